This design comes from an exercise in tuning for small area and a short achievable clock period on the open sky130 flow, not from production work. At most, simulation tests tie the RTL to the original design; equivalence was not proved. Order is by start time. A run may have started before the one above it ended, and the first run may already hold edits. The series may have gaps, and a smaller design here may also do less where the tests do not look. No functional check of the RTL was part of runs 5 to 12, 20 and 27. Power figures rest on the tool's default switching activity, not on a simulated workload.

===== flow/design.v =====
`timescale 1ns / 1ps
`default_nettype none
package crcfr_pkg;
	localparam int MAX_FRAME_BYTES = 2048;
	localparam int POS_W = 12;
	localparam logic [POS_W-1:0] POS_MAX = '1;
	localparam logic [POS_W-1:0] MAX_LEN = POS_W'(MAX_FRAME_BYTES);
	localparam logic [POS_W-1:0] CRC_LAG = 12'd4;
	localparam logic [31:0] CRC_POLY = 32'hEDB8_8320;
	localparam logic [31:0] CRC_INIT = 32'hFFFF_FFFF;
	localparam logic [7:0] TYPE_INPUT = 8'h01;
	localparam logic [7:0] TYPE_EMPTY = 8'h02;
	localparam logic [POS_W-1:0] MIN_LEN_INPUT = 12'd37;
	localparam logic [POS_W-1:0] MIN_LEN_BASE  = 12'd21;
	localparam logic [10:0] PLEN_MAX = 11'h7FF;
	typedef enum logic [2:0] {
		STATUS_OK        = 3'd0,
		STATUS_SHORT     = 3'd1,
		STATUS_BAD_MAGIC = 3'd2,
		STATUS_BAD_CRC   = 3'd3,
		STATUS_EMPTY     = 3'd4,
		STATUS_TOO_LONG  = 3'd5
	} status_t;
	typedef struct packed {
		logic [15:0] magic;
		logic [7:0]  msg_type;
		logic [31:0] seq;
		logic [63:0] time_bits;
		logic [79:0] keys;
		logic [15:0] dx;
		logic [15:0] dy;
		logic [7:0]  buttons;
		logic [7:0]  scroll;
	} frame_cap_t;
	typedef struct packed {
		frame_cap_t        cap;
		logic [POS_W-1:0]  len;
		logic              crc_ok;
	} frame_view_t;
	function automatic logic [31:0] crc32_byte(input logic [31:0] crc, input logic [7:0] b);
		logic [31:0] c;
		c = crc ^ {24'd0, b};
		for (int i = 0; i < 8; i++) begin
			c = c[0] ? ((c >> 1) ^ CRC_POLY) : (c >> 1);
		end
		crc32_byte = c;
	endfunction
endpackage
`default_nettype wire
`timescale 1ns / 1ps
`default_nettype none
import crcfr_pkg::*;
module crcfr_frame_state (
	input  wire logic        clk,
	input  wire logic        arst_n,
	input  wire logic        step,
	input  wire logic [7:0]  data_byte,
	input  wire logic        last_byte,
	output crcfr_pkg::frame_view_t view
);
	logic [POS_W-1:0] pos_q;
	logic [31:0]      crc_q;
	logic [7:0]       tail_q [0:3];
	crcfr_pkg::frame_cap_t       cap_q;
	logic [POS_W-1:0] len;
	logic [31:0]      crc_nxt;
	logic [31:0]      received;
	crcfr_pkg::frame_cap_t       cap_nxt;
	logic [POS_W-1:0] off_seq, off_time, off_keys, off_dx, off_dy;
	assign len      = (pos_q < POS_MAX) ? pos_q + 1'b1 : POS_MAX;
	assign crc_nxt  = (pos_q >= CRC_LAG) ? crcfr_pkg::crc32_byte(crc_q, tail_q[0]) : crc_q;
	assign received = {data_byte, tail_q[3], tail_q[2], tail_q[1]};
	assign off_seq  = pos_q - 12'd5;
	assign off_time = pos_q - 12'd9;
	assign off_keys = pos_q - 12'd17;
	assign off_dx   = pos_q - 12'd27;
	assign off_dy   = pos_q - 12'd29;
	always_comb begin
		cap_nxt = cap_q;
		if (pos_q < 12'd2) begin
			cap_nxt.magic[8*pos_q[0] +: 8] = data_byte;
		end else if (pos_q == 12'd3) begin
			cap_nxt.msg_type = data_byte;
		end else if (pos_q >= 12'd5 && pos_q <= 12'd8) begin
			cap_nxt.seq[8*off_seq[1:0] +: 8] = data_byte;
		end else if (pos_q >= 12'd9 && pos_q <= 12'd16) begin
			cap_nxt.time_bits[8*off_time[2:0] +: 8] = data_byte;
		end else if (pos_q >= 12'd17 && pos_q <= 12'd26) begin
			cap_nxt.keys[8*off_keys[3:0] +: 8] = data_byte;
		end else if (pos_q == 12'd27 || pos_q == 12'd28) begin
			cap_nxt.dx[8*off_dx[0] +: 8] = data_byte;
		end else if (pos_q == 12'd29 || pos_q == 12'd30) begin
			cap_nxt.dy[8*off_dy[0] +: 8] = data_byte;
		end else if (pos_q == 12'd31) begin
			cap_nxt.buttons = data_byte;
		end else if (pos_q == 12'd32) begin
			cap_nxt.scroll = data_byte;
		end
	end
	assign view.cap    = cap_nxt;
	assign view.len    = len;
	assign view.crc_ok = ((crc_nxt ^ CRC_INIT) == received);
	always_ff @(posedge clk or negedge arst_n) begin
		if (!arst_n) begin
			pos_q <= '0;
			crc_q <= CRC_INIT;
			for (int i = 0; i < 4; i++) tail_q[i] <= '0;
			cap_q <= '0;
		end else if (step) begin
			if (last_byte) begin
				pos_q <= '0;
				crc_q <= CRC_INIT;
				for (int i = 0; i < 4; i++) tail_q[i] <= '0;
				cap_q <= '0;
			end else begin
				pos_q     <= len;
				crc_q     <= crc_nxt;
				tail_q[0] <= tail_q[1];
				tail_q[1] <= tail_q[2];
				tail_q[2] <= tail_q[3];
				tail_q[3] <= data_byte;
				cap_q     <= cap_nxt;
			end
		end
	end
endmodule
`default_nettype wire
`timescale 1ns / 1ps
`default_nettype none
import crcfr_pkg::*;
module crc_frame_receiver_core (
	input  wire logic               clk,
	input  wire logic               arst_n,
	input  wire logic               magic_wr_en,
	input  wire logic [15:0]        magic_wr_data,
	input  wire logic               in_valid,
	output logic                    in_ready,
	input  wire logic [7:0]         data_byte,
	input  wire logic               last_byte,
	output logic                    out_valid,
	input  wire logic               out_ready,
	output logic [2:0]              status,
	output logic [7:0]              msg_type,
	output logic [31:0]             seq_number,
	output logic [63:0]             timestamp_bits,
	output logic [63:0]             keys_low,
	output logic [15:0]             keys_high,
	output logic signed [15:0]      cursor_dx,
	output logic signed [15:0]      cursor_dy,
	output logic [7:0]              buttons,
	output logic signed [7:0]       scroll,
	output logic [10:0]             payload_length
);
	logic [15:0]  magic_q;
	crcfr_pkg::frame_view_t  view;
	logic         in_xfer;
	crcfr_pkg::status_t      stat_c;
	logic [11:0]  body_len;
	logic [10:0]  plen_c;
	logic [7:0]   min_type;
	logic [11:0]  min_len;
	logic         is_input;
	crcfr_pkg::frame_cap_t   res_c;
	logic [10:0]  plen_sel;
	logic         out_valid_q;
	crcfr_pkg::status_t      status_q;
	crcfr_pkg::frame_cap_t   res_q;
	logic [10:0]  plen_q;
	assign in_ready = !out_valid_q || out_ready;
	assign in_xfer  = in_valid && in_ready;
	crcfr_frame_state u_state (
		.clk       (clk),
		.arst_n    (arst_n),
		.step      (in_xfer),
		.data_byte (data_byte),
		.last_byte (last_byte),
		.view      (view)
	);
	always_ff @(posedge clk or negedge arst_n) begin
		if (!arst_n) begin
			magic_q <= '0;
		end else if (magic_wr_en) begin
			magic_q <= magic_wr_data;
		end
	end
	assign min_type = view.cap.msg_type;
	assign is_input = (min_type == TYPE_INPUT);
	assign min_len  = is_input ? MIN_LEN_INPUT : MIN_LEN_BASE;
	always_comb begin
		if (view.len > MAX_LEN) begin
			stat_c = STATUS_TOO_LONG;
		end else if (view.len < min_len) begin
			stat_c = STATUS_SHORT;
		end else if (view.cap.magic != magic_q) begin
			stat_c = STATUS_BAD_MAGIC;
		end else if (!view.crc_ok) begin
			stat_c = STATUS_BAD_CRC;
		end else if (min_type == TYPE_EMPTY && view.len == MIN_LEN_BASE) begin
			stat_c = STATUS_EMPTY;
		end else begin
			stat_c = STATUS_OK;
		end
	end
	assign body_len = view.len - MIN_LEN_BASE;
	assign plen_c   = (body_len > {1'b0, PLEN_MAX}) ? PLEN_MAX : body_len[10:0];
	always_comb begin
		res_c    = '0;
		plen_sel = '0;
		if (stat_c == STATUS_OK) begin
			res_c.msg_type  = view.cap.msg_type;
			res_c.seq       = view.cap.seq;
			res_c.time_bits = view.cap.time_bits;
			plen_sel        = plen_c;
			if (is_input) begin
				res_c.keys    = view.cap.keys;
				res_c.dx      = view.cap.dx;
				res_c.dy      = view.cap.dy;
				res_c.buttons = view.cap.buttons;
				res_c.scroll  = view.cap.scroll;
			end
		end
	end
	always_ff @(posedge clk or negedge arst_n) begin
		if (!arst_n) begin
			out_valid_q <= 1'b0;
		end else if (in_xfer && last_byte) begin
			out_valid_q <= 1'b1;
		end else if (out_ready) begin
			out_valid_q <= 1'b0;
		end
	end
	always_ff @(posedge clk or negedge arst_n) begin
		if (!arst_n) begin
			status_q <= STATUS_OK;
			res_q    <= '0;
			plen_q   <= '0;
		end else if (in_xfer && last_byte) begin
			status_q <= stat_c;
			res_q    <= res_c;
			plen_q   <= plen_sel;
		end
	end
	assign out_valid      = out_valid_q;
	assign status         = status_q;
	assign msg_type       = res_q.msg_type;
	assign seq_number     = res_q.seq;
	assign timestamp_bits = res_q.time_bits;
	assign keys_low       = res_q.keys[63:0];
	assign keys_high      = res_q.keys[79:64];
	assign cursor_dx      = res_q.dx;
	assign cursor_dy      = res_q.dy;
	assign buttons        = res_q.buttons;
	assign scroll         = res_q.scroll;
	assign payload_length = plen_q;
endmodule
`default_nettype wire

===== flow/run.sh =====
#!/bin/bash
# synth_recipe.tcl (not shown) runs the flow's synth.tcl, then flattens the netlist and writes it again
# the make line also repeats each setting of config.mk as NAME=value (left out here)
make -C /OpenROAD-flow-scripts/flow DESIGN_CONFIG=/design/flow/config.mk WORK_HOME=/design/flow/orfs CLKGATE_MAP_FILE= SYNTH_SCRIPT=/design/flow/synth_recipe.tcl finish

===== flow/config.mk =====
export PLATFORM = sky130hd
export DESIGN_NAME = crc_frame_receiver_core
export DESIGN_NICKNAME = crc_frame_receiver_core
export VERILOG_FILES = /design/flow/design.v
export SDC_FILE = /design/flow/constraint.sdc
export NUM_CORES = 4
export LEC_CHECK = 0
export CAP_MARGIN = 20
export CORE_MARGIN = 2
export CORE_UTILIZATION = 40
export SLEW_MARGIN = 20

===== flow/constraint.sdc =====
create_clock -name core_clock -period 5.0 [get_ports {clk}]
set_input_delay 1.0000 -clock core_clock [delete_from_list [all_inputs] [get_ports {clk}]]
set_output_delay 1.0000 -clock core_clock [all_outputs]
set_load 0.01 [all_outputs]

==> run summary, run 1 <==
crit start category register; Vias/cell 5.89; status complete, no violations; largest family of logic cells by synthesized area compound AO/OA/AOI/OAI gates; post-synthesis mux area share 3.21%; H-tree levels 3; compound-gate portion of the synthesized area 21.4%; root buf cell clkbuf_16; DP HPWL 66.9 mm; xor-xnor portion of the synthesized cell area 4.63%; CTS Buf Count 68; Power Density 440 nW/µm²; # IOs 278; TritonRoute pass-1 iters 8; post_cts resized 0; CORE AREA 77100 µm²; distinct cell type count after synthesis 77; Slew Viols, Final 0; ant diodes 0; row cnt 102; detailed router's first-iteration violation count 2834; routability cong. 0.886; final hold viol count 0; Max Cap Viol 0; GRT Util Overall 26.2%; hold_ws 0.280 ns; CTS tree built; worst-path fanout max 52; worst hold path type in -> async; P&R area growth vs syn 19.5%; PortBufs 277; Post-synth EDFFs 0; Final TNS setup 0 ns; fraction of the cycle the final worst path needs 89.7%; chip width 282 µm; initial antenna violation count 1; mean area per synthesized cell 9.00 µm²; antenna-violating nets left 0; hold_buf cts 0; post-CTS setup buffer count 0; fraction of layout cells with a size suffix above 1 9.88%; Initial Util 40.2%; total number of vias 27319; Die Y 282 µm; post-synthesis simple-gate area fraction 17.4%; Util after Layout 48.0%; relative slew slack 3.76%; min Tclk post-route 4.48 ns; die area 79700 µm²; pin count of the biggest net entering global routing 181; Nets 3601; fmax 0.223 GHz; register bit total from synthesis 587; Crit path required time 5.52 ns; vias in the first global route 26089; clk buf depth 3; CTS sink cnt 587; LEAKAGE 15.1 nW; worst skew pair latency 0.62 ns; Detailed Route WL 106 mm; global-route wire length before repair 162 mm; Setup-failing EPs final 0; unrepaired setup endpoints after global routing no; fraction of registers with async set/reset 100%; Tightest Pin Transition 1.44 ns; reg2reg path depth 10; Fin Clk Skew 0.0280 ns; Synth Net Count 3488; Arr. time, crit path 5.00 ns; WS Path Type reg -> reg; main flop type after synthesis dfrtp_1; Cells after Synth 3441; WL per Instance 22.8 µm; CP Capture Type register; worst vdd rail ir drop 0.323 mV; register area share after synthesis 47.6%; YS warnings 3; Remaining Overflow, GRT 0; synthesized area 31000 µm²; Adder-Cell Fraction of Synth Area 0.687%; DRC Markers 0; clock transition at the registers of the reported paths 0.07 ns
synthesized netlist by cell type (66+ instances only):
cell type	count	area share [%]
a22oi_1	108	2.6
nor2_1	126	1.5
nand3_1	86	1.4
a21oi_1	133	2.1
a22o_1	155	4.4
dfrtp_1	555	45
inv_1	67	0.81
o21ai_1	177	2.9
o22ai_1	73	1.5
o21ai_0	262	4.2
xnor2_1	66	1.9
nand2_1	596	7.2
mux2_2	74	2.7
clkbuf_1	298	3.6
nand4_1	186	3.8
per-stage QoR:
stage | setup slack [ns] | area [µm²] | std cells | power (mW)
after floorplan | 0.510 | 31000 | 3441 | 9.61
after global placement | 0.305 | 34800 | 4524 | 11.1
after detailed placement | 0.229 | 34800 | 4524 | 11.1
after CTS | 0.585 | 37000 | 4642 | 16.3
after global routing | 0.230 | 37000 | 4642 | 17.1
final | 0.517 | 37000 | 4642 | 16.3
power breakdown:
group / switching [mW] / leakage, nW / internal [mW]
clock network: 2.08 / 1.12 / 3.06
registers: 0.501 / 7.91 / 5.39
logic: 3.05 / 6.13 / 2.20
total: 5.63 / 15.1 / 10.7
state kept, by name, summed over array words and instances, names as in the netlist:
name,flops
res_q,232
u_state.pos_q,12
out_valid_q,1
magic_q,16
u_state.tail_q,32
plen_q,11
u_state.cap_q,248
u_state.crc_q,32
status_q,3
logic make-up after synthesis:
kind of cell | count (synthesis)
AO/OA/AOI/OAI | 1051
XOR/XNOR | 129
adder cells (fa/ha/maj) | 17
buffers and inverters | 409
flip-flops | 587
multiplexers | 90
AND/OR/NAND/NOR | 1158
worst max-delay path, cell delays in order (launching register included):
cell,delay [ns]
dfrtp_1,0.46
or4_1,0.72
or4_1,0.79
o31a_1,0.18
a311o_1,0.27
or4_1,0.57
a211oi_4,0.37
buf_12,0.30
buf_4,0.33
nand4_1,0.14
o21ai_0,0.20
cell usage in the layout (no fill, tap or decap), types with 73 or more instances in the layout:
| cell | n |
|---|---|
| o21ai_1 | 177 |
| nand4_1 | 186 |
| mux2_2 | 74 |
| o22ai_1 | 73 |
| nor2_1 | 125 |
| a21oi_1 | 133 |
| clkdlybuf4s50_1 | 267 |
| o21ai_0 | 262 |
| a22o_1 | 155 |
| dfrtp_1 | 555 |
| nand3_1 | 86 |
| buf_4 | 89 |
| a22oi_1 | 108 |
| nand2_1 | 594 |
layout make-up:
class / count / area [µm²]
clock buffers: 91 / 1920
flip-flops and latches: 587 / 14700
fillers: 7398 / 40100
well taps: 1040 / 1300
repair buffers: 381 / 3720
clock inverters: 27 / 338
multi-input cells: 2445 / 14700
inverters: 71 / 267
metal layers:
metal	global-route usage [%]	vias up	part of all wire, %
met5	0	-	0
met4	8.61	0	2.8
li1	-	12581	-
met1	37.8	13629	45
met3	3.75	156	6.2
met2	40.5	953	46
path summary, 6_finish.rpt:
path | endpoint | start | slack [ns]
max reg2reg | res_q[76]$_DFFE_PN0P_ | u_state.pos_q[10]$_DFFE_PN0P_ | 0.52
min in group core_clock | u_state.cap_q[25]$_DFFE_PN0P_ | u_state.cap_q[25]$_DFFE_PN0P_ | 0.48
max in group asynchronous | u_state.cap_q[38]$_DFFE_PN0P_ | arst_n | 3.48
min | res_q[225]$_DFFE_PN0P_ | arst_n | 0.28
max | res_q[76]$_DFFE_PN0P_ | u_state.pos_q[10]$_DFFE_PN0P_ | 0.52
min reg2reg | u_state.cap_q[25]$_DFFE_PN0P_ | u_state.cap_q[25]$_DFFE_PN0P_ | 0.48
==> inputs of run 2 (changes only) <==
==> flow/design.v (replaced) <==
`timescale 1ns / 1ps
`default_nettype none
package crcfr_pkg;
	localparam logic [31:0] CRC_POLY = 32'hEDB8_8320;
	localparam logic [31:0] CRC_INIT = 32'hFFFF_FFFF;
	localparam logic [31:0] CRC_RESIDUE  = 32'hDEBB_20E3;
	localparam logic [7:0]  RES_LOW_KEY  = 8'hED;
	localparam logic [23:0] RES_HIGH_KEY = 24'h00BE26;
	localparam logic [7:0] TYPE_INPUT = 8'h01;
	localparam logic [7:0] TYPE_EMPTY = 8'h02;
	localparam logic [2:0] STATUS_OK        = 3'd0;
	localparam logic [2:0] STATUS_SHORT     = 3'd1;
	localparam logic [2:0] STATUS_BAD_MAGIC = 3'd2;
	localparam logic [2:0] STATUS_BAD_CRC   = 3'd3;
	localparam logic [2:0] STATUS_EMPTY     = 3'd4;
	localparam logic [2:0] STATUS_TOO_LONG  = 3'd5;
	function automatic logic [31:0] crc32_byte(input logic [31:0] crc, input logic [7:0] b);
		logic [31:0] c;
		c = crc ^ {24'd0, b};
		for (int i = 0; i < 8; i++) begin
			c = c[0] ? ((c >> 1) ^ CRC_POLY) : (c >> 1);
		end
		crc32_byte = c;
	endfunction
endpackage
`default_nettype wire
`timescale 1ns / 1ps
`default_nettype none
module crc_frame_receiver_core (
	input  wire logic               clk,
	input  wire logic               arst_n,
	input  wire logic               magic_wr_en,
	input  wire logic [15:0]        magic_wr_data,
	input  wire logic               in_valid,
	output logic                    in_ready,
	input  wire logic [7:0]         data_byte,
	input  wire logic               last_byte,
	output logic                    out_valid,
	input  wire logic               out_ready,
	output logic [2:0]              status,
	output logic [7:0]              msg_type,
	output logic [31:0]             seq_number,
	output logic [63:0]             timestamp_bits,
	output logic [63:0]             keys_low,
	output logic [15:0]             keys_high,
	output logic signed [15:0]      cursor_dx,
	output logic signed [15:0]      cursor_dy,
	output logic [7:0]              buttons,
	output logic signed [7:0]       scroll,
	output logic [10:0]             payload_length
);
	localparam logic [10:0] CNT_BYTE0 = 11'd2027;
	logic [15:0]  magic_q;
	logic         out_valid_q;
	logic         mid_q;
	logic [10:0]  cnt_q;
	logic         long_q;
	logic         magic_ok_q;
	logic [31:0]  crc_q;
	logic [2:0]   status_q;
	logic [7:0]   type_nq;
	logic [31:0]  seq_nq;
	logic [63:0]  time_nq;
	logic [79:0]  keys_nq;
	logic [15:0]  dx_nq;
	logic [15:0]  dy_nq;
	logic [7:0]   buttons_nq;
	logic [7:0]   scroll_nq;
	logic         in_xfer;
	logic         first;
	logic [32:0]  at;
	logic         long_c;
	logic         len_lt21, len_lt37, len_eq21;
	logic         is_input, is_empty;
	logic         crc_ok;
	logic [2:0]   stat_c;
	logic         keep_ok, keep_input;
	assign in_ready = !out_valid_q || out_ready;
	assign in_xfer  = in_valid && in_ready;
	assign first    = !mid_q;
	assign at[0] = first;
	for (genvar k = 1; k <= 32; k++) begin : g_at
		assign at[k] = mid_q && (cnt_q == 11'((k + 2027) % 2048));
	end
	assign long_c   = mid_q && (long_q || cnt_q == CNT_BYTE0);
	assign len_lt21 = first || (cnt_q >= 11'd2028 && cnt_q <= 11'd2046);
	assign len_eq21 = mid_q && (cnt_q == 11'd2047);
	assign len_lt37 = first || cnt_q >= 11'd2028 || cnt_q <= 11'd14;
	assign is_input = (type_nq == ~crcfr_pkg::TYPE_INPUT);
	assign is_empty = (type_nq == ~crcfr_pkg::TYPE_EMPTY);
	assign crc_ok = ((crc_q[7:0] ^ data_byte) == crcfr_pkg::RES_LOW_KEY)
	             && (crc_q[31:8] == crcfr_pkg::RES_HIGH_KEY);
	always_comb begin
		if (long_c) begin
			stat_c = crcfr_pkg::STATUS_TOO_LONG;
		end else if (len_lt21 || (is_input && len_lt37)) begin
			stat_c = crcfr_pkg::STATUS_SHORT;
		end else if (!magic_ok_q) begin
			stat_c = crcfr_pkg::STATUS_BAD_MAGIC;
		end else if (!crc_ok) begin
			stat_c = crcfr_pkg::STATUS_BAD_CRC;
		end else if (is_empty && len_eq21) begin
			stat_c = crcfr_pkg::STATUS_EMPTY;
		end else begin
			stat_c = crcfr_pkg::STATUS_OK;
		end
	end
	always_ff @(posedge clk or negedge arst_n) begin
		if (!arst_n) begin
			magic_q <= '0;
		end else if (magic_wr_en) begin
			magic_q <= magic_wr_data;
		end
	end
	always_ff @(posedge clk or negedge arst_n) begin
		if (!arst_n) begin
			out_valid_q <= 1'b0;
		end else if (in_xfer && last_byte) begin
			out_valid_q <= 1'b1;
		end else if (out_ready) begin
			out_valid_q <= 1'b0;
		end
	end
	always_ff @(posedge clk or negedge arst_n) begin
		if (!arst_n) begin
			mid_q <= 1'b0;
		end else if (in_xfer) begin
			mid_q <= !last_byte;
		end
	end
	always_ff @(posedge clk) begin
		if (in_xfer) begin
			cnt_q  <= (first ? CNT_BYTE0 : cnt_q) + 11'd1;
			long_q <= long_c;
			crc_q  <= crcfr_pkg::crc32_byte(first ? crcfr_pkg::CRC_INIT : crc_q, data_byte);
			if (at[0]) magic_ok_q <= (data_byte == magic_q[7:0]);
			if (at[1]) magic_ok_q <= magic_ok_q && (data_byte == magic_q[15:8]);
			if (last_byte) status_q <= stat_c;
			if (at[3]) type_nq <= ~data_byte;
			for (int i = 0; i < 4; i++) begin
				if (at[5 + i]) seq_nq[8*i +: 8] <= ~data_byte;
			end
			for (int i = 0; i < 8; i++) begin
				if (at[9 + i]) time_nq[8*i +: 8] <= ~data_byte;
			end
			for (int i = 0; i < 10; i++) begin
				if (at[17 + i]) keys_nq[8*i +: 8] <= ~data_byte;
			end
			for (int i = 0; i < 2; i++) begin
				if (at[27 + i]) dx_nq[8*i +: 8] <= ~data_byte;
				if (at[29 + i]) dy_nq[8*i +: 8] <= ~data_byte;
			end
			if (at[31]) buttons_nq <= ~data_byte;
			if (at[32]) scroll_nq  <= ~data_byte;
		end
	end
	assign keep_ok    = (status_q == crcfr_pkg::STATUS_OK);
	assign keep_input = keep_ok && is_input;
	assign out_valid      = out_valid_q;
	assign status         = status_q;
	assign msg_type       = ~type_nq    & {8{keep_ok}};
	assign seq_number     = ~seq_nq     & {32{keep_ok}};
	assign timestamp_bits = ~time_nq    & {64{keep_ok}};
	assign payload_length = cnt_q       & {11{keep_ok}};
	assign keys_low       = ~keys_nq[63:0]  & {64{keep_input}};
	assign keys_high      = ~keys_nq[79:64] & {16{keep_input}};
	assign cursor_dx      = ~dx_nq      & {16{keep_input}};
	assign cursor_dy      = ~dy_nq      & {16{keep_input}};
	assign buttons        = ~buttons_nq & {8{keep_input}};
	assign scroll         = ~scroll_nq  & {8{keep_input}};
endmodule
`default_nettype wire
==> run summary, run 2 <==
status complete, no violations; H-tree levels 2 (-1); most frequent cells in the layout 280 x edfxtp_1, 277 x clkdlybuf4s50_1, 255 x nor2_1; Largest register FFs 80 (-68%); root buf cell clkbuf_16; Nets 1232 (-66%); fraction of registers with async set/reset 6.04% (-94 points); Largest regs keys_nq: 80 flops, time_nq: 64 flops; WS Path Type in -> reg; worst setup margin 1.24 ns (+0.724 ns); top-count cell post-synth edfxtp_1; P&R area growth vs syn 35.2%; routability cong. 0.800 (-9.6%); Post-synth EDFFs 280 (+280); chip width 181 µm (-36%); Final Non-Filler Cells 1622 (-65%); die area 32600 µm² (-59%); min Tclk post-route 3.76 ns (-0.724 ns); CTS sink cnt 298 (-49%); unrepaired setup endpoints after global routing no; Slew Viols, Final 0 (unchanged); fmax 0.266 GHz (+19%); antenna-violating nets left 0 (unchanged); Cells after Synth 919 (-73%); DRC Markers 0 (unchanged); total number of vias 8008 (-71%); Placed Cells 1560 (-66%); min-delay src magic_q[5]$_DFFE_PN0P_; Tot Pwr 7.29 mW (-55%); worst vdd rail ir drop 0.329 mV (+1.8%); Biggest register keys_nq; clock transition at the registers of the reported paths 0.06 ns (about the same); reg2reg path depth 6 (-4); top cells by count, synth 280 x edfxtp_1, 255 x nor2_1, 73 x xnor2_1; CORE AREA 30700 µm² (-60%); CTS Buf Count 34 (-50%); commonest non-fill, non-tap cell in the layout edfxtp_1; Tightest Pin Transition 0.955 ns (-0.489 ns); register area share after synthesis 70.9% (+23 points); synth top area cells edfxtp_1 67%, nor2_1 7.7%, xnor2_1 5.1%; hold_buf cts 0 (unchanged); Final TNS setup 0 ns (unchanged); worst skew pair latency 0.50 ns (-0.12 ns); final hold viol count 0 (unchanged); Setup-failing EPs final 0 (unchanged); Detailed Route WL 33.6 mm (-68%); RR Endpoint dy_nq[6]$_DFFE_PP_; main flop type after synthesis edfxtp_1; Synth top area share 67.3% (+22 points); DP Worst Slack 0.714 ns (+0.485 ns); Die Y 181 µm (-36%); distinct cell type count after synthesis 51 (-34%); initial antenna violation count 0 (-1); fraction of layout cells with a size suffix above 1 9.14% (-0.75 points); setup slack, reg-to-reg 1.84 ns (+1.32 ns); synthesized area 12500 µm² (-60%); Remaining Overflow, GRT 0 (unchanged); worst hold path type reg -> reg; ant diodes 0 (unchanged); Max Cap Viol 0 (unchanged); TritonRoute pass-1 iters 6 (-2); Arr. time, crit path 3.89 ns (-1.11 ns); Crit path required time 5.13 ns (-0.39 ns); crit start category input port; detailed router's first-iteration violation count 591 (-79%); Power Density 432 nW/µm² (-1.8%); Synth Net Count 950 (-73%); # IOs 278 (unchanged); clk buf depth 3 (unchanged); DP HPWL 22.6 mm (-66%); fraction of the cycle the final worst path needs 75.2% (-14 points); GRT Util Overall 20.4% (-5.8 points); YS warnings 1 (-2); biggest area consumer among synthesized cells edfxtp_1; design area 16900 µm² (-54%); CP Capture Type register; reg2reg start out_valid_q$_DFFE_PN0P_; post-CTS setup buffer count 0 (unchanged); WL per Instance 20.7 µm (-9.4%); mean area per synthesized cell 13.6 µm² (+51%); CTS tree built; Initial Util 40.7% (+0.54 points); hold path cells 1; post_cts resized 0 (unchanged); relative slew slack 36.2% (+32 points); LEAKAGE 5.84 nW (-61%); Hold EP magic_q[5]$_DFFE_PN0P_; vias in the first global route 7974 (-69%); register bit total from synthesis 298 (-49%); Cell Area, Placed 15700 µm² (-55%); pin count of the biggest net entering global routing 129 (-29%); row cnt 64 (-37%); PortBufs 277 (unchanged); Vias/cell 4.94 (-16%); Fillers 2604 (-65%); worst-path fanout max 12 (-77%); Fin Clk Skew 0.0130 ns (-0.0150 ns); global-route wire length before repair 50.4 mm (-69%)
run 2: changes by cell type after synthesis, sizes merged, moves of 58 or more:
cell,delta
nand2,-550
o21ai,-435
nor2,+129
nand4,-173
a22oi,-108
dfrtp,-537
clkbuf,-262
nand3,-82
o22ai,-73
mux2,-58
a22o,-155
edfxtp,+280
a21oi,-131
run 2: cells by family (layout without fill, tap and decap cells):
| group | count (synthesis) | after routing | share of synthesized area, % |
|---|---|---|---|
| flops | 298 | 298 | 70.9 |
| simple gates | 387 | 387 | 13.5 |
| buf+inv | 71 | 378 | 2.52 |
| mux | 16 | 16 | 1.44 |
| compound gates | 17 | 17 | 0.942 |
| fa+ha+maj | 1 | 1 | 0.100 |
| xor+xnor | 129 | 129 | 10.5 |
run 2: metal layers:
| metal | vias up | part of all wire, % | global-route usage [%] |
|---|---|---|---|
| met2 | 305 | 47 | 33.3 |
| li1 | 3725 | - | - |
| met5 | - | 0 | 0 |
| met1 | 3937 | 44 | 27.8 |
| met4 | 0 | 1.8 | 5.06 |
| met3 | 41 | 6.6 | 4.63 |
run 2: critical path: stages:
cell	delay (ns)
clkdlybuf4s50_1	0.45
nand2b_1	0.13
nand2_1	0.16
inv_1	0.39
nand4_1	0.61
or3_1	0.60
nor2_1	0.53
run 2: worst max path at each step:
stage                              startpoint               endpoint  slack, ns
floorplan                           out_ready  keys_nq[32]$_DFFE_PP_       0.82
global placement                    out_ready     dy_nq[0]$_DFFE_PP_       0.85
detailed placement                  out_ready    dy_nq[14]$_DFFE_PP_       0.71
CTS                 status_q[1]$_SDFFCE_PP0P_      payload_length[6]       1.23
global route                        out_ready     dy_nq[8]$_DFFE_PP_       1.06
finish                              out_ready     dy_nq[6]$_DFFE_PP_       1.24
run 2: final cells by class:
type / count / area [µm²] / area share (%)
repair buffers: 301 / 2990 / 17.7
well taps: 396 / 495 / 2.94
multi-input cells: 550 / 3360 / 19.9
clock inverters: 17 / 166 / 0.986
clock buffers: 44 / 952 / 5.64
inverters: 16 / 60.1 / 0.356
flip-flops and latches: 298 / 8860 / 52.5
run 2: per-stage QoR:
step           util [%]  hold slack [ns]
6_report           55.0            0.527
5_1_grt            55.0            0.549
4_1_cts            54.9            0.531
3_5_place_dp       51.3            0.516
3_3_place_gp       51.3            0.513
2_1_floorplan         -            0.501
run 2: power by group:
| part | switching (mW) | leakage, nW | internal [mW] |
|---|---|---|---|
| Combinational | 0.742 | 2.56 | 0.827 |
| Sequential | 0.217 | 2.75 | 3.06 |
| Clock | 0.945 | 0.532 | 1.50 |
| Total | 1.90 | 5.84 | 5.38 |
==> inputs of run 3 (changes only) <==
--- a/flow/config.mk
+++ b/flow/config.mk
@@ -9,3 +9,5 @@
 export CORE_MARGIN = 2
 export CORE_UTILIZATION = 40
+export CTS_BUF_LIST = sky130_fd_sc_hd__clkbuf_4
+export SETUP_SLACK_MARGIN = 2.5
 export SLEW_MARGIN = 20
==> run summary, run 3 <==
worst-path fanout max 5 (-7); Tightest Pin Transition 0.948 ns (-0.00673 ns); root buf cell clkbuf_4; worst hold path type reg -> reg; Remaining Overflow, GRT 0 (unchanged); Initial Util 40.7% (unchanged); distinct cell type count after synthesis 51 (unchanged); most frequent cells in the layout 280 x edfxtp_1, 203 x buf_6, 166 x nor2_4; detailed router's first-iteration violation count 909 (+54%); hold_ws 0.529 ns (+0.00163 ns); worst setup margin 1.32 ns (+0.0743 ns); Post-synth EDFFs 280 (unchanged); CORE AREA 30700 µm² (unchanged); pin count of the biggest net entering global routing 49 (-62%); DP HPWL 23.1 mm (+2.0%); unrepaired setup endpoints after global routing yes; register bit total from synthesis 298 (unchanged); Final Non-Filler Cells 1829 (+13%); DRC Markers 0 (unchanged); main flop type after synthesis edfxtp_1; Largest regs keys_nq: 80 flops, time_nq: 64 flops; hold_buf cts 0 (unchanged); Detailed Route WL 41.7 mm (+24%); synthesized area 12500 µm² (unchanged); Tot Pwr 7.19 mW (-1.4%); clk buf depth 3 (unchanged); fraction of layout cells with a size suffix above 1 58.0% (+49 points); GRT Util Overall 23.3% (+2.9 points); relative slew slack 36.3% (+0.089 points); Synth top area share 67.3% (unchanged); min Tclk post-route 3.68 ns (-0.0743 ns); CP Capture Type output pin; antenna-violating nets left 0 (unchanged); Arr. time, crit path 2.68 ns (-1.21 ns); top-count cell post-synth edfxtp_1; YS warnings 1 (unchanged); P&R area growth vs syn 61.1%; fraction of the cycle the final worst path needs 73.7% (-1.5 points); chip width 181 µm (unchanged); TritonRoute pass-1 iters 5 (-1); worst skew pair latency 0.72 ns (+0.22 ns); CTS Buf Count 76 (+120%); commonest non-fill, non-tap cell in the layout edfxtp_1; Fillers 2193 (-16%); worst vdd rail ir drop 0.209 mV (-36%); LEAKAGE 7.63 nW (+31%); total number of vias 9334 (+17%); Setup-failing EPs final 0 (unchanged); status complete, no violations; PortBufs 277 (unchanged); hold path cells 1 (unchanged); Fin Clk Skew 0.0472 ns (+0.0342 ns); routability cong. 0.814 (+1.7%); Die Y 181 µm (unchanged); Max Cap Viol 0 (unchanged); Largest register FFs 80 (unchanged); CTS tree built; Biggest register keys_nq; # IOs 278 (unchanged); mean area per synthesized cell 13.6 µm² (unchanged); area of the multi-input gates 5090 µm² (+51%); vias in the first global route 8980 (+13%); clock transition at the registers of the reported paths 0.06 ns (about the same); top cells by count, synth 280 x edfxtp_1, 255 x nor2_1, 73 x xnor2_1; fraction of registers with async set/reset 6.04% (unchanged); Synth Net Count 950 (unchanged); reg2reg path depth 7 (+1); WS Path Type reg -> out; initial antenna violation count 2 (+2); DP Worst Slack 1.30 ns (+0.584 ns); die area 32600 µm² (unchanged); H-tree levels 3 (+1); fmax 0.271 GHz (+2.0%); synth top area cells edfxtp_1 67%, nor2_1 7.7%, xnor2_1 5.1%; Vias/cell 5.10 (+3.4%); biggest area consumer among synthesized cells edfxtp_1; crit start category register; Crit path required time 4.00 ns (-1.13 ns); final hold viol count 0 (unchanged); Placed Cells 1554 (-0.38%); Slew Viols, Final 0 (unchanged); CTS sink cnt 298 (unchanged); FF/Latch Area 8860 µm² (about the same); Nets 1415 (+15%); register area share after synthesis 70.9% (unchanged); Final TNS setup 0 ns (unchanged); row cnt 64 (unchanged); global-route wire length before repair 56.8 mm (+13%); Cells after Synth 919 (unchanged); WL per Instance 22.8 µm (+10%); Power Density 357 nW/µm² (-17%)
[run 3: cell counts after synthesis]
Identical to the previous run, type by type.
[run 3: area by class of cell]
| class | instances | share of cell area (%) |
|---|---|---|
| clock inverter | 19 | 0.721 |
| tap | 396 | 2.46 |
| inverter | 16 | 0.466 |
| sequential | 298 | 44.1 |
| multi-input combinational | 556 | 25.3 |
| clock buffer | 107 | 3.99 |
| antenna | 1 | 0.0124 |
| timing repair buffer | 436 | 23.0 |
[run 3: logic make-up after synthesis]
group,after synthesis,synth area share (%)
compound gates,17,0.942
flops,298,70.9
simple gates,387,13.5
buf+inv,71,2.52
mux,16,1.44
fa+ha+maj,1,0.100
xor+xnor,129,10.5
[run 3: stage by stage]
| stage | utilization, % | cell area, µm² |
|---|---|---|
| global placement | 52.2 | 16000 |
| global route | 65.6 | 20100 |
| CTS | 57.4 | 17600 |
| floorplan | - | 12900 |
| finish | 65.6 | 20100 |
| detailed placement | 52.2 | 16000 |
[run 3: worst max-delay path, stage by stage, from the launching register on]
cell and delay, ns:
edfxtp_1 0.44, nor3_4 0.26, nand4_1 0.13, buf_6 0.15, buf_6 0.11, buf_6 0.11, buf_12 0.13, buf_6 0.12
buf_6 0.12, buf_16 0.13, buf_6 0.11, nor2_4 0.10, buf_6 0.10
[run 3: routing by layer]
layer  share of wire, %  GRT usage (%)  up-vias
met1                 40           30.4     4662
met2                 50           37.6      434
met5                  0              0        -
met4                2.2           8.16        0
met3                7.7           6.31       74
li1                   -              -     4164
[run 3: path summary, 6_finish.rpt]
check                                          start                     end  slack, ns
setup / recovery           status_q[2]$_SDFFCE_PP1P_            keys_low[43]       1.32
hold / removal                magic_q[6]$_DFFE_PN0P_  magic_q[6]$_DFFE_PN0P_       0.53
setup reg to reg                  cnt_q[8]$_DFFE_PP_     seq_nq[1]$_DFFE_PP_       2.55
hold reg to reg               magic_q[6]$_DFFE_PN0P_  magic_q[6]$_DFFE_PN0P_       0.53
max in group asynchronous                     arst_n       mid_q$_DFFE_PN0P_       3.59
min in group asynchronous                     arst_n  magic_q[5]$_DFFE_PN0P_       0.77
[run 3: repair_timing]
action,4_1_cts,5_1_grt
pin swaps,11,24
setup buffers,61,58
cloned,16,13
endpoints found under the setup margin,423,367
gates resized for setup,754,833
[run 3: where the power goes]
part,internal (mW),total [mW],switching [mW]
Sequential,3.05,3.25,0.192
Clock,1.09,2.08,0.986
Combinational,0.985,1.86,0.879
==> inputs of run 4 (changes only) <==
--- a/flow/config.mk
+++ b/flow/config.mk
@@ -9,5 +9,5 @@
 export CORE_MARGIN = 2
 export CORE_UTILIZATION = 40
-export CTS_BUF_LIST = sky130_fd_sc_hd__clkbuf_4
-export SETUP_SLACK_MARGIN = 2.5
+export CTS_BUF_LIST = sky130_fd_sc_hd__clkbuf_8
+export SETUP_SLACK_MARGIN = 1.5
 export SLEW_MARGIN = 20
==> run summary, run 4 <==
clock share of power 29.9% (+1.0 points); Final TNS setup 0 ns (unchanged); synthesized area 12500 µm² (unchanged); detailed router's first-iteration violation count 631 (-31%); CORE AREA 30700 µm² (unchanged); switching pwr 1.92 mW (-6.7%); biggest area consumer among synthesized cells edfxtp_1; crit start category input port; fraction of layout cells with a size suffix above 1 11.9% (-46 points); clk buf depth 3 (unchanged); worst vdd rail ir drop 0.229 mV (+9.2%); DP Worst Slack 1.02 ns (-0.280 ns); worst hold path type reg -> reg; Max Cap Viol 0 (unchanged); Biggest register keys_nq; fmax 0.290 GHz (+6.9%); internal power 5.02 mW (-2.2%); hold_buf cts 0 (unchanged); pin count of the biggest net entering global routing 49 (unchanged); H-tree levels 2 (-1); vias in the first global route 8380 (-6.7%); total number of vias 8250 (-12%); GRT Util Overall 21.8% (-1.5 points); ant diodes 0 (-1); P&R area growth vs syn 36.4%; Power Density 407 nW/µm² (+14%); Sw Ratio 27.7% (-0.96 points); global-route wire length before repair 53.5 mm (-5.8%); status complete, no violations; routability cong. 0.803 (-1.4%); worst skew pair latency 0.56 ns (-0.16 ns); fraction of the cycle the final worst path needs 68.9% (-4.8 points); most frequent cells in the layout 280 x edfxtp_1, 246 x nor2_1, 149 x dlygate4sd2_1; DP HPWL 22.9 mm (-0.58%); Largest regs keys_nq: 80 flops, time_nq: 64 flops; main flop type after synthesis edfxtp_1; fraction of registers with async set/reset 6.04% (unchanged); CTS sink cnt 298 (unchanged); antenna-violating nets left 0 (unchanged); Fillers 2640 (+20%); CP Capture Type register; DRC Markers 0 (unchanged); row cnt 64 (unchanged); top cells by count, synth 280 x edfxtp_1, 255 x nor2_1, 73 x xnor2_1; synth top area cells edfxtp_1 67%, nor2_1 7.7%, xnor2_1 5.1%; LEAKAGE 8.07 nW (+5.9%); TritonRoute pass-1 iters 4 (-1); distinct cell type count after synthesis 51 (unchanged); # IOs 278 (unchanged); commonest non-fill, non-tap cell in the layout edfxtp_1; root buf cell clkbuf_8; mean area per synthesized cell 13.6 µm² (unchanged); Initial Util 40.7% (unchanged); WL per Instance 21.7 µm (-4.7%); Post-synth EDFFs 280 (unchanged); worst setup margin 1.55 ns (+0.239 ns); Comb power frac 23.1% (-2.8 points); Tightest Pin Transition 1.04 ns (+0.0936 ns); Slew Viols, Final 0 (unchanged); CTS Buf Count 48 (-37%); die area 32600 µm² (unchanged); Detailed Route WL 36.0 mm (-13%); area of the multi-input gates 3420 µm² (-33%); WS Path Type in -> reg; Arr. time, crit path 3.63 ns (+0.95 ns); Setup-failing EPs final 0 (unchanged); Synth Net Count 950 (unchanged); worst-path fanout max 9 (+4); Synth top area share 67.3% (unchanged); chip width 181 µm (unchanged); Crit path required time 5.18 ns (+1.18 ns); YS warnings 1 (unchanged); Cells after Synth 919 (unchanged); initial antenna violation count 0 (-2); CTS tree built; Die Y 181 µm (unchanged); Util after Layout 55.5% (-10 points); register bit total from synthesis 298 (unchanged); PortBufs 277 (unchanged); top-count cell post-synth edfxtp_1; unrepaired setup endpoints after global routing yes; Vias/cell 4.97 (-2.7%); Fin Clk Skew 0.0225 ns (-0.0247 ns); clock transition at the registers of the reported paths 0.06 ns (about the same); hold_ws 0.528 ns (-0.00132 ns); FF/Latch Area 8860 µm² (about the same); Nets 1259 (-11%); register area share after synthesis 70.9% (unchanged); min Tclk post-route 3.45 ns (-0.239 ns); relative slew slack 30.0% (-6.2 points); Remaining Overflow, GRT 0 (unchanged); Seq pwr share 47.0% (+1.8 points); final hold viol count 0 (unchanged); Largest register FFs 80 (unchanged)
run 4: cell counts after synthesis:
Identical to the previous run, type by type.
run 4: cell type report:
type	count	area share (%)
Tap cell	396	2.91
Clock inverter	37	1.51
Sequential cell	298	52.0
Clock buffer	50	4.04
Timing Repair Buffer	314	19.0
Multi-Input combinational cell	550	20.1
Inverter	16	0.375
run 4: timing repair:
item,in CTS,in global routing
setup endpoints to repair,202,111
setup buffers,8,2
pin swaps,3,2
gates cloned,6,0
resized for setup,170,81
run 4: metrics by stage:
step	std cells	instance area, µm²	total power [mW]
3_3_place_gp	1558	15700	4.89
5_1_grt	1661	17000	7.29
6_report	1661	17000	6.94
3_5_place_dp	1558	15700	4.93
4_1_cts	1659	16800	7.02
2_1_floorplan	919	12500	4.54
run 4: kinds of logic after synthesis:
kind of cell,share of synthesized area (%)
buf+inv,2.52
simple gates,13.5
fa+ha+maj,0.100
flops,70.9
compound gates,0.942
xor+xnor,10.5
mux,1.44
run 4: routing by layer:
layer | track usage, % | part of all wire (%)
met4 | 5.10 | 1.8
met2 | 35.8 | 47
met3 | 4.30 | 7.3
met1 | 29.9 | 44
met5 | 0 | 0
run 4: final timing paths:
check / slack, ns / from / cells after the start / endpoint
max: 1.55 / out_ready / 7 / keys_nq[36]$_DFFE_PP_
min: 0.53 / magic_q[2]$_DFFE_PN0P_ / 1 / magic_q[2]$_DFFE_PN0P_
max reg2reg: 1.67 / cnt_q[9]$_DFFE_PP_ / 4 / keys_nq[36]$_DFFE_PP_
min reg2reg: 0.53 / magic_q[2]$_DFFE_PN0P_ / 1 / magic_q[2]$_DFFE_PN0P_
max in group asynchronous: 3.55 / arst_n / 1 / magic_q[8]$_DFFE_PN0P_
min in group asynchronous: 0.92 / arst_n / 1 / out_valid_q$_DFFE_PN0P_
run 4: worst max-delay path: stages:
cell and delay [ns]:
clkdlybuf4s50_1 0.45, nand2b_1 0.14, nand2_1 0.19, clkinvlp_4 0.17, nand4_1 0.49, or3_1 0.64
nor3_2 0.54
run 4: power groups by stage:
stage | Clock, mW | Combinational, mW | Sequential [mW]
2_1_floorplan | 0 | 1.35 | 3.18
3_3_place_gp | 0 | 1.58 | 3.31
3_5_place_dp | 0 | 1.62 | 3.31
4_1_cts | 2.13 | 1.62 | 3.26
5_1_grt | 2.23 | 1.77 | 3.29
6_report | 2.07 | 1.60 | 3.26
==> inputs of run 5 (changes only) <==
--- a/flow/design.v
+++ b/flow/design.v
@@ -59,4 +59,6 @@
 	logic [31:0]  crc_q;
 	logic [2:0]   status_q;
+	logic         drop_hdr_q;
+	logic         drop_input_q;
 	logic [7:0]   type_nq;
 	logic [31:0]  seq_nq;
@@ -136,5 +138,9 @@
 			if (at[0]) magic_ok_q <= (data_byte == magic_q[7:0]);
 			if (at[1]) magic_ok_q <= magic_ok_q && (data_byte == magic_q[15:8]);
-			if (last_byte) status_q <= stat_c;
+			if (last_byte) begin
+				status_q     <= stat_c;
+				drop_hdr_q   <= (stat_c != crcfr_pkg::STATUS_OK);
+				drop_input_q <= (stat_c != crcfr_pkg::STATUS_OK) || !is_input;
+			end
 			if (at[3]) type_nq <= ~data_byte;
 			for (int i = 0; i < 4; i++) begin
@@ -155,6 +161,6 @@
 		end
 	end
-	assign keep_ok    = (status_q == crcfr_pkg::STATUS_OK);
-	assign keep_input = keep_ok && is_input;
+	assign keep_ok    = !drop_hdr_q;
+	assign keep_input = !drop_input_q;
 	assign out_valid      = out_valid_q;
 	assign status         = status_q;
--- a/flow/config.mk
+++ b/flow/config.mk
@@ -10,4 +10,5 @@
 export CORE_UTILIZATION = 40
 export CTS_BUF_LIST = sky130_fd_sc_hd__clkbuf_8
-export SETUP_SLACK_MARGIN = 1.5
+export SETUP_SLACK_MARGIN = 2.6
 export SLEW_MARGIN = 20
+export TNS_END_PERCENT = 0
==> run summary, run 5 <==
CTS Buf Count 50 (+4.2%); clk buf depth 3 (unchanged); register area share after synthesis 70.6% (-0.35 points); Slew Viols, Final 0 (unchanged); Biggest register keys_nq; most frequent cells in the layout 282 x edfxtp_1, 201 x nor2_1, 131 x clkbuf_2; routability cong. 0.822 (+2.4%); PortBufs 277 (unchanged); Largest regs keys_nq: 80 flops, time_nq: 64 flops; top cells by count, synth 291 x nor2_1, 282 x edfxtp_1, 86 x xnor2_1; main flop type after synthesis edfxtp_1; DP HPWL 24.0 mm (+4.8%); Detailed Route WL 38.6 mm (+7.0%); P&R area growth vs syn 34.1%; worst-path fanout max 3 (-6); min-delay src magic_q[10]$_DFFE_PN0P_; Tightest Pin Transition 0.845 ns (-0.197 ns); mean area per synthesized cell 13.6 µm² (+0.20%); commonest non-fill, non-tap cell in the layout edfxtp_1; CP Capture Type output pin; LEAKAGE 7.80 nW (-3.4%); DRC Markers 0 (unchanged); synth top area cells edfxtp_1 67%, nor2_1 8.6%, xnor2_1 6.0%; total number of vias 8456 (+2.5%); GRT Util Overall 21.8% (+0.070 points); hold_ws 0.532 ns (+0.00467 ns); Die Y 182 µm (+0.58%); distinct cell type count after synthesis 50 (-2.0%); Setup-failing EPs final 0 (unchanged); Cell Area, Placed 15800 µm² (+0.75%); Initial Util 40.3% (-0.36 points); min Tclk post-route 2.70 ns (-0.744 ns); worst skew pair latency 0.58 ns (+0.02 ns); WS Path Type in -> out; Vias/cell 5.04 (+1.5%); CTS tree built; # IOs 278 (unchanged); unrepaired setup endpoints after global routing yes; final hold viol count 0 (unchanged); Max Cap Viol 0 (unchanged); Remaining Overflow, GRT 0 (unchanged); reg2reg start mid_q$_DFFE_PN0P_; ant diodes 0 (unchanged); Largest register FFs 80 (unchanged); reg2reg path depth 7 (+3); Post-synth EDFFs 282 (+0.71%); status complete, no violations; Fin Clk Skew 0.0310 ns (+0.00848 ns); die area 33000 µm² (+1.2%); root buf cell clkbuf_8; vias in the first global route 8407 (+0.32%); top-count cell post-synth nor2_1; crit start category input port; fraction of the cycle the final worst path needs 54.0% (-15 points); Cells after Synth 928 (+0.98%); Synth Net Count 959 (+0.95%); worst hold path type reg -> reg; synthesized area 12600 µm² (+1.2%); H-tree levels 2 (unchanged); Critical Path Source out_ready; Power Density 412 nW/µm² (+1.1%); Synth top area share 67.0% (-0.31 points); row cnt 65 (+1.6%); chip width 182 µm (+0.58%); pin count of the biggest net entering global routing 70 (+43%); design area 16900 µm² (-0.56%); initial antenna violation count 0 (unchanged); clock transition at the registers of the reported paths 0.06 ns (about the same); biggest area consumer among synthesized cells edfxtp_1; TritonRoute pass-1 iters 5 (+1); antenna-violating nets left 0 (unchanged); Final TNS setup 0 ns (unchanged); Arr. time, crit path 1.70 ns (-1.93 ns); worst vdd rail ir drop 0.206 mV (-9.8%); relative slew slack 43.5% (+13 points); detailed router's first-iteration violation count 693 (+9.8%); fraction of registers with async set/reset 6.00% (-0.040 points); YS warnings 1 (unchanged); CTS sink cnt 300 (+0.67%); fmax 0.370 GHz (+28%); WL per Instance 23.0 µm (+6.0%); Fillers 2687 (+1.8%); CORE AREA 31300 µm² (+2.1%); hold path cells 1 (unchanged); Tot Pwr 6.97 mW (+0.51%); Nets 1271 (+0.95%); global-route wire length before repair 53.5 mm (+0.10%); fraction of layout cells with a size suffix above 1 29.9% (+18 points); register bit total from synthesis 300 (+0.67%); Crit path required time 4.00 ns (-1.18 ns)
[run 5: cell count changes after synthesis, moves of 6 or more]
cell and change:
and2_1 -6, nor4_1 -8, xor2_1 -19, nor2_1 +36, buf_2 -8, nand2_1 -22, xnor2_1 +13
[run 5: critical path, cell delays in order]
cell             delay [ns]
clkdlybuf4s50_1        0.46
nand2b_4               0.14
buf_6                  0.10
[run 5: worst paths after layout]
check / endpoint / slack, ns
setup / recovery: in_ready / 2.30
hold / removal: magic_q[10]$_DFFE_PN0P_ / 0.53
setup reg to reg: crc_q[24]$_DFFE_PP_ / 2.48
hold reg to reg: magic_q[10]$_DFFE_PN0P_ / 0.53
max in group asynchronous: magic_q[7]$_DFFE_PN0P_ / 3.55
min in group asynchronous: magic_q[9]$_DFFE_PN0P_ / 0.92
[run 5: power by group]
| group | switching [mW] | internal [mW] | total [mW] |
|---|---|---|---|
| Sequential | 0.227 | 3.07 | 3.30 |
| Clock | 0.972 | 1.00 | 1.97 |
| Combinational | 0.777 | 0.921 | 1.70 |
| Total | 1.98 | 5.00 | 6.97 |
[run 5: kinds of logic (layout without fill, tap and decap cells)]
| logic type | Yosys count | after routing | synth area share (%) |
|---|---|---|---|
| buffers and inverters | 69 | 416 | 2.58 |
| AO/OA/AOI/OAI | 23 | 23 | 1.13 |
| AND/OR/NAND/NOR | 391 | 391 | 13.3 |
| adder cells (fa/ha/maj) | 1 | 1 | 0.0990 |
| XOR/XNOR | 128 | 128 | 10.8 |
| flip-flops | 300 | 300 | 70.6 |
| multiplexers | 16 | 16 | 1.43 |
[run 5: layer usage]
layer	vias to the layer above	wire length [µm]	track usage (%)
met5	-	0	0
met4	0	1050	5.98
met3	70	2800	4.53
met2	380	18500	37.1
met1	4199	16300	28.6
li1	3807	-	-
[run 5: final cells by class]
cell class                 instances  area, µm²  area share [%]
clock buffer                      51        702            4.14
clock inverter                    36        188            1.11
inverter                          16       63.8           0.377
multi-input combinational        559       3790            22.4
sequential                       300       8920            52.7
tap                              402        503            2.97
timing repair buffer             313       2770            16.4
[run 5: metrics by stage]
step	setup slack, ns	util, %	instances
after CTS	1.87	53.8	1661
after global placement	1.61	50.6	1569
after global routing	2.24	54.1	1677
final	2.30	54.1	1677
after floorplan	2.26	-	928
after detailed placement	1.58	50.6	1569
[run 5: repair_timing]
action	CTS	global route
gates resized for setup	51	517
cloned	2	8
endpoints found under the hold margin	0	0
setup buffers	3	8
endpoints found under the setup margin	450	496
hold buffers	0	0
==> inputs of run 6 (changes only) <==
==> flow/flow/run.sh (new file) <==
#!/bin/bash
# Layout: the standard ORFS flow, with the port buffers that buffer_ports
# inserts made sky130_fd_sc_hd__buf_1 (the resizer may upsize them later).
set -euo pipefail
export BUFFER_PORTS_ARGS="-buffer_cell sky130_fd_sc_hd__buf_1"
bash standard.sh > standard_flow.log 2>&1
==> flow/standard.sh (new file) <==
#!/bin/bash
# synth_recipe.tcl (not shown) runs the flow's synth.tcl, then flattens the netlist and writes it again
# the make line also repeats each setting of config.mk as NAME=value (left out here)
make -C /OpenROAD-flow-scripts/flow DESIGN_CONFIG=/design/flow/config.mk WORK_HOME=/design/flow/orfs CLKGATE_MAP_FILE= SYNTH_SCRIPT=/design/flow/synth_recipe.tcl "${@:-finish}"
removed: flow/run.sh
==> run summary, run 6 <==
ant diodes 0 (unchanged); reg2reg start cnt_q[4]$_DFFE_PP_; DRC Markers 0 (unchanged); biggest area consumer among synthesized cells edfxtp_1; register area share after synthesis 70.6% (unchanged); DP HPWL 22.3 mm (-7.0%); most frequent cells in the layout 282 x edfxtp_1, 224 x nor2_1, 143 x buf_2; Synth top area share 67.0% (unchanged); die area 33000 µm² (unchanged); initial antenna violation count 1 (+1); met2 Usage GRT 34.0% (-3.0 points); vias in the first global route 8262 (-1.7%); CORE AREA 31300 µm² (unchanged); synthesized area 12600 µm² (unchanged); Nets 1262 (-0.71%); Max Cap Viol 0 (unchanged); P&R area growth vs syn 23.7%; crit start category register; pin count of the biggest net entering global routing 50 (-29%); antenna-violating nets left 0 (unchanged); WS Path Type reg -> out; CP Capture Type output pin; mean area per synthesized cell 13.6 µm² (unchanged); fmax 0.377 GHz (+1.8%); Arr. time, crit path 1.65 ns (-0.05 ns); Largest register FFs 80 (unchanged); Synth Net Count 959 (unchanged); setup slack, reg-to-reg 2.57 ns (+0.09 ns); status complete, no violations; CP peak stage delay 0.41 ns (-0.05 ns); Post-synth EDFFs 282 (unchanged); fraction of the cycle the final worst path needs 53.1% (-0.97 points); LEAKAGE 5.83 nW (-25%); top-count cell post-synth nor2_1; area of the multi-input gates 3650 µm² (-3.8%); met3 GRT Util 4.07% (-0.46 points); CTS tree built; worst skew pair latency 0.57 ns (about the same); hold_ws 0.384 ns (-0.148 ns); H-tree levels 2 (unchanged); YS warnings 1 (unchanged); Detailed Route WL 34.6 mm (-10%); top cells by count, synth 291 x nor2_1, 282 x edfxtp_1, 86 x xnor2_1; worst hold path type in -> async; Fin Clk Skew 0.0224 ns (-0.00859 ns); PortBufs 277 (unchanged); CTS sink cnt 300 (unchanged); Slew Viols, Final 0 (unchanged); grt peak-use layer met2; Power Density 440 nW/µm² (+7.0%); WL per Instance 20.8 µm (-9.8%); unrepaired setup endpoints after global routing yes; register bit total from synthesis 300 (unchanged); RR Endpoint keys_nq[8]$_DFFE_PP_; Final Non-Filler Cells 1668 (-0.54%); synth top area cells edfxtp_1 67%, nor2_1 8.6%, xnor2_1 6.0%; relative slew slack 41.5% (-2.0 points); final hold viol count 0 (unchanged); Placed Cells 1572 (+0.19%); clock transition at the registers of the reported paths 0.06 ns (about the same); min Tclk post-route 2.65 ns (-0.0487 ns); total number of vias 8238 (-2.6%); Tot Pwr 6.88 mW (-1.3%); worst vdd rail ir drop 0.197 mV (-4.6%); Final TNS setup 0 ns (unchanged); Cells after Synth 928 (unchanged); reg2reg path depth 3 (-4); global-route wire length before repair 50.8 mm (-5.1%); clk buf depth 3 (unchanged); commonest non-fill, non-tap cell in the layout edfxtp_1; fraction of registers with async set/reset 6.00% (unchanged); GRT Util Overall 20.6% (-1.2 points); FF/Latch Area 8920 µm² (unchanged); Tightest Pin Transition 0.878 ns (+0.0330 ns); # IOs 278 (unchanged); Biggest register keys_nq; row cnt 65 (unchanged); Remaining Overflow, GRT 0 (unchanged); TritonRoute pass-1 iters 5 (unchanged); met1 GRT Util 27.0% (-1.6 points); Die Y 182 µm (unchanged); Crit path required time 4.00 ns (about the same); root buf cell clkbuf_8; fraction of layout cells with a size suffix above 1 29.2% (-0.66 points); main flop type after synthesis edfxtp_1; Largest regs keys_nq: 80 flops, time_nq: 64 flops; Fillers 2811 (+4.6%); Max stage delay cell, worst path edfxtp_1; Vias/cell 4.94 (-2.1%); CTS Buf Count 49 (-2.0%); routability cong. 0.804 (-2.2%); crit-path cells buf_6 > buf_16 > nor2_2 > buf_2; distinct cell type count after synthesis 50 (unchanged); chip width 182 µm (unchanged); Setup-failing EPs final 0 (unchanged); hold_buf cts 0 (unchanged); detailed router's first-iteration violation count 606 (-13%); Initial Util 40.3% (unchanged); worst-path fanout max 25 (+22)
## run 6: worst max path at each step
stage                                    start  slack (ns)  cells after the start                  end
final                     drop_hdr_q$_DFFE_PP_        2.35                      4        seq_number[3]
after global routing      drop_hdr_q$_DFFE_PP_        2.27                      4   timestamp_bits[20]
after CTS                 drop_hdr_q$_DFFE_PP_        2.31                      4   timestamp_bits[18]
after detailed placement          data_byte[1]        1.84                      5  crc_q[26]$_DFFE_PP_
after global placement            data_byte[1]        1.91                      5  crc_q[23]$_DFFE_PP_
after floorplan                      out_ready        2.26                      6   dy_nq[0]$_DFFE_PP_
## run 6: power by group
group          switching [mW]  total [mW]  internal (mW)
Combinational           0.769        1.66          0.889
Sequential              0.220        3.29           3.07
Clock                   0.947        1.93          0.984
Total                    1.94        6.88           4.95
## run 6: cells by family (layout without fill, tap and decap cells)
kind of cell / count (synthesis) / count (layout) / share of synthesized area (%)
simple gates: 391 / 391 / 13.3
flops: 300 / 300 / 70.6
xor+xnor: 128 / 128 / 10.8
buf+inv: 69 / 407 / 2.58
compound gates: 23 / 23 / 1.13
mux: 16 / 16 / 1.43
fa+ha+maj: 1 / 1 / 0.0990
## run 6: repair_timing
item | 4_1_cts | 5_1_grt
gates cloned | 2 | 1
resized for setup | 204 | 53
setup buffers | 7 | 0
setup endpoints to repair | 372 | 468
## run 6: layout make-up
cell class                 count  area share [%]
clock buffer                  50            4.40
clock inverter                36            1.21
inverter                      16           0.424
multi-input combinational    559            23.3
sequential                   300            57.1
tap                          402            3.22
timing repair buffer         305            10.3
## run 6: through the flow
step	instance area [µm²]	util, %	setup slack, ns
2_1_floorplan	12700	-	2.26
3_3_place_gp	14100	45.1	1.91
3_5_place_dp	14100	45.1	1.84
4_1_cts	15500	49.4	2.31
5_1_grt	15600	49.9	2.27
6_report	15600	49.9	2.35
## run 6: worst max-delay path: cells and delay by family (launching register included)
family | cells | cell delay [ns]
and+or+nand+nor | 1 | 0.15
buffers and inverters | 3 | 0.51
DFF | 1 | 0.41
## run 6: per-layer routing
metal | wire length [µm] | vias up
met4 | 1170 | 0
li1 | - | 3782
met1 | 14600 | 4012
met5 | 0 | -
met3 | 2430 | 70
met2 | 16400 | 374
==> inputs of run 7 (changes only) <==
--- a/flow/design.v
+++ b/flow/design.v
@@ -59,17 +59,16 @@
 	logic [31:0]  crc_q;
 	logic [2:0]   status_q;
-	logic         drop_hdr_q;
-	logic         drop_input_q;
-	logic [7:0]   type_nq;
-	logic [31:0]  seq_nq;
-	logic [63:0]  time_nq;
-	logic [79:0]  keys_nq;
-	logic [15:0]  dx_nq;
-	logic [15:0]  dy_nq;
-	logic [7:0]   buttons_nq;
-	logic [7:0]   scroll_nq;
+	logic [7:0]   type_q;
+	logic [31:0]  seq_q;
+	logic [63:0]  time_q;
+	logic [79:0]  keys_q;
+	logic [15:0]  dx_q;
+	logic [15:0]  dy_q;
+	logic [7:0]   buttons_q;
+	logic [7:0]   scroll_q;
 	logic         in_xfer;
 	logic         first;
 	logic [32:0]  at;
+	logic [10:0]  cnt_inc;
 	logic         long_c;
 	logic         len_lt21, len_lt37, len_eq21;
@@ -77,5 +76,7 @@
 	logic         crc_ok;
 	logic [2:0]   stat_c;
-	logic         keep_ok, keep_input;
+	logic         drop_hdr, drop_input;
+	logic [7:0]   fill;
+	logic [32:0]  wr;
 	assign in_ready = !out_valid_q || out_ready;
 	assign in_xfer  = in_valid && in_ready;
@@ -85,10 +86,11 @@
 		assign at[k] = mid_q && (cnt_q == 11'((k + 2027) % 2048));
 	end
+	assign cnt_inc  = (first ? CNT_BYTE0 : cnt_q) + 11'd1;
 	assign long_c   = mid_q && (long_q || cnt_q == CNT_BYTE0);
 	assign len_lt21 = first || (cnt_q >= 11'd2028 && cnt_q <= 11'd2046);
 	assign len_eq21 = mid_q && (cnt_q == 11'd2047);
 	assign len_lt37 = first || cnt_q >= 11'd2028 || cnt_q <= 11'd14;
-	assign is_input = (type_nq == ~crcfr_pkg::TYPE_INPUT);
-	assign is_empty = (type_nq == ~crcfr_pkg::TYPE_EMPTY);
+	assign is_input = (type_q == crcfr_pkg::TYPE_INPUT);
+	assign is_empty = (type_q == crcfr_pkg::TYPE_EMPTY);
 	assign crc_ok = ((crc_q[7:0] ^ data_byte) == crcfr_pkg::RES_LOW_KEY)
 	             && (crc_q[31:8] == crcfr_pkg::RES_HIGH_KEY);
@@ -106,4 +108,14 @@
 		end else begin
 			stat_c = crcfr_pkg::STATUS_OK;
+		end
+	end
+	assign drop_hdr   = (stat_c != crcfr_pkg::STATUS_OK);
+	assign drop_input = drop_hdr || !is_input;
+	assign fill       = last_byte ? 8'd0 : data_byte;
+	for (genvar k = 0; k <= 32; k++) begin : g_wr
+		if (k >= 17) begin : g_in
+			assign wr[k] = at[k] || (last_byte && drop_input);
+		end else begin : g_hdr
+			assign wr[k] = at[k] || (last_byte && drop_hdr);
 		end
 	end
@@ -133,46 +145,40 @@
 	always_ff @(posedge clk) begin
 		if (in_xfer) begin
-			cnt_q  <= (first ? CNT_BYTE0 : cnt_q) + 11'd1;
+			cnt_q  <= (last_byte && drop_hdr) ? 11'd0 : cnt_inc;
 			long_q <= long_c;
 			crc_q  <= crcfr_pkg::crc32_byte(first ? crcfr_pkg::CRC_INIT : crc_q, data_byte);
 			if (at[0]) magic_ok_q <= (data_byte == magic_q[7:0]);
 			if (at[1]) magic_ok_q <= magic_ok_q && (data_byte == magic_q[15:8]);
-			if (last_byte) begin
-				status_q     <= stat_c;
-				drop_hdr_q   <= (stat_c != crcfr_pkg::STATUS_OK);
-				drop_input_q <= (stat_c != crcfr_pkg::STATUS_OK) || !is_input;
-			end
-			if (at[3]) type_nq <= ~data_byte;
+			if (last_byte) status_q <= stat_c;
+			if (wr[3]) type_q <= fill;
 			for (int i = 0; i < 4; i++) begin
-				if (at[5 + i]) seq_nq[8*i +: 8] <= ~data_byte;
+				if (wr[5 + i]) seq_q[8*i +: 8] <= fill;
 			end
 			for (int i = 0; i < 8; i++) begin
-				if (at[9 + i]) time_nq[8*i +: 8] <= ~data_byte;
+				if (wr[9 + i]) time_q[8*i +: 8] <= fill;
 			end
 			for (int i = 0; i < 10; i++) begin
-				if (at[17 + i]) keys_nq[8*i +: 8] <= ~data_byte;
+				if (wr[17 + i]) keys_q[8*i +: 8] <= fill;
 			end
 			for (int i = 0; i < 2; i++) begin
-				if (at[27 + i]) dx_nq[8*i +: 8] <= ~data_byte;
-				if (at[29 + i]) dy_nq[8*i +: 8] <= ~data_byte;
+				if (wr[27 + i]) dx_q[8*i +: 8] <= fill;
+				if (wr[29 + i]) dy_q[8*i +: 8] <= fill;
 			end
-			if (at[31]) buttons_nq <= ~data_byte;
-			if (at[32]) scroll_nq  <= ~data_byte;
+			if (wr[31]) buttons_q <= fill;
+			if (wr[32]) scroll_q  <= fill;
 		end
 	end
-	assign keep_ok    = !drop_hdr_q;
-	assign keep_input = !drop_input_q;
 	assign out_valid      = out_valid_q;
 	assign status         = status_q;
-	assign msg_type       = ~type_nq    & {8{keep_ok}};
-	assign seq_number     = ~seq_nq     & {32{keep_ok}};
-	assign timestamp_bits = ~time_nq    & {64{keep_ok}};
-	assign payload_length = cnt_q       & {11{keep_ok}};
-	assign keys_low       = ~keys_nq[63:0]  & {64{keep_input}};
-	assign keys_high      = ~keys_nq[79:64] & {16{keep_input}};
-	assign cursor_dx      = ~dx_nq      & {16{keep_input}};
-	assign cursor_dy      = ~dy_nq      & {16{keep_input}};
-	assign buttons        = ~buttons_nq & {8{keep_input}};
-	assign scroll         = ~scroll_nq  & {8{keep_input}};
+	assign msg_type       = type_q;
+	assign seq_number     = seq_q;
+	assign timestamp_bits = time_q;
+	assign payload_length = cnt_q;
+	assign keys_low       = keys_q[63:0];
+	assign keys_high      = keys_q[79:64];
+	assign cursor_dx      = dx_q;
+	assign cursor_dy      = dy_q;
+	assign buttons        = buttons_q;
+	assign scroll         = scroll_q;
 endmodule
 `default_nettype wire
==> run summary, run 7 <==
Tot Pwr 7.36 mW (+7.0%); Placed Cells 1338 (-15%); reg2reg path depth 8 (+5); vias in the first global route 7002 (-15%); Remaining Overflow, GRT 0 (unchanged); PortBufs 277 (unchanged); worst vdd rail ir drop 0.416 mV (+110%); GRT Util Overall 19.4% (-1.2 points); hold_buf cts 0 (unchanged); DP HPWL 20.2 mm (-9.4%); pin count of the biggest net entering global routing 44 (-12%); ant diodes 0 (unchanged); TritonRoute pass-1 iters 5 (unchanged); root buf cell clkbuf_8; CTS sink cnt 298 (-0.67%); Die Y 175 µm (-3.5%); Arr. time, crit path 2.75 ns (+1.10 ns); mean area per synthesized cell 17.1 µm² (+26%); routability cong. 0.794 (-1.2%); Fin Clk Skew 0.0199 ns (-0.00254 ns); top-count cell post-synth edfxtp_1; # IOs 278 (unchanged); Synth top area share 71.5% (+4.5 points); Power Density 482 nW/µm² (+9.5%); Final Non-Filler Cells 1480 (-11%); crit start category register; Vias/cell 4.83 (-2.2%); fraction of the cycle the final worst path needs 50.2% (-2.9 points); Initial Util 40.7% (+0.39 points); reg2reg start cnt_q[6]$_SDFFCE_PN0P_; clock transition at the registers of the reported paths 0.07 ns (about the same); post-synthesis simple-gate area fraction 7.11% (-6.2 points); main flop type after synthesis edfxtp_1; Detailed Route WL 31.2 mm (-9.9%); Fillers 2445 (-13%); DRC Markers 0 (unchanged); worst skew pair latency 0.57 ns (about the same); CTS Buf Count 48 (-2.0%); status complete, no violations; Largest regs keys_q: 80 flops, time_q: 64 flops; compound-gate portion of the synthesized area 3.45% (+2.3 points); WS Path Type reg -> reg; WL per Instance 21.1 µm (+1.5%); worst hold path type in -> async; worst-path fanout max 8 (-68%); xor-xnor portion of the synthesized cell area 10.6% (-0.22 points); synth top area cells edfxtp_1 72%, xnor2_1 4.9%, dfrtp_1 3.8%; Adder-Cell Fraction of Synth Area 0.106% (+0.0074 points); Crit path required time 5.24 ns (+1.24 ns); largest family of logic cells by synthesized area XOR/XNOR gates; Nets 1089 (-14%); register bit total from synthesis 298 (-0.67%); detailed router's first-iteration violation count 525 (-13%); row cnt 62 (-4.6%); commonest non-fill, non-tap cell in the layout edfxtp_1; die area 30800 µm² (-6.8%); unrepaired setup endpoints after global routing yes; relative slew slack 45.7% (+4.2 points); most frequent cells in the layout 280 x edfxtp_1, 272 x buf_1, 65 x xnor2_1; min Tclk post-route 2.51 ns (-0.144 ns); Cells after Synth 687 (-26%); Slew Viols, Final 0 (unchanged); post-synthesis mux area share 1.53% (+0.11 points); setup slack, reg-to-reg 2.49 ns (-0.08 ns); Setup-failing EPs final 0 (unchanged); antenna-violating nets left 0 (unchanged); LEAKAGE 5.26 nW (-9.7%); CP Capture Type register; Largest register FFs 80 (unchanged); fraction of registers with async set/reset 6.04% (+0.040 points); Post-synth EDFFs 280 (-0.71%); total number of vias 7148 (-13%); hold_ws 0.379 ns (-0.00470 ns); biggest area consumer among synthesized cells edfxtp_1; Synth Net Count 718 (-25%); H-tree levels 2 (unchanged); P&R area growth vs syn 29.8%; register area share after synthesis 75.4% (+4.8 points); chip width 175 µm (-3.5%); CTS tree built; YS warnings 1 (unchanged); distinct cell type count after synthesis 58 (+16%); top cells by count, synth 280 x edfxtp_1, 66 x xnor2_1, 49 x xor2_1; final hold viol count 0 (unchanged); fraction of layout cells with a size suffix above 1 21.7% (-7.5 points); clk buf depth 3 (unchanged); initial antenna violation count 0 (-1); Biggest register keys_q; synthesized area 11800 µm² (-7.0%); RR Endpoint time_q[29]$_DFFE_PP_; fmax 0.399 GHz (+5.7%); Final TNS setup 0 ns (unchanged); Tightest Pin Transition 0.815 ns (-0.0630 ns); Max Cap Viol 0 (unchanged); CORE AREA 28900 µm² (-7.8%); global-route wire length before repair 44.2 mm (-13%)
## run 7: cell count changes after synthesis, sizes merged, moves of 5 or more
cell,before,now
inv,16,10
clkbuf,31,8
xor2,26,52
o21ai,6,20
nand2,23,38
nor2,294,27
a21oi,7,20
nand3,6,11
xnor2,97,73
nor4,6,11
## run 7: layout make-up
class,instances,area (µm²),area share (%)
Timing Repair Buffer,351,1690,11.1
Multi-Input combinational cell,349,3190,20.9
Clock buffer,48,661,4.33
Tap cell,384,480,3.15
Inverter,10,43.8,0.287
Clock inverter,40,342,2.24
Sequential cell,298,8860,58.0
## run 7: worst max-delay path by stage
stage                            from                   end  cells after the start
6_report       cnt_q[6]$_SDFFCE_PN0P_  time_q[29]$_DFFE_PP_                      8
5_1_grt           crc_q[29]$_DFFE_PP_   seq_q[28]$_DFFE_PP_                      8
2_1_floorplan               out_ready    dx_q[10]$_DFFE_PP_                      7
3_5_place_dp             data_byte[6]   type_q[4]$_DFFE_PP_                      7
4_1_cts        cnt_q[1]$_SDFFCE_PN0P_     payload_length[1]                      2
3_3_place_gp             data_byte[6]   type_q[7]$_DFFE_PP_                      7
## run 7: report_power, final
part | total [mW] | internal (mW) | switching, mW
combinational | 1.81 | 0.872 | 0.939
sequential | 3.38 | 3.16 | 0.219
clock | 2.17 | 1.22 | 0.954
total | 7.36 | 5.25 | 2.11
## run 7: metal layers
metal  global-route usage [%]  vias to the layer above  share of wire (%)  routed length, µm
met5                        0                        -                  0                  0
met4                     6.44                        0                2.7                832
met3                     4.44                       56                6.2               1940
met2                     34.1                      268                 52              16200
met1                     23.8                     3543                 39              12200
li1                         -                     3281                  -                  -
## run 7: cells by family after synthesis
group	Yosys count
buffers and inverters	41
AO/OA/AOI/OAI	55
XOR/XNOR	127
adder cells (fa/ha/maj)	1
AND/OR/NAND/NOR	149
flip-flops	298
multiplexers	16
## run 7: metrics by stage
step	setup WS, ns	util [%]	area [µm²]
after floorplan	2.21	-	11900
after global placement	1.48	46.5	13400
after detailed placement	1.45	46.5	13400
after CTS	2.54	52.0	15000
after global routing	2.42	52.9	15300
final	2.49	52.9	15300
## run 7: repair_timing
action                     in CTS  in global routing
setup buffers                  42                 10
setup endpoints to repair     252                249
pin swaps                      13                 12
resized for setup              44                 22
cloned                          1                  1
## run 7: worst max-delay path, stage by stage, from the launching register on
cell and delay (ns):
edfxtp_1 0.47, buf_4 0.18, nor4_4 0.29, nand3b_1 0.21
a311oi_2 0.29, o211a_4 0.23, nor2_4 0.07, buf_8 0.17
a21oi_4 0.28
==> inputs of run 8 (changes only) <==
--- a/flow/config.mk
+++ b/flow/config.mk
@@ -9,6 +9,6 @@
 export CORE_MARGIN = 2
 export CORE_UTILIZATION = 40
-export CTS_BUF_LIST = sky130_fd_sc_hd__clkbuf_8
-export SETUP_SLACK_MARGIN = 2.6
+export CTS_BUF_LIST = sky130_fd_sc_hd__clkbuf_4
+export SETUP_SLACK_MARGIN = 2.7
 export SLEW_MARGIN = 20
 export TNS_END_PERCENT = 0
==> run summary, run 8 <==
status complete, no violations; Die Y 175 µm (unchanged); Max Cap Viol 0 (unchanged); worst setup margin 2.43 ns (-0.0578 ns); Slew Viols, Final 0 (unchanged); initial antenna violation count 0 (unchanged); fraction of the cycle the final worst path needs 51.3% (+1.2 points); distinct cell type count after synthesis 58 (unchanged); Largest regs keys_q: 80 flops, time_q: 64 flops; PortBufs 277 (unchanged); worst-path fanout max 7 (-1); Nets 1098 (+0.83%); worst hold path type in -> async; # IOs 278 (unchanged); TritonRoute pass-1 iters 5 (unchanged); CORE AREA 28900 µm² (unchanged); Largest register FFs 80 (unchanged); final hold viol count 0 (unchanged); detailed router's first-iteration violation count 618 (+18%); DP Worst Slack 1.45 ns (unchanged); Vias/cell 4.80 (-0.71%); YS warnings 1 (unchanged); Util after Layout 51.8% (-1.1 points); WL met2 15.8 mm (-2.5%); most frequent cells in the layout 280 x edfxtp_1, 272 x buf_1, 110 x clkbuf_4; Power Density 487 nW/µm² (+0.88%); hold_ws 0.277 ns (-0.102 ns); global-route wire length before repair 44.1 mm (-0.42%); min Tclk post-route 2.57 ns (+0.0578 ns); metal3 WL 2.16 mm (+11%); Initial Util 40.7% (unchanged); Post-Route M1 WL 12.0 mm (-2.0%); Detailed Route WL 30.7 mm (-1.6%); Post-synth EDFFs 280 (unchanged); Biggest register keys_q; fraction of registers with async set/reset 6.04% (unchanged); Tightest Pin Transition 0.814 ns (-0.000854 ns); commonest non-fill, non-tap cell in the layout edfxtp_1; biggest area consumer among synthesized cells edfxtp_1; clock transition at the registers of the reported paths 0.07 ns (about the same); main flop type after synthesis edfxtp_1; CTS tree built; fmax 0.390 GHz (-2.3%); unrepaired setup endpoints after global routing yes; routability cong. 0.794 (unchanged); Crit path required time 5.42 ns (+0.18 ns); synthesized area 11800 µm² (unchanged); total number of vias 7246 (+1.4%); Synth top area share 71.5% (unchanged); CTS sink cnt 298 (unchanged); LEAKAGE 5.18 nW (-1.6%); Final TNS setup 0 ns (unchanged); ant diodes 0 (unchanged); vias in the first global route 7087 (+1.2%); register area share after synthesis 75.4% (unchanged); fraction of layout cells with a size suffix above 1 24.2% (+2.5 points); WL per Instance 20.3 µm (-3.6%); mean area per synthesized cell 17.1 µm² (unchanged); P&R area growth vs syn 27.2%; H-tree levels 3 (+1); Cells after Synth 687 (unchanged); WS Path Type reg -> reg; relative slew slack 45.7% (+0.057 points); Arr. time, crit path 2.98 ns (+0.23 ns); DP HPWL 20.2 mm (unchanged); register bit total from synthesis 298 (unchanged); Fillers 2518 (+3.0%); top cells by count, synth 280 x edfxtp_1, 66 x xnor2_1, 49 x xor2_1; GRT Util Overall 19.4% (-0.038 points); pin count of the biggest net entering global routing 44 (unchanged); Remaining Overflow, GRT 0 (unchanged); highest metal used met4; Setup-failing EPs final 0 (unchanged); worst vdd rail ir drop 0.367 mV (-12%); die area 30800 µm² (unchanged); DRC Markers 0 (unchanged); CP Capture Type register; top-count cell post-synth edfxtp_1; Fin Clk Skew 0.0499 ns (+0.0300 ns); root buf cell clkbuf_4; clk buf depth 3 (unchanged); crit start category register; CTS Buf Count 75 (+56%); worst skew pair latency 0.71 ns (+0.14 ns); chip width 175 µm (unchanged); antenna-violating nets left 0 (unchanged); synth top area cells edfxtp_1 72%, xnor2_1 4.9%, dfrtp_1 3.8%; row cnt 62 (unchanged); Synth Net Count 718 (unchanged)
==> run 8: cell count changes in the layout (fill, tap and decap cells not counted), moves of 3 or more <==
cell       delta
o21ai_2      +12
clkbuf_4    +110
buf_4        -13
clkbuf_8     -48
clkinv_1      +4
a21oi_4       -3
inv_6         +3
o21ai_4      -12
inv_1        -14
a21oi_2       +3
bufinv_16     -3
==> run 8: routing by layer <==
metal	GRT usage (%)	vias up
met5	0	-
met3	5.30	55
met1	23.4	3539
met4	6.47	0
met2	33.7	311
li1	-	3341
==> run 8: repair_timing <==
action	4_1_cts	5_1_grt
pin swaps	11	5
setup buffers	32	3
cloned	1	0
hold buffers	0	0
endpoints found under the setup margin	295	367
resized for setup	36	3
==> run 8: area by class of cell <==
cell class / count / area (µm²) / area share [%]
timing repair buffer: 333 / 1510 / 10.1
clock inverter: 27 / 210 / 1.41
clock buffer: 110 / 826 / 5.52
sequential: 298 / 8860 / 59.3
tap: 384 / 480 / 3.21
multi-input combinational: 349 / 3020 / 20.2
inverter: 10 / 43.8 / 0.293
==> run 8: final timing paths <==
check                                  startpoint  slack (ns)  cells after the start                     end
max in group asynchronous                  arst_n        4.38                      1       mid_q$_DFFE_PN0P_
setup reg to reg           cnt_q[2]$_SDFFCE_PN0P_        2.43                      9     seq_q[19]$_DFFE_PP_
hold / removal                             arst_n        0.28                      1       mid_q$_DFFE_PN0P_
hold reg to reg            magic_q[1]$_DFFE_PN0P_        0.53                      1  magic_q[1]$_DFFE_PN0P_
min in group core_clock    magic_q[1]$_DFFE_PN0P_        0.53                      1  magic_q[1]$_DFFE_PN0P_
setup / recovery           cnt_q[2]$_SDFFCE_PN0P_        2.43                      9     seq_q[19]$_DFFE_PP_
==> run 8: critical path: stages (launching register included) <==
cell,delay (ns)
edfxtp_1,0.47
buf_4,0.20
and4_1,0.21
nand3b_1,0.23
a311oi_2,0.34
o211a_4,0.25
nor2_4,0.10
buf_8,0.17
a21oi_4,0.18
buf_12,0.14
==> run 8: kinds of logic after synthesis <==
| family | synth area share, % |
|---|---|
| compound gates | 3.45 |
| simple gates | 7.11 |
| buf+inv | 1.82 |
| flops | 75.4 |
| fa+ha+maj | 0.106 |
| xor+xnor | 10.6 |
| mux | 1.53 |
==> run 8: through the flow <==
step           area [µm²]  total power [mW]  std cells
6_report            15000              7.28       1511
3_5_place_dp        13400              5.10       1338
2_1_floorplan       11900              4.69        687
4_1_cts             14900              7.35       1508
5_1_grt             15000              7.65       1511
3_3_place_gp        13400              5.09       1338
==> run 8: report_power, final <==
group | leakage, nW | total (mW) | switching, mW | internal, mW
Sequential | 2.88 | 3.36 | 0.208 | 3.16
Clock | 0.601 | 2.16 | 0.976 | 1.18
Combinational | 1.69 | 1.75 | 0.916 | 0.838
==> inputs of run 9 (changes only) <==
--- a/flow/design.v
+++ b/flow/design.v
@@ -55,5 +55,5 @@
 	logic         mid_q;
 	logic [10:0]  cnt_q;
-	logic         long_q;
+	logic         nx_long_q, nx_lt21_q, nx_lt37_q, nx_eq21_q;
 	logic         magic_ok_q;
 	logic [31:0]  crc_q;
@@ -87,8 +87,8 @@
 	end
 	assign cnt_inc  = (first ? CNT_BYTE0 : cnt_q) + 11'd1;
-	assign long_c   = mid_q && (long_q || cnt_q == CNT_BYTE0);
-	assign len_lt21 = first || (cnt_q >= 11'd2028 && cnt_q <= 11'd2046);
-	assign len_eq21 = mid_q && (cnt_q == 11'd2047);
-	assign len_lt37 = first || cnt_q >= 11'd2028 || cnt_q <= 11'd14;
+	assign long_c   = mid_q && nx_long_q;
+	assign len_lt21 = first || nx_lt21_q;
+	assign len_eq21 = mid_q && nx_eq21_q;
+	assign len_lt37 = first || nx_lt37_q;
 	assign is_input = (type_q == crcfr_pkg::TYPE_INPUT);
 	assign is_empty = (type_q == crcfr_pkg::TYPE_EMPTY);
@@ -146,5 +146,8 @@
 		if (in_xfer) begin
 			cnt_q  <= (last_byte && drop_hdr) ? 11'd0 : cnt_inc;
-			long_q <= long_c;
+			nx_long_q <= long_c || (mid_q && cnt_q == 11'd2026);
+			nx_lt21_q <= first || (cnt_q >= 11'd2027 && cnt_q <= 11'd2045);
+			nx_eq21_q <= mid_q && cnt_q == 11'd2046;
+			nx_lt37_q <= first || cnt_q >= 11'd2027 || cnt_q <= 11'd13;
 			crc_q  <= crcfr_pkg::crc32_byte(first ? crcfr_pkg::CRC_INIT : crc_q, data_byte);
 			if (at[0]) magic_ok_q <= (data_byte == magic_q[7:0]);
--- a/flow/config.mk
+++ b/flow/config.mk
@@ -9,6 +9,6 @@
 export CORE_MARGIN = 2
 export CORE_UTILIZATION = 40
-export CTS_BUF_LIST = sky130_fd_sc_hd__clkbuf_4
-export SETUP_SLACK_MARGIN = 2.7
+export CTS_BUF_LIST = sky130_fd_sc_hd__clkbuf_8
+export SETUP_SLACK_MARGIN = 2.6
 export SLEW_MARGIN = 20
 export TNS_END_PERCENT = 0
==> run summary, run 9 <==
top cells by count, synth 283 x edfxtp_1, 97 x xnor2_1, 44 x nand2_1; Remaining Overflow, GRT 0 (unchanged); commonest non-fill, non-tap cell in the layout edfxtp_1; status complete, no violations; hold_ws 0.375 ns (+0.0981 ns); total number of vias 7287 (+0.57%); PortBufs 277 (unchanged); worst skew pair latency 0.58 ns (-0.13 ns); design area 14900 µm² (-0.49%); Initial Util 40.4% (-0.36 points); post-synthesis mux area share 1.51% (-0.019 points); row cnt 63 (+1.6%); Power Density 491 nW/µm² (+0.86%); DP HPWL 22.5 mm (+11%); Post-synth EDFFs 283 (+1.1%); worst vdd rail ir drop 0.352 mV (-4.2%); WS Path Type reg -> reg; antenna-violating nets left 0 (unchanged); biggest area consumer among synthesized cells edfxtp_1; ant diodes 0 (unchanged); xor-xnor portion of the synthesized cell area 10.5% (-0.090 points); vias in the first global route 7304 (+3.1%); CP Capture Type register; distinct cell type count after synthesis 58 (unchanged); synthesized area 11900 µm² (+1.3%); CTS sink cnt 301 (+1.0%); worst-path fanout max 15 (+8); synth top area cells edfxtp_1 71%, xnor2_1 7.1%, dfrtp_1 3.8%; LEAKAGE 4.94 nW (-4.6%); register bit total from synthesis 301 (+1.0%); Largest register FFs 80 (unchanged); Max Cap Viol 0 (unchanged); hold_buf cts 0 (unchanged); Util after Layout 50.5% (-1.3 points); Biggest register keys_q; H-tree levels 2 (-1); Tightest Pin Transition 1.13 ns (+0.318 ns); YS warnings 1 (unchanged); GRT Util Overall 20.6% (+1.2 points); main flop type after synthesis edfxtp_1; register area share after synthesis 75.2% (-0.18 points); Adder-Cell Fraction of Synth Area 0.105% (-0.0013 points); clk buf depth 3 (unchanged); initial antenna violation count 0 (unchanged); chip width 177 µm (+0.61%); clock transition at the registers of the reported paths 0.06 ns (about the same); Cell Area, Placed 13500 µm² (+0.69%); Vias/cell 4.94 (+3.1%); Setup-failing EPs final 0 (unchanged); pin count of the biggest net entering global routing 60 (+36%); top-count cell post-synth edfxtp_1; Max stage delay cell, worst path or4_4; worst hold path type in -> async; Crit path max-delay family simple AND/OR/NAND/NOR gates; fraction of layout cells with a size suffix above 1 17.1% (-7.2 points); min Tclk post-route 2.56 ns (-0.00227 ns); final hold viol count 0 (unchanged); largest family of logic cells by synthesized area XOR/XNOR gates; unrepaired setup endpoints after global routing yes; Tot Pwr 7.30 mW (+0.37%); crit-path cells nor4b_2 > nand4_1 > or4_4 > buf_4 > o31ai_4 > buf_12 > a21oi_4; Arr. time, crit path 2.86 ns (-0.12 ns); most frequent cells in the layout 283 x edfxtp_1, 272 x buf_1, 97 x xnor2_1; TritonRoute pass-1 iters 5 (unchanged); Largest regs keys_q: 80 flops, time_q: 64 flops; Fillers 2548 (+1.2%); Final TNS setup 0 ns (unchanged); Nets 1077 (-1.9%); crit start category register; DRC Markers 0 (unchanged); root buf cell clkbuf_8; relative slew slack 24.3% (-21 points); WP buf/inv 2 (-1); CORE AREA 29500 µm² (+2.2%); # IOs 278 (unchanged); Synth Net Count 747 (+4.0%); die area 31200 µm² (+1.2%); post-synthesis simple-gate area fraction 7.41% (+0.30 points); Fin Clk Skew 0.0370 ns (-0.0129 ns); Cells after Synth 716 (+4.2%); WL per Instance 22.1 µm (+9.0%); routability cong. 0.808 (+1.7%); compound-gate portion of the synthesized area 3.26% (-0.19 points); Detailed Route WL 32.6 mm (+6.3%); global-route wire length before repair 46.7 mm (+6.0%); fraction of registers with async set/reset 5.98% (-0.060 points); mean area per synthesized cell 16.6 µm² (-2.8%); fraction of the cycle the final worst path needs 51.3% (about the same); fmax 0.390 GHz (about the same); CTS Buf Count 48 (-36%); P&R area growth vs syn 25.0%; CTS tree built; Slew Viols, Final 0 (unchanged); Synth top area share 71.4% (-0.13 points); CP peak stage delay 0.58 ns (+0.11 ns); Crit path required time 5.29 ns (-0.13 ns); detailed router's first-iteration violation count 751 (+22%); Die Y 177 µm (+0.61%)
run 9: cells by family after synthesis:
| family | after synthesis |
|---|---|
| compound gates | 60 |
| buf+inv | 41 |
| mux | 16 |
| simple gates | 166 |
| xor+xnor | 131 |
| fa+ha+maj | 1 |
| flops | 301 |
run 9: power breakdown:
part	internal (mW)	switching (mW)
Sequential	3.19	0.231
Combinational	0.875	0.920
Clock	1.12	0.970
Total	5.18	2.12
run 9: worst reg2reg max path, delay by kind of cell (launching register included):
family	cells	cell delay (ns)
AOI/OAI and AO/OA	2	0.37
buffers and inverters	2	0.42
DFF	1	0.39
and+or+nand+nor	3	1.09
run 9: metal layers:
layer	part of all wire (%)	global-route usage (%)
met1	41	26.2
met2	49	34.6
met3	7.5	4.91
met4	2.5	7.27
met5	0	0
run 9: final timing paths:
check	startpoint	to	slack, ns	depth (start not counted)
worst min-delay path	arst_n	mid_q$_DFFE_PN0P_	0.37	1
worst max-delay path	crc_q[14]$_DFFE_PP_	time_q[40]$_DFFE_PP_	2.44	7
worst min register to register	magic_q[8]$_DFFE_PN0P_	magic_q[8]$_DFFE_PN0P_	0.53	1
min in group core_clock	magic_q[8]$_DFFE_PN0P_	magic_q[8]$_DFFE_PN0P_	0.53	1
worst max register to register	crc_q[14]$_DFFE_PP_	time_q[40]$_DFFE_PP_	2.44	7
max in group asynchronous	arst_n	magic_q[2]$_DFFE_PN0P_	4.27	1
run 9: stage by stage:
step / instances / setup WS, ns
6_report: 1474 / 2.44
5_1_grt: 1474 / 2.38
4_1_cts: 1470 / 2.43
3_5_place_dp: 1369 / 1.38
3_3_place_gp: 1369 / 1.35
2_1_floorplan: 716 / 2.15
run 9: cell type report:
type                    count  area, µm²  area share (%)
flip-flops and latches    301       8950            60.1
multi-input cells         374       3070            20.6
repair buffers            313       1400            9.41
clock buffers              48        661            4.44
well taps                 390        488            3.28
clock inverters            40        288            1.93
inverters                   8       30.0           0.202
run 9: what timing repair did:
action | in CTS | in global routing
gates cloned | 1 | 0
hold endpoints to repair | 0 | 0
resized for setup | 49 | 3
pin swaps | 11 | 2
endpoints found under the setup margin | 254 | 261
setup buffers | 12 | 4
==> inputs of run 10 (changes only) <==
--- a/flow/design.v
+++ b/flow/design.v
@@ -58,4 +58,6 @@
 	logic         magic_ok_q;
 	logic [31:0]  crc_q;
+	logic         crc_hi_ok_q;
+	logic [31:0]  crc_nxt;
 	logic [2:0]   status_q;
 	logic [7:0]   type_q;
@@ -93,6 +95,6 @@
 	assign is_input = (type_q == crcfr_pkg::TYPE_INPUT);
 	assign is_empty = (type_q == crcfr_pkg::TYPE_EMPTY);
-	assign crc_ok = ((crc_q[7:0] ^ data_byte) == crcfr_pkg::RES_LOW_KEY)
-	             && (crc_q[31:8] == crcfr_pkg::RES_HIGH_KEY);
+	assign crc_nxt = crcfr_pkg::crc32_byte(first ? crcfr_pkg::CRC_INIT : crc_q, data_byte);
+	assign crc_ok  = ((crc_q[7:0] ^ data_byte) == crcfr_pkg::RES_LOW_KEY) && crc_hi_ok_q;
 	always_comb begin
 		if (long_c) begin
@@ -150,5 +152,6 @@
 			nx_eq21_q <= mid_q && cnt_q == 11'd2046;
 			nx_lt37_q <= first || cnt_q >= 11'd2027 || cnt_q <= 11'd13;
-			crc_q  <= crcfr_pkg::crc32_byte(first ? crcfr_pkg::CRC_INIT : crc_q, data_byte);
+			crc_q  <= crc_nxt;
+			crc_hi_ok_q <= (crc_nxt[31:8] == crcfr_pkg::RES_HIGH_KEY);
 			if (at[0]) magic_ok_q <= (data_byte == magic_q[7:0]);
 			if (at[1]) magic_ok_q <= magic_ok_q && (data_byte == magic_q[15:8]);
==> run summary, run 10 <==
fmax 0.365 GHz (-6.4%); antenna-violating nets left 0 (unchanged); # IOs 278 (unchanged); Detailed Route WL 32.5 mm (-0.35%); Nets 1116 (+3.6%); unrepaired setup endpoints after global routing yes; most frequent cells in the layout 284 x edfxtp_1, 276 x buf_1, 72 x xnor2_1; distinct cell type count after synthesis 54 (-6.9%); Largest regs keys_q: 80 flops, time_q: 64 flops; Synth Net Count 770 (+3.1%); Crit path required time 5.27 ns (-0.02 ns); CTS sink cnt 302 (+0.33%); internal power 5.40 mW (+4.1%); Tightest Pin Transition 0.927 ns (-0.205 ns); commonest non-fill, non-tap cell in the layout edfxtp_1; fraction of the cycle the final worst path needs 54.8% (+3.5 points); biggest area consumer among synthesized cells edfxtp_1; vias in the first global route 7439 (+1.8%); clock share of power 28.3% (-0.3 points); hold_buf cts 0 (unchanged); Synth top area share 70.2% (-1.2 points); met2 Usage GRT 34.3% (-0.21 points); fraction of layout cells with a size suffix above 1 18.4% (+1.4 points); worst vdd rail ir drop 0.371 mV (+5.4%); worst hold path type in -> async; register bit total from synthesis 302 (+0.33%); YS warnings 1 (unchanged); synth top area cells edfxtp_1 70%, xnor2_1 5.4%, xor2_1 4.0%; Remaining Overflow, GRT 0 (unchanged); WL per Instance 21.5 µm (-2.9%); top-count cell post-synth edfxtp_1; setup slack, reg-to-reg 2.34 ns (-0.10 ns); DP Worst Slack 1.11 ns (-0.273 ns); ant diodes 0 (unchanged); routability cong. 0.770 (-4.7%); relative slew slack 38.2% (+14 points); Fin Clk Skew 0.0256 ns (-0.0114 ns); Max Cap Viol 0 (unchanged); DRC Markers 0 (unchanged); Initial Util 40.8% (+0.43 points); TritonRoute pass-1 iters 5 (unchanged); Placed Cells 1391 (+1.6%); worst skew pair latency 0.58 ns (about the same); Slew Viols, Final 0 (unchanged); CP peak stage delay 0.57 ns (about the same); worst setup margin 2.26 ns (-0.176 ns); Arr. time, crit path 3.01 ns (+0.15 ns); DP HPWL 21.5 mm (-4.4%); status complete, no violations; Setup-failing EPs final 0 (unchanged); Power Density 503 nW/µm² (+2.4%); LEAKAGE 5.27 nW (+6.7%); WS Path Type in -> reg; synthesized area 12200 µm² (+2.1%); CTS tree built; final hold viol count 0 (unchanged); Crit path max-delay family simple AND/OR/NAND/NOR gates; Max stage delay cell, worst path or4_4; Final Non-Filler Cells 1513 (+2.6%); CORE AREA 29800 µm² (+1.1%); chip width 178 µm (+1.0%); fraction of registers with async set/reset 5.96% (-0.020 points); Post-synth EDFFs 284 (+0.35%); pin count of the biggest net entering global routing 45 (-25%); detailed router's first-iteration violation count 525 (-30%); WP buf/inv 4 (+2); root buf cell clkbuf_8; met3 GRT Util 4.07% (-0.84 points); row cnt 63 (unchanged); GRT Util Overall 20.1% (-0.54 points); Largest register FFs 80 (unchanged); CTS Buf Count 50 (+4.2%); Vias/cell 4.88 (-1.2%); met1 GRT Util 25.2% (-0.99 points); main flop type after synthesis edfxtp_1; crit start category input port; crit-path cells buf_1 > buf_6 > xnor2_1 > nand4_1 > or4_4 > or3_4 > o21ai_4 > buf_12 > buf_16 > a21oi_4; switching pwr 2.34 mW (+11%); die area 31800 µm² (+2.1%); Cells after Synth 738 (+3.1%); min Tclk post-route 2.74 ns (+0.176 ns); initial antenna violation count 0 (unchanged); top cells by count, synth 284 x edfxtp_1, 75 x xnor2_1, 73 x nand2_1; Final TNS setup 0 ns (unchanged); clock transition at the registers of the reported paths 0.06 ns (about the same); Die Y 178 µm (+1.0%); worst-path fanout max 8 (-7); clk buf depth 3 (unchanged); Comb power frac 28.1% (+3.5 points); global-route wire length before repair 46.6 mm (-0.27%); Biggest register keys_q; P&R area growth vs syn 26.6%; register area share after synthesis 73.9% (-1.3 points); H-tree levels 2 (unchanged); Fillers 2561 (+0.51%); mean area per synthesized cell 16.5 µm² (-0.91%); total number of vias 7388 (+1.4%); CP Capture Type register; PortBufs 277 (unchanged); Sw Ratio 30.3% (+1.3 points); grt peak-use layer met2; Seq pwr share 43.6% (-3.3 points)
==> run 10: changes by cell type in the layout (fill, tap and decap cells not counted), moves of 11 or more <==
cell | previous run | this run
xnor2_1 | 97 | 72
nor2_1 | 35 | 10
a21oi_4 | 13 | 28
nand2_1 | 42 | 71
and3_1 | 0 | 11
xor2_1 | 25 | 54
==> run 10: worst paths after layout <==
path                                          end              startpoint  cells after the start
min                        magic_q[8]$_DFFE_PN0P_                  arst_n                      1
min reg2reg                magic_q[0]$_DFFE_PN0P_  magic_q[0]$_DFFE_PN0P_                      1
min in group core_clock    magic_q[0]$_DFFE_PN0P_  magic_q[0]$_DFFE_PN0P_                      1
max in group asynchronous       mid_q$_DFFE_PN0P_                  arst_n                      1
max reg2reg                   seq_q[19]$_DFFE_PP_     type_q[3]$_DFFE_PP_                      9
max                             dx_q[6]$_DFFE_PP_            data_byte[1]                     10
==> run 10: layout make-up <==
cell class / instances / area [µm²] / area share (%)
clock buffer: 55 / 757 / 4.92
clock inverter: 36 / 268 / 1.74
tap: 390 / 488 / 3.17
sequential: 302 / 8980 / 58.4
inverter: 12 / 47.5 / 0.309
multi-input combinational: 390 / 3290 / 21.4
timing repair buffer: 328 / 1560 / 10.1
==> run 10: timing repair <==
action / 4_1_cts / 5_1_grt
cloned: 2 / 0
setup buffers: 28 / 1
gates resized for setup: 54 / 5
pin swaps: 10 / 7
setup endpoints to repair: 247 / 254
==> run 10: stage by stage <==
step                util (%)  total power, mW  instance area [µm²]  hold slack (ns)
floorplan                  -             4.95                12200            0.501
global placement        45.9             5.43                13700            0.518
detailed placement      45.9             5.44                13700            0.521
CTS                     51.5             7.77                15300            0.534
global route            51.7             8.15                15400            0.402
finish                  51.7             7.74                15400            0.380
==> run 10: cells by family after synthesis <==
group | Yosys count | share of synthesized area, %
AOI/OAI and AO/OA | 57 | 3.31
xor gates and xnor gates | 143 | 11.6
adders and majority gates | 2 | 0.206
buffers and inverters | 46 | 2.20
DFF | 302 | 73.9
muxes | 20 | 1.82
and+or+nand+nor | 168 | 7.00
==> run 10: worst register-to-register path: stages (launching register included) <==
cell	delay [ns]
edfxtp_1	0.38
or4_1	0.55
nor3_2	0.18
nand3b_1	0.14
o21ai_2	0.18
or3_4	0.19
o21ai_4	0.07
buf_4	0.21
buf_16	0.15
a21oi_4	0.30
==> run 10: power by group through the flow <==
stage,Clock (mW),Sequential (mW),Combinational [mW]
finish,2.19,3.37,2.18
global route,2.36,3.41,2.39
CTS,2.24,3.38,2.15
detailed placement,0,3.47,1.96
global placement,0,3.47,1.96
floorplan,0,3.38,1.57
==> run 10: routing by layer <==
layer	part of all wire [%]	vias up	wire length [µm]
met3	6.7	59	2190
li1	-	3373	-
met5	0	-	0
met2	50	333	16300
met4	2.9	0	944
met1	40	3623	13100
==> inputs of run 11 (changes only) <==
--- a/flow/design.v
+++ b/flow/design.v
@@ -24,4 +24,43 @@
 	endfunction
 endpackage
+`default_nettype wire
+`timescale 1ns / 1ps
+`default_nettype none
+module crcfr_frame_state (
+	input  wire logic        in_valid,
+	input  wire logic        out_ready,
+	input  wire logic        out_valid_q,
+	input  wire logic [7:0]  data_byte,
+	input  wire logic        last_byte,
+	input  wire logic [7:0]  crc_lo,       
+	input  wire logic        pre_chk,      
+	input  wire logic [2:0]  pre_status,   
+	input  wire logic        pre_in,       
+	input  wire logic [32:0] at,           
+	output logic             in_ready,
+	output logic             in_xfer,
+	output logic             drop_hdr,     
+	output logic [2:0]       stat,
+	output logic [7:0]       fill,
+	output logic [32:0]      wr
+);
+	logic lo_match, xlast, keep_hdr, keep_in;
+	assign in_ready = !out_valid_q || out_ready;
+	assign in_xfer  = in_valid && in_ready;
+	assign xlast    = in_xfer && last_byte;
+	assign lo_match = ((crc_lo ^ data_byte) == crcfr_pkg::RES_LOW_KEY);
+	assign keep_hdr = pre_chk && (pre_status == crcfr_pkg::STATUS_OK) && lo_match;
+	assign keep_in  = keep_hdr && pre_in;
+	assign drop_hdr = last_byte && !keep_hdr;
+	assign stat     = (pre_chk && !lo_match) ? crcfr_pkg::STATUS_BAD_CRC : pre_status;
+	assign fill     = last_byte ? 8'd0 : data_byte;
+	for (genvar k = 0; k <= 32; k++) begin : g_wr
+		if (k >= 17) begin : g_in
+			assign wr[k] = (in_xfer && at[k]) || (xlast && !keep_in);
+		end else begin : g_hdr
+			assign wr[k] = (in_xfer && at[k]) || (xlast && !keep_hdr);
+		end
+	end
+endmodule
 `default_nettype wire
 `timescale 1ns / 1ps
@@ -59,5 +98,4 @@
 	logic [31:0]  crc_q;
 	logic         crc_hi_ok_q;
-	logic [31:0]  crc_nxt;
 	logic [2:0]   status_q;
 	logic [7:0]   type_q;
@@ -76,12 +114,12 @@
 	logic         len_lt21, len_lt37, len_eq21;
 	logic         is_input, is_empty;
-	logic         crc_ok;
+	logic [31:0]  crc_nxt;
+	logic         pre_chk;
+	logic [2:0]   pre_status;
 	logic [2:0]   stat_c;
-	logic         drop_hdr, drop_input;
+	logic         drop_hdr;
 	logic [7:0]   fill;
 	logic [32:0]  wr;
-	assign in_ready = !out_valid_q || out_ready;
-	assign in_xfer  = in_valid && in_ready;
-	assign first    = !mid_q;
+	assign first = !mid_q;
 	assign at[0] = first;
 	for (genvar k = 1; k <= 32; k++) begin : g_at
@@ -96,30 +134,41 @@
 	assign is_empty = (type_q == crcfr_pkg::TYPE_EMPTY);
 	assign crc_nxt = crcfr_pkg::crc32_byte(first ? crcfr_pkg::CRC_INIT : crc_q, data_byte);
-	assign crc_ok  = ((crc_q[7:0] ^ data_byte) == crcfr_pkg::RES_LOW_KEY) && crc_hi_ok_q;
 	always_comb begin
+		pre_chk = 1'b0;
 		if (long_c) begin
-			stat_c = crcfr_pkg::STATUS_TOO_LONG;
+			pre_status = crcfr_pkg::STATUS_TOO_LONG;
 		end else if (len_lt21 || (is_input && len_lt37)) begin
-			stat_c = crcfr_pkg::STATUS_SHORT;
+			pre_status = crcfr_pkg::STATUS_SHORT;
 		end else if (!magic_ok_q) begin
-			stat_c = crcfr_pkg::STATUS_BAD_MAGIC;
-		end else if (!crc_ok) begin
-			stat_c = crcfr_pkg::STATUS_BAD_CRC;
-		end else if (is_empty && len_eq21) begin
-			stat_c = crcfr_pkg::STATUS_EMPTY;
+			pre_status = crcfr_pkg::STATUS_BAD_MAGIC;
+		end else if (!crc_hi_ok_q) begin
+			pre_status = crcfr_pkg::STATUS_BAD_CRC;
 		end else begin
-			stat_c = crcfr_pkg::STATUS_OK;
-		end
-	end
-	assign drop_hdr   = (stat_c != crcfr_pkg::STATUS_OK);
-	assign drop_input = drop_hdr || !is_input;
-	assign fill       = last_byte ? 8'd0 : data_byte;
-	for (genvar k = 0; k <= 32; k++) begin : g_wr
-		if (k >= 17) begin : g_in
-			assign wr[k] = at[k] || (last_byte && drop_input);
-		end else begin : g_hdr
-			assign wr[k] = at[k] || (last_byte && drop_hdr);
-		end
-	end
+			pre_chk = 1'b1;
+			if (is_empty && len_eq21) begin
+				pre_status = crcfr_pkg::STATUS_EMPTY;
+			end else begin
+				pre_status = crcfr_pkg::STATUS_OK;
+			end
+		end
+	end
+	crcfr_frame_state u_xfer (
+		.in_valid    (in_valid),
+		.out_ready   (out_ready),
+		.out_valid_q (out_valid_q),
+		.data_byte   (data_byte),
+		.last_byte   (last_byte),
+		.crc_lo      (crc_q[7:0]),
+		.pre_chk     (pre_chk),
+		.pre_status  (pre_status),
+		.pre_in      (is_input),
+		.at          (at),
+		.in_ready    (in_ready),
+		.in_xfer     (in_xfer),
+		.drop_hdr    (drop_hdr),
+		.stat        (stat_c),
+		.fill        (fill),
+		.wr          (wr)
+	);
 	always_ff @(posedge clk or negedge arst_n) begin
 		if (!arst_n) begin
@@ -147,31 +196,33 @@
 	always_ff @(posedge clk) begin
 		if (in_xfer) begin
-			cnt_q  <= (last_byte && drop_hdr) ? 11'd0 : cnt_inc;
-			nx_long_q <= long_c || (mid_q && cnt_q == 11'd2026);
-			nx_lt21_q <= first || (cnt_q >= 11'd2027 && cnt_q <= 11'd2045);
-			nx_eq21_q <= mid_q && cnt_q == 11'd2046;
-			nx_lt37_q <= first || cnt_q >= 11'd2027 || cnt_q <= 11'd13;
-			crc_q  <= crc_nxt;
+			cnt_q       <= drop_hdr ? 11'd0 : cnt_inc;
+			nx_long_q   <= long_c || (mid_q && cnt_q == 11'd2026);
+			nx_lt21_q   <= first || (cnt_q >= 11'd2027 && cnt_q <= 11'd2045);
+			nx_eq21_q   <= mid_q && cnt_q == 11'd2046;
+			nx_lt37_q   <= first || cnt_q >= 11'd2027 || cnt_q <= 11'd13;
+			crc_q       <= crc_nxt;
 			crc_hi_ok_q <= (crc_nxt[31:8] == crcfr_pkg::RES_HIGH_KEY);
 			if (at[0]) magic_ok_q <= (data_byte == magic_q[7:0]);
 			if (at[1]) magic_ok_q <= magic_ok_q && (data_byte == magic_q[15:8]);
 			if (last_byte) status_q <= stat_c;
-			if (wr[3]) type_q <= fill;
-			for (int i = 0; i < 4; i++) begin
-				if (wr[5 + i]) seq_q[8*i +: 8] <= fill;
-			end
-			for (int i = 0; i < 8; i++) begin
-				if (wr[9 + i]) time_q[8*i +: 8] <= fill;
-			end
-			for (int i = 0; i < 10; i++) begin
-				if (wr[17 + i]) keys_q[8*i +: 8] <= fill;
-			end
-			for (int i = 0; i < 2; i++) begin
-				if (wr[27 + i]) dx_q[8*i +: 8] <= fill;
-				if (wr[29 + i]) dy_q[8*i +: 8] <= fill;
-			end
-			if (wr[31]) buttons_q <= fill;
-			if (wr[32]) scroll_q  <= fill;
-		end
+		end
+	end
+	always_ff @(posedge clk) begin
+		if (wr[3]) type_q <= fill;
+		for (int i = 0; i < 4; i++) begin
+			if (wr[5 + i]) seq_q[8*i +: 8] <= fill;
+		end
+		for (int i = 0; i < 8; i++) begin
+			if (wr[9 + i]) time_q[8*i +: 8] <= fill;
+		end
+		for (int i = 0; i < 10; i++) begin
+			if (wr[17 + i]) keys_q[8*i +: 8] <= fill;
+		end
+		for (int i = 0; i < 2; i++) begin
+			if (wr[27 + i]) dx_q[8*i +: 8] <= fill;
+			if (wr[29 + i]) dy_q[8*i +: 8] <= fill;
+		end
+		if (wr[31]) buttons_q <= fill;
+		if (wr[32]) scroll_q  <= fill;
 	end
 	assign out_valid      = out_valid_q;
==> flow/flow/run.sh (replaced) <==
#!/bin/bash
# Layout: the standard ORFS flow (standard.sh, which also runs the
# standard synthesis), with two changes made through ORFS's own variables:
# - buffer_ports inserts sky130_fd_sc_hd__buf_1 as every port's buffer (the
#   resizer may still upsize them);
# - clock tree synthesis inserts no dummy loads.
# Each tool's full output is in standard_flow.log here and in ORFS's logs
# under orfs/logs.
set -euo pipefail
export BUFFER_PORTS_ARGS="-buffer_cell sky130_fd_sc_hd__buf_1"
export CTS_ARGS="-sink_clustering_enable -repair_clock_nets -buf_list sky130_fd_sc_hd__clkbuf_8 -dont_use_dummy_load"
bash standard.sh > standard_flow.log 2>&1
--- a/flow/config.mk
+++ b/flow/config.mk
@@ -9,6 +9,6 @@
 export CORE_MARGIN = 2
 export CORE_UTILIZATION = 40
-export CTS_BUF_LIST = sky130_fd_sc_hd__clkbuf_8
 export SETUP_SLACK_MARGIN = 2.6
 export SLEW_MARGIN = 20
+export SYNTH_HIERARCHICAL = 1
 export TNS_END_PERCENT = 0
==> run summary, run 11 <==
status complete, no violations; H-tree levels 2 (unchanged); Max stage delay cell, worst path or4bb_1; Fin Clk Skew 0.0918 ns (+0.0661 ns); Largest register FFs 80 (unchanged); Tot Pwr 6.99 mW (-9.7%); Placed Cells 1445 (+3.9%); Seq pwr share 47.8% (+4.2 points); Final TNS setup 0 ns (unchanged); row cnt 64 (+1.6%); LEAKAGE 5.09 nW (-3.5%); fraction of the cycle the final worst path needs 61.1% (+6.3 points); WS Path Type in -> reg; mean area per synthesized cell 15.4 µm² (-6.4%); CP peak stage delay 0.47 ns (-0.10 ns); Final Non-Filler Cells 1528 (+0.99%); Largest regs keys_q: 80 flops, time_q: 64 flops; switching pwr 2.09 mW (-11%); Cell Area, Placed 13700 µm² (+0.43%); Cells after Synth 794 (+7.6%); Comb power frac 27.6% (-0.5 points); global-route wire length before repair 45.6 mm (-2.2%); Arr. time, crit path 3.40 ns (+0.39 ns); Sw Ratio 29.9% (-0.39 points); total number of vias 7643 (+3.5%); initial antenna violation count 1 (+1); antenna-violating nets left 0 (unchanged); Remaining Overflow, GRT 0 (unchanged); Detailed Route WL 32.6 mm (+0.30%); Slew Viols, Final 0 (unchanged); Crit path required time 5.35 ns (+0.08 ns); Nets 1165 (+4.4%); design area 15100 µm² (-1.9%); fraction of layout cells with a size suffix above 1 16.6% (-1.8 points); clock share of power 24.6% (-3.7 points); TritonRoute pass-1 iters 5 (unchanged); WL per Instance 21.3 µm (-0.69%); DRC Markers 0 (unchanged); hold_ws 0.441 ns (+0.0602 ns); clk buf depth 3 (unchanged); commonest non-fill, non-tap cell in the layout edfxtp_1; internal power 4.90 mW (-9.2%); Synth Net Count 826 (+7.3%); CTS sink cnt 302 (unchanged); worst skew pair latency 0.59 ns (about the same); GRT Util Overall 19.5% (-0.53 points); Die Y 179 µm (+0.33%); pin count of the biggest net entering global routing 50 (+11%); DP Worst Slack 0.975 ns (-0.134 ns); PortBufs 277 (unchanged); routability cong. 0.828 (+7.6%); YS warnings 7 (+6); CTS tree built; worst hold path type in -> async; Crit path max-delay family simple AND/OR/NAND/NOR gates; root buf cell clkbuf_8; Power Density 463 nW/µm² (-7.9%); WP buf/inv 3 (-1); CP Capture Type register; chip width 179 µm (+0.33%); fmax 0.327 GHz (-10%); Max Cap Viol 0 (unchanged); Initial Util 40.3% (-0.48 points); worst setup margin 1.94 ns (-0.316 ns); Vias/cell 5.00 (+2.4%); min Tclk post-route 3.06 ns (+0.316 ns); detailed router's first-iteration violation count 619 (+18%); DP HPWL 21.5 mm (about the same); vias in the first global route 7124 (-4.2%); crit start category input port; Setup-failing EPs final 0 (unchanged); most frequent cells in the layout 284 x edfxtp_1, 270 x buf_1, 66 x xnor2_1, 66 x nor2_1, 50 x clkbuf_8; Util after Layout 49.8% (-1.9 points); worst vdd rail ir drop 0.219 mV (-41%); # IOs 278 (unchanged); CORE AREA 30300 µm² (+1.9%); die area 32000 µm² (+0.66%); CTS Buf Count 50 (unchanged); unrepaired setup endpoints after global routing yes; final hold viol count 0 (unchanged); relative slew slack 42.0% (+3.8 points); P&R area growth vs syn 23.4%; clock transition at the registers of the reported paths 0.06 ns (about the same); Biggest register keys_q; synthesized area 12200 µm² (+0.67%); worst-path fanout max 10 (+2); Tightest Pin Transition 0.870 ns (-0.0573 ns); crit-path cells clkbuf_4 > xor2_1 > a21oi_2 > nor2_8 > inv_2 > ha_1 > inv_1 > or4bb_1 > or4_1 > a2111o_1 > nor4_2
[run 11: timing repair]
item / 4_1_cts / 5_1_grt
resized for setup: 40 / 31
pin swaps: 10 / 6
setup buffers: 9 / 21
hold buffers: 0 / 0
cloned: 1 / 1
setup endpoints to repair: 252 / 292
hold endpoints to repair: 0 / 0
[run 11: power groups by stage]
stage	clock network [mW]	registers, mW	logic, mW
after global placement	0	3.40	1.77
after CTS	1.76	3.35	1.83
after detailed placement	0	3.41	1.77
after floorplan	0	3.37	1.33
final	1.72	3.34	1.93
after global routing	1.87	3.38	2.09
[run 11: final cells by class]
cell class	count	area, µm²
diodes	1	2.50
inverters	41	158
fillers	2628	15200
multi-input cells	413	3230
flip-flops and latches	302	8980
well taps	396	495
clock buffers	50	688
repair buffers	325	1550
[run 11: path summary, 6_finish.rpt]
kind	cells after the start	slack [ns]	endpoint	startpoint
setup / recovery	11	1.94	crc_hi_ok_q$_DFFE_PP_	data_byte[1]
hold / removal	1	0.44	magic_q[12]$_DFFE_PN0P_	arst_n
hold reg to reg	1	0.53	magic_q[6]$_DFFE_PN0P_	magic_q[6]$_DFFE_PN0P_
max in group asynchronous	1	4.20	mid_q$_DFFE_PN0P_	arst_n
setup reg to reg	11	2.00	cnt_q[4]$_SDFFCE_PP0P_	type_q[5]$_DFFE_PP_
min in group core_clock	1	0.53	magic_q[6]$_DFFE_PN0P_	magic_q[6]$_DFFE_PN0P_
[run 11: worst reg2reg max path: stages, from the launching register on]
cell and delay [ns]:
edfxtp_1 0.43, nor4_4 0.33, nand2_2 0.12, nor3b_4 0.21
a2111o_1 0.22, a21oi_2 0.05, or4b_4 0.56, o31ai_4 0.30
buf_12 0.18, clkinvlp_4 0.13, nand2b_1 0.18, nor2_1 0.13
[run 11: routing by layer]
| layer | routed length, µm | vias to the layer above | track usage (%) |
|---|---|---|---|
| met5 | 0 | - | 0 |
| met3 | 2470 | 49 | 4.09 |
| met1 | 13200 | 3752 | 25.1 |
| li1 | - | 3507 | - |
| met2 | 16400 | 335 | 33.5 |
| met4 | 629 | 0 | 5.32 |
==> inputs of run 12 (changes only) <==
--- a/flow/config.mk
+++ b/flow/config.mk
@@ -11,4 +11,3 @@
 export SETUP_SLACK_MARGIN = 2.6
 export SLEW_MARGIN = 20
-export SYNTH_HIERARCHICAL = 1
 export TNS_END_PERCENT = 0
==> run summary, run 12 <==
Max Cap Viol 0 (unchanged); root buf cell clkbuf_8; Largest regs keys_q: 80 flops, time_q: 64 flops; fraction of layout cells with a size suffix above 1 18.7% (+2.1 points); CTS tree built; Slew Viols, Final 0 (unchanged); Nets 1093 (-6.2%); Initial Util 40.5% (+0.15 points); Fillers 2564 (-2.4%); biggest area consumer among synthesized cells edfxtp_1; Cells after Synth 707 (-11%); top cells by count, synth 284 x edfxtp_1, 68 x xnor2_1, 48 x xor2_1; CORE AREA 29600 µm² (-2.6%); final hold viol count 0 (unchanged); commonest non-fill, non-tap cell in the layout edfxtp_1; Biggest register keys_q; detailed router's first-iteration violation count 573 (-7.4%); Detailed Route WL 30.1 mm (-7.6%); routability cong. 0.793 (-4.3%); global-route wire length before repair 43.1 mm (-5.4%); Power Density 498 nW/µm² (+7.6%); hold_buf cts 0 (unchanged); P&R area growth vs syn 24.6%; top-count cell post-synth edfxtp_1; clock share of power 22.8% (-1.8 points); Crit path required time 5.27 ns (-0.08 ns); CTS sink cnt 302 (unchanged); Synth Net Count 739 (-11%); Comb power frac 31.9% (+4.3 points); mean area per synthesized cell 16.9 µm² (+9.8%); antenna-violating nets left 0 (unchanged); die area 31300 µm² (-2.2%); YS warnings 1 (-6); DRC Markers 0 (unchanged); Tot Pwr 7.42 mW (+6.2%); worst setup margin 2.32 ns (+0.374 ns); ant diodes 0 (-1); H-tree levels 2 (unchanged); DP Worst Slack 1.12 ns (+0.146 ns); main flop type after synthesis edfxtp_1; worst-path fanout max 8 (-2); internal power 5.21 mW (+6.3%); worst vdd rail ir drop 0.374 mV (+70%); CP Capture Type register; status complete, no violations; Placed Cells 1361 (-5.8%); Setup-failing EPs final 0 (unchanged); fmax 0.373 GHz (+14%); LEAKAGE 5.08 nW (-0.18%); Fin Clk Skew 0.0966 ns (+0.00483 ns); grt peak-use layer met2; Final Non-Filler Cells 1449 (-5.2%); Final TNS setup 0 ns (unchanged); met2 Usage GRT 33.7% (+0.21 points); met3 GRT Util 3.01% (-1.1 points); most frequent cells in the layout 284 x edfxtp_1, 274 x buf_1, 64 x xnor2_1; Post-synth EDFFs 284; initial antenna violation count 0 (-1); pin count of the biggest net entering global routing 44 (-12%); Sw Ratio 29.9% (-0.050 points); synthesized area 12000 µm² (-2.2%); Tightest Pin Transition 1.01 ns (+0.138 ns); worst hold path type in -> async; Die Y 177 µm (-1.1%); Vias/cell 4.86 (-2.7%); CTS Buf Count 50 (unchanged); Largest register FFs 80 (unchanged); register area share after synthesis 75.1%; min Tclk post-route 2.68 ns (-0.374 ns); met1 GRT Util 23.2% (-1.9 points); clk buf depth 3 (unchanged); Remaining Overflow, GRT 0 (unchanged); clock transition at the registers of the reported paths 0.06 ns (about the same); Seq pwr share 45.3% (-2.5 points); fraction of the cycle the final worst path needs 53.6% (-7.5 points); WL per Instance 20.8 µm (-2.6%); crit start category input port; TritonRoute pass-1 iters 5 (unchanged); distinct cell type count after synthesis 56; worst skew pair latency 0.58 ns (about the same); vias in the first global route 6923 (-2.8%); GRT Util Overall 18.7% (-0.84 points); PortBufs 277 (unchanged); Synth top area share 71.3%; register bit total from synthesis 302; relative slew slack 32.7% (-9.4 points); WS Path Type in -> reg; row cnt 63 (-1.6%); DP HPWL 19.8 mm (-8.2%); synth top area cells edfxtp_1 71%, xnor2_1 5.0%, dfrtp_1 3.8%; Arr. time, crit path 2.95 ns (-0.45 ns); fraction of registers with async set/reset 5.96%; unrepaired setup endpoints after global routing yes; chip width 177 µm (-1.1%); total number of vias 7049 (-7.8%); # IOs 278 (unchanged); switching pwr 2.22 mW (+6.0%)
run 12: final cells by class:
type / count / area [µm²] / share of cell area [%]
sequential: 302 / 8980 / 60.2
multi-input combinational: 368 / 3190 / 21.4
timing repair buffer: 329 / 1520 / 10.2
clock buffer: 50 / 688 / 4.62
tap: 390 / 488 / 3.27
inverter: 10 / 40.0 / 0.269
run 12: power by group through the flow:
stage / logic (mW) / clock network [mW] / registers [mW]
6_report: 2.37 / 1.70 / 3.36
5_1_grt: 2.56 / 1.87 / 3.39
4_1_cts: 2.28 / 1.76 / 3.37
3_5_place_dp: 2.12 / 0 / 3.44
3_3_place_gp: 2.11 / 0 / 3.43
2_1_floorplan: 1.69 / 0 / 3.38
run 12: routing by layer:
metal  wire, µm  part of all wire [%]
met1      12000                    40
met2      15700                    52
met3       1830                   6.1
met4        614                   2.0
met5          0                     0
run 12: kinds of logic (layout without fill, tap and decap cells):
logic type	after synthesis	count (layout)	synth area share (%)
XOR/XNOR	133	133	11.7
flip-flops	302	302	75.1
AO/OA/AOI/OAI	60	60	3.02
adder cells (fa/ha/maj)	2	2	0.209
buffers and inverters	37	389	1.54
multiplexers	19	19	1.80
AND/OR/NAND/NOR	154	154	6.66
run 12: what timing repair did:
item,in CTS,in global routing
setup endpoints to repair,245,252
pin swaps,6,8
setup buffers,22,15
gates resized for setup,35,6
gates cloned,0,1
run 12: path summary, 6_finish.rpt:
path / from / end / slack (ns) / cells past startpoint
worst max-delay path: data_byte[3] / keys_q[23]$_DFFE_PP_ / 2.32 / 11
worst min-delay path: arst_n / out_valid_q$_DFFE_PN0P_ / 0.41 / 1
worst max register to register: crc_q[1]$_DFFE_PP_ / keys_q[23]$_DFFE_PP_ / 2.39 / 10
worst min register to register: magic_q[6]$_DFFE_PN0P_ / magic_q[6]$_DFFE_PN0P_ / 0.52 / 1
max in group asynchronous: arst_n / magic_q[11]$_DFFE_PN0P_ / 4.27 / 1
min in group core_clock: magic_q[6]$_DFFE_PN0P_ / magic_q[6]$_DFFE_PN0P_ / 0.52 / 1
run 12: metrics by stage:
step                area [µm²]  hold WS, ns  util (%)
CTS                      14700        0.528      49.8
floorplan                12200        0.501         -
finish                   14900        0.410      50.4
detailed placement       13700        0.516      46.3
global placement         13700        0.515      46.3
global route             14900        0.433      50.4
run 12: critical path: stages:
cell	delay [ns]
buf_1	0.08
buf_6	0.14
xor2_1	0.17
nand4_1	0.14
nor3_2	0.30
nand2_2	0.13
o41ai_4	0.39
buf_12	0.18
buf_4	0.13
buf_6	0.15
o21ai_4	0.12
==> inputs of run 13 (changes only) <==
--- a/flow/design.v
+++ b/flow/design.v
@@ -7,4 +7,5 @@
 	localparam logic [7:0]  RES_LOW_KEY  = 8'hED;
 	localparam logic [23:0] RES_HIGH_KEY = 24'h00BE26;
+	localparam logic [15:0] RES_PRE_KEY  = 16'hBE26;
 	localparam logic [7:0] TYPE_INPUT = 8'h01;
 	localparam logic [7:0] TYPE_EMPTY = 8'h02;
@@ -31,10 +32,12 @@
 	input  wire logic        out_ready,
 	input  wire logic        out_valid_q,
+	input  wire logic        mid,          
 	input  wire logic [7:0]  data_byte,
 	input  wire logic        last_byte,
 	input  wire logic [7:0]  crc_lo,       
 	input  wire logic        pre_chk,      
+	input  wire logic        pre_ok,       
+	input  wire logic        pre_in,       
 	input  wire logic [2:0]  pre_status,   
-	input  wire logic        pre_in,       
 	input  wire logic [32:0] at,           
 	output logic             in_ready,
@@ -50,8 +53,9 @@
 	assign xlast    = in_xfer && last_byte;
 	assign lo_match = ((crc_lo ^ data_byte) == crcfr_pkg::RES_LOW_KEY);
-	assign keep_hdr = pre_chk && (pre_status == crcfr_pkg::STATUS_OK) && lo_match;
-	assign keep_in  = keep_hdr && pre_in;
+	assign keep_hdr = mid && pre_ok && lo_match;
+	assign keep_in  = mid && pre_in && lo_match;
 	assign drop_hdr = last_byte && !keep_hdr;
-	assign stat     = (pre_chk && !lo_match) ? crcfr_pkg::STATUS_BAD_CRC : pre_status;
+	assign stat     = !mid ? crcfr_pkg::STATUS_SHORT
+	                : (pre_chk && !lo_match) ? crcfr_pkg::STATUS_BAD_CRC : pre_status;
 	assign fill     = last_byte ? 8'd0 : data_byte;
 	for (genvar k = 0; k <= 32; k++) begin : g_wr
@@ -94,8 +98,9 @@
 	logic         mid_q;
 	logic [10:0]  cnt_q;
-	logic         nx_long_q, nx_lt21_q, nx_lt37_q, nx_eq21_q;
+	logic         nx_long_q;
 	logic         magic_ok_q;
 	logic [31:0]  crc_q;
-	logic         crc_hi_ok_q;
+	logic         pre_chk_q, pre_ok_q, pre_in_q;
+	logic [2:0]   pre_status_q;
 	logic [2:0]   status_q;
 	logic [7:0]   type_q;
@@ -112,9 +117,12 @@
 	logic [10:0]  cnt_inc;
 	logic         long_c;
-	logic         len_lt21, len_lt37, len_eq21;
-	logic         is_input, is_empty;
+	logic         long_n, lt21_n, lt37_n, eq21_n;
+	logic         magic_ok_n;
+	logic [7:0]   type_n;
+	logic         is_input_n, is_empty_n;
+	logic         crc_hi_ok_n;
 	logic [31:0]  crc_nxt;
-	logic         pre_chk;
-	logic [2:0]   pre_status;
+	logic         pre_chk_n, pre_ok_n;
+	logic [2:0]   pre_status_n;
 	logic [2:0]   stat_c;
 	logic         drop_hdr;
@@ -128,39 +136,48 @@
 	assign cnt_inc  = (first ? CNT_BYTE0 : cnt_q) + 11'd1;
 	assign long_c   = mid_q && nx_long_q;
-	assign len_lt21 = first || nx_lt21_q;
-	assign len_eq21 = mid_q && nx_eq21_q;
-	assign len_lt37 = first || nx_lt37_q;
-	assign is_input = (type_q == crcfr_pkg::TYPE_INPUT);
-	assign is_empty = (type_q == crcfr_pkg::TYPE_EMPTY);
 	assign crc_nxt = crcfr_pkg::crc32_byte(first ? crcfr_pkg::CRC_INIT : crc_q, data_byte);
+	assign long_n      = long_c || (mid_q && cnt_q == 11'd2026);
+	assign lt21_n      = first || (cnt_q >= 11'd2027 && cnt_q <= 11'd2045);
+	assign lt37_n      = first || cnt_q >= 11'd2027 || cnt_q <= 11'd13;
+	assign eq21_n      = mid_q && cnt_q == 11'd2046;
+	assign magic_ok_n  = at[0] ? (data_byte == magic_q[7:0])
+	                   : at[1] ? (magic_ok_q && data_byte == magic_q[15:8]) : magic_ok_q;
+	assign type_n      = at[3] ? data_byte : type_q;
+	assign is_input_n  = (type_n == crcfr_pkg::TYPE_INPUT);
+	assign is_empty_n  = (type_n == crcfr_pkg::TYPE_EMPTY);
+	assign crc_hi_ok_n = mid_q && data_byte == crc_q[7:0]
+	                  && crc_q[31:16] == crcfr_pkg::RES_PRE_KEY;
 	always_comb begin
-		pre_chk = 1'b0;
-		if (long_c) begin
-			pre_status = crcfr_pkg::STATUS_TOO_LONG;
-		end else if (len_lt21 || (is_input && len_lt37)) begin
-			pre_status = crcfr_pkg::STATUS_SHORT;
-		end else if (!magic_ok_q) begin
-			pre_status = crcfr_pkg::STATUS_BAD_MAGIC;
-		end else if (!crc_hi_ok_q) begin
-			pre_status = crcfr_pkg::STATUS_BAD_CRC;
+		pre_chk_n = 1'b0;
+		if (long_n) begin
+			pre_status_n = crcfr_pkg::STATUS_TOO_LONG;
+		end else if (lt21_n || (is_input_n && lt37_n)) begin
+			pre_status_n = crcfr_pkg::STATUS_SHORT;
+		end else if (!magic_ok_n) begin
+			pre_status_n = crcfr_pkg::STATUS_BAD_MAGIC;
+		end else if (!crc_hi_ok_n) begin
+			pre_status_n = crcfr_pkg::STATUS_BAD_CRC;
 		end else begin
-			pre_chk = 1'b1;
-			if (is_empty && len_eq21) begin
-				pre_status = crcfr_pkg::STATUS_EMPTY;
+			pre_chk_n = 1'b1;
+			if (is_empty_n && eq21_n) begin
+				pre_status_n = crcfr_pkg::STATUS_EMPTY;
 			end else begin
-				pre_status = crcfr_pkg::STATUS_OK;
+				pre_status_n = crcfr_pkg::STATUS_OK;
 			end
 		end
 	end
+	assign pre_ok_n = (pre_status_n == crcfr_pkg::STATUS_OK);
 	crcfr_frame_state u_xfer (
 		.in_valid    (in_valid),
 		.out_ready   (out_ready),
 		.out_valid_q (out_valid_q),
+		.mid         (mid_q),
 		.data_byte   (data_byte),
 		.last_byte   (last_byte),
 		.crc_lo      (crc_q[7:0]),
-		.pre_chk     (pre_chk),
-		.pre_status  (pre_status),
-		.pre_in      (is_input),
+		.pre_chk     (pre_chk_q),
+		.pre_ok      (pre_ok_q),
+		.pre_in      (pre_in_q),
+		.pre_status  (pre_status_q),
 		.at          (at),
 		.in_ready    (in_ready),
@@ -197,12 +214,11 @@
 		if (in_xfer) begin
 			cnt_q       <= drop_hdr ? 11'd0 : cnt_inc;
-			nx_long_q   <= long_c || (mid_q && cnt_q == 11'd2026);
-			nx_lt21_q   <= first || (cnt_q >= 11'd2027 && cnt_q <= 11'd2045);
-			nx_eq21_q   <= mid_q && cnt_q == 11'd2046;
-			nx_lt37_q   <= first || cnt_q >= 11'd2027 || cnt_q <= 11'd13;
-			crc_q       <= crc_nxt;
-			crc_hi_ok_q <= (crc_nxt[31:8] == crcfr_pkg::RES_HIGH_KEY);
-			if (at[0]) magic_ok_q <= (data_byte == magic_q[7:0]);
-			if (at[1]) magic_ok_q <= magic_ok_q && (data_byte == magic_q[15:8]);
+			nx_long_q    <= long_n;
+			crc_q        <= crc_nxt;
+			magic_ok_q   <= magic_ok_n;
+			pre_chk_q    <= pre_chk_n;
+			pre_ok_q     <= pre_ok_n;
+			pre_in_q     <= pre_ok_n && is_input_n;
+			pre_status_q <= pre_status_n;
 			if (last_byte) status_q <= stat_c;
 		end
--- a/flow/config.mk
+++ b/flow/config.mk
@@ -11,3 +11,4 @@
 export SETUP_SLACK_MARGIN = 2.6
 export SLEW_MARGIN = 20
+export SYNTH_HIERARCHICAL = 1
 export TNS_END_PERCENT = 0
==> run summary, run 13 <==
CTS Buf Count 48 (-4.0%); worst-path fanout max 16 (+8); most frequent cells in the layout 286 x edfxtp_1, 275 x buf_1, 74 x xnor2_1; TritonRoute pass-1 iters 5 (unchanged); total number of vias 7299 (+3.5%); Nets 1105 (+1.1%); highest metal used met4; Max Cap Viol 0 (unchanged); commonest non-fill, non-tap cell in the layout edfxtp_1; hold_buf cts 0 (unchanged); Power Density 471 nW/µm² (-5.5%); mean area per synthesized cell 16.0 µm² (-5.5%); Remaining Overflow, GRT 0 (unchanged); DP HPWL 21.3 mm (+7.9%); ant diodes 0 (unchanged); Cells after Synth 759 (+7.4%); CORE AREA 29800 µm² (+0.80%); LEAKAGE 4.82 nW (-5.1%); relative slew slack 33.0% (+0.29 points); WS Path Type in -> reg; status complete, no violations; Crit path required time 5.22 ns (-0.05 ns); PortBufs 277 (unchanged); Crit path max-delay family compound AO/OA/AOI/OAI gates; fraction of layout cells with a size suffix above 1 13.9% (-4.8 points); synthesized area 12100 µm² (+1.4%); Tightest Pin Transition 1.00 ns (-0.00676 ns); RR Endpoint pre_status_q[0]$_DFFE_PP_; post-CTS setup buffer count 0 (-100%); clk buf depth 3 (unchanged); WP buf/inv 2 (-3); CTS sink cnt 304 (+0.66%); setup slack, reg-to-reg 2.47 ns (+0.08 ns); die area 31700 µm² (+1.4%); antenna-violating nets left 0 (unchanged); Arr. time, crit path 2.87 ns (-0.08 ns); Initial Util 40.7% (+0.26 points); reg2reg start mid_q$_DFFE_PN0P_; clock transition at the registers of the reported paths 0.05 ns (about the same); final hold viol count 0 (unchanged); chip width 178 µm (+0.70%); Fin Clk Skew 0.0578 ns (-0.0388 ns); Placed Cells 1411 (+3.7%); Util after Layout 49.0% (-1.5 points); Fillers 2549 (-0.59%); H-tree levels 2 (unchanged); Detailed Route WL 31.8 mm (+5.7%); worst skew pair latency 0.55 ns (-0.03 ns); FF/Latch Area 9040 µm² (+0.67%); vias in the first global route 7026 (+1.5%); CP peak stage delay 0.43 ns (+0.04 ns); root buf cell clkbuf_8; Setup-failing EPs final 0 (unchanged); Final TNS setup 0 ns (unchanged); fmax 0.377 GHz (+1.0%); worst hold path type in -> async; initial antenna violation count 0 (unchanged); GRT Util Overall 19.4% (+0.70 points); global-route wire length before repair 45.1 mm (+4.7%); Slew Viols, Final 0 (unchanged); row cnt 63 (unchanged); Largest regs keys_q: 80 flops, time_q: 64 flops; WL met2 15.8 mm (+0.43%); min Tclk post-route 2.66 ns (-0.0266 ns); pin count of the biggest net entering global routing 45 (+2.3%); crit-path cells buf_1 > xor2_1 > nand4_2 > o41ai_4 > buf_4 > a21oi_2; WL per Instance 21.8 µm (+4.8%); routability cong. 0.779 (-1.7%); CTS tree built; Post-Route M1 WL 13.2 mm (+10%); worst vdd rail ir drop 0.213 mV (-43%); Die Y 178 µm (+0.70%); Largest register FFs 80 (unchanged); unrepaired setup endpoints after global routing yes; DRC Markers 0 (unchanged); area of the multi-input gates 3030 µm² (-5.2%); fraction of the cycle the final worst path needs 53.1% (-0.53 points); crit start category input port; Final Non-Filler Cells 1462 (+0.90%); CP Capture Type register; Synth Net Count 790 (+6.9%); # IOs 278 (unchanged); reg2reg path depth 6 (-4); Biggest register keys_q; P&R area growth vs syn 20.2%; Max stage delay cell, worst path buf_4; detailed router's first-iteration violation count 549 (-4.2%); Vias/cell 4.99 (+2.6%); metal3 WL 2.06 mm (+13%); YS warnings 7 (+6)
-- run 13: cell types whose count changed in the layout (fill, tap and decap cells not counted), moves of 8 or more --
cell     delta
inv_1      +26
nor2_1     +25
buf_4      -22
a21oi_2    +18
o21ai_4    -14
o21ai_2    -13
a21oi_4    +11
xnor2_1    +10
nand2_1     -8
-- run 13: how the worst max path moves through the flow --
stage	start	to	cells past startpoint	slack, ns
floorplan	out_ready	out_valid_q$_DFFE_PN0P_	6	2.25
global placement	data_byte[4]	keys_q[2]$_DFFE_PP_	6	1.60
detailed placement	data_byte[4]	time_q[49]$_DFFE_PP_	6	1.53
CTS	cnt_q[7]$_SDFFCE_PP0P_	keys_q[36]$_DFFE_PP_	6	2.19
global route	data_byte[0]	keys_q[7]$_DFFE_PP_	6	2.29
finish	data_byte[0]	keys_q[9]$_DFFE_PP_	6	2.34
-- run 13: area by class of cell --
type	instances	share of cell area [%]
clock buffers	48	4.53
repair inverters	2	0.0858
inverters	37	0.978
multi-input cells	382	20.7
well taps	390	3.35
flip-flops and latches	304	62.0
repair buffers	299	8.35
-- run 13: repair_timing --
item / CTS / global route
cloned: 1 / 1
gates resized for setup: 13 / 35
setup endpoints to repair: 309 / 287
-- run 13: where the power goes --
group	internal (mW)	leakage [nW]	total (mW)	switching, mW
clock	0.844	0.345	1.66	0.820
combinational	0.812	1.53	1.76	0.943
sequential	3.23	2.95	3.45	0.221
-- run 13: layer usage --
layer | up-vias | GRT usage (%)
met1 | 3606 | 25.5
met5 | - | 0
li1 | 3315 | -
met4 | 0 | 6.30
met3 | 47 | 3.45
met2 | 331 | 32.8
-- run 13: metrics by stage --
stage          worst slack [ns]  hold slack, ns  total power, mW  cell area, µm²
2_1_floorplan              2.25           0.486             4.79           12200
4_1_cts                    2.19           0.398             6.90           14400
3_5_place_dp               1.53           0.517             5.22           13700
6_report                   2.34           0.423             6.87           14600
5_1_grt                    2.29           0.421             7.21           14600
3_3_place_gp               1.60           0.511             5.22           13700
-- run 13: worst register-to-register path, stage by stage (launching register included) --
cell and delay, ns:
dfrtp_1 0.37, buf_6 0.32, nand2b_1 0.26, or4_1 0.61, mux2i_1 0.17, a221o_1 0.38
o21bai_1 0.17
==> inputs of run 14 (changes only) <==
--- a/flow/config.mk
+++ b/flow/config.mk
@@ -11,4 +11,3 @@
 export SETUP_SLACK_MARGIN = 2.6
 export SLEW_MARGIN = 20
-export SYNTH_HIERARCHICAL = 1
 export TNS_END_PERCENT = 0
==> run summary, run 14 <==
status complete, no violations; row cnt 62 (-1.6%); Seq pwr share 50.8% (+0.6 points); CTS Buf Count 48 (unchanged); Max stage delay cell, worst path nor2b_4; Cell Area, Placed 13600 µm² (-0.80%); WL per Instance 22.0 µm (+1.1%); top cells by count, synth 286 x edfxtp_1, 78 x xnor2_1, 43 x xor2_1; DP HPWL 20.7 mm (-2.9%); Nets 1036 (-6.2%); global-route wire length before repair 44.0 mm (-2.4%); FF/Latch Area 9040 µm² (about the same); Tightest Pin Transition 1.00 ns (+0.000202 ns); Remaining Overflow, GRT 0 (unchanged); CP peak stage delay 0.99 ns (+0.56 ns); main flop type after synthesis edfxtp_1; H-tree levels 2 (unchanged); # IOs 278 (unchanged); initial antenna violation count 2 (+2); clk buf depth 3 (unchanged); final hold viol count 0 (unchanged); worst vdd rail ir drop 0.208 mV (-2.3%); detailed router's first-iteration violation count 666 (+21%); crit-path cells clkdlybuf4s15_1 > nor2b_4; Comb power frac 24.8% (-0.8 points); worst-path fanout max 30 (+14); routability cong. 0.799 (+2.6%); relative slew slack 33.1% (+0.15 points); YS warnings 1 (-6); synth top area cells edfxtp_1 73%, xnor2_1 5.8%, dfrtp_1 3.8%; WP buf/inv 1 (-1); CTS tree built; Fillers 2440 (-4.3%); P&R area growth vs syn 23.4%; Synth Net Count 719 (-9.0%); LEAKAGE 4.82 nW (about the same); design area 14500 µm² (-0.52%); worst skew pair latency 0.57 ns (+0.02 ns); Vias/cell 4.94 (-1.0%); chip width 175 µm (-1.5%); area of the multi-input gates 3030 µm² (+0.17%); commonest non-fill, non-tap cell in the layout edfxtp_1; hold_buf cts 0 (unchanged); biggest area consumer among synthesized cells edfxtp_1; root buf cell clkbuf_8; reg2reg path depth 4 (-2); mean area per synthesized cell 17.1 µm² (+6.9%); top-count cell post-synth edfxtp_1; min Tclk post-route 2.49 ns (-0.169 ns); register area share after synthesis 76.9%; GRT Util Overall 19.6% (+0.16 points); fraction of the cycle the final worst path needs 49.7% (-3.4 points); clock transition at the registers of the reported paths 0.05 ns (about the same); fraction of registers with async set/reset 5.92%; CORE AREA 28900 µm² (-3.1%); CTS sink cnt 304 (unchanged); Synth top area share 73.0%; WS Path Type in -> reg; TritonRoute pass-1 iters 5 (unchanged); Sw Ratio 28.1% (-0.77 points); Detailed Route WL 30.6 mm (-4.0%); total number of vias 6864 (-6.0%); synthesized area 11800 µm² (-3.1%); Crit path max-delay family simple AND/OR/NAND/NOR gates; Initial Util 40.7% (about the same); Crit path required time 5.17 ns (-0.05 ns); Setup-failing EPs final 0 (unchanged); internal power 4.88 mW (about the same); Cells after Synth 688 (-9.4%); Die Y 175 µm (-1.5%); vias in the first global route 6783 (-3.5%); Biggest register keys_q; pin count of the biggest net entering global routing 31 (-31%); crit start category input port; DRC Markers 0 (unchanged); hold_ws 0.382 ns (-0.0413 ns); worst hold path type in -> async; die area 30800 µm² (-3.0%); most frequent cells in the layout 286 x edfxtp_1, 269 x buf_1, 75 x xnor2_1; fmax 0.402 GHz (+6.8%); CP Capture Type register; antenna-violating nets left 0 (unchanged); fraction of layout cells with a size suffix above 1 16.5% (+2.6 points); PortBufs 277 (unchanged); Largest register FFs 80 (unchanged); WP depth 2 (-4); distinct cell type count after synthesis 49; register bit total from synthesis 304; switching pwr 1.91 mW (-3.8%); Arr. time, crit path 2.65 ns (-0.22 ns); Largest regs keys_q: 80 flops, time_q: 64 flops; Util after Layout 50.3% (+1.3 points); unrepaired setup endpoints after global routing yes; Fin Clk Skew 0.0663 ns (+0.00844 ns); Post-synth EDFFs 286; Final TNS setup 0 ns (unchanged); clock share of power 24.4% (+0.2 points); Slew Viols, Final 0 (unchanged); Max Cap Viol 0 (unchanged); Power Density 468 nW/µm² (-0.59%)
-- run 14: stage by stage --
| step | power, mW | setup slack, ns | cells |
|---|---|---|---|
| 6_report | 6.79 | 2.51 | 1389 |
| 5_1_grt | 7.14 | 2.45 | 1387 |
| 4_1_cts | 6.85 | 2.51 | 1381 |
| 3_5_place_dp | 5.16 | 1.53 | 1325 |
| 3_3_place_gp | 5.16 | 1.55 | 1325 |
| 2_1_floorplan | 4.78 | 2.40 | 688 |
-- run 14: power by group through the flow --
| stage | combinational (mW) | clock [mW] | sequential (mW) |
|---|---|---|---|
| final | 1.69 | 1.66 | 3.45 |
| after global routing | 1.85 | 1.81 | 3.48 |
| after CTS | 1.69 | 1.70 | 3.45 |
| after detailed placement | 1.66 | 0 | 3.50 |
| after global placement | 1.66 | 0 | 3.50 |
| after floorplan | 1.36 | 0 | 3.42 |
-- run 14: per-layer routing --
| layer | wire length (µm) | global-route usage, % |
|---|---|---|
| met5 | 0 | 0 |
| met4 | 904 | 6.27 |
| met3 | 2290 | 4.44 |
| met2 | 14700 | 32.4 |
| met1 | 12700 | 25.8 |
-- run 14: cell families (layout without fill, tap and decap cells) --
| kind of cell | count (synthesis) | count (layout) | synth area share (%) |
|---|---|---|---|
| muxes | 18 | 18 | 1.70 |
| other | 0 | 2 | 0 |
| AOI/OAI and AO/OA | 54 | 54 | 2.68 |
| and+or+nand+nor | 140 | 140 | 6.39 |
| adders and majority gates | 1 | 1 | 0.106 |
| xor gates and xnor gates | 130 | 130 | 10.7 |
| buffers and inverters | 41 | 356 | 1.59 |
| DFF | 304 | 304 | 76.9 |
-- run 14: path summary, 6_finish.rpt --
path / start / endpoint / slack [ns]
min in group core_clock: pre_status_q[0]$_DFFE_PP_ / status_q[0]$_SDFFCE_PP1P_ / 0.51
max in group asynchronous: arst_n / mid_q$_DFFE_PN0P_ / 4.18
setup reg to reg: mid_q$_DFFE_PN0P_ / time_q[38]$_DFFE_PP_ / 2.60
hold reg to reg: pre_status_q[0]$_DFFE_PP_ / status_q[0]$_SDFFCE_PP1P_ / 0.51
hold / removal: arst_n / magic_q[4]$_DFFE_PN0P_ / 0.38
setup / recovery: last_byte / keys_q[66]$_DFFE_PP_ / 2.51
-- run 14: area by class of cell --
type,instances,area share (%)
Antenna cell,2,0.0345
Clock buffer,48,4.55
Inverter,11,0.285
Multi-Input combinational cell,343,20.9
Sequential cell,304,62.3
Tap cell,384,3.31
Timing Repair Buffer,297,8.61
-- run 14: what timing repair did --
action | CTS | global route
setup endpoints to repair | 284 | 253
endpoints found under the hold margin | 0 | 0
setup buffers | 8 | 5
gates resized for setup | 22 | 13
pin swaps | 3 | 2
==> inputs of run 15 (changes only) <==
--- a/flow/design.v
+++ b/flow/design.v
@@ -36,6 +36,4 @@
 	input  wire logic        last_byte,
 	input  wire logic [7:0]  crc_lo,       
-	input  wire logic        pre_chk,      
-	input  wire logic        pre_ok,       
 	input  wire logic        pre_in,       
 	input  wire logic [2:0]  pre_status,   
@@ -49,4 +47,8 @@
 );
 	logic lo_match, xlast, keep_hdr, keep_in;
+	logic pre_chk, pre_ok;
+	assign pre_chk  = (pre_status == crcfr_pkg::STATUS_OK)
+	               || (pre_status == crcfr_pkg::STATUS_EMPTY);
+	assign pre_ok   = (pre_status == crcfr_pkg::STATUS_OK);
 	assign in_ready = !out_valid_q || out_ready;
 	assign in_xfer  = in_valid && in_ready;
@@ -101,5 +103,5 @@
 	logic         magic_ok_q;
 	logic [31:0]  crc_q;
-	logic         pre_chk_q, pre_ok_q, pre_in_q;
+	logic         pre_in_q;
 	logic [2:0]   pre_status_q;
 	logic [2:0]   status_q;
@@ -123,5 +125,5 @@
 	logic         crc_hi_ok_n;
 	logic [31:0]  crc_nxt;
-	logic         pre_chk_n, pre_ok_n;
+	logic         pre_ok_n;
 	logic [2:0]   pre_status_n;
 	logic [2:0]   stat_c;
@@ -149,5 +151,4 @@
 	                  && crc_q[31:16] == crcfr_pkg::RES_PRE_KEY;
 	always_comb begin
-		pre_chk_n = 1'b0;
 		if (long_n) begin
 			pre_status_n = crcfr_pkg::STATUS_TOO_LONG;
@@ -159,5 +160,4 @@
 			pre_status_n = crcfr_pkg::STATUS_BAD_CRC;
 		end else begin
-			pre_chk_n = 1'b1;
 			if (is_empty_n && eq21_n) begin
 				pre_status_n = crcfr_pkg::STATUS_EMPTY;
@@ -176,6 +176,4 @@
 		.last_byte   (last_byte),
 		.crc_lo      (crc_q[7:0]),
-		.pre_chk     (pre_chk_q),
-		.pre_ok      (pre_ok_q),
 		.pre_in      (pre_in_q),
 		.pre_status  (pre_status_q),
@@ -217,6 +215,4 @@
 			crc_q        <= crc_nxt;
 			magic_ok_q   <= magic_ok_n;
-			pre_chk_q    <= pre_chk_n;
-			pre_ok_q     <= pre_ok_n;
 			pre_in_q     <= pre_ok_n && is_input_n;
 			pre_status_q <= pre_status_n;
==> flow/flow/run.sh (replaced) <==
#!/bin/bash
# Layout: the standard ORFS flow (standard.sh, which also runs the
# standard synthesis), with changes made through ORFS's own variables:
# - buffer_ports inserts sky130_fd_sc_hd__buf_1 as every port's buffer (the
#   resizer may still upsize them);
# - the resizer may not use the delay cells (only needed for hold fixing,
#   which this design does not need);
# - clock tree synthesis inserts no dummy loads, with clkbuf_8 buffers and
#   sink clusters of at most 16 flip-flops within 60 um.
# Each tool's full output is in standard_flow.log here and in ORFS's logs
# under orfs/logs.
set -euo pipefail
export BUFFER_PORTS_ARGS="-buffer_cell sky130_fd_sc_hd__buf_1"
export DONT_USE_CELLS="sky130_fd_sc_hd__clkdlybuf4s15_1 sky130_fd_sc_hd__clkdlybuf4s15_2 sky130_fd_sc_hd__clkdlybuf4s18_1 sky130_fd_sc_hd__clkdlybuf4s18_2 sky130_fd_sc_hd__clkdlybuf4s25_1 sky130_fd_sc_hd__clkdlybuf4s25_2 sky130_fd_sc_hd__clkdlybuf4s50_1 sky130_fd_sc_hd__clkdlybuf4s50_2 sky130_fd_sc_hd__dlygate4sd1_1 sky130_fd_sc_hd__dlygate4sd2_1 sky130_fd_sc_hd__dlygate4sd3_1 sky130_fd_sc_hd__dlymetal6s2s_1 sky130_fd_sc_hd__dlymetal6s4s_1 sky130_fd_sc_hd__dlymetal6s6s_1"
export CTS_ARGS="-sink_clustering_enable -repair_clock_nets -buf_list sky130_fd_sc_hd__clkbuf_8 -dont_use_dummy_load -sink_clustering_size 16 -sink_clustering_max_diameter 60"
bash standard.sh > standard_flow.log 2>&1
--- a/flow/config.mk
+++ b/flow/config.mk
@@ -9,5 +9,5 @@
 export CORE_MARGIN = 2
 export CORE_UTILIZATION = 40
-export SETUP_SLACK_MARGIN = 2.6
+export SETUP_SLACK_MARGIN = 2.75
 export SLEW_MARGIN = 20
-export TNS_END_PERCENT = 0
+export TNS_END_PERCENT = 20
==> run summary, run 15 <==
commonest non-fill, non-tap cell in the layout edfxtp_1; DRC Markers 0 (unchanged); Initial Util 40.5% (-0.22 points); clock share of power 19.2% (-5.2 points); Tightest Pin Transition 0.843 ns (-0.158 ns); root buf cell clkbuf_8; Fin Clk Skew 0.0911 ns (+0.0248 ns); worst skew pair latency 0.60 ns (+0.03 ns); Vias/cell 4.97 (+0.56%); Comb power frac 27.0% (+2.2 points); hold_buf cts 0 (unchanged); fraction of the cycle the final worst path needs 50.0% (+0.24 points); switching pwr 1.86 mW (-2.5%); Largest regs keys_q: 80 flops, time_q: 64 flops; Placed Cells 1346 (+1.6%); PortBufs 277 (unchanged); detailed router's first-iteration violation count 743 (+12%); synth top area cells edfxtp_1 74%, xnor2_1 7.5%, dfrtp_1 3.9%; reg2reg path depth 8 (+4); setup slack, reg-to-reg 2.54 ns (-0.06 ns); antenna-violating nets left 0 (unchanged); Cells after Synth 694 (+0.87%); CTS sink cnt 302 (-0.66%); unrepaired setup endpoints after global routing yes; clk buf depth 3 (unchanged); status complete, no violations; Synth top area share 73.5% (+0.47 points); total number of vias 7027 (+2.4%); reg2reg start crc_q[5]$_DFFE_PP_; ant diodes 0 (-2); DP HPWL 21.3 mm (+2.8%); final hold viol count 0 (unchanged); RR Endpoint keys_q[2]$_DFFE_PP_; Detailed Route WL 31.3 mm (+2.5%); WL per Instance 22.2 µm (+0.66%); fmax 0.400 GHz (-0.47%); Fillers 2453 (+0.53%); die area 30400 µm² (-1.3%); Sw Ratio 29.3% (+1.2 points); Critical Path Source data_byte[6]; YS warnings 1 (unchanged); worst vdd rail ir drop 0.199 mV (-4.3%); Seq pwr share 53.8% (+3.0 points); register area share after synthesis 77.4% (+0.53 points); Nets 1063 (+2.6%); clock transition at the registers of the reported paths 0.09 ns (+0.04 ns); Arr. time, crit path 2.78 ns (+0.13 ns); row cnt 62 (unchanged); Most common cell on crit path o21ai_4; Setup-failing EPs final 0 (unchanged); worst hold path type in -> async; Biggest register keys_q; Largest register FFs 80 (unchanged); mean area per synthesized cell 16.7 µm² (-2.2%); crit start category input port; CP peak stage delay 0.49 ns (-0.50 ns); top-count cell post-synth edfxtp_1; Slew Viols, Final 0 (unchanged); chip width 174 µm (-0.66%); crit-path cells buf_2 > xnor2_1 > or3b_1 > or4_4 > o21ai_4 > buf_6 > buf_8 > o21ai_4; P&R area growth vs syn 23.9%; CTS tree built; Max stage delay cell, worst path or4_4; WP depth 8 (+6); Max Cap Viol 0 (unchanged); Die Y 174 µm (-0.66%); Power Density 441 nW/µm² (-5.7%); top cells by count, synth 284 x edfxtp_1, 99 x xnor2_1, 36 x nand2_1, 36 x nor2_1, 36 x xor2_1; relative slew slack 43.5% (+10 points); min Tclk post-route 2.50 ns (+0.0118 ns); routability cong. 0.819 (+2.5%); Remaining Overflow, GRT 0 (unchanged); pin count of the biggest net entering global routing 30 (-3.2%); Post-synth EDFFs 284 (-0.70%); vias in the first global route 6752 (-0.46%); # IOs 278 (unchanged); Crit path max-delay family simple AND/OR/NAND/NOR gates; WP buf/inv 3 (+2); LEAKAGE 4.68 nW (-3.0%); CP Capture Type register; WS Path Type in -> reg; fraction of registers with async set/reset 5.96% (+0.039 points); register bit total from synthesis 302 (-0.66%); Synth Net Count 725 (+0.83%); Final TNS setup 0 ns (unchanged); fraction of layout cells with a size suffix above 1 16.8% (+0.35 points); TritonRoute pass-1 iters 5 (unchanged); initial antenna violation count 2 (unchanged); H-tree levels 1 (-1); global-route wire length before repair 44.9 mm (+2.0%); Final Non-Filler Cells 1414 (+1.8%); internal power 4.48 mW (-8.2%); most frequent cells in the layout 284 x edfxtp_1, 271 x buf_1, 99 x xnor2_1; synthesized area 11600 µm² (-1.3%); GRT Util Overall 20.1% (+0.55 points); distinct cell type count after synthesis 45 (-8.2%); biggest area consumer among synthesized cells edfxtp_1; Crit path required time 5.28 ns (+0.11 ns); CTS Buf Count 27 (-44%); worst-path fanout max 8 (-73%); CORE AREA 28600 µm² (-0.81%); main flop type after synthesis edfxtp_1
[run 15: changes by cell type after synthesis, moves of 5 or more]
cell	previous run	this run
nand2_1	42	36
inv_1	11	6
and3_1	0	5
xnor2_1	78	99
nor2_1	18	36
xor2_1	43	36
[run 15: cells by family (layout without fill, tap and decap cells)]
| family | count (synthesis) | after routing | share of synthesized area [%] |
|---|---|---|---|
| adders and majority gates | 1 | 1 | 0.108 |
| buffers and inverters | 39 | 375 | 1.55 |
| DFF | 302 | 302 | 77.4 |
| AOI/OAI and AO/OA | 53 | 53 | 2.60 |
| and+or+nand+nor | 147 | 147 | 6.49 |
| muxes | 17 | 17 | 1.65 |
| xor gates and xnor gates | 135 | 135 | 10.2 |
[run 15: metal layers]
layer  global-route usage (%)  share of wire [%]  wire [µm]
met3                     4.07                7.4       2310
met2                     33.2                 48      15000
met5                        0              0.086         27
met1                     26.6                 41      12800
met4                     7.11                3.7       1160
[run 15: how the worst max path moves through the flow]
stage | endpoint | slack (ns)
final | keys_q[2]$_DFFE_PP_ | 2.50
after global routing | pre_status_q[2]$_DFFE_PP_ | 2.47
after CTS | dy_q[2]$_DFFE_PP_ | 2.46
after detailed placement | dx_q[10]$_DFFE_PP_ | 1.09
after global placement | scroll_q[4]$_DFFE_PP_ | 1.12
after floorplan | time_q[56]$_DFFE_PP_ | 2.06
[run 15: power groups by stage]
stage                     logic, mW  clock network, mW  registers (mW)
after floorplan                1.25                  0            3.39
after global placement         1.57                  0            3.49
after detailed placement       1.58                  0            3.49
after CTS                      1.66               1.25            3.42
after global routing           1.89               1.35            3.44
final                          1.71               1.22            3.41
[run 15: area by class of cell]
class | instances | area, µm² | share of cell area [%]
inverters | 7 | 33.8 | 0.235
multi-input cells | 353 | 2900 | 20.2
flip-flops and latches | 302 | 8980 | 62.5
clock buffers | 27 | 372 | 2.58
repair buffers | 341 | 1610 | 11.2
well taps | 384 | 480 | 3.34
[run 15: repair_timing]
item	in CTS	in global routing
setup endpoints to repair	277	264
cloned	0	0
setup buffers	15	25
pin swaps	7	11
resized for setup	41	21
[run 15: stage by stage]
stage	utilization, %	power (mW)	instance area, µm²	hold slack [ns]	setup slack, ns
after floorplan	-	4.64	11900	0.501	2.06
after global placement	46.7	5.06	13400	0.520	1.12
after detailed placement	46.7	5.07	13400	0.523	1.09
after CTS	49.2	6.33	14100	0.537	2.46
after global routing	50.2	6.68	14400	0.441	2.47
final	50.2	6.35	14400	0.420	2.50
==> inputs of run 16 (changes only) <==
--- a/flow/config.mk
+++ b/flow/config.mk
@@ -9,5 +9,5 @@
 export CORE_MARGIN = 2
 export CORE_UTILIZATION = 40
-export SETUP_SLACK_MARGIN = 2.75
+export SETUP_SLACK_MARGIN = 2.65
 export SLEW_MARGIN = 20
-export TNS_END_PERCENT = 20
+export TNS_END_PERCENT = 10
==> run summary, run 16 <==
worst vdd rail ir drop 0.216 mV (+8.7%); Max stage delay cell, worst path or4_4; crit-path cells buf_6 > buf_6 > xor2_2 > nand2_1 > or3b_1 > or4_4 > o21a_4 > o21a_2; initial antenna violation count 1 (-1); main flop type after synthesis edfxtp_1; clock transition at the registers of the reported paths 0.07 ns (-0.02 ns); P&R area growth vs syn 21.3%; fraction of the cycle the final worst path needs 52.2% (+2.2 points); CTS tree built; RR Endpoint crc_q[19]$_DFFE_PP_; CTS sink cnt 302 (unchanged); Tot Pwr 6.27 mW (-1.2%); # IOs 278 (unchanged); Tightest Pin Transition 0.979 ns (+0.136 ns); reg2reg path depth 6 (-2); PortBufs 277 (unchanged); register bit total from synthesis 302 (unchanged); Arr. time, crit path 2.86 ns (+0.08 ns); synthesized area 11600 µm² (unchanged); Cell Area, Placed 13300 µm² (-0.34%); Final Non-Filler Cells 1388 (-1.8%); global-route wire length before repair 44.5 mm (-1.0%); Final TNS setup 0 ns (unchanged); Largest regs keys_q: 80 flops, time_q: 64 flops; largest family of logic cells by synthesized area XOR/XNOR gates; met3 GRT Util 4.27% (+0.20 points); H-tree levels 1 (unchanged); Biggest register keys_q; worst setup margin 2.39 ns (-0.112 ns); reg2reg start crc_q[0]$_DFFE_PP_; Synth Net Count 725 (unchanged); WL per Instance 22.3 µm (+0.76%); die area 30400 µm² (unchanged); ant diodes 0 (unchanged); switching pwr 1.83 mW (-1.8%); post-synthesis simple-gate area fraction 6.49% (unchanged); distinct cell type count after synthesis 45 (unchanged); Setup-failing EPs final 0 (unchanged); unrepaired setup endpoints after global routing yes; Max Cap Viol 0 (unchanged); clock share of power 19.5% (+0.3 points); setup slack, reg-to-reg 2.46 ns (-0.08 ns); Die Y 174 µm (unchanged); Sw Ratio 29.2% (-0.18 points); DP HPWL 21.2 mm (-0.27%); crit start category input port; root buf cell clkbuf_8; synth top area cells edfxtp_1 74%, xnor2_1 7.5%, dfrtp_1 3.9%; Seq pwr share 54.5% (+0.7 points); Post-synth EDFFs 284 (unchanged); Power Density 445 nW/µm² (+0.91%); Crit path required time 5.25 ns (-0.03 ns); grt peak-use layer met2; fmax 0.383 GHz (-4.3%); Most common cell on crit path buf_6; hold_ws 0.416 ns (-0.00387 ns); GRT Util Overall 19.8% (-0.31 points); met1 GRT Util 26.2% (-0.38 points); CORE AREA 28600 µm² (unchanged); Slew Viols, Final 0 (unchanged); total number of vias 6908 (-1.7%); clk buf depth 3 (unchanged); min Tclk post-route 2.61 ns (+0.112 ns); top-count cell post-synth edfxtp_1; Nets 1037 (-2.4%); routability cong. 0.811 (-1.0%); Cells after Synth 694 (unchanged); Util after Layout 49.2% (-1.1 points); Crit path max-delay family simple AND/OR/NAND/NOR gates; CTS Buf Count 28 (+3.7%); fraction of registers with async set/reset 5.96% (unchanged); TritonRoute pass-1 iters 5 (unchanged); Synth top area share 73.5% (unchanged); YS warnings 1 (unchanged); design area 14100 µm² (-2.1%); Adder-Cell Fraction of Synth Area 0.108% (unchanged); fraction of layout cells with a size suffix above 1 13.8% (-3.0 points); chip width 174 µm (unchanged); row cnt 62 (unchanged); Remaining Overflow, GRT 0 (unchanged); WP buf/inv 2 (-1); worst hold path type in -> async; pin count of the biggest net entering global routing 34 (+13%); CP peak stage delay 0.49 ns (about the same); CP Capture Type register; WS Path Type in -> reg; Detailed Route WL 31.0 mm (-1.1%); DRC Markers 0 (unchanged); post-synthesis mux area share 1.65% (unchanged); internal power 4.44 mW (-0.97%); Fin Clk Skew 0.0939 ns (+0.00284 ns); Comb power frac 26.0% (-1.0 points); antenna-violating nets left 0 (unchanged); Placed Cells 1343 (-0.22%); compound-gate portion of the synthesized area 2.60% (unchanged); relative slew slack 34.4% (-9.1 points); commonest non-fill, non-tap cell in the layout edfxtp_1; worst-path fanout max 12 (+4); most frequent cells in the layout 284 x edfxtp_1, 271 x buf_1, 99 x xnor2_1; LEAKAGE 4.54 nW (-3.0%); biggest area consumer among synthesized cells edfxtp_1; DP Worst Slack 1.17 ns (+0.0750 ns); register area share after synthesis 77.4% (unchanged); final hold viol count 0 (unchanged); mean area per synthesized cell 16.7 µm² (unchanged); Largest register FFs 80 (unchanged); top cells by count, synth 284 x edfxtp_1, 99 x xnor2_1, 36 x nand2_1, 36 x nor2_1, 36 x xor2_1; status complete, no violations; worst skew pair latency 0.59 ns (about the same); vias in the first global route 6727 (-0.37%); met2 Usage GRT 33.6% (+0.38 points); xor-xnor portion of the synthesized cell area 10.2% (unchanged); detailed router's first-iteration violation count 725 (-2.4%); Vias/cell 4.98 (+0.15%); hold_buf cts 0 (unchanged); Initial Util 40.5% (unchanged)
## run 16: cell counts after synthesis
Identical to the previous run, type by type.
## run 16: what timing repair did
item | 4_1_cts | 5_1_grt
gates resized for setup | 34 | 12
pin swaps | 4 | 2
setup buffers | 8 | 8
endpoints found under the setup margin | 259 | 251
cloned | 0 | 1
## run 16: worst reg2reg max path, stage by stage (launching register included)
cell      delay, ns
edfxtp_1       0.70
xor2_1         0.27
mux2_2         0.37
xor2_1         0.19
xnor2_1        0.36
xor2_1         0.31
xnor2_1        0.12
## run 16: final cells by class
type | instances | area [µm²]
clock buffers | 28 | 385
fillers | 2463 | 14600
inverters | 7 | 26.3
multi-input cells | 354 | 2810
flip-flops and latches | 302 | 8980
well taps | 384 | 480
repair buffers | 313 | 1390
## run 16: metal layers
metal  vias up  part of all wire (%)
met5         -                     0
met4         0                   1.9
met3        39                   7.2
met2       321                    49
met1      3423                    42
li1       3125                     -
## run 16: power groups by stage
stage               sequential [mW]  combinational [mW]  clock (mW)
floorplan                      3.39                1.25           0
global placement               3.49                1.57           0
detailed placement             3.48                1.59           0
CTS                            3.42                1.63        1.26
global route                   3.44                1.79        1.35
finish                         3.41                1.63        1.22
## run 16: kinds of logic (layout without fill, tap and decap cells)
| family | Yosys count | after routing |
|---|---|---|
| AOI/OAI and AO/OA | 53 | 53 |
| xor gates and xnor gates | 135 | 135 |
| adders and majority gates | 1 | 1 |
| buffers and inverters | 39 | 348 |
| DFF | 302 | 302 |
| muxes | 17 | 17 |
| and+or+nand+nor | 147 | 148 |
## run 16: worst max path at each step
stage | from | endpoint | slack (ns) | cells past startpoint
after floorplan | data_byte[5] | time_q[56]$_DFFE_PP_ | 2.06 | 8
after global placement | data_byte[3] | dx_q[14]$_DFFE_PP_ | 1.18 | 6
after detailed placement | data_byte[3] | dy_q[2]$_DFFE_PP_ | 1.17 | 6
after CTS | data_byte[5] | type_q[3]$_DFFE_PP_ | 2.43 | 8
after global routing | cnt_q[5]$_SDFFCE_PP0P_ | time_q[51]$_DFFE_PP_ | 2.36 | 5
final | data_byte[5] | type_q[3]$_DFFE_PP_ | 2.39 | 8
==> inputs of run 17 (changes only) <==
--- a/flow/config.mk
+++ b/flow/config.mk
@@ -8,5 +8,5 @@
 export CAP_MARGIN = 20
 export CORE_MARGIN = 2
-export CORE_UTILIZATION = 40
+export CORE_UTILIZATION = 55
 export SETUP_SLACK_MARGIN = 2.65
 export SLEW_MARGIN = 20
==> run summary, run 17 <==
CTS sink cnt 302 (unchanged); Hold EP magic_q[6]$_DFFE_PN0P_; die area 22300 µm² (-27%); Sw Ratio 29.4% (+0.21 points); worst hold path type reg -> reg; biggest area consumer among synthesized cells edfxtp_1; routability cong. 0.842 (+3.9%); hold path cells 1; global-route wire length before repair 42.2 mm (-5.2%); reg2reg path depth 6 (unchanged); Setup-failing EPs final 0 (unchanged); Power Density 448 nW/µm² (+0.52%); YS warnings 1 (unchanged); Largest regs keys_q: 80 flops, time_q: 64 flops; crit start category input port; compound-gate portion of the synthesized area 2.60% (unchanged); Fin Clk Skew 0.0279 ns (-0.0660 ns); Slew Viols, Final 0 (unchanged); DRC Markers 0 (unchanged); fraction of layout cells with a size suffix above 1 13.7% (-0.13 points); Post-synth EDFFs 284 (unchanged); most frequent cells in the layout 284 x edfxtp_1, 273 x buf_1, 95 x xnor2_1; antenna-violating nets left 0 (unchanged); Cells after Synth 694 (unchanged); main flop type after synthesis edfxtp_1; Arr. time, crit path 2.85 ns (about the same); register area share after synthesis 77.4% (unchanged); Die Y 149 µm (-14%); Final TNS setup 0 ns (unchanged); fraction of registers with async set/reset 5.96% (unchanged); fmax 0.387 GHz (+1.1%); DP Worst Slack 0.879 ns (-0.289 ns); worst skew pair latency 0.54 ns (-0.05 ns); Fillers 1525 (-38%); Max Cap Viol 0 (unchanged); status complete, no violations; total number of vias 6975 (+0.97%); vias in the first global route 6736 (+0.13%); WL met2 15.1 mm (-0.92%); register bit total from synthesis 302 (unchanged); worst setup margin 2.42 ns (+0.0295 ns); setup slack, reg-to-reg 2.51 ns (+0.05 ns); Util after Layout 66.9% (+18 points); DP HPWL 19.6 mm (-7.8%); internal power 4.42 mW (-0.56%); mean area per synthesized cell 16.7 µm² (unchanged); WL per Instance 23.0 µm (+3.0%); RR Endpoint type_q[7]$_DFFE_PP_; GRT Util Overall 25.7% (+5.9 points); Largest register FFs 80 (unchanged); Detailed Route WL 29.3 mm (-5.5%); Comb power frac 27.7% (+1.7 points); commonest non-fill, non-tap cell in the layout edfxtp_1; Synth Net Count 725 (unchanged); min-delay src magic_q[6]$_DFFE_PN0P_; Tightest Pin Transition 0.936 ns (-0.0433 ns); worst vdd rail ir drop 0.450 mV (+110%); post-synthesis mux area share 1.65% (unchanged); post-synthesis simple-gate area fraction 6.49% (unchanged); FF/Latch Area 8980 µm² (about the same); H-tree levels 1 (unchanged); PortBufs 277 (unchanged); CP Capture Type register; metal3 WL 2.16 mm (-3.6%); root buf cell clkbuf_8; CTS Buf Count 23 (-18%); clock share of power 17.8% (-1.7 points); initial antenna violation count 0 (-1); Post-Route M1 WL 11.7 mm (-9.8%); fraction of the cycle the final worst path needs 51.6% (-0.59 points); CORE AREA 20900 µm² (-27%); distinct cell type count after synthesis 45 (unchanged); top-count cell post-synth edfxtp_1; Remaining Overflow, GRT 0 (unchanged); Biggest register keys_q; synth top area cells edfxtp_1 74%, xnor2_1 7.5%, dfrtp_1 3.9%; row cnt 53 (-15%); ant diodes 0 (unchanged); Synth top area share 73.5% (unchanged); Adder-Cell Fraction of Synth Area 0.108% (unchanged); Vias/cell 5.47 (+10%); LEAKAGE 4.55 nW (+0.18%); clk buf depth 3 (unchanged); unrepaired setup endpoints after global routing yes; Seq pwr share 54.5% (about the same); WS Path Type in -> reg; final hold viol count 0 (unchanged); detailed router's first-iteration violation count 598 (-18%); worst-path fanout max 12 (unchanged); reg2reg start crc_q[7]$_DFFE_PP_; area of the multi-input gates 2880 µm² (+2.5%); highest metal used met4; Crit path required time 5.27 ns (+0.02 ns); synthesized area 11600 µm² (unchanged); TritonRoute pass-1 iters 5 (unchanged); clock transition at the registers of the reported paths 0.09 ns (+0.02 ns); P&R area growth vs syn 20.4%; chip width 149 µm (-14%); Nets 1032 (-0.48%); pin count of the biggest net entering global routing 31 (-8.8%); switching pwr 1.84 mW (+0.46%); CTS tree built; top cells by count, synth 284 x edfxtp_1, 99 x xnor2_1, 36 x nand2_1, 36 x nor2_1, 36 x xor2_1; relative slew slack 37.6% (+3.2 points); hold_buf cts 0 (unchanged); largest family of logic cells by synthesized area XOR/XNOR gates; # IOs 278 (unchanged); Initial Util 55.5% (+15 points); min Tclk post-route 2.58 ns (-0.0295 ns); xor-xnor portion of the synthesized cell area 10.2% (unchanged)
-- run 17: cell counts after synthesis --
No cell type changed its count.
-- run 17: cell families (layout without fill, tap and decap cells) --
kind of cell | Yosys count | after routing
buf+inv | 39 | 344
fa+ha+maj | 1 | 1
mux | 17 | 17
flops | 302 | 302
xor+xnor | 135 | 135
compound gates | 53 | 53
simple gates | 147 | 147
-- run 17: per-stage QoR --
stage / power (mW) / cell area (µm²) / hold WS [ns] / cells
global placement: 5.03 / 13200 / 0.514 / 1229
CTS: 6.19 / 13800 / 0.545 / 1261
detailed placement: 5.06 / 13200 / 0.523 / 1229
floorplan: 4.64 / 11800 / 0.501 / 694
global route: 6.55 / 14000 / 0.561 / 1274
finish: 6.25 / 14000 / 0.544 / 1274
-- run 17: power by group through the flow --
stage	Sequential, mW	Clock [mW]	Combinational (mW)
floorplan	3.39	0	1.25
global placement	3.48	0	1.55
detailed placement	3.48	0	1.58
CTS	3.42	1.14	1.64
global route	3.44	1.24	1.88
finish	3.41	1.11	1.73
-- run 17: worst max-delay path by stage --
stage	start	endpoint	slack, ns	cells past startpoint
2_1_floorplan	data_byte[5]	time_q[56]$_DFFE_PP_	2.06	8
3_3_place_gp	data_byte[5]	dy_q[13]$_DFFE_PP_	0.89	7
3_5_place_dp	data_byte[5]	dy_q[8]$_DFFE_PP_	0.88	7
4_1_cts	mid_q$_DFFE_PN0P_	crc_q[23]$_DFFE_PP_	2.37	7
5_1_grt	data_byte[7]	keys_q[29]$_DFFE_PP_	2.38	10
6_report	data_byte[6]	type_q[7]$_DFFE_PP_	2.42	7
-- run 17: timing repair --
item	4_1_cts	5_1_grt
pin swaps	3	5
setup endpoints to repair	268	266
setup buffers	9	13
resized for setup	36	19
-- run 17: layout make-up --
| cell class | count | area share (%) |
|---|---|---|
| multi-input combinational | 353 | 20.6 |
| tap | 275 | 2.46 |
| clock buffer | 23 | 2.27 |
| inverter | 7 | 0.206 |
| sequential | 302 | 64.3 |
| timing repair buffer | 314 | 10.1 |
-- run 17: routing by layer --
| layer | vias up | track usage, % |
|---|---|---|
| met5 | - | 0 |
| met4 | 0 | 4.67 |
| met3 | 29 | 3.21 |
| met2 | 338 | 45.1 |
| met1 | 3495 | 35.5 |
| li1 | 3113 | - |
-- run 17: critical path, cell delays in order --
cell and delay [ns]:
buf_1 0.07, buf_4 0.17, xnor2_1 0.15, or3b_1 0.38, or4_4 0.48, o21a_4 0.30
o21a_2 0.29
==> inputs of run 18 (changes only) <==
==> flow/flow/run.sh (replaced) <==
#!/bin/bash
# Layout: the standard ORFS flow (standard.sh, which also runs the
# standard synthesis), with changes made through ORFS's own variables:
# - DONT_USE_CELLS is the platform's own list plus the cells in
#   flow/dont_use.txt (delay cells, and the non-inverting AND/OR-type gates,
#   so that synthesis and the resizer build the logic from inverting gates);
# - buffer_ports inserts sky130_fd_sc_hd__buf_1 as every port's buffer (the
#   resizer may still upsize them);
# - clock tree synthesis inserts no dummy loads, with clkbuf_8 buffers and
#   sink clusters of at most 16 flip-flops within 60 um.
# Each tool's full output is in standard_flow.log here and in ORFS's logs
# under orfs/logs.
set -euo pipefail
dont_use=$(grep -v '^#' flow/dont_use.txt | tr '\n' ' ')
export BUFFER_PORTS_ARGS="-buffer_cell sky130_fd_sc_hd__buf_1"
export CTS_ARGS="-sink_clustering_enable -repair_clock_nets -buf_list sky130_fd_sc_hd__clkbuf_8 -dont_use_dummy_load -sink_clustering_size 16 -sink_clustering_max_diameter 60"
bash standard.sh "DONT_USE_CELLS=$dont_use" finish > standard_flow.log 2>&1
==> flow/flow/dont_use.txt (new file) <==
# sky130hd's own don't-use list (platforms/sky130hd/config.mk)
sky130_fd_sc_hd__probe_p_8
sky130_fd_sc_hd__probec_p_8
sky130_fd_sc_hd__lpflow_bleeder_1
sky130_fd_sc_hd__lpflow_clkbufkapwr_1
sky130_fd_sc_hd__lpflow_clkbufkapwr_16
sky130_fd_sc_hd__lpflow_clkbufkapwr_2
sky130_fd_sc_hd__lpflow_clkbufkapwr_4
sky130_fd_sc_hd__lpflow_clkbufkapwr_8
sky130_fd_sc_hd__lpflow_clkinvkapwr_1
sky130_fd_sc_hd__lpflow_clkinvkapwr_16
sky130_fd_sc_hd__lpflow_clkinvkapwr_2
sky130_fd_sc_hd__lpflow_clkinvkapwr_4
sky130_fd_sc_hd__lpflow_clkinvkapwr_8
sky130_fd_sc_hd__lpflow_decapkapwr_12
sky130_fd_sc_hd__lpflow_decapkapwr_3
sky130_fd_sc_hd__lpflow_decapkapwr_4
sky130_fd_sc_hd__lpflow_decapkapwr_6
sky130_fd_sc_hd__lpflow_decapkapwr_8
sky130_fd_sc_hd__lpflow_inputiso0n_1
sky130_fd_sc_hd__lpflow_inputiso0p_1
sky130_fd_sc_hd__lpflow_inputiso1n_1
sky130_fd_sc_hd__lpflow_inputiso1p_1
sky130_fd_sc_hd__lpflow_inputisolatch_1
sky130_fd_sc_hd__lpflow_isobufsrc_1
sky130_fd_sc_hd__lpflow_isobufsrc_16
sky130_fd_sc_hd__lpflow_isobufsrc_2
sky130_fd_sc_hd__lpflow_isobufsrc_4
sky130_fd_sc_hd__lpflow_isobufsrc_8
sky130_fd_sc_hd__lpflow_isobufsrckapwr_16
sky130_fd_sc_hd__lpflow_lsbuf_lh_hl_isowell_tap_1
sky130_fd_sc_hd__lpflow_lsbuf_lh_hl_isowell_tap_2
sky130_fd_sc_hd__lpflow_lsbuf_lh_hl_isowell_tap_4
sky130_fd_sc_hd__lpflow_lsbuf_lh_isowell_4
sky130_fd_sc_hd__lpflow_lsbuf_lh_isowell_tap_1
sky130_fd_sc_hd__lpflow_lsbuf_lh_isowell_tap_2
sky130_fd_sc_hd__lpflow_lsbuf_lh_isowell_tap_4
# delay cells
sky130_fd_sc_hd__clkdlybuf4s15_1
sky130_fd_sc_hd__clkdlybuf4s15_2
sky130_fd_sc_hd__clkdlybuf4s18_1
sky130_fd_sc_hd__clkdlybuf4s18_2
sky130_fd_sc_hd__clkdlybuf4s25_1
sky130_fd_sc_hd__clkdlybuf4s25_2
sky130_fd_sc_hd__clkdlybuf4s50_1
sky130_fd_sc_hd__clkdlybuf4s50_2
sky130_fd_sc_hd__dlygate4sd1_1
sky130_fd_sc_hd__dlygate4sd2_1
sky130_fd_sc_hd__dlygate4sd3_1
sky130_fd_sc_hd__dlymetal6s2s_1
sky130_fd_sc_hd__dlymetal6s4s_1
sky130_fd_sc_hd__dlymetal6s6s_1
# non-inverting AND/OR-type gates: two stages each, slow on the late paths
sky130_fd_sc_hd__a2111o_1
sky130_fd_sc_hd__a2111o_2
sky130_fd_sc_hd__a2111o_4
sky130_fd_sc_hd__a211o_1
sky130_fd_sc_hd__a211o_2
sky130_fd_sc_hd__a211o_4
sky130_fd_sc_hd__a21bo_1
sky130_fd_sc_hd__a21bo_2
sky130_fd_sc_hd__a21bo_4
sky130_fd_sc_hd__a21o_1
sky130_fd_sc_hd__a21o_2
sky130_fd_sc_hd__a21o_4
sky130_fd_sc_hd__a221o_1
sky130_fd_sc_hd__a221o_2
sky130_fd_sc_hd__a221o_4
sky130_fd_sc_hd__a22o_1
sky130_fd_sc_hd__a22o_2
sky130_fd_sc_hd__a22o_4
sky130_fd_sc_hd__a2bb2o_1
sky130_fd_sc_hd__a2bb2o_2
sky130_fd_sc_hd__a2bb2o_4
sky130_fd_sc_hd__a311o_1
sky130_fd_sc_hd__a311o_2
sky130_fd_sc_hd__a311o_4
sky130_fd_sc_hd__a31o_1
sky130_fd_sc_hd__a31o_2
sky130_fd_sc_hd__a31o_4
sky130_fd_sc_hd__a32o_1
sky130_fd_sc_hd__a32o_2
sky130_fd_sc_hd__a32o_4
sky130_fd_sc_hd__a41o_1
sky130_fd_sc_hd__a41o_2
sky130_fd_sc_hd__a41o_4
sky130_fd_sc_hd__and2_0
sky130_fd_sc_hd__and2_1
sky130_fd_sc_hd__and2_2
sky130_fd_sc_hd__and2_4
sky130_fd_sc_hd__and2b_1
sky130_fd_sc_hd__and2b_2
sky130_fd_sc_hd__and2b_4
sky130_fd_sc_hd__and3_1
sky130_fd_sc_hd__and3_2
sky130_fd_sc_hd__and3_4
sky130_fd_sc_hd__and3b_1
sky130_fd_sc_hd__and3b_2
sky130_fd_sc_hd__and3b_4
sky130_fd_sc_hd__and4_1
sky130_fd_sc_hd__and4_2
sky130_fd_sc_hd__and4_4
sky130_fd_sc_hd__and4b_1
sky130_fd_sc_hd__and4b_2
sky130_fd_sc_hd__and4b_4
sky130_fd_sc_hd__and4bb_1
sky130_fd_sc_hd__and4bb_2
sky130_fd_sc_hd__and4bb_4
sky130_fd_sc_hd__o2111a_1
sky130_fd_sc_hd__o2111a_2
sky130_fd_sc_hd__o2111a_4
sky130_fd_sc_hd__o211a_1
sky130_fd_sc_hd__o211a_2
sky130_fd_sc_hd__o211a_4
sky130_fd_sc_hd__o21a_1
sky130_fd_sc_hd__o21a_2
sky130_fd_sc_hd__o21a_4
sky130_fd_sc_hd__o21ba_1
sky130_fd_sc_hd__o21ba_2
sky130_fd_sc_hd__o21ba_4
sky130_fd_sc_hd__o221a_1
sky130_fd_sc_hd__o221a_2
sky130_fd_sc_hd__o221a_4
sky130_fd_sc_hd__o22a_1
sky130_fd_sc_hd__o22a_2
sky130_fd_sc_hd__o22a_4
sky130_fd_sc_hd__o2bb2a_1
sky130_fd_sc_hd__o2bb2a_2
sky130_fd_sc_hd__o2bb2a_4
sky130_fd_sc_hd__o311a_1
sky130_fd_sc_hd__o311a_2
sky130_fd_sc_hd__o311a_4
sky130_fd_sc_hd__o31a_1
sky130_fd_sc_hd__o31a_2
sky130_fd_sc_hd__o31a_4
sky130_fd_sc_hd__o32a_1
sky130_fd_sc_hd__o32a_2
sky130_fd_sc_hd__o32a_4
sky130_fd_sc_hd__o41a_1
sky130_fd_sc_hd__o41a_2
sky130_fd_sc_hd__o41a_4
sky130_fd_sc_hd__or2_0
sky130_fd_sc_hd__or2_1
sky130_fd_sc_hd__or2_2
sky130_fd_sc_hd__or2_4
sky130_fd_sc_hd__or2b_1
sky130_fd_sc_hd__or2b_2
sky130_fd_sc_hd__or2b_4
sky130_fd_sc_hd__or3_1
sky130_fd_sc_hd__or3_2
sky130_fd_sc_hd__or3_4
sky130_fd_sc_hd__or3b_1
sky130_fd_sc_hd__or3b_2
sky130_fd_sc_hd__or3b_4
sky130_fd_sc_hd__or4_1
sky130_fd_sc_hd__or4_2
sky130_fd_sc_hd__or4_4
sky130_fd_sc_hd__or4b_1
sky130_fd_sc_hd__or4b_2
sky130_fd_sc_hd__or4b_4
sky130_fd_sc_hd__or4bb_1
sky130_fd_sc_hd__or4bb_2
sky130_fd_sc_hd__or4bb_4
--- a/flow/config.mk
+++ b/flow/config.mk
@@ -8,5 +8,5 @@
 export CAP_MARGIN = 20
 export CORE_MARGIN = 2
-export CORE_UTILIZATION = 55
+export CORE_UTILIZATION = 40
 export SETUP_SLACK_MARGIN = 2.65
 export SLEW_MARGIN = 20
==> run summary, run 18 <==
status complete, no violations; Largest regs keys_q: 80 flops, time_q: 64 flops; Power Density 448 nW/µm² (+0.14%); Crit path required time 5.34 ns (+0.07 ns); commonest non-fill, non-tap cell in the layout edfxtp_1; Arr. time, crit path 2.73 ns (-0.12 ns); GRT Util Overall 19.9% (-5.8 points); relative slew slack 37.7% (+0.078 points); chip width 176 µm (+18%); CTS Buf Count 28 (+22%); Initial Util 40.8% (-15 points); Cells after Synth 706 (+1.7%); synth top area cells edfxtp_1 72%, xnor2_1 6.8%, dfrtp_1 3.8%; min Tclk post-route 2.39 ns (-0.192 ns); fraction of registers with async set/reset 5.96% (unchanged); Die Y 176 µm (+18%); mean area per synthesized cell 16.7 µm² (-0.16%); most frequent cells in the layout 284 x edfxtp_1, 273 x buf_1, 92 x xnor2_1; Crit path max-delay family flip-flops; distinct cell type count after synthesis 48 (+6.7%); global-route wire length before repair 45.2 mm (+7.1%); Post-synth EDFFs 284 (unchanged); detailed router's first-iteration violation count 603 (+0.84%); CORE AREA 28900 µm² (+38%); worst hold path type in -> async; P&R area growth vs syn 20.8%; CTS tree built; die area 30800 µm² (+39%); row cnt 62 (+17%); LEAKAGE 4.61 nW (+1.3%); Remaining Overflow, GRT 0 (unchanged); biggest area consumer among synthesized cells edfxtp_1; DRC Markers 0 (unchanged); total number of vias 7001 (+0.37%); worst-path fanout max 8 (-4); unrepaired setup endpoints after global routing yes; PortBufs 277 (unchanged); WL per Instance 22.5 µm (-2.3%); Setup-failing EPs final 0 (unchanged); root buf cell clkbuf_8; Synth top area share 72.4% (-1.1 points); Nets 1043 (+1.1%); YS warnings 1 (unchanged); TritonRoute pass-1 iters 5 (unchanged); synthesized area 11800 µm² (+1.6%); Largest register FFs 80 (unchanged); Synth Net Count 737 (+1.7%); CP Capture Type register; initial antenna violation count 1 (+1); WP buf/inv 2 (unchanged); main flop type after synthesis edfxtp_1; # IOs 278 (unchanged); CTS sink cnt 302 (unchanged); Placed Cells 1353 (+10%); fmax 0.419 GHz (+8.0%); Detailed Route WL 31.3 mm (+6.9%); final hold viol count 0 (unchanged); hold_buf cts 0 (unchanged); top cells by count, synth 284 x edfxtp_1, 92 x xnor2_1, 45 x nor2_1; register area share after synthesis 76.2% (-1.2 points); Max Cap Viol 0 (unchanged); DP HPWL 21.5 mm (+9.9%); Final TNS setup 0 ns (unchanged); Final Non-Filler Cells 1395 (+9.5%); CP peak stage delay 0.72 ns (+0.24 ns); register bit total from synthesis 302 (unchanged); crit-path cells xor2_1 > nand4bb_4 > o21ai_4 > buf_2 > buf_2 > o21ai_4; Vias/cell 5.02 (-8.3%); antenna-violating nets left 0 (unchanged); worst vdd rail ir drop 0.293 mV (-35%); crit start category register; Tightest Pin Transition 0.934 ns (-0.00117 ns); routability cong. 0.783 (-7.1%); clock transition at the registers of the reported paths 0.09 ns (about the same); Slew Viols, Final 0 (unchanged); fraction of layout cells with a size suffix above 1 15.1% (+1.4 points); Fin Clk Skew 0.114 ns (+0.0857 ns); Biggest register keys_q; worst skew pair latency 0.61 ns (+0.07 ns); top-count cell post-synth edfxtp_1; fraction of the cycle the final worst path needs 47.8% (-3.8 points); clk buf depth 3 (unchanged); WS Path Type reg -> reg; Max stage delay cell, worst path edfxtp_1; pin count of the biggest net entering global routing 38 (+23%); H-tree levels 1 (unchanged); vias in the first global route 6813 (+1.1%)
[run 18: layer usage]
| layer | GRT usage [%] | up-vias | share of wire [%] |
|---|---|---|---|
| met1 | 27.9 | 3462 | 43 |
| met5 | 0 | - | 0 |
| met4 | 4.99 | 0 | 2.4 |
| li1 | - | 3140 | - |
| met2 | 32.7 | 350 | 48 |
| met3 | 3.42 | 49 | 7.0 |
[run 18: cell families (layout without fill, tap and decap cells)]
family,count (synthesis),count (layout),synth area share [%]
DFF,302,302,76.2
and+or+nand+nor,151,151,6.49
xor gates and xnor gates,135,135,11.2
AOI/OAI and AO/OA,56,56,2.58
buffers and inverters,44,348,1.77
muxes,17,17,1.66
adders and majority gates,1,1,0.106
other,0,1,0
[run 18: path summary, 6_finish.rpt]
kind	startpoint	end	slack [ns]	cells past startpoint
max in group asynchronous	arst_n	mid_q$_DFFE_PN0P_	4.21	1
min	arst_n	magic_q[7]$_DFFE_PN0P_	0.42	1
max	crc_q[0]$_DFFE_PP_	time_q[37]$_DFFE_PP_	2.61	6
min in group core_clock	magic_q[4]$_DFFE_PN0P_	magic_q[4]$_DFFE_PN0P_	0.53	1
max reg2reg	crc_q[0]$_DFFE_PP_	time_q[37]$_DFFE_PP_	2.61	6
min reg2reg	magic_q[4]$_DFFE_PN0P_	magic_q[4]$_DFFE_PN0P_	0.53	1
[run 18: cell type report]
cell class | instances | area, µm²
fillers | 2509 | 14600
flip-flops and latches | 302 | 8980
repair buffers | 306 | 1240
multi-input cells | 360 | 3080
diodes | 1 | 2.50
inverters | 14 | 58.8
clock buffers | 28 | 385
well taps | 384 | 480
[run 18: power breakdown]
| part | switching, mW | leakage [nW] | total (mW) | internal (mW) |
|---|---|---|---|---|
| registers | 0.232 | 2.93 | 3.42 | 3.19 |
| clock network | 0.733 | 0.201 | 1.23 | 0.496 |
| logic | 0.931 | 1.47 | 1.73 | 0.799 |
[run 18: per-stage QoR]
stage | power [mW] | cell area [µm²] | util (%) | setup WS (ns) | hold WS, ns
after floorplan | 4.76 | 12000 | - | 2.33 | 0.501
after global placement | 5.16 | 13400 | 46.5 | 1.37 | 0.515
after detailed placement | 5.17 | 13400 | 46.5 | 1.35 | 0.518
after CTS | 6.42 | 14000 | 48.7 | 2.57 | 0.536
after global routing | 6.69 | 14200 | 49.3 | 2.48 | 0.419
final | 6.38 | 14200 | 49.3 | 2.61 | 0.419
[run 18: worst register-to-register path, cell delays in order, from the launching register on]
cell	delay, ns
edfxtp_1	0.72
xor2_1	0.43
nand4bb_4	0.23
o21ai_4	0.28
buf_2	0.27
buf_2	0.17
o21ai_4	0.11
[run 18: what timing repair did]
action | 4_1_cts | 5_1_grt
setup buffers | 9 | 4
endpoints found under the setup margin | 314 | 261
gates resized for setup | 38 | 26
pin swaps | 4 | 2
gates cloned | 0 | 0
==> inputs of run 19 (changes only) <==
--- a/flow/design.v
+++ b/flow/design.v
@@ -36,4 +36,6 @@
 	input  wire logic        last_byte,
 	input  wire logic [7:0]  crc_lo,       
+	input  wire logic        pre_chk,      
+	input  wire logic        pre_ok,       
 	input  wire logic        pre_in,       
 	input  wire logic [2:0]  pre_status,   
@@ -47,8 +49,4 @@
 );
 	logic lo_match, xlast, keep_hdr, keep_in;
-	logic pre_chk, pre_ok;
-	assign pre_chk  = (pre_status == crcfr_pkg::STATUS_OK)
-	               || (pre_status == crcfr_pkg::STATUS_EMPTY);
-	assign pre_ok   = (pre_status == crcfr_pkg::STATUS_OK);
 	assign in_ready = !out_valid_q || out_ready;
 	assign in_xfer  = in_valid && in_ready;
@@ -103,5 +101,5 @@
 	logic         magic_ok_q;
 	logic [31:0]  crc_q;
-	logic         pre_in_q;
+	logic         pre_chk_q, pre_ok_q, pre_in_q;
 	logic [2:0]   pre_status_q;
 	logic [2:0]   status_q;
@@ -125,5 +123,5 @@
 	logic         crc_hi_ok_n;
 	logic [31:0]  crc_nxt;
-	logic         pre_ok_n;
+	logic         pre_chk_n, pre_ok_n;
 	logic [2:0]   pre_status_n;
 	logic [2:0]   stat_c;
@@ -151,4 +149,5 @@
 	                  && crc_q[31:16] == crcfr_pkg::RES_PRE_KEY;
 	always_comb begin
+		pre_chk_n = 1'b0;
 		if (long_n) begin
 			pre_status_n = crcfr_pkg::STATUS_TOO_LONG;
@@ -160,4 +159,5 @@
 			pre_status_n = crcfr_pkg::STATUS_BAD_CRC;
 		end else begin
+			pre_chk_n = 1'b1;
 			if (is_empty_n && eq21_n) begin
 				pre_status_n = crcfr_pkg::STATUS_EMPTY;
@@ -176,4 +176,6 @@
 		.last_byte   (last_byte),
 		.crc_lo      (crc_q[7:0]),
+		.pre_chk     (pre_chk_q),
+		.pre_ok      (pre_ok_q),
 		.pre_in      (pre_in_q),
 		.pre_status  (pre_status_q),
@@ -215,4 +217,6 @@
 			crc_q        <= crc_nxt;
 			magic_ok_q   <= magic_ok_n;
+			pre_chk_q    <= pre_chk_n;
+			pre_ok_q     <= pre_ok_n;
 			pre_in_q     <= pre_ok_n && is_input_n;
 			pre_status_q <= pre_status_n;
==> flow/flow/run.sh (replaced) <==
#!/bin/bash
# Layout: the standard ORFS flow (standard.sh, which also runs the
# standard synthesis), with changes made through ORFS's own variables:
# - buffer_ports inserts sky130_fd_sc_hd__buf_1 as every port's buffer (the
#   resizer may still upsize them);
# - the resizer may not use the delay cells (only needed for hold fixing,
#   which this design does not need);
# - clock tree synthesis inserts no dummy loads, with clkbuf_8 buffers and
#   sink clusters of at most 16 flip-flops within 60 um.
# Each tool's full output is in standard_flow.log here and in ORFS's logs
# under orfs/logs.
set -euo pipefail
export BUFFER_PORTS_ARGS="-buffer_cell sky130_fd_sc_hd__buf_1"
export DONT_USE_CELLS="sky130_fd_sc_hd__clkdlybuf4s15_1 sky130_fd_sc_hd__clkdlybuf4s15_2 sky130_fd_sc_hd__clkdlybuf4s18_1 sky130_fd_sc_hd__clkdlybuf4s18_2 sky130_fd_sc_hd__clkdlybuf4s25_1 sky130_fd_sc_hd__clkdlybuf4s25_2 sky130_fd_sc_hd__clkdlybuf4s50_1 sky130_fd_sc_hd__clkdlybuf4s50_2 sky130_fd_sc_hd__dlygate4sd1_1 sky130_fd_sc_hd__dlygate4sd2_1 sky130_fd_sc_hd__dlygate4sd3_1 sky130_fd_sc_hd__dlymetal6s2s_1 sky130_fd_sc_hd__dlymetal6s4s_1 sky130_fd_sc_hd__dlymetal6s6s_1"
export CTS_ARGS="-sink_clustering_enable -repair_clock_nets -buf_list sky130_fd_sc_hd__clkbuf_8 -dont_use_dummy_load -sink_clustering_size 16 -sink_clustering_max_diameter 60"
bash standard.sh > standard_flow.log 2>&1
removed: flow/flow/dont_use.txt
==> run summary, run 19 <==
status complete, no violations; Max stage delay cell, worst path edfxtp_1; worst hold path type in -> async; Detailed Route WL 30.7 mm (-2.1%); worst skew pair latency 0.59 ns (-0.02 ns); commonest non-fill, non-tap cell in the layout edfxtp_1; mean area per synthesized cell 17.1 µm² (+2.4%); Die Y 175 µm (about the same); WS Path Type reg -> out; Arr. time, crit path 1.42 ns (-1.31 ns); TritonRoute pass-1 iters 7 (+2); crit-path cells buf_1; distinct cell type count after synthesis 49 (+2.1%); global-route wire length before repair 44.7 mm (-1.1%); Util after Layout 49.7% (+0.42 points); unrepaired setup endpoints after global routing yes; main flop type after synthesis edfxtp_1; worst-path fanout max 10 (+2); register area share after synthesis 76.9% (+0.66 points); xor-xnor portion of the synthesized cell area 10.7% (-0.52 points); YS warnings 1 (unchanged); post-synthesis simple-gate area fraction 6.39% (-0.10 points); compound-gate portion of the synthesized area 2.68% (+0.10 points); Tot Pwr 6.37 mW (-0.17%); Crit path max-delay family flip-flops; design area 14400 µm² (+0.85%); largest family of logic cells by synthesized area XOR/XNOR gates; Crit path required time 4.00 ns (-1.34 ns); LEAKAGE 4.73 nW (+2.7%); fraction of registers with async set/reset 5.92% (-0.039 points); Nets 1028 (-1.4%); WP buf/inv 1 (-1); final hold viol count 0 (unchanged); Adder-Cell Fraction of Synth Area 0.106% (+0.00021 points); Max Cap Viol 0 (unchanged); PortBufs 277 (unchanged); Cells after Synth 688 (-2.5%); min Tclk post-route 2.42 ns (+0.0297 ns); vias in the first global route 6976 (+2.4%); pin count of the biggest net entering global routing 35 (-7.9%); clock transition at the registers of the reported paths 0.09 ns (about the same); Post-synth EDFFs 286 (+0.70%); top cells by count, synth 286 x edfxtp_1, 78 x xnor2_1, 43 x xor2_1; synth top area cells edfxtp_1 73%, xnor2_1 5.8%, dfrtp_1 3.8%; chip width 175 µm (about the same); Vias/cell 5.02 (about the same); worst vdd rail ir drop 0.196 mV (-33%); Synth top area share 73.0% (+0.66 points); fmax 0.413 GHz (-1.2%); relative slew slack 41.6% (+3.9 points); Tightest Pin Transition 0.874 ns (-0.0602 ns); initial antenna violation count 0 (-1); detailed router's first-iteration violation count 594 (-1.5%); synthesized area 11800 µm² (-0.20%); P&R area growth vs syn 22.1%; row cnt 62 (unchanged); # IOs 278 (unchanged); Fin Clk Skew 0.0612 ns (-0.0524 ns); DRC Markers 0 (unchanged); Final TNS setup 0 ns (unchanged); antenna-violating nets left 0 (unchanged); total number of vias 6923 (-1.1%); CTS sink cnt 304 (+0.66%); register bit total from synthesis 304 (+0.66%); H-tree levels 1 (unchanged); die area 30800 µm² (-0.20%); root buf cell clkbuf_8; fraction of layout cells with a size suffix above 1 16.1% (+0.93 points); CORE AREA 28900 µm² (unchanged); CP peak stage delay 0.62 ns (-0.10 ns); GRT Util Overall 19.6% (-0.34 points); Power Density 444 nW/µm² (-1.0%); Slew Viols, Final 0 (unchanged); CP Capture Type output pin; Largest regs keys_q: 80 flops, time_q: 64 flops; DP HPWL 20.8 mm (-3.0%); hold_buf cts 0 (unchanged); biggest area consumer among synthesized cells edfxtp_1; most frequent cells in the layout 286 x edfxtp_1, 272 x buf_1, 75 x xnor2_1; crit start category register; fraction of the cycle the final worst path needs 48.4% (+0.59 points); Setup-failing EPs final 0 (unchanged); WL per Instance 22.2 µm (-0.99%); clk buf depth 3 (unchanged); top-count cell post-synth edfxtp_1; Remaining Overflow, GRT 0 (unchanged); post-synthesis mux area share 1.70% (+0.046 points); Synth Net Count 719 (-2.4%); CTS Buf Count 26 (-7.1%); ant diodes 0 (-1); Largest register FFs 80 (unchanged); CTS tree built; routability cong. 0.804 (+2.7%); Initial Util 40.7% (-0.082 points); Biggest register keys_q; Cell Area, Placed 13600 µm² (+1.6%)
-- run 19: changes by cell type in the layout (fill, tap and decap cells not counted), moves of 5 or more --
cell     change
xor2_1      +10
buf_2       -14
or2_2        +5
o21a_1       +5
nor2_1      -24
nor2b_1      +5
a21oi_1      -6
buf_4       +23
xnor2_1     -17
-- run 19: repair_timing --
item	CTS	global route
endpoints found under the setup margin	259	238
pin swaps	4	1
setup buffers	16	5
gates resized for setup	20	10
-- run 19: path summary, 6_finish.rpt --
check	depth (start not counted)	from	end	slack, ns
max	1	cnt_q[4]$_SDFFCE_PP0P_	payload_length[4]	2.58
min	1	arst_n	magic_q[10]$_DFFE_PN0P_	0.37
max reg2reg	5	cnt_q[8]$_SDFFCE_PP0P_	buttons_q[0]$_DFFE_PP_	2.66
min reg2reg	1	magic_q[7]$_DFFE_PN0P_	magic_q[7]$_DFFE_PN0P_	0.53
max in group asynchronous	1	arst_n	mid_q$_DFFE_PN0P_	4.21
min in group core_clock	1	magic_q[7]$_DFFE_PN0P_	magic_q[7]$_DFFE_PN0P_	0.53
-- run 19: layout make-up --
cell class              instances  area (µm²)
fillers                      2509       14500
flip-flops and latches        304        9040
multi-input cells             343        3070
repair buffers                311        1360
well taps                     384         480
clock buffers                  26         358
inverters                      11        41.3
-- run 19: per-layer routing --
| layer | vias to the layer above | global-route usage (%) | wire, µm |
|---|---|---|---|
| met2 | 330 | 32.1 | 14700 |
| met5 | - | 0 | 0 |
| met1 | 3451 | 26.6 | 13000 |
| met3 | 46 | 4.29 | 2240 |
| met4 | 0 | 5.48 | 772 |
| li1 | 3096 | - | - |
-- run 19: logic make-up after synthesis --
logic type	Yosys count
compound gates	54
fa+ha+maj	1
buf+inv	41
xor+xnor	130
simple gates	140
mux	18
flops	304
-- run 19: power by group --
part           internal [mW]  switching (mW)
Clock                  0.463           0.734
Sequential              3.22           0.195
Combinational          0.846           0.915
Total                   4.52            1.84
-- run 19: metrics by stage --
step	hold slack, ns	worst slack, ns	cells
floorplan	0.482	2.41	688
global placement	0.496	1.49	1332
detailed placement	0.502	1.73	1332
CTS	0.535	2.54	1374
global route	0.369	2.49	1379
finish	0.373	2.58	1379
==> inputs of run 20 (changes only) <==
--- a/flow/design.v
+++ b/flow/design.v
@@ -35,7 +35,5 @@
 	input  wire logic [7:0]  data_byte,
 	input  wire logic        last_byte,
-	input  wire logic [7:0]  crc_lo,       
-	input  wire logic        pre_chk,      
-	input  wire logic        pre_ok,       
+	input  wire logic [7:0]  crc_x,        
 	input  wire logic        pre_in,       
 	input  wire logic [2:0]  pre_status,   
@@ -49,8 +47,12 @@
 );
 	logic lo_match, xlast, keep_hdr, keep_in;
+	logic pre_chk, pre_ok;
+	assign pre_chk  = (pre_status == crcfr_pkg::STATUS_OK)
+	               || (pre_status == crcfr_pkg::STATUS_EMPTY);
+	assign pre_ok   = (pre_status == crcfr_pkg::STATUS_OK);
 	assign in_ready = !out_valid_q || out_ready;
 	assign in_xfer  = in_valid && in_ready;
 	assign xlast    = in_xfer && last_byte;
-	assign lo_match = ((crc_lo ^ data_byte) == crcfr_pkg::RES_LOW_KEY);
+	assign lo_match = (crc_x == crcfr_pkg::RES_LOW_KEY);
 	assign keep_hdr = mid && pre_ok && lo_match;
 	assign keep_in  = mid && pre_in && lo_match;
@@ -101,5 +103,5 @@
 	logic         magic_ok_q;
 	logic [31:0]  crc_q;
-	logic         pre_chk_q, pre_ok_q, pre_in_q;
+	logic         pre_in_q;
 	logic [2:0]   pre_status_q;
 	logic [2:0]   status_q;
@@ -122,6 +124,8 @@
 	logic         is_input_n, is_empty_n;
 	logic         crc_hi_ok_n;
+	logic [7:0]   crc_x;
+	logic [7:0]   crc_e;
 	logic [31:0]  crc_nxt;
-	logic         pre_chk_n, pre_ok_n;
+	logic         pre_ok_n;
 	logic [2:0]   pre_status_n;
 	logic [2:0]   stat_c;
@@ -130,11 +134,30 @@
 	logic [32:0]  wr;
 	assign first = !mid_q;
+	logic       at_a0, at_a1, at_b;
+	logic [3:0] at_p1, at_p2;
+	assign at_a0 = mid_q && (&cnt_q[10:5]) && !cnt_q[4];
+	assign at_a1 = mid_q && (&cnt_q[10:4]);
+	assign at_b  = mid_q && !(|cnt_q[10:4]);
+	for (genvar i = 0; i < 4; i++) begin : g_at_p
+		assign at_p1[i] = (cnt_q[1:0] == 2'(i));
+		assign at_p2[i] = (cnt_q[3:2] == 2'(i));
+	end
 	assign at[0] = first;
 	for (genvar k = 1; k <= 32; k++) begin : g_at
-		assign at[k] = mid_q && (cnt_q == 11'((k + 2027) % 2048));
+		localparam int C = (k + 2027) % 2048;
+		if (k <= 4) begin : g_a0
+			assign at[k] = at_a0 && at_p2[(C >> 2) % 4] && at_p1[C % 4];
+		end else if (k <= 20) begin : g_a1
+			assign at[k] = at_a1 && at_p2[(C >> 2) % 4] && at_p1[C % 4];
+		end else begin : g_b
+			assign at[k] = at_b && at_p2[(C >> 2) % 4] && at_p1[C % 4];
+		end
 	end
 	assign cnt_inc  = (first ? CNT_BYTE0 : cnt_q) + 11'd1;
 	assign long_c   = mid_q && nx_long_q;
-	assign crc_nxt = crcfr_pkg::crc32_byte(first ? crcfr_pkg::CRC_INIT : crc_q, data_byte);
+	assign crc_x   = crc_q[7:0] ^ data_byte;
+	assign crc_e   = first ? ~data_byte : crc_x;
+	assign crc_nxt = {8'h00, first ? 24'hFF_FFFF : crc_q[31:8]}
+	               ^ crcfr_pkg::crc32_byte(32'd0, crc_e);
 	assign long_n      = long_c || (mid_q && cnt_q == 11'd2026);
 	assign lt21_n      = first || (cnt_q >= 11'd2027 && cnt_q <= 11'd2045);
@@ -146,8 +169,7 @@
 	assign is_input_n  = (type_n == crcfr_pkg::TYPE_INPUT);
 	assign is_empty_n  = (type_n == crcfr_pkg::TYPE_EMPTY);
-	assign crc_hi_ok_n = mid_q && data_byte == crc_q[7:0]
+	assign crc_hi_ok_n = mid_q && crc_x == 8'h00
 	                  && crc_q[31:16] == crcfr_pkg::RES_PRE_KEY;
 	always_comb begin
-		pre_chk_n = 1'b0;
 		if (long_n) begin
 			pre_status_n = crcfr_pkg::STATUS_TOO_LONG;
@@ -159,5 +181,4 @@
 			pre_status_n = crcfr_pkg::STATUS_BAD_CRC;
 		end else begin
-			pre_chk_n = 1'b1;
 			if (is_empty_n && eq21_n) begin
 				pre_status_n = crcfr_pkg::STATUS_EMPTY;
@@ -175,7 +196,5 @@
 		.data_byte   (data_byte),
 		.last_byte   (last_byte),
-		.crc_lo      (crc_q[7:0]),
-		.pre_chk     (pre_chk_q),
-		.pre_ok      (pre_ok_q),
+		.crc_x       (crc_x),
 		.pre_in      (pre_in_q),
 		.pre_status  (pre_status_q),
@@ -217,6 +236,4 @@
 			crc_q        <= crc_nxt;
 			magic_ok_q   <= magic_ok_n;
-			pre_chk_q    <= pre_chk_n;
-			pre_ok_q     <= pre_ok_n;
 			pre_in_q     <= pre_ok_n && is_input_n;
 			pre_status_q <= pre_status_n;
==> flow/flow/run.sh (replaced) <==
#!/bin/bash
# Layout: the standard ORFS flow (standard.sh, which also runs the
# standard synthesis), with changes made through ORFS's own variables:
# - DONT_USE_CELLS is the platform's own list plus the cells in
#   flow/dont_use.txt (delay cells, and the non-inverting AND/OR-type gates,
#   so that synthesis and the resizer build the logic from inverting gates);
# - buffer_ports inserts sky130_fd_sc_hd__buf_1 as every port's buffer (the
#   resizer may still upsize them);
# - clock tree synthesis inserts no dummy loads, with clkbuf_8 buffers and
#   sink clusters of at most 16 flip-flops within 60 um.
# Each tool's full output is in standard_flow.log here and in ORFS's logs
# under orfs/logs.
set -euo pipefail
dont_use=$(grep -v '^#' flow/dont_use.txt | tr '\n' ' ')
export BUFFER_PORTS_ARGS="-buffer_cell sky130_fd_sc_hd__buf_1"
export CTS_ARGS="-sink_clustering_enable -repair_clock_nets -buf_list sky130_fd_sc_hd__clkbuf_8 -dont_use_dummy_load -sink_clustering_size 16 -sink_clustering_max_diameter 60"
bash standard.sh "DONT_USE_CELLS=$dont_use" finish > standard_flow.log 2>&1
==> flow/flow/dont_use.txt: back to that of run 18 <==
--- a/flow/config.mk
+++ b/flow/config.mk
@@ -9,5 +9,5 @@
 export CORE_MARGIN = 2
 export CORE_UTILIZATION = 40
-export SETUP_SLACK_MARGIN = 2.65
+export SETUP_SLACK_MARGIN = 2.75
 export SLEW_MARGIN = 20
-export TNS_END_PERCENT = 10
+export TNS_END_PERCENT = 30
==> run summary, run 20 <==
Synth Net Count 725 (+0.83%); setup slack, reg-to-reg 2.70 ns (+0.04 ns); clk buf depth 3 (unchanged); fraction of the cycle the final worst path needs 46.8% (-1.6 points); crit-path cells buf_1 > nand2b_4 > clkbuf_2; worst-path fanout max 3 (-7); worst skew pair latency 0.60 ns (about the same); Fillers 2444 (-2.6%); unrepaired setup endpoints after global routing yes; ant diodes 0 (unchanged); TritonRoute pass-1 iters 5 (-2); Largest regs keys_q: 80 flops, time_q: 64 flops; CP Capture Type output pin; # IOs 278 (unchanged); Post-synth EDFFs 284 (-0.70%); WS Path Type in -> out; die area 30800 µm² (about the same); Max Cap Viol 0 (unchanged); Vias/cell 4.99 (-0.56%); DP Worst Slack 1.08 ns (-0.651 ns); largest family of logic cells by synthesized area XOR/XNOR gates; Power Density 441 nW/µm² (-0.54%); compound-gate portion of the synthesized area 2.75% (+0.066 points); antenna-violating nets left 0 (unchanged); WP buf/inv 2 (+1); biggest area consumer among synthesized cells edfxtp_1; worst vdd rail ir drop 0.288 mV (+47%); YS warnings 1 (unchanged); Max stage delay cell, worst path nand2b_4; final hold viol count 0 (unchanged); initial antenna violation count 0 (unchanged); worst setup margin 2.66 ns (+0.0782 ns); pin count of the biggest net entering global routing 39 (+11%); Remaining Overflow, GRT 0 (unchanged); register bit total from synthesis 302 (-0.66%); Tightest Pin Transition 0.980 ns (+0.105 ns); CTS sink cnt 302 (-0.66%); Crit path required time 4.00 ns (about the same); status complete, no violations; fmax 0.427 GHz (+3.3%); post-synthesis mux area share 1.98% (+0.28 points); RR Endpoint crc_q[26]$_DFFE_PP_; Setup-failing EPs final 0 (unchanged); global-route wire length before repair 45.9 mm (+2.8%); Biggest register keys_q; vias in the first global route 6952 (-0.34%); Arr. time, crit path 1.34 ns (-0.08 ns); top cells by count, synth 284 x edfxtp_1, 90 x xnor2_1, 36 x nand2_1; relative slew slack 34.5% (-7.1 points); total number of vias 7249 (+4.7%); routability cong. 0.815 (+1.3%); fraction of registers with async set/reset 5.96% (+0.039 points); CP peak stage delay 0.14 ns (-0.48 ns); mean area per synthesized cell 16.9 µm² (-0.94%); xor-xnor portion of the synthesized cell area 10.7% (+0.051 points); distinct cell type count after synthesis 45 (-8.2%); P&R area growth vs syn 26.2%; synthesized area 11700 µm² (about the same); most frequent cells in the layout 308 x buf_1, 284 x edfxtp_1, 79 x xnor2_1; reg2reg path depth 6 (+1); detailed router's first-iteration violation count 721 (+21%); Die Y 175 µm (about the same); GRT Util Overall 20.3% (+0.72 points); top-count cell post-synth edfxtp_1; crit start category input port; Initial Util 40.8% (+0.079 points); root buf cell clkbuf_8; PortBufs 277 (unchanged); H-tree levels 1 (unchanged); WL per Instance 22.4 µm (+0.84%); Crit path max-delay family buffers and inverters; chip width 175 µm (about the same); CTS Buf Count 26 (unchanged); hold_buf cts 0 (unchanged); Fin Clk Skew 0.0814 ns (+0.0202 ns); synth top area cells edfxtp_1 73%, xnor2_1 6.7%, dfrtp_1 3.8%; row cnt 62 (unchanged); register area share after synthesis 76.4% (-0.45 points); worst hold path type in -> async; DRC Markers 0 (unchanged); clock transition at the registers of the reported paths 0.10 ns (about the same); DP HPWL 21.6 mm (+3.9%); Largest register FFs 80 (unchanged); post-synthesis simple-gate area fraction 6.17% (-0.22 points); Nets 1101 (+7.1%); min Tclk post-route 2.34 ns (-0.0782 ns); CTS tree built; Adder-Cell Fraction of Synth Area 0.106% (about the same); commonest non-fill, non-tap cell in the layout buf_1; LEAKAGE 4.96 nW (+4.9%); reg2reg start crc_q[0]$_DFFE_PP_; Tot Pwr 6.54 mW (+2.7%); fraction of layout cells with a size suffix above 1 19.0% (+2.9 points); Detailed Route WL 32.6 mm (+6.2%); Cells after Synth 694 (+0.87%); CORE AREA 28800 µm² (-0.27%); main flop type after synthesis edfxtp_1; Slew Viols, Final 0 (unchanged); Final TNS setup 0 ns (unchanged); Synth top area share 72.6% (-0.46 points)
==> run 20: cell count changes after synthesis, moves of 6 or more <==
cell / change
nor2_1: +16
xnor2_1: +12
a21oi_1: +6
xor2_1: -14
nand2_1: -6
==> run 20: cells by family after synthesis <==
| kind of cell | after synthesis |
|---|---|
| xor+xnor | 129 |
| mux | 21 |
| simple gates | 139 |
| flops | 302 |
| compound gates | 55 |
| fa+ha+maj | 1 |
| buf+inv | 47 |
==> run 20: timing repair <==
item                                   4_1_cts  5_1_grt
setup buffers                               30       58
cloned                                       1        0
resized for setup                           33       72
endpoints found under the hold margin        0        0
pin swaps                                   10       15
setup endpoints to repair                  358      353
==> run 20: stage by stage <==
stage	cell area [µm²]	utilization, %	hold slack [ns]	instances
after global placement	13500	46.8	0.513	1337
after floorplan	12000	-	0.501	694
final	14800	51.5	0.388	1452
after global routing	14800	51.5	0.403	1452
after CTS	14200	49.3	0.535	1394
after detailed placement	13500	46.8	0.522	1337
==> run 20: worst register-to-register path, cell delays in order, from the launching register on <==
cell and delay, ns:
edfxtp_1 0.50, buf_4 0.24, xnor2_1 0.13, nor2_1 0.13, xnor3_2 0.39, xnor2_2 0.18, xnor3_1 0.42
==> run 20: layer usage <==
metal	routed length, µm	track usage [%]	vias to the layer above
met3	2330	4.13	54
met2	16500	35.4	332
met1	13000	26.1	3610
met5	0	0	-
met4	765	4.97	0
li1	-	-	3253
==> run 20: cell type report <==
type	count	area (µm²)	share of cell area [%]
multi-input combinational	345	3250	21.9
sequential	302	8980	60.6
timing repair buffer	379	1690	11.4
clock buffer	26	358	2.41
tap	384	480	3.24
inverter	16	70.1	0.473
==> run 20: how the worst max path moves through the flow <==
stage                 startpoint                  end  slack [ns]  depth (start not counted)
floorplan           data_byte[3]  crc_q[26]$_DFFE_PP_        2.15                          6
global placement    data_byte[7]   dy_q[10]$_DFFE_PP_        1.24                          6
detailed placement  data_byte[7]    dy_q[1]$_DFFE_PP_        1.08                          6
CTS                 data_byte[1]  crc_q[23]$_DFFE_PP_        2.42                          6
global route           out_ready             in_ready        2.63                          3
finish                 out_ready             in_ready        2.66                          3
==> run 20: where the power goes <==
group | internal [mW] | switching [mW]
sequential | 3.19 | 0.191
combinational | 0.964 | 0.989
clock | 0.462 | 0.745
total | 4.62 | 1.93
==> inputs of run 21 (changes only) <==
==> flow/design.v: back to that of run 15 <==
==> run summary, run 21 <==
status complete, no violations; initial antenna violation count 0 (unchanged); register area share after synthesis 76.2% (-0.21 points); CORE AREA 28900 µm² (+0.27%); setup slack, reg-to-reg 2.78 ns (+0.08 ns); Post-synth EDFFs 284 (unchanged); fraction of layout cells with a size suffix above 1 17.0% (-2.1 points); Setup-failing EPs final 0 (unchanged); # IOs 278 (unchanged); design area 14500 µm² (-2.3%); Crit path max-delay family flip-flops; Synth top area share 72.4% (-0.20 points); reg2reg start crc_q[3]$_DFFE_PP_; worst vdd rail ir drop 0.207 mV (-28%); most frequent cells in the layout 288 x buf_1, 284 x edfxtp_1, 90 x xnor2_1; die area 30800 µm² (+0.27%); P&R area growth vs syn 22.9%; worst hold path type in -> async; YS warnings 1 (unchanged); Max stage delay cell, worst path edfxtp_1; ant diodes 0 (unchanged); relative slew slack 27.3% (-7.2 points); synth top area cells edfxtp_1 72%, xnor2_1 6.8%, dfrtp_1 3.8%; fmax 0.422 GHz (-1.2%); top cells by count, synth 284 x edfxtp_1, 92 x xnor2_1, 45 x nor2_1; Slew Viols, Final 0 (unchanged); worst setup margin 2.63 ns (-0.0277 ns); LEAKAGE 4.73 nW (-4.8%); Remaining Overflow, GRT 0 (unchanged); WL per Instance 22.3 µm (-0.45%); clock transition at the registers of the reported paths 0.10 ns (about the same); main flop type after synthesis edfxtp_1; global-route wire length before repair 45.2 mm (-1.6%); CP peak stage delay 0.58 ns (+0.44 ns); DP Worst Slack 1.39 ns (+0.310 ns); hold_ws 0.398 ns (+0.00991 ns); met3 GRT Util 3.29% (-0.84 points); Initial Util 40.8% (about the same); Synth Net Count 737 (+1.7%); worst skew pair latency 0.60 ns (about the same); chip width 176 µm (+0.14%); top-count cell post-synth edfxtp_1; GRT Util Overall 19.9% (-0.47 points); Largest regs keys_q: 80 flops, time_q: 64 flops; row cnt 62 (unchanged); root buf cell clkbuf_8; Cells after Synth 706 (+1.7%); mean area per synthesized cell 16.7 µm² (-1.4%); DRC Markers 0 (unchanged); RR Endpoint keys_q[66]$_DFFE_PP_; final hold viol count 0 (unchanged); Biggest register keys_q; Detailed Route WL 31.7 mm (-2.5%); routability cong. 0.786 (-3.5%); Placed Cells 1354 (+1.3%); Final Non-Filler Cells 1422 (-2.1%); switching pwr 1.91 mW (-0.58%); Tightest Pin Transition 1.09 ns (+0.106 ns); Power Density 445 nW/µm² (+0.82%); vias in the first global route 6811 (-2.0%); synthesized area 11800 µm² (+0.28%); CTS Buf Count 28 (+7.7%); antenna-violating nets left 0 (unchanged); Vias/cell 5.00 (about the same); H-tree levels 1 (unchanged); TritonRoute pass-1 iters 6 (+1); hold_buf cts 0 (unchanged); worst-path fanout max 10 (+7); fraction of the cycle the final worst path needs 47.4% (+0.55 points); CTS sink cnt 302 (unchanged); CTS tree built; Seq pwr share 52.7% (+1.0 points); clk buf depth 3 (unchanged); Cell Area, Placed 13400 µm² (-0.31%); WS Path Type reg -> out; Sw Ratio 29.7% (+0.28 points); detailed router's first-iteration violation count 604 (-16%); min Tclk post-route 2.37 ns (+0.0277 ns); fraction of registers with async set/reset 5.96% (unchanged); Tot Pwr 6.44 mW (-1.5%); met1 GRT Util 27.1% (+0.93 points); Final TNS setup 0 ns (unchanged); Comb power frac 28.1% (-1.8 points); unrepaired setup endpoints after global routing yes; Util after Layout 50.2% (-1.3 points); CP Capture Type output pin; Nets 1071 (-2.7%); reg2reg path depth 9 (+3); DP HPWL 21.4 mm (-1.2%); Largest register FFs 80 (unchanged); register bit total from synthesis 302 (unchanged); biggest area consumer among synthesized cells edfxtp_1; clock share of power 19.2% (+0.7 points); met2 Usage GRT 33.4% (-2.1 points); Crit path required time 4.00 ns (about the same); internal power 4.53 mW (-1.9%); PortBufs 277 (unchanged); total number of vias 7105 (-2.0%); WP buf/inv 1 (-1); distinct cell type count after synthesis 48 (+6.7%); Max Cap Viol 0 (unchanged); crit start category register; crit-path cells buf_1; commonest non-fill, non-tap cell in the layout buf_1; Arr. time, crit path 1.37 ns (+0.03 ns); Die Y 176 µm (+0.14%); Fin Clk Skew 0.106 ns (+0.0242 ns); pin count of the biggest net entering global routing 36 (-7.7%); grt peak-use layer met2
==> run 21: changes by cell type after synthesis, sizes merged, moves of 5 or more <==
cell	delta
xnor2	+8
nand2b	-5
nand3	+5
nand2	+5
xnor3	-7
xor2	+6
nor2	+12
==> run 21: logic make-up after synthesis <==
group           count (synthesis)  share of synthesized area, %
compound gates                 56                          2.58
mux                            17                          1.66
simple gates                  151                          6.49
xor+xnor                      135                          11.2
fa+ha+maj                       1                         0.106
flops                         302                          76.2
buf+inv                        44                          1.77
==> run 21: area by class of cell <==
class / instances / area, µm²
flip-flops and latches: 302 / 8980
clock buffers: 28 / 385
repair inverters: 1 / 5.00
repair buffers: 333 / 1460
inverters: 14 / 56.3
well taps: 384 / 480
fillers: 2534 / 14400
multi-input cells: 360 / 3120
==> run 21: worst max-delay path by stage <==
stage          cells after the start                    from  slack [ns]                endpoint
2_1_floorplan                      5               out_ready        2.33     seq_q[10]$_DFFE_PP_
3_3_place_gp                       6            data_byte[6]        1.38   scroll_q[4]$_DFFE_PP_
3_5_place_dp                       6            data_byte[1]        1.39  buttons_q[4]$_DFFE_PP_
4_1_cts                            1  cnt_q[2]$_SDFFCE_PP0P_        2.60       payload_length[2]
5_1_grt                            1  cnt_q[2]$_SDFFCE_PP0P_        2.55       payload_length[2]
6_report                           1  cnt_q[2]$_SDFFCE_PP0P_        2.63       payload_length[2]
==> run 21: power groups by stage <==
stage / registers, mW / clock network, mW / logic, mW
finish: 3.40 / 1.24 / 1.81
global route: 3.42 / 1.35 / 1.97
CTS: 3.40 / 1.27 / 1.74
detailed placement: 3.47 / 0 / 1.67
global placement: 3.47 / 0 / 1.66
floorplan: 3.38 / 0 / 1.38
==> run 21: layer usage <==
metal	share of wire, %	vias to the layer above
met4	2.3	0
met5	0	-
met3	6.7	44
li1	-	3185
met2	49	339
met1	42	3537
==> run 21: timing repair <==
| item | CTS | global route |
|---|---|---|
| cloned | 0 | 1 |
| endpoints found under the setup margin | 424 | 259 |
| pin swaps | 4 | 10 |
| setup buffers | 11 | 28 |
| resized for setup | 52 | 37 |
==> run 21: worst reg2reg max path, stage by stage (launching register included) <==
cell	delay, ns
edfxtp_1	0.54
xor2_2	0.26
nand4_1	0.11
nand4bb_4	0.30
o21ai_4	0.19
buf_12	0.12
buf_6	0.14
buf_2	0.18
o21ai_4	0.07
buf_8	0.16
==> inputs of run 22 (changes only) <==
==> flow/flow/run.sh (replaced) <==
#!/bin/bash
# Layout: the standard ORFS flow (standard.sh, which also runs the
# standard synthesis), with changes made through ORFS's own variables:
# - DONT_USE_CELLS is the platform's own list plus the cells in
#   flow/dont_use.txt (delay cells, and the non-inverting AND/OR-type gates,
#   so that synthesis and the resizer build the logic from inverting gates);
# - buffer_ports inserts sky130_fd_sc_hd__buf_1 as every port's buffer (the
#   resizer may still upsize them);
# - clock tree synthesis inserts no dummy loads, with clkbuf_4 buffers and
#   sink clusters of at most 10 flip-flops within 50 um.
# Each tool's full output is in standard_flow.log here and in ORFS's logs
# under orfs/logs.
set -euo pipefail
dont_use=$(grep -v '^#' flow/dont_use.txt | tr '\n' ' ')
export BUFFER_PORTS_ARGS="-buffer_cell sky130_fd_sc_hd__buf_1"
export CTS_ARGS="-sink_clustering_enable -repair_clock_nets -buf_list sky130_fd_sc_hd__clkbuf_4 -dont_use_dummy_load -sink_clustering_size 10 -sink_clustering_max_diameter 50"
bash standard.sh "DONT_USE_CELLS=$dont_use" finish > standard_flow.log 2>&1
==> run summary, run 22 <==
status complete, no violations; top-count cell post-synth edfxtp_1; internal power 4.43 mW (-2.2%); fraction of registers with async set/reset 5.96% (unchanged); switching pwr 1.92 mW (+0.13%); crit start category input port; Initial Util 40.8% (unchanged); worst hold path type in -> async; Crit path required time 4.00 ns (about the same); Largest register FFs 80 (unchanged); global-route wire length before repair 45.7 mm (+1.1%); Fin Clk Skew 0.0933 ns (-0.0123 ns); CP Capture Type output pin; Vias/cell 4.94 (-1.1%); commonest non-fill, non-tap cell in the layout buf_1; distinct cell type count after synthesis 48 (unchanged); CP peak stage delay 0.16 ns (-0.42 ns); DRC Markers 0 (unchanged); clock transition at the registers of the reported paths 0.10 ns (about the same); Cells after Synth 706 (unchanged); fraction of the cycle the final worst path needs 47.2% (-0.20 points); worst setup margin 2.64 ns (+0.0100 ns); Seq pwr share 53.3% (+0.6 points); DP Worst Slack 1.39 ns (unchanged); synth top area cells edfxtp_1 72%, xnor2_1 6.8%, dfrtp_1 3.8%; Remaining Overflow, GRT 0 (unchanged); # IOs 278 (unchanged); register area share after synthesis 76.2% (unchanged); hold_buf cts 0 (unchanged); unrepaired setup endpoints after global routing yes; Setup-failing EPs final 0 (unchanged); Largest regs keys_q: 80 flops, time_q: 64 flops; register bit total from synthesis 302 (unchanged); Power Density 435 nW/µm² (-2.3%); TritonRoute pass-1 iters 5 (-1); min Tclk post-route 2.36 ns (-0.0100 ns); Fillers 2535 (+0.039%); biggest area consumer among synthesized cells edfxtp_1; die area 30800 µm² (unchanged); WS Path Type in -> out; clock share of power 17.5% (-1.7 points); P&R area growth vs syn 23.9%; crit-path cells buf_1 > nand2b_4 > clkbuf_2; LEAKAGE 4.81 nW (+1.8%); clk buf depth 3 (unchanged); Max stage delay cell, worst path nand2b_4; CTS tree built; Comb power frac 29.2% (+1.1 points); antenna-violating nets left 0 (unchanged); H-tree levels 2 (+1); DP HPWL 21.4 mm (unchanged); fraction of layout cells with a size suffix above 1 19.2% (+2.2 points); worst vdd rail ir drop 0.206 mV (-0.57%); pin count of the biggest net entering global routing 36 (unchanged); worst skew pair latency 0.66 ns (+0.06 ns); chip width 176 µm (unchanged); Final TNS setup 0 ns (unchanged); row cnt 62 (unchanged); main flop type after synthesis edfxtp_1; Nets 1111 (+3.7%); Tightest Pin Transition 1.06 ns (-0.0229 ns); worst-path fanout max 3 (-7); vias in the first global route 6966 (+2.3%); Die Y 176 µm (unchanged); root buf cell clkbuf_4; Synth top area share 72.4% (unchanged); YS warnings 1 (unchanged); final hold viol count 0 (unchanged); initial antenna violation count 1 (+1); top cells by count, synth 284 x edfxtp_1, 92 x xnor2_1, 45 x nor2_1; fmax 0.424 GHz (+0.43%); WL per Instance 21.8 µm (-2.4%); Synth Net Count 737 (unchanged); PortBufs 277 (unchanged); detailed router's first-iteration violation count 512 (-15%); CORE AREA 28900 µm² (unchanged); CTS Buf Count 40 (+43%); mean area per synthesized cell 16.7 µm² (unchanged); routability cong. 0.786 (unchanged); CTS sink cnt 302 (unchanged); Post-synth EDFFs 284 (unchanged); Arr. time, crit path 1.36 ns (about the same); Slew Viols, Final 0 (unchanged); Sw Ratio 30.2% (+0.50 points); Detailed Route WL 31.9 mm (+0.37%); hold_ws 0.292 ns (-0.106 ns); Biggest register keys_q; GRT Util Overall 20.2% (+0.34 points); relative slew slack 28.8% (+1.5 points); Max Cap Viol 0 (unchanged); total number of vias 7230 (+1.8%); synthesized area 11800 µm² (unchanged); most frequent cells in the layout 295 x buf_1, 284 x edfxtp_1, 91 x xnor2_1
[run 22: cell types whose count changed in the layout (fill, tap and decap cells not counted), moves of 3 or more]
cell | previous run | this run
buf_1 | 288 | 295
buf_2 | 16 | 32
buf_6 | 13 | 10
clkbuf_2 | 4 | 7
clkbuf_4 | 2 | 45
clkbuf_8 | 28 | 0
o21ai_2 | 6 | 0
o21ai_4 | 22 | 28
[run 22: worst paths after layout]
check | startpoint | end | slack (ns) | cells past startpoint
max reg2reg | mid_q$_DFFE_PN0P_ | crc_q[23]$_DFFE_PP_ | 2.75 | 6
min in group core_clock | magic_q[8]$_DFFE_PN0P_ | magic_q[8]$_DFFE_PN0P_ | 0.53 | 1
min reg2reg | magic_q[8]$_DFFE_PN0P_ | magic_q[8]$_DFFE_PN0P_ | 0.53 | 1
max in group asynchronous | arst_n | out_valid_q$_DFFE_PN0P_ | 4.31 | 1
min | arst_n | magic_q[9]$_DFFE_PN0P_ | 0.29 | 1
max | out_ready | in_ready | 2.64 | 3
[run 22: worst max-delay path: cells and delay by family]
family | cells | cell delay, ns
buf+inv | 2 | 0.20
simple gates | 1 | 0.16
[run 22: cell type report]
cell class,instances,area [µm²],share of cell area (%)
well taps,384,480,3.29
repair buffers,361,1610,11.0
diodes,1,2.50,0.0171
multi-input cells,360,3160,21.6
clock buffers,40,300,2.06
repair inverters,1,5.00,0.0343
flip-flops and latches,302,8980,61.5
inverters,14,56.3,0.386
[run 22: power groups by stage]
stage	Combinational [mW]	Sequential, mW	Clock, mW
after floorplan	1.38	3.38	0
after global placement	1.66	3.47	0
after detailed placement	1.67	3.47	0
after CTS	1.75	3.39	1.16
after global routing	2.02	3.41	1.25
final	1.85	3.38	1.11
[run 22: layer usage]
layer  up-vias  routed length, µm  track usage [%]
met5         -                  0                0
met4         0                739             5.75
met3        54               2190             3.79
met2       332              15400             33.5
met1      3556              13600             27.4
li1       3288                  -                -
[run 22: per-stage QoR]
step                      total power, mW  instances  instance area (µm²)  utilization [%]
after detailed placement             5.14       1354                13400             46.6
after floorplan                      4.76        706                12000                -
after global routing                 6.68       1463                14600             50.6
after global placement               5.13       1354                13400             46.6
final                                6.34       1463                14600             50.6
after CTS                            6.30       1414                14100             49.0
[run 22: cells by family (layout without fill, tap and decap cells)]
group           after synthesis  after routing  share of synthesized area, %
compound gates               56             56                          2.58
xor+xnor                    135            135                          11.2
fa+ha+maj                     1              1                         0.106
buf+inv                      44            416                          1.77
flops                       302            302                          76.2
mux                          17             17                          1.66
other cells                   0              1                             0
simple gates                151            151                          6.49
[run 22: timing repair]
item / CTS / global route
pin swaps: 4 / 13
gates cloned: 0 / 1
setup buffers: 20 / 47
endpoints found under the setup margin: 391 / 356
resized for setup: 50 / 52
==> inputs of run 23 (changes only) <==
==> flow/flow/run.sh (replaced) <==
#!/bin/bash
# Layout: the standard ORFS flow (standard.sh, which also runs the
# standard synthesis), with changes made through ORFS's own variables:
# - DONT_USE_CELLS is the platform's own list plus the cells in
#   flow/dont_use.txt (delay cells, and the non-inverting AND/OR-type gates,
#   so that synthesis and the resizer build the logic from inverting gates);
# - buffer_ports inserts sky130_fd_sc_hd__buf_1 as every port's buffer (the
#   resizer may still upsize them);
# - clock tree synthesis inserts no dummy loads, with clkbuf_8 buffers and
#   sink clusters of at most 16 flip-flops within 60 um.
# Each tool's full output is in standard_flow.log here and in ORFS's logs
# under orfs/logs.
set -euo pipefail
dont_use=$(grep -v '^#' flow/dont_use.txt | tr '\n' ' ')
export BUFFER_PORTS_ARGS="-buffer_cell sky130_fd_sc_hd__buf_1"
export CTS_ARGS="-sink_clustering_enable -repair_clock_nets -buf_list sky130_fd_sc_hd__clkbuf_8 -dont_use_dummy_load -sink_clustering_size 16 -sink_clustering_max_diameter 60"
bash standard.sh "DONT_USE_CELLS=$dont_use" finish > standard_flow.log 2>&1
--- a/flow/config.mk
+++ b/flow/config.mk
@@ -8,6 +8,6 @@
 export CAP_MARGIN = 20
 export CORE_MARGIN = 2
-export CORE_UTILIZATION = 40
-export SETUP_SLACK_MARGIN = 2.75
+export CORE_UTILIZATION = 50
+export SETUP_SLACK_MARGIN = 2.8
 export SLEW_MARGIN = 20
 export TNS_END_PERCENT = 30
==> run summary, run 23 <==
row cnt 56 (-9.7%); fraction of registers with async set/reset 5.96% (unchanged); P&R area growth vs syn 22.5%; CP peak stage delay 0.17 ns (about the same); Cell Area, Placed 13300 µm² (-0.70%); Initial Util 50.5% (+9.7 points); worst hold path type in -> async; clk buf depth 3 (unchanged); Placed Cells 1285 (-5.1%); DRC Markers 0 (unchanged); Biggest register keys_q; Detailed Route WL 30.5 mm (-4.4%); TritonRoute pass-1 iters 5 (unchanged); H-tree levels 1 (-1); CP Capture Type output pin; worst vdd rail ir drop 0.344 mV (+67%); global-route wire length before repair 42.9 mm (-6.2%); YS warnings 1 (unchanged); Max stage delay cell, worst path nand2b_4; min Tclk post-route 2.38 ns (+0.0239 ns); Max Cap Viol 0 (unchanged); relative slew slack 35.9% (+7.1 points); final hold viol count 0 (unchanged); Crit path max-delay family buffers and inverters; CTS sink cnt 302 (unchanged); routability cong. 0.789 (+0.34%); detailed router's first-iteration violation count 503 (-1.8%); synthesized area 11800 µm² (unchanged); biggest area consumer among synthesized cells edfxtp_1; die area 24800 µm² (-20%); Final TNS setup 0 ns (unchanged); register bit total from synthesis 302 (unchanged); Remaining Overflow, GRT 0 (unchanged); Setup-failing EPs final 0 (unchanged); Synth top area share 72.4% (unchanged); Synth Net Count 737 (unchanged); PortBufs 277 (unchanged); Vias/cell 5.25 (+6.1%); crit start category input port; LEAKAGE 4.77 nW (-0.98%); worst skew pair latency 0.59 ns (-0.07 ns); Largest register FFs 80 (unchanged); Cells after Synth 706 (unchanged); pin count of the biggest net entering global routing 30 (-17%); hold_buf cts 0 (unchanged); fraction of the cycle the final worst path needs 47.6% (+0.48 points); antenna-violating nets left 0 (unchanged); Fin Clk Skew 0.0977 ns (+0.00432 ns); Nets 1081 (-2.7%); design area 14400 µm² (-1.1%); Largest regs keys_q: 80 flops, time_q: 64 flops; top-count cell post-synth edfxtp_1; Post-synth EDFFs 284 (unchanged); vias in the first global route 6652 (-4.5%); unrepaired setup endpoints after global routing yes; WP buf/inv 2 (unchanged); Arr. time, crit path 1.38 ns (+0.02 ns); top cells by count, synth 284 x edfxtp_1, 92 x xnor2_1, 45 x nor2_1; WS Path Type in -> out; chip width 158 µm (-10%); DP HPWL 20.6 mm (-3.6%); CTS tree built; most frequent cells in the layout 284 x edfxtp_1, 282 x buf_1, 91 x xnor2_1; Crit path required time 4.00 ns (about the same); initial antenna violation count 0 (-1); Power Density 448 nW/µm² (+3.1%); root buf cell clkbuf_8; # IOs 278 (unchanged); ant diodes 0 (-1); mean area per synthesized cell 16.7 µm² (unchanged); Slew Viols, Final 0 (unchanged); fmax 0.420 GHz (-1.0%); Die Y 158 µm (-10%); WL per Instance 22.3 µm (+2.3%); worst-path fanout max 3 (unchanged); GRT Util Overall 23.7% (+3.5 points); CTS Buf Count 25 (-38%); status complete, no violations; synth top area cells edfxtp_1 72%, xnor2_1 6.8%, dfrtp_1 3.8%; Tightest Pin Transition 0.956 ns (-0.107 ns); total number of vias 7171 (-0.82%); distinct cell type count after synthesis 48 (unchanged); crit-path cells buf_1 > nand2b_4 > buf_6; commonest non-fill, non-tap cell in the layout edfxtp_1; Final Non-Filler Cells 1367 (-6.6%); clock transition at the registers of the reported paths 0.09 ns (about the same); CORE AREA 23300 µm² (-19%); fraction of layout cells with a size suffix above 1 18.1% (-1.1 points); register area share after synthesis 76.2% (unchanged); main flop type after synthesis edfxtp_1
==> run 23: path summary, 6_finish.rpt <==
path	start	endpoint	slack, ns	cells after the start
setup / recovery	out_ready	in_ready	2.62	3
hold / removal	arst_n	magic_q[3]$_DFFE_PN0P_	0.40	1
setup reg to reg	cnt_q[1]$_SDFFCE_PP0P_	keys_q[69]$_DFFE_PP_	2.83	5
hold reg to reg	pre_status_q[0]$_DFFE_PP_	status_q[0]$_SDFFCE_PP1P_	0.48	2
max in group asynchronous	arst_n	mid_q$_DFFE_PN0P_	4.17	1
min in group core_clock	pre_status_q[0]$_DFFE_PP_	status_q[0]$_SDFFCE_PP1P_	0.48	2
==> run 23: final cells by class <==
class,count,area (µm²)
Sequential cell,302,8980
Fill cell,1835,8900
Multi-Input combinational cell,360,3130
Timing Repair Buffer,345,1500
Tap cell,319,399
Clock buffer,25,344
Inverter,14,61.3
Timing Repair inverter,2,10.0
==> run 23: power breakdown <==
| group | switching [mW] | internal (mW) | total (mW) |
|---|---|---|---|
| clock | 0.729 | 0.446 | 1.17 |
| sequential | 0.204 | 3.19 | 3.39 |
| combinational | 0.996 | 0.910 | 1.91 |
| total | 1.93 | 4.54 | 6.47 |
==> run 23: cells by family after synthesis <==
| logic type | count (synthesis) | synth area share (%) |
|---|---|---|
| flip-flops | 302 | 76.2 |
| AND/OR/NAND/NOR | 151 | 6.49 |
| XOR/XNOR | 135 | 11.2 |
| AO/OA/AOI/OAI | 56 | 2.58 |
| buffers and inverters | 44 | 1.77 |
| multiplexers | 17 | 1.66 |
| adder cells (fa/ha/maj) | 1 | 0.106 |
==> run 23: per-layer routing <==
| layer | wire length (µm) | vias up | GRT usage [%] | part of all wire (%) |
|---|---|---|---|---|
| li1 | - | 3209 | - | - |
| met1 | 12400 | 3591 | 32.3 | 41 |
| met2 | 15200 | 323 | 39.9 | 50 |
| met3 | 2230 | 48 | 3.94 | 7.3 |
| met4 | 692 | 0 | 5.89 | 2.3 |
| met5 | 0 | - | 0 | 0 |
==> run 23: through the flow <==
step / setup slack, ns / utilization (%) / hold slack, ns / total power [mW]
floorplan: 2.33 / - / 0.501 / 4.76
global placement: 1.42 / 57.2 / 0.516 / 5.14
detailed placement: 1.35 / 57.2 / 0.519 / 5.15
CTS: 2.58 / 60.2 / 0.480 / 6.34
global route: 2.61 / 61.9 / 0.411 / 6.78
finish: 2.62 / 61.9 / 0.399 / 6.47
==> run 23: timing repair <==
item,CTS,global route
setup endpoints to repair,387,301
resized for setup,51,43
pin swaps,4,9
gates cloned,1,1
setup buffers,17,38
==> inputs of run 24 (changes only) <==
--- a/flow/design.v
+++ b/flow/design.v
@@ -105,5 +105,4 @@
 	logic         pre_in_q;
 	logic [2:0]   pre_status_q;
-	logic [2:0]   status_q;
 	logic [7:0]   type_q;
 	logic [31:0]  seq_q;
@@ -216,6 +215,5 @@
 			magic_ok_q   <= magic_ok_n;
 			pre_in_q     <= pre_ok_n && is_input_n;
-			pre_status_q <= pre_status_n;
-			if (last_byte) status_q <= stat_c;
+			pre_status_q <= last_byte ? stat_c : pre_status_n;
 		end
 	end
@@ -239,5 +237,5 @@
 	end
 	assign out_valid      = out_valid_q;
-	assign status         = status_q;
+	assign status         = pre_status_q;
 	assign msg_type       = type_q;
 	assign seq_number     = seq_q;
--- a/flow/flow/run.sh
+++ b/flow/flow/run.sh
@@ -7,4 +7,6 @@
 # - buffer_ports inserts sky130_fd_sc_hd__buf_1 as every port's buffer (the
 #   resizer may still upsize them);
+# - before global routing, flow/pre_grt.tcl upsizes the buffers on the
+#   combinational path from out_ready to in_ready;
 # - clock tree synthesis inserts no dummy loads, with clkbuf_8 buffers and
 #   sink clusters of at most 16 flip-flops within 60 um.
@@ -15,3 +17,4 @@
 export BUFFER_PORTS_ARGS="-buffer_cell sky130_fd_sc_hd__buf_1"
 export CTS_ARGS="-sink_clustering_enable -repair_clock_nets -buf_list sky130_fd_sc_hd__clkbuf_8 -dont_use_dummy_load -sink_clustering_size 16 -sink_clustering_max_diameter 60"
+export PRE_GLOBAL_ROUTE_TCL="$PWD/flow/pre_grt.tcl"
 bash standard.sh "DONT_USE_CELLS=$dont_use" finish > standard_flow.log 2>&1
==> flow/flow/pre_grt.tcl (new file) <==
# Upsize the cells on the combinational path from out_ready to in_ready
# (the port's input buffer, the gate, and in_ready's output buffer).
proc my_upsize {inst cell} {
  set master [get_lib_cells */$cell]
  if { $master != "" && [get_property [get_cells $inst] ref_name] != $cell } {
    puts "upsize [get_full_name [get_cells $inst]] to $cell"
    replace_cell [get_cells $inst] $master
  }
}
set ibuf ""
foreach p [get_pins -of_objects [get_nets out_ready]] {
  if { [get_property $p direction] == "input" } { set ibuf [get_cells -of_objects $p] }
}
set obuf ""
foreach p [get_pins -of_objects [get_nets in_ready]] {
  if { [get_property $p direction] == "output" } { set obuf [get_cells -of_objects $p] }
}
set gate ""
foreach p [get_pins -of_objects [get_nets -of_objects [get_pins -of_objects $obuf -filter "direction==input"]]] {
  if { [get_property $p direction] == "output" } { set gate [get_cells -of_objects $p] }
}
puts "out_ready buffer [get_full_name $ibuf] [get_property $ibuf ref_name]"
puts "in_ready gate [get_full_name $gate] [get_property $gate ref_name]"
puts "in_ready buffer [get_full_name $obuf] [get_property $obuf ref_name]"
my_upsize $ibuf sky130_fd_sc_hd__buf_4
my_upsize $obuf sky130_fd_sc_hd__buf_4
--- a/flow/config.mk
+++ b/flow/config.mk
@@ -8,6 +8,6 @@
 export CAP_MARGIN = 20
 export CORE_MARGIN = 2
-export CORE_UTILIZATION = 50
-export SETUP_SLACK_MARGIN = 2.8
+export CORE_UTILIZATION = 40
+export SETUP_SLACK_MARGIN = 2.75
 export SLEW_MARGIN = 20
 export TNS_END_PERCENT = 30
==> run summary, run 24 <==
status complete, no violations; relative slew slack 43.0% (+7.0 points); synthesized area 11600 µm² (-1.2%); vias in the first global route 6863 (+3.2%); mean area per synthesized cell 16.9 µm² (+1.3%); synth top area cells edfxtp_1 73%, xnor2_1 5.6%, dfrtp_1 3.9%; top-count cell post-synth edfxtp_1; ant diodes 0 (unchanged); CTS sink cnt 299 (-0.99%); clock transition at the registers of the reported paths 0.05 ns (-0.04 ns); setup slack, reg-to-reg 2.80 ns (-0.03 ns); Detailed Route WL 31.2 mm (+2.5%); initial antenna violation count 0 (unchanged); PortBufs 277 (unchanged); fraction of the cycle the final worst path needs 47.6% (-0.090 points); Vias/cell 4.92 (-6.2%); CTS tree built; CORE AREA 28700 µm² (+23%); Post-synth EDFFs 281 (-1.1%); final hold viol count 0 (unchanged); register bit total from synthesis 299 (-0.99%); worst hold path type in -> async; crit-path cells buf_4 > nand2b_4 > buf_6; TritonRoute pass-1 iters 5 (unchanged); fraction of layout cells with a size suffix above 1 18.5% (+0.40 points); pin count of the biggest net entering global routing 54 (+80%); Largest regs keys_q: 80 flops, time_q: 64 flops; total number of vias 7041 (-1.8%); most frequent cells in the layout 296 x buf_1, 281 x edfxtp_1, 69 x xnor2_1; Biggest register keys_q; Synth top area share 72.5% (+0.14 points); distinct cell type count after synthesis 43 (-10%); unrepaired setup endpoints after global routing yes; H-tree levels 1 (unchanged); crit start category input port; reg2reg start crc_q[6]$_DFFE_PP_; commonest non-fill, non-tap cell in the layout buf_1; clk buf depth 3 (unchanged); GRT Util Overall 19.8% (-3.9 points); CP peak stage delay 0.15 ns (-0.02 ns); CP Capture Type output pin; Crit path required time 4.00 ns (about the same); reg2reg path depth 7 (+2); biggest area consumer among synthesized cells edfxtp_1; Max Cap Viol 0 (unchanged); Slew Viols, Final 0 (unchanged); global-route wire length before repair 44.6 mm (+3.9%); Die Y 175 µm (+11%); Initial Util 40.5% (-10 points); Util after Layout 50.6% (-11 points); P&R area growth vs syn 24.9%; min Tclk post-route 2.38 ns (-0.00450 ns); worst-path fanout max 3 (unchanged); Remaining Overflow, GRT 0 (unchanged); Final TNS setup 0 ns (unchanged); top cells by count, synth 281 x edfxtp_1, 75 x xnor2_1, 44 x nand2_1, 44 x xor2_1, 27 x o21ai_0; root buf cell clkbuf_8; Largest register FFs 80 (unchanged); detailed router's first-iteration violation count 651 (+29%); LEAKAGE 4.84 nW (+1.6%); Placed Cells 1336 (+4.0%); DRC Markers 0 (unchanged); # IOs 278 (unchanged); YS warnings 1 (unchanged); routability cong. 0.786 (-0.33%); DP HPWL 21.5 mm (+4.5%); Tightest Pin Transition 0.855 ns (-0.100 ns); worst skew pair latency 0.59 ns (about the same); Max stage delay cell, worst path nand2b_4; row cnt 62 (+11%); antenna-violating nets left 0 (unchanged); RR Endpoint time_q[40]$_DFFE_PP_; Setup-failing EPs final 0 (unchanged); Final Non-Filler Cells 1431 (+4.7%); WS Path Type in -> out; Nets 1080 (-0.093%); Cells after Synth 688 (-2.5%); Arr. time, crit path 1.38 ns (about the same); Tot Pwr 6.36 mW (-1.7%); main flop type after synthesis edfxtp_1; fmax 0.421 GHz (+0.19%); worst vdd rail ir drop 0.218 mV (-36%); register area share after synthesis 76.4% (+0.18 points); fraction of registers with async set/reset 6.02% (+0.060 points); Fin Clk Skew 0.0768 ns (-0.0208 ns); CTS Buf Count 26 (+4.0%); chip width 175 µm (+11%); Synth Net Count 719 (-2.4%); WL per Instance 21.8 µm (-2.1%); die area 30500 µm² (+23%); Power Density 438 nW/µm² (-2.4%)
run 24: metrics by stage:
| step | area (µm²) | hold slack [ns] | setup slack [ns] |
|---|---|---|---|
| after floorplan | 11900 | 0.501 | 2.38 |
| after global placement | 13400 | 0.513 | 1.26 |
| after detailed placement | 13400 | 0.519 | 1.30 |
| after CTS | 14100 | 0.517 | 2.56 |
| after global routing | 14500 | 0.327 | 2.61 |
| final | 14500 | 0.340 | 2.62 |
run 24: logic make-up (layout without fill, tap and decap cells):
family,Yosys count,in the layout,share of synthesized area [%]
DFF,299,299,76.4
and+or+nand+nor,144,144,6.45
xor gates and xnor gates,132,132,11.0
AOI/OAI and AO/OA,52,52,2.70
buffers and inverters,43,402,1.74
muxes,17,17,1.63
adders and majority gates,1,1,0.108
run 24: worst max-delay path by stage:
stage / to / startpoint / cells after the start
5_1_grt: seq_q[25]$_DFFE_PP_ / out_ready / 9
3_3_place_gp: keys_q[5]$_DFFE_PP_ / data_byte[6] / 7
6_report: in_ready / out_ready / 3
4_1_cts: payload_length[3] / cnt_q[3]$_SDFFCE_PP0P_ / 1
2_1_floorplan: keys_q[24]$_DFFE_PP_ / out_ready / 7
3_5_place_dp: keys_q[3]$_DFFE_PP_ / data_byte[6] / 7
run 24: per-layer routing:
metal  up-vias  global-route usage (%)  share of wire (%)
li1       3193                       -                  -
met1      3462                    25.6                 40
met2       333                    33.3                 49
met3        53                    4.35                7.6
met4         0                    6.49                3.2
met5         -                       0                  0
run 24: report_power, final:
group	internal [mW]	switching (mW)	leakage (nW)
Combinational	0.854	0.963	1.75
Clock	0.462	0.731	0.187
Sequential	3.15	0.200	2.91
Total	4.47	1.89	4.84
run 24: what timing repair did:
action / 4_1_cts / 5_1_grt
setup endpoints to repair: 432 / 317
hold buffers: 0 / 0
gates cloned: 0 / 0
resized for setup: 55 / 39
setup buffers: 27 / 41
pin swaps: 9 / 10
run 24: area by class of cell:
| cell class | count | area [µm²] |
|---|---|---|
| clock buffer | 26 | 358 |
| fill | 2490 | 14200 |
| inverter | 14 | 65.1 |
| multi-input combinational | 346 | 3120 |
| sequential | 299 | 8890 |
| tap | 384 | 480 |
| timing repair buffer | 362 | 1620 |
run 24: critical path, delay by kind of cell:
family / cells / cell delay [ns]
simple gates: 1 / 0.15
buf+inv: 2 / 0.23
==> inputs of run 25 (changes only) <==
--- a/flow/flow/run.sh
+++ b/flow/flow/run.sh
@@ -7,6 +7,4 @@
 # - buffer_ports inserts sky130_fd_sc_hd__buf_1 as every port's buffer (the
 #   resizer may still upsize them);
-# - before global routing, flow/pre_grt.tcl upsizes the buffers on the
-#   combinational path from out_ready to in_ready;
 # - clock tree synthesis inserts no dummy loads, with clkbuf_8 buffers and
 #   sink clusters of at most 16 flip-flops within 60 um.
@@ -17,4 +15,3 @@
 export BUFFER_PORTS_ARGS="-buffer_cell sky130_fd_sc_hd__buf_1"
 export CTS_ARGS="-sink_clustering_enable -repair_clock_nets -buf_list sky130_fd_sc_hd__clkbuf_8 -dont_use_dummy_load -sink_clustering_size 16 -sink_clustering_max_diameter 60"
-export PRE_GLOBAL_ROUTE_TCL="$PWD/flow/pre_grt.tcl"
 bash standard.sh "DONT_USE_CELLS=$dont_use" finish > standard_flow.log 2>&1
removed: flow/flow/pre_grt.tcl
==> run summary, run 25 <==
Cell Area, Placed 13400 µm² (unchanged); Detailed Route WL 31.2 mm (about the same); antenna-violating nets left 0 (unchanged); H-tree levels 1 (unchanged); FF/Latch Area 8890 µm² (unchanged); CP Capture Type output pin; Arr. time, crit path 1.34 ns (-0.04 ns); row cnt 62 (unchanged); initial antenna violation count 0 (unchanged); metal3 WL 2.28 mm (-4.4%); P&R area growth vs syn 24.5%; Setup-failing EPs final 0 (unchanged); Final Non-Filler Cells 1428 (-0.21%); register area share after synthesis 76.4% (unchanged); CTS tree built; hold_buf cts 0 (unchanged); WL per Instance 21.9 µm (+0.25%); biggest area consumer among synthesized cells edfxtp_1; worst hold path type in -> async; Vias/cell 4.94 (+0.34%); worst skew pair latency 0.59 ns (about the same); fraction of layout cells with a size suffix above 1 18.3% (-0.23 points); most frequent cells in the layout 294 x buf_1, 281 x edfxtp_1, 69 x xnor2_1; crit start category input port; synthesized area 11600 µm² (unchanged); PortBufs 277 (unchanged); Cells after Synth 688 (unchanged); Synth top area share 72.5% (unchanged); fraction of registers with async set/reset 6.02% (unchanged); Fin Clk Skew 0.0740 ns (-0.00283 ns); clock transition at the registers of the reported paths 0.05 ns (about the same); DP HPWL 21.5 mm (unchanged); pin count of the biggest net entering global routing 54 (unchanged); hold_ws 0.341 ns (+0.00124 ns); min Tclk post-route 2.34 ns (-0.0334 ns); worst vdd rail ir drop 0.219 mV (+0.36%); chip width 175 µm (unchanged); design area 14500 µm² (-0.32%); Critical Path Source out_ready; register bit total from synthesis 299 (unchanged); highest metal used met4; TritonRoute pass-1 iters 5 (unchanged); distinct cell type count after synthesis 43 (unchanged); WS Path Type in -> out; commonest non-fill, non-tap cell in the layout buf_1; Fillers 2500 (+0.40%); global-route wire length before repair 44.6 mm (unchanged); detailed router's first-iteration violation count 616 (-5.4%); synth top area cells edfxtp_1 73%, xnor2_1 5.6%, dfrtp_1 3.9%; DRC Markers 0 (unchanged); worst-path fanout max 3 (unchanged); top cells by count, synth 281 x edfxtp_1, 75 x xnor2_1, 44 x nand2_1, 44 x xor2_1, 27 x o21ai_0; Nets 1077 (-0.28%); # IOs 278 (unchanged); fmax 0.427 GHz (+1.4%); Final TNS setup 0 ns (unchanged); unrepaired setup endpoints after global routing yes; final hold viol count 0 (unchanged); fraction of the cycle the final worst path needs 46.9% (-0.67 points); clk buf depth 3 (unchanged); YS warnings 1 (unchanged); Largest regs keys_q: 80 flops, time_q: 64 flops; Util after Layout 50.5% (-0.16 points); Die Y 175 µm (unchanged); reg2reg path depth 7 (unchanged); GRT Util Overall 19.8% (unchanged); CORE AREA 28700 µm² (unchanged); relative slew slack 42.9% (-0.075 points); Post-Route M1 WL 12.7 mm (+0.89%); Tightest Pin Transition 0.856 ns (+0.00113 ns); ant diodes 0 (unchanged); Crit path required time 4.00 ns (about the same); Initial Util 40.5% (unchanged); CTS Buf Count 26 (unchanged); WL met2 15.2 mm (-0.20%); routability cong. 0.786 (unchanged); mean area per synthesized cell 16.9 µm² (unchanged); Biggest register keys_q; area of the multi-input gates 3100 µm² (-0.64%); reg2reg start cnt_q[2]$_SDFFCE_PP0P_; CTS sink cnt 299 (unchanged); top-count cell post-synth edfxtp_1; Slew Viols, Final 0 (unchanged); Remaining Overflow, GRT 0 (unchanged); Power Density 439 nW/µm² (+0.21%); total number of vias 7050 (+0.13%); Max Cap Viol 0 (unchanged); root buf cell clkbuf_8; Post-synth EDFFs 281 (unchanged); Largest register FFs 80 (unchanged); main flop type after synthesis edfxtp_1; Placed Cells 1336 (unchanged); status complete, no violations; vias in the first global route 6863 (unchanged); Synth Net Count 719 (unchanged); die area 30500 µm² (unchanged); LEAKAGE 4.83 nW (-0.19%)
## run 25: cell counts after synthesis
Identical to the previous run, type by type.
## run 25: timing repair
| item | CTS | global route |
|---|---|---|
| pin swaps | 9 | 9 |
| endpoints found under the setup margin | 432 | 317 |
| gates resized for setup | 55 | 40 |
| setup buffers | 27 | 38 |
## run 25: worst paths after layout
check | endpoint | slack (ns)
max reg2reg | pre_status_q[1]$_DFFE_PP_ | 2.79
min in group core_clock | crc_q[7]$_DFFE_PP_ | 0.52
max in group asynchronous | magic_q[8]$_DFFE_PN0P_ | 4.27
min reg2reg | crc_q[7]$_DFFE_PP_ | 0.52
max | in_ready | 2.66
min | magic_q[7]$_DFFE_PN0P_ | 0.34
## run 25: final cells by class
type / instances / area share (%)
clock buffers: 26 / 2.47
inverters: 14 / 0.475
flip-flops and latches: 299 / 61.4
repair buffers: 359 / 11.0
well taps: 384 / 3.32
multi-input cells: 346 / 21.4
## run 25: critical path, cell delays in order
cell and delay (ns):
buf_1 0.07, nand2b_4 0.15, clkbuf_2 0.13
## run 25: routing by layer
metal	track usage, %	up-vias
met5	0	-
met4	6.49	0
met3	4.35	59
met2	33.3	341
met1	25.6	3466
li1	-	3184
## run 25: metrics by stage
| step | setup WS (ns) | power, mW |
|---|---|---|
| floorplan | 2.38 | 4.71 |
| finish | 2.66 | 6.36 |
| CTS | 2.56 | 6.32 |
| global route | 2.60 | 6.66 |
| global placement | 1.26 | 5.07 |
| detailed placement | 1.30 | 5.09 |
## run 25: power breakdown
group	leakage [nW]	switching [mW]	internal [mW]
Combinational	1.74	0.963	0.850
Sequential	2.91	0.200	3.15
Clock	0.187	0.727	0.462
## run 25: kinds of logic after synthesis
family          after synthesis  synth area share [%]
flops                       299                  76.4
simple gates                144                  6.45
xor+xnor                    132                  11.0
compound gates               52                  2.70
buf+inv                      43                  1.74
mux                          17                  1.63
fa+ha+maj                     1                 0.108
==> inputs of run 26 (changes only) <==
--- a/flow/config.mk
+++ b/flow/config.mk
@@ -9,4 +9,5 @@
 export CORE_MARGIN = 2
 export CORE_UTILIZATION = 40
+export GPL_TIMING_DRIVEN = 0
 export SETUP_SLACK_MARGIN = 2.75
 export SLEW_MARGIN = 20
==> run summary, run 26 <==
status complete, no violations; chip width 175 µm (unchanged); synthesized area 11600 µm² (unchanged); met1 GRT Util 24.5% (-1.1 points); Synth Net Count 719 (unchanged); Remaining Overflow, GRT 0 (unchanged); worst vdd rail ir drop 0.179 mV (-18%); Synth top area share 72.5% (unchanged); met3 GRT Util 3.81% (-0.55 points); initial antenna violation count 1 (+1); design area 14600 µm² (+1.0%); biggest area consumer among synthesized cells edfxtp_1; detailed router's first-iteration violation count 557 (-9.6%); root buf cell clkbuf_8; synth top area cells edfxtp_1 73%, xnor2_1 5.6%, dfrtp_1 3.9%; antenna-violating nets left 0 (unchanged); unrepaired setup endpoints after global routing yes; Fillers 2454 (-1.8%); TritonRoute pass-1 iters 5 (unchanged); Vias/cell 4.90 (-0.66%); die area 30500 µm² (unchanged); commonest non-fill, non-tap cell in the layout edfxtp_1; row cnt 62 (unchanged); grt peak-use layer met2; met2 Usage GRT 31.3% (-2.0 points); Initial Util 40.5% (unchanged); clock transition at the registers of the reported paths 0.08 ns (+0.03 ns); worst hold path type in -> async; CP Capture Type output pin; # IOs 278 (unchanged); DP HPWL 20.7 mm (-4.0%); fraction of layout cells with a size suffix above 1 18.2% (-0.069 points); Largest regs keys_q: 80 flops, time_q: 64 flops; main flop type after synthesis edfxtp_1; H-tree levels 1 (unchanged); top-count cell post-synth edfxtp_1; worst-path fanout max 3 (unchanged); top cells by count, synth 281 x edfxtp_1, 75 x xnor2_1, 44 x nand2_1, 44 x xor2_1, 27 x o21ai_0; P&R area growth vs syn 25.8%; Largest register FFs 80 (unchanged); clk buf depth 3 (unchanged); CTS sink cnt 299 (unchanged); CORE AREA 28700 µm² (unchanged); Arr. time, crit path 1.35 ns (about the same); FF/Latch Area 8890 µm² (about the same); Util after Layout 51.0% (+0.52 points); Detailed Route WL 29.7 mm (-5.1%); Tightest Pin Transition 0.595 ns (-0.261 ns); distinct cell type count after synthesis 43 (unchanged); Biggest register keys_q; YS warnings 1 (unchanged); hold_buf cts 0 (unchanged); worst skew pair latency 0.59 ns (about the same); Slew Viols, Final 0 (unchanged); Power Density 435 nW/µm² (-0.88%); Cells after Synth 688 (unchanged); Setup-failing EPs final 0 (unchanged); relative slew slack 60.3% (+17 points); ant diodes 0 (unchanged); pin count of the biggest net entering global routing 54 (unchanged); most frequent cells in the layout 281 x edfxtp_1, 273 x buf_1, 71 x xnor2_1; fraction of the cycle the final worst path needs 47.0% (+0.12 points); Crit path required time 4.00 ns (about the same); Post-synth EDFFs 281 (unchanged); LEAKAGE 4.90 nW (+1.3%); fmax 0.426 GHz (-0.25%); GRT Util Overall 18.8% (-1.0 points); final hold viol count 0 (unchanged); crit start category input port; DRC Markers 0 (unchanged); WL per Instance 21.0 µm (-3.9%); total number of vias 6915 (-1.9%); vias in the first global route 6500 (-5.3%); register area share after synthesis 76.4% (unchanged); fraction of registers with async set/reset 6.02% (unchanged); mean area per synthesized cell 16.9 µm² (unchanged); CTS Buf Count 28 (+7.7%); PortBufs 268 (-3.2%); Nets 1059 (-1.7%); register bit total from synthesis 299 (unchanged); CTS tree built; Final TNS setup 0 ns (unchanged); Die Y 175 µm (unchanged); routability cong. 0.778 (-1.0%); global-route wire length before repair 42.4 mm (-4.8%); Fin Clk Skew 0.0621 ns (-0.0119 ns); min Tclk post-route 2.35 ns (+0.00582 ns); area of the multi-input gates 3070 µm² (-1.0%); WS Path Type in -> out; Cell Area, Placed 13700 µm² (+2.2%); Max Cap Viol 0 (unchanged)
==> run 26: layer usage <==
| metal | routed length (µm) | share of wire (%) |
|---|---|---|
| met3 | 2220 | 7.5 |
| met1 | 12100 | 41 |
| met2 | 14300 | 48 |
| met5 | 0 | 0 |
| met4 | 1070 | 3.6 |
==> run 26: layout make-up <==
cell class / instances / area share (%)
flip-flops and latches: 299 / 60.7
multi-input cells: 346 / 21.0
repair buffers: 310 / 10.3
well taps: 384 / 3.28
clock buffers: 28 / 2.63
plain buffers: 29 / 1.66
inverters: 14 / 0.445
==> run 26: worst max-delay path: stages <==
cell and delay (ns):
buf_1 0.07, nand2b_4 0.13, buf_1 0.15
==> run 26: stage by stage <==
stage / cells / total power [mW] / setup WS, ns / hold WS, ns
5_1_grt: 1410 / 6.68 / 2.64 / 0.393
2_1_floorplan: 688 / 4.71 / 2.38 / 0.501
4_1_cts: 1387 / 6.37 / 2.62 / 0.530
3_5_place_dp: 1348 / 5.13 / 1.70 / 0.521
6_report: 1410 / 6.37 / 2.65 / 0.369
3_3_place_gp: 1340 / 5.07 / 0.536 / 0.512
==> run 26: what timing repair did <==
| item | CTS | global route |
|---|---|---|
| cloned | 0 | 1 |
| setup buffers | 11 | 22 |
| setup endpoints to repair | 315 | 235 |
| hold endpoints to repair | 0 | 0 |
| pin swaps | 7 | 12 |
| gates resized for setup | 27 | 46 |
==> run 26: final timing paths <==
check / start / endpoint / slack, ns / cells after the start
worst max-delay path: out_ready / in_ready / 2.65 / 3
worst min-delay path: arst_n / magic_q[2]$_DFFE_PN0P_ / 0.37 / 1
worst max register to register: cnt_q[4]$_SDFFCE_PP0P_ / dy_q[1]$_DFFE_PP_ / 2.77 / 8
worst min register to register: magic_q[5]$_DFFE_PN0P_ / magic_q[5]$_DFFE_PN0P_ / 0.53 / 1
max in group asynchronous: arst_n / magic_q[15]$_DFFE_PN0P_ / 4.26 / 1
min in group core_clock: magic_q[5]$_DFFE_PN0P_ / magic_q[5]$_DFFE_PN0P_ / 0.53 / 1
==> run 26: cells by family (layout without fill, tap and decap cells) <==
logic type | count (synthesis) | count (layout) | share of synthesized area (%)
simple gates | 144 | 144 | 6.45
mux | 17 | 17 | 1.63
buf+inv | 43 | 381 | 1.74
flops | 299 | 299 | 76.4
compound gates | 52 | 52 | 2.70
fa+ha+maj | 1 | 1 | 0.108
xor+xnor | 132 | 132 | 11.0
==> run 26: where the power goes <==
group          switching (mW)  total, mW  internal [mW]  leakage, nW
Sequential              0.138       3.29           3.15         2.91
Combinational           0.997       1.85          0.853         1.79
Clock                   0.733       1.23          0.495        0.201
Total                    1.87       6.37           4.50         4.90
==> inputs of run 27 (changes only) <==
--- a/flow/design.v
+++ b/flow/design.v
@@ -28,44 +28,10 @@
 `timescale 1ns / 1ps
 `default_nettype none
-module crcfr_frame_state (
-	input  wire logic        in_valid,
-	input  wire logic        out_ready,
-	input  wire logic        out_valid_q,
-	input  wire logic        mid,          
-	input  wire logic [7:0]  data_byte,
-	input  wire logic        last_byte,
-	input  wire logic [7:0]  crc_lo,       
-	input  wire logic        pre_in,       
-	input  wire logic [2:0]  pre_status,   
-	input  wire logic [32:0] at,           
-	output logic             in_ready,
-	output logic             in_xfer,
-	output logic             drop_hdr,     
-	output logic [2:0]       stat,
-	output logic [7:0]       fill,
-	output logic [32:0]      wr
+module crcfr_xor2 (
+	input  wire logic a,
+	input  wire logic b,
+	output logic      y
 );
-	logic lo_match, xlast, keep_hdr, keep_in;
-	logic pre_chk, pre_ok;
-	assign pre_chk  = (pre_status == crcfr_pkg::STATUS_OK)
-	               || (pre_status == crcfr_pkg::STATUS_EMPTY);
-	assign pre_ok   = (pre_status == crcfr_pkg::STATUS_OK);
-	assign in_ready = !out_valid_q || out_ready;
-	assign in_xfer  = in_valid && in_ready;
-	assign xlast    = in_xfer && last_byte;
-	assign lo_match = ((crc_lo ^ data_byte) == crcfr_pkg::RES_LOW_KEY);
-	assign keep_hdr = mid && pre_ok && lo_match;
-	assign keep_in  = mid && pre_in && lo_match;
-	assign drop_hdr = last_byte && !keep_hdr;
-	assign stat     = !mid ? crcfr_pkg::STATUS_SHORT
-	                : (pre_chk && !lo_match) ? crcfr_pkg::STATUS_BAD_CRC : pre_status;
-	assign fill     = last_byte ? 8'd0 : data_byte;
-	for (genvar k = 0; k <= 32; k++) begin : g_wr
-		if (k >= 17) begin : g_in
-			assign wr[k] = (in_xfer && at[k]) || (xlast && !keep_in);
-		end else begin : g_hdr
-			assign wr[k] = (in_xfer && at[k]) || (xlast && !keep_hdr);
-		end
-	end
+	assign y = a ^ b;
 endmodule
 `default_nettype wire
@@ -124,4 +90,7 @@
 	logic         crc_hi_ok_n;
 	logic [31:0]  crc_nxt;
+	logic [7:0]   crc_e;
+	logic [31:0]  crc_t;
+	logic [31:0]  crc_g;
 	logic         pre_ok_n;
 	logic [2:0]   pre_status_n;
@@ -137,5 +106,84 @@
 	assign cnt_inc  = (first ? CNT_BYTE0 : cnt_q) + 11'd1;
 	assign long_c   = mid_q && nx_long_q;
-	assign crc_nxt = crcfr_pkg::crc32_byte(first ? crcfr_pkg::CRC_INIT : crc_q, data_byte);
+	assign crc_g = crc_q | {32{first}};
+	for (genvar i = 0; i < 8; i++) begin : g_crc_e
+		crcfr_xor2 u_e (.a(crc_g[i]), .b(data_byte[i]), .y(crc_e[i]));
+	end
+	logic [38:0] crc_s;
+	crcfr_xor2 u_crc_s0 (.a(crc_e[0]), .b(crc_e[1]), .y(crc_s[0]));
+	crcfr_xor2 u_crc_s1 (.a(crc_e[2]), .b(crc_e[3]), .y(crc_s[1]));
+	crcfr_xor2 u_crc_s2 (.a(crc_e[4]), .b(crc_e[5]), .y(crc_s[2]));
+	crcfr_xor2 u_crc_s3 (.a(crc_e[6]), .b(crc_e[7]), .y(crc_s[3]));
+	crcfr_xor2 u_crc_s4 (.a(crc_e[0]), .b(crc_e[6]), .y(crc_s[4]));
+	crcfr_xor2 u_crc_s5 (.a(crc_e[1]), .b(crc_e[7]), .y(crc_s[5]));
+	crcfr_xor2 u_crc_s6 (.a(crc_e[2]), .b(crc_s[2]), .y(crc_s[6]));
+	crcfr_xor2 u_crc_s7 (.a(crc_e[3]), .b(crc_e[4]), .y(crc_s[7]));
+	crcfr_xor2 u_crc_s8 (.a(crc_e[5]), .b(crc_s[0]), .y(crc_s[8]));
+	crcfr_xor2 u_crc_s9 (.a(crc_e[0]), .b(crc_e[4]), .y(crc_s[9]));
+	crcfr_xor2 u_crc_s10 (.a(crc_e[1]), .b(crc_e[2]), .y(crc_s[10]));
+	crcfr_xor2 u_crc_s11 (.a(crc_e[1]), .b(crc_s[3]), .y(crc_s[11]));
+	crcfr_xor2 u_crc_s12 (.a(crc_e[3]), .b(crc_s[2]), .y(crc_s[12]));
+	crcfr_xor2 u_crc_s13 (.a(crc_e[4]), .b(crc_s[0]), .y(crc_s[13]));
+	crcfr_xor2 u_crc_s14 (.a(crc_e[5]), .b(crc_s[1]), .y(crc_s[14]));
+	crcfr_xor2 u_crc_s15 (.a(crc_e[7]), .b(crc_s[6]), .y(crc_s[15]));
+	crcfr_xor2 u_crc_s16 (.a(crc_s[3]), .b(crc_s[7]), .y(crc_s[16]));
+	crcfr_xor2 u_crc_s17 (.a(crc_e[0]), .b(crc_e[3]), .y(crc_s[17]));
+	crcfr_xor2 u_crc_s18 (.a(crc_e[0]), .b(crc_s[15]), .y(crc_s[18]));
+	crcfr_xor2 u_crc_s19 (.a(crc_e[5]), .b(crc_s[4]), .y(crc_s[19]));
+	crcfr_xor2 u_crc_s20 (.a(crc_e[5]), .b(crc_s[10]), .y(crc_s[20]));
+	crcfr_xor2 u_crc_s21 (.a(crc_e[6]), .b(crc_s[0]), .y(crc_s[21]));
+	crcfr_xor2 u_crc_s22 (.a(crc_e[6]), .b(crc_s[1]), .y(crc_s[22]));
+	crcfr_xor2 u_crc_s23 (.a(crc_e[6]), .b(crc_s[10]), .y(crc_s[23]));
+	crcfr_xor2 u_crc_s24 (.a(crc_e[6]), .b(crc_s[14]), .y(crc_s[24]));
+	crcfr_xor2 u_crc_s25 (.a(crc_e[7]), .b(crc_s[1]), .y(crc_s[25]));
+	crcfr_xor2 u_crc_s26 (.a(crc_s[0]), .b(crc_s[3]), .y(crc_s[26]));
+	crcfr_xor2 u_crc_s27 (.a(crc_s[0]), .b(crc_s[12]), .y(crc_s[27]));
+	crcfr_xor2 u_crc_s28 (.a(crc_s[1]), .b(crc_s[3]), .y(crc_s[28]));
+	crcfr_xor2 u_crc_s29 (.a(crc_s[1]), .b(crc_s[4]), .y(crc_s[29]));
+	crcfr_xor2 u_crc_s30 (.a(crc_s[1]), .b(crc_s[9]), .y(crc_s[30]));
+	crcfr_xor2 u_crc_s31 (.a(crc_s[2]), .b(crc_s[4]), .y(crc_s[31]));
+	crcfr_xor2 u_crc_s32 (.a(crc_s[3]), .b(crc_s[8]), .y(crc_s[32]));
+	crcfr_xor2 u_crc_s33 (.a(crc_s[5]), .b(crc_s[7]), .y(crc_s[33]));
+	crcfr_xor2 u_crc_s34 (.a(crc_s[5]), .b(crc_s[12]), .y(crc_s[34]));
+	crcfr_xor2 u_crc_s35 (.a(crc_s[6]), .b(crc_s[21]), .y(crc_s[35]));
+	crcfr_xor2 u_crc_s36 (.a(crc_s[8]), .b(crc_s[22]), .y(crc_s[36]));
+	crcfr_xor2 u_crc_s37 (.a(crc_s[11]), .b(crc_s[14]), .y(crc_s[37]));
+	crcfr_xor2 u_crc_s38 (.a(crc_s[13]), .b(crc_s[28]), .y(crc_s[38]));
+	assign crc_t[0] = crc_e[2];
+	assign crc_t[1] = crc_s[17];
+	assign crc_t[2] = crc_s[13];
+	assign crc_t[3] = crc_s[20];
+	assign crc_t[4] = crc_s[29];
+	assign crc_t[5] = crc_s[33];
+	assign crc_t[6] = crc_s[2];
+	assign crc_t[7] = crc_s[19];
+	assign crc_t[8] = crc_s[11];
+	assign crc_t[9] = crc_e[7];
+	assign crc_t[10] = crc_e[2];
+	assign crc_t[11] = crc_e[3];
+	assign crc_t[12] = crc_s[9];
+	assign crc_t[13] = crc_s[8];
+	assign crc_t[14] = crc_s[23];
+	assign crc_t[15] = crc_s[25];
+	assign crc_t[16] = crc_s[30];
+	assign crc_t[17] = crc_s[27];
+	assign crc_t[18] = crc_s[35];
+	assign crc_t[19] = crc_s[37];
+	assign crc_t[20] = crc_s[16];
+	assign crc_t[21] = crc_s[15];
+	assign crc_t[22] = crc_s[24];
+	assign crc_t[23] = crc_s[16];
+	assign crc_t[24] = crc_s[18];
+	assign crc_t[25] = crc_s[36];
+	assign crc_t[26] = crc_s[38];
+	assign crc_t[27] = crc_s[34];
+	assign crc_t[28] = crc_s[31];
+	assign crc_t[29] = crc_s[32];
+	assign crc_t[30] = crc_s[26];
+	assign crc_t[31] = crc_s[5];
+	for (genvar j = 0; j < 24; j++) begin : g_crc_n
+		crcfr_xor2 u_n (.a(crc_g[j + 8]), .b(crc_t[j]), .y(crc_nxt[j]));
+	end
+	assign crc_nxt[31:24] = crc_t[31:24];
 	assign long_n      = long_c || (mid_q && cnt_q == 11'd2026);
 	assign lt21_n      = first || (cnt_q >= 11'd2027 && cnt_q <= 11'd2045);
@@ -147,5 +195,5 @@
 	assign is_input_n  = (type_n == crcfr_pkg::TYPE_INPUT);
 	assign is_empty_n  = (type_n == crcfr_pkg::TYPE_EMPTY);
-	assign crc_hi_ok_n = mid_q && data_byte == crc_q[7:0]
+	assign crc_hi_ok_n = mid_q && crc_e == 8'h00
 	                  && crc_q[31:16] == crcfr_pkg::RES_PRE_KEY;
 	always_comb begin
@@ -167,22 +215,26 @@
 	end
 	assign pre_ok_n = (pre_status_n == crcfr_pkg::STATUS_OK);
-	crcfr_frame_state u_xfer (
-		.in_valid    (in_valid),
-		.out_ready   (out_ready),
-		.out_valid_q (out_valid_q),
-		.mid         (mid_q),
-		.data_byte   (data_byte),
-		.last_byte   (last_byte),
-		.crc_lo      (crc_q[7:0]),
-		.pre_in      (pre_in_q),
-		.pre_status  (pre_status_q),
-		.at          (at),
-		.in_ready    (in_ready),
-		.in_xfer     (in_xfer),
-		.drop_hdr    (drop_hdr),
-		.stat        (stat_c),
-		.fill        (fill),
-		.wr          (wr)
-	);
+	logic lo_match, xlast, keep_hdr, keep_in;
+	logic pre_chk, pre_ok;
+	assign in_ready = !out_valid_q || out_ready;
+	assign in_xfer  = in_valid && in_ready;
+	assign xlast    = in_xfer && last_byte;
+	assign pre_chk  = (pre_status_q == crcfr_pkg::STATUS_OK)
+	               || (pre_status_q == crcfr_pkg::STATUS_EMPTY);
+	assign pre_ok   = (pre_status_q == crcfr_pkg::STATUS_OK);
+	assign lo_match = (crc_e == crcfr_pkg::RES_LOW_KEY);
+	assign keep_hdr = mid_q && pre_ok && lo_match;
+	assign keep_in  = mid_q && pre_in_q && lo_match;
+	assign drop_hdr = last_byte && !keep_hdr;
+	assign stat_c   = first ? crcfr_pkg::STATUS_SHORT
+	                : (pre_chk && !lo_match) ? crcfr_pkg::STATUS_BAD_CRC : pre_status_q;
+	assign fill     = last_byte ? 8'd0 : data_byte;
+	for (genvar k = 0; k <= 32; k++) begin : g_wr
+		if (k >= 17) begin : g_in
+			assign wr[k] = (in_xfer && at[k]) || (xlast && !keep_in);
+		end else begin : g_hdr
+			assign wr[k] = (in_xfer && at[k]) || (xlast && !keep_hdr);
+		end
+	end
 	always_ff @(posedge clk or negedge arst_n) begin
 		if (!arst_n) begin
--- a/flow/config.mk
+++ b/flow/config.mk
@@ -9,6 +9,6 @@
 export CORE_MARGIN = 2
 export CORE_UTILIZATION = 40
-export GPL_TIMING_DRIVEN = 0
 export SETUP_SLACK_MARGIN = 2.75
 export SLEW_MARGIN = 20
+export SYNTH_HIERARCHICAL = 1
 export TNS_END_PERCENT = 30
==> run summary, run 27 <==
switching pwr 1.81 mW (-3.2%); Synth top area share 75.1% (+2.6 points); internal power 4.29 mW (-4.6%); Power Density 423 nW/µm² (-2.7%); routability cong. 0.787 (+1.2%); fraction of the cycle the final worst path needs 49.5% (+2.5 points); Largest register FFs 80 (unchanged); reg2reg path depth 11 (+3); Final TNS setup 0 ns (unchanged); antenna-violating nets left 0 (unchanged); synth top area cells edfxtp_1 75%, xor2_1 6.0%, dfrtp_1 4.0%; TritonRoute pass-1 iters 5 (unchanged); status complete, no violations; Sw Ratio 29.6% (+0.29 points); Detailed Route WL 29.4 mm (-0.74%); commonest non-fill, non-tap cell in the layout buf_1; Nets 1027 (-3.0%); Max Cap Viol 0 (unchanged); Seq pwr share 53.8% (+2.2 points); synthesized area 11200 µm² (-3.5%); min Tclk post-route 2.47 ns (+0.125 ns); row cnt 61 (-1.6%); Fillers 2290 (-6.7%); Cells after Synth 631 (-8.3%); Comb power frac 27.3% (-1.8 points); worst vdd rail ir drop 0.361 mV (+100%); worst hold path type in -> async; WP buf/inv 5 (+3); WS Path Type reg -> reg; Max stage delay cell, worst path dfrtp_4; YS warnings 7 (+6); reg2reg start mid_q$_DFFE_PN0P_; fmax 0.404 GHz (-5.0%); Die Y 172 µm (-1.7%); CTS tree built; LEAKAGE 4.83 nW (-1.4%); global-route wire length before repair 41.1 mm (-3.1%); Tot Pwr 6.10 mW (-4.2%); CTS Buf Count 25 (-11%); ant diodes 0 (unchanged); CORE AREA 27700 µm² (-3.5%); Slew Viols, Final 0 (unchanged); GRT Util Overall 19.0% (+0.25 points); Post-synth EDFFs 281 (unchanged); initial antenna violation count 0 (-1); distinct cell type count after synthesis 50 (+16%); clock share of power 18.9% (-0.4 points); crit-path cells buf_6 > buf_6 > nand2b_4 > xor2_4 > nor4_4 > buf_6 > buf_8 > nand3_4 > nand2_8 > buf_8 > o21ai_4; WL per Instance 21.5 µm (+2.0%); die area 29400 µm² (-3.4%); CP Capture Type register; clk buf depth 3 (unchanged); biggest area consumer among synthesized cells edfxtp_1; FF/Latch Area 8890 µm² (about the same); Setup-failing EPs final 0 (unchanged); Biggest register keys_q; H-tree levels 1 (unchanged); Synth Net Count 662 (-7.9%); CTS sink cnt 299 (unchanged); hold_buf cts 0 (unchanged); fraction of registers with async set/reset 6.02% (unchanged); worst-path fanout max 8 (+5); PortBufs 277 (+3.4%); DRC Markers 0 (unchanged); register bit total from synthesis 299 (unchanged); Remaining Overflow, GRT 0 (unchanged); unrepaired setup endpoints after global routing yes; chip width 172 µm (-1.7%); top-count cell post-synth edfxtp_1; # IOs 278 (unchanged); Most common cell on crit path buf_6; Largest regs keys_q: 80 flops, time_q: 64 flops; crit start category register; fraction of layout cells with a size suffix above 1 19.6% (+1.4 points); top cells by count, synth 281 x edfxtp_1, 77 x xor2_1, 36 x nand2b_1; final hold viol count 0 (unchanged); Arr. time, crit path 2.69 ns (+1.34 ns); most frequent cells in the layout 296 x buf_1, 281 x edfxtp_1, 61 x xor2_1; worst skew pair latency 0.60 ns (about the same); main flop type after synthesis edfxtp_1; root buf cell clkbuf_8; detailed router's first-iteration violation count 511 (-8.3%); relative slew slack 33.8% (-27 points); register area share after synthesis 79.1% (+2.7 points); Crit path required time 5.21 ns (+1.21 ns); Crit path max-delay family buffers and inverters; Tightest Pin Transition 0.991 ns (+0.396 ns); RR Endpoint keys_q[55]$_DFFE_PP_; Initial Util 40.5% (about the same); area of the multi-input gates 3050 µm² (-0.69%); P&R area growth vs syn 28.3%; Fin Clk Skew 0.0945 ns (+0.0324 ns); CP peak stage delay 0.54 ns (+0.39 ns); pin count of the biggest net entering global routing 41 (-24%); mean area per synthesized cell 17.8 µm² (+5.2%); clock transition at the registers of the reported paths 0.09 ns (about the same); total number of vias 6724 (-2.8%); vias in the first global route 6518 (+0.28%); setup slack, reg-to-reg 2.53 ns (-0.24 ns); DP HPWL 19.2 mm (-7.3%); Vias/cell 4.90 (about the same)
run 27: changes by cell type after synthesis, sizes merged, moves of 6 or more:
cell / previous run / this run
nand2: 44 / 24
xnor2: 88 / 18
o31ai: 0 / 9
nor2b: 18 / 10
nand2b: 11 / 37
xor2: 44 / 77
buf: 21 / 9
o21ai: 33 / 20
nor2: 24 / 18
run 27: power groups by stage:
stage | combinational (mW) | clock [mW] | sequential, mW
6_report | 1.67 | 1.16 | 3.28
5_1_grt | 1.81 | 1.27 | 3.30
4_1_cts | 1.47 | 1.19 | 3.28
3_5_place_dp | 1.33 | 0 | 3.35
3_3_place_gp | 1.33 | 0 | 3.35
2_1_floorplan | 0.978 | 0 | 3.32
run 27: worst max-delay path by stage:
stage	startpoint	to	slack, ns	cells past startpoint
floorplan	out_ready	seq_q[0]$_DFFE_PP_	1.66	6
global placement	data_byte[6]	time_q[49]$_DFFE_PP_	1.11	7
detailed placement	data_byte[3]	time_q[55]$_DFFE_PP_	1.04	7
CTS	data_byte[0]	keys_q[48]$_DFFE_PP_	2.24	3
global route	mid_q$_DFFE_PN0P_	keys_q[66]$_DFFE_PP_	2.42	11
finish	mid_q$_DFFE_PN0P_	keys_q[55]$_DFFE_PP_	2.53	11
run 27: cell families (layout without fill, tap and decap cells):
logic type,after synthesis,count (layout),synth area share (%)
xor gates and xnor gates,95,95,7.41
muxes,17,17,1.74
buffers and inverters,30,392,1.23
AOI/OAI and AO/OA,52,52,3.04
adders and majority gates,1,1,0.111
DFF,299,299,79.1
and+or+nand+nor,137,138,7.33
run 27: stage by stage:
step	instances	utilization [%]	worst slack (ns)	hold WS [ns]	instance area, µm²
5_1_grt	1372	52.0	2.42	0.349	14400
6_report	1372	52.0	2.53	0.347	14400
3_5_place_dp	1277	47.2	1.04	0.520	13100
4_1_cts	1343	50.3	2.24	0.541	13900
2_1_floorplan	631	-	1.66	0.501	11600
3_3_place_gp	1277	47.2	1.11	0.515	13100
run 27: area by class of cell:
| class | instances | share of cell area, % |
|---|---|---|
| inverters | 13 | 0.365 |
| repair buffers | 354 | 11.1 |
| multi-input cells | 303 | 21.1 |
| flip-flops and latches | 299 | 61.7 |
| well taps | 378 | 3.28 |
| clock buffers | 25 | 2.39 |
run 27: repair_timing:
action | in CTS | in global routing
pin swaps | 4 | 16
cloned | 1 | 0
gates resized for setup | 54 | 72
endpoints found under the setup margin | 319 | 312
hold endpoints to repair | 0 | 0
setup buffers | 40 | 29
run 27: metal layers:
layer | routed length, µm | GRT usage, %
met5 | 0 | 0
met4 | 580 | 4.46
met3 | 1730 | 3.38
met2 | 15600 | 34.9
met1 | 11600 | 23.2
run 27: per-module statistics from Yosys (local to each module, per instance):
module                   flip-flops and latches  cells inside  cell area (µm²)
crc_frame_receiver_core                     299           560            10600
crcfr_xor2                                    0             1             8.76
==> inputs of run 28 (changes only) <==
--- a/flow/design.v
+++ b/flow/design.v
@@ -91,4 +91,5 @@
 	logic [31:0]  crc_nxt;
 	logic [7:0]   crc_e;
+	logic [7:0]   crc_x;
 	logic [31:0]  crc_t;
 	logic [31:0]  crc_g;
@@ -110,76 +111,73 @@
 		crcfr_xor2 u_e (.a(crc_g[i]), .b(data_byte[i]), .y(crc_e[i]));
 	end
-	logic [38:0] crc_s;
-	crcfr_xor2 u_crc_s0 (.a(crc_e[0]), .b(crc_e[1]), .y(crc_s[0]));
-	crcfr_xor2 u_crc_s1 (.a(crc_e[2]), .b(crc_e[3]), .y(crc_s[1]));
-	crcfr_xor2 u_crc_s2 (.a(crc_e[4]), .b(crc_e[5]), .y(crc_s[2]));
-	crcfr_xor2 u_crc_s3 (.a(crc_e[6]), .b(crc_e[7]), .y(crc_s[3]));
-	crcfr_xor2 u_crc_s4 (.a(crc_e[0]), .b(crc_e[6]), .y(crc_s[4]));
-	crcfr_xor2 u_crc_s5 (.a(crc_e[1]), .b(crc_e[7]), .y(crc_s[5]));
-	crcfr_xor2 u_crc_s6 (.a(crc_e[2]), .b(crc_s[2]), .y(crc_s[6]));
-	crcfr_xor2 u_crc_s7 (.a(crc_e[3]), .b(crc_e[4]), .y(crc_s[7]));
-	crcfr_xor2 u_crc_s8 (.a(crc_e[5]), .b(crc_s[0]), .y(crc_s[8]));
-	crcfr_xor2 u_crc_s9 (.a(crc_e[0]), .b(crc_e[4]), .y(crc_s[9]));
-	crcfr_xor2 u_crc_s10 (.a(crc_e[1]), .b(crc_e[2]), .y(crc_s[10]));
-	crcfr_xor2 u_crc_s11 (.a(crc_e[1]), .b(crc_s[3]), .y(crc_s[11]));
-	crcfr_xor2 u_crc_s12 (.a(crc_e[3]), .b(crc_s[2]), .y(crc_s[12]));
-	crcfr_xor2 u_crc_s13 (.a(crc_e[4]), .b(crc_s[0]), .y(crc_s[13]));
-	crcfr_xor2 u_crc_s14 (.a(crc_e[5]), .b(crc_s[1]), .y(crc_s[14]));
-	crcfr_xor2 u_crc_s15 (.a(crc_e[7]), .b(crc_s[6]), .y(crc_s[15]));
-	crcfr_xor2 u_crc_s16 (.a(crc_s[3]), .b(crc_s[7]), .y(crc_s[16]));
-	crcfr_xor2 u_crc_s17 (.a(crc_e[0]), .b(crc_e[3]), .y(crc_s[17]));
-	crcfr_xor2 u_crc_s18 (.a(crc_e[0]), .b(crc_s[15]), .y(crc_s[18]));
-	crcfr_xor2 u_crc_s19 (.a(crc_e[5]), .b(crc_s[4]), .y(crc_s[19]));
-	crcfr_xor2 u_crc_s20 (.a(crc_e[5]), .b(crc_s[10]), .y(crc_s[20]));
-	crcfr_xor2 u_crc_s21 (.a(crc_e[6]), .b(crc_s[0]), .y(crc_s[21]));
-	crcfr_xor2 u_crc_s22 (.a(crc_e[6]), .b(crc_s[1]), .y(crc_s[22]));
-	crcfr_xor2 u_crc_s23 (.a(crc_e[6]), .b(crc_s[10]), .y(crc_s[23]));
-	crcfr_xor2 u_crc_s24 (.a(crc_e[6]), .b(crc_s[14]), .y(crc_s[24]));
-	crcfr_xor2 u_crc_s25 (.a(crc_e[7]), .b(crc_s[1]), .y(crc_s[25]));
-	crcfr_xor2 u_crc_s26 (.a(crc_s[0]), .b(crc_s[3]), .y(crc_s[26]));
-	crcfr_xor2 u_crc_s27 (.a(crc_s[0]), .b(crc_s[12]), .y(crc_s[27]));
-	crcfr_xor2 u_crc_s28 (.a(crc_s[1]), .b(crc_s[3]), .y(crc_s[28]));
-	crcfr_xor2 u_crc_s29 (.a(crc_s[1]), .b(crc_s[4]), .y(crc_s[29]));
-	crcfr_xor2 u_crc_s30 (.a(crc_s[1]), .b(crc_s[9]), .y(crc_s[30]));
-	crcfr_xor2 u_crc_s31 (.a(crc_s[2]), .b(crc_s[4]), .y(crc_s[31]));
-	crcfr_xor2 u_crc_s32 (.a(crc_s[3]), .b(crc_s[8]), .y(crc_s[32]));
-	crcfr_xor2 u_crc_s33 (.a(crc_s[5]), .b(crc_s[7]), .y(crc_s[33]));
-	crcfr_xor2 u_crc_s34 (.a(crc_s[5]), .b(crc_s[12]), .y(crc_s[34]));
-	crcfr_xor2 u_crc_s35 (.a(crc_s[6]), .b(crc_s[21]), .y(crc_s[35]));
-	crcfr_xor2 u_crc_s36 (.a(crc_s[8]), .b(crc_s[22]), .y(crc_s[36]));
-	crcfr_xor2 u_crc_s37 (.a(crc_s[11]), .b(crc_s[14]), .y(crc_s[37]));
-	crcfr_xor2 u_crc_s38 (.a(crc_s[13]), .b(crc_s[28]), .y(crc_s[38]));
+	logic [35:0] crc_s;
+	crcfr_xor2 u_crc_s0 (.a(crc_e[0]), .b(crc_e[5]), .y(crc_s[0]));
+	crcfr_xor2 u_crc_s1 (.a(crc_e[1]), .b(crc_e[7]), .y(crc_s[1]));
+	crcfr_xor2 u_crc_s2 (.a(crc_e[3]), .b(crc_e[6]), .y(crc_s[2]));
+	crcfr_xor2 u_crc_s3 (.a(crc_e[2]), .b(crc_s[2]), .y(crc_s[3]));
+	crcfr_xor2 u_crc_s4 (.a(crc_e[6]), .b(crc_s[0]), .y(crc_s[4]));
+	crcfr_xor2 u_crc_s5 (.a(crc_e[0]), .b(crc_e[4]), .y(crc_s[5]));
+	crcfr_xor2 u_crc_s6 (.a(crc_e[4]), .b(crc_e[7]), .y(crc_s[6]));
+	crcfr_xor2 u_crc_s7 (.a(crc_e[1]), .b(crc_e[2]), .y(crc_s[7]));
+	crcfr_xor2 u_crc_s8 (.a(crc_e[3]), .b(crc_e[4]), .y(crc_s[8]));
+	crcfr_xor2 u_crc_s9 (.a(crc_e[1]), .b(crc_s[0]), .y(crc_s[9]));
+	crcfr_xor2 u_crc_s10 (.a(crc_s[1]), .b(crc_s[3]), .y(crc_s[10]));
+	crcfr_xor2 u_crc_s11 (.a(crc_e[6]), .b(crc_s[1]), .y(crc_s[11]));
+	crcfr_xor2 u_crc_s12 (.a(crc_s[2]), .b(crc_s[6]), .y(crc_s[12]));
+	crcfr_xor2 u_crc_s13 (.a(crc_e[4]), .b(crc_s[4]), .y(crc_s[13]));
+	crcfr_xor2 u_crc_s14 (.a(crc_s[1]), .b(crc_s[8]), .y(crc_s[14]));
+	crcfr_xor2 u_crc_s15 (.a(crc_e[2]), .b(crc_s[6]), .y(crc_s[15]));
+	crcfr_xor2 u_crc_s16 (.a(crc_e[2]), .b(crc_e[3]), .y(crc_s[16]));
+	crcfr_xor2 u_crc_s17 (.a(crc_e[1]), .b(crc_s[5]), .y(crc_s[17]));
+	crcfr_xor2 u_crc_s18 (.a(crc_s[8]), .b(crc_s[9]), .y(crc_s[18]));
+	crcfr_xor2 u_crc_s19 (.a(crc_s[5]), .b(crc_s[16]), .y(crc_s[19]));
+	crcfr_xor2 u_crc_s20 (.a(crc_s[3]), .b(crc_s[9]), .y(crc_s[20]));
+	crcfr_xor2 u_crc_s21 (.a(crc_e[5]), .b(crc_s[14]), .y(crc_s[21]));
+	crcfr_xor2 u_crc_s22 (.a(crc_e[5]), .b(crc_s[10]), .y(crc_s[22]));
+	crcfr_xor2 u_crc_s23 (.a(crc_s[7]), .b(crc_s[13]), .y(crc_s[23]));
+	crcfr_xor2 u_crc_s24 (.a(crc_e[5]), .b(crc_s[7]), .y(crc_s[24]));
+	crcfr_xor2 u_crc_s25 (.a(crc_e[5]), .b(crc_s[15]), .y(crc_s[25]));
+	crcfr_xor2 u_crc_s26 (.a(crc_e[6]), .b(crc_s[7]), .y(crc_s[26]));
+	crcfr_xor2 u_crc_s27 (.a(crc_e[4]), .b(crc_e[5]), .y(crc_s[27]));
+	crcfr_xor2 u_crc_s28 (.a(crc_s[0]), .b(crc_s[15]), .y(crc_s[28]));
+	crcfr_xor2 u_crc_s29 (.a(crc_e[7]), .b(crc_s[16]), .y(crc_s[29]));
+	crcfr_xor2 u_crc_s30 (.a(crc_e[5]), .b(crc_s[3]), .y(crc_s[30]));
+	crcfr_xor2 u_crc_s31 (.a(crc_s[1]), .b(crc_s[4]), .y(crc_s[31]));
+	crcfr_xor2 u_crc_s32 (.a(crc_e[0]), .b(crc_s[11]), .y(crc_s[32]));
+	crcfr_xor2 u_crc_s33 (.a(crc_e[0]), .b(crc_s[3]), .y(crc_s[33]));
+	crcfr_xor2 u_crc_s34 (.a(crc_e[0]), .b(crc_e[3]), .y(crc_s[34]));
+	crcfr_xor2 u_crc_s35 (.a(crc_s[5]), .b(crc_s[10]), .y(crc_s[35]));
 	assign crc_t[0] = crc_e[2];
-	assign crc_t[1] = crc_s[17];
-	assign crc_t[2] = crc_s[13];
-	assign crc_t[3] = crc_s[20];
-	assign crc_t[4] = crc_s[29];
-	assign crc_t[5] = crc_s[33];
-	assign crc_t[6] = crc_s[2];
-	assign crc_t[7] = crc_s[19];
+	assign crc_t[1] = crc_s[34];
+	assign crc_t[2] = crc_s[17];
+	assign crc_t[3] = crc_s[24];
+	assign crc_t[4] = crc_s[33];
+	assign crc_t[5] = crc_s[14];
+	assign crc_t[6] = crc_s[27];
+	assign crc_t[7] = crc_s[4];
 	assign crc_t[8] = crc_s[11];
 	assign crc_t[9] = crc_e[7];
 	assign crc_t[10] = crc_e[2];
 	assign crc_t[11] = crc_e[3];
-	assign crc_t[12] = crc_s[9];
-	assign crc_t[13] = crc_s[8];
-	assign crc_t[14] = crc_s[23];
-	assign crc_t[15] = crc_s[25];
-	assign crc_t[16] = crc_s[30];
-	assign crc_t[17] = crc_s[27];
-	assign crc_t[18] = crc_s[35];
-	assign crc_t[19] = crc_s[37];
-	assign crc_t[20] = crc_s[16];
-	assign crc_t[21] = crc_s[15];
-	assign crc_t[22] = crc_s[24];
-	assign crc_t[23] = crc_s[16];
-	assign crc_t[24] = crc_s[18];
-	assign crc_t[25] = crc_s[36];
-	assign crc_t[26] = crc_s[38];
-	assign crc_t[27] = crc_s[34];
-	assign crc_t[28] = crc_s[31];
-	assign crc_t[29] = crc_s[32];
-	assign crc_t[30] = crc_s[26];
-	assign crc_t[31] = crc_s[5];
+	assign crc_t[12] = crc_s[5];
+	assign crc_t[13] = crc_s[9];
+	assign crc_t[14] = crc_s[26];
+	assign crc_t[15] = crc_s[29];
+	assign crc_t[16] = crc_s[19];
+	assign crc_t[17] = crc_s[18];
+	assign crc_t[18] = crc_s[23];
+	assign crc_t[19] = crc_s[22];
+	assign crc_t[20] = crc_s[12];
+	assign crc_t[21] = crc_s[25];
+	assign crc_t[22] = crc_s[30];
+	assign crc_t[23] = crc_s[12];
+	assign crc_t[24] = crc_s[28];
+	assign crc_t[25] = crc_s[20];
+	assign crc_t[26] = crc_s[35];
+	assign crc_t[27] = crc_s[21];
+	assign crc_t[28] = crc_s[13];
+	assign crc_t[29] = crc_s[31];
+	assign crc_t[30] = crc_s[32];
+	assign crc_t[31] = crc_s[1];
 	for (genvar j = 0; j < 24; j++) begin : g_crc_n
 		crcfr_xor2 u_n (.a(crc_g[j + 8]), .b(crc_t[j]), .y(crc_nxt[j]));
@@ -195,5 +193,5 @@
 	assign is_input_n  = (type_n == crcfr_pkg::TYPE_INPUT);
 	assign is_empty_n  = (type_n == crcfr_pkg::TYPE_EMPTY);
-	assign crc_hi_ok_n = mid_q && crc_e == 8'h00
+	assign crc_hi_ok_n = mid_q && crc_x == 8'h00
 	                  && crc_q[31:16] == crcfr_pkg::RES_PRE_KEY;
 	always_comb begin
@@ -223,5 +221,6 @@
 	               || (pre_status_q == crcfr_pkg::STATUS_EMPTY);
 	assign pre_ok   = (pre_status_q == crcfr_pkg::STATUS_OK);
-	assign lo_match = (crc_e == crcfr_pkg::RES_LOW_KEY);
+	assign crc_x    = crc_q[7:0] ^ data_byte;
+	assign lo_match = (crc_x == crcfr_pkg::RES_LOW_KEY);
 	assign keep_hdr = mid_q && pre_ok && lo_match;
 	assign keep_in  = mid_q && pre_in_q && lo_match;
==> run summary, run 28 <==
CP Capture Type output pin; synthesized area 11200 µm² (-0.12%); WP buf/inv 1 (-4); Initial Util 40.5% (-0.050 points); grt peak-use layer met2; top-count cell post-synth edfxtp_1; Synth top area share 75.2% (+0.092 points); initial antenna violation count 0 (unchanged); clock transition at the registers of the reported paths 0.09 ns (about the same); WS Path Type reg -> out; DP HPWL 19.0 mm (-1.0%); met2 Usage GRT 32.0% (-2.9 points); pin count of the biggest net entering global routing 41 (unchanged); ant diodes 0 (unchanged); Fillers 2350 (+2.6%); Post-synth EDFFs 281 (unchanged); Remaining Overflow, GRT 0 (unchanged); worst skew pair latency 0.58 ns (-0.02 ns); Die Y 171 µm (about the same); FF/Latch Area 8890 µm² (unchanged); Crit path max-delay family flip-flops; Placed Cells 1285 (+0.63%); root buf cell clkbuf_8; hold_ws 0.371 ns (+0.0237 ns); Max stage delay cell, worst path edfxtp_1; fraction of layout cells with a size suffix above 1 20.4% (+0.81 points); DRC Markers 0 (unchanged); top cells by count, synth 281 x edfxtp_1, 77 x xor2_1, 36 x nand2b_1; fmax 0.413 GHz (+2.2%); Util after Layout 52.4% (+0.36 points); hold_buf cts 0 (unchanged); most frequent cells in the layout 303 x buf_1, 281 x edfxtp_1, 58 x xor2_1; worst setup margin 2.58 ns (+0.0534 ns); status complete, no violations; Nets 1051 (+2.3%); worst hold path type in -> async; antenna-violating nets left 0 (unchanged); RR Endpoint crc_q[18]$_DFFE_PP_; row cnt 61 (unchanged); Crit path required time 4.00 ns (-1.21 ns); total number of vias 6680 (-0.65%); design area 14500 µm² (+0.69%); min Tclk post-route 2.42 ns (-0.0534 ns); final hold viol count 0 (unchanged); Vias/cell 4.79 (-2.4%); PortBufs 277 (unchanged); area of the multi-input gates 3020 µm² (-0.82%); crit-path cells buf_1; Synth Net Count 666 (+0.60%); Tot Pwr 6.14 mW (+0.74%); reg2reg start mid_q$_DFFE_PN0P_; commonest non-fill, non-tap cell in the layout buf_1; worst vdd rail ir drop 0.294 mV (-19%); Arr. time, crit path 1.42 ns (-1.27 ns); GRT Util Overall 18.6% (-0.36 points); CTS Buf Count 26 (+4.0%); Final Non-Filler Cells 1396 (+1.7%); CTS tree built; unrepaired setup endpoints after global routing yes; mean area per synthesized cell 17.7 µm² (-0.75%); CP peak stage delay 0.57 ns (+0.03 ns); Largest regs keys_q: 80 flops, time_q: 64 flops; main flop type after synthesis edfxtp_1; relative slew slack 35.2% (+1.4 points); Cells after Synth 635 (+0.63%); TritonRoute pass-1 iters 5 (unchanged); Tightest Pin Transition 0.969 ns (-0.0212 ns); distinct cell type count after synthesis 45 (-10%); crit start category register; CORE AREA 27700 µm² (unchanged); YS warnings 7 (unchanged); Max Cap Viol 0 (unchanged); WL per Instance 20.8 µm (-3.0%); met3 GRT Util 3.20% (-0.18 points); fraction of registers with async set/reset 6.02% (unchanged); Cell Area, Placed 13000 µm² (-0.71%); LEAKAGE 4.82 nW (-0.23%); DP Worst Slack 1.08 ns (+0.0352 ns); register bit total from synthesis 299 (unchanged); global-route wire length before repair 40.4 mm (-1.9%); met1 GRT Util 23.9% (+0.71 points); detailed router's first-iteration violation count 518 (+1.4%); routability cong. 0.789 (+0.29%); H-tree levels 1 (unchanged); vias in the first global route 6492 (-0.40%); Setup-failing EPs final 0 (unchanged); reg2reg path depth 8 (-3); die area 29400 µm² (-0.12%); Power Density 423 nW/µm² (about the same); Detailed Route WL 29.0 mm (-1.3%); chip width 171 µm (about the same); Fin Clk Skew 0.0855 ns (-0.00902 ns); synth top area cells edfxtp_1 75%, xor2_1 6.0%, dfrtp_1 4.0%; worst-path fanout max 10 (+2); clk buf depth 3 (unchanged); Final TNS setup 0 ns (unchanged); Biggest register keys_q; Largest register FFs 80 (unchanged); CTS sink cnt 299 (unchanged); biggest area consumer among synthesized cells edfxtp_1; setup slack, reg-to-reg 2.70 ns (+0.17 ns); Slew Viols, Final 0 (unchanged); fraction of the cycle the final worst path needs 48.4% (-1.1 points); # IOs 278 (unchanged); P&R area growth vs syn 29.3%; register area share after synthesis 79.2% (+0.097 points)
[run 28: cell types whose count changed after synthesis, sizes merged, moves of 3 or more]
cell	before	now
inv	13	9
nor2	18	21
nor2b	10	13
nor4	9	6
o21ai	20	29
o31ai	9	2
xnor2	18	25
[run 28: kinds of logic after synthesis]
logic type,share of synthesized area (%)
flip-flops,79.2
AND/OR/NAND/NOR,7.05
XOR/XNOR,7.96
AO/OA/AOI/OAI,2.88
buffers and inverters,1.06
multiplexers,1.70
adder cells (fa/ha/maj),0.112
[run 28: final cells by class]
class                           count  share of cell area [%]
Sequential cell                   299                    61.3
Multi-Input combinational cell    311                    20.8
Timing Repair Buffer              372                    11.9
Tap cell                          378                    3.26
Clock buffer                       26                    2.47
Inverter                            9                   0.259
Timing Repair inverter              1                  0.0345
[run 28: repair_timing]
item,4_1_cts,5_1_grt
pin swaps,12,17
setup endpoints to repair,307,303
setup buffers,25,58
gates resized for setup,62,65
hold endpoints to repair,0,0
gates cloned,1,1
[run 28: per-layer routing]
metal | wire length (µm) | part of all wire [%] | up-vias
li1 | - | - | 3090
met1 | 11800 | 41 | 3281
met2 | 14600 | 50 | 262
met3 | 1750 | 6.0 | 47
met4 | 926 | 3.2 | 0
met5 | 0 | 0 | -
[run 28: worst register-to-register path, delay by kind of cell (launching register included)]
family,cells,cell delay (ns)
XOR/XNOR,6,1.27
buffers and inverters,1,0.16
flip-flops,1,0.56
AND/OR/NAND/NOR,1,0.10
[run 28: worst max path at each step]
stage                                      start                    to  slack (ns)  depth (start not counted)
after CTS                      mid_q$_DFFE_PN0P_   crc_q[19]$_DFFE_PP_        2.43                          6
after global placement              data_byte[2]   seq_q[30]$_DFFE_PP_        1.13                          7
after global routing      cnt_q[2]$_SDFFCE_PP0P_     payload_length[2]        2.54                          1
after detailed placement            data_byte[2]   seq_q[27]$_DFFE_PP_        1.08                          7
final                     cnt_q[2]$_SDFFCE_PP0P_     payload_length[2]        2.58                          1
after floorplan                        out_ready  time_q[24]$_DFFE_PP_        1.97                          5
[run 28: where the power goes]
part | switching [mW] | leakage (nW) | internal (mW)
registers | 0.132 | 2.91 | 3.16
logic | 0.959 | 1.73 | 0.720
clock network | 0.715 | 0.187 | 0.463
[run 28: Yosys stat by module, one instance, submodules excluded]
module / cells inside / flip-flops and latches / copies in the design
crc_frame_receiver_core: 567 / 299 / 1
crcfr_xor2: 1 / 0 / 68
==> inputs of run 29 (changes only) <==
--- a/flow/config.mk
+++ b/flow/config.mk
@@ -9,6 +9,6 @@
 export CORE_MARGIN = 2
 export CORE_UTILIZATION = 40
-export SETUP_SLACK_MARGIN = 2.75
+export SETUP_SLACK_MARGIN = 2.7
 export SLEW_MARGIN = 20
 export SYNTH_HIERARCHICAL = 1
-export TNS_END_PERCENT = 30
+export TNS_END_PERCENT = 20
==> run summary, run 29 <==
chip width 171 µm (unchanged); Fin Clk Skew 0.0529 ns (-0.0326 ns); metal3 WL 2.04 mm (+16%); fraction of layout cells with a size suffix above 1 17.5% (-2.9 points); Biggest register keys_q; WP buf/inv 2 (+1); fraction of the cycle the final worst path needs 47.2% (-1.3 points); vias in the first global route 6522 (+0.46%); CORE AREA 27700 µm² (unchanged); CP peak stage delay 0.15 ns (-0.42 ns); Post-synth EDFFs 281 (unchanged); Fillers 2405 (+2.3%); Final TNS setup 0 ns (unchanged); pin count of the biggest net entering global routing 39 (-4.9%); CTS Buf Count 27 (+3.8%); Max stage delay cell, worst path buf_1; WL per Instance 22.2 µm (+6.6%); commonest non-fill, non-tap cell in the layout buf_1; worst-path fanout max 3 (-7); P&R area growth vs syn 25.1%; worst hold path type in -> async; Crit path max-delay family buffers and inverters; Remaining Overflow, GRT 0 (unchanged); Most common cell on crit path buf_1; clock transition at the registers of the reported paths 0.10 ns (about the same); clk buf depth 3 (unchanged); initial antenna violation count 0 (unchanged); top cells by count, synth 281 x edfxtp_1, 77 x xor2_1, 36 x nand2b_1; Synth top area share 75.2% (unchanged); Detailed Route WL 30.1 mm (+3.5%); total number of vias 6694 (+0.21%); Slew Viols, Final 0 (unchanged); detailed router's first-iteration violation count 606 (+17%); mean area per synthesized cell 17.7 µm² (unchanged); PortBufs 277 (unchanged); fmax 0.424 GHz (+2.7%); Cells after Synth 635 (unchanged); register bit total from synthesis 299 (unchanged); TritonRoute pass-1 iters 5 (unchanged); H-tree levels 1 (unchanged); routability cong. 0.791 (+0.20%); crit-path cells buf_1 > nand2b_4 > buf_1; synthesized area 11200 µm² (unchanged); clock share of power 20.0% (+0.8 points); Vias/cell 4.94 (+3.2%); final hold viol count 0 (unchanged); status complete, no violations; die area 29400 µm² (unchanged); Placed Cells 1282 (-0.23%); Largest regs keys_q: 80 flops, time_q: 64 flops; ant diodes 0 (unchanged); most frequent cells in the layout 289 x buf_1, 281 x edfxtp_1, 63 x xor2_1; min Tclk post-route 2.36 ns (-0.0631 ns); distinct cell type count after synthesis 45 (unchanged); Crit path required time 4.00 ns (about the same); worst skew pair latency 0.56 ns (-0.02 ns); WL met2 15.6 mm (+6.8%); DP Worst Slack 1.13 ns (+0.0535 ns); Post-Route M1 WL 11.9 mm (+1.2%); global-route wire length before repair 42.0 mm (+4.1%); Comb power frac 25.5% (-1.8 points); root buf cell clkbuf_8; Largest register FFs 80 (unchanged); Tot Pwr 6.03 mW (-1.9%); Util after Layout 50.7% (-1.7 points); unrepaired setup endpoints after global routing yes; main flop type after synthesis edfxtp_1; biggest area consumer among synthesized cells edfxtp_1; row cnt 61 (unchanged); antenna-violating nets left 0 (unchanged); Synth Net Count 666 (unchanged); DRC Markers 0 (unchanged); worst vdd rail ir drop 0.303 mV (+3.1%); fraction of registers with async set/reset 6.02% (unchanged); Die Y 171 µm (unchanged); top-count cell post-synth edfxtp_1; switching pwr 1.77 mW (-1.9%); synth top area cells edfxtp_1 75%, xor2_1 6.0%, dfrtp_1 4.0%; # IOs 278 (unchanged); WS Path Type in -> out; DP HPWL 20.0 mm (+5.3%); CTS sink cnt 299 (unchanged); relative slew slack 33.9% (-1.4 points); Nets 1010 (-3.9%); highest metal used met4; Seq pwr share 54.6% (+1.1 points); YS warnings 7 (unchanged); GRT Util Overall 19.5% (+0.87 points); Arr. time, crit path 1.36 ns (-0.06 ns); CP Capture Type output pin; Tightest Pin Transition 0.990 ns (+0.0203 ns); CTS tree built; internal power 4.26 mW (-1.9%); Initial Util 40.5% (unchanged); Setup-failing EPs final 0 (unchanged); register area share after synthesis 79.2% (unchanged); Final Non-Filler Cells 1355 (-2.9%); worst setup margin 2.64 ns (+0.0631 ns); hold_buf cts 0 (unchanged); Power Density 430 nW/µm² (+1.4%); LEAKAGE 4.60 nW (-4.5%); crit start category input port; Max Cap Viol 0 (unchanged); Sw Ratio 29.4% (about the same)
## run 29: cell counts after synthesis
Identical to the previous run, type by type.
## run 29: cells by family (layout without fill, tap and decap cells)
kind of cell | Yosys count | after routing | share of synthesized area, %
AO/OA/AOI/OAI | 51 | 51 | 2.88
XOR/XNOR | 102 | 102 | 7.96
adder cells (fa/ha/maj) | 1 | 1 | 0.112
buffers and inverters | 25 | 366 | 1.06
flip-flops | 299 | 299 | 79.2
multiplexers | 17 | 17 | 1.70
AND/OR/NAND/NOR | 140 | 141 | 7.05
## run 29: per-layer routing
layer / vias up / GRT usage (%)
li1: 3012 / -
met1: 3396 / 24.4
met2: 250 / 34.8
met3: 36 / 4.12
met4: 0 / 4.27
met5: - / 0
## run 29: worst register-to-register path, stage by stage, from the launching register on
cell and delay [ns]:
dfrtp_4 0.62, nand2b_1 0.22, xor2_4 0.22, xor2_2 0.24
xor2_2 0.25, buf_2 0.21, xor2_1 0.21, xor2_1 0.11
## run 29: power by group through the flow
stage          clock, mW  sequential, mW  combinational [mW]
2_1_floorplan          0            3.33               0.929
5_1_grt             1.33            3.32                1.67
6_report            1.20            3.29                1.54
4_1_cts             1.25            3.29                1.43
3_5_place_dp           0            3.35                1.30
3_3_place_gp           0            3.35                1.29
## run 29: area by class of cell
| type | count | area (µm²) | area share (%) |
|---|---|---|---|
| Inverter | 9 | 37.5 | 0.267 |
| Multi-Input combinational cell | 312 | 2880 | 20.5 |
| Timing Repair Buffer | 330 | 1380 | 9.83 |
| Tap cell | 378 | 473 | 3.37 |
| Sequential cell | 299 | 8890 | 63.4 |
| Clock buffer | 27 | 372 | 2.65 |
## run 29: worst paths after layout
path / startpoint / endpoint / slack, ns / depth (start not counted)
max: out_ready / in_ready / 2.64 / 3
max in group asynchronous: arst_n / magic_q[4]$_DFFE_PN0P_ / 4.22 / 1
max reg2reg: mid_q$_DFFE_PN0P_ / crc_q[4]$_DFFE_PP_ / 2.67 / 7
min reg2reg: magic_q[8]$_DFFE_PN0P_ / magic_q[8]$_DFFE_PN0P_ / 0.53 / 1
min in group core_clock: magic_q[8]$_DFFE_PN0P_ / magic_q[8]$_DFFE_PN0P_ / 0.53 / 1
min: arst_n / magic_q[14]$_DFFE_PN0P_ / 0.38 / 1
## run 29: metrics by stage
step	cell area [µm²]	hold slack (ns)
after floorplan	11300	0.501
after global placement	12800	0.514
after detailed placement	12800	0.521
after CTS	13600	0.536
after global routing	14000	0.389
final	14000	0.379
## run 29: repair_timing
item	4_1_cts	5_1_grt
setup endpoints to repair	301	452
hold endpoints to repair	0	0
setup buffers	17	28
gates cloned	0	1
resized for setup	67	53
pin swaps	4	10
## run 29: Yosys stat by module (local to each module, per instance)
module,cells inside,cell area [µm²]
crcfr_xor2,1,8.76
crc_frame_receiver_core,567,10600
==> inputs of run 30 (changes only) <==
--- a/flow/config.mk
+++ b/flow/config.mk
@@ -9,6 +9,6 @@
 export CORE_MARGIN = 2
 export CORE_UTILIZATION = 40
-export SETUP_SLACK_MARGIN = 2.7
+export SETUP_SLACK_MARGIN = 2.65
 export SLEW_MARGIN = 20
 export SYNTH_HIERARCHICAL = 1
-export TNS_END_PERCENT = 20
+export TNS_END_PERCENT = 10
==> run summary, run 30 <==
top cells by count, synth 281 x edfxtp_1, 77 x xor2_1, 36 x nand2b_1; Crit path max-delay family XOR/XNOR gates; Max Cap Viol 0 (unchanged); top-count cell post-synth edfxtp_1; total number of vias 6528 (-2.5%); Crit path required time 5.26 ns (+1.26 ns); WP buf/inv 0 (-2); min Tclk post-route 2.49 ns (+0.134 ns); Critical Path Source mid_q$_DFFE_PN0P_; most frequent cells in the layout 281 x edfxtp_1, 274 x buf_1, 65 x xor2_1; Post-synth EDFFs 281 (unchanged); initial antenna violation count 0 (unchanged); Most common cell on crit path xor2_1; commonest non-fill, non-tap cell in the layout edfxtp_1; CTS sink cnt 299 (unchanged); GRT Util Overall 19.2% (-0.32 points); Adder-Cell Fraction of Synth Area 0.112% (unchanged); Slew Viols, Final 0 (unchanged); DRC Markers 0 (unchanged); crit-path cells nand2b_1 > xor2_1 > xor2_2 > xor2_1 > xor2_1 > xor2_1; ant diodes 0 (unchanged); WS Path Type reg -> reg; worst-path fanout max 19 (+16); Max stage delay cell, worst path dfrtp_4; main flop type after synthesis edfxtp_1; biggest area consumer among synthesized cells edfxtp_1; status complete, no violations; LEAKAGE 4.53 nW (-1.5%); distinct cell type count after synthesis 45 (unchanged); Final TNS setup 0 ns (unchanged); reg2reg path depth 6 (-1); PortBufs 277 (unchanged); design area 13800 µm² (-1.4%); compound-gate portion of the synthesized area 2.88% (unchanged); YS warnings 7 (unchanged); Tot Pwr 5.92 mW (-1.7%); CTS Buf Count 27 (unchanged); Cell Area, Placed 12800 µm² (-0.21%); CP peak stage delay 0.59 ns (+0.44 ns); pin count of the biggest net entering global routing 34 (-13%); CORE AREA 27700 µm² (unchanged); relative slew slack 39.7% (+5.8 points); Initial Util 40.5% (unchanged); final hold viol count 0 (unchanged); crit start category register; Nets 997 (-1.3%); register bit total from synthesis 299 (unchanged); row cnt 61 (unchanged); Setup-failing EPs final 0 (unchanged); chip width 171 µm (unchanged); post-synthesis mux area share 1.70% (unchanged); Remaining Overflow, GRT 0 (unchanged); detailed router's first-iteration violation count 577 (-4.8%); Synth Net Count 666 (unchanged); Largest regs keys_q: 80 flops, time_q: 64 flops; Vias/cell 4.86 (-1.5%); P&R area growth vs syn 23.4%; Biggest register keys_q; # IOs 278 (unchanged); DP HPWL 19.3 mm (-3.6%); RR Endpoint crc_q[19]$_DFFE_PP_; antenna-violating nets left 0 (unchanged); Util after Layout 49.9% (-0.71 points); xor-xnor portion of the synthesized cell area 7.96% (unchanged); clock transition at the registers of the reported paths 0.10 ns (about the same); CP Capture Type register; Synth top area share 75.2% (unchanged); root buf cell clkbuf_8; TritonRoute pass-1 iters 5 (unchanged); register area share after synthesis 79.2% (unchanged); Cells after Synth 635 (unchanged); hold_ws 0.386 ns (+0.00712 ns); worst vdd rail ir drop 0.292 mV (-3.9%); fraction of the cycle the final worst path needs 49.8% (+2.7 points); Fillers 2333 (-3.0%); Tightest Pin Transition 0.905 ns (-0.0848 ns); global-route wire length before repair 41.3 mm (-1.8%); worst hold path type in -> async; clk buf depth 3 (unchanged); Largest register FFs 80 (unchanged); vias in the first global route 6338 (-2.8%); reg2reg start mid_q$_DFFE_PN0P_; die area 29400 µm² (unchanged); fraction of layout cells with a size suffix above 1 17.0% (-0.49 points); Die Y 171 µm (unchanged); CTS tree built; post-synthesis simple-gate area fraction 7.05% (unchanged); worst skew pair latency 0.60 ns (+0.04 ns); synthesized area 11200 µm² (unchanged); Arr. time, crit path 2.75 ns (+1.39 ns); synth top area cells edfxtp_1 75%, xor2_1 6.0%, dfrtp_1 4.0%; Detailed Route WL 29.7 mm (-1.3%); largest family of logic cells by synthesized area XOR/XNOR gates; fraction of registers with async set/reset 6.02% (unchanged); Fin Clk Skew 0.0899 ns (+0.0370 ns); Power Density 428 nW/µm² (-0.35%); mean area per synthesized cell 17.7 µm² (unchanged); unrepaired setup endpoints after global routing yes; hold_buf cts 0 (unchanged); H-tree levels 1 (unchanged); routability cong. 0.809 (+2.3%); fmax 0.401 GHz (-5.4%); setup slack, reg-to-reg 2.51 ns (-0.16 ns); WL per Instance 22.1 µm (-0.31%)
-- run 30: cell types whose count changed in the layout (fill, tap and decap cells not counted), moves of 4 or more --
cell	change
buf_1	-15
nor2b_2	+7
nor2b_4	-7
buf_4	+4
o21ai_2	+4
o21ai_4	-4
-- run 30: cell type report --
class / instances / area (µm²) / area share [%]
Tap cell: 378 / 473 / 3.42
Multi-Input combinational cell: 312 / 2710 / 19.6
Inverter: 9 / 37.5 / 0.271
Sequential cell: 299 / 8890 / 64.3
Clock buffer: 27 / 372 / 2.69
Timing Repair Buffer: 317 / 1360 / 9.81
-- run 30: how the worst max path moves through the flow --
stage | to | cells past startpoint
after floorplan | crc_q[19]$_DFFE_PP_ | 10
after global placement | seq_q[13]$_DFFE_PP_ | 7
after detailed placement | seq_q[10]$_DFFE_PP_ | 7
after CTS | type_q[6]$_DFFE_PP_ | 8
after global routing | keys_q[6]$_DFFE_PP_ | 6
final | crc_q[19]$_DFFE_PP_ | 6
-- run 30: what timing repair did --
item,in CTS,in global routing
pin swaps,7,5
gates cloned,0,1
setup endpoints to repair,281,263
gates resized for setup,69,30
setup buffers,17,12
-- run 30: per-stage QoR --
step | instances | setup WS [ns]
3_3_place_gp | 1285 | 1.11
3_5_place_dp | 1285 | 1.08
4_1_cts | 1329 | 2.50
6_report | 1342 | 2.51
2_1_floorplan | 635 | 1.96
5_1_grt | 1342 | 2.37
-- run 30: modules after synthesis, one instance, submodules excluded --
module                   copies in the design  cell area [µm²]
crc_frame_receiver_core                     1            10600
crcfr_xor2                                 68             8.76
-- run 30: per-layer routing --
metal  GRT usage [%]  share of wire [%]
met5               0                  0
met2            33.4                 50
met3            3.01                6.4
met1            25.3                 41
met4            4.61                2.2
-- run 30: cells by family after synthesis --
logic type               count (synthesis)
AO/OA/AOI/OAI                           51
XOR/XNOR                               102
adder cells (fa/ha/maj)                  1
buffers and inverters                   25
flip-flops                             299
multiplexers                            17
AND/OR/NAND/NOR                        140
-- run 30: where the power goes --
| part | total, mW | internal, mW | switching, mW |
|---|---|---|---|
| Clock | 1.21 | 0.479 | 0.728 |
| Combinational | 1.43 | 0.559 | 0.872 |
| Sequential | 3.29 | 3.16 | 0.130 |
==> inputs of run 31 (changes only) <==
--- a/flow/config.mk
+++ b/flow/config.mk
@@ -9,6 +9,6 @@
 export CORE_MARGIN = 2
 export CORE_UTILIZATION = 40
-export SETUP_SLACK_MARGIN = 2.65
+export SETUP_SLACK_MARGIN = 2.7
 export SLEW_MARGIN = 20
 export SYNTH_HIERARCHICAL = 1
-export TNS_END_PERCENT = 10
+export TNS_END_PERCENT = 30
==> run summary, run 31 <==
DP Worst Slack 1.13 ns (+0.0496 ns); Placed Cells 1288 (+0.23%); CORE AREA 27700 µm² (unchanged); commonest non-fill, non-tap cell in the layout buf_1; Remaining Overflow, GRT 0 (unchanged); fraction of layout cells with a size suffix above 1 19.5% (+2.5 points); Synth top area share 75.2% (unchanged); CP Capture Type output pin; Fin Clk Skew 0.0685 ns (-0.0214 ns); main flop type after synthesis edfxtp_1; most frequent cells in the layout 290 x buf_1, 281 x edfxtp_1, 60 x xor2_1; top-count cell post-synth edfxtp_1; clock transition at the registers of the reported paths 0.09 ns (about the same); synth top area cells edfxtp_1 75%, xor2_1 6.0%, dfrtp_1 4.0%; Slew Viols, Final 0 (unchanged); row cnt 61 (unchanged); register area share after synthesis 79.2% (unchanged); met1 GRT Util 24.5% (-0.76 points); Final TNS setup 0 ns (unchanged); chip width 171 µm (unchanged); synthesized area 11200 µm² (unchanged); P&R area growth vs syn 26.6%; met3 GRT Util 3.84% (+0.83 points); detailed router's first-iteration violation count 542 (-6.1%); crit start category input port; mean area per synthesized cell 17.7 µm² (unchanged); Arr. time, crit path 1.38 ns (-1.37 ns); die area 29400 µm² (unchanged); status complete, no violations; fmax 0.420 GHz (+4.5%); Tightest Pin Transition 0.994 ns (+0.0888 ns); Detailed Route WL 29.5 mm (-0.50%); clk buf depth 3 (unchanged); pin count of the biggest net entering global routing 30 (-12%); final hold viol count 0 (unchanged); Power Density 425 nW/µm² (-0.61%); relative slew slack 33.4% (-6.2 points); worst hold path type in -> async; Max stage delay cell, worst path nand2b_4; Post-synth EDFFs 281 (unchanged); Initial Util 40.5% (unchanged); worst vdd rail ir drop 0.231 mV (-21%); Most common cell on crit path buf_1; CP peak stage delay 0.16 ns (-0.43 ns); DP HPWL 19.6 mm (+1.9%); DRC Markers 0 (unchanged); Vias/cell 4.91 (+0.99%); CTS Buf Count 25 (-7.4%); WP buf/inv 2 (+2); # IOs 278 (unchanged); vias in the first global route 6431 (+1.5%); Crit path max-delay family buffers and inverters; ant diodes 0 (unchanged); Setup-failing EPs final 0 (unchanged); CTS sink cnt 299 (unchanged); initial antenna violation count 0 (unchanged); worst setup margin 2.62 ns (+0.108 ns); register bit total from synthesis 299 (unchanged); grt peak-use layer met2; Cells after Synth 635 (unchanged); met2 Usage GRT 32.1% (-1.3 points); routability cong. 0.910 (+12%); YS warnings 7 (unchanged); WS Path Type in -> out; PortBufs 277 (unchanged); GRT Util Overall 18.8% (-0.37 points); Nets 1029 (+3.2%); top cells by count, synth 281 x edfxtp_1, 77 x xor2_1, 36 x nand2b_1; unrepaired setup endpoints after global routing yes; total number of vias 6750 (+3.4%); global-route wire length before repair 40.6 mm (-1.7%); Final Non-Filler Cells 1374 (+2.4%); Biggest register keys_q; antenna-violating nets left 0 (unchanged); Crit path required time 4.00 ns (-1.26 ns); TritonRoute pass-1 iters 5 (unchanged); Largest regs keys_q: 80 flops, time_q: 64 flops; Max Cap Viol 0 (unchanged); Die Y 171 µm (unchanged); WL per Instance 21.5 µm (-2.8%); fraction of registers with async set/reset 6.02% (unchanged); fraction of the cycle the final worst path needs 47.7% (-2.2 points); root buf cell clkbuf_8; Synth Net Count 666 (unchanged); crit-path cells buf_1 > nand2b_4 > buf_1; hold_buf cts 0 (unchanged); Fillers 2341 (+0.34%); CTS tree built; biggest area consumer among synthesized cells edfxtp_1; worst skew pair latency 0.57 ns (-0.03 ns); H-tree levels 1 (unchanged); min Tclk post-route 2.38 ns (-0.108 ns); Largest register FFs 80 (unchanged); worst-path fanout max 3 (-16); distinct cell type count after synthesis 45 (unchanged); LEAKAGE 4.66 nW (+2.8%)
[run 31: modules after synthesis, one instance, submodules excluded]
module | cells inside | flip-flops and latches | area, µm² | copies in the design
crc_frame_receiver_core | 567 | 299 | 10600 | 1
crcfr_xor2 | 1 | 0 | 8.76 | 68
[run 31: layer usage]
layer / share of wire, % / vias up / wire length, µm
li1: - / 3048 / -
met4: 2.1 / 0 / 621
met5: 0 / - / 0
met3: 6.9 / 36 / 2040
met2: 50 / 304 / 14700
met1: 41 / 3362 / 12100
[run 31: layout make-up]
cell class	instances	area, µm²	share of cell area [%]
Clock buffer	25	344	2.42
Tap cell	378	473	3.33
Inverter	9	37.5	0.264
Timing Repair Buffer	350	1520	10.7
Timing Repair inverter	1	5.00	0.0352
Multi-Input combinational cell	312	2930	20.6
Sequential cell	299	8890	62.6
[run 31: per-stage QoR]
step / total power, mW / hold WS [ns] / utilization [%] / instance area, µm²
4_1_cts: 5.89 / 0.316 / 49.2 / 13600
5_1_grt: 6.32 / 0.339 / 51.3 / 14200
2_1_floorplan: 4.26 / 0.501 / - / 11300
6_report: 6.04 / 0.355 / 51.3 / 14200
3_5_place_dp: 4.66 / 0.538 / 46.2 / 12800
3_3_place_gp: 4.66 / 0.525 / 46.2 / 12800
[run 31: logic make-up after synthesis]
| family | after synthesis | share of synthesized area (%) |
|---|---|---|
| flip-flops | 299 | 79.2 |
| AND/OR/NAND/NOR | 140 | 7.05 |
| XOR/XNOR | 102 | 7.96 |
| AO/OA/AOI/OAI | 51 | 2.88 |
| buffers and inverters | 25 | 1.06 |
| multiplexers | 17 | 1.70 |
| adder cells (fa/ha/maj) | 1 | 0.112 |
[run 31: worst register-to-register path: stages (launching register included)]
cell	delay (ns)
dfrtp_4	0.59
nand2b_1	0.16
xor2_2	0.15
buf_6	0.14
buf_1	0.32
xor2_1	0.29
xor2_1	0.28
xor2_1	0.12
[run 31: path summary, 6_finish.rpt]
check	end	slack, ns	from	cells after the start
setup / recovery	in_ready	2.62	out_ready	3
hold / removal	mid_q$_DFFE_PN0P_	0.35	arst_n	1
setup reg to reg	crc_q[5]$_DFFE_PP_	2.67	mid_q$_DFFE_PN0P_	7
hold reg to reg	magic_q[8]$_DFFE_PN0P_	0.55	magic_q[8]$_DFFE_PN0P_	1
max in group asynchronous	magic_q[12]$_DFFE_PN0P_	3.54	arst_n	2
min in group core_clock	magic_q[8]$_DFFE_PN0P_	0.55	magic_q[8]$_DFFE_PN0P_	1
[run 31: timing repair]
action                                  CTS  global route
pin swaps                                 6            14
gates resized for setup                  75            51
setup buffers                            16            43
cloned                                    1             1
endpoints found under the setup margin  303           285
[run 31: power by group]
group | switching, mW | total (mW) | internal (mW)
Combinational | 0.954 | 1.60 | 0.648
Sequential | 0.133 | 3.29 | 3.16
Clock | 0.705 | 1.15 | 0.446
==> inputs of run 32 (changes only) <==
--- a/flow/config.mk
+++ b/flow/config.mk
@@ -9,6 +9,6 @@
 export CORE_MARGIN = 2
 export CORE_UTILIZATION = 40
-export SETUP_SLACK_MARGIN = 2.7
+export SETUP_SLACK_MARGIN = 2.75
 export SLEW_MARGIN = 20
 export SYNTH_HIERARCHICAL = 1
-export TNS_END_PERCENT = 30
+export TNS_END_PERCENT = 20
==> run summary, run 32 <==
P&R area growth vs syn 25.9%; Setup-failing EPs final 0 (unchanged); design area 14100 µm² (-0.53%); worst-path fanout max 3 (unchanged); ant diodes 0 (unchanged); YS warnings 7 (unchanged); fraction of registers with async set/reset 6.02% (unchanged); total number of vias 6617 (-2.0%); Nets 1014 (-1.5%); register bit total from synthesis 299 (unchanged); met3 GRT Util 3.68% (-0.16 points); CTS tree built; Sw Ratio 29.6% (-0.086 points); Power Density 430 nW/µm² (+1.0%); Slew Viols, Final 0 (unchanged); Synth Net Count 666 (unchanged); GRT Util Overall 18.5% (-0.36 points); global-route wire length before repair 39.9 mm (-1.6%); Crit path required time 4.00 ns (about the same); synthesized area 11200 µm² (unchanged); vias in the first global route 6247 (-2.9%); top-count cell post-synth edfxtp_1; min Tclk post-route 2.37 ns (-0.0132 ns); Synth top area share 75.2% (unchanged); Comb power frac 25.5% (-1.0 points); Cells after Synth 635 (unchanged); main flop type after synthesis edfxtp_1; clock share of power 20.3% (+1.3 points); reg2reg path depth 6 (-1); Cell Area, Placed 12800 µm² (+0.23%); most frequent cells in the layout 281 x edfxtp_1, 280 x buf_1, 63 x xor2_1; die area 29400 µm² (unchanged); Largest regs keys_q: 80 flops, time_q: 64 flops; synth top area cells edfxtp_1 75%, xor2_1 6.0%, dfrtp_1 4.0%; RR Endpoint crc_q[21]$_DFFE_PP_; hold_buf cts 0 (unchanged); Final Non-Filler Cells 1359 (-1.1%); worst skew pair latency 0.59 ns (+0.02 ns); chip width 171 µm (unchanged); clk buf depth 3 (unchanged); switching pwr 1.79 mW (+0.18%); Fin Clk Skew 0.0512 ns (-0.0173 ns); WS Path Type in -> out; routability cong. 0.802 (-12%); Placed Cells 1290 (+0.16%); Remaining Overflow, GRT 0 (unchanged); Final TNS setup 0 ns (unchanged); status complete, no violations; fraction of the cycle the final worst path needs 47.4% (-0.26 points); # IOs 278 (unchanged); worst vdd rail ir drop 0.328 mV (+42%); pin count of the biggest net entering global routing 39 (+30%); TritonRoute pass-1 iters 5 (unchanged); CP Capture Type output pin; register area share after synthesis 79.2% (unchanged); DRC Markers 0 (unchanged); CORE AREA 27700 µm² (unchanged); Seq pwr share 54.2% (-0.2 points); Vias/cell 4.87 (-0.89%); worst hold path type in -> async; LEAKAGE 4.65 nW (-0.35%); H-tree levels 1 (unchanged); CTS Buf Count 28 (+12%); top cells by count, synth 281 x edfxtp_1, 77 x xor2_1, 36 x nand2b_1; row cnt 61 (unchanged); CTS sink cnt 299 (unchanged); internal power 4.27 mW (+0.59%); distinct cell type count after synthesis 45 (unchanged); crit start category input port; Biggest register keys_q; root buf cell clkbuf_8; fraction of layout cells with a size suffix above 1 18.9% (-0.62 points); Max Cap Viol 0 (unchanged); Detailed Route WL 28.7 mm (-2.9%); biggest area consumer among synthesized cells edfxtp_1; relative slew slack 38.4% (+4.9 points); initial antenna violation count 0 (unchanged); grt peak-use layer met2; PortBufs 277 (unchanged); clock transition at the registers of the reported paths 0.08 ns (about the same); setup slack, reg-to-reg 2.69 ns (+0.02 ns); DP HPWL 18.8 mm (-4.0%); mean area per synthesized cell 17.7 µm² (unchanged); Fillers 2373 (+1.4%); detailed router's first-iteration violation count 549 (+1.3%); Initial Util 40.5% (unchanged); fmax 0.422 GHz (+0.56%); Post-synth EDFFs 281 (unchanged); commonest non-fill, non-tap cell in the layout edfxtp_1; final hold viol count 0 (unchanged); Die Y 171 µm (unchanged); met1 GRT Util 24.0% (-0.58 points); reg2reg start mid_q$_DFFE_PN0P_; met2 Usage GRT 32.3% (+0.17 points); Tot Pwr 6.07 mW (+0.47%); Arr. time, crit path 1.37 ns (about the same); WL per Instance 21.1 µm (-1.8%); Tightest Pin Transition 0.925 ns (-0.0693 ns); unrepaired setup endpoints after global routing yes; antenna-violating nets left 0 (unchanged); Largest register FFs 80 (unchanged)
[run 32: cell families (layout without fill, tap and decap cells)]
| kind of cell | after synthesis | count (layout) | share of synthesized area, % |
|---|---|---|---|
| buffers and inverters | 25 | 371 | 1.06 |
| adder cells (fa/ha/maj) | 1 | 1 | 0.112 |
| flip-flops | 299 | 299 | 79.2 |
| XOR/XNOR | 102 | 102 | 7.96 |
| AND/OR/NAND/NOR | 140 | 140 | 7.05 |
| AO/OA/AOI/OAI | 51 | 51 | 2.88 |
| multiplexers | 17 | 17 | 1.70 |
[run 32: Yosys stat by module (local to each module, per instance)]
module	copies in the design	area, µm²	cells inside	flops+latches
crcfr_xor2	68	8.76	1	0
crc_frame_receiver_core	1	10600	567	299
[run 32: critical path, cell delays in order]
cell      delay (ns)
buf_1           0.07
nand2b_4        0.15
buf_1           0.15
[run 32: metal layers]
layer  share of wire (%)  routed length, µm
met4                 1.4                391
met3                 6.9               1970
met2                  51              14700
met5                   0                  0
met1                  41              11700
[run 32: final cells by class]
class                   instances  area [µm²]  share of cell area [%]
flip-flops and latches        299        8890                    63.0
inverters                       9        37.5                   0.266
multi-input cells             311        2850                    20.2
repair buffers                334        1480                    10.5
clock buffers                  28         385                    2.73
well taps                     378         473                    3.35
[run 32: how the worst max path moves through the flow]
stage          slack, ns                  end  cells past startpoint                    from
3_3_place_gp        1.36  seq_q[27]$_DFFE_PP_                      7            data_byte[2]
6_report            2.63             in_ready                      3               out_ready
2_1_floorplan       1.96  crc_q[19]$_DFFE_PP_                     10       mid_q$_DFFE_PN0P_
3_5_place_dp        1.34  seq_q[18]$_DFFE_PP_                      7            data_byte[2]
5_1_grt             2.57  crc_q[19]$_DFFE_PP_                      6       mid_q$_DFFE_PN0P_
4_1_cts             2.46   seq_q[2]$_DFFE_PP_                      4  cnt_q[5]$_SDFFCE_PP0P_
[run 32: power by group through the flow]
stage               logic [mW]  clock network (mW)  registers, mW
finish                    1.55                1.23           3.29
global route              1.70                1.36           3.32
CTS                       1.42                1.28           3.29
detailed placement        1.32                   0           3.35
global placement          1.31                   0           3.35
floorplan                0.931                   0           3.33
[run 32: repair_timing]
action,CTS,global route
setup buffers,6,35
gates resized for setup,56,75
endpoints found under the hold margin,0,0
setup endpoints to repair,289,315
pin swaps,3,10
[run 32: per-stage QoR]
step	hold WS (ns)	util, %	setup slack [ns]
floorplan	0.501	-	1.96
global placement	0.511	46.3	1.36
detailed placement	0.517	46.3	1.34
CTS	0.383	48.7	2.46
global route	0.430	51.0	2.57
finish	0.411	51.0	2.63
==> inputs of run 33 (changes only) <==
--- a/flow/config.mk
+++ b/flow/config.mk
@@ -8,6 +8,6 @@
 export CAP_MARGIN = 20
 export CORE_MARGIN = 2
-export CORE_UTILIZATION = 40
-export SETUP_SLACK_MARGIN = 2.75
+export CORE_UTILIZATION = 50
+export SETUP_SLACK_MARGIN = 2.7
 export SLEW_MARGIN = 20
 export SYNTH_HIERARCHICAL = 1
==> run summary, run 33 <==
status complete, no violations; RR Endpoint crc_q[18]$_DFFE_PP_; Post-synth EDFFs 281 (unchanged); fmax 0.423 GHz (+0.32%); Seq pwr share 54.9% (+0.7 points); Remaining Overflow, GRT 0 (unchanged); total number of vias 6753 (+2.1%); switching pwr 1.77 mW (-1.2%); die area 23600 µm² (-20%); Power Density 430 nW/µm² (+0.19%); worst-path fanout max 3 (unchanged); Nets 1007 (-0.69%); Vias/cell 5.39 (+11%); Initial Util 51.2% (+11 points); CTS sink cnt 299 (unchanged); fraction of layout cells with a size suffix above 1 18.5% (-0.38 points); DRC Markers 0 (unchanged); hold_buf cts 0 (unchanged); register bit total from synthesis 299 (unchanged); Final TNS setup 0 ns (unchanged); LEAKAGE 4.59 nW (-1.1%); ant diodes 0 (unchanged); hold_ws 0.384 ns (-0.0270 ns); row cnt 54 (-11%); clk buf depth 3 (unchanged); internal power 4.22 mW (-1.4%); Slew Viols, Final 0 (unchanged); CORE AREA 21900 µm² (-21%); Max Cap Viol 0 (unchanged); Biggest register keys_q; TritonRoute pass-1 iters 5 (unchanged); Synth top area share 75.2% (unchanged); worst hold path type in -> async; fraction of the cycle the final worst path needs 47.3% (-0.15 points); unrepaired setup endpoints after global routing yes; P&R area growth vs syn 24.0%; reg2reg start mid_q$_DFFE_PN0P_; worst vdd rail ir drop 0.346 mV (+5.6%); Largest regs keys_q: 80 flops, time_q: 64 flops; Fin Clk Skew 0.0433 ns (-0.00792 ns); Comb power frac 26.2% (+0.7 points); DP HPWL 19.8 mm (+5.3%); relative slew slack 29.6% (-8.7 points); Synth Net Count 666 (unchanged); register area share after synthesis 79.2% (unchanged); GRT Util Overall 23.9% (+5.4 points); H-tree levels 1 (unchanged); Setup-failing EPs final 0 (unchanged); global-route wire length before repair 42.5 mm (+6.4%); chip width 154 µm (-10%); detailed router's first-iteration violation count 521 (-5.1%); Crit path required time 4.00 ns (about the same); Fillers 1662 (-30%); fraction of registers with async set/reset 6.02% (unchanged); WS Path Type in -> out; Sw Ratio 29.6% (+0.047 points); vias in the first global route 6681 (+6.9%); distinct cell type count after synthesis 45 (unchanged); clock transition at the registers of the reported paths 0.09 ns (about the same); biggest area consumer among synthesized cells edfxtp_1; synth top area cells edfxtp_1 75%, xor2_1 6.0%, dfrtp_1 4.0%; commonest non-fill, non-tap cell in the layout edfxtp_1; Largest register FFs 80 (unchanged); root buf cell clkbuf_8; crit start category input port; Arr. time, crit path 1.36 ns (about the same); synthesized area 11200 µm² (unchanged); YS warnings 7 (unchanged); routability cong. 0.851 (+6.1%); top-count cell post-synth edfxtp_1; worst skew pair latency 0.55 ns (-0.04 ns); CP Capture Type output pin; WL per Instance 23.2 µm (+10%); PortBufs 277 (unchanged); Cells after Synth 635 (unchanged); main flop type after synthesis edfxtp_1; # IOs 278 (unchanged); Tightest Pin Transition 1.06 ns (+0.131 ns); min Tclk post-route 2.36 ns (-0.00759 ns); Die Y 154 µm (-10%); most frequent cells in the layout 281 x edfxtp_1, 280 x buf_1, 59 x xor2_1; top cells by count, synth 281 x edfxtp_1, 77 x xor2_1, 36 x nand2b_1; CTS tree built; pin count of the biggest net entering global routing 44 (+13%); Detailed Route WL 29.1 mm (+1.5%); setup slack, reg-to-reg 2.68 ns (about the same); final hold viol count 0 (unchanged); CTS Buf Count 24 (-14%); antenna-violating nets left 0 (unchanged); mean area per synthesized cell 17.7 µm² (unchanged); reg2reg path depth 7 (+1); clock share of power 18.9% (-1.4 points); initial antenna violation count 0 (unchanged)
## run 33: kinds of logic (layout without fill, tap and decap cells)
group	Yosys count	after routing	share of synthesized area, %
compound gates	51	51	2.88
xor+xnor	102	102	7.96
flops	299	299	79.2
fa+ha+maj	1	1	0.112
buf+inv	25	363	1.06
mux	17	17	1.70
simple gates	140	141	7.05
## run 33: through the flow
step	setup WS, ns	utilization (%)	power [mW]	area (µm²)	std cells
floorplan	1.96	-	4.26	11300	635
global placement	1.27	57.9	4.65	12700	1188
detailed placement	1.20	57.9	4.65	12700	1188
CTS	2.38	61.1	5.82	13400	1224
global route	2.58	63.6	6.29	13900	1254
finish	2.64	63.6	5.99	13900	1254
## run 33: area by class of cell
cell class              instances  area (µm²)  area share [%]
clock buffers                  24         330            2.37
inverters                       9        37.5           0.270
multi-input cells             312        2900            20.9
flip-flops and latches        299        8890            63.9
well taps                     280         350            2.52
repair buffers                330        1400            10.1
## run 33: Yosys stat by module (local to each module, per instance)
module / times used / cell area (µm²)
crc_frame_receiver_core: 1 / 10600
crcfr_xor2: 68 / 8.76
## run 33: what timing repair did
item                       CTS  global route
gates resized for setup     60            62
pin swaps                    7            10
setup buffers               12            29
setup endpoints to repair  302           286
gates cloned                 0             1
## run 33: metal layers
metal / global-route usage [%] / vias up / part of all wire, % / routed length, µm
met2: 41.8 / 303 / 51 / 14900
met3: 3.80 / 36 / 6.7 / 1950
met4: 5.33 / 0 / 2.0 / 572
met5: 0 / - / 0 / 0
met1: 31.8 / 3417 / 40 / 11700
li1: - / 2997 / - / -
## run 33: worst max path at each step
stage | end | from | depth (start not counted)
2_1_floorplan | crc_q[19]$_DFFE_PP_ | mid_q$_DFFE_PN0P_ | 10
3_3_place_gp | seq_q[10]$_DFFE_PP_ | data_byte[7] | 7
3_5_place_dp | keys_q[42]$_DFFE_PP_ | data_byte[7] | 7
4_1_cts | crc_q[19]$_DFFE_PP_ | mid_q$_DFFE_PN0P_ | 7
5_1_grt | crc_q[18]$_DFFE_PP_ | mid_q$_DFFE_PN0P_ | 7
6_report | in_ready | out_ready | 3
## run 33: power groups by stage
stage          registers [mW]  logic (mW)  clock network [mW]
6_report                 3.29        1.57                1.13
5_1_grt                  3.31        1.71                1.26
4_1_cts                  3.29        1.37                1.16
3_5_place_dp             3.35        1.31                   0
3_3_place_gp             3.35        1.30                   0
2_1_floorplan            3.33       0.929                   0
## run 33: critical path, stage by stage
cell,delay (ns)
buf_1,0.07
nand2b_4,0.14
buf_1,0.16
==> inputs of run 34 (changes only) <==
==> flow/flow/run.sh (replaced) <==
#!/bin/bash
# Layout: the standard ORFS flow (standard.sh, which also runs the
# standard synthesis), with changes made through ORFS's own variables:
# - DONT_USE_CELLS is the platform's own list plus the cells in
#   flow/dont_use.txt (delay cells, and the non-inverting AND/OR-type gates,
#   so that synthesis and the resizer build the logic from inverting gates);
# - buffer_ports inserts sky130_fd_sc_hd__buf_1 as every port's buffer (the
#   resizer may still upsize them);
# - clock tree synthesis inserts no dummy loads, with clkbuf_16 buffers and
#   sink clusters of at most 28 flip-flops within 50 um.
# Each tool's full output is in standard_flow.log here and in ORFS's logs
# under orfs/logs.
set -euo pipefail
dont_use=$(grep -v '^#' flow/dont_use.txt | tr '\n' ' ')
export BUFFER_PORTS_ARGS="-buffer_cell sky130_fd_sc_hd__buf_1"
export CTS_ARGS="-sink_clustering_enable -repair_clock_nets -buf_list sky130_fd_sc_hd__clkbuf_16 -dont_use_dummy_load -sink_clustering_size 28 -sink_clustering_max_diameter 50"
bash standard.sh "DONT_USE_CELLS=$dont_use" finish > standard_flow.log 2>&1
--- a/flow/config.mk
+++ b/flow/config.mk
@@ -8,5 +8,5 @@
 export CAP_MARGIN = 20
 export CORE_MARGIN = 2
-export CORE_UTILIZATION = 50
+export CORE_UTILIZATION = 40
 export SETUP_SLACK_MARGIN = 2.7
 export SLEW_MARGIN = 20
==> run summary, run 34 <==
CP peak stage delay 0.53 ns (+0.37 ns); Slew Viols, Final 0 (unchanged); min Tclk post-route 2.40 ns (+0.0377 ns); distinct cell type count after synthesis 45 (unchanged); Crit path max-delay family XOR/XNOR gates; Util after Layout 52.4% (-11 points); detailed router's first-iteration violation count 591 (+13%); Most common cell on crit path xor2_1; chip width 171 µm (+11%); CP Capture Type register; PortBufs 277 (unchanged); vias in the first global route 6532 (-2.2%); clk buf depth 3 (unchanged); Fin Clk Skew 0.0580 ns (+0.0148 ns); hold_ws 0.414 ns (+0.0301 ns); P&R area growth vs syn 29.4%; Final TNS setup 0 ns (unchanged); WS Path Type reg -> reg; Synth Net Count 666 (unchanged); clock transition at the registers of the reported paths 0.06 ns (-0.03 ns); fraction of layout cells with a size suffix above 1 18.7% (+0.19 points); initial antenna violation count 0 (unchanged); LEAKAGE 4.82 nW (+5.0%); Crit path required time 5.26 ns (+1.26 ns); die area 29400 µm² (+24%); YS warnings 7 (unchanged); Die Y 171 µm (+11%); worst hold path type in -> async; Power Density 461 nW/µm² (+7.2%); Synth top area share 75.2% (unchanged); fraction of registers with async set/reset 6.02% (unchanged); setup slack, reg-to-reg 2.60 ns (-0.08 ns); CTS Buf Count 29 (+21%); Nets 1024 (+1.7%); Cells after Synth 635 (unchanged); total number of vias 6818 (+0.96%); row cnt 61 (+13%); biggest area consumer among synthesized cells edfxtp_1; worst skew pair latency 0.55 ns (about the same); fmax 0.417 GHz (-1.6%); register area share after synthesis 79.2% (unchanged); DRC Markers 0 (unchanged); unrepaired setup endpoints after global routing yes; root buf cell clkbuf_16; Largest regs keys_q: 80 flops, time_q: 64 flops; reg2reg path depth 7 (unchanged); main flop type after synthesis edfxtp_1; GRT Util Overall 19.5% (-4.3 points); TritonRoute pass-1 iters 5 (unchanged); DP HPWL 20.0 mm (+0.73%); Initial Util 40.5% (-11 points); Arr. time, crit path 2.66 ns (+1.30 ns); fraction of the cycle the final worst path needs 48.0% (+0.76 points); Remaining Overflow, GRT 0 (unchanged); top-count cell post-synth edfxtp_1; CORE AREA 27700 µm² (+27%); Tightest Pin Transition 0.998 ns (-0.0578 ns); global-route wire length before repair 42.3 mm (-0.50%); status complete, no violations; antenna-violating nets left 0 (unchanged); Detailed Route WL 30.3 mm (+4.2%); most frequent cells in the layout 294 x buf_1, 281 x edfxtp_1, 62 x xor2_1; routability cong. 0.791 (-7.1%); Setup-failing EPs final 0 (unchanged); reg2reg start mid_q$_DFFE_PN0P_; CTS sink cnt 299 (unchanged); H-tree levels 1 (unchanged); top cells by count, synth 281 x edfxtp_1, 77 x xor2_1, 36 x nand2b_1; mean area per synthesized cell 17.7 µm² (unchanged); Max stage delay cell, worst path dfrtp_4; CTS tree built; Biggest register keys_q; synth top area cells edfxtp_1 75%, xor2_1 6.0%, dfrtp_1 4.0%; Max Cap Viol 0 (unchanged); WP buf/inv 1 (-1); # IOs 278 (unchanged); WL per Instance 22.2 µm (-4.5%); ant diodes 0 (unchanged); Post-synth EDFFs 281 (unchanged); commonest non-fill, non-tap cell in the layout buf_1; worst-path fanout max 8 (+5); final hold viol count 0 (unchanged); crit-path cells clkbuf_4 > nand2b_1 > xor2_2 > xor2_2 > xor2_1 > xor2_1 > xor2_1; worst vdd rail ir drop 0.311 mV (-10%); hold_buf cts 0 (unchanged); Largest register FFs 80 (unchanged); RR Endpoint crc_q[19]$_DFFE_PP_; register bit total from synthesis 299 (unchanged); crit start category register; relative slew slack 33.3% (+3.7 points); Vias/cell 4.98 (-7.5%); pin count of the biggest net entering global routing 39 (-11%); synthesized area 11200 µm² (unchanged)
run 34: cell counts after synthesis:
No cell type changed its count.
run 34: layer usage:
metal  GRT usage, %  share of wire, %  up-vias  wire length, µm
met3           3.82               7.1       30             2140
met2           34.7                52      262            15700
met1           24.8                40     3493            12000
li1               -                 -     3033                -
met5              0                 0        -                0
met4           4.02               1.5        0              461
run 34: cell type report:
class,instances,area (µm²)
Sequential cell,299,8890
Inverter,9,37.5
Tap cell,378,473
Multi-Input combinational cell,312,2890
Clock buffer,29,726
Fill cell,2323,13200
Timing Repair Buffer,342,1490
run 34: how the worst max path moves through the flow:
stage / from / end / slack (ns) / cells after the start
floorplan: mid_q$_DFFE_PN0P_ / crc_q[19]$_DFFE_PP_ / 1.96 / 10
global placement: data_byte[7] / seq_q[28]$_DFFE_PP_ / 1.13 / 7
detailed placement: data_byte[7] / seq_q[27]$_DFFE_PP_ / 1.13 / 7
CTS: cnt_q[0]$_SDFFCE_PP0P_ / payload_length[0] / 2.49 / 1
global route: mid_q$_DFFE_PN0P_ / crc_q[19]$_DFFE_PP_ / 2.49 / 7
finish: mid_q$_DFFE_PN0P_ / crc_q[19]$_DFFE_PP_ / 2.60 / 7
run 34: per-stage QoR:
step	total power, mW	instances	instance area [µm²]	worst slack (ns)
finish	6.70	1369	14500	2.60
detailed placement	4.65	1282	12800	1.13
CTS	6.59	1328	13900	2.49
global placement	4.64	1282	12800	1.13
floorplan	4.26	635	11300	1.96
global route	6.98	1369	14500	2.49
run 34: power breakdown:
group	internal, mW	leakage (nW)	switching, mW	total [mW]
combinational	0.646	1.56	0.938	1.58
clock	1.01	0.357	0.807	1.81
sequential	3.16	2.91	0.139	3.30
total	4.81	4.82	1.88	6.70
run 34: timing repair:
action / CTS / global route
gates resized for setup: 70 / 58
setup buffers: 17 / 40
endpoints found under the setup margin: 373 / 525
pin swaps: 6 / 13
cloned: 0 / 1
run 34: cells by family after synthesis:
logic type / count (synthesis) / synth area share [%]
AOI/OAI and AO/OA: 51 / 2.88
xor gates and xnor gates: 102 / 7.96
adders and majority gates: 1 / 0.112
buffers and inverters: 25 / 1.06
DFF: 299 / 79.2
muxes: 17 / 1.70
and+or+nand+nor: 140 / 7.05
run 34: worst reg2reg max path, stage by stage (launching register included):
cell	delay (ns)
dfrtp_4	0.53
clkbuf_4	0.20
nand2b_1	0.12
xor2_2	0.39
xor2_2	0.36
xor2_1	0.25
xor2_1	0.11
xor2_1	0.18
run 34: per-module statistics from Yosys (local to each module, per instance):
| module | cells | times used | area, µm² | flip-flops and latches |
|---|---|---|---|---|
| crc_frame_receiver_core | 567 | 1 | 10600 | 299 |
| crcfr_xor2 | 1 | 68 | 8.76 | 0 |
==> inputs of run 35 (changes only) <==
==> flow/flow/run.sh (replaced) <==
#!/bin/bash
# Layout: the standard ORFS flow (standard.sh, which also runs the
# standard synthesis), with changes made through ORFS's own variables:
# - DONT_USE_CELLS is the platform's own list plus the cells in
#   flow/dont_use.txt (delay cells, and the non-inverting AND/OR-type gates,
#   so that synthesis and the resizer build the logic from inverting gates);
# - buffer_ports inserts sky130_fd_sc_hd__buf_1 as every port's buffer (the
#   resizer may still upsize them);
# - before global routing, flow/pre_grt.tcl upsizes in_ready's output
#   buffer (on the combinational path from out_ready to in_ready);
# - clock tree synthesis inserts no dummy loads, with clkbuf_8 buffers and
#   sink clusters of at most 16 flip-flops within 60 um.
# Each tool's full output is in standard_flow.log here and in ORFS's logs
# under orfs/logs.
set -euo pipefail
dont_use=$(grep -v '^#' flow/dont_use.txt | tr '\n' ' ')
export BUFFER_PORTS_ARGS="-buffer_cell sky130_fd_sc_hd__buf_1"
export CTS_ARGS="-sink_clustering_enable -repair_clock_nets -buf_list sky130_fd_sc_hd__clkbuf_8 -dont_use_dummy_load -sink_clustering_size 16 -sink_clustering_max_diameter 60"
export PRE_GLOBAL_ROUTE_TCL="$PWD/flow/pre_grt.tcl"
bash standard.sh "DONT_USE_CELLS=$dont_use" finish > standard_flow.log 2>&1
==> flow/flow/pre_grt.tcl (new file) <==
# Upsize in_ready's output buffer, on the combinational path from out_ready
# to in_ready (the path that sets the design's shortest period).
proc my_upsize {inst cell} {
  set master [get_lib_cells */$cell]
  if { $master != "" && [get_property [get_cells $inst] ref_name] != $cell } {
    puts "upsize [get_full_name [get_cells $inst]] to $cell"
    replace_cell [get_cells $inst] $master
  }
}
set ibuf ""
foreach p [get_pins -of_objects [get_nets out_ready]] {
  if { [get_property $p direction] == "input" } { set ibuf [get_cells -of_objects $p] }
}
set obuf ""
foreach p [get_pins -of_objects [get_nets in_ready]] {
  if { [get_property $p direction] == "output" } { set obuf [get_cells -of_objects $p] }
}
set gate ""
foreach p [get_pins -of_objects [get_nets -of_objects [get_pins -of_objects $obuf -filter "direction==input"]]] {
  if { [get_property $p direction] == "output" } { set gate [get_cells -of_objects $p] }
}
puts "out_ready buffer [get_full_name $ibuf] [get_property $ibuf ref_name]"
puts "in_ready gate [get_full_name $gate] [get_property $gate ref_name]"
puts "in_ready buffer [get_full_name $obuf] [get_property $obuf ref_name]"

my_upsize $obuf sky130_fd_sc_hd__buf_2
==> run summary, run 35 <==
status complete, no violations; min Tclk post-route 2.36 ns (-0.0405 ns); antenna-violating nets left 0 (unchanged); clock transition at the registers of the reported paths 0.10 ns (+0.04 ns); Tightest Pin Transition 0.990 ns (-0.00797 ns); CP Capture Type output pin; reg2reg start mid_q$_DFFE_PN0P_; vias in the first global route 6522 (-0.15%); PortBufs 277 (unchanged); detailed router's first-iteration violation count 606 (+2.5%); total number of vias 6696 (-1.8%); Fin Clk Skew 0.0529 ns (-0.00511 ns); ant diodes 0 (unchanged); top-count cell post-synth edfxtp_1; synth top area cells edfxtp_1 75%, xor2_1 6.0%, dfrtp_1 4.0%; LEAKAGE 4.60 nW (-4.5%); worst vdd rail ir drop 0.303 mV (-2.6%); routability cong. 0.791 (unchanged); fraction of registers with async set/reset 6.02% (unchanged); top cells by count, synth 281 x edfxtp_1, 77 x xor2_1, 36 x nand2b_1; Critical Path Source out_ready; setup slack, reg-to-reg 2.67 ns (+0.07 ns); reg2reg path depth 7 (unchanged); Final TNS setup 0 ns (unchanged); mean area per synthesized cell 17.7 µm² (unchanged); Remaining Overflow, GRT 0 (unchanged); WL per Instance 22.2 µm (about the same); P&R area growth vs syn 25.1%; main flop type after synthesis edfxtp_1; DRC Markers 0 (unchanged); Power Density 430 nW/µm² (-6.9%); fraction of the cycle the final worst path needs 47.2% (-0.81 points); register bit total from synthesis 299 (unchanged); Setup-failing EPs final 0 (unchanged); global-route wire length before repair 42.0 mm (-0.60%); die area 29400 µm² (unchanged); Post-synth EDFFs 281 (unchanged); Nets 1010 (-1.4%); register area share after synthesis 79.2% (unchanged); worst-path fanout max 3 (-5); Crit path required time 4.00 ns (-1.26 ns); Cells after Synth 635 (unchanged); root buf cell clkbuf_8; Final Non-Filler Cells 1355 (-1.0%); relative slew slack 33.9% (+0.53 points); GRT Util Overall 19.5% (about the same); biggest area consumer among synthesized cells edfxtp_1; worst skew pair latency 0.56 ns (about the same); crit start category input port; design area 14000 µm² (-3.3%); most frequent cells in the layout 288 x buf_1, 281 x edfxtp_1, 63 x xor2_1; Die Y 171 µm (unchanged); WS Path Type in -> out; pin count of the biggest net entering global routing 39 (unchanged); fmax 0.424 GHz (+1.7%); RR Endpoint crc_q[4]$_DFFE_PP_; distinct cell type count after synthesis 45 (unchanged); Max Cap Viol 0 (unchanged); Cell Area, Placed 12800 µm² (unchanged); Synth top area share 75.2% (unchanged); Util after Layout 50.7% (-1.7 points); Vias/cell 4.94 (-0.77%); commonest non-fill, non-tap cell in the layout buf_1; initial antenna violation count 0 (unchanged); CORE AREA 27700 µm² (unchanged); Detailed Route WL 30.1 mm (-0.94%); Placed Cells 1282 (unchanged); CTS tree built; row cnt 61 (unchanged); unrepaired setup endpoints after global routing yes; chip width 171 µm (unchanged); fraction of layout cells with a size suffix above 1 17.6% (-1.1 points); YS warnings 7 (unchanged); synthesized area 11200 µm² (unchanged); Largest regs keys_q: 80 flops, time_q: 64 flops; Biggest register keys_q; CTS sink cnt 299 (unchanged); Initial Util 40.5% (unchanged); final hold viol count 0 (unchanged); Arr. time, crit path 1.36 ns (-1.30 ns); H-tree levels 1 (unchanged); worst hold path type in -> async; Largest register FFs 80 (unchanged); Synth Net Count 666 (unchanged); CTS Buf Count 27 (-6.9%); Setup crit end in_ready; # IOs 278 (unchanged); DP HPWL 20.0 mm (unchanged); Slew Viols, Final 0 (unchanged); clk buf depth 3 (unchanged); TritonRoute pass-1 iters 5 (unchanged)
==> run 35: critical path: stages <==
cell	delay, ns
buf_1	0.07
nand2b_4	0.15
buf_2	0.14
==> run 35: per-module statistics from Yosys, one instance, submodules excluded <==
module | cells inside | flip-flops and latches
crcfr_xor2 | 1 | 0
crc_frame_receiver_core | 567 | 299
==> run 35: where the power goes <==
group	switching (mW)	internal (mW)	total (mW)
Sequential	0.134	3.16	3.29
Combinational	0.914	0.622	1.54
Clock	0.724	0.479	1.20
==> run 35: cells by family (layout without fill, tap and decap cells) <==
kind of cell / Yosys count / in the layout / share of synthesized area [%]
AO/OA/AOI/OAI: 51 / 51 / 2.88
XOR/XNOR: 102 / 102 / 7.96
adder cells (fa/ha/maj): 1 / 1 / 0.112
buffers and inverters: 25 / 366 / 1.06
flip-flops: 299 / 299 / 79.2
multiplexers: 17 / 17 / 1.70
AND/OR/NAND/NOR: 140 / 141 / 7.05
==> run 35: repair_timing <==
item	4_1_cts	5_1_grt
setup buffers	17	28
hold buffers	0	0
hold endpoints to repair	0	0
gates cloned	0	1
endpoints found under the setup margin	301	452
pin swaps	4	10
resized for setup	67	53
==> run 35: worst min path at each step <==
stage	slack, ns	to	start	cells after the start
4_1_cts	0.54	magic_q[6]$_DFFE_PN0P_	magic_q[6]$_DFFE_PN0P_	1
2_1_floorplan	0.50	magic_q[1]$_DFFE_PN0P_	magic_q[1]$_DFFE_PN0P_	1
6_report	0.38	magic_q[14]$_DFFE_PN0P_	arst_n	1
3_3_place_gp	0.51	magic_q[7]$_DFFE_PN0P_	magic_q[7]$_DFFE_PN0P_	1
5_1_grt	0.39	magic_q[14]$_DFFE_PN0P_	arst_n	1
3_5_place_dp	0.52	magic_q[6]$_DFFE_PN0P_	magic_q[6]$_DFFE_PN0P_	1
==> run 35: per-stage QoR <==
step	worst slack [ns]	hold slack, ns	total power [mW]
floorplan	1.96	0.501	4.26
global placement	1.13	0.514	4.64
detailed placement	1.13	0.521	4.65
CTS	2.45	0.536	5.96
global route	2.58	0.389	6.32
finish	2.64	0.379	6.03
==> run 35: metal layers <==
metal / routed length (µm) / up-vias / track usage [%] / share of wire, %
met3: 2060 / 36 / 4.12 / 6.9
met1: 11900 / 3393 / 24.4 / 40
met4: 531 / 0 / 4.27 / 1.8
li1: - / 3012 / - / -
met5: 0 / - / 0 / 0
met2: 15600 / 255 / 34.8 / 52
==> run 35: layout make-up <==
type                       instances  area, µm²
tap                              378        473
multi-input combinational        312       2880
fill                            2405      13700
clock buffer                      27        372
sequential                       299       8890
timing repair buffer             330       1380
inverter                           9       37.5

[static timing again, ports no longer ideal]
The results above use ideal ports. As a check the final layouts listed here were re-extracted and re-timed, cells and wires unchanged. Step 1 (the two cells are an assumption about what drives the block):
set clk [get_ports {clk}]
set_driving_cell -lib_cell sky130_fd_sc_hd__clkbuf_16 $clk
set_driving_cell -lib_cell sky130_fd_sc_hd__buf_2 [delete_from_list [all_inputs] $clk]
Step 2 also shifts input and output timing later by t, the mid clock arrival at the registers, as if the neighbouring blocks saw the same clock. a / b / c = ideal / step 1 / step 2; a / b = the first two.
run | shift t [ns] | setup WS [ns] | latest minus earliest clock arrival (ns) | slew at the worst register clock pin (ns) | worst data-port slew with drivers (ns)
run 1 | 0.668 | 0.517 / 0.517 / 0.244 | 0.028 / 0.028 | 0.07 / 0.07 | 0.05
run 2 | 0.543 | 1.241 / 1.235 / 0.721 | 0.014 / 0.014 | 0.06 / 0.06 | 0.04
run 3 | 0.740 | 1.315 / 1.267 / 1.947 | 0.055 / 0.055 | 0.08 / 0.08 | 0.04
run 4 | 0.594 | 1.554 / 1.531 / 0.984 | 0.022 / 0.022 | 0.06 / 0.06 | 0.05
run 5 | 0.607 | 2.298 / 2.275 / 1.771 | 0.031 / 0.031 | 0.06 / 0.06 | 0.04
run 6 | 0.609 | 2.347 / 2.303 / 1.849 | 0.028 / 0.028 | 0.06 / 0.06 | 0.04
run 7 | 0.600 | 2.491 / 2.484 / 1.991 | 0.020 / 0.020 | 0.07 / 0.07 | 0.05
run 8 | 0.719 | 2.433 / 2.433 / 1.788 | 0.058 / 0.058 | 0.07 / 0.07 | 0.05
run 9 | 0.607 | 2.435 / 2.435 / 1.878 | 0.037 / 0.037 | 0.07 / 0.07 | 0.07
run 10 | 0.603 | 2.259 / 2.279 / 1.676 | 0.029 / 0.029 | 0.06 / 0.06 | 0.06
run 11 | 0.588 | 1.943 / 1.956 / 1.368 | 0.092 / 0.092 | 0.06 / 0.06 | 0.07
run 12 | 0.574 | 2.318 / 2.333 / 1.760 | 0.102 / 0.101 | 0.06 / 0.06 | 0.04
run 13 | 0.568 | 2.344 / 2.365 / 1.797 | 0.060 / 0.060 | 0.06 / 0.06 | 0.04
run 14 | 0.584 | 2.513 / 2.523 / 1.941 | 0.070 / 0.070 | 0.06 / 0.06 | 0.04
run 15 | 0.598 | 2.502 / 2.524 / 1.927 | 0.091 / 0.091 | 0.10 / 0.10 | 0.05
run 16 | 0.589 | 2.389 / 2.402 / 1.813 | 0.094 / 0.094 | 0.10 / 0.10 | 0.04
run 17 | 0.577 | 2.419 / 2.441 / 1.864 | 0.028 / 0.028 | 0.10 / 0.10 | 0.04
run 18 | 0.599 | 2.611 / 2.575 / 2.035 | 0.114 / 0.114 | 0.10 / 0.10 | 0.07
run 19 | 0.597 | 2.581 / 2.536 / 2.083 | 0.072 / 0.071 | 0.10 / 0.10 | 0.04
run 20 | 0.605 | 2.660 / 2.639 / 2.098 | 0.083 / 0.083 | 0.10 / 0.10 | 0.05
run 21 | 0.594 | 2.632 / 2.588 / 2.157 | 0.106 / 0.106 | 0.10 / 0.10 | 0.05
run 22 | 0.656 | 2.642 / 2.619 / 2.148 | 0.093 / 0.093 | 0.11 / 0.11 | 0.05
run 23 | 0.588 | 2.618 / 2.595 / 2.190 | 0.097 / 0.098 | 0.10 / 0.10 | 0.05
run 24 | 0.596 | 2.622 / 2.598 / 2.091 | 0.076 / 0.077 | 0.10 / 0.10 | 0.05
run 25 | 0.594 | 2.656 / 2.635 / 2.114 | 0.074 / 0.074 | 0.10 / 0.10 | 0.05
run 26 | 0.595 | 2.650 / 2.629 / 2.182 | 0.082 / 0.082 | 0.10 / 0.10 | 0.06
run 27 | 0.597 | 2.525 / 2.525 / 2.026 | 0.094 / 0.095 | 0.11 / 0.11 | 0.05
run 28 | 0.582 | 2.579 / 2.534 / 2.156 | 0.085 / 0.085 | 0.10 / 0.10 | 0.07
run 29 | 0.578 | 2.642 / 2.620 / 2.106 | 0.054 / 0.053 | 0.10 / 0.10 | 0.05
run 30 | 0.589 | 2.508 / 2.505 / 1.936 | 0.090 / 0.090 | 0.10 / 0.10 | 0.06
run 31 | 0.577 | 2.616 / 2.595 / 2.086 | 0.068 / 0.068 | 0.10 / 0.10 | 0.06
run 32 | 0.603 | 2.630 / 2.604 / 2.053 | 0.055 / 0.056 | 0.10 / 0.10 | 0.07
run 33 | 0.568 | 2.637 / 2.609 / 2.080 | 0.043 / 0.043 | 0.11 / 0.11 | 0.05
run 34 | 0.570 | 2.599 / 2.599 / 2.074 | 0.058 / 0.058 | 0.08 / 0.08 | 0.06
run 35 | 0.578 | 2.640 / 2.621 / 2.106 | 0.054 / 0.053 | 0.10 / 0.10 | 0.05
After both steps every run listed still meets setup and hold. The setup slack of run 8, which loses most, moves by 0.000 ns with the drivers and by -0.645 ns with both steps.
